Source: an optimization exercise on an open RTL-to-GDS flow (aim: small area). Production flows keep margins and buffers that such runs may drop. RTL that was checked went through simulation tests only; none was proved equivalent to the original. Runs are listed by start time; runs that overlapped did not see each other's results, and the first one shown may already differ from the original design. The series may have gaps, and a smaller design here may also do less where the tests do not look. The RTL of runs 7 to 11 and 26 to 28 was laid out without a check of its function. No activity file was given, so power comes from the tool's default toggle rates.

==> flow/design.v <==
package fetch_pkg;
	localparam int ROB_TAG_W = 3;  
	localparam int BHT_IDX_W = 4;  
	typedef logic [31:0]          xlen_t;
	typedef logic [4:0]           reg_idx_t;
	typedef logic [ROB_TAG_W-1:0] rob_tag_t;
	typedef logic [BHT_IDX_W-1:0] bht_idx_t;
	localparam logic [6:0] OPC_LUI    = 7'h37;
	localparam logic [6:0] OPC_AUIPC  = 7'h17;
	localparam logic [6:0] OPC_JAL    = 7'h6f;
	localparam logic [6:0] OPC_JALR   = 7'h67;
	localparam logic [6:0] OPC_BRANCH = 7'h63;
	localparam logic [6:0] OPC_LOAD   = 7'h03;
	localparam logic [6:0] OPC_STORE  = 7'h23;
	localparam logic [6:0] OPC_OP     = 7'h33;  
	localparam logic [6:0] OPC_OP_IMM = 7'h13;  
	typedef enum logic [2:0] {
		ic_alu,
		ic_load,
		ic_store,
		ic_branch,
		ic_jal,
		ic_jalr,
		ic_lui_auipc
	} inst_class_e;
	typedef struct packed {
		xlen_t       pc;
		xlen_t       inst;
		inst_class_e cls;
		reg_idx_t    rd;      
		xlen_t       imm;     
		xlen_t       target;  
		logic        taken;   
	} q_entry_t;
	typedef struct packed {
		q_entry_t entry;
		rob_tag_t tag;
	} issue_entry_t;
endpackage
module fetch_ctrl (
	input  logic clk,
	input  logic rst,
	input  logic flush,
	input  logic mem_ack,
	input  logic queue_full,
	output logic mem_req,
	output logic fetch_done
);
	typedef enum logic [1:0] {
		st_idle,          
		st_wait_ack,      
		st_wait_release,  
		st_discard        
	} state_e;
	state_e state, state_nxt;
	logic can_start;
	assign can_start = !mem_ack && (!queue_full || flush);
	always_comb begin
		state_nxt = state;
		case (state)
			st_idle: begin
				if (can_start)
					state_nxt = st_wait_ack;  
			end
			st_wait_ack: begin
				if (mem_ack)
					state_nxt = st_wait_release;  
				else if (flush)
					state_nxt = st_discard;  
			end
			st_discard: begin
				if (mem_ack)
					state_nxt = st_wait_release;
			end
			st_wait_release: begin
				if (!mem_ack)
					state_nxt = st_idle;
			end
			default: state_nxt = st_idle;
		endcase
	end
	always_ff @(posedge clk) begin
		if (rst)
			state <= st_idle;
		else
			state <= state_nxt;
	end
	assign mem_req = (state == st_wait_ack) || (state == st_discard);
	assign fetch_done = (state == st_wait_ack) && mem_ack && !flush;
endmodule
module pc_gen #(
	parameter logic [31:0] RESET_PC = '0
) (
	input  logic     clk,
	input  logic     rst,
	input  logic     flush,
	input  fetch_pkg::xlen_t    flush_pc,
	input  logic     fetch_done,
	input  fetch_pkg::xlen_t    inst,       
	input  logic     bht_taken,  
	output fetch_pkg::xlen_t    pc
);
	logic is_jal, is_br;
	fetch_pkg::xlen_t step, pc_next;
	assign is_jal = inst[6:0] == fetch_pkg::OPC_JAL;
	assign is_br  = inst[6:0] == fetch_pkg::OPC_BRANCH;
	always_comb begin
		if (is_jal)
			step = {{11{inst[31]}}, inst[31], inst[19:12], inst[20], inst[30:21], 1'b0};
		else if (is_br && bht_taken)
			step = {{19{inst[31]}}, inst[31], inst[7], inst[30:25], inst[11:8], 1'b0};
		else
			step = 32'd4;
	end
	assign pc_next = pc + step;
	always_ff @(posedge clk) begin
		if (rst)
			pc <= RESET_PC;
		else if (flush)
			pc <= flush_pc;  
		else if (fetch_done)
			pc <= pc_next;
	end
endmodule
module inst_decode (
	input  fetch_pkg::xlen_t    inst,
	output logic [2:0]          cls,
	output fetch_pkg::reg_idx_t rd,
	output fetch_pkg::xlen_t    imm
);
	logic [6:0] opcode;
	assign opcode = inst[6:0];
	always_comb begin
		rd  = inst[11:7];
		cls = fetch_pkg::ic_alu;
		imm = {{20{inst[31]}}, inst[31:20]};  
		case (opcode)
			fetch_pkg::OPC_LOAD: cls = fetch_pkg::ic_load;
			fetch_pkg::OPC_STORE: begin
				cls = fetch_pkg::ic_store;
				rd  = '0;
				imm = {{20{inst[31]}}, inst[31:25], inst[11:7]};
			end
			fetch_pkg::OPC_BRANCH: begin
				cls = fetch_pkg::ic_branch;
				rd  = '0;
				imm = {{19{inst[31]}}, inst[31], inst[7],
					inst[30:25], inst[11:8], 1'b0};
			end
			fetch_pkg::OPC_JAL: begin
				cls = fetch_pkg::ic_jal;
				imm = {{11{inst[31]}}, inst[31], inst[19:12],
					inst[20], inst[30:21], 1'b0};
			end
			fetch_pkg::OPC_JALR: cls = fetch_pkg::ic_jalr;
			fetch_pkg::OPC_LUI, fetch_pkg::OPC_AUIPC: begin
				cls = fetch_pkg::ic_lui_auipc;
				imm = {inst[31:12], 12'b0};  
			end
			default: cls = fetch_pkg::ic_alu;  
		endcase
	end
endmodule
module inst_queue #(
	parameter int QUEUE_DEPTH = 8
) (
	input  logic        clk,
	input  logic        rst,
	input  logic        flush,
	input  logic        push,
	input  logic [31:0] push_inst,
	input  logic        push_bht,
	input  logic        pop,
	output logic [31:0] head_inst,
	output logic        head_bht,
	output logic        empty,
	output logic        full
);
	localparam int PTR_W = $clog2(QUEUE_DEPTH);
	logic [32:0] mem [0:QUEUE_DEPTH-1];
	logic [PTR_W:0] head_ptr, tail_ptr;
	logic do_push;
	assign empty   = head_ptr == tail_ptr;
	assign full    = (head_ptr[PTR_W-1:0] == tail_ptr[PTR_W-1:0]) &&
		(head_ptr[PTR_W] != tail_ptr[PTR_W]);
	assign do_push = push && !full;
	assign {head_bht, head_inst} = mem[head_ptr[PTR_W-1:0]];
	always_ff @(posedge clk) begin
		if (rst || flush) begin
			head_ptr <= '0;
			tail_ptr <= '0;
		end else begin
			if (do_push)
				tail_ptr <= tail_ptr + 1'b1;
			if (pop)
				head_ptr <= head_ptr + 1'b1;  
		end
	end
	always_ff @(posedge clk) begin
		if (do_push)
			mem[tail_ptr[PTR_W-1:0]] <= {push_bht, push_inst};
	end
endmodule
module issue_router #(
	parameter logic [31:0] RESET_PC = '0
) (
	input  logic         clk,
	input  logic         rst,
	input  logic         flush,
	input  fetch_pkg::xlen_t        flush_pc,
	input  logic         empty,
	input  logic [31:0]  head_inst,
	input  logic         head_bht,
	input  logic         rob_full,
	input  logic         slb_full,
	input  logic         rs_full,
	output logic         pop,
	output logic         issue_valid,
	output logic         issue_to_slb,
	output fetch_pkg::issue_entry_t issue_entry
);
	fetch_pkg::rob_tag_t tag_cnt;  
	fetch_pkg::xlen_t    head_pc;  
	logic [2:0]          cls;
	fetch_pkg::reg_idx_t rd;
	fetch_pkg::xlen_t    imm, target, pc_plus4, pc_next;
	logic                is_jal, is_br, taken, target_full;
	inst_decode u_dec (.inst(head_inst), .cls, .rd, .imm);
	assign is_jal = cls == fetch_pkg::ic_jal;
	assign is_br  = cls == fetch_pkg::ic_branch;
	assign taken  = is_jal || (is_br && head_bht);
	assign pc_plus4 = head_pc + 32'd4;
	assign target   = head_pc + ((is_jal || is_br) ? imm : 32'd4);
	assign pc_next  = taken ? target : pc_plus4;
	assign issue_to_slb = (cls == fetch_pkg::ic_load) || (cls == fetch_pkg::ic_store);
	assign target_full  = issue_to_slb ? slb_full : rs_full;
	assign issue_valid = !empty && !rob_full && !target_full;
	assign pop         = issue_valid;
	assign issue_entry = {head_pc, head_inst, cls, rd, imm, target, taken, tag_cnt};
	always_ff @(posedge clk) begin
		if (rst || flush)
			tag_cnt <= '0;  
		else if (issue_valid)
			tag_cnt <= tag_cnt + 1'b1;  
	end
	always_ff @(posedge clk) begin
		if (rst)
			head_pc <= RESET_PC;
		else if (flush)
			head_pc <= flush_pc;
		else if (issue_valid)
			head_pc <= pc_next;
	end
endmodule
module ifu_top #(
	parameter int    QUEUE_DEPTH = 8,
	parameter logic [31:0] RESET_PC    = '0
) (
	input  logic         clk,
	input  logic         rst,
	input  logic         flush,
	input  fetch_pkg::xlen_t        flush_pc,
	output logic         mem_req,
	output fetch_pkg::xlen_t        mem_addr,
	input  logic         mem_ack,
	input  fetch_pkg::xlen_t        mem_data,
	output fetch_pkg::bht_idx_t     bht_idx,
	input  logic         bht_taken,
	input  logic         rob_full,
	input  logic         slb_full,
	input  logic         rs_full,
	output logic         issue_valid,
	output logic         issue_to_slb,
	output fetch_pkg::issue_entry_t issue_entry
);
	logic     fetch_done, queue_full, queue_empty, queue_pop;
	fetch_pkg::xlen_t    pc;
	logic [31:0] head_inst;
	logic        head_bht;
	assign mem_addr = pc;  
	assign bht_idx  = mem_data[fetch_pkg::BHT_IDX_W+1:2];
	fetch_ctrl u_ctrl (.clk, .rst, .flush, .mem_ack, .queue_full,
		.mem_req, .fetch_done);
	pc_gen #(.RESET_PC(RESET_PC)) u_pc (.clk, .rst, .flush, .flush_pc,
		.fetch_done, .inst(mem_data), .bht_taken, .pc);
	inst_queue #(.QUEUE_DEPTH(QUEUE_DEPTH)) u_q (.clk, .rst, .flush,
		.push(fetch_done), .push_inst(mem_data), .push_bht(bht_taken),
		.pop(queue_pop), .head_inst, .head_bht,
		.empty(queue_empty), .full(queue_full));
	issue_router #(.RESET_PC(RESET_PC)) u_iss (.clk, .rst, .flush, .flush_pc,
		.empty(queue_empty), .head_inst, .head_bht, .rob_full, .slb_full,
		.rs_full, .pop(queue_pop), .issue_valid, .issue_to_slb, .issue_entry);
endmodule
==> flow/run.sh <==
#!/bin/bash
# synth_recipe.tcl (not shown) runs the flow's synth.tcl, then flattens the netlist and writes it again
# the make line also repeats each setting of config.mk as NAME=value (left out here)
make -C /OpenROAD-flow-scripts/flow DESIGN_CONFIG=/design/flow/config.mk WORK_HOME=/design/flow/orfs CLKGATE_MAP_FILE= SYNTH_SCRIPT=/design/flow/synth_recipe.tcl finish
==> flow/config.mk <==
export PLATFORM = sky130hd
export DESIGN_NAME = ifu_top
export DESIGN_NICKNAME = ifu_top
export VERILOG_FILES = /design/flow/design.v
export SDC_FILE = /design/flow/constraint.sdc
export NUM_CORES = 4
export LEC_CHECK = 0
export CAP_MARGIN = 20
export CORE_MARGIN = 2
export CORE_UTILIZATION = 40
export SLEW_MARGIN = 20
==> flow/constraint.sdc <==
create_clock -name core_clock -period 6.0 [get_ports {clk}]
set_input_delay 1.2000 -clock core_clock [delete_from_list [all_inputs] [get_ports {clk}]]
set_output_delay 1.2000 -clock core_clock [all_outputs]
set_load 0.01 [all_outputs]
==> results of run 1 <==
[worst max-delay path, delay by kind of cell, from the launching register on]
family / cells / cell delay, ns
AOI/OAI and AO/OA: 6 / 0.94
xor gates and xnor gates: 1 / 0.14
adders and majority gates: 1 / 0.32
buffers and inverters: 6 / 0.83
DFF: 1 / 0.39
muxes: 2 / 0.72
and+or+nand+nor: 6 / 1.14
[synth_stat cells (5+ instances only)]
| library cell | instances | area share, % |
|---|---|---|
| sky130_fd_sc_hd__a211o_1 | 12 | 0.58 |
| sky130_fd_sc_hd__a211oi_1 | 21 | 0.87 |
| sky130_fd_sc_hd__a21boi_0 | 9 | 0.37 |
| sky130_fd_sc_hd__a21o_1 | 22 | 0.91 |
| sky130_fd_sc_hd__a21oi_1 | 118 | 3.3 |
| sky130_fd_sc_hd__a222oi_1 | 13 | 0.72 |
| sky130_fd_sc_hd__a22oi_1 | 5 | 0.21 |
| sky130_fd_sc_hd__a31oi_1 | 18 | 0.62 |
| sky130_fd_sc_hd__and2_1 | 18 | 0.62 |
| sky130_fd_sc_hd__and3_1 | 13 | 0.45 |
| sky130_fd_sc_hd__buf_1 | 9 | 0.19 |
| sky130_fd_sc_hd__buf_2 | 21 | 0.58 |
| sky130_fd_sc_hd__buf_4 | 7 | 0.29 |
| sky130_fd_sc_hd__clkbuf_1 | 45 | 0.93 |
| sky130_fd_sc_hd__dfxtp_1 | 80 | 8.9 |
| sky130_fd_sc_hd__edfxtp_1 | 264 | 44 |
| sky130_fd_sc_hd__ha_1 | 65 | 4.5 |
| sky130_fd_sc_hd__inv_1 | 52 | 1.1 |
| sky130_fd_sc_hd__mux2_2 | 14 | 0.87 |
| sky130_fd_sc_hd__mux2i_1 | 30 | 1.7 |
| sky130_fd_sc_hd__mux4_2 | 65 | 8.1 |
| sky130_fd_sc_hd__nand2_1 | 98 | 2.0 |
| sky130_fd_sc_hd__nand2b_1 | 15 | 0.52 |
| sky130_fd_sc_hd__nand3_1 | 35 | 0.97 |
| sky130_fd_sc_hd__nand4_1 | 14 | 0.48 |
| sky130_fd_sc_hd__nor2_1 | 106 | 2.2 |
| sky130_fd_sc_hd__nor2b_1 | 31 | 1.1 |
| sky130_fd_sc_hd__nor3_1 | 22 | 0.61 |
| sky130_fd_sc_hd__nor3b_1 | 8 | 0.33 |
| sky130_fd_sc_hd__o211ai_1 | 6 | 0.25 |
| sky130_fd_sc_hd__o21a_1 | 28 | 1.2 |
| sky130_fd_sc_hd__o21ai_0 | 54 | 1.5 |
| sky130_fd_sc_hd__o21ai_1 | 7 | 0.19 |
| sky130_fd_sc_hd__o21bai_1 | 8 | 0.33 |
| sky130_fd_sc_hd__o22ai_1 | 10 | 0.35 |
| sky130_fd_sc_hd__o311ai_0 | 5 | 0.24 |
| sky130_fd_sc_hd__o31a_1 | 6 | 0.29 |
| sky130_fd_sc_hd__o31ai_1 | 8 | 0.33 |
| sky130_fd_sc_hd__xnor2_1 | 49 | 2.4 |
| sky130_fd_sc_hd__xor2_1 | 20 | 0.97 |
[area by class of cell]
class	count	area [µm²]	area share, %
Clock buffer	49	992	4.01
Timing Repair Buffer	502	4410	17.8
Inverter	56	210	0.849
Multi-Input combinational cell	1026	8700	35.1
Sequential cell	344	9540	38.5
Tap cell	592	741	2.99
Clock inverter	20	171	0.692
[worst min-delay path by stage]
stage               cells past startpoint                to  slack (ns)              from
floorplan                               2              flop        0.49   u_q.head_ptr[1]
detailed placement                      2        u_pc.pc[0]        0.47        u_pc.pc[0]
CTS                                     2        u_pc.pc[0]        0.48        u_pc.pc[0]
global placement                        2  u_iss.tag_cnt[1]        0.47  u_iss.tag_cnt[1]
finish                                  2        u_pc.pc[0]        0.48        u_pc.pc[0]
global route                            2  u_iss.tag_cnt[1]        0.52  u_iss.tag_cnt[1]
[what timing repair did]
action	in CTS	in global routing
setup buffers	24	17
gates cloned	0	1
pin swaps	31	45
endpoints found under the setup margin	28	25
gates resized for setup	150	101
[layout by cell type, fill, tap and decap left out, drive strengths merged, types with 14 or more instances in the layout]
cell type and n:
nand2b 15, a21oi 118, ha 65, mux2 14, xnor2 49, mux2i 32, a211oi 21, clkdlybuf4s50 222
nand4 14, clkbuf 52, nor2 107, buf 272, edfxtp 264, mux4 68, dfxtp 80, xor2 21
a21o 22, clkinv 16, inv 58, o21ai 61, nor2b 32, nand2 98, a31oi 18, nand3 35
nor3 22, and2 19, o21a 28
[registers in the layout, indices dropped and copies added (netlist names), named ones only]
signal and cells:
u_pc.pc 32, u_q.mem 264, u_q.head_ptr 4, u_iss.head_pc 32, u_ctrl.state 2, u_iss.tag_cnt 3, u_q.tail_ptr 4
[metal layers]
metal / global-route usage, % / wire length (µm)
met4: 7.01 / 1470
met5: 0 / 47
met3: 5.16 / 5050
met1: 34.0 / 25500
met2: 38.2 / 26400
[metrics by stage]
stage | utilization [%] | instances | worst slack (ns)
2_1_floorplan | - | 1510 | 0.0558
3_3_place_gp | 50.9 | 2478 | -0.615
3_5_place_dp | 50.9 | 2478 | -0.624
4_1_cts | 54.5 | 2571 | -0.314
5_1_grt | 55.7 | 2589 | -0.385
6_report | 55.7 | 2589 | -0.236
[cells by family after synthesis]
family	after synthesis	share of synthesized area, %
multiplexers	114	11.3
XOR/XNOR	70	3.43
AO/OA/AOI/OAI	380	13.8
other	1	0.0207
adder cells (fa/ha/maj)	67	4.72
buffers and inverters	140	3.28
AND/OR/NAND/NOR	394	10.8
flip-flops	344	52.7
[power groups by stage]
| stage | clock network, µW | registers (µW) | logic (µW) |
|---|---|---|---|
| after global routing | 2360 | 2640 | 548 |
| after global placement | 0 | 2690 | 476 |
| final | 2230 | 2640 | 509 |
| after detailed placement | 0 | 2690 | 482 |
| after CTS | 2270 | 2640 | 492 |
| after floorplan | 0 | 2680 | 194 |
==> notes.md, run 1 <==
* Status: finished with violations
* Reasons for failing layout checks: setup timing
* CP Capture Point: issue_entry[34]
* Detailed Place HPWL at 41,600 µm
* Cell internal pwr at 4110 µW
* I/O pins at 251
* Synthesized Nets at 1,649
* Total inserted antenna cells at 0
* Post-route DRC violation count at 0
* Arrival time at the worst endpoint at 5.04 ns
* CTS buffer count at 38
* Synthesized instance count at 1,510
* Port Buffer Count at 250
* Startpoint-to-endpoint class of the critical path: reg -> out
* Initial core utilization at 40.7%
* Final worst path period need at 6.24 ns
* Main flop type after synthesis: sky130_fd_sc_hd__edfxtp_1
* CTS max path bufs at 3
* Clock network fraction of design power at 41.5%
* Root Buffer: sky130_fd_sc_hd__clkbuf_16
* Switching Fraction at 23.6%
* Worst vdd ir at 0.000162 V
* Via count of the routed design at 14,618
* Fmax at 160 MHz
* TritonCTS clock tree: built
* Share of the yosys chip area belonging to registers at 52.7%
* Crit path required time at 4.80 ns
* Number of sinks on the clock net at 344
* Number of distinct library cell variants in the gate-level netlist after synthesis at 83
* Reg power frac at 49.1%
* Fin. Hold Viols at 0
* Clock-pin slew on the worst setup and hold paths at 0.06 ns
* Number of cells on the worst reg-to-reg path at 29
* Routed wirelength normalized by instance count at 22.6 µm
* Post-route clock skew at 0.0295 ns
* DIE AREA at 47,000 µm²
* Final setup violating endpoints at 14
* Final count of pins violating max slew at 0
* Depth of the CTS H-tree at 2
* Worst hold-check path type: reg -> reg
* Power, Total at 5380 µW
* Period utilisation layout at 104%
* Capturing element type of the critical path: output pin
* Number of vias per cell at 5.65
* Gate power share at 9.5%
* GRT Total Usage at 24.3%
* Fraction of final layout cells sized beyond drive strength 1 at 26.5%
* Cts hold-fix bufs at 0
* Final-layout fill cell count at 3,717
* Cell Area, Placed at 22,600 µm²
* Floorplan core area at 44,400 µm²
* Tightest Pin Transition at 0.924 ns
* Endpoint of the worst-slack reg-to-reg timing path: u_iss.head_pc[15]
* Switching Power at 1270 µW
* Number of synthesized register bits at 344
* Ys async rst share at 0%
* Worst Hold Slack at 0.479 ns
* Global placement routability congestion at 0.919
* Chip Height at 217 µm
* Max Cap Viol at 0
* First-pass GRT wire length at 86,200 µm
* Areal power density over the cells at 217 nW/µm²
* Pin count of the biggest net entering global routing at 74
* Category of the worst setup path launch point: flop
* Number of synthesized flops with an enable pin at 264
* Count of routing violations after the opening detailed-route iteration at 1,524
* Floorplan die width at 217 µm
* Slowest stage cell, crit path: sky130_fd_sc_hd__mux4_2
* Worst path setup slack after routing at -0.236 ns
* WL final at 58,500 µm
* Largest fanout on the critical path at 8
* Worst max-slew margin expressed relative to the limit at 38.2%
* Mean instance size in the synthesized netlist at 12.0 µm²
* Post-layout net count at 2,107
* P_leak at 0.00918 µW
* Clock network latency to the later pin of the worst-skew pair at 0.57 ns
* Antenna-violating nets left at 0
* Biggest cell delay along the critical path at 0.52 ns
* Slack of the worst reg-to-reg path at 0.71 ns
* Final global-route overflow total at 0
* Number of rows created at floorplan at 77
* Netlist area before placement at 18,100 µm²
* Area Overhead vs Synth at 36.8%
* Ordered list of cells on the worst path: buf_8 -> mux4_2 -> mux2i_4 -> buf_4 -> buf_6 -> a2111oi_4 -> buf_4 -> buf_6 -> or3_4 -> o21a_1 -> nor2b_1 -> ha_1 -> a21o_1 -> a21oi_2 -> nor3b_4 -> o311ai_4 -> nand4_1 -> nand3_2 -> o2111ai_2 -> nand2_1 -> xor2_1 -> buf_2
* RSZ-0062 raised after global routing: true
* Post-route standard cell area excluding fillers at 24,800 µm²
* Number of antenna violations at the first check in global routing at 5
* Number of warning messages in the yosys log at 5
* Final total negative setup slack at -2.16 ns
* Number of global-route vias before repair at 14,266
* Router iterations before antenna repair at 7
==> inputs of run 2 (changes only) <==
--- a/flow/design.v
+++ b/flow/design.v
@@ -178,20 +178,36 @@
 );
-	localparam int PTR_W = $clog2(QUEUE_DEPTH);
-	logic [32:0] mem [0:QUEUE_DEPTH-1];
-	logic [PTR_W:0] head_ptr, tail_ptr;
-	logic do_push;
-	assign empty   = head_ptr == tail_ptr;
-	assign full    = (head_ptr[PTR_W-1:0] == tail_ptr[PTR_W-1:0]) &&
-		(head_ptr[PTR_W] != tail_ptr[PTR_W]);
+	localparam int RING  = QUEUE_DEPTH - 1;
+	localparam int PTR_W = $clog2(RING);
+	localparam int CNT_W = $clog2(QUEUE_DEPTH + 1);
+	logic [32:0] ring [0:RING-1];
+	logic [32:0] head_q, ring_out;
+	logic [PTR_W-1:0] rd_ptr, wr_ptr;
+	logic [CNT_W-1:0] count;  
+	logic do_push, one, head_load, head_from_ring, ring_push;
+	assign empty   = count == '0;
+	assign one     = count == CNT_W'(1);
+	assign full    = count == CNT_W'(QUEUE_DEPTH);
 	assign do_push = push && !full;
-	assign {head_bht, head_inst} = mem[head_ptr[PTR_W-1:0]];
+	assign {head_bht, head_inst} = head_q;
+	assign ring_out = ring[rd_ptr];
+	assign head_from_ring = pop && !one;
+	assign head_load      = head_from_ring || (do_push && (empty || (pop && one)));
+	assign ring_push      = do_push && !empty && !(pop && one);
+	function automatic logic [PTR_W-1:0] ptr_inc(input logic [PTR_W-1:0] p);
+		ptr_inc = (p == PTR_W'(RING - 1)) ? '0 : p + 1'b1;
+	endfunction
 	always_ff @(posedge clk) begin
 		if (rst || flush) begin
-			head_ptr <= '0;
-			tail_ptr <= '0;
+			rd_ptr <= '0;
+			wr_ptr <= '0;
+			count  <= '0;
 		end else begin
-			if (do_push)
-				tail_ptr <= tail_ptr + 1'b1;
-			if (pop)
-				head_ptr <= head_ptr + 1'b1;  
+			if (ring_push)
+				wr_ptr <= ptr_inc(wr_ptr);
+			if (head_from_ring)
+				rd_ptr <= ptr_inc(rd_ptr);
+			if (do_push && !pop)
+				count <= count + 1'b1;
+			else if (pop && !do_push)
+				count <= count - 1'b1;
 		end
@@ -199,9 +215,9 @@
 	always_ff @(posedge clk) begin
-		if (do_push)
-			mem[tail_ptr[PTR_W-1:0]] <= {push_bht, push_inst};
+		if (head_load)
+			head_q <= head_from_ring ? ring_out : {push_bht, push_inst};
+		if (ring_push)
+			ring[wr_ptr] <= {push_bht, push_inst};
 	end
 endmodule
-module issue_router #(
-	parameter logic [31:0] RESET_PC = '0
-) (
+module issue_router (
 	input  logic         clk,
@@ -209,3 +225,3 @@
 	input  logic         flush,
-	input  fetch_pkg::xlen_t        flush_pc,
+	input  fetch_pkg::xlen_t        fetch_pc,
 	input  logic         empty,
@@ -246,6 +262,4 @@
 	always_ff @(posedge clk) begin
-		if (rst)
-			head_pc <= RESET_PC;
-		else if (flush)
-			head_pc <= flush_pc;
+		if (empty)
+			head_pc <= fetch_pc;
 		else if (issue_valid)
@@ -289,3 +303,3 @@
 		.empty(queue_empty), .full(queue_full));
-	issue_router #(.RESET_PC(RESET_PC)) u_iss (.clk, .rst, .flush, .flush_pc,
+	issue_router u_iss (.clk, .rst, .flush, .fetch_pc(pc),
 		.empty(queue_empty), .head_inst, .head_bht, .rob_full, .slb_full,
--- a/flow/config.mk
+++ b/flow/config.mk
@@ -7,2 +7,3 @@
 export LEC_CHECK = 0
+export ABC_AREA = 1
 export CAP_MARGIN = 20
==> run 2 against run 1 <==
  * Now clean on timing, DRC and antenna
  * Largest power group unchanged
  * Clock power grew 2%
  * Global-route usage is 5.0 points higher
  * Core utilization fell by 6.3 points
  * Clock skew decreased by 0.013 ns
  * Non-clock buffer count shrank 224
  * Synthesized cell count up 62%
  * Final cell count is 31% higher
  * Worst setup slack better by 0.43 ns
==> notes.md, run 2 <==
* Worst setup timing slack at the placement stage at 0.487 ns (+1.11 ns)
* Netlist area before placement at 20,000 µm² (+11%)
* Number of synthesized register bits at 346 (+0.58%)
* Depth of the CTS H-tree at 2 (unchanged)
* Fmax at 172 MHz (+7.3%)
* Floorplan die width at 228 µm (+5.1%)
* Max Cap Viol at 0 (unchanged)
* Chip Height at 228 µm (+5.1%)
* Root Buffer: sky130_fd_sc_hd__clkbuf_16
* First-pass GRT wire length at 114,000 µm (+32%)
* Main flop type after synthesis: sky130_fd_sc_hd__edfxtp_1
* CTS buffer count at 39 (+2.6%)
* Max reg flops at 231 (-13%)
* Cell Area, Placed at 23,300 µm² (+2.8%)
* TritonCTS clock tree: built
* Xor/xnor cell area share of the yosys netlist at 2.45% (-0.98 points)
* Worst R2R Start: u_q.head_q[0]
* Number of global-route vias before repair at 17,528 (+23%)
* Most common library cell in the layout ignoring fill and taps: sky130_fd_sc_hd__nand2_1
* Worst path setup slack after routing at 0.190 ns (+0.426 ns)
* Post-synthesis cell type with the largest combined area: sky130_fd_sc_hd__edfxtp_1
* Highest-count cells in the layout ignoring fill and taps: sky130_fd_sc_hd__nand2_1 (619), sky130_fd_sc_hd__nor2_1 (302), sky130_fd_sc_hd__edfxtp_1 (296)
* Total inserted antenna cells at 0 (unchanged)
* Proportion of netlist area held by the largest area contributor at 44.4% (+0.54 points)
* Router iterations before antenna repair at 8 (+1)
* Largest fanout on the critical path at 12 (+4)
* Status: finished clean
* Number of warning messages in the yosys log at 5 (unchanged)
* Tightest Pin Transition at 0.903 ns (-0.0208 ns)
* Post-route DRC violation count at 0 (unchanged)
* Library cell with the highest instance count after synthesis: sky130_fd_sc_hd__nand2_1
* Post-Layout Cell Count at 3,383 (+31%)
* Number of antenna violations at the first check in global routing at 7 (+2)
* Fraction of the mapped netlist area in compound gates at 11.6% (-2.2 points)
* Arrival time at the worst endpoint at 4.61 ns (-0.43 ns)
* Count of routing violations after the opening detailed-route iteration at 1,690 (+11%)
* Area fraction in and, or, nand and nor cells after synthesis at 25.1% (+14 points)
* Mean instance size in the synthesized netlist at 8.18 µm² (-32%)
* Pin count of the biggest net entering global routing at 75 (+1.4%)
* Initial core utilization at 40.3% (-0.46 points)
* Post-layout util at 49.4% (-6.3 points)
* Detailed Place HPWL at 58,600 µm (+41%)
* Post-route standard cell area excluding fillers at 24,600 µm² (-0.67%)
* Final count of pins violating max slew at 0 (unchanged)
* Share of the yosys chip area belonging to registers at 49.3% (-3.3 points)
* Number of cells on the worst reg-to-reg path at 22 (-24%)
* Post-route clock skew at 0.0161 ns (-0.0134 ns)
* Port Buffer Count at 250 (unchanged)
* Combinational family with the most area after synthesis: simple AND/OR/NAND/NOR gates
* GRT Total Usage at 29.3% (+5.0 points)
* Fin. Hold Viols at 0 (unchanged)
* Crit path required time at 4.80 ns (about the same)
* Final setup violating endpoints at 0 (-14)
* CTS max path bufs at 3 (unchanged)
* Fraction of synthesized area in multiplexers at 0% (-11 points)
* Critical hold path startpoint: u_q.wr_ptr[1]
* Capturing element type of the critical path: output pin
* Number of distinct library cell variants in the gate-level netlist after synthesis at 50 (-40%)
* Number of vias per cell at 5.41 (-4.2%)
* Category of the worst setup path launch point: flop
* I/O pins at 251 (unchanged)
* Routed wirelength normalized by instance count at 23.0 µm (+1.7%)
* Global placement routability congestion at 1.07 (+16%)
* Startpoint-to-endpoint class of the critical path: reg -> out
* Number of synthesized flops with an enable pin at 296 (+12%)
* List of most frequent post-synthesis cells: sky130_fd_sc_hd__nand2_1 (622), sky130_fd_sc_hd__nor2_1 (311), sky130_fd_sc_hd__edfxtp_1 (296)
* Hold-critical path endpoint: u_q.wr_ptr[1]
* Worst vdd ir at 0.000218 V (+34%)
* Worst hold-check path type: reg -> reg
* Fraction of the mapped netlist area in adder cells at 4.38% (-0.33 points)
* Cell types with the largest area share after synthesis: sky130_fd_sc_hd__edfxtp_1 (44%), sky130_fd_sc_hd__nand2_1 (12%), sky130_fd_sc_hd__nor2_1 (5.8%)
* Number of placed instances, taps included at 3,311 (+34%)
* Period utilisation layout at 96.8% (-7.1 points)
* Post-layout net count at 2,823 (+34%)
* Clock-pin slew on the worst setup and hold paths at 0.06 ns (about the same)
* Clock network latency to the later pin of the worst-skew pair at 0.57 ns (about the same)
* DIE AREA at 51,900 µm² (+11%)
* Synthesized Nets at 2,590 (+57%)
* Floorplan core area at 49,800 µm² (+12%)
* Areal power density over the cells at 255 nW/µm² (+17%)
* Number of sinks on the clock net at 346 (+0.58%)
* P_leak at 0.0104 µW (+13%)
* Endpoint of the worst-slack reg-to-reg timing path: u_iss.head_pc[25]
* Ys async rst share at 0% (unchanged)
* RSZ-0062 raised after global routing: true
* Number of rows created at floorplan at 82 (+6.5%)
* WL final at 77,700 µm (+33%)
* Fraction of final layout cells sized beyond drive strength 1 at 5.75% (-21 points)
* Area Overhead vs Synth at 22.7%
* Synthesized instance count at 2,449 (+62%)
* Final global-route overflow total at 0 (unchanged)
* Via count of the routed design at 18,305 (+25%)
* Antenna-violating nets left at 0 (unchanged)
* Final worst path period need at 5.81 ns (-0.426 ns)
* Slack of the worst reg-to-reg path at 1.99 ns (+1.28 ns)
* WHS Path Cells at 2 (unchanged)
* Worst max-slew margin expressed relative to the limit at 39.6% (+1.5 points)
## run 2: worst max path at each step
stage,from,endpoint
3_5_place_dp,u_q.head_q[0],issue_entry[24]
3_3_place_gp,u_q.head_q[1],issue_entry[24]
4_1_cts,u_q.head_q[1],issue_entry[22]
5_1_grt,u_q.head_q[0],issue_entry[20]
6_report,u_q.head_q[0],issue_entry[23]
2_1_floorplan,mem_ack,u_q.ring[0][0]
## run 2: kinds of logic after synthesis
logic type	count (synthesis)
simple gates	1203
xor+xnor	56
fa+ha+maj	69
other cells	1
compound gates	412
flops	346
buf+inv	362
## run 2: per-layer routing
| layer | track usage (%) | share of wire [%] | wire length [µm] | vias up |
|---|---|---|---|---|
| met5 | 0 | 0.064 | 50 | - |
| met1 | 42.0 | 46 | 35400 | 8749 |
| met2 | 45.6 | 44 | 34200 | 738 |
| met3 | 4.51 | 7.1 | 5480 | 121 |
| li1 | - | - | - | 8689 |
| met4 | 9.48 | 3.3 | 2570 | 8 |
## run 2: stage by stage
step,power [µW],hold WS [ns],setup TNS [ns]
after global placement,4010,0.479,0
after detailed placement,4010,0.486,0
final,6270,0.494,0
after floorplan,3340,0.459,0
after global routing,6470,0.525,-0.0334
after CTS,6290,0.495,0
## run 2: layout make-up
type                            count  area (µm²)
Sequential cell                   346        9890
Timing Repair Buffer              278        2730
Multi-Input combinational cell   1741        8880
Clock inverter                     25         196
Fill cell                        4851       25200
Tap cell                          672         841
Clock buffer                       45        1010
Inverter                          276        1040
## run 2: repair_timing
action,4_1_cts,5_1_grt
setup buffers,1,1
pin swaps,1,1
setup endpoints to repair,1,16
hold buffers,0,0
gates resized for setup,1,30
## run 2: power by group
part | internal (µW) | leakage [µW] | total (µW) | switching, µW
Sequential | 2710 | 0.00315 | 2900 | 195
Clock | 1260 | 0.000584 | 2280 | 1020
Combinational | 459 | 0.00665 | 1090 | 635
Total | 4430 | 0.0104 | 6270 | 1850
## run 2: critical path, stage by stage (launching register included)
cell	delay, ns
sky130_fd_sc_hd__edfxtp_1	0.40
sky130_fd_sc_hd__nand2_1	0.18
sky130_fd_sc_hd__inv_2	0.08
sky130_fd_sc_hd__nand2_1	0.06
sky130_fd_sc_hd__nor2_1	0.05
sky130_fd_sc_hd__nand3_1	0.16
sky130_fd_sc_hd__nand2_4	0.12
sky130_fd_sc_hd__inv_1	0.12
sky130_fd_sc_hd__nand2_2	0.11
sky130_fd_sc_hd__o21ai_4	0.18
sky130_fd_sc_hd__inv_4	0.11
sky130_fd_sc_hd__a21oi_1	0.24
sky130_fd_sc_hd__and2_1	0.17
sky130_fd_sc_hd__ha_2	0.31
sky130_fd_sc_hd__nand2_1	0.15
sky130_fd_sc_hd__inv_1	0.07
sky130_fd_sc_hd__nand2_1	0.14
sky130_fd_sc_hd__inv_1	0.09
sky130_fd_sc_hd__nand2_1	0.07
sky130_fd_sc_hd__nand3_1	0.11
sky130_fd_sc_hd__nand3b_1	0.27
sky130_fd_sc_hd__xor2_2	0.27
sky130_fd_sc_hd__clkdlybuf4s50_1	0.59
==> inputs of run 3 (changes only) <==
--- a/flow/config.mk
+++ b/flow/config.mk
@@ -7,3 +7,2 @@
 export LEC_CHECK = 0
-export ABC_AREA = 1
 export CAP_MARGIN = 20
==> run 3 against run 2 <==
  * Still clean on timing, DRC and antenna
  * Combinational power fell by 23%
  * Routed wire length is 25% lower
  * Final cell count is 25% lower
  * Critical endpoint is now issue_entry[26]
  * Highest routed layer is now met4
==> notes.md, run 3 <==
* Status: finished clean
* Post-route clock skew at 0.00950 ns (-0.00663 ns)
* Period utilisation layout at 96.9% (about the same)
* Pin count of the biggest net entering global routing at 73 (-2.7%)
* Library cell with the highest instance count after synthesis: sky130_fd_sc_hd__edfxtp_1
* Worst max-slew margin expressed relative to the limit at 28.8% (-11 points)
* Final-layout fill cell count at 4,035 (-17%)
* TritonCTS clock tree: built
* Worst setup timing slack at the placement stage at 0.295 ns (-0.192 ns)
* Router iterations before antenna repair at 5 (-3)
* Area Overhead vs Synth at 26.1%
* Number of global-route vias before repair at 13,470 (-23%)
* Floorplan die width at 219 µm (-3.7%)
* Worst vdd ir at 0.000222 V (+1.8%)
* Depth of the CTS H-tree at 2 (unchanged)
* Sequential Area at 9900 µm² (about the same)
* Number of antenna violations at the first check in global routing at 3 (-4)
* Most common library cell in the layout ignoring fill and taps: sky130_fd_sc_hd__edfxtp_1
* Number of vias per cell at 5.59 (+3.2%)
* Number of distinct library cell variants in the gate-level netlist after synthesis at 84 (+68%)
* Max Cap Viol at 0 (unchanged)
* Post-route DRC violation count at 0 (unchanged)
* Final global-route overflow total at 0 (unchanged)
* DIE AREA at 48,200 µm² (-7.2%)
* Final total negative setup slack at 0 ns (unchanged)
* Port Buffer Count at 250 (unchanged)
* Highest-count cells in the layout ignoring fill and taps: sky130_fd_sc_hd__edfxtp_1 (296), sky130_fd_sc_hd__clkdlybuf4s50_1 (238), sky130_fd_sc_hd__nand2_1 (164)
* Hold-critical path endpoint: u_iss.tag_cnt[1]
* Uppermost metal layer occupied by signal nets: met4
* CTS buffer count at 38 (-2.6%)
* Startpoint-to-endpoint class of the critical path: reg -> out
* Post-synthesis cell type with the largest combined area: sky130_fd_sc_hd__edfxtp_1
* Routed wirelength normalized by instance count at 23.0 µm (about the same)
* Area of the multi-input gates at 8420 µm² (-5.2%)
* Antenna-violating nets left at 0 (unchanged)
* Category of the worst setup path launch point: flop
* Fmax at 172 MHz (about the same)
* Areal power density over the cells at 254 nW/µm² (-0.52%)
* Synthesized instance count at 1,636 (-33%)
* Final worst path period need at 5.82 ns (+0.00542 ns)
* Number of cells on the worst reg-to-reg path at 11 (-50%)
* Worst Hold Slack at 0.500 ns (+0.00598 ns)
* Number of rows created at floorplan at 78 (-4.9%)
* Max reg flops at 231 (unchanged)
* Mean instance size in the synthesized netlist at 11.4 µm² (+39%)
* Cell types with the largest area share after synthesis: sky130_fd_sc_hd__edfxtp_1 (48%), sky130_fd_sc_hd__dfxtp_1 (5.4%), sky130_fd_sc_hd__ha_1 (4.5%)
* Ys async rst share at 0% (unchanged)
* Final count of pins violating max slew at 0 (unchanged)
* WHS Path Cells at 2 (unchanged)
* Capturing element type of the critical path: output pin
* Number of synthesized flops with an enable pin at 296 (unchanged)
* Endpoint of the worst-slack reg-to-reg timing path: u_q.ring[5][19]
* Chip Height at 219 µm (-3.7%)
* Root Buffer: sky130_fd_sc_hd__clkbuf_16
* Synthesized Nets at 1,777 (-31%)
* Main flop type after synthesis: sky130_fd_sc_hd__edfxtp_1
* Largest fanout on the critical path at 14 (+2)
* First-pass GRT wire length at 85,300 µm (-25%)
* Clock network latency to the later pin of the worst-skew pair at 0.57 ns (about the same)
* Number of warning messages in the yosys log at 5 (unchanged)
* Global placement routability congestion at 0.944 (-11%)
* Proportion of netlist area held by the largest area contributor at 47.9% (+3.5 points)
* Initial core utilization at 40.7% (+0.47 points)
* Cell Area, Placed at 21,900 µm² (-5.8%)
* GRT Total Usage at 23.8% (-5.5 points)
* Fraction of final layout cells sized beyond drive strength 1 at 11.2% (+5.5 points)
* WL met3 at 3650 µm (-33%)
* CTS max path bufs at 3 (unchanged)
* Cts hold-fix bufs at 0 (unchanged)
* WL final at 58,000 µm (-25%)
* Worst hold-check path type: reg -> reg
* Tightest Pin Transition at 1.06 ns (+0.157 ns)
* Share of the yosys chip area belonging to registers at 53.3% (+3.9 points)
* Worst path setup slack after routing at 0.184 ns (-0.00542 ns)
* DRT met1 WL at 25,700 µm (-27%)
* Netlist area before placement at 18,600 µm² (-7.3%)
* List of most frequent post-synthesis cells: sky130_fd_sc_hd__edfxtp_1 (296), sky130_fd_sc_hd__nand2_1 (164), sky130_fd_sc_hd__o21ai_0 (131)
* RSZ-0062 raised after global routing: true
* Number of sinks on the clock net at 346 (unchanged)
* Fin. Hold Viols at 0 (unchanged)
* Detailed Place HPWL at 41,300 µm (-29%)
* I/O pins at 251 (unchanged)
* Final setup violating endpoints at 0 (unchanged)
* Floorplan core area at 45,600 µm² (-8.4%)
* Via count of the routed design at 14,120 (-23%)
* Post-layout net count at 2,036 (-28%)
* Met2 Routed Length at 26,900 µm (-21%)
* Critical hold path startpoint: u_iss.tag_cnt[1]
* Count of routing violations after the opening detailed-route iteration at 1,403 (-17%)
* Post-route standard cell area excluding fillers at 23,400 µm² (-4.7%)
* Slack of the worst reg-to-reg path at 1.70 ns (-0.29 ns)
* P_leak at 0.00863 µW (-17%)
* Arrival time at the worst endpoint at 4.62 ns (about the same)
* Number of synthesized register bits at 346 (unchanged)
* Crit path required time at 4.80 ns (about the same)
* Worst R2R Start: u_q.head_q[3]
* Clock-pin slew on the worst setup and hold paths at 0.06 ns (about the same)
[run 3: cell count changes in the layout (fill, tap and decap cells not counted), moves of 33 or more]
cell	previous run	this run
sky130_fd_sc_hd__a21o_1	2	44
sky130_fd_sc_hd__inv_1	265	34
sky130_fd_sc_hd__mux2i_1	0	76
sky130_fd_sc_hd__mux4_2	0	33
sky130_fd_sc_hd__nand2_1	619	164
sky130_fd_sc_hd__nand3_1	143	27
sky130_fd_sc_hd__nor2_1	302	106
[run 3: cell families after synthesis]
logic type,after synthesis,share of synthesized area [%]
AND/OR/NAND/NOR,471,12.3
other,1,0.0202
adder cells (fa/ha/maj),69,4.73
XOR/XNOR,86,4.06
flip-flops,346,53.3
AO/OA/AOI/OAI,432,14.9
multiplexers,109,8.10
buffers and inverters,122,2.69
[run 3: worst max path at each step]
stage	cells past startpoint	from	slack [ns]	endpoint
after detailed placement	14	u_q.head_q[3]	0.29	issue_entry[24]
after global routing	14	u_q.head_q[3]	-0.01	issue_entry[30]
final	15	u_q.head_q[4]	0.18	issue_entry[26]
after CTS	16	u_q.head_q[3]	0.004	issue_entry[28]
after global placement	14	u_q.head_q[3]	0.39	issue_entry[24]
after floorplan	6	mem_ack	-0.02	u_q.ring[0][0]
[run 3: area by class of cell]
| type | instances | share of cell area (%) |
|---|---|---|
| inverter | 34 | 0.545 |
| clock buffer | 47 | 4.29 |
| clock inverter | 23 | 0.887 |
| sequential | 346 | 42.3 |
| antenna | 3 | 0.0320 |
| multi-input combinational | 1168 | 35.9 |
| timing repair buffer | 307 | 12.8 |
| tap | 600 | 3.20 |
[run 3: through the flow]
step	cells	util (%)	total power [µW]
floorplan	1636	-	3210
CTS	2524	51.2	6000
global placement	2447	48.1	3670
global route	2528	51.4	6160
finish	2528	51.4	5950
detailed placement	2447	48.1	3680
[run 3: what timing repair did]
action,in CTS,in global routing
setup endpoints to repair,18,15
gates resized for setup,23,22
pin swaps,6,2
setup buffers,6,1
cloned,1,0
[run 3: per-layer routing]
layer  GRT usage, %  vias to the layer above
met5              0                        -
met2           37.9                      485
li1               -                     6635
met1           32.8                     6923
met4           9.17                        0
met3           3.59                       77
[run 3: where the power goes]
group	switching, µW	leakage [µW]	internal, µW
combinational	439	0.00488	401
sequential	120	0.00315	2690
clock	1000	0.000595	1300
[run 3: worst max-delay path: stages (launching register included)]
cell and delay, ns:
sky130_fd_sc_hd__edfxtp_1 0.42, sky130_fd_sc_hd__nand2b_1 0.21, sky130_fd_sc_hd__inv_1 0.07, sky130_fd_sc_hd__nand4_1 0.15, sky130_fd_sc_hd__buf_4 0.22, sky130_fd_sc_hd__a21oi_4 0.19
sky130_fd_sc_hd__buf_12 0.18, sky130_fd_sc_hd__nand2_1 0.10, sky130_fd_sc_hd__fa_1 0.44, sky130_fd_sc_hd__nor2b_1 0.16, sky130_fd_sc_hd__o31a_1 0.25, sky130_fd_sc_hd__a211oi_4 0.13
sky130_fd_sc_hd__o31ai_4 0.35, sky130_fd_sc_hd__a31oi_1 0.17, sky130_fd_sc_hd__xnor2_1 0.33, sky130_fd_sc_hd__clkdlybuf4s50_1 0.66
==> inputs of run 4 (changes only) <==
--- a/flow/design.v
+++ b/flow/design.v
@@ -179,7 +179,5 @@
 	localparam int RING  = QUEUE_DEPTH - 1;
-	localparam int PTR_W = $clog2(RING);
 	localparam int CNT_W = $clog2(QUEUE_DEPTH + 1);
-	logic [32:0] ring [0:RING-1];
+	logic [32:0] ring [0:RING-1];  
 	logic [32:0] head_q, ring_out;
-	logic [PTR_W-1:0] rd_ptr, wr_ptr;
 	logic [CNT_W-1:0] count;  
@@ -191,3 +189,3 @@
 	assign {head_bht, head_inst} = head_q;
-	assign ring_out = ring[rd_ptr];
+	assign ring_out = ring[count - CNT_W'(2)];  
 	assign head_from_ring = pop && !one;
@@ -195,20 +193,9 @@
 	assign ring_push      = do_push && !empty && !(pop && one);
-	function automatic logic [PTR_W-1:0] ptr_inc(input logic [PTR_W-1:0] p);
-		ptr_inc = (p == PTR_W'(RING - 1)) ? '0 : p + 1'b1;
-	endfunction
 	always_ff @(posedge clk) begin
-		if (rst || flush) begin
-			rd_ptr <= '0;
-			wr_ptr <= '0;
-			count  <= '0;
-		end else begin
-			if (ring_push)
-				wr_ptr <= ptr_inc(wr_ptr);
-			if (head_from_ring)
-				rd_ptr <= ptr_inc(rd_ptr);
-			if (do_push && !pop)
-				count <= count + 1'b1;
-			else if (pop && !do_push)
-				count <= count - 1'b1;
-		end
+		if (rst || flush)
+			count <= '0;
+		else if (do_push && !pop)
+			count <= count + 1'b1;
+		else if (pop && !do_push)
+			count <= count - 1'b1;
 	end
@@ -217,4 +204,7 @@
 			head_q <= head_from_ring ? ring_out : {push_bht, push_inst};
-		if (ring_push)
-			ring[wr_ptr] <= {push_bht, push_inst};
+		if (ring_push) begin
+			ring[0] <= {push_bht, push_inst};
+			for (int i = 1; i < RING; i++)
+				ring[i] <= ring[i-1];
+		end
 	end
--- a/flow/config.mk
+++ b/flow/config.mk
@@ -9,3 +9,4 @@
 export CORE_MARGIN = 2
-export CORE_UTILIZATION = 40
+export CORE_UTILIZATION = 55
+export CTS_BUF_LIST = sky130_fd_sc_hd__clkbuf_4 sky130_fd_sc_hd__clkbuf_8
 export SLEW_MARGIN = 20
==> run 4 against run 3 <==
  * Still clean
  * Routed wire length decreased by 1.5%
  * Core utilization is 19 points higher
  * Flip-flop and latch count down 9
  * Die area down 30%
  * Via count increased by 3.6%
  * Worst setup slack got worse by 0.020 ns
  * Total power down 2.0%
  * First-iteration DRC count increased by 6.3%
  * Clock power down 4%
  * Register-to-register slack improved by 0.03 ns
  * Critical path depth is the same
  * Worst hold slack worse by 0.064 ns
  * Critical endpoint is now issue_entry[21]
==> notes.md, run 4 <==
* Crit path required time at 4.80 ns (about the same)
* Endpoint of the worst-slack reg-to-reg timing path: u_iss.head_pc[28]
* Clock-pin slew on the worst setup and hold paths at 0.07 ns (about the same)
* Final-layout fill cell count at 2,326 (-42%)
* Arrival time at the worst endpoint at 4.64 ns (+0.02 ns)
* Fraction of the mapped netlist area in adder cells at 5.22% (+0.49 points)
* Antenna-violating nets left at 0 (unchanged)
* DIE AREA at 33,800 µm² (-30%)
* Ys async rst share at 0% (unchanged)
* Main flop type after synthesis: sky130_fd_sc_hd__edfxtp_1
* Netlist area before placement at 17,800 µm² (-4.3%)
* Areal power density over the cells at 260 nW/µm² (+2.5%)
* Most common library cell in the layout ignoring fill and taps: sky130_fd_sc_hd__edfxtp_1
* Most common cell on crit path: sky130_fd_sc_hd__buf_4
* I/O pins at 251 (unchanged)
* Worst hold-check path type: reg -> reg
* Fraction of the mapped netlist area in compound gates at 17.6% (+2.8 points)
* RSZ-0062 raised after global routing: true
* Port Buffer Count at 250 (unchanged)
* GRT Total Usage at 33.5% (+9.6 points)
* Highest-count cells in the layout ignoring fill and taps: sky130_fd_sc_hd__edfxtp_1 (296), sky130_fd_sc_hd__clkdlybuf4s50_1 (241), sky130_fd_sc_hd__nand2_1 (216)
* Worst vdd ir at 0.000210 V (-5.4%)
* Worst setup timing slack at the placement stage at 0.270 ns (-0.0250 ns)
* Number of global-route vias before repair at 14,420 (+7.1%)
* Total buffers and inverters traversed by the critical path at 4 (unchanged)
* Count of routing violations after the opening detailed-route iteration at 1,492 (+6.3%)
* Largest fanout on the critical path at 14 (unchanged)
* Proportion of netlist area held by the largest area contributor at 50.0% (+2.1 points)
* Share of the yosys chip area belonging to registers at 54.6% (+1.4 points)
* Fmax at 171 MHz (-0.35%)
* Tightest Pin Transition at 1.10 ns (+0.0405 ns)
* Fraction of synthesized area in multiplexers at 3.35% (-4.7 points)
* Worst max-slew margin expressed relative to the limit at 26.4% (-2.5 points)
* Router iterations before antenna repair at 6 (+1)
* Number of distinct library cell variants in the gate-level netlist after synthesis at 80 (-4.8%)
* Number of rows created at floorplan at 65 (-17%)
* First-pass GRT wire length at 85,300 µm (about the same)
* Worst Hold Slack at 0.435 ns (-0.0645 ns)
* Global placement routability congestion at 1.03 (+8.7%)
* Number of sinks on the clock net at 337 (-2.6%)
* Post-synthesis cell type with the largest combined area: sky130_fd_sc_hd__edfxtp_1
* Floorplan core area at 31,700 µm² (-30%)
* Number of synthesized register bits at 337 (-2.6%)
* Depth of the CTS H-tree at 2 (unchanged)
* Synthesized instance count at 1,618 (-1.1%)
* Floorplan die width at 184 µm (-16%)
* Final global-route overflow total at 0 (unchanged)
* Category of the worst setup path launch point: flop
* Top delay family on crit path: compound AO/OA/AOI/OAI gates
* Post-route clock skew at 0.0451 ns (+0.0356 ns)
* Combinational family with the most area after synthesis: compound AO/OA/AOI/OAI gates
* CTS buffer count at 55 (+45%)
* Capturing element type of the critical path: output pin
* Cell types with the largest area share after synthesis: sky130_fd_sc_hd__edfxtp_1 (50%), sky130_fd_sc_hd__ha_1 (5.0%), sky130_fd_sc_hd__nand2_1 (4.6%)
* Biggest cell delay along the critical path at 0.60 ns (-0.06 ns)
* Number of vias per cell at 6.24 (+12%)
* WL final at 57,200 µm (-1.5%)
* Initial core utilization at 56.1% (+15 points)
* Clock network latency to the later pin of the worst-skew pair at 0.62 ns (+0.05 ns)
* Worst path setup slack after routing at 0.164 ns (-0.0202 ns)
* Area fraction in and, or, nand and nor cells after synthesis at 12.6% (+0.32 points)
* Ordered list of cells on the worst path: buf_4 -> nand2_1 -> inv_1 -> o21a_2 -> buf_4 -> and2_1 -> ha_1 -> o21ai_1 -> a22o_2 -> a211oi_4 -> nor2_1 -> nor2b_1 -> o21ai_0 -> a21oi_1 -> clkdlybuf4s50_1
* Library cell with the highest instance count after synthesis: sky130_fd_sc_hd__edfxtp_1
* Number of warning messages in the yosys log at 6 (+1)
* Fraction of final layout cells sized beyond drive strength 1 at 13.1% (+1.8 points)
* Post-layout util at 70.6% (+19 points)
* Origin of the worst setup path: u_q.head_q[2]
* WHS Path Cells at 0 (-2)
* Chip Height at 184 µm (-16%)
* Fin. Hold Viols at 0 (unchanged)
* TritonCTS clock tree: built
* Slack of the worst reg-to-reg path at 1.73 ns (+0.03 ns)
* Post-route standard cell area excluding fillers at 22,400 µm² (-4.4%)
* Pin count of the biggest net entering global routing at 74 (+1.4%)
* Xor/xnor cell area share of the yosys netlist at 3.89% (-0.16 points)
* Critical hold path startpoint: u_q.ring[2][18]
* Number of antenna violations at the first check in global routing at 7 (+4)
* CTS max path bufs at 3 (unchanged)
* Final setup violating endpoints at 0 (unchanged)
* Max reg flops at 231 (unchanged)
* P_leak at 0.00859 µW (-0.47%)
* Number of synthesized flops with an enable pin at 296 (unchanged)
* Cell Area, Placed at 20,800 µm² (-5.1%)
* Period utilisation layout at 97.3% (+0.34 points)
* Routed wirelength normalized by instance count at 24.4 µm (+6.2%)
* Slowest stage cell, crit path: sky130_fd_sc_hd__clkdlybuf4s50_1
* Cts hold-fix bufs at 0 (unchanged)
* Final count of pins violating max slew at 0 (unchanged)
* Startpoint-to-endpoint class of the critical path: reg -> out
* Area Overhead vs Synth at 25.9%
* Detailed Place HPWL at 40,900 µm (-0.99%)
* Mean instance size in the synthesized netlist at 11.0 µm² (-3.2%)
* Max Cap Viol at 0 (unchanged)
* Final worst path period need at 5.84 ns (+0.0202 ns)
* Via count of the routed design at 14,629 (+3.6%)
* Status: finished clean
* List of most frequent post-synthesis cells: sky130_fd_sc_hd__edfxtp_1 (296), sky130_fd_sc_hd__nand2_1 (219), sky130_fd_sc_hd__a21oi_1 (141)
* Synthesized Nets at 1,763 (-0.79%)
* Post-route DRC violation count at 0 (unchanged)
* Worst R2R Start: u_q.head_q[4]
* Number of cells on the worst reg-to-reg path at 15 (+4)
* Hold-critical path endpoint: u_q.ring[3][18]
* Post-layout net count at 2,040 (+0.20%)
* Final total negative setup slack at 0 ns (unchanged)
* Root Buffer: sky130_fd_sc_hd__clkbuf_8
## run 4: stage by stage
step / power [µW] / std cells
floorplan: 3160 / 1618
global placement: 3620 / 2222
detailed placement: 3620 / 2222
CTS: 5820 / 2330
global route: 6010 / 2344
finish: 5820 / 2345
## run 4: layout make-up
cell class | instances | area [µm²] | share of cell area (%)
Sequential cell | 337 | 9710 | 43.4
Multi-Input combinational cell | 1166 | 7890 | 35.3
Timing Repair Buffer | 306 | 2960 | 13.2
Clock buffer | 69 | 868 | 3.88
Tap cell | 402 | 503 | 2.25
Clock inverter | 31 | 335 | 1.50
Inverter | 29 | 109 | 0.486
Antenna cell | 5 | 12.5 | 0.0559
## run 4: report_power, final
group / internal [µW] / switching [µW]
clock: 1260 / 948
combinational: 416 / 466
sequential: 2610 / 125
## run 4: kinds of logic (layout without fill, tap and decap cells)
family          count (synthesis)  after routing
buf+inv                       115            435
compound gates                477            477
simple gates                  481            481
flops                         337            337
other cells                     1              6
fa+ha+maj                      73             73
mux                            55             55
xor+xnor                       79             79
## run 4: timing repair
item | 4_1_cts | 5_1_grt
pin swaps | 2 | 12
gates resized for setup | 20 | 39
setup buffers | 8 | 10
setup endpoints to repair | 19 | 16
## run 4: layer usage
| layer | global-route usage [%] | share of wire (%) | vias up |
|---|---|---|---|
| li1 | - | - | 6663 |
| met3 | 6.77 | 8.2 | 133 |
| met2 | 55.7 | 48 | 774 |
| met5 | 0 | 0.045 | - |
| met1 | 42.1 | 39 | 7055 |
| met4 | 15.5 | 4.3 | 4 |
## run 4: worst max-delay path by stage
stage | end | cells after the start
2_1_floorplan | u_q.ring[0][0] | 5
3_3_place_gp | issue_entry[17] | 15
3_5_place_dp | issue_entry[32] | 14
4_1_cts | issue_entry[32] | 14
5_1_grt | issue_entry[31] | 15
6_report | issue_entry[21] | 15
==> inputs of run 5 (changes only) <==
--- a/flow/config.mk
+++ b/flow/config.mk
@@ -9,4 +9,3 @@
 export CORE_MARGIN = 2
-export CORE_UTILIZATION = 55
-export CTS_BUF_LIST = sky130_fd_sc_hd__clkbuf_4 sky130_fd_sc_hd__clkbuf_8
+export CORE_UTILIZATION = 40
 export SLEW_MARGIN = 20
==> run 5 against run 4 <==
  * Non-clock buffer count shrank 15
  * Critical endpoint is now issue_entry[32]
  * Largest cell class unchanged
  * Clock power grew 8%
  * Worst setup slack lost 0.17 ns
  * Final cell count grew 6.0%
  * Maximum frequency shrank 2.9%
  * The layout now fails its checks (setup timing)
==> notes.md, run 5 <==
* Worst path setup slack after routing at -0.00926 ns (-0.173 ns)
* Netlist area before placement at 17,800 µm² (unchanged)
* Total buffers and inverters traversed by the critical path at 4 (unchanged)
* Reasons for failing layout checks: setup timing
* GRT Total Usage at 25.3% (-8.2 points)
* Number of antenna violations at the first check in global routing at 8 (+1)
* Detailed Place HPWL at 42,900 µm (+4.8%)
* Worst vdd ir at 0.000238 V (+14%)
* Chip Height at 215 µm (+17%)
* Global placement routability congestion at 0.961 (-6.4%)
* Tightest Pin Transition at 0.910 ns (-0.191 ns)
* CP Capture Point: issue_entry[32]
* M2 GR Usage at 41.8% (-14 points)
* Proportion of netlist area held by the largest area contributor at 50.0% (unchanged)
* Top delay family on crit path: simple AND/OR/NAND/NOR gates
* Post-layout net count at 2,008 (-1.6%)
* Capturing element type of the critical path: output pin
* Antenna-violating nets left at 0 (unchanged)
* Number of distinct library cell variants in the gate-level netlist after synthesis at 80 (unchanged)
* Depth of the CTS H-tree at 2 (unchanged)
* Final worst path period need at 6.01 ns (+0.173 ns)
* TritonCTS clock tree: built
* Post-synthesis cell type with the largest combined area: sky130_fd_sc_hd__edfxtp_1
* Max Cap Viol at 0 (unchanged)
* Number of logic stages on the critical path including buffering at 16 (+1)
* Ys async rst share at 0% (unchanged)
* Count of routing violations after the opening detailed-route iteration at 1,425 (-4.5%)
* Floorplan die width at 215 µm (+17%)
* Number of rows created at floorplan at 77 (+18%)
* Clock network latency to the later pin of the worst-skew pair at 0.56 ns (-0.06 ns)
* Peak-usage layer in the global routing report: met2
* Fraction of synthesized area in multiplexers at 3.35% (unchanged)
* Share of the yosys chip area belonging to registers at 54.6% (unchanged)
* Number of synthesized register bits at 337 (unchanged)
* Worst setup timing slack at the placement stage at 0.313 ns (+0.0437 ns)
* Worst max-slew margin expressed relative to the limit at 39.1% (+13 points)
* Combinational family with the most area after synthesis: compound AO/OA/AOI/OAI gates
* Area Overhead vs Synth at 26.4%
* Floorplan core area at 44,000 µm² (+39%)
* Most common library cell in the layout ignoring fill and taps: sky130_fd_sc_hd__edfxtp_1
* Worst R2R Start: u_q.head_q[3]
* Cell types with the largest area share after synthesis: sky130_fd_sc_hd__edfxtp_1 (50%), sky130_fd_sc_hd__ha_1 (5.0%), sky130_fd_sc_hd__nand2_1 (4.6%)
* Clock-pin slew on the worst setup and hold paths at 0.07 ns (about the same)
* Library cell with the highest instance count after synthesis: sky130_fd_sc_hd__edfxtp_1
* Root Buffer: sky130_fd_sc_hd__clkbuf_16
* Category of the worst setup path launch point: flop
* Synthesized Nets at 1,763 (unchanged)
* RSZ-0062 raised after global routing: true
* First-pass GRT wire length at 87,900 µm (+3.1%)
* Routed wirelength normalized by instance count at 24.0 µm (-1.7%)
* Period utilisation layout at 100% (+2.9 points)
* I/O pins at 251 (unchanged)
* WL final at 59,600 µm (+4.1%)
* Largest fanout on the critical path at 14 (unchanged)
* Router iterations before antenna repair at 6 (unchanged)
* Number of vias per cell at 5.67 (-9.0%)
* CTS max path bufs at 3 (unchanged)
* Area fraction in and, or, nand and nor cells after synthesis at 12.6% (unchanged)
* Most common cell on crit path: sky130_fd_sc_hd__buf_4
* Post-route clock skew at 0.0118 ns (-0.0333 ns)
* Endpoint of the worst-slack reg-to-reg timing path: u_iss.head_pc[28]
* Areal power density over the cells at 266 nW/µm² (+2.4%)
* Max reg flops at 231 (unchanged)
* Fraction of final layout cells sized beyond drive strength 1 at 10.4% (-2.7 points)
* P_leak at 0.00843 µW (-1.8%)
* Startpoint-to-endpoint class of the critical path: reg -> out
* Number of warning messages in the yosys log at 6 (unchanged)
* Global-route track usage on met1 at 33.3% (-8.9 points)
* Met3 Track Usage GR at 4.54% (-2.2 points)
* Number of global-route vias before repair at 13,748 (-4.7%)
* Final setup violating endpoints at 1 (+1)
* Origin of the worst setup path: u_q.head_q[3]
* Number of sinks on the clock net at 337 (unchanged)
* Fraction of the mapped netlist area in compound gates at 17.6% (unchanged)
* Pin count of the biggest net entering global routing at 113 (+53%)
* Power, Total at 5980 µW (+2.8%)
* Cts hold-fix bufs at 0 (unchanged)
* Number of cells on the worst reg-to-reg path at 16 (+1)
* Final count of pins violating max slew at 0 (unchanged)
* Post-layout util at 51.0% (-20 points)
* Ordered list of cells on the worst path: buf_4 -> nand2_1 -> inv_1 -> o21a_1 -> buf_4 -> and2_1 -> ha_1 -> a21oi_1 -> o21ai_0 -> a31oi_2 -> a211oi_4 -> nor4b_4 -> nor2_1 -> or4_1 -> and3b_1 -> clkdlybuf4s50_1
* Highest-count cells in the layout ignoring fill and taps: sky130_fd_sc_hd__edfxtp_1 (296), sky130_fd_sc_hd__clkdlybuf4s50_1 (244), sky130_fd_sc_hd__nand2_1 (217)
* List of most frequent post-synthesis cells: sky130_fd_sc_hd__edfxtp_1 (296), sky130_fd_sc_hd__nand2_1 (219), sky130_fd_sc_hd__a21oi_1 (141)
* Post-route DRC violation count at 0 (unchanged)
* Crit path required time at 4.80 ns (about the same)
* Fraction of the mapped netlist area in adder cells at 5.22% (unchanged)
* Slack of the worst reg-to-reg path at 1.82 ns (+0.09 ns)
* Arrival time at the worst endpoint at 4.81 ns (+0.17 ns)
* Fmax at 166 MHz (-2.9%)
* Fin. Hold Viols at 0 (unchanged)
* Slowest stage cell, crit path: sky130_fd_sc_hd__edfxtp_1
* DIE AREA at 46,200 µm² (+37%)
* Initial core utilization at 40.4% (-16 points)
* Port Buffer Count at 250 (unchanged)
* Mean instance size in the synthesized netlist at 11.0 µm² (unchanged)
* Biggest cell delay along the critical path at 0.48 ns (-0.12 ns)
* CTS buffer count at 38 (-31%)
* Worst hold-check path type: reg -> reg
* Status: finished with violations
* Synthesized instance count at 1,618 (unchanged)
* Main flop type after synthesis: sky130_fd_sc_hd__edfxtp_1
* Number of synthesized flops with an enable pin at 296 (unchanged)
* Final global-route overflow total at 0 (unchanged)
* Xor/xnor cell area share of the yosys netlist at 3.89% (unchanged)
* Via count of the routed design at 14,102 (-3.6%)
## run 5: per-stage QoR
stage	instance area, µm²	TNS, ns	hold WS (ns)	instances
after floorplan	17800	-33.99	0.420	1618
after global placement	21000	0	0.422	2408
after detailed placement	21000	0	0.431	2408
after CTS	22300	0	0.440	2479
after global routing	22500	-0.260	0.453	2484
final	22500	-0.00926	0.440	2485
## run 5: cells by family (layout without fill, tap and decap cells)
family	after synthesis	after routing
xor gates and xnor gates	79	79
DFF	337	337
other	1	4
buffers and inverters	115	387
AOI/OAI and AO/OA	477	477
muxes	55	55
and+or+nand+nor	481	481
adders and majority gates	73	73
## run 5: metal layers
metal / wire length (µm) / up-vias
met4: 2110 / 8
li1: - / 6582
met5: 58 / -
met3: 3900 / 101
met2: 28500 / 542
met1: 25000 / 6869
## run 5: what timing repair did
item                                    CTS  global route
setup buffers                             4             3
pin swaps                                 0             7
gates resized for setup                   9            27
endpoints found under the setup margin   15            17
gates cloned                              0             0
## run 5: area by class of cell
type	instances	area [µm²]
inverter	29	109
sequential	337	9710
multi-input combinational	1166	7800
antenna	3	7.51
clock buffer	46	1000
clock inverter	21	246
timing repair buffer	291	2850
fill	3976	21600
tap	592	741
## run 5: worst min path at each step
stage                          startpoint         endpoint  cells past startpoint
after CTS                 u_q.ring[1][32]  u_q.ring[2][32]                      0
after detailed placement  u_q.ring[1][32]  u_q.ring[2][32]                      0
final                     u_q.ring[4][27]  u_q.ring[5][27]                      0
after floorplan            u_q.ring[1][0]   u_q.ring[2][0]                      0
after global routing      u_q.ring[4][27]  u_q.ring[5][27]                      0
after global placement    u_q.ring[1][17]  u_q.ring[2][17]                      0
## run 5: where the power goes
part / internal (µW) / switching (µW)
combinational: 412 / 467
sequential: 2610 / 120
clock: 1380 / 998
total: 4400 / 1590
==> inputs of run 6 (changes only) <==
==> flow/flow/run.sh (new file) <==
#!/bin/bash
# The standard layout, with plain buf_1 cells as the port buffers
# (every input and output port still gets its own buffer).
set -euo pipefail
export BUFFER_PORTS_ARGS="-buffer_cell sky130_fd_sc_hd__buf_1"
bash standard.sh finish > standard.log 2>&1
==> flow/standard.sh (new file) <==
#!/bin/bash
# synth_recipe.tcl (not shown) runs the flow's synth.tcl, then flattens the netlist and writes it again
# the make line also repeats each setting of config.mk as NAME=value (left out here)
make -C /OpenROAD-flow-scripts/flow DESIGN_CONFIG=/design/flow/config.mk WORK_HOME=/design/flow/orfs CLKGATE_MAP_FILE= SYNTH_SCRIPT=/design/flow/synth_recipe.tcl "${@:-finish}"
removed: flow/run.sh
==> run 6 against run 5 <==
  * The run now finishes clean
  * Via count about the same
  * Routed wire length shrank 3.0%
  * Die area unchanged
  * Synthesized cell count did not move
  * Global-route usage is 1.0 points lower
  * Worst setup slack better by 0.26 ns
  * Combinational power shrank 21%
  * Flip-flop and latch count is the same
  * Maximum frequency up 4.6%
  * First-iteration DRC count is 7.6% lower
  * Sequential power barely moved
  * Sequential share of layout area increased by 3.7 points
==> notes.md, run 6 <==
* Status: finished clean
* Synthesized Nets at 1,763 (unchanged)
* Area Overhead vs Synth at 16.4%
* I/O pins at 251 (unchanged)
* Post-route standard cell area excluding fillers at 20,700 µm² (-7.9%)
* Worst path setup slack after routing at 0.255 ns (+0.264 ns)
* Post-Layout Cell Count at 2,479 (-0.24%)
* Post-route clock skew at 0.0198 ns (+0.00797 ns)
* TritonCTS clock tree: built
* Fraction of the mapped netlist area in compound gates at 17.6% (unchanged)
* Number of placed instances, taps included at 2,400 (-0.33%)
* P_leak at 0.00762 µW (-9.6%)
* Met3 Track Usage GR at 4.71% (+0.17 points)
* Fraction of the mapped netlist area in adder cells at 5.22% (unchanged)
* Number of sinks on the clock net at 337 (unchanged)
* Number of synthesized register bits at 337 (unchanged)
* Port Buffer Count at 250 (unchanged)
* Fin. Hold Viols at 0 (unchanged)
* Category of the worst setup path launch point: flop
* Via count of the routed design at 14,116 (+0.099%)
* Period utilisation layout at 95.8% (-4.4 points)
* Critical hold path startpoint: u_q.ring[2][7]
* Crit path required time at 4.80 ns (about the same)
* Routed wirelength normalized by instance count at 23.3 µm (-2.7%)
* CTS max path bufs at 3 (unchanged)
* Number of distinct library cell variants in the gate-level netlist after synthesis at 80 (unchanged)
* Number of global-route vias before repair at 13,498 (-1.8%)
* Largest fanout on the critical path at 13 (-1)
* Ys async rst share at 0% (unchanged)
* Fraction of final layout cells sized beyond drive strength 1 at 9.09% (-1.3 points)
* Worst hold-check path type: reg -> reg
* Final setup violating endpoints at 0 (-1)
* Global placement routability congestion at 0.933 (-3.0%)
* Fmax at 174 MHz (+4.6%)
* Most common cell on crit path: sky130_fd_sc_hd__o21ai_1
* Max Cap Viol at 0 (unchanged)
* Cts hold-fix bufs at 0 (unchanged)
* Depth of the CTS H-tree at 2 (unchanged)
* DIE AREA at 46,200 µm² (unchanged)
* Proportion of netlist area held by the largest area contributor at 50.0% (unchanged)
* Netlist area before placement at 17,800 µm² (unchanged)
* Arrival time at the worst endpoint at 4.55 ns (-0.26 ns)
* WL final at 57,800 µm (-3.0%)
* Final worst path period need at 5.75 ns (-0.264 ns)
* Tightest Pin Transition at 1.18 ns (+0.267 ns)
* Origin of the worst setup path: u_q.head_q[4]
* Floorplan core area at 44,000 µm² (unchanged)
* Synthesized instance count at 1,618 (unchanged)
* Highest-count cells in the layout ignoring fill and taps: sky130_fd_sc_hd__edfxtp_1 (296), sky130_fd_sc_hd__buf_1 (249), sky130_fd_sc_hd__nand2_1 (217)
* Xor/xnor cell area share of the yosys netlist at 3.89% (unchanged)
* Fraction of synthesized area in multiplexers at 3.35% (unchanged)
* Root Buffer: sky130_fd_sc_hd__clkbuf_16
* Max reg flops at 231 (unchanged)
* M2 GR Usage at 40.3% (-1.5 points)
* Pin count of the biggest net entering global routing at 200 (+77%)
* Clock network latency to the later pin of the worst-skew pair at 0.54 ns (-0.02 ns)
* Worst max-slew margin expressed relative to the limit at 21.5% (-18 points)
* Number of rows created at floorplan at 77 (unchanged)
* Cell types with the largest area share after synthesis: sky130_fd_sc_hd__edfxtp_1 (50%), sky130_fd_sc_hd__ha_1 (5.0%), sky130_fd_sc_hd__nand2_1 (4.6%)
* Count of routing violations after the opening detailed-route iteration at 1,317 (-7.6%)
* Final count of pins violating max slew at 0 (unchanged)
* Worst vdd ir at 0.000195 V (-18%)
* Share of the yosys chip area belonging to registers at 54.6% (unchanged)
* First-pass GRT wire length at 85,000 µm (-3.3%)
* Detailed Place HPWL at 41,700 µm (-2.8%)
* Number of warning messages in the yosys log at 6 (unchanged)
* CTS buffer count at 36 (-5.3%)
* RSZ-0062 raised after global routing: true
* Areal power density over the cells at 275 nW/µm² (+3.4%)
* Area fraction in and, or, nand and nor cells after synthesis at 12.6% (unchanged)
* Capturing element type of the critical path: output pin
* Power, Total at 5700 µW (-4.8%)
* Final global-route overflow total at 0 (unchanged)
* Number of vias per cell at 5.69 (+0.34%)
* Clock-pin slew on the worst setup and hold paths at 0.06 ns (about the same)
* Cell Area, Placed at 19,400 µm² (-7.8%)
* Main flop type after synthesis: sky130_fd_sc_hd__edfxtp_1
* Combinational family with the most area after synthesis: compound AO/OA/AOI/OAI gates
* Post-synthesis cell type with the largest combined area: sky130_fd_sc_hd__edfxtp_1
* GRT Total Usage at 24.2% (-1.0 points)
* Initial core utilization at 40.4% (unchanged)
* Router iterations before antenna repair at 7 (+1)
* List of most frequent post-synthesis cells: sky130_fd_sc_hd__edfxtp_1 (296), sky130_fd_sc_hd__nand2_1 (219), sky130_fd_sc_hd__a21oi_1 (141)
* Post-route DRC violation count at 0 (unchanged)
* Floorplan die width at 215 µm (unchanged)
* Biggest cell delay along the critical path at 0.51 ns (+0.03 ns)
* Peak-usage layer in the global routing report: met2
* Startpoint-to-endpoint class of the critical path: reg -> out
* Library cell with the highest instance count after synthesis: sky130_fd_sc_hd__edfxtp_1
* Most common library cell in the layout ignoring fill and taps: sky130_fd_sc_hd__edfxtp_1
* Mean instance size in the synthesized netlist at 11.0 µm² (unchanged)
* Global-route track usage on met1 at 31.8% (-1.5 points)
* Ordered list of cells on the worst path: or3_1 -> or3b_4 -> nand3_1 -> a21oi_1 -> ha_1 -> o21ai_1 -> a21oi_2 -> o21ai_1 -> a211oi_2 -> nor4b_4 -> nor2_1 -> or4_1 -> and3b_1 -> buf_1
* Worst R2R Start: u_q.head_q[5]
* Number of antenna violations at the first check in global routing at 9 (+1)
* Final total negative setup slack at 0 ns (+0.00926 ns)
* Slowest stage cell, crit path: sky130_fd_sc_hd__or3_1
* Number of synthesized flops with an enable pin at 296 (unchanged)
* Antenna-violating nets left at 0 (unchanged)
* Post-layout net count at 2,000 (-0.40%)
* Worst setup timing slack at the placement stage at 0.471 ns (+0.157 ns)
* Chip Height at 215 µm (unchanged)
[run 6: cell counts after synthesis]
No cell type changed its count.
[run 6: kinds of logic (layout without fill, tap and decap cells)]
group,Yosys count,in the layout
and+or+nand+nor,481,481
muxes,55,55
buffers and inverters,115,378
other,1,7
DFF,337,337
AOI/OAI and AO/OA,477,477
xor gates and xnor gates,79,79
adders and majority gates,73,73
[run 6: per-stage QoR]
step           hold slack [ns]  utilization [%]
2_1_floorplan            0.420                -
5_1_grt                  0.449             47.0
6_report                 0.440             47.0
3_5_place_dp             0.428             44.0
3_3_place_gp             0.421             44.0
4_1_cts                  0.442             46.7
[run 6: path summary, 6_finish.rpt]
check | endpoint | slack [ns] | cells after the start
hold / removal | u_q.ring[3][7] | 0.44 | 0
setup reg to reg | u_iss.head_pc[29] | 1.68 | 15
hold reg to reg | u_q.ring[3][7] | 0.44 | 0
setup / recovery | issue_entry[32] | 0.25 | 14
[run 6: layout make-up]
type,instances,area (µm²)
multi-input cells,1166,7730
well taps,592,741
fillers,4182,23300
diodes,6,15.0
flip-flops and latches,337,9710
clock inverters,21,243
inverters,29,109
clock buffers,43,927
repair buffers,285,1210
[run 6: power breakdown]
group,switching [µW],internal (µW)
Clock,945,1320
Sequential,126,2610
Combinational,452,243
Total,1520,4180
[run 6: layer usage]
layer / part of all wire, % / wire, µm
met2: 48 / 27600
met3: 7.1 / 4080
met5: 0.073 / 42
met4: 3.0 / 1710
met1: 42 / 24400
[run 6: critical path: cells and delay by family (launching register included)]
| kind | cells | cell delay (ns) |
|---|---|---|
| buf+inv | 1 | 0.13 |
| flops | 1 | 0.46 |
| fa+ha+maj | 1 | 0.32 |
| compound gates | 5 | 0.91 |
| simple gates | 7 | 2.18 |
[run 6: timing repair]
item	CTS	global route
gates resized for setup	2	12
setup endpoints to repair	1	18
pin swaps	0	1
setup buffers	0	9
==> inputs of run 7 (changes only) <==
--- a/flow/design.v
+++ b/flow/design.v
@@ -98,8 +98,9 @@
 	input  logic     fetch_done,
-	input  fetch_pkg::xlen_t    inst,       
-	input  logic     bht_taken,  
+	input  logic [32:0]         last_push,  
 	output fetch_pkg::xlen_t    pc
 );
-	logic is_jal, is_br;
-	fetch_pkg::xlen_t step, pc_next;
+	logic advance;  
+	logic is_jal, is_br, bht;
+	fetch_pkg::xlen_t inst, step, pc_next;
+	assign {bht, inst} = last_push;
 	assign is_jal = inst[6:0] == fetch_pkg::OPC_JAL;
@@ -109,3 +110,3 @@
 			step = {{11{inst[31]}}, inst[31], inst[19:12], inst[20], inst[30:21], 1'b0};
-		else if (is_br && bht_taken)
+		else if (is_br && bht)
 			step = {{19{inst[31]}}, inst[31], inst[7], inst[30:25], inst[11:8], 1'b0};
@@ -114,3 +115,16 @@
 	end
-	assign pc_next = pc + step;
+	logic [32:0] carry;
+	always_comb begin
+		carry[0] = 1'b0;
+		for (int i = 0; i < 32; i++) begin
+			pc_next[i]  = pc[i] ^ step[i] ^ carry[i];
+			carry[i+1] = (pc[i] & step[i]) | (carry[i] & (pc[i] ^ step[i]));
+		end
+	end
+	always_ff @(posedge clk) begin
+		if (rst)
+			advance <= 1'b0;
+		else
+			advance <= fetch_done && !flush;
+	end
 	always_ff @(posedge clk) begin
@@ -120,3 +134,3 @@
 			pc <= flush_pc;  
-		else if (fetch_done)
+		else if (advance)
 			pc <= pc_next;
@@ -175,2 +189,3 @@
 	output logic        head_bht,
+	output logic [32:0] last_push,  
 	output logic        empty,
@@ -189,2 +204,3 @@
 	assign {head_bht, head_inst} = head_q;
+	assign last_push = ring[0];
 	assign ring_out = ring[count - CNT_W'(2)];  
@@ -204,7 +220,7 @@
 			head_q <= head_from_ring ? ring_out : {push_bht, push_inst};
-		if (ring_push) begin
+		if (do_push)
 			ring[0] <= {push_bht, push_inst};
+		if (ring_push)
 			for (int i = 1; i < RING; i++)
 				ring[i] <= ring[i-1];
-		end
 	end
@@ -283,2 +299,3 @@
 	logic        head_bht;
+	logic [32:0] last_push;
 	assign mem_addr = pc;  
@@ -288,6 +305,6 @@
 	pc_gen #(.RESET_PC(RESET_PC)) u_pc (.clk, .rst, .flush, .flush_pc,
-		.fetch_done, .inst(mem_data), .bht_taken, .pc);
+		.fetch_done, .last_push, .pc);
 	inst_queue #(.QUEUE_DEPTH(QUEUE_DEPTH)) u_q (.clk, .rst, .flush,
 		.push(fetch_done), .push_inst(mem_data), .push_bht(bht_taken),
-		.pop(queue_pop), .head_inst, .head_bht,
+		.pop(queue_pop), .head_inst, .head_bht, .last_push,
 		.empty(queue_empty), .full(queue_full));
==> flow/flow/run.sh (replaced) <==
#!/bin/bash
# The standard layout with these changes to how it is made:
#  - synthesis maps logic with an area-oriented ABC script (flow/abc_area.script)
#    and leaves adders to ABC instead of the platform's full-adder cells;
#    everything else in synthesis, registers included, is the standard one
#  - plain buf_1 cells as the port buffers (every port still gets its own buffer)
set -euo pipefail
here=$(pwd)
rm -rf "$here/scripts_abc"
cp -r "$FLOW_HOME/scripts" "$here/scripts_abc"
cp "$here/flow/abc_area.script" "$here/scripts_abc/abc_speed.script"
export BUFFER_PORTS_ARGS="-buffer_cell sky130_fd_sc_hd__buf_1"
bash standard.sh SCRIPTS_DIR="$here/scripts_abc" ADDER_MAP_FILE= synth > synth.log 2>&1
bash standard.sh finish > layout.log 2>&1
==> flow/flow/abc_area.script (new file) <==
&get -n
&st
&syn2
&dc2
&dch
&nf -R 1000
&put
topo
dnsize -c
==> run 7 against run 6 <==
  * The layout now fails its checks (setup timing)
  * Critical path depth is 19 higher
  * Routed wire length is 3.8% lower
  * Global-route usage is 2.8 points higher
  * Sequential share of layout area is 1.4 points lower
  * Largest power group unchanged
==> notes.md, run 7 <==
* CTS max path bufs at 3 (unchanged)
* Synthesized instance count at 1,310 (-19%)
* Max Cap Viol at 0 (unchanged)
* Most common cell on crit path: sky130_fd_sc_hd__nor2_2
* Worst max-slew margin expressed relative to the limit at 25.7% (+4.2 points)
* Clock network latency to the later pin of the worst-skew pair at 0.54 ns (about the same)
* Final count of pins violating max slew at 0 (unchanged)
* RSZ-0062 raised after global routing: true
* Post-route standard cell area excluding fillers at 21,400 µm² (+3.3%)
* Worst path setup slack after routing at -1.48 ns (-1.74 ns)
* Gate power share at 9.3% (-2.9 points)
* Power, Total at 5640 µW (-1.0%)
* Arrival time at the worst endpoint at 6.28 ns (+1.73 ns)
* Final global-route overflow total at 0 (unchanged)
* Number of synthesized flops with an enable pin at 296 (unchanged)
* Category of the worst setup path launch point: flop
* Fin. Hold Viols at 0 (unchanged)
* Worst hold-check path type: reg -> reg
* Number of vias per cell at 5.83 (+2.4%)
* Switching Power at 1360 µW (-11%)
* Cell types with the largest area share after synthesis: sky130_fd_sc_hd__edfxtp_1 (58%), sky130_fd_sc_hd__dfxtp_1 (5.5%), sky130_fd_sc_hd__a21oi_1 (4.5%)
* Post-synthesis cell type with the largest combined area: sky130_fd_sc_hd__edfxtp_1
* Areal power density over the cells at 264 nW/µm² (-4.1%)
* Pin count of the biggest net entering global routing at 64 (-68%)
* Area fraction in and, or, nand and nor cells after synthesis at 12.5% (-0.097 points)
* Origin of the worst setup path: u_q.head_q[3]
* Global placement routability congestion at 0.886 (-5.0%)
* Number of synthesized register bits at 338 (+0.30%)
* Number of antenna violations at the first check in global routing at 2 (-7)
* Library cell with the highest instance count after synthesis: sky130_fd_sc_hd__edfxtp_1
* Initial core utilization at 40.7% (+0.31 points)
* Post-route clock skew at 0.0192 ns (-0.000574 ns)
* Highest-count cells in the layout ignoring fill and taps: sky130_fd_sc_hd__edfxtp_1 (296), sky130_fd_sc_hd__buf_4 (245), sky130_fd_sc_hd__buf_1 (230)
* Final-layout fill cell count at 3,232 (-23%)
* Root Buffer: sky130_fd_sc_hd__clkbuf_16
* Reg power frac at 47.5% (-0.5 points)
* Capturing element type of the critical path: output pin
* Count of routing violations after the opening detailed-route iteration at 1,498 (+14%)
* Largest fanout on the critical path at 7 (-6)
* P_leak at 0.00770 µW (+1.1%)
* Cell internal pwr at 4280 µW (+2.6%)
* First-pass GRT wire length at 80,100 µm (-5.8%)
* Crit path required time at 4.80 ns (about the same)
* Proportion of netlist area held by the largest area contributor at 57.9% (+7.9 points)
* Post-Layout Cell Count at 2,402 (-3.1%)
* Worst vdd ir at 0.000187 V (-4.0%)
* Met2 Routed Length at 26,100 µm (-5.5%)
* Top delay family on crit path: compound AO/OA/AOI/OAI gates
* Number of distinct library cell variants in the gate-level netlist after synthesis at 46 (-43%)
* Number of rows created at floorplan at 71 (-7.8%)
* Fraction of the mapped netlist area in compound gates at 19.2% (+1.5 points)
* DIE AREA at 40,000 µm² (-13%)
* Via count of the routed design at 14,009 (-0.76%)
* Fraction of the mapped netlist area in adder cells at 0.456% (-4.8 points)
* Uppermost metal layer occupied by signal nets: met5
* Share of the yosys chip area belonging to registers at 63.3% (+8.7 points)
* Number of placed instances, taps included at 2,260 (-5.8%)
* Critical hold path startpoint: u_q.ring[4][24]
* Number of global-route vias before repair at 13,275 (-1.7%)
* Cts hold-fix bufs at 0 (unchanged)
* Post-route DRC violation count at 0 (unchanged)
* TritonCTS clock tree: built
* Final setup violating endpoints at 39 (+39)
* Fraction of final layout cells sized beyond drive strength 1 at 26.9% (+18 points)
* Clock network fraction of design power at 43.2% (+3.4 points)
* List of most frequent post-synthesis cells: sky130_fd_sc_hd__edfxtp_1 (296), sky130_fd_sc_hd__a21oi_1 (137), sky130_fd_sc_hd__o21ai_0 (136)
* Max reg flops at 231 (unchanged)
* Slowest stage cell, crit path: sky130_fd_sc_hd__or3_4
* Worst Hold Slack at 0.443 ns (+0.00297 ns)
* Number of sinks on the clock net at 338 (+0.30%)
* Router iterations before antenna repair at 6 (-1)
* Final worst path period need at 7.48 ns (+1.74 ns)
* Main flop type after synthesis: sky130_fd_sc_hd__edfxtp_1
* Ys async rst share at 0% (unchanged)
* Tightest Pin Transition at 1.11 ns (-0.0697 ns)
* Antenna-violating nets left at 0 (unchanged)
* Netlist area before placement at 15,400 µm² (-14%)
* Biggest cell delay along the critical path at 0.42 ns (-0.09 ns)
* Final total negative setup slack at -29.15 ns (-29.15 ns)
* Fmax at 134 MHz (-23%)
* I/O pins at 251 (unchanged)
* Reasons for failing layout checks: setup timing
* Depth of the CTS H-tree at 2 (unchanged)
* Cell Area, Placed at 18,700 µm² (-3.3%)
* Port Buffer Count at 250 (unchanged)
* Area Overhead vs Synth at 39.1%
* Combinational family with the most area after synthesis: compound AO/OA/AOI/OAI gates
* WL met3 at 4780 µm (+17%)
* Switching Fraction at 24.1% (-2.7 points)
* Most common library cell in the layout ignoring fill and taps: sky130_fd_sc_hd__edfxtp_1
* Chip Height at 200 µm (-6.9%)
* GRT Total Usage at 27.1% (+2.8 points)
* Synthesized Nets at 1,382 (-22%)
* Total buffers and inverters traversed by the critical path at 6 (+5)
* Clock-pin slew on the worst setup and hold paths at 0.06 ns (about the same)
* Floorplan core area at 37,800 µm² (-14%)
* Fraction of synthesized area in multiplexers at 0% (-3.3 points)
* Startpoint-to-endpoint class of the critical path: reg -> out
* Number of warning messages in the yosys log at 6 (unchanged)
* Post-layout net count at 1,933 (-3.4%)
* WL final at 55,600 µm (-3.8%)
* CTS buffer count at 39 (+8.3%)
* Xor/xnor cell area share of the yosys netlist at 3.63% (-0.26 points)
* Floorplan die width at 200 µm (-6.9%)
* Worst R2R Start: u_q.ring[0][4]
* Status: finished with violations
* Period utilisation layout at 125% (+29 points)
* Mean instance size in the synthesized netlist at 11.7 µm² (+6.7%)
* Detailed Place HPWL at 36,900 µm (-11%)
* Routed wirelength normalized by instance count at 23.1 µm (-0.76%)
* DRT met1 WL at 22,400 µm (-8.0%)
-- run 7: through the flow --
step | utilization [%] | setup slack [ns]
6_report | 56.6 | -1.48
5_1_grt | 56.6 | -1.81
3_5_place_dp | 49.6 | -1.19
2_1_floorplan | - | -12.60
3_3_place_gp | 49.5 | -1.02
4_1_cts | 55.4 | -1.44
-- run 7: per-layer routing --
metal | GRT usage (%) | vias up
met1 | 36.2 | 6910
met5 | 0 | -
met3 | 5.07 | 122
li1 | - | 6259
met2 | 43.0 | 716
met4 | 12.5 | 2
-- run 7: final cells by class --
| type | instances | area, µm² | area share, % |
|---|---|---|---|
| well taps | 511 | 639 | 2.99 |
| clock buffers | 52 | 1110 | 5.18 |
| repair buffers | 518 | 3140 | 14.7 |
| diodes | 2 | 5.00 | 0.0234 |
| clock inverters | 17 | 199 | 0.931 |
| inverters | 24 | 91.3 | 0.428 |
| flip-flops and latches | 338 | 9730 | 45.5 |
| multi-input cells | 940 | 6450 | 30.2 |
-- run 7: worst paths after layout --
path / to / slack (ns) / cells after the start
setup / recovery: issue_entry[32] / -1.48 / 33
hold reg to reg: u_q.ring[5][24] / 0.44 / 0
hold / removal: u_q.ring[5][24] / 0.44 / 0
setup reg to reg: u_pc.pc[31] / -1.23 / 40
-- run 7: power groups by stage --
| stage | Sequential, µW | Combinational [µW] | Clock (µW) |
|---|---|---|---|
| 5_1_grt | 2690 | 564 | 2550 |
| 4_1_cts | 2680 | 499 | 2470 |
| 3_5_place_dp | 2720 | 466 | 0 |
| 6_report | 2680 | 523 | 2440 |
| 2_1_floorplan | 2720 | 211 | 0 |
| 3_3_place_gp | 2720 | 461 | 0 |
-- run 7: logic make-up after synthesis --
family	Yosys count
xor+xnor	62
flops	338
fa+ha+maj	7
compound gates	458
simple gates	413
buf+inv	32
-- run 7: timing repair --
action	in CTS	in global routing
setup buffers	61	29
pin swaps	64	78
setup endpoints to repair	36	44
resized for setup	108	79
-- run 7: worst register-to-register path: cells and delay by family (launching register included) --
| kind | cells | cell delay, ns |
|---|---|---|
| AOI/OAI and AO/OA | 12 | 1.49 |
| xor gates and xnor gates | 1 | 0.18 |
| adders and majority gates | 6 | 1.99 |
| and+or+nand+nor | 19 | 2.85 |
| buffers and inverters | 2 | 0.29 |
| DFF | 1 | 0.39 |
==> inputs of run 8 (changes only) <==
--- a/flow/design.v
+++ b/flow/design.v
@@ -115,10 +115,3 @@
 	end
-	logic [32:0] carry;
-	always_comb begin
-		carry[0] = 1'b0;
-		for (int i = 0; i < 32; i++) begin
-			pc_next[i]  = pc[i] ^ step[i] ^ carry[i];
-			carry[i+1] = (pc[i] & step[i]) | (carry[i] & (pc[i] ^ step[i]));
-		end
-	end
+	assign pc_next = pc + step;
 	always_ff @(posedge clk) begin
@@ -253,4 +246,22 @@
 	assign taken  = is_jal || (is_br && head_bht);
-	assign pc_plus4 = head_pc + 32'd4;
-	assign target   = head_pc + ((is_jal || is_br) ? imm : 32'd4);
+	logic        jb, c_lo, c_inc, imm_sign;
+	logic [20:0] sum_lo;
+	logic [18:0] inc_lo;
+	logic [10:0] pc_hi, hi_up, hi_dn, target_hi;
+	assign jb       = is_jal || is_br;
+	assign imm_sign = jb && imm[31];
+	assign {c_lo, sum_lo}   = {1'b0, head_pc[20:0]} + {1'b0, jb ? imm[20:0] : 21'd4};
+	assign {c_inc, inc_lo}  = {1'b0, head_pc[20:2]} + 20'd1;
+	assign pc_hi = head_pc[31:21];
+	assign hi_up = pc_hi + 11'd1;
+	assign hi_dn = pc_hi - 11'd1;
+	always_comb begin
+		case ({imm_sign, c_lo})
+			2'b01:   target_hi = hi_up;
+			2'b10:   target_hi = hi_dn;
+			default: target_hi = pc_hi;
+		endcase
+	end
+	assign target   = {target_hi, sum_lo};
+	assign pc_plus4 = {c_inc ? hi_up : pc_hi, inc_lo, head_pc[1:0]};
 	assign pc_next  = taken ? target : pc_plus4;
==> flow/flow/run.sh (replaced) <==
#!/bin/bash
# The standard layout with two changes to how it is made:
#  - synthesis maps logic with an area-oriented ABC script (flow/abc_area.script);
#    everything else in synthesis, registers included, is the standard one
#  - plain buf_1 cells as the port buffers (every port still gets its own buffer)
set -euo pipefail
here=$(pwd)
rm -rf "$here/scripts_abc"
cp -r "$FLOW_HOME/scripts" "$here/scripts_abc"
cp "$here/flow/abc_area.script" "$here/scripts_abc/abc_speed.script"
export BUFFER_PORTS_ARGS="-buffer_cell sky130_fd_sc_hd__buf_1"
bash standard.sh SCRIPTS_DIR="$here/scripts_abc" synth > synth.log 2>&1
bash standard.sh finish > layout.log 2>&1
==> run 8 against run 7 <==
  * The layout still fails its checks (setup timing)
  * Total power grew 3.7%
  * Via count shrank 1.3%
  * Critical path type unchanged
  * Clock power shrank 6%
  * Maximum frequency grew 16%
  * Combinational power grew about 50%
  * Clock skew shrank 0.0012 ns
  * Non-clock buffer count shrank 151
  * Synthesized cell count grew 6.6%
  * Worst setup slack gained 1.0 ns
  * Critical endpoint is now issue_entry[35]
  * Die area grew 5.8%
==> notes.md, run 8 <==
* Proportion of netlist area held by the largest area contributor at 54.6% (-3.2 points)
* Depth of the CTS H-tree at 2 (unchanged)
* Number of antenna violations at the first check in global routing at 0 (-2)
* Cts hold-fix bufs at 0 (unchanged)
* Slack of the worst reg-to-reg path at 0.72 ns (+1.95 ns)
* Ys async rst share at 0% (unchanged)
* Fin. Hold Viols at 0 (unchanged)
* Netlist area before placement at 16,300 µm² (+5.9%)
* Cell types with the largest area share after synthesis: sky130_fd_sc_hd__edfxtp_1 (55%), sky130_fd_sc_hd__dfxtp_1 (5.2%), sky130_fd_sc_hd__ha_1 (5.0%)
* Cell internal pwr at 4270 µW (-0.24%)
* Number of synthesized register bits at 338 (unchanged)
* Root Buffer: sky130_fd_sc_hd__clkbuf_16
* Endpoint of the worst-slack reg-to-reg timing path: u_pc.pc[31]
* Number of rows created at floorplan at 73 (+2.8%)
* Area Overhead vs Synth at 25.8%
* Antenna-violating nets left at 0 (unchanged)
* Worst Hold Slack at 0.447 ns (+0.00330 ns)
* Worst vdd ir at 0.000154 V (-18%)
* Final setup violating endpoints at 14 (-64%)
* Count of routing violations after the opening detailed-route iteration at 1,560 (+4.1%)
* Pin count of the biggest net entering global routing at 157 (+150%)
* Crit path required time at 4.80 ns (about the same)
* List of most frequent post-synthesis cells: sky130_fd_sc_hd__edfxtp_1 (296), sky130_fd_sc_hd__nand2_1 (168), sky130_fd_sc_hd__a21oi_1 (130)
* Floorplan die width at 206 µm (+2.9%)
* Post-layout util at 51.3% (-5.3 points)
* Areal power density over the cells at 286 nW/µm² (+8.2%)
* Final global-route overflow total at 0 (unchanged)
* Post-route DRC violation count at 0 (unchanged)
* Peak-usage layer in the global routing report: met2
* Final worst path period need at 6.44 ns (-1.05 ns)
* TritonCTS clock tree: built
* Final count of pins violating max slew at 0 (unchanged)
* CTS max path bufs at 3 (unchanged)
* Worst max-slew margin expressed relative to the limit at 29.7% (+4.0 points)
* Worst path setup slack after routing at -0.438 ns (+1.05 ns)
* DIE AREA at 42,300 µm² (+5.8%)
* Category of the worst setup path launch point: flop
* Capturing element type of the critical path: output pin
* Number of synthesized flops with an enable pin at 296 (unchanged)
* Number of vias per cell at 5.89 (+1.0%)
* Power, Total at 5850 µW (+3.7%)
* Chip Height at 206 µm (+2.9%)
* Number of sinks on the clock net at 338 (unchanged)
* Startpoint-to-endpoint class of the critical path: reg -> out
* CTS buffer count at 38 (-2.6%)
* Slowest stage cell, crit path: sky130_fd_sc_hd__edfxtp_1
* Number of global-route vias before repair at 13,046 (-1.7%)
* Share of the yosys chip area belonging to registers at 59.8% (-3.6 points)
* GRT Total Usage at 25.6% (-1.5 points)
* Critical hold path startpoint: u_q.ring[3][12]
* Worst hold-check path type: reg -> reg
* Cell Area, Placed at 18,700 µm² (-0.35%)
* Tightest Pin Transition at 1.05 ns (-0.0556 ns)
* Fmax at 155 MHz (+16%)
* Synthesized instance count at 1,397 (+6.6%)
* Gate power share at 13.4% (+4.1 points)
* Fraction of final layout cells sized beyond drive strength 1 at 14.4% (-13 points)
* Hold-critical path endpoint: u_q.ring[4][12]
* Post-synthesis cell type with the largest combined area: sky130_fd_sc_hd__edfxtp_1
* WHS Path Cells at 0 (unchanged)
* Initial core utilization at 40.8% (+0.087 points)
* RSZ-0062 raised after global routing: true
* Clock-pin slew on the worst setup and hold paths at 0.06 ns (about the same)
* Switching Power at 1580 µW (+16%)
* Number of warning messages in the yosys log at 6 (unchanged)
* Main flop type after synthesis: sky130_fd_sc_hd__edfxtp_1
* Total inserted antenna cells at 0 (-2)
* M2 GR Usage at 39.1% (-3.9 points)
* Largest fanout on the critical path at 4 (-3)
* Arrival time at the worst endpoint at 5.24 ns (-1.04 ns)
* Status: finished with violations
* Post-route standard cell area excluding fillers at 20,500 µm² (-4.1%)
* Global-route track usage on met1 at 35.8% (-0.43 points)
* Highest-count cells in the layout ignoring fill and taps: sky130_fd_sc_hd__edfxtp_1 (296), sky130_fd_sc_hd__buf_1 (235), sky130_fd_sc_hd__nand2_1 (161)
* Detailed Place HPWL at 38,000 µm (+2.9%)
* P_leak at 0.00736 µW (-4.5%)
* Max Cap Viol at 0 (unchanged)
* Post-layout net count at 1,936 (+0.16%)
* I/O pins at 251 (unchanged)
* Number of distinct library cell variants in the gate-level netlist after synthesis at 53 (+15%)
* Post-route clock skew at 0.0180 ns (-0.00122 ns)
* Final-layout fill cell count at 3,582 (+11%)
* Reasons for failing layout checks: setup timing
* WL final at 55,400 µm (-0.31%)
* Via count of the routed design at 13,830 (-1.3%)
* Port Buffer Count at 250 (unchanged)
* Clock network latency to the later pin of the worst-skew pair at 0.56 ns (+0.02 ns)
* Global placement routability congestion at 0.903 (+1.9%)
* Biggest cell delay along the critical path at 0.40 ns (-0.02 ns)
* Synthesized Nets at 1,536 (+11%)
* Number of cells on the worst reg-to-reg path at 20 (-50%)
* Switching Fraction at 26.9% (+2.9 points)
* Clock network fraction of design power at 39.3% (-3.9 points)
* Router iterations before antenna repair at 5 (-1)
* First-pass GRT wire length at 80,600 µm (+0.58%)
* Met3 Track Usage GR at 5.50% (+0.42 points)
* Final total negative setup slack at -4.31 ns (+24.83 ns)
* Period utilisation layout at 107% (-17 points)
* Most common library cell in the layout ignoring fill and taps: sky130_fd_sc_hd__edfxtp_1
* Reg power frac at 47.3% (-0.2 points)
* Floorplan core area at 39,900 µm² (+5.7%)
* Max reg flops at 231 (unchanged)
* Library cell with the highest instance count after synthesis: sky130_fd_sc_hd__edfxtp_1
* Worst R2R Start: u_q.ring[0][4]
* Routed wirelength normalized by instance count at 23.6 µm (+2.0%)
* Mean instance size in the synthesized netlist at 11.7 µm² (-0.65%)
-- run 8: routing by layer --
metal / wire length [µm] / part of all wire (%) / vias to the layer above
met5: 0 / 0 / -
met4: 1820 / 3.3 / 0
met3: 5140 / 9.3 / 100
met2: 25000 / 45 / 672
met1: 23500 / 42 / 6778
li1: - / - / 6280
-- run 8: per-stage QoR --
stage / worst slack [ns] / cells
global route: -0.698 / 2347
CTS: -0.418 / 2337
floorplan: -1.44 / 1397
finish: -0.438 / 2347
detailed placement: -0.385 / 2259
global placement: -0.272 / 2259
-- run 8: worst max path at each step --
stage	from	end	slack [ns]	depth (start not counted)
6_report	u_q.head_q[0]	issue_entry[35]	-0.44	27
5_1_grt	u_q.head_q[0]	issue_entry[35]	-0.70	27
4_1_cts	u_q.head_q[4]	issue_entry[35]	-0.42	26
3_5_place_dp	u_q.head_q[0]	issue_entry[35]	-0.39	27
3_3_place_gp	u_q.head_q[1]	issue_entry[35]	-0.27	27
2_1_floorplan	u_q.head_q[0]	u_q.ring[1][0]	-1.44	10
-- run 8: cell families (layout without fill, tap and decap cells) --
family / Yosys count / after routing / share of synthesized area (%)
buf+inv: 55 / 480 / 1.41
fa+ha+maj: 67 / 67 / 5.24
compound gates: 454 / 454 / 18.5
simple gates: 427 / 427 / 12.1
xor+xnor: 55 / 55 / 2.96
other cells: 1 / 1 / 0.0230
flops: 338 / 338 / 59.8
-- run 8: worst max-delay path: cells and delay by family, from the launching register on --
kind | cells | cell delay [ns]
AO/OA/AOI/OAI | 10 | 1.63
XOR/XNOR | 1 | 0.15
adder cells (fa/ha/maj) | 2 | 0.53
buffers and inverters | 1 | 0.17
AND/OR/NAND/NOR | 13 | 1.78
flip-flops | 1 | 0.40
-- run 8: what timing repair did --
action                     CTS  global route
setup endpoints to repair   15            15
pin swaps                   30            32
setup buffers               13            10
gates resized for setup     61            50
cloned                       0             1
-- run 8: final cells by class --
class | count | area (µm²) | area share, %
clock inverter | 16 | 181 | 0.886
clock buffer | 49 | 1020 | 5.00
tap | 525 | 657 | 3.21
multi-input combinational | 1004 | 6790 | 33.1
timing repair buffer | 367 | 1920 | 9.35
inverter | 48 | 186 | 0.910
sequential | 338 | 9730 | 47.5
-- run 8: power groups by stage --
stage                     registers, µW  clock network, µW  logic [µW]
final                              2770               2300         784
after global routing               2780               2420         849
after CTS                          2760               2340         748
after detailed placement           2810                  0         711
after global placement             2810                  0         710
after floorplan                    2790                  0         362
==> inputs of run 9 (changes only) <==
--- a/flow/design.v
+++ b/flow/design.v
@@ -98,9 +98,8 @@
 	input  logic     fetch_done,
-	input  logic [32:0]         last_push,  
+	input  fetch_pkg::xlen_t    inst,       
+	input  logic     bht_taken,  
 	output fetch_pkg::xlen_t    pc
 );
-	logic advance;  
-	logic is_jal, is_br, bht;
-	fetch_pkg::xlen_t inst, step, pc_next;
-	assign {bht, inst} = last_push;
+	logic is_jal, is_br;
+	fetch_pkg::xlen_t step, pc_next;
 	assign is_jal = inst[6:0] == fetch_pkg::OPC_JAL;
@@ -110,3 +109,3 @@
 			step = {{11{inst[31]}}, inst[31], inst[19:12], inst[20], inst[30:21], 1'b0};
-		else if (is_br && bht)
+		else if (is_br && bht_taken)
 			step = {{19{inst[31]}}, inst[31], inst[7], inst[30:25], inst[11:8], 1'b0};
@@ -118,8 +117,2 @@
 		if (rst)
-			advance <= 1'b0;
-		else
-			advance <= fetch_done && !flush;
-	end
-	always_ff @(posedge clk) begin
-		if (rst)
 			pc <= RESET_PC;
@@ -127,3 +120,3 @@
 			pc <= flush_pc;  
-		else if (advance)
+		else if (fetch_done)
 			pc <= pc_next;
@@ -182,3 +175,2 @@
 	output logic        head_bht,
-	output logic [32:0] last_push,  
 	output logic        empty,
@@ -197,3 +189,2 @@
 	assign {head_bht, head_inst} = head_q;
-	assign last_push = ring[0];
 	assign ring_out = ring[count - CNT_W'(2)];  
@@ -213,7 +204,7 @@
 			head_q <= head_from_ring ? ring_out : {push_bht, push_inst};
-		if (do_push)
+		if (ring_push) begin
 			ring[0] <= {push_bht, push_inst};
-		if (ring_push)
 			for (int i = 1; i < RING; i++)
 				ring[i] <= ring[i-1];
+		end
 	end
@@ -310,3 +301,2 @@
 	logic        head_bht;
-	logic [32:0] last_push;
 	assign mem_addr = pc;  
@@ -316,6 +306,6 @@
 	pc_gen #(.RESET_PC(RESET_PC)) u_pc (.clk, .rst, .flush, .flush_pc,
-		.fetch_done, .last_push, .pc);
+		.fetch_done, .inst(mem_data), .bht_taken, .pc);
 	inst_queue #(.QUEUE_DEPTH(QUEUE_DEPTH)) u_q (.clk, .rst, .flush,
 		.push(fetch_done), .push_inst(mem_data), .push_bht(bht_taken),
-		.pop(queue_pop), .head_inst, .head_bht, .last_push,
+		.pop(queue_pop), .head_inst, .head_bht,
 		.empty(queue_empty), .full(queue_full));
==> run 9 against run 8 <==
  * Still fails the layout checks on setup timing
  * Clock skew decreased by 0.00064 ns
  * Synthesized cell count decreased by 2.4%
  * Die area decreased by 0.52%
  * Maximum frequency increased by 3.6%
  * Routed wire length decreased by 1.1%
  * Via count decreased by 2.0%
  * Global-route usage decreased by 0.21 points
==> notes.md, run 9 <==
* Post-route DRC violation count at 0 (unchanged)
* Post-route standard cell area excluding fillers at 20,200 µm² (-1.2%)
* Depth of the CTS H-tree at 2 (unchanged)
* Ordered list of cells on the worst path: buf_6 -> nor3_4 -> and2_4 -> nor2_4 -> a22o_1 -> or2_0 -> ha_1 -> a21oi_2 -> nand2_2 -> a31oi_4 -> o21ai_2 -> and3_4 -> a31oi_4 -> o31ai_4 -> nand3_2 -> a21oi_2 -> or3_4 -> ha_4 -> nand2b_4 -> or3b_1 -> o211ai_1 -> buf_2
* Crit path required time at 4.80 ns (about the same)
* Fraction of final layout cells sized beyond drive strength 1 at 12.9% (-1.4 points)
* Most common library cell in the layout ignoring fill and taps: sky130_fd_sc_hd__edfxtp_1
* Number of warning messages in the yosys log at 6 (unchanged)
* RSZ-0062 raised after global routing: true
* GRT Total Usage at 25.4% (-0.21 points)
* Synthesized instance count at 1,364 (-2.4%)
* Clock-pin slew on the worst setup and hold paths at 0.06 ns (about the same)
* WHS Path Cells at 0 (unchanged)
* Power, Total at 5860 µW (+0.23%)
* Mean instance size in the synthesized netlist at 11.9 µm² (+1.9%)
* Share of the yosys chip area belonging to registers at 60.0% (+0.20 points)
* Area Overhead vs Synth at 25.0%
* Number of distinct library cell variants in the gate-level netlist after synthesis at 52 (-1.9%)
* Startpoint-to-endpoint class of the critical path: reg -> out
* P_leak at 0.00715 µW (-2.9%)
* Via count of the routed design at 13,549 (-2.0%)
* Antenna-violating nets left at 0 (unchanged)
* CTS max path bufs at 3 (unchanged)
* Count of routing violations after the opening detailed-route iteration at 1,427 (-8.5%)
* Root Buffer: sky130_fd_sc_hd__clkbuf_16
* TritonCTS clock tree: built
* Cts hold-fix bufs at 0 (unchanged)
* Final count of pins violating max slew at 0 (unchanged)
* Largest fanout on the critical path at 8 (+4)
* Slack of the worst reg-to-reg path at 0.89 ns (+0.17 ns)
* Final-layout fill cell count at 3,679 (+2.7%)
* Worst path setup slack after routing at -0.214 ns (+0.224 ns)
* Reg power frac at 47.2% (about the same)
* Worst hold-check path type: reg -> reg
* Library cell with the highest instance count after synthesis: sky130_fd_sc_hd__edfxtp_1
* Cell types with the largest area share after synthesis: sky130_fd_sc_hd__edfxtp_1 (55%), sky130_fd_sc_hd__dfxtp_1 (5.1%), sky130_fd_sc_hd__ha_1 (5.0%)
* Category of the worst setup path launch point: flop
* Total buffers and inverters traversed by the critical path at 2 (+1)
* Max reg flops at 231 (unchanged)
* Number of antenna violations at the first check in global routing at 4 (+4)
* Synthesized Nets at 1,503 (-2.1%)
* Proportion of netlist area held by the largest area contributor at 54.9% (+0.30 points)
* Number of rows created at floorplan at 73 (unchanged)
* Main flop type after synthesis: sky130_fd_sc_hd__edfxtp_1
* Routed wirelength normalized by instance count at 23.7 µm (+0.26%)
* Area of the multi-input gates at 6740 µm² (-0.70%)
* Chip Height at 205 µm (-0.26%)
* Number of sinks on the clock net at 337 (-0.30%)
* Switching Fraction at 27.6% (+0.61 points)
* Final setup violating endpoints at 11 (-3)
* Router iterations before antenna repair at 8 (+3)
* Global placement routability congestion at 0.964 (+6.9%)
* Final total negative setup slack at -1.50 ns (+2.81 ns)
* Capturing element type of the critical path: output pin
* Fmax at 161 MHz (+3.6%)
* Final global-route overflow total at 0 (unchanged)
* Post-route clock skew at 0.0173 ns (-0.000643 ns)
* Post-Layout Cell Count at 2,315 (-1.4%)
* Ys async rst share at 0% (unchanged)
* Number of synthesized register bits at 337 (-0.30%)
* Top delay family on crit path: simple AND/OR/NAND/NOR gates
* Pin count of the biggest net entering global routing at 117 (-25%)
* Number of placed instances, taps included at 2,217 (-1.9%)
* Clock network latency to the later pin of the worst-skew pair at 0.54 ns (-0.02 ns)
* I/O pins at 251 (unchanged)
* Final worst path period need at 6.21 ns (-0.224 ns)
* Worst Hold Slack at 0.441 ns (-0.00602 ns)
* Worst vdd ir at 0.000153 V (-0.34%)
* Number of global-route vias before repair at 12,816 (-1.8%)
* Clock network fraction of design power at 38.8% (-0.5 points)
* Reasons for failing layout checks: setup timing
* Worst max-slew margin expressed relative to the limit at 28.3% (-1.4 points)
* Critical hold path startpoint: u_q.ring[1][30]
* Number of cells on the worst reg-to-reg path at 26 (+30%)
* Worst R2R Start: u_q.head_q[3]
* Arrival time at the worst endpoint at 5.01 ns (-0.23 ns)
* Biggest cell delay along the critical path at 0.49 ns (+0.09 ns)
* Fin. Hold Viols at 0 (unchanged)
* Gate power share at 14.0% (+0.6 points)
* Areal power density over the cells at 290 nW/µm² (+1.4%)
* Port Buffer Count at 250 (unchanged)
* Initial core utilization at 40.7% (-0.13 points)
* Period utilisation layout at 104% (-3.7 points)
* Cell internal pwr at 4250 µW (-0.61%)
* Post-layout net count at 1,895 (-2.1%)
* Cell Area, Placed at 18,500 µm² (-0.77%)
* WL final at 54,800 µm (-1.1%)
* Highest-count cells in the layout ignoring fill and taps: sky130_fd_sc_hd__edfxtp_1 (296), sky130_fd_sc_hd__buf_1 (239), sky130_fd_sc_hd__nand2_1 (143)
* Endpoint of the worst-slack reg-to-reg timing path: u_iss.head_pc[26]
* Floorplan core area at 39,800 µm² (-0.23%)
* Switching Power at 1620 µW (+2.5%)
* Sequential Area at 9710 µm² (-0.21%)
* Number of synthesized flops with an enable pin at 296 (unchanged)
* Number of vias per cell at 5.85 (-0.68%)
* Netlist area before placement at 16,200 µm² (-0.54%)
* Tightest Pin Transition at 1.07 ns (+0.0185 ns)
* Hold-critical path endpoint: u_q.ring[2][30]
* Post-synthesis cell type with the largest combined area: sky130_fd_sc_hd__edfxtp_1
* First-pass GRT wire length at 80,000 µm (-0.77%)
* Floorplan die width at 205 µm (-0.26%)
* CTS buffer count at 38 (unchanged)
* Slowest stage cell, crit path: sky130_fd_sc_hd__edfxtp_1
* Max Cap Viol at 0 (unchanged)
* List of most frequent post-synthesis cells: sky130_fd_sc_hd__edfxtp_1 (296), sky130_fd_sc_hd__nand2_1 (147), sky130_fd_sc_hd__o21ai_0 (104)
* DIE AREA at 42,100 µm² (-0.52%)
* Detailed Place HPWL at 38,400 µm (+1.1%)
* Status: finished with violations
run 9: per-stage QoR:
step | utilization, % | setup WS (ns)
floorplan | - | -2.52
CTS | 50.2 | -0.0784
finish | 50.8 | -0.214
global route | 50.8 | -0.436
detailed placement | 46.5 | -0.230
global placement | 46.5 | -0.0966
run 9: timing repair:
| item | CTS | global route |
|---|---|---|
| setup buffers | 9 | 14 |
| cloned | 1 | 0 |
| gates resized for setup | 49 | 30 |
| endpoints found under the setup margin | 12 | 13 |
| endpoints found under the hold margin | 0 | 0 |
| pin swaps | 28 | 18 |
run 9: worst max-delay path by stage:
stage               depth (start not counted)          start  slack [ns]               to
finish                                     22  u_q.head_q[3]       -0.21  issue_entry[27]
global route                               23  u_q.head_q[5]       -0.44  issue_entry[27]
CTS                                        22  u_q.head_q[1]       -0.08  issue_entry[27]
detailed placement                         24  u_q.head_q[3]       -0.23  issue_entry[28]
global placement                           25  u_q.head_q[1]        -0.1  issue_entry[28]
floorplan                                   4        mem_ack       -2.52   u_q.ring[0][0]
run 9: kinds of logic (layout without fill, tap and decap cells):
family / Yosys count / in the layout / synth area share [%]
muxes: 4 / 4 / 0.247
buffers and inverters: 32 / 454 / 0.881
adders and majority gates: 67 / 67 / 5.27
DFF: 337 / 337 / 60.0
other: 1 / 5 / 0.0232
and+or+nand+nor: 425 / 425 / 12.3
AOI/OAI and AO/OA: 431 / 431 / 17.7
xor gates and xnor gates: 67 / 67 / 3.62
run 9: layer usage:
metal  global-route usage, %  up-vias  share of wire [%]
li1                        -     6202                  -
met5                       0        -              0.024
met3                    4.78       99                8.3
met4                    9.35        2                3.7
met1                    36.4     6636                 44
met2                    38.3      610                 44
run 9: area by class of cell:
| cell class | count | share of cell area [%] |
|---|---|---|
| flip-flops and latches | 337 | 48.0 |
| multi-input cells | 995 | 33.3 |
| repair buffers | 359 | 9.02 |
| clock buffers | 51 | 5.14 |
| well taps | 525 | 3.25 |
| clock inverters | 19 | 0.810 |
| inverters | 25 | 0.470 |
| diodes | 4 | 0.0494 |
run 9: power groups by stage:
| stage | combinational, µW | sequential (µW) | clock, µW |
|---|---|---|---|
| global route | 891 | 2770 | 2400 |
| floorplan | 398 | 2790 | 0 |
| finish | 821 | 2770 | 2280 |
| global placement | 761 | 2800 | 0 |
| detailed placement | 763 | 2800 | 0 |
| CTS | 789 | 2760 | 2310 |
==> inputs of run 10 (changes only) <==
--- a/flow/design.v
+++ b/flow/design.v
@@ -175,2 +175,4 @@
 	output logic        head_bht,
+	output logic        head_jal,  
+	output logic        head_br,   
 	output logic        empty,
@@ -181,3 +183,3 @@
 	logic [32:0] ring [0:RING-1];  
-	logic [32:0] head_q, ring_out;
+	logic [32:0] head_q, ring_out, head_d;
 	logic [CNT_W-1:0] count;  
@@ -190,2 +192,3 @@
 	assign ring_out = ring[count - CNT_W'(2)];  
+	assign head_d   = head_from_ring ? ring_out : {push_bht, push_inst};
 	assign head_from_ring = pop && !one;
@@ -202,4 +205,7 @@
 	always_ff @(posedge clk) begin
-		if (head_load)
-			head_q <= head_from_ring ? ring_out : {push_bht, push_inst};
+		if (head_load) begin
+			head_q   <= head_d;
+			head_jal <= head_d[6:0] == fetch_pkg::OPC_JAL;
+			head_br  <= head_d[6:0] == fetch_pkg::OPC_BRANCH;
+		end
 		if (ring_push) begin
@@ -219,2 +225,4 @@
 	input  logic         head_bht,
+	input  logic         head_jal,
+	input  logic         head_br,
 	input  logic         rob_full,
@@ -234,6 +242,7 @@
 	inst_decode u_dec (.inst(head_inst), .cls, .rd, .imm);
-	assign is_jal = cls == fetch_pkg::ic_jal;
-	assign is_br  = cls == fetch_pkg::ic_branch;
+	assign is_jal = head_jal;
+	assign is_br  = head_br;
 	assign taken  = is_jal || (is_br && head_bht);
 	logic        jb, c_lo, c_inc, imm_sign;
+	logic [20:0] offset;
 	logic [20:0] sum_lo;
@@ -242,4 +251,13 @@
 	assign jb       = is_jal || is_br;
-	assign imm_sign = jb && imm[31];
-	assign {c_lo, sum_lo}   = {1'b0, head_pc[20:0]} + {1'b0, jb ? imm[20:0] : 21'd4};
+	assign imm_sign = jb && head_inst[31];
+	always_comb begin
+		if (is_jal)
+			offset = {head_inst[31], head_inst[19:12], head_inst[20], head_inst[30:21], 1'b0};
+		else if (is_br)
+			offset = {{8{head_inst[31]}}, head_inst[31], head_inst[7], head_inst[30:25],
+				head_inst[11:8], 1'b0};
+		else
+			offset = 21'd4;
+	end
+	assign {c_lo, sum_lo}   = {1'b0, head_pc[20:0]} + {1'b0, offset};
 	assign {c_inc, inc_lo}  = {1'b0, head_pc[20:2]} + 20'd1;
@@ -300,3 +318,3 @@
 	logic [31:0] head_inst;
-	logic        head_bht;
+	logic        head_bht, head_jal, head_br;
 	assign mem_addr = pc;  
@@ -309,6 +327,6 @@
 		.push(fetch_done), .push_inst(mem_data), .push_bht(bht_taken),
-		.pop(queue_pop), .head_inst, .head_bht,
+		.pop(queue_pop), .head_inst, .head_bht, .head_jal, .head_br,
 		.empty(queue_empty), .full(queue_full));
 	issue_router u_iss (.clk, .rst, .flush, .fetch_pc(pc),
-		.empty(queue_empty), .head_inst, .head_bht, .rob_full, .slb_full,
+		.empty(queue_empty), .head_inst, .head_bht, .head_jal, .head_br, .rob_full, .slb_full,
 		.rs_full, .pop(queue_pop), .issue_valid, .issue_to_slb, .issue_entry);
--- a/flow/config.mk
+++ b/flow/config.mk
@@ -10,2 +10,5 @@
 export CORE_UTILIZATION = 40
+export CTS_BUF_LIST = sky130_fd_sc_hd__clkbuf_8 sky130_fd_sc_hd__clkbuf_16
+export CTS_CLUSTER_DIAMETER = 80
+export CTS_CLUSTER_SIZE = 20
 export SLEW_MARGIN = 20
==> run 10 against run 9 <==
  * Largest cell class unchanged
  * Maximum frequency decreased by 4.0%
  * Global-route usage decreased by 0.052 points
  * Flip-flop and latch count increased by 2
  * Critical path depth increased by 4
  * Worst hold slack improved by 0.0081 ns
  * Still fails the layout checks on setup timing
  * Combinational power increased by 24%
  * First-iteration DRC count increased by 10%
  * Clock power decreased by 33%
  * Count of clock-buffer cells in the layout decreased by 28
  * Non-clock buffer count increased by 22
==> notes.md, run 10 <==
* Status: finished with violations
* Reasons for failing layout checks: setup timing
* Worst vdd ir at 0.000146 V (-4.8%)
* Combinational family with the most area after synthesis: compound AO/OA/AOI/OAI gates
* Power, Total at 5310 µW (-9.4%)
* Capturing element type of the critical path: output pin
* Floorplan core area at 40,600 µm² (+2.1%)
* Initial core utilization at 40.3% (-0.36 points)
* Worst R2R Start: u_q.head_jal
* Chip Height at 206 µm (+0.57%)
* Share of the yosys chip area belonging to registers at 59.6% (-0.33 points)
* Endpoint of the worst-slack reg-to-reg timing path: u_iss.head_pc[30]
* Worst Hold Slack at 0.449 ns (+0.00813 ns)
* CTS buffer count at 22 (-42%)
* Detailed Place HPWL at 39,200 µm (+2.2%)
* Post-route standard cell area excluding fillers at 20,100 µm² (-0.86%)
* Fraction of the mapped netlist area in compound gates at 16.9% (-0.78 points)
* Worst max-slew margin expressed relative to the limit at 26.3% (-2.0 points)
* Number of warning messages in the yosys log at 6 (unchanged)
* Final global-route overflow total at 0 (unchanged)
* Depth of the CTS H-tree at 1 (-1)
* Category of the worst setup path launch point: flop
* Number of cells on the worst reg-to-reg path at 28 (+7.7%)
* Global placement routability congestion at 0.964 (about the same)
* Area fraction in and, or, nand and nor cells after synthesis at 13.2% (+0.98 points)
* Count of routing violations after the opening detailed-route iteration at 1,570 (+10%)
* Cell types with the largest area share after synthesis: sky130_fd_sc_hd__edfxtp_1 (55%), sky130_fd_sc_hd__dfxtp_1 (5.0%), sky130_fd_sc_hd__ha_1 (5.0%)
* Largest fanout on the critical path at 3 (-5)
* Tightest Pin Transition at 1.10 ns (+0.0269 ns)
* Number of antenna violations at the first check in global routing at 1 (-3)
* Worst hold-check path type: reg -> reg
* Number of vias per cell at 5.90 (+0.78%)
* Startpoint-to-endpoint class of the critical path: reg -> out
* Clock network latency to the later pin of the worst-skew pair at 0.56 ns (+0.02 ns)
* Fraction of final layout cells sized beyond drive strength 1 at 12.5% (-0.43 points)
* GRT Total Usage at 25.3% (-0.052 points)
* Slowest stage cell, crit path: sky130_fd_sc_hd__edfxtp_1
* M2 GR Usage at 40.1% (+1.9 points)
* Post-route clock skew at 0.0197 ns (+0.00243 ns)
* WHS Path Cells at 0 (unchanged)
* Period utilisation layout at 108% (+4.3 points)
* Post-route DRC violation count at 0 (unchanged)
* Antenna-violating nets left at 0 (unchanged)
* Post-synthesis cell type with the largest combined area: sky130_fd_sc_hd__edfxtp_1
* Netlist area before placement at 16,400 µm² (+1.2%)
* DIE AREA at 42,600 µm² (+1.1%)
* Crit path required time at 4.80 ns (about the same)
* Main flop type after synthesis: sky130_fd_sc_hd__edfxtp_1
* Number of logic stages on the critical path including buffering at 26 (+18%)
* Arrival time at the worst endpoint at 5.27 ns (+0.26 ns)
* Areal power density over the cells at 265 nW/µm² (-8.6%)
* Library cell with the highest instance count after synthesis: sky130_fd_sc_hd__edfxtp_1
* Xor/xnor cell area share of the yosys netlist at 3.48% (-0.15 points)
* Final setup violating endpoints at 11 (unchanged)
* Top delay family on crit path: simple AND/OR/NAND/NOR gates
* Floorplan die width at 206 µm (+0.57%)
* Number of distinct library cell variants in the gate-level netlist after synthesis at 53 (+1.9%)
* Final total negative setup slack at -2.94 ns (-1.44 ns)
* Hold-critical path endpoint: u_q.ring[6][0]
* Number of placed instances, taps included at 2,281 (+2.9%)
* Via count of the routed design at 13,949 (+3.0%)
* Critical hold path startpoint: u_q.ring[5][0]
* Slack of the worst reg-to-reg path at 0.75 ns (-0.14 ns)
* Final-layout fill cell count at 3,730 (+1.4%)
* Fraction of synthesized area in multiplexers at 0.321% (+0.074 points)
* TritonCTS clock tree: built
* Number of synthesized flops with an enable pin at 298 (+0.68%)
* Max reg flops at 231 (unchanged)
* Clock-pin slew on the worst setup and hold paths at 0.09 ns (+0.03 ns)
* P_leak at 0.00710 µW (-0.66%)
* Worst path setup slack after routing at -0.474 ns (-0.260 ns)
* Fmax at 154 MHz (-4.0%)
* Fin. Hold Viols at 0 (unchanged)
* Post-layout net count at 1,956 (+3.2%)
* Fraction of the mapped netlist area in adder cells at 5.21% (-0.061 points)
* Number of sinks on the clock net at 339 (+0.59%)
* Synthesized Nets at 1,559 (+3.7%)
* Final worst path period need at 6.47 ns (+0.260 ns)
* Area Overhead vs Synth at 22.5%
* List of most frequent post-synthesis cells: sky130_fd_sc_hd__edfxtp_1 (298), sky130_fd_sc_hd__nand2_1 (163), sky130_fd_sc_hd__nor2_1 (131)
* Global-route track usage on met1 at 35.3% (-1.1 points)
* First-pass GRT wire length at 80,300 µm (+0.39%)
* Mean instance size in the synthesized netlist at 11.5 µm² (-2.8%)
* RSZ-0062 raised after global routing: true
* Root Buffer: sky130_fd_sc_hd__clkbuf_16
* Most common library cell in the layout ignoring fill and taps: sky130_fd_sc_hd__edfxtp_1
* Number of global-route vias before repair at 12,919 (+0.80%)
* Max Cap Viol at 0 (unchanged)
* Pin count of the biggest net entering global routing at 87 (-26%)
* Router iterations before antenna repair at 5 (-3)
* WL final at 56,100 µm (+2.5%)
* Routed wirelength normalized by instance count at 23.7 µm (+0.31%)
* Biggest cell delay along the critical path at 0.43 ns (-0.06 ns)
* Synthesized instance count at 1,420 (+4.1%)
* Peak-usage layer in the global routing report: met2
* Number of synthesized register bits at 339 (+0.59%)
* Total buffers and inverters traversed by the critical path at 2 (unchanged)
* Proportion of netlist area held by the largest area contributor at 54.6% (-0.27 points)
* Port Buffer Count at 250 (unchanged)
* Ys async rst share at 0% (unchanged)
* Post-Layout Cell Count at 2,365 (+2.2%)
* Final count of pins violating max slew at 0 (unchanged)
* Cell Area, Placed at 18,700 µm² (+0.99%)
* Highest-count cells in the layout ignoring fill and taps: sky130_fd_sc_hd__edfxtp_1 (298), sky130_fd_sc_hd__buf_1 (238), sky130_fd_sc_hd__nand2_1 (161)
* Met3 Track Usage GR at 4.27% (-0.51 points)
* CTS max path bufs at 3 (unchanged)
* Cts hold-fix bufs at 0 (unchanged)
* Number of rows created at floorplan at 74 (+1.4%)
* I/O pins at 251 (unchanged)
-- run 10: changes by cell type in the layout (fill, tap and decap cells not counted), sizes merged, moves of 7 or more --
cell,change
a21o,-13
o22ai,-7
a21oi,+13
inv,+12
buf,+20
nand2,+16
clkbuf,-26
o21ai,+7
nor2,+46
-- run 10: routing by layer --
metal / up-vias / wire [µm]
li1: 6322 / -
met1: 6824 / 23700
met2: 706 / 25500
met3: 95 / 4980
met4: 2 / 1920
met5: - / 17
-- run 10: cell type report --
cell class                      instances  area, µm²  share of cell area [%]
Antenna cell                            1       2.50                  0.0125
Clock buffer                           23        564                    2.81
Clock inverter                         16        101                   0.505
Inverter                               36        138                   0.686
Multi-Input combinational cell       1037       6810                    33.9
Sequential cell                       339       9770                    48.7
Tap cell                              532        666                    3.32
Timing Repair Buffer                  381       2020                    10.1
-- run 10: stage by stage --
stage | util, % | worst slack (ns)
5_1_grt | 49.4 | -0.706
6_report | 49.4 | -0.474
3_3_place_gp | 46.0 | -0.144
4_1_cts | 48.8 | -0.450
3_5_place_dp | 46.0 | -0.185
2_1_floorplan | - | 0.00748
-- run 10: worst max-delay path by stage --
stage                        from               to  slack (ns)
floorplan           u_q.head_q[3]   u_q.ring[0][0]       0.007
global placement     u_q.head_jal  issue_entry[34]       -0.14
detailed placement    u_q.head_br  issue_entry[35]       -0.19
CTS                  u_q.head_jal  issue_entry[34]       -0.45
global route         u_q.head_jal  issue_entry[34]       -0.71
finish               u_q.head_jal  issue_entry[34]       -0.47
-- run 10: logic make-up after synthesis --
group,count (synthesis)
and+or+nand+nor,478
AOI/OAI and AO/OA,422
DFF,339
adders and majority gates,67
xor gates and xnor gates,65
buffers and inverters,44
muxes,5
-- run 10: power by group --
group | total [µW] | switching [µW] | leakage, µW | internal [µW]
sequential | 2760 | 131 | 0.00310 | 2630
clock | 1530 | 834 | 0.000357 | 698
combinational | 1020 | 612 | 0.00364 | 404
total | 5310 | 1580 | 0.00710 | 3740
-- run 10: timing repair --
action | in CTS | in global routing
gates cloned | 0 | 0
setup buffers | 36 | 11
resized for setup | 46 | 42
setup endpoints to repair | 9 | 12
pin swaps | 20 | 26
==> inputs of run 11 (changes only) <==
--- a/flow/config.mk
+++ b/flow/config.mk
@@ -10,5 +10,2 @@
 export CORE_UTILIZATION = 40
-export CTS_BUF_LIST = sky130_fd_sc_hd__clkbuf_8 sky130_fd_sc_hd__clkbuf_16
-export CTS_CLUSTER_DIAMETER = 80
-export CTS_CLUSTER_SIZE = 20
 export SLEW_MARGIN = 20
==> run 11 against run 10 <==
  * Still fails the layout checks on setup timing
  * First-iteration DRC count is 7.3% higher
  * Highest routed layer unchanged
  * Final cell count is 1.3% higher
  * Via count is 0.98% higher
==> notes.md, run 11 <==
* Status: finished with violations
* Reasons for failing layout checks: setup timing
* Port Buffer Count at 250 (unchanged)
* Total buffers and inverters traversed by the critical path at 26 (+24)
* Power, Total at 5960 µW (+12%)
* DIE AREA at 42,600 µm² (unchanged)
* GRT Total Usage at 25.7% (+0.42 points)
* Area Overhead vs Synth at 25.5%
* Final global-route overflow total at 0 (unchanged)
* Main flop type after synthesis: sky130_fd_sc_hd__edfxtp_1
* Worst max-slew margin expressed relative to the limit at 26.9% (+0.65 points)
* I/O pins at 251 (unchanged)
* List of most frequent post-synthesis cells: sky130_fd_sc_hd__edfxtp_1 (298), sky130_fd_sc_hd__nand2_1 (163), sky130_fd_sc_hd__nor2_1 (131)
* Final-layout fill cell count at 3,678 (-1.4%)
* Global placement routability congestion at 0.964 (unchanged)
* Root Buffer: sky130_fd_sc_hd__clkbuf_16
* Cell types with the largest area share after synthesis: sky130_fd_sc_hd__edfxtp_1 (55%), sky130_fd_sc_hd__dfxtp_1 (5.0%), sky130_fd_sc_hd__ha_1 (5.0%)
* Slowest stage cell, crit path: sky130_fd_sc_hd__edfxtp_1
* Top delay family on crit path: buffers and inverters
* Routed wirelength normalized by instance count at 23.7 µm (about the same)
* Floorplan core area at 40,600 µm² (unchanged)
* Number of vias per cell at 5.88 (-0.28%)
* Ys async rst share at 0% (unchanged)
* Highest-count cells in the layout ignoring fill and taps: sky130_fd_sc_hd__edfxtp_1 (298), sky130_fd_sc_hd__buf_1 (238), sky130_fd_sc_hd__nand2_1 (161)
* Antenna-violating nets left at 0 (unchanged)
* Max Cap Viol at 0 (unchanged)
* Initial core utilization at 40.3% (unchanged)
* Router iterations before antenna repair at 6 (+1)
* Crit path required time at 4.80 ns (about the same)
* Biggest cell delay along the critical path at 0.42 ns (about the same)
* Post-route clock skew at 0.0143 ns (-0.00545 ns)
* Chip Height at 206 µm (unchanged)
* Final setup violating endpoints at 12 (+1)
* P_leak at 0.00731 µW (+3.0%)
* Worst hold-check path type: reg -> reg
* TritonCTS clock tree: built
* Pin count of the biggest net entering global routing at 87 (unchanged)
* Mean instance size in the synthesized netlist at 11.5 µm² (unchanged)
* Startpoint-to-endpoint class of the critical path: reg -> out
* Worst path setup slack after routing at -0.608 ns (-0.134 ns)
* Final count of pins violating max slew at 0 (unchanged)
* Number of global-route vias before repair at 13,118 (+1.5%)
* Number of distinct library cell variants in the gate-level netlist after synthesis at 53 (unchanged)
* RSZ-0062 raised after global routing: true
* CTS buffer count at 38 (+73%)
* Fraction of final layout cells sized beyond drive strength 1 at 13.4% (+0.87 points)
* Most common cell on crit path: sky130_fd_sc_hd__buf_4
* Library cell with the highest instance count after synthesis: sky130_fd_sc_hd__edfxtp_1
* Proportion of netlist area held by the largest area contributor at 54.6% (unchanged)
* Capturing element type of the critical path: output pin
* Largest fanout on the critical path at 4 (+1)
* Category of the worst setup path launch point: flop
* Fin. Hold Viols at 0 (unchanged)
* Synthesized Nets at 1,559 (unchanged)
* Number of synthesized register bits at 339 (unchanged)
* CTS max path bufs at 3 (unchanged)
* Number of synthesized flops with an enable pin at 298 (unchanged)
* Period utilisation layout at 110% (+2.2 points)
* Depth of the CTS H-tree at 2 (+1)
* Detailed Place HPWL at 39,200 µm (unchanged)
* Most common library cell in the layout ignoring fill and taps: sky130_fd_sc_hd__edfxtp_1
* Netlist area before placement at 16,400 µm² (unchanged)
* Post-layout util at 50.6% (+1.2 points)
* Final worst path period need at 6.61 ns (+0.134 ns)
* Worst vdd ir at 0.000227 V (+56%)
* Number of warning messages in the yosys log at 6 (unchanged)
* Areal power density over the cells at 290 nW/µm² (+9.6%)
* Number of sinks on the clock net at 339 (unchanged)
* Fmax at 151 MHz (-2.0%)
* First-pass GRT wire length at 81,200 µm (+1.2%)
* Number of rows created at floorplan at 74 (unchanged)
* Synthesized instance count at 1,420 (unchanged)
* Arrival time at the worst endpoint at 5.41 ns (+0.14 ns)
* Total inserted antenna cells at 0 (-1)
* Number of antenna violations at the first check in global routing at 1 (unchanged)
* Floorplan die width at 206 µm (unchanged)
* Cts hold-fix bufs at 0 (unchanged)
* Post-synthesis cell type with the largest combined area: sky130_fd_sc_hd__edfxtp_1
* Count of routing violations after the opening detailed-route iteration at 1,685 (+7.3%)
* Share of the yosys chip area belonging to registers at 59.6% (unchanged)
* Tightest Pin Transition at 1.09 ns (-0.00964 ns)
* Clock-pin slew on the worst setup and hold paths at 0.06 ns (-0.03 ns)
* WL final at 56,800 µm (+1.3%)
* Post-route DRC violation count at 0 (unchanged)
* Max reg flops at 231 (unchanged)
* Clock network latency to the later pin of the worst-skew pair at 0.54 ns (-0.02 ns)
* Post-layout net count at 1,976 (+1.0%)
* Via count of the routed design at 14,086 (+0.98%)
-- run 11: cell types whose count changed in the layout (fill, tap and decap cells not counted), sizes merged --
cell      previous run  this run
clkbuf              26        60
inv                 14         3
diode                1         0
buf                378       382
clkinvlp             1         0
clkinv              37        42
-- run 11: final cells by class --
cell class	instances	area, µm²	share of cell area, %
multi-input combinational	1037	6800	33.1
tap	532	666	3.24
timing repair buffer	385	2050	9.99
clock inverter	9	63.8	0.310
clock buffer	57	1060	5.17
inverter	36	138	0.669
sequential	339	9770	47.5
-- run 11: layer usage --
layer | track usage [%] | vias up | part of all wire (%)
met4 | 8.67 | 2 | 3.0
li1 | - | 6373 | -
met2 | 40.7 | 712 | 46
met5 | 0 | - | 0.028
met1 | 35.7 | 6907 | 42
met3 | 4.67 | 92 | 8.6
-- run 11: kinds of logic (layout without fill, tap and decap cells) --
family | after synthesis | in the layout | share of synthesized area, %
buf+inv | 44 | 487 | 1.17
flops | 339 | 339 | 59.6
mux | 5 | 5 | 0.321
simple gates | 478 | 478 | 13.2
xor+xnor | 65 | 65 | 3.48
fa+ha+maj | 67 | 67 | 5.21
compound gates | 422 | 422 | 16.9
-- run 11: final timing paths --
check	depth (start not counted)	from	to	slack [ns]
max	33	u_q.head_jal	issue_entry[9]	-0.61
min	0	u_q.ring[0][7]	u_q.ring[1][7]	0.44
max reg2reg	28	u_q.head_jal	u_iss.head_pc[30]	0.67
min reg2reg	0	u_q.ring[0][7]	u_q.ring[1][7]	0.44
-- run 11: stage by stage --
stage	worst slack, ns	instances	TNS, ns	hold slack (ns)	area (µm²)
final	-0.608	2395	-4.23	0.442	20600
after global routing	-0.763	2395	-6.46	0.449	20600
after CTS	-0.464	2384	-1.52	0.443	20300
after detailed placement	-0.185	2281	-0.331	0.428	18700
after global placement	-0.144	2280	-0.172	0.423	18700
after floorplan	0.00748	1420	0	0.421	16400
-- run 11: what timing repair did --
item	4_1_cts	5_1_grt
setup buffers	37	14
resized for setup	47	41
endpoints found under the setup margin	9	12
pin swaps	21	28
-- run 11: where the power goes --
part	leakage [µW]	switching, µW	internal [µW]
logic	0.00367	619	408
clock network	0.000549	936	1230
registers	0.00310	131	2640
total	0.00731	1690	4280
==> inputs of run 12 (changes only) <==
==> flow/design.v: back to that of run 4 <==
==> run 12 against run 11 <==
  * The run now finishes clean
  * Design area shrank 2.1%
  * Worst setup slack improved by 0.83 ns
  * Core utilization is 1.1 points lower
  * Maximum frequency rose by 14%
  * Flip-flop and latch count down 2
  * Highest routed layer is now met4
==> notes.md, run 12 <==
* Status: finished clean
* Fmax at 173 MHz (+14%)
* Antenna-violating nets left at 0 (unchanged)
* Category of the worst setup path launch point: flop
* Worst hold-check path type: reg -> reg
* Final global-route overflow total at 0 (unchanged)
* Period utilisation layout at 96.3% (-14 points)
* Number of synthesized register bits at 337 (-0.59%)
* Proportion of netlist area held by the largest area contributor at 54.1% (-0.49 points)
* Router iterations before antenna repair at 8 (+2)
* Final count of pins violating max slew at 0 (unchanged)
* Number of distinct library cell variants in the gate-level netlist after synthesis at 51 (-3.8%)
* RSZ-0062 raised after global routing: true
* Most common library cell in the layout ignoring fill and taps: sky130_fd_sc_hd__edfxtp_1
* Number of synthesized flops with an enable pin at 296 (-0.67%)
* Highest-count cells in the layout ignoring fill and taps: sky130_fd_sc_hd__edfxtp_1 (296), sky130_fd_sc_hd__buf_1 (245), sky130_fd_sc_hd__nand2_1 (164)
* Synthesized Nets at 1,542 (-1.1%)
* Tightest Pin Transition at 1.06 ns (-0.0320 ns)
* Crit path required time at 4.80 ns (about the same)
* Max Cap Viol at 0 (unchanged)
* Share of the yosys chip area belonging to registers at 59.1% (-0.50 points)
* Slowest stage cell, crit path: sky130_fd_sc_hd__fa_2
* CTS buffer count at 39 (+2.6%)
* Uppermost metal layer occupied by signal nets: met4
* Number of antenna violations at the first check in global routing at 1 (unchanged)
* Total inserted antenna cells at 0 (unchanged)
* Number of warning messages in the yosys log at 6 (unchanged)
* WL met3 at 4390 µm (-9.8%)
* Root Buffer: sky130_fd_sc_hd__clkbuf_16
* Main flop type after synthesis: sky130_fd_sc_hd__edfxtp_1
* Clock-pin slew on the worst setup and hold paths at 0.06 ns (about the same)
* Post-Layout Cell Count at 2,308 (-3.6%)
* Post-route DRC violation count at 0 (unchanged)
* Startpoint-to-endpoint class of the critical path: reg -> out
* Critical hold path startpoint: u_q.ring[0][11]
* Max reg flops at 231 (unchanged)
* Post-route clock skew at 0.0124 ns (-0.00192 ns)
* Pin count of the biggest net entering global routing at 172 (+98%)
* Cts hold-fix bufs at 0 (unchanged)
* Post-synthesis cell type with the largest combined area: sky130_fd_sc_hd__edfxtp_1
* P_leak at 0.00706 µW (-3.4%)
* First-pass GRT wire length at 79,800 µm (-1.8%)
* Port Buffer Count at 250 (unchanged)
* Final-layout fill cell count at 3,700 (+0.60%)
* Final worst path period need at 5.78 ns (-0.833 ns)
* Number of sinks on the clock net at 337 (-0.59%)
* Via count of the routed design at 13,512 (-4.1%)
* Netlist area before placement at 16,400 µm² (+0.22%)
* Fin. Hold Viols at 0 (unchanged)
* Met2 Routed Length at 25,200 µm (-4.2%)
* Worst vdd ir at 0.000166 V (-27%)
* Number of rows created at floorplan at 74 (unchanged)
* Fraction of final layout cells sized beyond drive strength 1 at 10.4% (-2.9 points)
* Largest fanout on the critical path at 6 (+2)
* GRT Total Usage at 25.1% (-0.65 points)
* Clock network latency to the later pin of the worst-skew pair at 0.57 ns (+0.03 ns)
* Cell types with the largest area share after synthesis: sky130_fd_sc_hd__edfxtp_1 (54%), sky130_fd_sc_hd__ha_1 (5.4%), sky130_fd_sc_hd__dfxtp_1 (5.0%)
* Final total negative setup slack at 0 ns (+4.23 ns)
* I/O pins at 251 (unchanged)
* Count of routing violations after the opening detailed-route iteration at 1,513 (-10%)
* WL final at 54,500 µm (-4.1%)
* Floorplan core area at 40,600 µm² (unchanged)
* Initial core utilization at 40.4% (+0.089 points)
* Worst max-slew margin expressed relative to the limit at 29.6% (+2.7 points)
* Post-layout net count at 1,890 (-4.4%)
* Final setup violating endpoints at 0 (-12)
* Areal power density over the cells at 289 nW/µm² (-0.34%)
* Worst R2R Start: u_q.head_q[0]
* Chip Height at 207 µm (+0.11%)
* DRT met1 WL at 23,200 µm (-2.9%)
* Number of global-route vias before repair at 13,044 (-0.56%)
* Ys async rst share at 0% (unchanged)
* Arrival time at the worst endpoint at 4.58 ns (-0.83 ns)
* Library cell with the highest instance count after synthesis: sky130_fd_sc_hd__edfxtp_1
* List of most frequent post-synthesis cells: sky130_fd_sc_hd__edfxtp_1 (296), sky130_fd_sc_hd__nand2_1 (168), sky130_fd_sc_hd__a21oi_1 (117)
* Synthesized instance count at 1,397 (-1.6%)
* Routed wirelength normalized by instance count at 23.6 µm (-0.46%)
* Origin of the worst setup path: u_q.head_q[0]
* Global placement routability congestion at 0.913 (-5.3%)
* Mean instance size in the synthesized netlist at 11.8 µm² (+1.9%)
* TritonCTS clock tree: built
* Capturing element type of the critical path: output pin
* Number of vias per cell at 5.85 (-0.46%)
* CTS max path bufs at 3 (unchanged)
* Depth of the CTS H-tree at 2 (unchanged)
* Detailed Place HPWL at 37,800 µm (-3.6%)
* DIE AREA at 42,700 µm² (+0.22%)
* Ordered list of cells on the worst path: nand2_2 -> nor3_4 -> and2_4 -> buf_6 -> a22o_1 -> nand2_2 -> fa_2 -> nor2b_1 -> o21ai_0 -> nand2b_1 -> a31oi_4 -> o21ai_2 -> a21oi_2 -> or3_1 -> o211ai_1 -> a21oi_2 -> or3_4 -> o21ai_4 -> xor2_2 -> buf_2
* Area Overhead vs Synth at 22.6%
* Floorplan die width at 207 µm (+0.11%)
* Biggest cell delay along the critical path at 0.38 ns (-0.04 ns)
* Number of placed instances, taps included at 2,220 (-2.7%)
## run 12: cell types whose count changed after synthesis, moves of 5 or more
cell,before,now
sky130_fd_sc_hd__nor2_1,131,71
sky130_fd_sc_hd__a221o_1,13,20
sky130_fd_sc_hd__nand2_1,163,168
sky130_fd_sc_hd__nor3_1,28,34
sky130_fd_sc_hd__ha_1,65,71
sky130_fd_sc_hd__xor2_1,29,36
sky130_fd_sc_hd__clkinv_1,36,22
sky130_fd_sc_hd__nor2b_1,35,23
sky130_fd_sc_hd__a31oi_1,9,14
sky130_fd_sc_hd__and2_0,5,41
sky130_fd_sc_hd__or2_0,9,2
sky130_fd_sc_hd__nand3_1,55,47
## run 12: logic make-up (layout without fill, tap and decap cells)
| logic type | Yosys count | count (layout) | share of synthesized area [%] |
|---|---|---|---|
| AOI/OAI and AO/OA | 453 | 453 | 18.2 |
| adders and majority gates | 73 | 73 | 5.66 |
| other | 1 | 1 | 0.0228 |
| muxes | 4 | 4 | 0.244 |
| buffers and inverters | 29 | 408 | 0.800 |
| DFF | 337 | 337 | 59.1 |
| xor gates and xnor gates | 71 | 71 | 3.79 |
| and+or+nand+nor | 429 | 429 | 12.2 |
## run 12: path summary, 6_finish.rpt
path	end	cells past startpoint	slack, ns
max	issue_entry[32]	20	0.22
min	u_q.ring[1][11]	0	0.44
max reg2reg	u_q.head_q[16]	14	1.48
min reg2reg	u_q.ring[1][11]	0	0.44
## run 12: routing by layer
layer  vias up  track usage, %
li1       6224               -
met4         0            8.39
met2       602            39.7
met3        90            5.04
met5         -               0
met1      6596            34.6
## run 12: repair_timing
item                                   in CTS  in global routing
setup buffers                               4                 12
resized for setup                          20                 48
setup endpoints to repair                  11                 12
endpoints found under the hold margin       0                  0
pin swaps                                   5                 20
## run 12: per-stage QoR
step | area (µm²) | hold WS (ns) | utilization [%] | total power, µW | setup slack (ns)
floorplan | 16500 | 0.421 | - | 3140 | -2.52
global placement | 18500 | 0.423 | 45.4 | 3470 | 0.155
detailed placement | 18500 | 0.426 | 45.4 | 3480 | 0.118
CTS | 19800 | 0.440 | 48.7 | 5820 | 0.00319
global route | 20100 | 0.447 | 49.5 | 6000 | -0.0524
finish | 20100 | 0.440 | 49.5 | 5820 | 0.225
## run 12: worst max-delay path, delay by kind of cell (launching register included)
family | cells | cell delay, ns
xor gates and xnor gates | 1 | 0.23
AOI/OAI and AO/OA | 8 | 1.17
adders and majority gates | 1 | 0.38
buffers and inverters | 2 | 0.30
and+or+nand+nor | 8 | 1.54
DFF | 1 | 0.37
## run 12: where the power goes
group	switching [µW]	total, µW	leakage, µW	internal (µW)
combinational	477	728	0.00337	251
clock	1010	2350	0.000612	1340
sequential	121	2740	0.00308	2620
## run 12: final cells by class
cell class | count | area [µm²] | share of cell area, %
inverters | 22 | 86.3 | 0.429
flip-flops and latches | 337 | 9710 | 48.3
clock inverters | 27 | 250 | 1.24
clock buffers | 45 | 998 | 4.96
well taps | 532 | 666 | 3.31
repair buffers | 314 | 1470 | 7.28
multi-input cells | 1031 | 6940 | 34.5
==> inputs of run 13 (changes only) <==
--- a/flow/design.v
+++ b/flow/design.v
@@ -175,2 +175,4 @@
 	output logic        head_bht,
+	output logic        head_jal,  
+	output logic        head_br,   
 	output logic        empty,
@@ -181,3 +183,3 @@
 	logic [32:0] ring [0:RING-1];  
-	logic [32:0] head_q, ring_out;
+	logic [32:0] head_q, ring_out, head_d;
 	logic [CNT_W-1:0] count;  
@@ -190,2 +192,3 @@
 	assign ring_out = ring[count - CNT_W'(2)];  
+	assign head_d   = head_from_ring ? ring_out : {push_bht, push_inst};
 	assign head_from_ring = pop && !one;
@@ -202,4 +205,7 @@
 	always_ff @(posedge clk) begin
-		if (head_load)
-			head_q <= head_from_ring ? ring_out : {push_bht, push_inst};
+		if (head_load) begin
+			head_q   <= head_d;
+			head_jal <= head_d[6:0] == fetch_pkg::OPC_JAL;
+			head_br  <= head_d[6:0] == fetch_pkg::OPC_BRANCH;
+		end
 		if (ring_push) begin
@@ -219,2 +225,4 @@
 	input  logic         head_bht,
+	input  logic         head_jal,
+	input  logic         head_br,
 	input  logic         rob_full,
@@ -234,7 +242,18 @@
 	inst_decode u_dec (.inst(head_inst), .cls, .rd, .imm);
-	assign is_jal = cls == fetch_pkg::ic_jal;
-	assign is_br  = cls == fetch_pkg::ic_branch;
+	assign is_jal = head_jal;
+	assign is_br  = head_br;
 	assign taken  = is_jal || (is_br && head_bht);
 	assign pc_plus4 = head_pc + 32'd4;
-	assign target   = head_pc + ((is_jal || is_br) ? imm : 32'd4);
+	fetch_pkg::xlen_t offset;
+	always_comb begin
+		if (is_jal)
+			offset = {{11{head_inst[31]}}, head_inst[31], head_inst[19:12], head_inst[20],
+				head_inst[30:21], 1'b0};
+		else if (is_br)
+			offset = {{19{head_inst[31]}}, head_inst[31], head_inst[7], head_inst[30:25],
+				head_inst[11:8], 1'b0};
+		else
+			offset = 32'd4;
+	end
+	assign target   = head_pc + offset;
 	assign pc_next  = taken ? target : pc_plus4;
@@ -282,3 +301,3 @@
 	logic [31:0] head_inst;
-	logic        head_bht;
+	logic        head_bht, head_jal, head_br;
 	assign mem_addr = pc;  
@@ -291,6 +310,6 @@
 		.push(fetch_done), .push_inst(mem_data), .push_bht(bht_taken),
-		.pop(queue_pop), .head_inst, .head_bht,
+		.pop(queue_pop), .head_inst, .head_bht, .head_jal, .head_br,
 		.empty(queue_empty), .full(queue_full));
 	issue_router u_iss (.clk, .rst, .flush, .fetch_pc(pc),
-		.empty(queue_empty), .head_inst, .head_bht, .rob_full, .slb_full,
+		.empty(queue_empty), .head_inst, .head_bht, .head_jal, .head_br, .rob_full, .slb_full,
 		.rs_full, .pop(queue_pop), .issue_valid, .issue_to_slb, .issue_entry);
==> run 13 against run 12 <==
  * Critical path type unchanged
  * Worst setup slack improved by 0.082 ns
  * Still clean
  * Final cell count decreased by 0.65%
  * Clock power increased by 5%
  * Non-clock buffer count decreased by 18
  * Routed wire length decreased by 2.7%
  * Largest cell class unchanged
  * Via count decreased by 1.7%
  * Critical path depth increased by 1
==> notes.md, run 13 <==
* Router iterations before antenna repair at 5 (-3)
* Proportion of netlist area held by the largest area contributor at 54.6% (+0.44 points)
* CTS buffer count at 39 (unchanged)
* Largest fanout on the critical path at 5 (-1)
* Number of distinct library cell variants in the gate-level netlist after synthesis at 54 (+5.9%)
* Highest-count cells in the layout ignoring fill and taps: sky130_fd_sc_hd__edfxtp_1 (298), sky130_fd_sc_hd__buf_1 (250), sky130_fd_sc_hd__nand2_1 (161)
* Number of sinks on the clock net at 339 (+0.59%)
* Status: finished clean
* Post-route DRC violation count at 0 (unchanged)
* Post-layout net count at 1,874 (-0.85%)
* Area Overhead vs Synth at 21.5%
* Mean instance size in the synthesized netlist at 11.7 µm² (-0.36%)
* Worst vdd ir at 0.000153 V (-7.7%)
* Initial core utilization at 40.3% (-0.058 points)
* P_leak at 0.00706 µW (-0.11%)
* Max reg flops at 231 (unchanged)
* Chip Height at 206 µm (about the same)
* List of most frequent post-synthesis cells: sky130_fd_sc_hd__edfxtp_1 (298), sky130_fd_sc_hd__nand2_1 (164), sky130_fd_sc_hd__a21oi_1 (129)
* Fmax at 176 MHz (+1.4%)
* Post-layout util at 49.0% (-0.51 points)
* Startpoint-to-endpoint class of the critical path: reg -> out
* Fraction of the mapped netlist area in adder cells at 5.66% (+0.0082 points)
* Final-layout fill cell count at 3,742 (+1.1%)
* Number of synthesized flops with an enable pin at 298 (+0.68%)
* Synthesized instance count at 1,400 (+0.21%)
* Number of antenna violations at the first check in global routing at 0 (-1)
* Post-route standard cell area excluding fillers at 19,900 µm² (-1.0%)
* Category of the worst setup path launch point: flop
* I/O pins at 251 (unchanged)
* DIE AREA at 42,600 µm² (-0.14%)
* Arrival time at the worst endpoint at 4.49 ns (-0.09 ns)
* Worst setup timing slack at the placement stage at 0.281 ns (+0.163 ns)
* Cell types with the largest area share after synthesis: sky130_fd_sc_hd__edfxtp_1 (55%), sky130_fd_sc_hd__ha_1 (5.4%), sky130_fd_sc_hd__dfxtp_1 (5.0%)
* Xor/xnor cell area share of the yosys netlist at 3.85% (+0.059 points)
* Antenna-violating nets left at 0 (unchanged)
* Final count of pins violating max slew at 0 (unchanged)
* Fraction of synthesized area in multiplexers at 0.183% (-0.061 points)
* Areal power density over the cells at 303 nW/µm² (+4.9%)
* Tightest Pin Transition at 1.06 ns (+0.00000411 ns)
* Library cell with the highest instance count after synthesis: sky130_fd_sc_hd__edfxtp_1
* Routed wirelength normalized by instance count at 23.1 µm (-2.1%)
* Detailed Place HPWL at 38,000 µm (+0.47%)
* Most common library cell in the layout ignoring fill and taps: sky130_fd_sc_hd__edfxtp_1
* Ys async rst share at 0% (unchanged)
* Root Buffer: sky130_fd_sc_hd__clkbuf_16
* Number of placed instances, taps included at 2,218 (-0.090%)
* Pin count of the biggest net entering global routing at 54 (-69%)
* Share of the yosys chip area belonging to registers at 59.6% (+0.45 points)
* Combinational family with the most area after synthesis: compound AO/OA/AOI/OAI gates
* First-pass GRT wire length at 78,600 µm (-1.5%)
* Worst hold-check path type: reg -> reg
* Main flop type after synthesis: sky130_fd_sc_hd__edfxtp_1
* TritonCTS clock tree: built
* Worst max-slew margin expressed relative to the limit at 29.6% (about the same)
* Post-route clock skew at 0.0247 ns (+0.0123 ns)
* Number of rows created at floorplan at 74 (unchanged)
* Number of global-route vias before repair at 12,674 (-2.8%)
* Floorplan die width at 206 µm (about the same)
* CTS max path bufs at 3 (unchanged)
* Post-Layout Cell Count at 2,293 (-0.65%)
* Count of routing violations after the opening detailed-route iteration at 1,328 (-12%)
* Final setup violating endpoints at 0 (unchanged)
* Max Cap Viol at 0 (unchanged)
* Netlist area before placement at 16,400 µm² (-0.14%)
* Port Buffer Count at 250 (unchanged)
* Number of synthesized register bits at 339 (+0.59%)
* Crit path required time at 4.80 ns (about the same)
* Worst path setup slack after routing at 0.307 ns (+0.0821 ns)
* Via count of the routed design at 13,283 (-1.7%)
* Fin. Hold Viols at 0 (unchanged)
* Final global-route overflow total at 0 (unchanged)
* Area of the multi-input gates at 6650 µm² (-4.2%)
* Sequential Area at 9770 µm² (+0.62%)
* Clock network latency to the later pin of the worst-skew pair at 0.57 ns (about the same)
* Capturing element type of the critical path: output pin
* Power, Total at 6040 µW (+3.8%)
* GRT Total Usage at 24.7% (-0.33 points)
* Depth of the CTS H-tree at 2 (unchanged)
* Floorplan core area at 40,600 µm² (unchanged)
* Area fraction in and, or, nand and nor cells after synthesis at 11.6% (-0.59 points)
* Number of vias per cell at 5.79 (-1.1%)
* Cell Area, Placed at 18,500 µm² (+0.12%)
* Final worst path period need at 5.69 ns (-0.0821 ns)
* Fraction of final layout cells sized beyond drive strength 1 at 7.73% (-2.7 points)
* Synthesized Nets at 1,545 (+0.19%)
* Clock-pin slew on the worst setup and hold paths at 0.06 ns (about the same)
* Global placement routability congestion at 0.917 (+0.44%)
* Period utilisation layout at 94.9% (-1.4 points)
* WL final at 53,000 µm (-2.7%)
* Fraction of the mapped netlist area in compound gates at 18.0% (-0.12 points)
* Number of warning messages in the yosys log at 6 (unchanged)
* Post-synthesis cell type with the largest combined area: sky130_fd_sc_hd__edfxtp_1
run 13: cell families after synthesis:
| logic type | after synthesis |
|---|---|
| simple gates | 418 |
| xor+xnor | 72 |
| compound gates | 455 |
| flops | 339 |
| buf+inv | 40 |
| fa+ha+maj | 73 |
| mux | 3 |
run 13: what timing repair did:
| action | 4_1_cts | 5_1_grt |
|---|---|---|
| hold buffers | 0 | 0 |
| resized for setup | 2 | 12 |
| setup buffers | 0 | 1 |
| endpoints found under the setup margin | 4 | 10 |
| pin swaps | 0 | 2 |
run 13: cell type report:
class / instances / share of cell area [%]
Antenna cell: 1 / 0.0126
Clock buffer: 44 / 5.00
Clock inverter: 28 / 1.73
Inverter: 32 / 0.603
Multi-Input combinational cell: 1021 / 33.4
Sequential cell: 339 / 49.1
Tap cell: 532 / 3.34
Timing Repair Buffer: 296 / 6.84
run 13: path summary, 6_finish.rpt:
path	slack, ns	to	cells past startpoint	startpoint
worst max-delay path	0.31	issue_entry[33]	21	u_q.head_br
worst max register to register	1.50	u_q.head_br	13	u_q.head_q[6]
worst min-delay path	0.43	u_q.ring[6][31]	0	u_q.ring[5][31]
worst min register to register	0.43	u_q.ring[6][31]	0	u_q.ring[5][31]
run 13: worst max-delay path, stage by stage (launching register included):
cell and delay (ns):
sky130_fd_sc_hd__edfxtp_1 0.45, sky130_fd_sc_hd__nor2b_4 0.18, sky130_fd_sc_hd__a22o_1 0.22, sky130_fd_sc_hd__ha_1 0.21, sky130_fd_sc_hd__fa_1 0.41, sky130_fd_sc_hd__a21o_1 0.20, sky130_fd_sc_hd__a21oi_1 0.22, sky130_fd_sc_hd__o21ai_1 0.14
sky130_fd_sc_hd__nand3_1 0.10, sky130_fd_sc_hd__nand2_1 0.10, sky130_fd_sc_hd__nand3_1 0.10, sky130_fd_sc_hd__nand2_1 0.08, sky130_fd_sc_hd__nand3_1 0.13, sky130_fd_sc_hd__nand2_1 0.11, sky130_fd_sc_hd__clkinv_1 0.06, sky130_fd_sc_hd__o221ai_1 0.16
sky130_fd_sc_hd__a21oi_1 0.30, sky130_fd_sc_hd__nor3_2 0.10, sky130_fd_sc_hd__nand4_1 0.10, sky130_fd_sc_hd__nand3b_1 0.13, sky130_fd_sc_hd__xor2_2 0.24, sky130_fd_sc_hd__buf_1 0.18
run 13: metal layers:
layer | vias up | global-route usage (%) | routed length, µm
li1 | 6182 | - | -
met1 | 6475 | 34.4 | 23200
met2 | 536 | 39.2 | 24400
met3 | 90 | 4.24 | 3660
met4 | 0 | 8.16 | 1850
met5 | - | 0 | 0
run 13: metrics by stage:
stage	hold WS, ns	TNS (ns)
finish	0.431	0
global route	0.446	-0.00493
CTS	0.424	0
detailed placement	0.427	0
global placement	0.422	0
floorplan	0.421	-595.26
run 13: power breakdown:
| part | switching [µW] | leakage [µW] | internal [µW] |
|---|---|---|---|
| clock | 1020 | 0.000650 | 1440 |
| combinational | 547 | 0.00330 | 280 |
| sequential | 120 | 0.00310 | 2630 |
==> inputs of run 14 (changes only) <==
--- a/flow/flow/run.sh
+++ b/flow/flow/run.sh
@@ -11,2 +11,3 @@
 export BUFFER_PORTS_ARGS="-buffer_cell sky130_fd_sc_hd__buf_1"
+export SETUP_MOVE_SEQUENCE="unbuffer,sizeup,swap"
 bash standard.sh SCRIPTS_DIR="$here/scripts_abc" synth > synth.log 2>&1
--- a/flow/config.mk
+++ b/flow/config.mk
@@ -10,2 +10,5 @@
 export CORE_UTILIZATION = 40
+export CTS_BUF_LIST = sky130_fd_sc_hd__clkbuf_8 sky130_fd_sc_hd__clkbuf_16
+export CTS_CLUSTER_DIAMETER = 80
+export CTS_CLUSTER_SIZE = 20
 export SLEW_MARGIN = 20
==> run 14 against run 13 <==
  * Sequential power barely moved
  * Count of clock-buffer cells in the layout fell by 22
  * Still clean on timing, DRC and antenna
  * Final cell count down 1.8%
  * First-iteration DRC count is 4.4% higher
  * Critical path depth fell by 2
  * Largest power group unchanged
  * Non-clock buffer count down 1
==> notes.md, run 14 <==
* Status: finished clean
* Pin count of the biggest net entering global routing at 54 (unchanged)
* CTS buffer count at 22 (-44%)
* Number of antenna violations at the first check in global routing at 0 (unchanged)
* List of most frequent post-synthesis cells: sky130_fd_sc_hd__edfxtp_1 (298), sky130_fd_sc_hd__nand2_1 (164), sky130_fd_sc_hd__a21oi_1 (129)
* Uppermost metal layer occupied by signal nets: met4
* Antenna-violating nets left at 0 (unchanged)
* Number of cells on the worst reg-to-reg path at 13 (unchanged)
* Clock-pin slew on the worst setup and hold paths at 0.08 ns (+0.02 ns)
* Final setup violating endpoints at 0 (unchanged)
* WL final at 52,500 µm (-0.98%)
* Mean instance size in the synthesized netlist at 11.7 µm² (unchanged)
* RSZ-0062 raised after global routing: false
* GRT Total Usage at 24.3% (-0.41 points)
* Number of warning messages in the yosys log at 6 (unchanged)
* Port Buffer Count at 250 (unchanged)
* Number of rows created at floorplan at 74 (unchanged)
* Number of vias per cell at 5.85 (+0.97%)
* Ys async rst share at 0% (unchanged)
* Worst vdd ir at 0.000148 V (-3.1%)
* Arrival time at the worst endpoint at 4.47 ns (-0.02 ns)
* Post-route clock skew at 0.0169 ns (-0.00775 ns)
* Floorplan die width at 206 µm (unchanged)
* Final count of pins violating max slew at 0 (unchanged)
* Highest-count cells in the layout ignoring fill and taps: sky130_fd_sc_hd__edfxtp_1 (298), sky130_fd_sc_hd__buf_1 (250), sky130_fd_sc_hd__nand2_1 (161)
* Met2 Routed Length at 24,100 µm (-0.87%)
* Detailed Place HPWL at 38,000 µm (unchanged)
* Router iterations before antenna repair at 5 (unchanged)
* Number of distinct library cell variants in the gate-level netlist after synthesis at 54 (unchanged)
* Number of global-route vias before repair at 12,441 (-1.8%)
* First-pass GRT wire length at 77,700 µm (-1.2%)
* Root Buffer: sky130_fd_sc_hd__clkbuf_16
* Main flop type after synthesis: sky130_fd_sc_hd__edfxtp_1
* Post-layout net count at 1,856 (-0.96%)
* Cts hold-fix bufs at 0 (unchanged)
* Final total negative setup slack at 0 ns (unchanged)
* Final worst path period need at 5.67 ns (-0.0276 ns)
* Number of synthesized register bits at 339 (unchanged)
* DRT met1 WL at 23,100 µm (-0.53%)
* Number of buffers inserted to repair setup after CTS at 0 (unchanged)
* Areal power density over the cells at 266 nW/µm² (-12%)
* WHS Path Cells at 0 (unchanged)
* Max reg flops at 231 (unchanged)
* Fmax at 177 MHz (+0.49%)
* Worst Hold Slack at 0.445 ns (+0.0136 ns)
* Global placement routability congestion at 0.917 (unchanged)
* Capturing element type of the critical path: output pin
* Crit path required time at 4.80 ns (about the same)
* Worst hold-check path type: reg -> reg
* Synthesized Nets at 1,545 (unchanged)
* Initial core utilization at 40.3% (unchanged)
* Max Cap Viol at 0 (unchanged)
* P_leak at 0.00674 µW (-4.5%)
* Post-route DRC violation count at 0 (unchanged)
* Routed wirelength normalized by instance count at 23.3 µm (+0.82%)
* Post-Layout Cell Count at 2,252 (-1.8%)
* Area Overhead vs Synth at 17.3%
* Startpoint-to-endpoint class of the critical path: reg -> out
* Cell types with the largest area share after synthesis: sky130_fd_sc_hd__edfxtp_1 (55%), sky130_fd_sc_hd__ha_1 (5.4%), sky130_fd_sc_hd__dfxtp_1 (5.0%)
* CTS max path bufs at 3 (unchanged)
* Proportion of netlist area held by the largest area contributor at 54.6% (unchanged)
* Floorplan core area at 40,600 µm² (unchanged)
* Period utilisation layout at 94.4% (-0.46 points)
* Library cell with the highest instance count after synthesis: sky130_fd_sc_hd__edfxtp_1
* Total inserted antenna cells at 0 (-1)
* Number of synthesized flops with an enable pin at 298 (unchanged)
* Final-layout fill cell count at 3,800 (+1.5%)
* Depth of the CTS H-tree at 1 (-1)
* Most common library cell in the layout ignoring fill and taps: sky130_fd_sc_hd__edfxtp_1
* Count of routing violations after the opening detailed-route iteration at 1,386 (+4.4%)
* Largest fanout on the critical path at 5 (unchanged)
* Worst max-slew margin expressed relative to the limit at 29.7% (+0.084 points)
* DIE AREA at 42,600 µm² (unchanged)
* Netlist area before placement at 16,400 µm² (unchanged)
* Synthesized instance count at 1,400 (unchanged)
* Number of sinks on the clock net at 339 (unchanged)
* Clock network latency to the later pin of the worst-skew pair at 0.56 ns (about the same)
* Post-layout util at 47.3% (-1.7 points)
* Fin. Hold Viols at 0 (unchanged)
* Share of the yosys chip area belonging to registers at 59.6% (unchanged)
* Post-synthesis cell type with the largest combined area: sky130_fd_sc_hd__edfxtp_1
* I/O pins at 251 (unchanged)
* Chip Height at 206 µm (unchanged)
* Post-route standard cell area excluding fillers at 19,200 µm² (-3.4%)
* Final global-route overflow total at 0 (unchanged)
* Via count of the routed design at 13,172 (-0.84%)
* Fraction of final layout cells sized beyond drive strength 1 at 6.05% (-1.7 points)
* WL met3 at 3490 µm (-4.6%)
* Number of placed instances, taps included at 2,218 (unchanged)
* TritonCTS clock tree: built
* Tightest Pin Transition at 1.05 ns (-0.00514 ns)
* Category of the worst setup path launch point: flop
* Cell Area, Placed at 18,500 µm² (unchanged)
## run 14: cell counts after synthesis
Identical to the previous run, type by type.
## run 14: per-stage QoR
stage	setup WS, ns	total power (µW)
final	0.335	5110
after detailed placement	0.281	3600
after global placement	0.458	3600
after CTS	0.0595	5130
after global routing	0.0155	5310
after floorplan	-2.58	3240
## run 14: final cells by class
cell class / instances / area, µm² / area share (%)
multi-input cells: 1021 / 6660 / 34.6
clock inverters: 11 / 109 / 0.566
flip-flops and latches: 339 / 9770 / 50.8
repair buffers: 295 / 1360 / 7.05
well taps: 532 / 666 / 3.46
clock buffers: 22 / 551 / 2.86
inverters: 32 / 120 / 0.625
## run 14: power breakdown
group | internal [µW] | switching, µW | total, µW
Sequential | 2630 | 121 | 2750
Combinational | 278 | 544 | 822
Clock | 722 | 817 | 1540
Total | 3630 | 1480 | 5110
## run 14: cells by family after synthesis
family,share of synthesized area [%]
buf+inv,1.08
fa+ha+maj,5.66
compound gates,18.0
flops,59.6
xor+xnor,3.85
simple gates,11.6
mux,0.183
## run 14: per-layer routing
metal | vias up | track usage, %
li1 | 6124 | -
met4 | 0 | 7.70
met2 | 531 | 38.7
met1 | 6430 | 34.6
met5 | - | 0
met3 | 87 | 3.22
## run 14: critical path, stage by stage, from the launching register on
cell and delay (ns):
sky130_fd_sc_hd__edfxtp_1 0.45, sky130_fd_sc_hd__nor2b_4 0.18, sky130_fd_sc_hd__a22o_1 0.22, sky130_fd_sc_hd__ha_1 0.21
sky130_fd_sc_hd__fa_1 0.41, sky130_fd_sc_hd__a21o_1 0.20, sky130_fd_sc_hd__a21oi_1 0.22, sky130_fd_sc_hd__o21ai_1 0.14
sky130_fd_sc_hd__nand3_1 0.10, sky130_fd_sc_hd__nand2_1 0.10, sky130_fd_sc_hd__nand3_1 0.10, sky130_fd_sc_hd__nand2_1 0.08
sky130_fd_sc_hd__nand3_1 0.14, sky130_fd_sc_hd__a31oi_2 0.14, sky130_fd_sc_hd__a21oi_1 0.25, sky130_fd_sc_hd__or3_1 0.15
sky130_fd_sc_hd__o211ai_1 0.17, sky130_fd_sc_hd__a21oi_1 0.28, sky130_fd_sc_hd__xnor2_2 0.18, sky130_fd_sc_hd__buf_1 0.18
## run 14: repair_timing
item / in CTS / in global routing
pin swaps: 0 / 1
gates resized for setup: 1 / 14
endpoints found under the setup margin: 2 / 10
## run 14: final timing paths
kind,from,to,slack [ns]
setup / recovery,u_q.head_br,issue_entry[31],0.33
hold / removal,u_q.ring[0][20],u_q.ring[1][20],0.44
setup reg to reg,u_q.head_q[6],u_q.count[2],1.50
hold reg to reg,u_q.ring[0][20],u_q.ring[1][20],0.44
==> inputs of run 15 (changes only) <==
--- a/flow/flow/run.sh
+++ b/flow/flow/run.sh
@@ -11,3 +11,2 @@
 export BUFFER_PORTS_ARGS="-buffer_cell sky130_fd_sc_hd__buf_1"
-export SETUP_MOVE_SEQUENCE="unbuffer,sizeup,swap"
 bash standard.sh SCRIPTS_DIR="$here/scripts_abc" synth > synth.log 2>&1
==> run 15 against run 14 <==
  * Still clean
  * Maximum frequency is 0.14% higher
  * Design area hardly changed
  * Worst setup slack better by 0.0078 ns
  * First-iteration DRC count is 0.51% lower
  * Sequential power hardly changed
  * Clock skew is 0.0028 ns lower
  * Via count hardly changed
  * Combinational power hardly changed
  * Worst hold slack better by 0.0020 ns
  * Global-route usage stayed put
  * Critical endpoint unchanged
  * Largest power group unchanged
  * Highest routed layer unchanged
==> notes.md, run 15 <==
* Status: finished clean
* Areal power density over the cells at 266 nW/µm² (about the same)
* Number of antenna violations at the first check in global routing at 0 (unchanged)
* Period utilisation layout at 94.3% (-0.13 points)
* Fraction of final layout cells sized beyond drive strength 1 at 6.04% (about the same)
* Critical hold path startpoint: u_q.ring[0][20]
* GRT Total Usage at 24.3% (unchanged)
* CTS max path bufs at 3 (unchanged)
* Synthesized instance count at 1,400 (unchanged)
* Floorplan core area at 40,600 µm² (unchanged)
* Highest-count cells in the layout ignoring fill and taps: sky130_fd_sc_hd__edfxtp_1 (298), sky130_fd_sc_hd__buf_1 (250), sky130_fd_sc_hd__nand2_1 (161)
* Number of rows created at floorplan at 74 (unchanged)
* Category of the worst setup path launch point: flop
* Router iterations before antenna repair at 5 (unchanged)
* Worst max-slew margin expressed relative to the limit at 30.4% (+0.68 points)
* Global placement routability congestion at 0.917 (unchanged)
* Number of cells on the worst reg-to-reg path at 13 (unchanged)
* Post-layout util at 47.3% (about the same)
* Floorplan die width at 206 µm (unchanged)
* Worst path setup slack after routing at 0.342 ns (+0.00782 ns)
* Post-Layout Cell Count at 2,253 (+0.044%)
* Final global-route overflow total at 0 (unchanged)
* Worst R2R Start: u_q.head_q[2]
* Fin. Hold Viols at 0 (unchanged)
* DIE AREA at 42,600 µm² (unchanged)
* Number of synthesized flops with an enable pin at 298 (unchanged)
* Count of routing violations after the opening detailed-route iteration at 1,379 (-0.51%)
* WHS Path Cells at 0 (unchanged)
* Routed wirelength normalized by instance count at 23.4 µm (+0.14%)
* Max reg flops at 231 (unchanged)
* First-pass GRT wire length at 77,700 µm (unchanged)
* Final worst path period need at 5.66 ns (-0.00782 ns)
* Worst vdd ir at 0.000148 V (about the same)
* WL final at 52,600 µm (+0.18%)
* Tightest Pin Transition at 1.04 ns (-0.00626 ns)
* Initial core utilization at 40.3% (unchanged)
* Post-route DRC violation count at 0 (unchanged)
* Pin count of the biggest net entering global routing at 54 (unchanged)
* Crit path required time at 4.80 ns (about the same)
* Post-synthesis cell type with the largest combined area: sky130_fd_sc_hd__edfxtp_1
* Endpoint of the worst-slack reg-to-reg timing path: u_q.head_br
* Number of distinct library cell variants in the gate-level netlist after synthesis at 54 (unchanged)
* Capturing element type of the critical path: output pin
* P_leak at 0.00674 µW (about the same)
* Number of sinks on the clock net at 339 (unchanged)
* Largest fanout on the critical path at 5 (unchanged)
* List of most frequent post-synthesis cells: sky130_fd_sc_hd__edfxtp_1 (298), sky130_fd_sc_hd__nand2_1 (164), sky130_fd_sc_hd__a21oi_1 (129)
* Depth of the CTS H-tree at 1 (unchanged)
* Ys async rst share at 0% (unchanged)
* Fmax at 177 MHz (+0.14%)
* Number of warning messages in the yosys log at 6 (unchanged)
* Proportion of netlist area held by the largest area contributor at 54.6% (unchanged)
* Netlist area before placement at 16,400 µm² (unchanged)
* Max Cap Viol at 0 (unchanged)
* RSZ-0062 raised after global routing: false
* Total inserted antenna cells at 0 (unchanged)
* Number of global-route vias before repair at 12,441 (unchanged)
* Antenna-violating nets left at 0 (unchanged)
* Synthesized Nets at 1,545 (unchanged)
* Most common library cell in the layout ignoring fill and taps: sky130_fd_sc_hd__edfxtp_1
* Worst setup timing slack at the placement stage at 0.281 ns (unchanged)
* Hold-critical path endpoint: u_q.ring[1][20]
* CTS buffer count at 22 (unchanged)
* Share of the yosys chip area belonging to registers at 59.6% (unchanged)
* Number of vias per cell at 5.85 (about the same)
* Arrival time at the worst endpoint at 4.46 ns (about the same)
* Slack of the worst reg-to-reg path at 1.54 ns (+0.04 ns)
* Detailed Place HPWL at 38,000 µm (unchanged)
* Final count of pins violating max slew at 0 (unchanged)
* Via count of the routed design at 13,182 (+0.076%)
* Clock network latency to the later pin of the worst-skew pair at 0.56 ns (about the same)
* Post-route clock skew at 0.0141 ns (-0.00279 ns)
* Chip Height at 206 µm (unchanged)
* Root Buffer: sky130_fd_sc_hd__clkbuf_16
* Cell Area, Placed at 18,500 µm² (unchanged)
* TritonCTS clock tree: built
* Worst hold-check path type: reg -> reg
* Library cell with the highest instance count after synthesis: sky130_fd_sc_hd__edfxtp_1
* Port Buffer Count at 250 (unchanged)
* Startpoint-to-endpoint class of the critical path: reg -> out
* Number of synthesized register bits at 339 (unchanged)
* Cell types with the largest area share after synthesis: sky130_fd_sc_hd__edfxtp_1 (55%), sky130_fd_sc_hd__ha_1 (5.4%), sky130_fd_sc_hd__dfxtp_1 (5.0%)
* Final setup violating endpoints at 0 (unchanged)
* Area Overhead vs Synth at 17.3% (about the same)
* Post-route standard cell area excluding fillers at 19,200 µm² (about the same)
* I/O pins at 251 (unchanged)
* Clock-pin slew on the worst setup and hold paths at 0.08 ns (about the same)
* Number of placed instances, taps included at 2,218 (unchanged)
* Mean instance size in the synthesized netlist at 11.7 µm² (unchanged)
* Post-layout net count at 1,857 (+0.054%)
* Main flop type after synthesis: sky130_fd_sc_hd__edfxtp_1
==> run 15: metal layers <==
metal	global-route usage, %	routed length (µm)	up-vias
li1	-	-	6118
met1	34.6	22800	6425
met2	38.7	24300	549
met3	3.22	3710	90
met4	7.70	1840	0
met5	0	0	-
==> run 15: worst max path at each step <==
| stage | slack [ns] | depth (start not counted) | from | endpoint |
|---|---|---|---|---|
| 4_1_cts | 0.06 | 17 | u_q.head_br | issue_entry[32] |
| 5_1_grt | 0.006 | 19 | u_q.head_jal | issue_entry[34] |
| 3_3_place_gp | 0.46 | 22 | mem_data[4] | u_pc.pc[25] |
| 2_1_floorplan | -2.58 | 4 | mem_ack | u_q.ring[0][0] |
| 6_report | 0.34 | 19 | u_q.head_br | issue_entry[31] |
| 3_5_place_dp | 0.28 | 22 | mem_data[6] | u_pc.pc[25] |
==> run 15: cell type report <==
class	instances	area (µm²)
clock buffer	22	551
clock inverter	11	109
fill	3801	21400
inverter	32	120
multi-input combinational	1021	6650
sequential	339	9770
tap	532	666
timing repair buffer	296	1360
==> run 15: power by group <==
group | switching [µW] | internal, µW | total, µW
clock network | 817 | 722 | 1540
registers | 120 | 2630 | 2750
logic | 545 | 280 | 825
total | 1480 | 3630 | 5110
==> run 15: kinds of logic after synthesis <==
group                    share of synthesized area (%)
AO/OA/AOI/OAI                                     18.0
AND/OR/NAND/NOR                                   11.6
flip-flops                                        59.6
adder cells (fa/ha/maj)                           5.66
XOR/XNOR                                          3.85
buffers and inverters                             1.08
multiplexers                                     0.183
==> run 15: what timing repair did <==
| item | CTS | global route |
|---|---|---|
| pin swaps | 0 | 1 |
| gates resized for setup | 1 | 13 |
| hold buffers | 0 | 0 |
| endpoints found under the setup margin | 2 | 10 |
| setup buffers | 0 | 1 |
==> run 15: critical path: stages (launching register included) <==
cell                       delay [ns]
sky130_fd_sc_hd__edfxtp_1        0.46
sky130_fd_sc_hd__nor2b_4         0.18
sky130_fd_sc_hd__a22o_1          0.22
sky130_fd_sc_hd__ha_1            0.21
sky130_fd_sc_hd__fa_1            0.41
sky130_fd_sc_hd__a21o_1          0.20
sky130_fd_sc_hd__a21oi_1         0.21
sky130_fd_sc_hd__o21ai_1         0.14
sky130_fd_sc_hd__nand3_1         0.10
sky130_fd_sc_hd__nand2_1         0.10
sky130_fd_sc_hd__nand3_1         0.10
sky130_fd_sc_hd__nand2_1         0.09
sky130_fd_sc_hd__nand3_1         0.14
sky130_fd_sc_hd__a31oi_2         0.14
sky130_fd_sc_hd__a21oi_1         0.25
sky130_fd_sc_hd__or3_1           0.14
sky130_fd_sc_hd__o211ai_1        0.17
sky130_fd_sc_hd__a21oi_1         0.28
sky130_fd_sc_hd__xnor2_2         0.18
sky130_fd_sc_hd__buf_1           0.18
==> run 15: metrics by stage <==
| stage | hold slack, ns | setup TNS [ns] | power (µW) |
|---|---|---|---|
| global placement | 0.422 | 0 | 3600 |
| floorplan | 0.421 | -595.26 | 3240 |
| CTS | 0.447 | 0 | 5130 |
| finish | 0.447 | 0 | 5110 |
| global route | 0.457 | 0 | 5310 |
| detailed placement | 0.427 | 0 | 3600 |
==> inputs of run 16 (changes only) <==
--- a/flow/config.mk
+++ b/flow/config.mk
@@ -13,2 +13,3 @@
 export CTS_CLUSTER_SIZE = 20
+export GPL_TIMING_DRIVEN = 0
 export SLEW_MARGIN = 20
==> run 16 against run 15 <==
  * Critical path depth is the same
  * Still clean
  * Synthesized cell count unchanged
  * Via count increased by 0.92%
  * Largest power group unchanged
  * Core utilization grew 0.99 points
  * Register-to-register slack worse by 0.52 ns
==> notes.md, run 16 <==
* Status: finished clean
* Number of warning messages in the yosys log at 6 (unchanged)
* Netlist area before placement at 16,400 µm² (unchanged)
* Cell Area, Placed at 18,700 µm² (+1.1%)
* Detailed Place HPWL at 38,000 µm (about the same)
* Share of the yosys chip area belonging to registers at 59.6% (unchanged)
* Period utilisation layout at 95.1% (+0.77 points)
* Worst path setup slack after routing at 0.296 ns (-0.0464 ns)
* WL final at 52,700 µm (+0.21%)
* Final global-route overflow total at 0 (unchanged)
* Final count of pins violating max slew at 0 (unchanged)
* Sequential Area at 9770 µm² (unchanged)
* Startpoint-to-endpoint class of the critical path: reg -> out
* Synthesized Nets at 1,545 (unchanged)
* Global placement routability congestion at 0.870 (-5.1%)
* Fmax at 175 MHz (-0.81%)
* Depth of the CTS H-tree at 1 (unchanged)
* Routed wirelength normalized by instance count at 23.2 µm (-0.67%)
* CTS max path bufs at 3 (unchanged)
* Post-layout util at 48.3% (+0.99 points)
* Root Buffer: sky130_fd_sc_hd__clkbuf_16
* Number of antenna violations at the first check in global routing at 0 (unchanged)
* Arrival time at the worst endpoint at 4.50 ns (+0.04 ns)
* Number of global-route vias before repair at 12,648 (+1.7%)
* Number of vias per cell at 5.85 (about the same)
* Fin. Hold Viols at 0 (unchanged)
* Router iterations before antenna repair at 5 (unchanged)
* Largest fanout on the critical path at 5 (unchanged)
* Switching Fraction at 29.2% (+0.22 points)
* Switching Power at 1530 µW (+3.3%)
* Tightest Pin Transition at 1.11 ns (+0.0645 ns)
* Top delay family on crit path: compound AO/OA/AOI/OAI gates
* Worst max-slew margin expressed relative to the limit at 25.5% (-4.9 points)
* Post-route standard cell area excluding fillers at 19,600 µm² (+2.1%)
* Final-layout fill cell count at 3,713 (-2.3%)
* Post-route DRC violation count at 0 (unchanged)
* Post-synthesis cell type with the largest combined area: sky130_fd_sc_hd__edfxtp_1
* Ordered list of cells on the worst path: buf_4 -> nor2b_4 -> a21oi_2 -> ha_1 -> a21o_1 -> a21oi_1 -> nor2_1 -> a211oi_2 -> o21ai_2 -> a31oi_2 -> o211ai_1 -> nand2_1 -> nor3_1 -> nor2_1 -> or3_1 -> o211ai_1 -> buf_4 -> xor2_1 -> buf_1
* Capturing element type of the critical path: output pin
* Slowest stage cell, crit path: sky130_fd_sc_hd__edfxtp_1
* Cell types with the largest area share after synthesis: sky130_fd_sc_hd__edfxtp_1 (55%), sky130_fd_sc_hd__ha_1 (5.4%), sky130_fd_sc_hd__dfxtp_1 (5.0%)
* List of most frequent post-synthesis cells: sky130_fd_sc_hd__edfxtp_1 (298), sky130_fd_sc_hd__nand2_1 (164), sky130_fd_sc_hd__a21oi_1 (129)
* Floorplan core area at 40,600 µm² (unchanged)
* Initial core utilization at 40.3% (unchanged)
* GRT Total Usage at 24.2% (-0.13 points)
* Main flop type after synthesis: sky130_fd_sc_hd__edfxtp_1
* Clock network fraction of design power at 31.6% (+1.5 points)
* I/O pins at 251 (unchanged)
* Mean instance size in the synthesized netlist at 11.7 µm² (unchanged)
* Fraction of final layout cells sized beyond drive strength 1 at 7.70% (+1.7 points)
* Max reg flops at 231 (unchanged)
* Via count of the routed design at 13,303 (+0.92%)
* Number of distinct library cell variants in the gate-level netlist after synthesis at 54 (unchanged)
* Number of synthesized flops with an enable pin at 298 (unchanged)
* Proportion of netlist area held by the largest area contributor at 54.6% (unchanged)
* TritonCTS clock tree: built
* Clock-pin slew on the worst setup and hold paths at 0.08 ns (about the same)
* Chip Height at 206 µm (unchanged)
* Reg power frac at 52.4% (-1.4 points)
* P_leak at 0.00695 µW (+3.0%)
* Floorplan die width at 206 µm (unchanged)
* Number of rows created at floorplan at 74 (unchanged)
* Antenna-violating nets left at 0 (unchanged)
* Clock network latency to the later pin of the worst-skew pair at 0.57 ns (about the same)
* Number of synthesized register bits at 339 (unchanged)
* Worst setup timing slack at the placement stage at -0.162 ns (-0.443 ns)
* Worst vdd ir at 0.000188 V (+27%)
* Post-layout net count at 1,868 (+0.59%)
* Cell internal pwr at 3710 µW (+2.2%)
* Ys async rst share at 0% (unchanged)
* Most common library cell in the layout ignoring fill and taps: sky130_fd_sc_hd__edfxtp_1
* Post-route clock skew at 0.0288 ns (+0.0146 ns)
* Biggest cell delay along the critical path at 0.43 ns (-0.03 ns)
* Final worst path period need at 5.70 ns (+0.0464 ns)
* Area of the multi-input gates at 6740 µm² (+1.3%)
* Cts hold-fix bufs at 0 (unchanged)
* Max Cap Viol at 0 (unchanged)
* First-pass GRT wire length at 77,700 µm (about the same)
* Worst hold-check path type: reg -> reg
* Port Buffer Count at 250 (unchanged)
* Gate power share at 16.0% (about the same)
* DIE AREA at 42,600 µm² (unchanged)
* Pin count of the biggest net entering global routing at 52 (-3.7%)
* Category of the worst setup path launch point: flop
* Number of sinks on the clock net at 339 (unchanged)
* Final setup violating endpoints at 0 (unchanged)
* Total buffers and inverters traversed by the critical path at 3 (+2)
* Area Overhead vs Synth at 19.8%
* CTS buffer count at 23 (+4.5%)
* Highest-count cells in the layout ignoring fill and taps: sky130_fd_sc_hd__edfxtp_1 (298), sky130_fd_sc_hd__buf_1 (249), sky130_fd_sc_hd__nand2_1 (161)
* Areal power density over the cells at 267 nW/µm² (+0.44%)
* Count of routing violations after the opening detailed-route iteration at 1,552 (+13%)
* Crit path required time at 4.80 ns (about the same)
* RSZ-0062 raised after global routing: false
* Synthesized instance count at 1,400 (unchanged)
* Library cell with the highest instance count after synthesis: sky130_fd_sc_hd__edfxtp_1
run 16: cell count changes in the layout (fill, tap and decap cells not counted), moves of 2 or more:
cell / before / now
sky130_fd_sc_hd__and2_0: 5 / 3
sky130_fd_sc_hd__buf_8: 0 / 7
sky130_fd_sc_hd__nor2b_2: 3 / 1
sky130_fd_sc_hd__a21oi_2: 1 / 4
sky130_fd_sc_hd__and2_2: 0 / 3
sky130_fd_sc_hd__buf_4: 39 / 19
sky130_fd_sc_hd__buf_16: 0 / 4
sky130_fd_sc_hd__buf_2: 0 / 8
sky130_fd_sc_hd__nor2b_4: 2 / 5
sky130_fd_sc_hd__nor2_4: 1 / 3
sky130_fd_sc_hd__a21oi_1: 128 / 125
sky130_fd_sc_hd__clkbuf_8: 0 / 2
sky130_fd_sc_hd__inv_1: 3 / 6
sky130_fd_sc_hd__buf_6: 1 / 14
run 16: final cells by class:
class | instances | share of cell area (%)
tap | 532 | 3.39
timing repair buffer | 298 | 7.81
clock buffer | 25 | 3.07
clock inverter | 17 | 0.739
sequential | 339 | 49.8
antenna | 1 | 0.0127
inverter | 32 | 0.618
multi-input combinational | 1021 | 34.3
buffer | 8 | 0.287
run 16: cell families (layout without fill, tap and decap cells):
| group | Yosys count | in the layout | synth area share, % |
|---|---|---|---|
| multiplexers | 3 | 3 | 0.183 |
| AO/OA/AOI/OAI | 455 | 455 | 18.0 |
| AND/OR/NAND/NOR | 418 | 418 | 11.6 |
| flip-flops | 339 | 339 | 59.6 |
| adder cells (fa/ha/maj) | 73 | 73 | 5.66 |
| XOR/XNOR | 72 | 72 | 3.85 |
| buffers and inverters | 40 | 380 | 1.08 |
| other | 0 | 1 | 0 |
run 16: worst paths after layout:
check	startpoint	end	slack (ns)	cells after the start
max reg2reg	u_q.head_q[3]	u_q.head_br	1.02	11
min reg2reg	u_q.ring[5][14]	u_q.ring[6][14]	0.44	0
max	u_q.head_jal	issue_entry[26]	0.30	19
min	u_q.ring[5][14]	u_q.ring[6][14]	0.44	0
run 16: worst register-to-register path, stage by stage (launching register included):
cell and delay [ns]:
sky130_fd_sc_hd__edfxtp_1 0.53, sky130_fd_sc_hd__nor4_4 1.00, sky130_fd_sc_hd__nor2b_4 0.08, sky130_fd_sc_hd__nor3b_4 0.54, sky130_fd_sc_hd__nor2b_1 0.17, sky130_fd_sc_hd__a2111oi_4 0.87, sky130_fd_sc_hd__nand2_4 0.33, sky130_fd_sc_hd__buf_12 0.29
sky130_fd_sc_hd__o21ai_0 0.38, sky130_fd_sc_hd__nand2_1 0.08, sky130_fd_sc_hd__or3_1 0.41, sky130_fd_sc_hd__nor3_1 0.14
run 16: power groups by stage:
stage,registers (µW),clock network (µW),logic (µW)
2_1_floorplan,2790,0,446
3_3_place_gp,2800,0,787
3_5_place_dp,2800,0,807
4_1_cts,2750,1690,818
5_1_grt,2760,1770,911
6_report,2750,1660,838
run 16: stage by stage:
stage	std cells	TNS (ns)	total power, µW	hold slack [ns]
after global routing	2272	0	5440	0.440
final	2273	0	5240	0.437
after CTS	2264	0	5250	0.434
after global placement	2182	-1660.15	3590	0.422
after detailed placement	2219	-0.733	3610	0.431
after floorplan	1400	-595.26	3240	0.421
run 16: layer usage:
metal	vias up	global-route usage, %	wire [µm]
met5	-	0	0
met4	0	7.60	1670
met3	82	2.49	3640
met2	560	39.4	24500
met1	6501	34.0	22900
li1	6160	-	-
run 16: what timing repair did:
item	4_1_cts	5_1_grt
pin swaps	0	2
endpoints found under the setup margin	13	13
gates resized for setup	7	16
setup buffers	3	5
==> inputs of run 17 (changes only) <==
==> flow/flow/abc_area.script (replaced) <==
strash
dc2
dch
map -a
&get -n
&st
&syn2
&dc2
&dch
&nf -R 1000
&put
topo
dnsize -c
--- a/flow/config.mk
+++ b/flow/config.mk
@@ -13,3 +13,2 @@
 export CTS_CLUSTER_SIZE = 20
-export GPL_TIMING_DRIVEN = 0
 export SLEW_MARGIN = 20
==> run 17 against run 16 <==
  * The layout now fails its checks (setup timing)
  * Sequential share of layout area fell by 1.8 points
  * Maximum frequency shrank 22%
  * Total power is 2.8% lower
  * Critical endpoint is now issue_entry[34]
  * Non-clock buffer count increased by 162
  * Routed wire length decreased by 4.1%
  * Final cell count up 1.1%
  * Via count decreased by 1.7%
  * Design area is 3.7% higher
  * Largest cell class unchanged
  * Sequential power decreased by 1%
==> notes.md, run 17 <==
* Status: finished with violations
* Reasons for failing layout checks: setup timing
* Number of sinks on the clock net at 339 (unchanged)
* Cell types with the largest area share after synthesis: sky130_fd_sc_hd__edfxtp_1 (56%), sky130_fd_sc_hd__ha_1 (5.6%), sky130_fd_sc_hd__dfxtp_1 (5.2%)
* Worst hold-check path type: reg -> reg
* Post-layout net count at 1,902 (+1.8%)
* Netlist area before placement at 15,900 µm² (-3.0%)
* Post-route clock skew at 0.0274 ns (-0.00140 ns)
* Clock network latency to the later pin of the worst-skew pair at 0.55 ns (-0.02 ns)
* Worst max-slew margin expressed relative to the limit at 25.6% (+0.12 points)
* Initial core utilization at 40.3% (about the same)
* Detailed Place HPWL at 33,400 µm (-12%)
* Post-route standard cell area excluding fillers at 20,400 µm² (+3.7%)
* Number of synthesized register bits at 339 (unchanged)
* Fin. Hold Viols at 0 (unchanged)
* Final-layout fill cell count at 3,533 (-4.8%)
* Most common cell on crit path: sky130_fd_sc_hd__o21bai_1
* RSZ-0062 raised after global routing: true
* Number of synthesized flops with an enable pin at 298 (unchanged)
* Final setup violating endpoints at 13 (+13)
* Areal power density over the cells at 250 nW/µm² (-6.3%)
* I/O pins at 251 (unchanged)
* GRT Total Usage at 23.6% (-0.64 points)
* Capturing element type of the critical path: output pin
* Highest-count cells in the layout ignoring fill and taps: sky130_fd_sc_hd__edfxtp_1 (298), sky130_fd_sc_hd__buf_1 (232), sky130_fd_sc_hd__buf_4 (211)
* Floorplan die width at 203 µm (-1.5%)
* Cts hold-fix bufs at 0 (unchanged)
* Routed wirelength normalized by instance count at 22.0 µm (-5.1%)
* Root Buffer: sky130_fd_sc_hd__clkbuf_16
* Final global-route overflow total at 0 (unchanged)
* Count of routing violations after the opening detailed-route iteration at 1,422 (-8.4%)
* Mean instance size in the synthesized netlist at 12.5 µm² (+6.7%)
* Floorplan core area at 39,500 µm² (-2.9%)
* Tightest Pin Transition at 1.11 ns (+0.00379 ns)
* P_leak at 0.00785 µW (+13%)
* Via count of the routed design at 13,082 (-1.7%)
* Fraction of final layout cells sized beyond drive strength 1 at 20.0% (+12 points)
* Number of antenna violations at the first check in global routing at 2 (+2)
* Crit path required time at 4.80 ns (about the same)
* First-pass GRT wire length at 74,400 µm (-4.2%)
* Number of distinct library cell variants in the gate-level netlist after synthesis at 46 (-15%)
* Synthesized instance count at 1,273 (-9.1%)
* Total inserted antenna cells at 0 (-1)
* Worst vdd ir at 0.000192 V (+2.1%)
* Endpoint of the worst-slack reg-to-reg timing path: u_iss.head_pc[30]
* WL final at 50,600 µm (-4.1%)
* Proportion of netlist area held by the largest area contributor at 56.3% (+1.7 points)
* Largest fanout on the critical path at 5 (unchanged)
* Area Overhead vs Synth at 28.1%
* Category of the worst setup path launch point: flop
* Arrival time at the worst endpoint at 6.10 ns (+1.60 ns)
* Clock-pin slew on the worst setup and hold paths at 0.09 ns (about the same)
* Number of cells on the worst reg-to-reg path at 35 (+24)
* Period utilisation layout at 122% (+27 points)
* Fmax at 137 MHz (-22%)
* Number of global-route vias before repair at 12,367 (-2.2%)
* Depth of the CTS H-tree at 1 (unchanged)
* Post-layout util at 51.6% (+3.3 points)
* TritonCTS clock tree: built
* Synthesized Nets at 1,418 (-8.2%)
* Number of rows created at floorplan at 73 (-1.4%)
* Worst R2R Start: u_q.head_jal
* Router iterations before antenna repair at 6 (+1)
* Slack of the worst reg-to-reg path at 0.28 ns (-0.74 ns)
* CTS max path bufs at 3 (unchanged)
* Max Cap Viol at 0 (unchanged)
* Pin count of the biggest net entering global routing at 120 (+130%)
* WHS Path Cells at 0 (unchanged)
* Number of warning messages in the yosys log at 6 (unchanged)
* Number of vias per cell at 5.69 (-2.7%)
* DIE AREA at 41,400 µm² (-2.9%)
* Area of the multi-input gates at 6310 µm² (-6.3%)
* Sequential Area at 9770 µm² (unchanged)
* Ys async rst share at 0% (unchanged)
* Post-route DRC violation count at 0 (unchanged)
* CP Capture Point: issue_entry[34]
* Startpoint-to-endpoint class of the critical path: reg -> out
* Chip Height at 203 µm (-1.5%)
* Cell Area, Placed at 18,600 µm² (-0.26%)
* Max reg flops at 231 (unchanged)
* Biggest cell delay along the critical path at 0.47 ns (+0.04 ns)
* Share of the yosys chip area belonging to registers at 61.4% (+1.8 points)
* Port Buffer Count at 250 (unchanged)
* Final worst path period need at 7.30 ns (+1.60 ns)
* List of most frequent post-synthesis cells: sky130_fd_sc_hd__edfxtp_1 (298), sky130_fd_sc_hd__a21oi_1 (135), sky130_fd_sc_hd__nand2_1 (117)
* Most common library cell in the layout ignoring fill and taps: sky130_fd_sc_hd__edfxtp_1
* Main flop type after synthesis: sky130_fd_sc_hd__edfxtp_1
* Global placement routability congestion at 0.884 (+1.7%)
* Library cell with the highest instance count after synthesis: sky130_fd_sc_hd__edfxtp_1
* CTS buffer count at 22 (-4.3%)
* Worst path setup slack after routing at -1.30 ns (-1.60 ns)
* Final count of pins violating max slew at 0 (unchanged)
* Origin of the worst setup path: u_q.head_jal
* Slowest stage cell, crit path: sky130_fd_sc_hd__edfxtp_1
* Post-synthesis cell type with the largest combined area: sky130_fd_sc_hd__edfxtp_1
* Antenna-violating nets left at 0 (unchanged)
run 17: cell count changes after synthesis, moves of 17 or more:
cell / before / now
sky130_fd_sc_hd__xnor2_1: 33 / 3
sky130_fd_sc_hd__o21ai_0: 118 / 55
sky130_fd_sc_hd__clkinv_1: 32 / 72
sky130_fd_sc_hd__o21bai_1: 2 / 47
sky130_fd_sc_hd__nor2_1: 88 / 67
sky130_fd_sc_hd__a222oi_1: 33 / 81
sky130_fd_sc_hd__o22ai_1: 19 / 2
sky130_fd_sc_hd__nand3_1: 51 / 19
sky130_fd_sc_hd__nand2_1: 164 / 117
sky130_fd_sc_hd__a221oi_1: 23 / 0
run 17: worst min path at each step:
stage	from	slack, ns	endpoint
after floorplan	u_q.ring[1][2]	0.43	u_q.ring[2][2]
after global placement	u_q.ring[2][21]	0.43	u_q.ring[3][21]
after detailed placement	u_q.ring[3][12]	0.43	u_q.ring[4][12]
after CTS	u_q.ring[3][18]	0.44	u_q.ring[4][18]
after global routing	u_q.ring[0][26]	0.44	u_q.ring[1][26]
final	u_q.ring[2][8]	0.44	u_q.ring[3][8]
run 17: power breakdown:
| group | total [µW] | switching, µW | leakage (µW) | internal, µW |
|---|---|---|---|---|
| clock | 1560 | 835 | 0.000373 | 722 |
| sequential | 2710 | 88.0 | 0.00310 | 2620 |
| combinational | 834 | 498 | 0.00437 | 335 |
| total | 5100 | 1420 | 0.00785 | 3680 |
run 17: critical path, delay by kind of cell (launching register included):
family	cells	cell delay (ns)
AOI/OAI and AO/OA	28	4.19
DFF	1	0.47
buffers and inverters	3	0.36
adders and majority gates	1	0.30
and+or+nand+nor	1	0.20
run 17: kinds of logic (layout without fill, tap and decap cells):
kind of cell	Yosys count	after routing	synth area share, %
AOI/OAI and AO/OA	432	432	19.1
DFF	339	339	61.4
and+or+nand+nor	293	293	8.44
buffers and inverters	80	580	2.05
adders and majority gates	73	73	5.84
xor gates and xnor gates	53	53	2.92
muxes	3	3	0.197
run 17: through the flow:
step	worst slack (ns)	hold slack, ns	setup TNS [ns]	power [µW]	instances
final	-1.30	0.440	-9.15	5100	2298
after global routing	-1.74	0.441	-16.19	5280	2298
after CTS	-1.18	0.442	-8.64	5100	2284
after detailed placement	-0.828	0.434	-8.88	3480	2172
after global placement	-0.693	0.428	-7.23	3480	2172
after floorplan	-14.50	0.425	-3382.97	3120	1273
run 17: metal layers:
layer,vias up,GRT usage [%],share of wire (%)
met5,-,0,0.040
met4,4,5.68,2.2
met3,69,4.01,7.0
met2,532,37.6,47
met1,6480,33.6,44
li1,5997,-,-
run 17: repair_timing:
item                                    in CTS  in global routing
pin swaps                                   16                 37
endpoints found under the setup margin      18                 29
gates resized for setup                     56                 49
setup buffers                               73                 15
run 17: area by class of cell:
class / instances / area share, %
clock buffers: 24 / 2.89
clock inverters: 16 / 0.467
inverters: 72 / 1.36
multi-input cells: 854 / 31.0
flip-flops and latches: 339 / 48.0
well taps: 525 / 3.22
repair buffers: 468 / 13.1
==> inputs of run 18 (changes only) <==
==> flow/flow/abc_area.script (replaced) <==
&get -n
&st
&syn2
&dc2
&dch
&nf -R 1000
&put
topo
dnsize -c
--- a/flow/config.mk
+++ b/flow/config.mk
@@ -10,5 +10,5 @@
 export CORE_UTILIZATION = 40
-export CTS_BUF_LIST = sky130_fd_sc_hd__clkbuf_8 sky130_fd_sc_hd__clkbuf_16
-export CTS_CLUSTER_DIAMETER = 80
-export CTS_CLUSTER_SIZE = 20
+export CTS_BUF_LIST = sky130_fd_sc_hd__clkbuf_16
+export CTS_CLUSTER_DIAMETER = 100
+export CTS_CLUSTER_SIZE = 28
 export SLEW_MARGIN = 20
==> run 18 against run 17 <==
  * Now clean on timing, DRC and antenna
  * Design area down 6.4%
  * Non-clock buffer count shrank 172
  * Count of clock-buffer cells in the layout fell by 7
  * Total power fell by 3.6%
  * Die area up 3.0%
  * Clock power down 14%
  * Sequential power rose by 1%
  * Largest cell class unchanged
==> notes.md, run 18 <==
* Status: finished clean
* Share of the yosys chip area belonging to registers at 59.6% (-1.8 points)
* Capturing element type of the critical path: output pin
* Floorplan die width at 206 µm (+1.5%)
* Number of warning messages in the yosys log at 6 (unchanged)
* RSZ-0062 raised after global routing: false
* Post-synthesis cell type with the largest combined area: sky130_fd_sc_hd__edfxtp_1
* Post-layout net count at 1,852 (-2.6%)
* Period utilisation layout at 95.1% (-27 points)
* I/O pins at 251 (unchanged)
* Max Cap Viol at 0 (unchanged)
* Clock network latency to the later pin of the worst-skew pair at 0.54 ns (about the same)
* Worst setup timing slack at the placement stage at 0.281 ns (+1.11 ns)
* Final-layout fill cell count at 3,819 (+8.1%)
* Library cell with the highest instance count after synthesis: sky130_fd_sc_hd__edfxtp_1
* Category of the worst setup path launch point: flop
* Clock network fraction of design power at 27.3% (-3.3 points)
* Synthesized instance count at 1,400 (+10%)
* Antenna-violating nets left at 0 (unchanged)
* Reg power frac at 56.0% (+2.9 points)
* Number of vias per cell at 5.88 (+3.3%)
* Port Buffer Count at 250 (unchanged)
* Cell types with the largest area share after synthesis: sky130_fd_sc_hd__edfxtp_1 (55%), sky130_fd_sc_hd__ha_1 (5.4%), sky130_fd_sc_hd__dfxtp_1 (5.0%)
* GRT Total Usage at 24.2% (+0.64 points)
* Post-route clock skew at 0.0263 ns (-0.00110 ns)
* Number of global-route vias before repair at 12,408 (+0.33%)
* Final global-route overflow total at 0 (unchanged)
* Post-Layout Cell Count at 2,244 (-2.3%)
* Highest-count cells in the layout ignoring fill and taps: sky130_fd_sc_hd__edfxtp_1 (298), sky130_fd_sc_hd__buf_1 (250), sky130_fd_sc_hd__nand2_1 (161)
* Number of synthesized register bits at 339 (unchanged)
* Global placement routability congestion at 0.917 (+3.7%)
* List of most frequent post-synthesis cells: sky130_fd_sc_hd__edfxtp_1 (298), sky130_fd_sc_hd__nand2_1 (164), sky130_fd_sc_hd__a21oi_1 (129)
* Critical hold path startpoint: u_q.ring[5][21]
* Cell internal pwr at 3450 µW (-6.0%)
* TritonCTS clock tree: built
* Max reg flops at 231 (unchanged)
* Count of routing violations after the opening detailed-route iteration at 1,342 (-5.6%)
* Total inserted antenna cells at 0 (unchanged)
* Arrival time at the worst endpoint at 4.51 ns (-1.59 ns)
* Proportion of netlist area held by the largest area contributor at 54.6% (-1.7 points)
* Number of antenna violations at the first check in global routing at 0 (-2)
* Number of placed instances, taps included at 2,218 (+2.1%)
* Final setup violating endpoints at 0 (-13)
* Crit path required time at 4.80 ns (about the same)
* WHS Path Cells at 0 (unchanged)
* Floorplan core area at 40,600 µm² (+3.0%)
* Chip Height at 206 µm (+1.5%)
* Fmax at 175 MHz (+28%)
* Area Overhead vs Synth at 16.3%
* Fin. Hold Viols at 0 (unchanged)
* Tightest Pin Transition at 1.03 ns (-0.0778 ns)
* Endpoint of the worst-slack reg-to-reg timing path: u_q.head_br
* Final total negative setup slack at 0 ns (+9.15 ns)
* Number of rows created at floorplan at 74 (+1.4%)
* Largest fanout on the critical path at 5 (unchanged)
* Worst max-slew margin expressed relative to the limit at 31.0% (+5.4 points)
* Number of sinks on the clock net at 339 (unchanged)
* Depth of the CTS H-tree at 1 (unchanged)
* Number of cells on the worst reg-to-reg path at 13 (-63%)
* Areal power density over the cells at 258 nW/µm² (+3.0%)
* Mean instance size in the synthesized netlist at 11.7 µm² (-6.3%)
* Power, Total at 4910 µW (-3.6%)
* Worst path setup slack after routing at 0.293 ns (+1.60 ns)
* Origin of the worst setup path: u_q.head_br
* First-pass GRT wire length at 77,500 µm (+4.2%)
* Root Buffer: sky130_fd_sc_hd__clkbuf_16
* Post-route DRC violation count at 0 (unchanged)
* Main flop type after synthesis: sky130_fd_sc_hd__edfxtp_1
* Slack of the worst reg-to-reg path at 1.49 ns (+1.21 ns)
* Pin count of the biggest net entering global routing at 54 (-55%)
* Switching Fraction at 29.7% (+1.8 points)
* Final count of pins violating max slew at 0 (unchanged)
* Hold-critical path endpoint: u_q.ring[6][21]
* Gate power share at 16.8% (+0.4 points)
* Router iterations before antenna repair at 6 (unchanged)
* Final worst path period need at 5.71 ns (-1.60 ns)
* Netlist area before placement at 16,400 µm² (+3.1%)
* Worst R2R Start: u_q.head_q[6]
* Worst hold-check path type: reg -> reg
* Clock-pin slew on the worst setup and hold paths at 0.12 ns (+0.03 ns)
* Routed wirelength normalized by instance count at 23.4 µm (+6.3%)
* P_leak at 0.00665 µW (-15%)
* WL final at 52,500 µm (+3.8%)
* Number of distinct library cell variants in the gate-level netlist after synthesis at 54 (+17%)
* Synthesized Nets at 1,545 (+9.0%)
* CTS buffer count at 17 (-23%)
* Initial core utilization at 40.3% (about the same)
* DIE AREA at 42,600 µm² (+3.0%)
* CTS max path bufs at 3 (unchanged)
* Switching Power at 1460 µW (+2.6%)
* Detailed Place HPWL at 38,000 µm (+14%)
* Fraction of final layout cells sized beyond drive strength 1 at 5.55% (-14 points)
* Worst vdd ir at 0.000172 V (-10%)
* Number of synthesized flops with an enable pin at 298 (unchanged)
* Startpoint-to-endpoint class of the critical path: reg -> out
* Most common library cell in the layout ignoring fill and taps: sky130_fd_sc_hd__edfxtp_1
* Ys async rst share at 0% (unchanged)
* Via count of the routed design at 13,198 (+0.89%)
==> run 18: how the worst max path moves through the flow <==
stage,to,slack (ns),cells past startpoint
4_1_cts,issue_entry[32],0.07,17
3_5_place_dp,u_pc.pc[25],0.28,22
3_3_place_gp,u_pc.pc[25],0.46,22
6_report,issue_entry[33],0.29,21
5_1_grt,issue_entry[33],0.01,21
2_1_floorplan,u_q.ring[0][0],-2.58,4
==> run 18: kinds of logic after synthesis <==
group	Yosys count	synth area share, %
simple gates	418	11.6
flops	339	59.6
compound gates	455	18.0
fa+ha+maj	73	5.66
buf+inv	40	1.08
xor+xnor	72	3.85
mux	3	0.183
==> run 18: power by group through the flow <==
stage	logic, µW	registers (µW)	clock network, µW
after floorplan	446	2790	0
after global placement	801	2800	0
after detailed placement	804	2800	0
after CTS	810	2750	1370
after global routing	897	2760	1440
final	823	2750	1340
==> run 18: per-stage QoR <==
step,instance area [µm²],utilization [%],hold WS (ns)
2_1_floorplan,16500,-,0.421
3_3_place_gp,18500,45.5,0.422
3_5_place_dp,18500,45.5,0.427
4_1_cts,19000,46.7,0.437
5_1_grt,19100,46.9,0.439
6_report,19100,46.9,0.435
==> run 18: critical path, cell delays in order (launching register included) <==
cell	delay, ns
sky130_fd_sc_hd__edfxtp_1	0.47
sky130_fd_sc_hd__nor2b_4	0.18
sky130_fd_sc_hd__a22o_1	0.22
sky130_fd_sc_hd__ha_1	0.21
sky130_fd_sc_hd__fa_1	0.41
sky130_fd_sc_hd__a21o_1	0.20
sky130_fd_sc_hd__a21oi_1	0.21
sky130_fd_sc_hd__o21ai_1	0.14
sky130_fd_sc_hd__nand3_1	0.10
sky130_fd_sc_hd__nand2_1	0.10
sky130_fd_sc_hd__nand3_1	0.10
sky130_fd_sc_hd__nand2_1	0.08
sky130_fd_sc_hd__nand3_1	0.13
sky130_fd_sc_hd__nand2_1	0.10
sky130_fd_sc_hd__clkinv_1	0.06
sky130_fd_sc_hd__o221ai_1	0.16
sky130_fd_sc_hd__a21oi_1	0.30
sky130_fd_sc_hd__nor3_2	0.10
sky130_fd_sc_hd__nand4_1	0.11
sky130_fd_sc_hd__nand3b_1	0.10
sky130_fd_sc_hd__xor2_1	0.29
sky130_fd_sc_hd__buf_1	0.19
==> run 18: layout make-up <==
type                       count  area (µm²)  share of cell area (%)
clock buffer                  17         425                    2.23
clock inverter                 7        73.8                   0.387
inverter                      32         120                   0.630
multi-input combinational   1021        6640                    34.8
sequential                   339        9770                    51.3
tap                          532         666                    3.49
timing repair buffer         296        1360                    7.15
==> run 18: timing repair <==
action                                  in CTS  in global routing
hold buffers                                 0                  0
pin swaps                                    0                  1
endpoints found under the setup margin       2                 10
setup buffers                                0                  1
gates cloned                                 0                  0
gates resized for setup                      1                 11
==> run 18: layer usage <==
| metal | up-vias | track usage [%] | routed length (µm) |
|---|---|---|---|
| met5 | - | 0 | 0 |
| met4 | 0 | 6.71 | 1650 |
| met3 | 72 | 3.09 | 3450 |
| met2 | 538 | 38.9 | 24200 |
| met1 | 6482 | 34.4 | 23200 |
| li1 | 6106 | - | - |
==> inputs of run 19 (changes only) <==
==> flow/flow/abc_area.script (replaced) <==
&get -n
&st
&syn2
&dc2
&syn2
&dc2
&dch
&nf -R 1000
&put
topo
dnsize -c
==> run 19 against run 18 <==
  * Now fails the layout checks on setup timing
  * Synthesized area fell by 1.6%
  * Routed wire length rose by 0.42%
  * Design area rose by 3.2%
  * Critical path type unchanged
  * Non-clock buffer count rose by 93
  * Global-route usage rose by 0.30 points
  * Worst setup slack got worse by 0.32 ns
  * Maximum frequency fell by 5.3%
  * Sequential power barely moved
  * Largest cell class unchanged
  * Register-to-register slack got worse by 0.42 ns
  * Worst hold slack improved by 0.0097 ns
==> notes.md, run 19 <==
* Worst vdd ir at 0.000149 V (-13%)
* First-pass GRT wire length at 77,900 µm (+0.59%)
* Clock network latency to the later pin of the worst-skew pair at 0.53 ns (about the same)
* Routed wirelength normalized by instance count at 23.1 µm (-1.1%)
* GRT Total Usage at 24.5% (+0.30 points)
* Cell Area, Placed at 18,400 µm² (-0.35%)
* Global placement routability congestion at 0.885 (-3.5%)
* Max reg flops at 231 (unchanged)
* Worst R2R Start: u_q.head_jal
* Status: finished with violations
* Number of vias per cell at 5.82 (-0.99%)
* Via count of the routed design at 13,271 (+0.55%)
* Capturing element type of the critical path: output pin
* Ys async rst share at 0% (unchanged)
* Xor/xnor cell area share of the yosys netlist at 2.99% (-0.86 points)
* Top delay family on crit path: compound AO/OA/AOI/OAI gates
* Largest fanout on the critical path at 4 (-1)
* Synthesized Nets at 1,493 (-3.4%)
* Area Overhead vs Synth at 21.9%
* TritonCTS clock tree: built
* Final setup violating endpoints at 2 (+2)
* Final global-route overflow total at 0 (unchanged)
* Slowest stage cell, crit path: sky130_fd_sc_hd__edfxtp_1
* Most common library cell in the layout ignoring fill and taps: sky130_fd_sc_hd__edfxtp_1
* Main flop type after synthesis: sky130_fd_sc_hd__edfxtp_1
* Number of distinct library cell variants in the gate-level netlist after synthesis at 51 (-5.6%)
* Worst path setup slack after routing at -0.0287 ns (-0.322 ns)
* Floorplan die width at 205 µm (-0.80%)
* Switching Power at 1430 µW (-1.8%)
* Combinational family with the most area after synthesis: compound AO/OA/AOI/OAI gates
* Switching Fraction at 28.9% (-0.77 points)
* P_leak at 0.00702 µW (+5.5%)
* Cell internal pwr at 3520 µW (+1.9%)
* Clock-pin slew on the worst setup and hold paths at 0.11 ns (about the same)
* Number of global-route vias before repair at 12,634 (+1.8%)
* Period utilisation layout at 100% (+5.4 points)
* RSZ-0062 raised after global routing: true
* Post-route DRC violation count at 0 (unchanged)
* I/O pins at 251 (unchanged)
* Count of routing violations after the opening detailed-route iteration at 1,373 (+2.3%)
* Clock network fraction of design power at 26.6% (-0.7 points)
* Proportion of netlist area held by the largest area contributor at 55.5% (+0.90 points)
* Crit path required time at 4.80 ns (about the same)
* Cell types with the largest area share after synthesis: sky130_fd_sc_hd__edfxtp_1 (55%), sky130_fd_sc_hd__ha_1 (5.5%), sky130_fd_sc_hd__dfxtp_1 (5.1%)
* Final worst path period need at 6.03 ns (+0.322 ns)
* Fraction of final layout cells sized beyond drive strength 1 at 14.0% (+8.5 points)
* Tightest Pin Transition at 1.01 ns (-0.0239 ns)
* Share of the yosys chip area belonging to registers at 60.6% (+0.98 points)
* Fraction of synthesized area in multiplexers at 0.186% (+0.0030 points)
* Reasons for failing layout checks: setup timing
* Number of sinks on the clock net at 339 (unchanged)
* Critical hold path startpoint: u_q.ring[3][8]
* Origin of the worst setup path: u_q.head_jal
* Pin count of the biggest net entering global routing at 232 (+330%)
* Startpoint-to-endpoint class of the critical path: reg -> out
* Biggest cell delay along the critical path at 0.46 ns (about the same)
* Category of the worst setup path launch point: flop
* Fmax at 166 MHz (-5.3%)
* Number of antenna violations at the first check in global routing at 3 (+3)
* CTS buffer count at 17 (unchanged)
* Max Cap Viol at 0 (unchanged)
* Most common cell on crit path: sky130_fd_sc_hd__buf_4
* Arrival time at the worst endpoint at 4.83 ns (+0.32 ns)
* Final total negative setup slack at -0.0411 ns (-0.0411 ns)
* Number of synthesized register bits at 339 (unchanged)
* Areal power density over the cells at 252 nW/µm² (-2.3%)
* DIE AREA at 41,900 µm² (-1.6%)
* Fin. Hold Viols at 0 (unchanged)
* Depth of the CTS H-tree at 1 (unchanged)
* Floorplan core area at 39,700 µm² (-2.3%)
* Highest-count cells in the layout ignoring fill and taps: sky130_fd_sc_hd__edfxtp_1 (298), sky130_fd_sc_hd__buf_1 (239), sky130_fd_sc_hd__buf_4 (132)
* Final count of pins violating max slew at 0 (unchanged)
* Gate power share at 18.0% (+1.2 points)
* Antenna-violating nets left at 0 (unchanged)
* Chip Height at 205 µm (-0.80%)
* Post-synthesis cell type with the largest combined area: sky130_fd_sc_hd__edfxtp_1
* Root Buffer: sky130_fd_sc_hd__clkbuf_16
* Worst max-slew margin expressed relative to the limit at 32.4% (+1.3 points)
* Post-route standard cell area excluding fillers at 19,700 µm² (+3.2%)
* Fraction of the mapped netlist area in adder cells at 5.76% (+0.093 points)
* Post-layout net count at 1,893 (+2.2%)
* WL final at 52,700 µm (+0.42%)
* Number of warning messages in the yosys log at 6 (unchanged)
* Cts hold-fix bufs at 0 (unchanged)
* Total buffers and inverters traversed by the critical path at 9 (+7)
* List of most frequent post-synthesis cells: sky130_fd_sc_hd__edfxtp_1 (298), sky130_fd_sc_hd__nand2_1 (137), sky130_fd_sc_hd__a21oi_1 (131)
* Post-layout util at 49.5% (+2.6 points)
* Reg power frac at 55.4% (-0.6 points)
* Synthesized instance count at 1,348 (-3.7%)
* Router iterations before antenna repair at 5 (-1)
* Number of rows created at floorplan at 73 (-1.4%)
* Final-layout fill cell count at 3,674 (-3.8%)
* CTS max path bufs at 3 (unchanged)
* Initial core utilization at 40.6% (+0.26 points)
* Number of synthesized flops with an enable pin at 298 (unchanged)
* Worst hold-check path type: reg -> reg
* Post-route clock skew at 0.0198 ns (-0.00651 ns)
* Port Buffer Count at 250 (unchanged)
* Worst Hold Slack at 0.444 ns (+0.00974 ns)
* Netlist area before placement at 16,100 µm² (-1.6%)
* Area fraction in and, or, nand and nor cells after synthesis at 11.1% (-0.52 points)
* Mean instance size in the synthesized netlist at 12.0 µm² (+2.2%)
* Library cell with the highest instance count after synthesis: sky130_fd_sc_hd__edfxtp_1
* Fraction of the mapped netlist area in compound gates at 18.2% (+0.20 points)
* Detailed Place HPWL at 36,700 µm (-3.5%)
-- run 19: routing by layer --
layer  GRT usage [%]  share of wire, %
met5               0             0.023
met2            38.8                46
met1            35.0                44
met4            6.68               2.7
met3            3.80               7.4
-- run 19: power by group through the flow --
stage               clock network (µW)  registers (µW)  logic (µW)
floorplan                            0            2780         418
global placement                     0            2790         754
detailed placement                   0            2800         760
CTS                               1350            2740         842
global route                      1410            2760         966
finish                            1320            2740         892
-- run 19: final timing paths --
kind	cells past startpoint	endpoint	slack [ns]
setup / recovery	29	issue_entry[23]	-0.03
hold / removal	0	u_q.ring[4][8]	0.44
setup reg to reg	31	u_iss.head_pc[19]	1.07
hold reg to reg	0	u_q.ring[4][8]	0.44
-- run 19: layout make-up --
type | instances | area (µm²) | area share, %
sequential | 339 | 9770 | 49.7
clock inverter | 7 | 66.3 | 0.337
timing repair buffer | 389 | 2050 | 10.4
inverter | 36 | 140 | 0.713
antenna | 1 | 2.50 | 0.0127
clock buffer | 17 | 425 | 2.16
tap | 525 | 657 | 3.34
multi-input combinational | 965 | 6560 | 33.3
-- run 19: worst register-to-register path, delay by kind of cell (launching register included) --
kind                       cells  cell delay, ns
AOI/OAI and AO/OA             10            1.62
xor gates and xnor gates       1            0.14
adders and majority gates      2            0.54
buffers and inverters         10            1.29
DFF                            1            0.46
and+or+nand+nor                8            0.66
-- run 19: cell families after synthesis --
| family | Yosys count |
|---|---|
| flops | 339 |
| fa+ha+maj | 73 |
| simple gates | 379 |
| buf+inv | 44 |
| xor+xnor | 55 |
| compound gates | 455 |
| mux | 3 |
-- run 19: what timing repair did --
item / in CTS / in global routing
endpoints found under the setup margin: 10 / 21
setup buffers: 42 / 14
resized for setup: 48 / 36
pin swaps: 29 / 36
-- run 19: per-stage QoR --
step,setup slack (ns),std cells,total power [µW]
after CTS,-0.0584,2267,4930
after floorplan,-2.13,1348,3200
after global placement,-0.236,2201,3550
final,-0.0287,2279,4950
after global routing,-0.277,2279,5130
after detailed placement,-0.320,2201,3560
==> inputs of run 20 (changes only) <==
==> flow/flow/abc_area.script (replaced) <==
&get -n
&st
&syn2
&dc2
&dch
&nf -R 1000
&put
topo
dnsize -c
--- a/flow/config.mk
+++ b/flow/config.mk
@@ -9,3 +9,3 @@
 export CORE_MARGIN = 2
-export CORE_UTILIZATION = 40
+export CORE_UTILIZATION = 60
 export CTS_BUF_LIST = sky130_fd_sc_hd__clkbuf_16
==> run 20 against run 19 <==
  * Largest power group unchanged
  * Design area fell by 4.8%
  * First-iteration DRC count rose by 21%
  * Final cell count fell by 10%
  * The run now finishes clean
  * Worst hold slack improved by 0.0031 ns
  * Critical path depth fell by 9
  * Global-route usage rose by 8.3 points
  * Clock skew rose by 0.0062 ns
  * Synthesized area rose by 1.6%
  * Combinational power fell by 12%
  * Core utilization rose by 20 points
  * Count of clock-buffer cells in the layout did not move
==> notes.md, run 20 <==
* Worst setup timing slack at the placement stage at 0.420 ns (+0.740 ns)
* Proportion of netlist area held by the largest area contributor at 54.6% (-0.90 points)
* GRT Total Usage at 32.8% (+8.3 points)
* Post-synthesis cell type with the largest combined area: sky130_fd_sc_hd__edfxtp_1
* Synthesized Nets at 1,545 (+3.5%)
* Number of synthesized register bits at 339 (unchanged)
* Clock network latency to the later pin of the worst-skew pair at 0.53 ns (about the same)
* Max Cap Viol at 0 (unchanged)
* Clock-pin slew on the worst setup and hold paths at 0.11 ns (about the same)
* Netlist area before placement at 16,400 µm² (+1.6%)
* Highest-count cells in the layout ignoring fill and taps: sky130_fd_sc_hd__edfxtp_1 (298), sky130_fd_sc_hd__buf_1 (250), sky130_fd_sc_hd__nand2_1 (161)
* Tightest Pin Transition at 1.12 ns (+0.106 ns)
* Floorplan core area at 26,900 µm² (-32%)
* Arrival time at the worst endpoint at 4.52 ns (-0.31 ns)
* Max reg flops at 231 (unchanged)
* Post-layout net count at 1,843 (-2.6%)
* Count of routing violations after the opening detailed-route iteration at 1,668 (+21%)
* DIE AREA at 28,700 µm² (-32%)
* Largest fanout on the critical path at 5 (+1)
* TritonCTS clock tree: built
* Initial core utilization at 61.0% (+20 points)
* CTS buffer count at 16 (-1)
* Slack of the worst reg-to-reg path at 1.45 ns (+0.38 ns)
* Startpoint-to-endpoint class of the critical path: reg -> out
* Routed wirelength normalized by instance count at 23.5 µm (+1.5%)
* Router iterations before antenna repair at 6 (+1)
* Chip Height at 169 µm (-17%)
* Status: finished clean
* RSZ-0062 raised after global routing: true
* Slowest stage cell, crit path: sky130_fd_sc_hd__edfxtp_1
* Via count of the routed design at 13,483 (+1.6%)
* Root Buffer: sky130_fd_sc_hd__clkbuf_16
* List of most frequent post-synthesis cells: sky130_fd_sc_hd__edfxtp_1 (298), sky130_fd_sc_hd__nand2_1 (164), sky130_fd_sc_hd__a21oi_1 (129)
* Period utilisation layout at 95.3% (-5.2 points)
* Fmax at 175 MHz (+5.5%)
* Number of rows created at floorplan at 60 (-18%)
* Floorplan die width at 169 µm (-17%)
* Number of global-route vias before repair at 12,473 (-1.3%)
* P_leak at 0.00662 µW (-5.6%)
* Number of synthesized flops with an enable pin at 298 (unchanged)
* Post-route DRC violation count at 0 (unchanged)
* Cts hold-fix bufs at 0 (unchanged)
* Antenna-violating nets left at 0 (unchanged)
* Final worst path period need at 5.72 ns (-0.313 ns)
* CTS max path bufs at 3 (unchanged)
* Synthesized instance count at 1,400 (+3.9%)
* Crit path required time at 4.80 ns (about the same)
* I/O pins at 251 (unchanged)
* Fin. Hold Viols at 0 (unchanged)
* Final total negative setup slack at 0 ns (+0.0411 ns)
* Critical hold path startpoint: u_q.ring[1][26]
* Main flop type after synthesis: sky130_fd_sc_hd__edfxtp_1
* Top delay family on crit path: compound AO/OA/AOI/OAI gates
* Share of the yosys chip area belonging to registers at 59.6% (-0.98 points)
* Global placement routability congestion at 1.01 (+14%)
* Worst hold-check path type: reg -> reg
* Number of cells on the worst reg-to-reg path at 12 (-61%)
* Most common library cell in the layout ignoring fill and taps: sky130_fd_sc_hd__edfxtp_1
* Endpoint of the worst-slack reg-to-reg timing path: u_q.head_br
* Ys async rst share at 0% (unchanged)
* Final setup violating endpoints at 0 (-2)
* Cell types with the largest area share after synthesis: sky130_fd_sc_hd__edfxtp_1 (55%), sky130_fd_sc_hd__ha_1 (5.4%), sky130_fd_sc_hd__dfxtp_1 (5.0%)
* Number of antenna violations at the first check in global routing at 0 (-3)
* WL final at 48,100 µm (-8.8%)
* Mean instance size in the synthesized netlist at 11.7 µm² (-2.1%)
* Worst R2R Start: u_q.head_q[6]
* Worst vdd ir at 0.000242 V (+62%)
* Category of the worst setup path launch point: flop
* Library cell with the highest instance count after synthesis: sky130_fd_sc_hd__edfxtp_1
* Biggest cell delay along the critical path at 0.51 ns (+0.05 ns)
* Post-route clock skew at 0.0260 ns (+0.00619 ns)
* Number of vias per cell at 6.58 (+13%)
* Capturing element type of the critical path: output pin
* Areal power density over the cells at 259 nW/µm² (+2.9%)
* Ordered list of cells on the worst path: nor2b_4 -> a22o_1 -> ha_1 -> fa_1 -> a21o_1 -> a21oi_1 -> o21ai_1 -> nand3_1 -> nand2_1 -> nand3_1 -> nand2_1 -> nand3_1 -> a31oi_1 -> a21oi_2 -> or3_1 -> o211ai_1 -> nand4_1 -> nand2_1 -> xnor2_1 -> buf_1
* Port Buffer Count at 250 (unchanged)
* Worst path setup slack after routing at 0.285 ns (+0.313 ns)
* Number of distinct library cell variants in the gate-level netlist after synthesis at 54 (+5.9%)
* First-pass GRT wire length at 72,100 µm (-7.4%)
* Final count of pins violating max slew at 0 (unchanged)
* Depth of the CTS H-tree at 1 (unchanged)
* WHS Path Cells at 0 (unchanged)
* Pin count of the biggest net entering global routing at 50 (-78%)
* Fraction of final layout cells sized beyond drive strength 1 at 5.09% (-8.9 points)
* Final global-route overflow total at 0 (unchanged)
* Number of sinks on the clock net at 339 (unchanged)
* Area Overhead vs Synth at 14.2%
* Worst max-slew margin expressed relative to the limit at 25.2% (-7.2 points)
* Final-layout fill cell count at 2,058 (-44%)
* Number of warning messages in the yosys log at 6 (unchanged)
* Hold-critical path endpoint: u_q.ring[2][26]
* Total buffers and inverters traversed by the critical path at 1 (-8)
* Total inserted antenna cells at 0 (-1)
* Detailed Place HPWL at 33,800 µm (-7.7%)
==> run 20: timing repair <==
item	in CTS	in global routing
pin swaps	0	0
endpoints found under the hold margin	0	0
endpoints found under the setup margin	1	10
resized for setup	1	13
setup buffers	0	1
==> run 20: logic make-up (layout without fill, tap and decap cells) <==
group           after synthesis  after routing  share of synthesized area (%)
compound gates              455            455                           18.0
simple gates                418            418                           11.6
flops                       339            339                           59.6
fa+ha+maj                    73             73                           5.66
xor+xnor                     72             72                           3.85
buf+inv                      40            348                           1.08
mux                           3              3                          0.183
==> run 20: final cells by class <==
type / instances / area (µm²) / area share (%)
Clock inverter: 11 / 87.6 / 0.468
Clock buffer: 17 / 425 / 2.27
Multi-Input combinational cell: 1021 / 6650 / 35.5
Sequential cell: 339 / 9770 / 52.2
Tap cell: 341 / 427 / 2.28
Timing Repair Buffer: 288 / 1240 / 6.61
Inverter: 32 / 120 / 0.642
==> run 20: routing by layer <==
layer	track usage [%]	up-vias	wire [µm]
li1	-	6089	-
met1	47.3	6538	19600
met2	52.4	759	22200
met3	4.71	97	4830
met4	9.18	0	1440
met5	0	-	0
==> run 20: through the flow <==
step | utilization, % | instance area, µm² | cells | hold WS (ns) | power [µW]
floorplan | - | 16500 | 1400 | 0.421 | 3240
global placement | 67.5 | 18100 | 2020 | 0.424 | 3550
detailed placement | 67.5 | 18100 | 2020 | 0.428 | 3560
CTS | 69.4 | 18700 | 2048 | 0.451 | 4850
global route | 69.6 | 18700 | 2049 | 0.459 | 5000
finish | 69.6 | 18700 | 2049 | 0.448 | 4850
==> run 20: worst max path at each step <==
stage / to / cells past startpoint / startpoint
2_1_floorplan: u_q.ring[0][0] / 4 / mem_ack
3_3_place_gp: u_pc.pc[31] / 22 / mem_data[5]
3_5_place_dp: u_pc.pc[31] / 22 / mem_data[5]
4_1_cts: issue_entry[34] / 18 / u_q.head_br
5_1_grt: issue_entry[35] / 20 / u_q.head_br
6_report: issue_entry[35] / 20 / u_q.head_br
==> run 20: worst reg2reg max path, cell delays in order, from the launching register on <==
cell and delay (ns):
sky130_fd_sc_hd__edfxtp_1 0.53, sky130_fd_sc_hd__or4_1 0.50, sky130_fd_sc_hd__o32ai_1 0.12, sky130_fd_sc_hd__nand2b_1 0.12, sky130_fd_sc_hd__nor2b_4 0.15, sky130_fd_sc_hd__nor3b_4 0.46
sky130_fd_sc_hd__nor2b_1 0.14, sky130_fd_sc_hd__a2111oi_4 0.69, sky130_fd_sc_hd__nand2_2 0.56, sky130_fd_sc_hd__o21ai_0 0.40, sky130_fd_sc_hd__nand2_1 0.08, sky130_fd_sc_hd__or3_1 0.39
sky130_fd_sc_hd__nor3_1 0.23
==> run 20: where the power goes <==
group          switching [µW]  total [µW]  internal (µW)
Combinational             515         787            272
Clock                     746        1320            573
Sequential                115        2740           2630
Total                    1380        4850           3470
==> inputs of run 21 (changes only) <==
--- a/flow/config.mk
+++ b/flow/config.mk
@@ -7,3 +7,3 @@
 export LEC_CHECK = 0
-export CAP_MARGIN = 20
+export CAP_MARGIN = 5
 export CORE_MARGIN = 2
@@ -13,2 +13,2 @@
 export CTS_CLUSTER_SIZE = 28
-export SLEW_MARGIN = 20
+export SLEW_MARGIN = 5
==> run 21 against run 20 <==
  * Maximum frequency is the same
  * Die area unchanged
  * Clock skew unchanged
  * Global-route usage unchanged
  * Critical endpoint unchanged
==> notes.md, run 21 <==
* Antenna-violating nets left at 0 (unchanged)
* Number of sinks on the clock net at 339 (unchanged)
* Synthesized instance count at 1,400 (unchanged)
* Clock-pin slew on the worst setup and hold paths at 0.11 ns (about the same)
* Arrival time at the worst endpoint at 4.52 ns (about the same)
* Post-route clock skew at 0.0260 ns (unchanged)
* Tightest Pin Transition at 1.12 ns (unchanged)
* Areal power density over the cells at 259 nW/µm² (unchanged)
* Clock network latency to the later pin of the worst-skew pair at 0.53 ns (about the same)
* Post-Layout Cell Count at 2,049 (unchanged)
* Number of warning messages in the yosys log at 6 (unchanged)
* Post-route standard cell area excluding fillers at 18,700 µm² (unchanged)
* WHS Path Cells at 0 (unchanged)
* DIE AREA at 28,700 µm² (unchanged)
* Global placement routability congestion at 1.01 (unchanged)
* Cts hold-fix bufs at 0 (unchanged)
* Floorplan core area at 26,900 µm² (unchanged)
* Clock network fraction of design power at 27.2% (about the same)
* Floorplan die width at 169 µm (unchanged)
* List of most frequent post-synthesis cells: sky130_fd_sc_hd__edfxtp_1 (298), sky130_fd_sc_hd__nand2_1 (164), sky130_fd_sc_hd__a21oi_1 (129)
* Hold-critical path endpoint: u_q.ring[2][26]
* Count of routing violations after the opening detailed-route iteration at 1,668 (unchanged)
* Final-layout fill cell count at 2,058 (unchanged)
* DRT met1 WL at 19,600 µm (unchanged)
* P_leak at 0.00662 µW (unchanged)
* Critical hold path startpoint: u_q.ring[1][26]
* Number of synthesized flops with an enable pin at 298 (unchanged)
* Status: finished clean
* Capturing element type of the critical path: output pin
* Router iterations before antenna repair at 6 (unchanged)
* Max Cap Viol at 0 (unchanged)
* Library cell with the highest instance count after synthesis: sky130_fd_sc_hd__edfxtp_1
* Number of vias per cell at 6.58 (unchanged)
* WL met3 at 4830 µm (unchanged)
* Final total negative setup slack at 0 ns (unchanged)
* CTS buffer count at 16 (unchanged)
* Ys async rst share at 0% (unchanged)
* Cell internal pwr at 3470 µW (unchanged)
* Number of global-route vias before repair at 12,473 (unchanged)
* Slack of the worst reg-to-reg path at 1.45 ns (about the same)
* CTS max path bufs at 3 (unchanged)
* Proportion of netlist area held by the largest area contributor at 54.6% (unchanged)
* Endpoint of the worst-slack reg-to-reg timing path: u_q.head_br
* Depth of the CTS H-tree at 1 (unchanged)
* Fmax at 175 MHz (unchanged)
* Worst vdd ir at 0.000242 V (unchanged)
* Synthesized Nets at 1,545 (unchanged)
* Fin. Hold Viols at 0 (unchanged)
* Initial core utilization at 61.0% (unchanged)
* Via count of the routed design at 13,483 (unchanged)
* Largest fanout on the critical path at 5 (unchanged)
* Crit path required time at 4.80 ns (about the same)
* Number of rows created at floorplan at 60 (unchanged)
* Number of distinct library cell variants in the gate-level netlist after synthesis at 54 (unchanged)
* Switching Power at 1380 µW (unchanged)
* RSZ-0062 raised after global routing: true
* Gate power share at 16.2% (about the same)
* Cell Area, Placed at 18,100 µm² (unchanged)
* Max reg flops at 231 (unchanged)
* Worst R2R Start: u_q.head_q[6]
* WL final at 48,100 µm (unchanged)
* Share of the yosys chip area belonging to registers at 59.6% (unchanged)
* Detailed Place HPWL at 33,800 µm (unchanged)
* Category of the worst setup path launch point: flop
* Root Buffer: sky130_fd_sc_hd__clkbuf_16
* Startpoint-to-endpoint class of the critical path: reg -> out
* Worst Hold Slack at 0.448 ns (unchanged)
* First-pass GRT wire length at 72,100 µm (unchanged)
* Post-route DRC violation count at 0 (unchanged)
* Number of cells on the worst reg-to-reg path at 12 (unchanged)
* Mean instance size in the synthesized netlist at 11.7 µm² (unchanged)
* Met2 Routed Length at 22,200 µm (unchanged)
* Chip Height at 169 µm (unchanged)
* TritonCTS clock tree: built
* Port Buffer Count at 250 (unchanged)
* Worst hold-check path type: reg -> reg
* Number of antenna violations at the first check in global routing at 0 (unchanged)
* Final setup violating endpoints at 0 (unchanged)
* Pin count of the biggest net entering global routing at 50 (unchanged)
* Number of synthesized register bits at 339 (unchanged)
* GRT Total Usage at 32.8% (unchanged)
* Uppermost metal layer occupied by signal nets: met4
* Main flop type after synthesis: sky130_fd_sc_hd__edfxtp_1
* Switching Fraction at 28.4% (unchanged)
* Period utilisation layout at 95.3% (unchanged)
* Post-layout net count at 1,843 (unchanged)
* Worst max-slew margin expressed relative to the limit at 25.2% (unchanged)
* I/O pins at 251 (unchanged)
* Post-synthesis cell type with the largest combined area: sky130_fd_sc_hd__edfxtp_1
* Final global-route overflow total at 0 (unchanged)
* Reg power frac at 56.6% (about the same)
* Number of placed instances, taps included at 2,020 (unchanged)
* Power, Total at 4850 µW (unchanged)
* Netlist area before placement at 16,400 µm² (unchanged)
* Most common library cell in the layout ignoring fill and taps: sky130_fd_sc_hd__edfxtp_1
* Final count of pins violating max slew at 0 (unchanged)
* Routed wirelength normalized by instance count at 23.5 µm (unchanged)
* Fraction of final layout cells sized beyond drive strength 1 at 5.09% (unchanged)
* Area Overhead vs Synth at 14.2% (unchanged)
* Total inserted antenna cells at 0 (unchanged)
* Cell types with the largest area share after synthesis: sky130_fd_sc_hd__edfxtp_1 (55%), sky130_fd_sc_hd__ha_1 (5.4%), sky130_fd_sc_hd__dfxtp_1 (5.0%)
* Final worst path period need at 5.72 ns (unchanged)
* Highest-count cells in the layout ignoring fill and taps: sky130_fd_sc_hd__edfxtp_1 (298), sky130_fd_sc_hd__buf_1 (250), sky130_fd_sc_hd__nand2_1 (161)
-- run 21: cells by family (layout without fill, tap and decap cells) --
logic type,count (synthesis),in the layout,synth area share [%]
DFF,339,339,59.6
muxes,3,3,0.183
adders and majority gates,73,73,5.66
xor gates and xnor gates,72,72,3.85
and+or+nand+nor,418,418,11.6
AOI/OAI and AO/OA,455,455,18.0
buffers and inverters,40,348,1.08
-- run 21: critical path, stage by stage (launching register included) --
cell and delay, ns:
sky130_fd_sc_hd__edfxtp_1 0.51, sky130_fd_sc_hd__nor2b_4 0.20, sky130_fd_sc_hd__a22o_1 0.22, sky130_fd_sc_hd__ha_1 0.21, sky130_fd_sc_hd__fa_1 0.40, sky130_fd_sc_hd__a21o_1 0.20, sky130_fd_sc_hd__a21oi_1 0.24, sky130_fd_sc_hd__o21ai_1 0.15
sky130_fd_sc_hd__nand3_1 0.11, sky130_fd_sc_hd__nand2_1 0.08, sky130_fd_sc_hd__nand3_1 0.09, sky130_fd_sc_hd__nand2_1 0.10, sky130_fd_sc_hd__nand3_1 0.13, sky130_fd_sc_hd__a31oi_1 0.15, sky130_fd_sc_hd__a21oi_2 0.24, sky130_fd_sc_hd__or3_1 0.13
sky130_fd_sc_hd__o211ai_1 0.16, sky130_fd_sc_hd__nand4_1 0.15, sky130_fd_sc_hd__nand2_1 0.09, sky130_fd_sc_hd__xnor2_1 0.24, sky130_fd_sc_hd__buf_1 0.18
-- run 21: area by class of cell --
type	instances	area (µm²)	share of cell area, %
Clock inverter	11	87.6	0.468
Clock buffer	17	425	2.27
Timing Repair Buffer	288	1240	6.61
Sequential cell	339	9770	52.2
Tap cell	341	427	2.28
Inverter	32	120	0.642
Multi-Input combinational cell	1021	6650	35.5
-- run 21: repair_timing --
item,CTS,global route
setup buffers,0,1
setup endpoints to repair,1,10
hold endpoints to repair,0,0
resized for setup,1,13
cloned,0,0
-- run 21: power groups by stage --
stage          clock, µW  combinational, µW  sequential [µW]
6_report            1320                787             2740
3_3_place_gp           0                756             2790
2_1_floorplan          0                446             2790
3_5_place_dp           0                765             2790
4_1_cts             1340                770             2740
5_1_grt             1400                851             2750
-- run 21: how the worst max path moves through the flow --
stage | startpoint | to | slack, ns | cells past startpoint
3_5_place_dp | mem_data[5] | u_pc.pc[31] | 0.42 | 22
4_1_cts | u_q.head_br | issue_entry[34] | 0.07 | 18
2_1_floorplan | mem_ack | u_q.ring[0][0] | -2.58 | 4
5_1_grt | u_q.head_br | issue_entry[35] | -0.009 | 20
6_report | u_q.head_br | issue_entry[35] | 0.28 | 20
3_3_place_gp | mem_data[5] | u_pc.pc[31] | 0.50 | 22
-- run 21: through the flow --
stage / setup WS [ns] / utilization, %
CTS: 0.0719 / 69.4
floorplan: -2.58 / -
finish: 0.285 / 69.6
global placement: 0.504 / 67.5
detailed placement: 0.420 / 67.5
global route: -0.00941 / 69.6
-- run 21: per-layer routing --
metal  GRT usage (%)  vias up
met5               0        -
li1                -     6089
met3            4.71       97
met2            52.4      759
met1            47.3     6538
met4            9.18        0
==> inputs of run 22 (changes only) <==
==> flow/flow/abc_area.script (replaced) <==
&get -n
&st
&syn2
&dc2
&syn2
&dc2
&dch
&nf -R 1000
&put
topo
dnsize -c
--- a/flow/config.mk
+++ b/flow/config.mk
@@ -7,3 +7,3 @@
 export LEC_CHECK = 0
-export CAP_MARGIN = 5
+export CAP_MARGIN = 20
 export CORE_MARGIN = 2
@@ -13,2 +13,2 @@
 export CTS_CLUSTER_SIZE = 28
-export SLEW_MARGIN = 5
+export SLEW_MARGIN = 20
==> run 22 against run 21 <==
  * The layout now fails its checks (setup timing)
  * Global-route usage increased by 0.75 points
  * Design area up 2.1%
  * Critical endpoint is now issue_entry[33]
  * Maximum frequency shrank 4.8%
  * Count of clock-buffer cells in the layout unchanged
  * Register-to-register slack lost 0.14 ns
  * Routed wire length is 1.8% higher
  * Final cell count is 0.78% higher
==> notes.md, run 22 <==
* P_leak at 0.00686 µW (+3.6%)
* DIE AREA at 28,200 µm² (-1.6%)
* Startpoint-to-endpoint class of the critical path: reg -> out
* WHS Path Cells at 0 (unchanged)
* Reasons for failing layout checks: setup timing
* Post-layout net count at 1,856 (+0.71%)
* CTS max path bufs at 3 (unchanged)
* Most common library cell in the layout ignoring fill and taps: sky130_fd_sc_hd__edfxtp_1
* Worst setup timing slack at the placement stage at -0.0871 ns (-0.507 ns)
* I/O pins at 251 (unchanged)
* Worst vdd ir at 0.000166 V (-32%)
* Global placement routability congestion at 0.979 (-3.4%)
* Router iterations before antenna repair at 6 (unchanged)
* Highest-count cells in the layout ignoring fill and taps: sky130_fd_sc_hd__edfxtp_1 (298), sky130_fd_sc_hd__buf_1 (242), sky130_fd_sc_hd__nand2_1 (126)
* Number of rows created at floorplan at 60 (unchanged)
* Area Overhead vs Synth at 18.5%
* Worst max-slew margin expressed relative to the limit at 25.8% (+0.65 points)
* WL final at 49,000 µm (+1.8%)
* CTS buffer count at 16 (unchanged)
* Floorplan core area at 26,700 µm² (-0.84%)
* Worst Hold Slack at 0.447 ns (-0.000506 ns)
* Cts hold-fix bufs at 0 (unchanged)
* GRT Total Usage at 33.5% (+0.75 points)
* Capturing element type of the critical path: output pin
* Status: finished with violations
* Top delay family on crit path: simple AND/OR/NAND/NOR gates
* Main flop type after synthesis: sky130_fd_sc_hd__edfxtp_1
* Final total negative setup slack at -0.00213 ns (-0.00213 ns)
* Largest fanout on the critical path at 4 (-1)
* Number of vias per cell at 6.51 (-1.1%)
* TritonCTS clock tree: built
* Most common cell on crit path: sky130_fd_sc_hd__nand2_2
* Fraction of final layout cells sized beyond drive strength 1 at 11.1% (+6.0 points)
* Period utilisation layout at 100% (+4.8 points)
* Synthesized instance count at 1,348 (-3.7%)
* Number of synthesized register bits at 339 (unchanged)
* Post-route standard cell area excluding fillers at 19,100 µm² (+2.1%)
* Number of distinct library cell variants in the gate-level netlist after synthesis at 51 (-5.6%)
* Depth of the CTS H-tree at 1 (unchanged)
* Synthesized Nets at 1,493 (-3.4%)
* First-pass GRT wire length at 72,200 µm (+0.12%)
* Worst path setup slack after routing at -0.00213 ns (-0.287 ns)
* Port Buffer Count at 250 (unchanged)
* Fmax at 167 MHz (-4.8%)
* Routed wirelength normalized by instance count at 23.7 µm (+1.0%)
* Crit path required time at 4.80 ns (about the same)
* Via count of the routed design at 13,439 (-0.33%)
* Proportion of netlist area held by the largest area contributor at 55.5% (+0.90 points)
* Number of synthesized flops with an enable pin at 298 (unchanged)
* Ys async rst share at 0% (unchanged)
* Cell Area, Placed at 18,100 µm² (-0.36%)
* Clock-pin slew on the worst setup and hold paths at 0.11 ns (about the same)
* Clock network latency to the later pin of the worst-skew pair at 0.53 ns (about the same)
* Max Cap Viol at 0 (unchanged)
* Share of the yosys chip area belonging to registers at 60.6% (+0.98 points)
* Slowest stage cell, crit path: sky130_fd_sc_hd__edfxtp_1
* Final count of pins violating max slew at 0 (unchanged)
* RSZ-0062 raised after global routing: true
* Number of warning messages in the yosys log at 6 (unchanged)
* Post-route clock skew at 0.0272 ns (+0.00123 ns)
* Fin. Hold Viols at 0 (unchanged)
* Post-route DRC violation count at 0 (unchanged)
* Count of routing violations after the opening detailed-route iteration at 1,615 (-3.2%)
* Total buffers and inverters traversed by the critical path at 2 (+1)
* Areal power density over the cells at 257 nW/µm² (-0.99%)
* Detailed Place HPWL at 33,900 µm (+0.27%)
* Tightest Pin Transition at 1.10 ns (-0.0139 ns)
* Floorplan die width at 168 µm (-0.79%)
* Number of logic stages on the critical path including buffering at 31 (+55%)
* Post-synthesis cell type with the largest combined area: sky130_fd_sc_hd__edfxtp_1
* Root Buffer: sky130_fd_sc_hd__clkbuf_16
* Biggest cell delay along the critical path at 0.49 ns (-0.02 ns)
* List of most frequent post-synthesis cells: sky130_fd_sc_hd__edfxtp_1 (298), sky130_fd_sc_hd__nand2_1 (137), sky130_fd_sc_hd__a21oi_1 (131)
* Netlist area before placement at 16,100 µm² (-1.6%)
* Mean instance size in the synthesized netlist at 12.0 µm² (+2.2%)
* Number of cells on the worst reg-to-reg path at 32 (+20)
* Arrival time at the worst endpoint at 4.80 ns (+0.28 ns)
* Pin count of the biggest net entering global routing at 97 (+94%)
* Cell types with the largest area share after synthesis: sky130_fd_sc_hd__edfxtp_1 (55%), sky130_fd_sc_hd__ha_1 (5.5%), sky130_fd_sc_hd__dfxtp_1 (5.1%)
* Final worst path period need at 6.00 ns (+0.287 ns)
* Final setup violating endpoints at 1 (+1)
* Post-Layout Cell Count at 2,065 (+0.78%)
* Max reg flops at 231 (unchanged)
* Worst hold-check path type: reg -> reg
* Initial core utilization at 60.5% (-0.48 points)
* Number of sinks on the clock net at 339 (unchanged)
* Number of global-route vias before repair at 12,692 (+1.8%)
* Category of the worst setup path launch point: flop
* Final global-route overflow total at 0 (unchanged)
* Library cell with the highest instance count after synthesis: sky130_fd_sc_hd__edfxtp_1
* Chip Height at 168 µm (-0.79%)
* Antenna-violating nets left at 0 (unchanged)
* Number of placed instances, taps included at 1,999 (-1.0%)
* Number of antenna violations at the first check in global routing at 2 (+2)
==> run 22: power breakdown <==
part	leakage [µW]	total [µW]	internal, µW	switching (µW)
clock	0.000279	1330	574	755
sequential	0.00310	2730	2630	107
combinational	0.00348	840	321	519
==> run 22: logic make-up after synthesis <==
kind of cell / share of synthesized area [%]
buffers and inverters: 1.19
AO/OA/AOI/OAI: 18.2
adder cells (fa/ha/maj): 5.76
XOR/XNOR: 2.99
AND/OR/NAND/NOR: 11.1
multiplexers: 0.186
flip-flops: 60.6
==> run 22: path summary, 6_finish.rpt <==
check                        from                end  slack [ns]
setup / recovery     u_q.head_jal    issue_entry[33]      -0.002
hold / removal    u_q.ring[0][30]    u_q.ring[1][30]        0.45
setup reg to reg     u_q.head_jal  u_iss.head_pc[25]        1.31
hold reg to reg   u_q.ring[0][30]    u_q.ring[1][30]        0.45
==> run 22: repair_timing <==
action,CTS,global route
hold endpoints to repair,0,0
setup buffers,24,11
gates resized for setup,27,41
pin swaps,13,15
endpoints found under the setup margin,10,14
==> run 22: area by class of cell <==
cell class | instances | area (µm²)
clock buffer | 17 | 425
fill | 1955 | 7550
multi-input combinational | 965 | 6480
inverter | 36 | 140
antenna | 3 | 7.51
clock inverter | 11 | 87.6
timing repair buffer | 353 | 1760
sequential | 339 | 9770
tap | 341 | 427
==> run 22: metrics by stage <==
step	utilization, %	total power [µW]
global route	71.7	5040
detailed placement	67.8	3530
floorplan	-	3200
finish	71.7	4900
global placement	67.8	3520
CTS	70.8	4850
==> run 22: layer usage <==
layer	GRT usage (%)	part of all wire [%]	up-vias
met2	53.3	47	769
met3	7.71	10	115
met1	45.2	39	6504
met5	0	0	-
li1	-	-	6051
met4	13.1	3.7	0
==> inputs of run 23 (changes only) <==
==> flow/flow/abc_area.script (replaced) <==
&get -n
&st
&syn2
&dc2
&dch
&nf -R 1000
&put
topo
dnsize -c
--- a/flow/config.mk
+++ b/flow/config.mk
@@ -9,3 +9,3 @@
 export CORE_MARGIN = 2
-export CORE_UTILIZATION = 60
+export CORE_UTILIZATION = 72
 export CTS_BUF_LIST = sky130_fd_sc_hd__clkbuf_16
==> run 23 against run 22 <==
  * The run now finishes clean
  * Design area is 2.7% lower
  * Global-route usage is 6.9 points higher
  * Critical path type unchanged
  * Combinational power is 5.6% lower
  * Worst hold slack better by 0.0044 ns
==> notes.md, run 23 <==
* Final count of pins violating max slew at 0 (unchanged)
* Number of placed instances, taps included at 1,961 (-1.9%)
* Cell types with the largest area share after synthesis: sky130_fd_sc_hd__edfxtp_1 (55%), sky130_fd_sc_hd__ha_1 (5.4%), sky130_fd_sc_hd__dfxtp_1 (5.0%)
* WHS Path Cells at 0 (unchanged)
* WL final at 49,400 µm (+0.90%)
* First-pass GRT wire length at 74,000 µm (+2.4%)
* Chip Height at 155 µm (-7.8%)
* Count of cells resized by post-cts repair at 0 (-100%)
* Category of the worst setup path launch point: flop
* Number of sinks on the clock net at 339 (unchanged)
* Number of antenna violations at the first check in global routing at 0 (-2)
* Final global-route overflow total at 0 (unchanged)
* Capturing element type of the critical path: output pin
* Number of buffers inserted to repair setup after CTS at 0 (-100%)
* Post-layout net count at 1,840 (-0.86%)
* Clock network latency to the later pin of the worst-skew pair at 0.52 ns (about the same)
* Number of vias per cell at 7.00 (+7.6%)
* Count of routing violations after the opening detailed-route iteration at 2,030 (+26%)
* Number of logic stages on the critical path including buffering at 20 (-35%)
* Fin. Hold Viols at 0 (unchanged)
* Total buffers and inverters traversed by the critical path at 1 (-1)
* Cts hold-fix bufs at 0 (unchanged)
* Number of warning messages in the yosys log at 6 (unchanged)
* Main flop type after synthesis: sky130_fd_sc_hd__edfxtp_1
* Arrival time at the worst endpoint at 4.59 ns (-0.21 ns)
* Number of synthesized flops with an enable pin at 298 (unchanged)
* Fmax at 173 MHz (+3.6%)
* DIE AREA at 24,000 µm² (-15%)
* Final worst path period need at 5.79 ns (-0.208 ns)
* Number of synthesized register bits at 339 (unchanged)
* Root Buffer: sky130_fd_sc_hd__clkbuf_16
* I/O pins at 251 (unchanged)
* Areal power density over the cells at 257 nW/µm² (about the same)
* Proportion of netlist area held by the largest area contributor at 54.6% (-0.90 points)
* Top delay family on crit path: compound AO/OA/AOI/OAI gates
* Final setup violating endpoints at 0 (-1)
* Router iterations before antenna repair at 9 (+3)
* Post-route clock skew at 0.0156 ns (-0.0116 ns)
* Max Cap Viol at 0 (unchanged)
* Port Buffer Count at 250 (unchanged)
* Synthesized Nets at 1,545 (+3.5%)
* Startpoint-to-endpoint class of the critical path: reg -> out
* Worst vdd ir at 0.000250 V (+51%)
* Worst max-slew margin expressed relative to the limit at 27.8% (+2.0 points)
* Area Overhead vs Synth at 13.4%
* Share of the yosys chip area belonging to registers at 59.6% (-0.98 points)
* Period utilisation layout at 96.6% (-3.5 points)
* Antenna-violating nets left at 0 (unchanged)
* Crit path required time at 4.80 ns (about the same)
* List of most frequent post-synthesis cells: sky130_fd_sc_hd__edfxtp_1 (298), sky130_fd_sc_hd__nand2_1 (164), sky130_fd_sc_hd__a21oi_1 (129)
* Highest-count cells in the layout ignoring fill and taps: sky130_fd_sc_hd__edfxtp_1 (298), sky130_fd_sc_hd__buf_1 (250), sky130_fd_sc_hd__nand2_1 (161)
* Library cell with the highest instance count after synthesis: sky130_fd_sc_hd__edfxtp_1
* Worst hold-check path type: reg -> reg
* Synthesized instance count at 1,400 (+3.9%)
* Routed wirelength normalized by instance count at 24.9 µm (+4.9%)
* Number of rows created at floorplan at 55 (-8.3%)
* P_leak at 0.00657 µW (-4.2%)
* Fraction of final layout cells sized beyond drive strength 1 at 4.59% (-6.5 points)
* RSZ-0062 raised after global routing: true
* Floorplan core area at 22,500 µm² (-16%)
* Number of cells on the worst reg-to-reg path at 12 (-63%)
* CTS max path bufs at 3 (unchanged)
* Ordered list of cells on the worst path: nor2b_2 -> a22o_1 -> ha_1 -> fa_1 -> a21o_1 -> a21oi_1 -> o21ai_0 -> nand3_1 -> nand2_1 -> nand3_1 -> nand2_1 -> nand3_1 -> a31oi_1 -> a21oi_1 -> or3_1 -> o211ai_1 -> nand4_1 -> nand2_1 -> xnor2_1 -> buf_1
* Depth of the CTS H-tree at 1 (unchanged)
* Slowest stage cell, crit path: sky130_fd_sc_hd__edfxtp_1
* Mean instance size in the synthesized netlist at 11.7 µm² (-2.1%)
* Detailed Place HPWL at 35,300 µm (+4.0%)
* Post-Layout Cell Count at 1,986 (-3.8%)
* Netlist area before placement at 16,400 µm² (+1.6%)
* Floorplan die width at 155 µm (-7.8%)
* Via count of the routed design at 13,905 (+3.5%)
* Biggest cell delay along the critical path at 0.47 ns (-0.02 ns)
* Number of distinct library cell variants in the gate-level netlist after synthesis at 54 (+5.9%)
* Number of global-route vias before repair at 13,112 (+3.3%)
* Clock-pin slew on the worst setup and hold paths at 0.11 ns (about the same)
* Most common library cell in the layout ignoring fill and taps: sky130_fd_sc_hd__edfxtp_1
* Tightest Pin Transition at 1.08 ns (-0.0241 ns)
* Post-route DRC violation count at 0 (unchanged)
* CTS buffer count at 16 (unchanged)
* Post-synthesis cell type with the largest combined area: sky130_fd_sc_hd__edfxtp_1
* Global placement routability congestion at 1.04 (+6.3%)
* Slack of the worst reg-to-reg path at 1.10 ns (-0.21 ns)
* Status: finished clean
* Post-layout util at 82.6% (+11 points)
* GRT Total Usage at 40.4% (+6.9 points)
* Max reg flops at 231 (unchanged)
* Pin count of the biggest net entering global routing at 71 (-27%)
* Initial core utilization at 72.8% (+12 points)
* TritonCTS clock tree: built
* Ys async rst share at 0% (unchanged)
* Largest fanout on the critical path at 5 (+1)
## run 23: changes by cell type after synthesis, moves of 7 or more
cell,before,now
sky130_fd_sc_hd__a21o_1,10,17
sky130_fd_sc_hd__a221oi_1,16,23
sky130_fd_sc_hd__a222oi_1,19,33
sky130_fd_sc_hd__a22oi_1,56,20
sky130_fd_sc_hd__nand2_1,137,164
sky130_fd_sc_hd__nand3_1,69,51
sky130_fd_sc_hd__nand4_1,3,13
sky130_fd_sc_hd__nor2_1,55,88
sky130_fd_sc_hd__o21ai_0,104,118
sky130_fd_sc_hd__o21bai_1,12,2
sky130_fd_sc_hd__xor2_1,27,39
## run 23: routing by layer
layer,GRT usage (%),wire length (µm),vias to the layer above
met5,0,0,-
met4,18.1,2420,0
met3,8.52,6180,185
met2,65.6,23200,1099
met1,53.1,17600,6544
li1,-,-,6077
## run 23: area by class of cell
cell class,instances,area [µm²]
Inverter,32,120
Timing Repair Buffer,285,1250
Antenna cell,1,2.50
Sequential cell,339,9770
Multi-Input combinational cell,1021,6610
Clock buffer,17,425
Fill cell,1277,3910
Tap cell,285,357
Clock inverter,6,48.8
## run 23: cells by family after synthesis
group | share of synthesized area (%)
buffers and inverters | 1.08
adders and majority gates | 5.66
and+or+nand+nor | 11.6
xor gates and xnor gates | 3.85
DFF | 59.6
AOI/OAI and AO/OA | 18.0
muxes | 0.183
## run 23: final timing paths
path,start,end
max,u_q.head_br,issue_entry[35]
min,u_q.ring[0][31],u_q.ring[1][31]
max reg2reg,u_q.head_q[2],u_q.head_br
min reg2reg,u_q.ring[0][31],u_q.ring[1][31]
## run 23: where the power goes
group | internal, µW | total, µW | switching (µW)
clock network | 526 | 1230 | 708
registers | 2630 | 2750 | 116
logic | 270 | 793 | 523
## run 23: stage by stage
step | total power, µW | setup TNS, ns | instance area [µm²] | hold slack, ns | setup slack, ns
finish | 4770 | 0 | 18600 | 0.451 | 0.205
global route | 4910 | -0.0743 | 18600 | 0.459 | -0.0544
CTS | 4750 | 0 | 18600 | 0.451 | 0.0974
detailed placement | 3560 | 0 | 18100 | 0.427 | 0.466
global placement | 3540 | 0 | 18100 | 0.422 | 0.605
floorplan | 3240 | -595.26 | 16500 | 0.421 | -2.58
==> inputs of run 24 (changes only) <==
==> flow/flow/abc_area.script (replaced) <==
&get -n
&st
&dc2
&syn2
&dch
&nf -R 1000
&put
topo
dnsize -c
--- a/flow/config.mk
+++ b/flow/config.mk
@@ -9,3 +9,3 @@
 export CORE_MARGIN = 2
-export CORE_UTILIZATION = 72
+export CORE_UTILIZATION = 60
 export CTS_BUF_LIST = sky130_fd_sc_hd__clkbuf_16
==> run 24 against run 23 <==
  * Still clean
  * Total power is 0.31% lower
  * Die area is 19% higher
  * Combinational power is 1% lower
  * Register-to-register slack better by 0.48 ns
  * Flip-flop and latch count stayed put
  * Synthesized cell count is 2.2% lower
  * Worst setup slack worse by 0.019 ns
  * Global-route usage is 8.7 points lower
  * Via count is 7.1% lower
  * Core utilization is 13 points lower
  * Count of clock-buffer cells in the layout stayed put
  * Sequential share of layout area is 0.22 points lower
  * Critical path type unchanged
==> notes.md, run 24 <==
* Root Buffer: sky130_fd_sc_hd__clkbuf_16
* Library cell with the highest instance count after synthesis: sky130_fd_sc_hd__edfxtp_1
* Tightest Pin Transition at 1.06 ns (-0.0173 ns)
* Post-layout util at 69.7% (-13 points)
* Met2 Routed Length at 21,100 µm (-9.1%)
* Max Cap Viol at 0 (unchanged)
* Synthesized instance count at 1,369 (-2.2%)
* Clock-pin slew on the worst setup and hold paths at 0.11 ns (about the same)
* Switching Fraction at 27.7% (-0.51 points)
* Most common library cell in the layout ignoring fill and taps: sky130_fd_sc_hd__edfxtp_1
* Largest fanout on the critical path at 4 (-1)
* Final count of pins violating max slew at 0 (unchanged)
* Number of synthesized register bits at 339 (unchanged)
* Router iterations before antenna repair at 6 (-3)
* Depth of the CTS H-tree at 1 (unchanged)
* Cell Area, Placed at 17,900 µm² (-0.74%)
* RSZ-0062 raised after global routing: true
* Power, Total at 4760 µW (-0.31%)
* Floorplan core area at 26,800 µm² (+19%)
* Synthesized Nets at 1,514 (-2.0%)
* Worst R2R Start: u_q.head_br
* Main flop type after synthesis: sky130_fd_sc_hd__edfxtp_1
* Number of warning messages in the yosys log at 6 (unchanged)
* Post-route standard cell area excluding fillers at 18,700 µm² (+0.42%)
* P_leak at 0.00666 µW (+1.3%)
* Fraction of final layout cells sized beyond drive strength 1 at 6.77% (+2.2 points)
* Reg power frac at 57.5% (about the same)
* Antenna-violating nets left at 0 (unchanged)
* DRT met1 WL at 19,400 µm (+10%)
* DIE AREA at 28,400 µm² (+19%)
* Via count of the routed design at 12,913 (-7.1%)
* Cell types with the largest area share after synthesis: sky130_fd_sc_hd__edfxtp_1 (55%), sky130_fd_sc_hd__ha_1 (5.5%), sky130_fd_sc_hd__dfxtp_1 (5.0%)
* Category of the worst setup path launch point: flop
* Routed wirelength normalized by instance count at 22.8 µm (-8.2%)
* Slack of the worst reg-to-reg path at 1.58 ns (+0.48 ns)
* Areal power density over the cells at 255 nW/µm² (-0.72%)
* Netlist area before placement at 16,300 µm² (-0.82%)
* Worst hold-check path type: reg -> reg
* Port Buffer Count at 250 (unchanged)
* Pin count of the biggest net entering global routing at 128 (+80%)
* CTS buffer count at 16 (unchanged)
* Post-Layout Cell Count at 2,026 (+2.0%)
* Clock network latency to the later pin of the worst-skew pair at 0.52 ns (about the same)
* Worst vdd ir at 0.000200 V (-20%)
* Critical hold path startpoint: u_q.ring[5][22]
* Number of placed instances, taps included at 1,989 (+1.4%)
* Post-synthesis cell type with the largest combined area: sky130_fd_sc_hd__edfxtp_1
* Area Overhead vs Synth at 14.8%
* Proportion of netlist area held by the largest area contributor at 55.0% (+0.45 points)
* Share of the yosys chip area belonging to registers at 60.1% (+0.50 points)
* Highest-count cells in the layout ignoring fill and taps: sky130_fd_sc_hd__edfxtp_1 (298), sky130_fd_sc_hd__buf_1 (248), sky130_fd_sc_hd__nand2_1 (167)
* WHS Path Cells at 0 (unchanged)
* Worst path setup slack after routing at 0.187 ns (-0.0187 ns)
* GRT Total Usage at 31.7% (-8.7 points)
* Final worst path period need at 5.81 ns (+0.0187 ns)
* Number of distinct library cell variants in the gate-level netlist after synthesis at 50 (-7.4%)
* CTS max path bufs at 3 (unchanged)
* Period utilisation layout at 96.9% (+0.31 points)
* Startpoint-to-endpoint class of the critical path: reg -> out
* Switching Power at 1320 µW (-2.1%)
* Mean instance size in the synthesized netlist at 11.9 µm² (+1.4%)
* Endpoint of the worst-slack reg-to-reg timing path: u_iss.head_pc[24]
* Post-layout net count at 1,826 (-0.76%)
* Number of vias per cell at 6.37 (-9.0%)
* Worst max-slew margin expressed relative to the limit at 28.9% (+1.2 points)
* WL met3 at 4360 µm (-29%)
* I/O pins at 251 (unchanged)
* Sequential Area at 9770 µm² (unchanged)
* Number of cells on the worst reg-to-reg path at 23 (+11)
* Number of antenna violations at the first check in global routing at 1 (+1)
* Gate power share at 16.5% (about the same)
* Number of rows created at floorplan at 60 (+9.1%)
* Number of synthesized flops with an enable pin at 298 (unchanged)
* Chip Height at 169 µm (+8.9%)
* Clock network fraction of design power at 26.0% (about the same)
* Ys async rst share at 0% (unchanged)
* TritonCTS clock tree: built
* Post-route DRC violation count at 0 (unchanged)
* Detailed Place HPWL at 32,900 µm (-6.9%)
* Fin. Hold Viols at 0 (unchanged)
* First-pass GRT wire length at 69,400 µm (-6.1%)
* Status: finished clean
* List of most frequent post-synthesis cells: sky130_fd_sc_hd__edfxtp_1 (298), sky130_fd_sc_hd__nand2_1 (169), sky130_fd_sc_hd__nor2_1 (114)
* Capturing element type of the critical path: output pin
* Hold-critical path endpoint: u_q.ring[6][22]
* Count of routing violations after the opening detailed-route iteration at 1,423 (-30%)
* Final-layout fill cell count at 1,983 (+55%)
* Cell internal pwr at 3440 µW (+0.40%)
* Number of sinks on the clock net at 339 (unchanged)
* Max reg flops at 231 (unchanged)
* Total inserted antenna cells at 0 (-1)
* Final global-route overflow total at 0 (unchanged)
* Number of global-route vias before repair at 11,995 (-8.5%)
* Uppermost metal layer occupied by signal nets: met4
* Cts hold-fix bufs at 0 (unchanged)
* Post-route clock skew at 0.0221 ns (+0.00657 ns)
* Global placement routability congestion at 1.02 (-2.3%)
* WL final at 46,300 µm (-6.3%)
* Fmax at 172 MHz (-0.32%)
* Arrival time at the worst endpoint at 4.61 ns (+0.02 ns)
* Area of the multi-input gates at 6560 µm² (-0.81%)
* Floorplan die width at 169 µm (+8.9%)
* Final setup violating endpoints at 0 (unchanged)
* Worst setup timing slack at the placement stage at 0.0560 ns (-0.410 ns)
* Crit path required time at 4.80 ns (about the same)
* Initial core utilization at 60.7% (-12 points)
## run 24: per-layer routing
layer / GRT usage (%) / vias up
li1: - / 5948
met2: 49.5 / 717
met5: 0 / -
met1: 46.3 / 6167
met3: 5.24 / 81
met4: 9.37 / 0
## run 24: worst max path at each step
stage | slack, ns | end | startpoint
detailed placement | 0.06 | issue_entry[34] | u_q.head_br
CTS | 0.006 | issue_entry[35] | u_q.head_br
global placement | 0.15 | issue_entry[35] | u_q.head_br
global route | -0.05 | issue_entry[28] | u_q.head_br
finish | 0.19 | issue_entry[28] | u_q.head_br
floorplan | -2.63 | u_q.ring[0][0] | mem_ack
## run 24: logic make-up after synthesis
logic type | after synthesis | synth area share [%]
simple gates | 425 | 11.6
compound gates | 411 | 17.0
flops | 339 | 60.1
xor+xnor | 84 | 4.53
fa+ha+maj | 73 | 5.71
buf+inv | 35 | 0.970
mux | 2 | 0.123
## run 24: layout make-up
cell class	instances	area share (%)
clock buffers	17	2.28
flip-flops and latches	339	52.3
multi-input cells	995	35.1
repair buffers	302	7.22
inverters	27	0.543
well taps	341	2.29
clock inverters	5	0.208
## run 24: critical path, stage by stage, from the launching register on
cell	delay (ns)
sky130_fd_sc_hd__edfxtp_1	0.42
sky130_fd_sc_hd__nor2b_4	0.15
sky130_fd_sc_hd__buf_4	0.15
sky130_fd_sc_hd__a21oi_2	0.17
sky130_fd_sc_hd__ha_1	0.25
sky130_fd_sc_hd__a21o_1	0.17
sky130_fd_sc_hd__a21oi_2	0.19
sky130_fd_sc_hd__o21ai_2	0.10
sky130_fd_sc_hd__a21o_1	0.20
sky130_fd_sc_hd__a21oi_2	0.17
sky130_fd_sc_hd__nor2_1	0.07
sky130_fd_sc_hd__a211oi_2	0.15
sky130_fd_sc_hd__buf_4	0.16
sky130_fd_sc_hd__o21ai_2	0.07
sky130_fd_sc_hd__a41oi_2	0.26
sky130_fd_sc_hd__nor3_2	0.08
sky130_fd_sc_hd__a2111oi_2	0.23
sky130_fd_sc_hd__buf_4	0.18
sky130_fd_sc_hd__nor2_2	0.05
sky130_fd_sc_hd__nor2b_2	0.16
sky130_fd_sc_hd__buf_4	0.13
sky130_fd_sc_hd__o21ai_0	0.11
sky130_fd_sc_hd__xor2_1	0.28
sky130_fd_sc_hd__buf_1	0.19
## run 24: stage by stage
step | setup TNS (ns) | hold WS, ns
4_1_cts | 0 | 0.456
5_1_grt | -0.0914 | 0.464
6_report | 0 | 0.455
2_1_floorplan | -607.80 | 0.425
3_5_place_dp | 0 | 0.433
3_3_place_gp | 0 | 0.427
## run 24: what timing repair did
action                                  4_1_cts  5_1_grt
pin swaps                                     7       19
resized for setup                            18       26
setup buffers                                 5       10
endpoints found under the setup margin       10       11
## run 24: power groups by stage
stage	sequential [µW]	combinational (µW)	clock, µW
after floorplan	2790	430	0
after global placement	2780	730	0
after detailed placement	2780	738	0
after CTS	2730	753	1260
after global routing	2750	851	1330
final	2740	784	1240
==> inputs of run 25 (changes only) <==
--- a/flow/config.mk
+++ b/flow/config.mk
@@ -9,3 +9,3 @@
 export CORE_MARGIN = 2
-export CORE_UTILIZATION = 60
+export CORE_UTILIZATION = 72
 export CTS_BUF_LIST = sky130_fd_sc_hd__clkbuf_16
==> run 25 against run 24 <==
  * Synthesized cell count unchanged
  * Flip-flop and latch count unchanged
  * Largest power group unchanged
  * Combinational power rose by 2.7%
  * Critical path type unchanged
  * Sequential power barely moved
  * Routed wire length up 2.5%
  * Largest cell class unchanged
  * Sequential share of layout area grew 0.23 points
==> notes.md, run 25 <==
* Status: finished clean
* Fraction of final layout cells sized beyond drive strength 1 at 6.64% (-0.13 points)
* Peak-usage layer in the global routing report: met2
* Pin count of the biggest net entering global routing at 135 (+5.5%)
* Final count of pins violating max slew at 0 (unchanged)
* Slowest stage cell, crit path: sky130_fd_sc_hd__edfxtp_1
* Endpoint of the worst-slack reg-to-reg timing path: u_iss.head_pc[30]
* M2 GR Usage at 62.3% (+13 points)
* Detailed Place HPWL at 33,000 µm (+0.48%)
* Slack of the worst reg-to-reg path at 1.50 ns (-0.08 ns)
* Number of distinct library cell variants in the gate-level netlist after synthesis at 50 (unchanged)
* Global-route track usage on met1 at 53.5% (+7.2 points)
* Synthesized Nets at 1,514 (unchanged)
* Cell Area, Placed at 17,800 µm² (-0.60%)
* CP Capture Point: issue_entry[34]
* DIE AREA at 23,800 µm² (-16%)
* Ys async rst share at 0% (unchanged)
* Via count of the routed design at 13,611 (+5.4%)
* Cts hold-fix bufs at 0 (unchanged)
* Number of global-route vias before repair at 12,887 (+7.4%)
* P_leak at 0.00669 µW (+0.44%)
* Sequential Area at 9770 µm² (unchanged)
* Root Buffer: sky130_fd_sc_hd__clkbuf_16
* Netlist area before placement at 16,300 µm² (unchanged)
* Fin. Hold Viols at 0 (unchanged)
* First-pass GRT wire length at 71,600 µm (+3.2%)
* Library cell with the highest instance count after synthesis: sky130_fd_sc_hd__edfxtp_1
* Number of antenna violations at the first check in global routing at 1 (unchanged)
* Cell types with the largest area share after synthesis: sky130_fd_sc_hd__edfxtp_1 (55%), sky130_fd_sc_hd__ha_1 (5.5%), sky130_fd_sc_hd__dfxtp_1 (5.0%)
* Floorplan die width at 154 µm (-8.5%)
* Final global-route overflow total at 0 (unchanged)
* Origin of the worst setup path: u_q.head_jal
* Period utilisation layout at 98.3% (+1.4 points)
* Post-route standard cell area excluding fillers at 18,600 µm² (-0.43%)
* Clock network fraction of design power at 26.4% (+0.4 points)
* Final worst path period need at 5.90 ns (+0.0860 ns)
* Clock-pin slew on the worst setup and hold paths at 0.12 ns (about the same)
* WL final at 47,400 µm (+2.5%)
* Worst hold-check path type: reg -> reg
* Max Cap Viol at 0 (unchanged)
* Gate power share at 16.7% (+0.2 points)
* CTS max path bufs at 3 (unchanged)
* Arrival time at the worst endpoint at 4.70 ns (+0.09 ns)
* Met3 Track Usage GR at 7.76% (+2.5 points)
* Worst R2R Start: u_q.head_jal
* Highest-count cells in the layout ignoring fill and taps: sky130_fd_sc_hd__edfxtp_1 (298), sky130_fd_sc_hd__buf_1 (246), sky130_fd_sc_hd__nand2_1 (167)
* Worst Hold Slack at 0.416 ns (-0.0387 ns)
* Global placement routability congestion at 0.943 (-7.1%)
* Fmax at 170 MHz (-1.5%)
* CTS buffer count at 16 (unchanged)
* Initial core utilization at 73.8% (+13 points)
* Top delay family on crit path: compound AO/OA/AOI/OAI gates
* Antenna-violating nets left at 0 (unchanged)
* Number of placed instances, taps included at 1,923 (-3.3%)
* Post-route DRC violation count at 0 (unchanged)
* Tightest Pin Transition at 1.21 ns (+0.151 ns)
* Number of cells on the worst reg-to-reg path at 23 (unchanged)
* Switching Fraction at 28.8% (+1.1 points)
* Switching Power at 1390 µW (+5.2%)
* Worst setup timing slack at the placement stage at -0.0187 ns (-0.0747 ns)
* Port Buffer Count at 250 (unchanged)
* Final-layout fill cell count at 1,198 (-40%)
* Most common library cell in the layout ignoring fill and taps: sky130_fd_sc_hd__edfxtp_1
* Post-layout net count at 1,822 (-0.22%)
* Proportion of netlist area held by the largest area contributor at 55.0% (unchanged)
* GRT Total Usage at 38.8% (+7.1 points)
* Largest fanout on the critical path at 14 (+10)
* Number of rows created at floorplan at 54 (-10%)
* Total buffers and inverters traversed by the critical path at 4 (-1)
* Biggest cell delay along the critical path at 0.50 ns (+0.08 ns)
* TritonCTS clock tree: built
* Area of the multi-input gates at 6550 µm² (-0.15%)
* Depth of the CTS H-tree at 1 (unchanged)
* Floorplan core area at 22,000 µm² (-18%)
* Post-synthesis cell type with the largest combined area: sky130_fd_sc_hd__edfxtp_1
* Post-route clock skew at 0.0501 ns (+0.0279 ns)
* Main flop type after synthesis: sky130_fd_sc_hd__edfxtp_1
* Chip Height at 154 µm (-8.5%)
* I/O pins at 251 (unchanged)
* Max reg flops at 231 (unchanged)
* Number of logic stages on the critical path including buffering at 21 (-8.7%)
* Post-Layout Cell Count at 1,968 (-2.9%)
* Critical hold path startpoint: u_q.ring[4][20]
* Area Overhead vs Synth at 14.3%
* Number of warning messages in the yosys log at 6 (unchanged)
* Reg power frac at 56.9% (-0.6 points)
* Crit path required time at 4.80 ns (about the same)
* Routed wirelength normalized by instance count at 24.1 µm (+5.5%)
* Number of synthesized flops with an enable pin at 298 (unchanged)
* Count of routing violations after the opening detailed-route iteration at 2,050 (+44%)
* Startpoint-to-endpoint class of the critical path: reg -> out
* Category of the worst setup path launch point: flop
* Final setup violating endpoints at 0 (unchanged)
* Ordered list of cells on the worst path: buf_6 -> a22o_1 -> ha_1 -> a21oi_2 -> o21ai_2 -> a21o_1 -> a21oi_2 -> nor2_1 -> a211oi_1 -> buf_4 -> o21ai_2 -> a41oi_2 -> nor3_2 -> a2111oi_2 -> buf_4 -> nor2_2 -> nor2b_2 -> or3_1 -> o21ai_1 -> xor2_1 -> clkbuf_2
* Worst vdd ir at 0.000264 V (+32%)
* Share of the yosys chip area belonging to registers at 60.1% (unchanged)
* Number of vias per cell at 6.92 (+8.5%)
* Clock network latency to the later pin of the worst-skew pair at 0.55 ns (+0.03 ns)
* Synthesized instance count at 1,369 (unchanged)
* Worst path setup slack after routing at 0.101 ns (-0.0860 ns)
* Cell internal pwr at 3430 µW (-0.32%)
* Router iterations before antenna repair at 9 (+3)
* Mean instance size in the synthesized netlist at 11.9 µm² (unchanged)
* Number of sinks on the clock net at 339 (unchanged)
* Areal power density over the cells at 259 nW/µm² (+1.6%)
* Power, Total at 4820 µW (+1.2%)
* Capturing element type of the critical path: output pin
* List of most frequent post-synthesis cells: sky130_fd_sc_hd__edfxtp_1 (298), sky130_fd_sc_hd__nand2_1 (169), sky130_fd_sc_hd__nor2_1 (114)
* Number of synthesized register bits at 339 (unchanged)
* Worst max-slew margin expressed relative to the limit at 18.8% (-10 points)
[run 25: cells by family (layout without fill, tap and decap cells)]
| group | after synthesis | in the layout | synth area share [%] |
|---|---|---|---|
| other | 0 | 1 | 0 |
| multiplexers | 2 | 2 | 0.123 |
| XOR/XNOR | 84 | 84 | 4.53 |
| flip-flops | 339 | 339 | 60.1 |
| buffers and inverters | 35 | 353 | 0.970 |
| AO/OA/AOI/OAI | 411 | 411 | 17.0 |
| adder cells (fa/ha/maj) | 73 | 73 | 5.71 |
| AND/OR/NAND/NOR | 425 | 425 | 11.6 |
[run 25: metal layers]
metal	routed length, µm	part of all wire [%]
met1	17100	36
met4	1960	4.1
met2	22100	47
met3	6200	13
met5	16	0.034
[run 25: layout make-up]
class,count,area share (%)
Tap cell,280,1.88
Inverter,27,0.545
Timing Repair Buffer,298,7.17
Multi-Input combinational cell,995,35.2
Clock buffer,16,2.15
Sequential cell,339,52.6
Antenna cell,1,0.0135
Clock inverter,12,0.444
[run 25: through the flow]
stage / util [%] / setup TNS, ns
after floorplan: - / -607.80
after global placement: 81.0 / 0
after detailed placement: 81.0 / -0.0187
after CTS: 83.7 / 0
after global routing: 84.4 / -0.227
final: 84.4 / 0
[run 25: power by group through the flow]
| stage | Clock, µW | Combinational [µW] | Sequential [µW] |
|---|---|---|---|
| final | 1270 | 805 | 2740 |
| after global routing | 1330 | 865 | 2750 |
| after CTS | 1260 | 764 | 2730 |
| after detailed placement | 0 | 738 | 2790 |
| after global placement | 0 | 723 | 2780 |
| after floorplan | 0 | 430 | 2790 |
[run 25: worst min-delay path by stage]
stage                           end  slack, ns  cells past startpoint
global route        u_q.ring[5][20]       0.42                      0
detailed placement   u_q.ring[1][7]       0.43                      0
CTS                 u_q.ring[5][20]       0.41                      0
finish              u_q.ring[5][20]       0.42                      0
global placement     u_q.ring[1][1]       0.43                      0
floorplan            u_q.ring[2][1]       0.43                      0
[run 25: timing repair]
item,4_1_cts,5_1_grt
hold endpoints to repair,0,0
cloned,0,0
setup buffers,8,8
pin swaps,6,14
gates resized for setup,23,21
endpoints found under the setup margin,12,10
[run 25: worst reg2reg max path, stage by stage, from the launching register on]
cell	delay [ns]
sky130_fd_sc_hd__edfxtp_1	0.50
sky130_fd_sc_hd__nor2b_1	0.21
sky130_fd_sc_hd__a21oi_2	0.20
sky130_fd_sc_hd__ha_1	0.28
sky130_fd_sc_hd__a21o_1	0.17
sky130_fd_sc_hd__a21oi_2	0.18
sky130_fd_sc_hd__o21ai_2	0.10
sky130_fd_sc_hd__a21o_1	0.21
sky130_fd_sc_hd__a21oi_2	0.17
sky130_fd_sc_hd__nor2_1	0.06
sky130_fd_sc_hd__a211oi_1	0.18
sky130_fd_sc_hd__buf_4	0.18
sky130_fd_sc_hd__o21ai_2	0.08
sky130_fd_sc_hd__a41oi_2	0.21
sky130_fd_sc_hd__nor3_2	0.09
sky130_fd_sc_hd__a2111oi_2	0.34
sky130_fd_sc_hd__buf_4	0.18
sky130_fd_sc_hd__nor2_2	0.05
sky130_fd_sc_hd__nor2b_2	0.14
sky130_fd_sc_hd__or3_1	0.16
sky130_fd_sc_hd__o21ai_1	0.09
sky130_fd_sc_hd__xor2_1	0.16
sky130_fd_sc_hd__a22oi_1	0.15
sky130_fd_sc_hd__o21ai_0	0.11
==> inputs of run 26 (changes only) <==
--- a/flow/design.v
+++ b/flow/design.v
@@ -98,8 +98,14 @@
 	input  logic     fetch_done,
-	input  fetch_pkg::xlen_t    inst,       
-	input  logic     bht_taken,  
+	input  logic [32:0]         last_push,  
 	output fetch_pkg::xlen_t    pc
 );
-	logic is_jal, is_br;
-	fetch_pkg::xlen_t step, pc_next;
+	logic add_lo, add_hi;  
+	logic carry_q;         
+	logic is_jal, is_br, bht;
+	fetch_pkg::xlen_t inst, step;
+	logic [11:0] sum_lo;
+	logic [10:0] sum_mid;
+	logic        c21;
+	logic [10:0] pc_top;
+	assign {bht, inst} = last_push;
 	assign is_jal = inst[6:0] == fetch_pkg::OPC_JAL;
@@ -109,3 +115,3 @@
 			step = {{11{inst[31]}}, inst[31], inst[19:12], inst[20], inst[30:21], 1'b0};
-		else if (is_br && bht_taken)
+		else if (is_br && bht)
 			step = {{19{inst[31]}}, inst[31], inst[7], inst[30:25], inst[11:8], 1'b0};
@@ -114,3 +120,36 @@
 	end
-	assign pc_next = pc + step;
+	logic [21:0] carry;
+	always_comb begin
+		carry[0]  = 1'b0;
+		carry[11] = carry_q;
+		sum_mid[10] = 1'b0;
+		for (int i = 0; i < 21; i++) begin
+			if (i < 11) sum_lo[i] = pc[i] ^ step[i] ^ carry[i];
+			else sum_mid[i-11] = pc[i] ^ step[i] ^ carry[i];
+			if (i != 10)
+				carry[i+1] = (pc[i] & step[i]) | (carry[i] & (pc[i] ^ step[i]));
+		end
+		sum_lo[11] = (pc[10] & step[10]) | (carry[10] & (pc[10] ^ step[10]));
+	end
+	assign c21 = carry[21];
+	always_comb begin
+		case ({step[31], c21})
+			2'b01:   pc_top = pc[31:21] + 11'd1;
+			2'b10:   pc_top = pc[31:21] - 11'd1;
+			default: pc_top = pc[31:21];
+		endcase
+	end
+	always_ff @(posedge clk) begin
+		if (rst || flush) begin
+			add_lo <= 1'b0;
+			add_hi <= 1'b0;
+		end else begin
+			add_lo <= fetch_done;
+			add_hi <= add_lo;
+		end
+	end
+	always_ff @(posedge clk) begin
+		if (add_lo)
+			carry_q <= sum_lo[11];
+	end
 	always_ff @(posedge clk) begin
@@ -120,4 +159,6 @@
 			pc <= flush_pc;  
-		else if (fetch_done)
-			pc <= pc_next;
+		else if (add_lo)
+			pc[10:0] <= sum_lo[10:0];
+		else if (add_hi)
+			pc[31:11] <= {pc_top, sum_mid[9:0]};
 	end
@@ -177,2 +218,3 @@
 	output logic        head_br,   
+	output logic [32:0] last_push,  
 	output logic        empty,
@@ -191,2 +233,3 @@
 	assign {head_bht, head_inst} = head_q;
+	assign last_push = ring[0];
 	assign ring_out = ring[count - CNT_W'(2)];  
@@ -210,7 +253,7 @@
 		end
-		if (ring_push) begin
+		if (do_push)
 			ring[0] <= {push_bht, push_inst};
+		if (ring_push)
 			for (int i = 1; i < RING; i++)
 				ring[i] <= ring[i-1];
-		end
 	end
@@ -302,2 +345,3 @@
 	logic        head_bht, head_jal, head_br;
+	logic [32:0] last_push;
 	assign mem_addr = pc;  
@@ -307,6 +351,6 @@
 	pc_gen #(.RESET_PC(RESET_PC)) u_pc (.clk, .rst, .flush, .flush_pc,
-		.fetch_done, .inst(mem_data), .bht_taken, .pc);
+		.fetch_done, .last_push, .pc);
 	inst_queue #(.QUEUE_DEPTH(QUEUE_DEPTH)) u_q (.clk, .rst, .flush,
 		.push(fetch_done), .push_inst(mem_data), .push_bht(bht_taken),
-		.pop(queue_pop), .head_inst, .head_bht, .head_jal, .head_br,
+		.pop(queue_pop), .head_inst, .head_bht, .head_jal, .head_br, .last_push,
 		.empty(queue_empty), .full(queue_full));
==> flow/flow/abc_area.script (replaced) <==
&get -n
&st
&syn2
&dc2
&dch
&nf -R 1000
&put
topo
dnsize -c
--- a/flow/config.mk
+++ b/flow/config.mk
@@ -9,3 +9,3 @@
 export CORE_MARGIN = 2
-export CORE_UTILIZATION = 72
+export CORE_UTILIZATION = 60
 export CTS_BUF_LIST = sky130_fd_sc_hd__clkbuf_16
==> run 26 against run 25 <==
  * Now fails the layout checks on setup timing
  * Worst setup slack got worse by 1.1 ns
  * Flip-flop and latch count increased by 3
  * Total power decreased by 1.2%
  * Routed wire length increased by 1.2%
  * Sequential power about the same
  * Register-to-register slack got worse by 2.5 ns
  * Synthesized cell count decreased by 1.4%
  * Clock power about the same
  * Via count decreased by 3.2%
==> notes.md, run 26 <==
* Switching Fraction at 28.3% (-0.54 points)
* Global placement routability congestion at 0.939 (-0.42%)
* Power, Total at 4760 µW (-1.2%)
* Most common library cell in the layout ignoring fill and taps: sky130_fd_sc_hd__edfxtp_1
* Largest fanout on the critical path at 7 (-7)
* RSZ-0062 raised after global routing: true
* Gate power share at 15.2% (-1.5 points)
* Number of cells on the worst reg-to-reg path at 29 (+26%)
* Cell types with the largest area share after synthesis: sky130_fd_sc_hd__edfxtp_1 (56%), sky130_fd_sc_hd__dfxtp_1 (5.4%), sky130_fd_sc_hd__a21oi_1 (4.1%)
* Max reg flops at 231 (unchanged)
* Worst path setup slack after routing at -0.966 ns (-1.07 ns)
* Areal power density over the cells at 252 nW/µm² (-2.6%)
* Post-layout util at 71.9% (-12 points)
* Endpoint of the worst-slack reg-to-reg timing path: u_pc.pc[31]
* Post-route DRC violation count at 0 (unchanged)
* Biggest cell delay along the critical path at 0.37 ns (-0.13 ns)
* First-pass GRT wire length at 72,400 µm (+1.0%)
* Crit path required time at 6.45 ns (+1.65 ns)
* Fraction of final layout cells sized beyond drive strength 1 at 9.14% (+2.5 points)
* Number of global-route vias before repair at 12,573 (-2.4%)
* Clock network fraction of design power at 26.8% (+0.4 points)
* Reasons for failing layout checks: setup timing
* Share of the yosys chip area belonging to registers at 61.2% (+1.1 points)
* WL final at 48,000 µm (+1.2%)
* Arrival time at the worst endpoint at 7.41 ns (+2.71 ns)
* Port Buffer Count at 250 (unchanged)
* Floorplan die width at 168 µm (+8.7%)
* Root Buffer: sky130_fd_sc_hd__clkbuf_16
* P_leak at 0.00653 µW (-2.3%)
* Number of synthesized register bits at 342 (+0.88%)
* Clock-pin slew on the worst setup and hold paths at 0.11 ns (about the same)
* Antenna-violating nets left at 0 (unchanged)
* Critical hold path startpoint: u_q.ring[4][10]
* Tightest Pin Transition at 1.13 ns (-0.0812 ns)
* Via count of the routed design at 13,182 (-3.2%)
* Depth of the CTS H-tree at 1 (unchanged)
* M2 GR Usage at 51.6% (-11 points)
* Pin count of the biggest net entering global routing at 67 (-50%)
* Ys async rst share at 0% (unchanged)
* Post-layout net count at 1,840 (+0.99%)
* Capturing element type of the critical path: flop
* Fmax at 144 MHz (-15%)
* Cell internal pwr at 3410 µW (-0.46%)
* Final total negative setup slack at -3.40 ns (-3.40 ns)
* Global-route track usage on met1 at 48.3% (-5.2 points)
* Max Cap Viol at 0 (unchanged)
* Number of rows created at floorplan at 59 (+9.3%)
* CTS buffer count at 16 (unchanged)
* Slack of the worst reg-to-reg path at -0.97 ns (-2.47 ns)
* Post-route clock skew at 0.0467 ns (-0.00336 ns)
* Fin. Hold Viols at 0 (unchanged)
* Startpoint-to-endpoint class of the critical path: reg -> reg
* Worst max-slew margin expressed relative to the limit at 24.3% (+5.4 points)
* Area Overhead vs Synth at 17.2%
* Number of antenna violations at the first check in global routing at 0 (-1)
* Category of the worst setup path launch point: flop
* Synthesized Nets at 1,493 (-1.4%)
* Router iterations before antenna repair at 9 (unchanged)
* Final global-route overflow total at 0 (unchanged)
* Number of warning messages in the yosys log at 6 (unchanged)
* Cts hold-fix bufs at 0 (unchanged)
* GRT Total Usage at 33.8% (-5.0 points)
* TritonCTS clock tree: built
* Mean instance size in the synthesized netlist at 11.9 µm² (+0.30%)
* Clock network latency to the later pin of the worst-skew pair at 0.55 ns (about the same)
* Met3 Track Usage GR at 7.26% (-0.51 points)
* Status: finished with violations
* CTS max path bufs at 3 (unchanged)
* Hold-critical path endpoint: u_q.ring[5][10]
* DIE AREA at 28,100 µm² (+18%)
* Slowest stage cell, crit path: sky130_fd_sc_hd__fa_2
* Period utilisation layout at 116% (+18 points)
* Number of distinct library cell variants in the gate-level netlist after synthesis at 53 (+6.0%)
* Routed wirelength normalized by instance count at 23.5 µm (-2.5%)
* Number of synthesized flops with an enable pin at 299 (+0.34%)
* Most common cell on crit path: sky130_fd_sc_hd__fa_2
* Library cell with the highest instance count after synthesis: sky130_fd_sc_hd__edfxtp_1
* Switching Power at 1340 µW (-3.1%)
* Peak-usage layer in the global routing report: met2
* Main flop type after synthesis: sky130_fd_sc_hd__edfxtp_1
* Synthesized instance count at 1,350 (-1.4%)
* Final count of pins violating max slew at 0 (unchanged)
* List of most frequent post-synthesis cells: sky130_fd_sc_hd__edfxtp_1 (299), sky130_fd_sc_hd__nand2_1 (173), sky130_fd_sc_hd__a21oi_1 (132)
* Count of routing violations after the opening detailed-route iteration at 1,777 (-13%)
* Floorplan core area at 26,200 µm² (+19%)
* Highest-count cells in the layout ignoring fill and taps: sky130_fd_sc_hd__edfxtp_1 (299), sky130_fd_sc_hd__buf_1 (250), sky130_fd_sc_hd__nand2_1 (171)
* Final setup violating endpoints at 7 (+7)
* Post-synthesis cell type with the largest combined area: sky130_fd_sc_hd__edfxtp_1
* Reg power frac at 58.0% (+1.1 points)
* Worst R2R Start: u_q.ring[0][6]
* Worst hold-check path type: reg -> reg
* I/O pins at 251 (unchanged)
* Proportion of netlist area held by the largest area contributor at 55.8% (+0.79 points)
* Worst vdd ir at 0.000259 V (-1.7%)
* Initial core utilization at 61.4% (-12 points)
* Number of sinks on the clock net at 342 (+0.88%)
* Detailed Place HPWL at 33,600 µm (+1.6%)
* Final worst path period need at 6.97 ns (+1.07 ns)
* Chip Height at 168 µm (+8.7%)
* Netlist area before placement at 16,100 µm² (-1.1%)
* Number of vias per cell at 6.45 (-6.7%)
* WHS Path Cells at 0 (unchanged)
[run 26: changes by cell type after synthesis, sizes merged, moves of 21 or more]
cell    change
clkinv     +25
nor2       -27
xnor2      -26
o21ai      +35
a22oi      -23
ha         -21
a21o       -28
[run 26: worst max-delay path, delay by kind of cell, from the launching register on]
family                     cells  cell delay (ns)
adders and majority gates     11             3.88
AOI/OAI and AO/OA             10             1.50
xor gates and xnor gates       1             0.10
and+or+nand+nor                7             1.05
DFF                            1             0.36
[run 26: through the flow]
step                setup slack (ns)  hold WS [ns]  std cells  cell area, µm²
floorplan                      -1.57         0.425       1350           16300
global placement              -0.760         0.428       2003           18200
detailed placement            -0.853         0.434       2005           18200
CTS                           -0.909         0.450       2038           18800
global route                   -1.24         0.451       2042           18800
finish                        -0.966         0.448       2043           18800
[run 26: how the worst max path moves through the flow]
stage,cells past startpoint,slack [ns],startpoint,to
floorplan,8,-1.57,u_q.head_q[0],u_q.ring[1][0]
global placement,29,-0.76,u_q.ring[0][5],u_pc.pc[31]
detailed placement,29,-0.85,u_q.ring[0][6],u_pc.pc[31]
CTS,29,-0.91,u_q.ring[0][6],u_pc.pc[31]
global route,29,-1.24,u_q.ring[0][5],u_pc.pc[31]
finish,29,-0.97,u_q.ring[0][6],u_pc.pc[31]
[run 26: metal layers]
metal  share of wire [%]  up-vias
li1                    -     5902
met1                  40     6331
met2                  45      847
met3                  11      102
met4                 3.5        0
met5                   0        -
[run 26: final cells by class]
type                       count  area, µm²
timing repair buffer         338       1640
clock inverter                12       75.1
multi-input combinational    947       6280
clock buffer                  16        400
antenna                        1       2.50
tap                          335        419
fill                        1957       7360
inverter                      52        195
sequential                   342       9840
[run 26: kinds of logic after synthesis]
family,share of synthesized area (%)
DFF,61.2
and+or+nand+nor,11.4
AOI/OAI and AO/OA,16.5
buffers and inverters,1.61
xor gates and xnor gates,2.67
muxes,0.0623
adders and majority gates,6.51
[run 26: power groups by stage]
stage          logic [µW]  registers (µW)  clock network (µW)
6_report              723            2760                1280
5_1_grt               786            2770                1360
4_1_cts               708            2750                1280
3_5_place_dp          701            2810                   0
3_3_place_gp          691            2810                   0
2_1_floorplan         399            2800                   0
[run 26: timing repair]
action / 4_1_cts / 5_1_grt
gates resized for setup: 7 / 8
setup endpoints to repair: 15 / 20
setup buffers: 6 / 4
pin swaps: 8 / 5
==> inputs of run 27 (changes only) <==
--- a/flow/design.v
+++ b/flow/design.v
@@ -98,2 +98,4 @@
 	input  logic     fetch_done,
+	input  fetch_pkg::xlen_t    mem_data,   
+	input  logic     bht_taken,
 	input  logic [32:0]         last_push,  
@@ -103,11 +105,9 @@
 	logic carry_q;         
-	logic is_jal, is_br, bht;
+	logic is_jal, is_brt;  
 	fetch_pkg::xlen_t inst, step;
-	logic [11:0] sum_lo;
-	logic [10:0] sum_mid;
+	logic [12:0] sum_lo;
+	logic [8:0]  sum_mid;
 	logic        c21;
 	logic [10:0] pc_top;
-	assign {bht, inst} = last_push;
-	assign is_jal = inst[6:0] == fetch_pkg::OPC_JAL;
-	assign is_br  = inst[6:0] == fetch_pkg::OPC_BRANCH;
+	assign inst = last_push[31:0];
 	always_comb begin
@@ -115,3 +115,3 @@
 			step = {{11{inst[31]}}, inst[31], inst[19:12], inst[20], inst[30:21], 1'b0};
-		else if (is_br && bht)
+		else if (is_brt)
 			step = {{19{inst[31]}}, inst[31], inst[7], inst[30:25], inst[11:8], 1'b0};
@@ -123,11 +123,10 @@
 		carry[0]  = 1'b0;
-		carry[11] = carry_q;
-		sum_mid[10] = 1'b0;
+		carry[12] = carry_q;
 		for (int i = 0; i < 21; i++) begin
-			if (i < 11) sum_lo[i] = pc[i] ^ step[i] ^ carry[i];
-			else sum_mid[i-11] = pc[i] ^ step[i] ^ carry[i];
-			if (i != 10)
+			if (i < 12) sum_lo[i] = pc[i] ^ step[i] ^ carry[i];
+			else sum_mid[i-12] = pc[i] ^ step[i] ^ carry[i];
+			if (i != 11)
 				carry[i+1] = (pc[i] & step[i]) | (carry[i] & (pc[i] ^ step[i]));
 		end
-		sum_lo[11] = (pc[10] & step[10]) | (carry[10] & (pc[10] ^ step[10]));
+		sum_lo[12] = (pc[11] & step[11]) | (carry[11] & (pc[11] ^ step[11]));
 	end
@@ -152,3 +151,7 @@
 		if (add_lo)
-			carry_q <= sum_lo[11];
+			carry_q <= sum_lo[12];
+		if (fetch_done) begin
+			is_jal <= mem_data[6:0] == fetch_pkg::OPC_JAL;
+			is_brt <= mem_data[6:0] == fetch_pkg::OPC_BRANCH && bht_taken;
+		end
 	end
@@ -160,5 +163,5 @@
 		else if (add_lo)
-			pc[10:0] <= sum_lo[10:0];
+			pc[11:0] <= sum_lo[11:0];
 		else if (add_hi)
-			pc[31:11] <= {pc_top, sum_mid[9:0]};
+			pc[31:12] <= {pc_top, sum_mid};
 	end
@@ -351,3 +354,3 @@
 	pc_gen #(.RESET_PC(RESET_PC)) u_pc (.clk, .rst, .flush, .flush_pc,
-		.fetch_done, .last_push, .pc);
+		.fetch_done, .mem_data, .bht_taken, .last_push, .pc);
 	inst_queue #(.QUEUE_DEPTH(QUEUE_DEPTH)) u_q (.clk, .rst, .flush,
==> run 27 against run 26 <==
  * Still fails the layout checks on setup timing
  * Clock skew fell by 0.023 ns
  * Global-route usage down 1.1 points
  * Critical endpoint unchanged
  * Count of clock-buffer cells in the layout grew 1
==> notes.md, run 27 <==
* Post-route clock skew at 0.0236 ns (-0.0230 ns)
* Number of global-route vias before repair at 11,819 (-6.0%)
* Most common library cell in the layout ignoring fill and taps: sky130_fd_sc_hd__edfxtp_1
* Chip Height at 168 µm (+0.29%)
* List of most frequent post-synthesis cells: sky130_fd_sc_hd__edfxtp_1 (301), sky130_fd_sc_hd__nand2_1 (182), sky130_fd_sc_hd__a21oi_1 (125)
* Category of the worst setup path launch point: flop
* Router iterations before antenna repair at 8 (-1)
* Endpoint of the worst-slack reg-to-reg timing path: u_pc.pc[31]
* CTS max path bufs at 3 (unchanged)
* Final count of pins violating max slew at 0 (unchanged)
* Via count of the routed design at 12,977 (-1.6%)
* Power, Total at 4800 µW (+0.94%)
* Top delay family on crit path: adder cells
* Synthesized Nets at 1,505 (+0.80%)
* Floorplan die width at 168 µm (+0.29%)
* Gate power share at 15.2% (about the same)
* Worst hold-check path type: reg -> reg
* Period utilisation layout at 101% (-15 points)
* Largest fanout on the critical path at 5 (-2)
* Final global-route overflow total at 0 (unchanged)
* Startpoint-to-endpoint class of the critical path: reg -> reg
* Antenna-violating nets left at 0 (unchanged)
* Port Buffer Count at 250 (unchanged)
* Share of the yosys chip area belonging to registers at 61.2% (about the same)
* P_leak at 0.00640 µW (-1.9%)
* Max reg flops at 231 (unchanged)
* Initial core utilization at 60.5% (-0.83 points)
* Fraction of final layout cells sized beyond drive strength 1 at 6.68% (-2.5 points)
* Highest-count cells in the layout ignoring fill and taps: sky130_fd_sc_hd__edfxtp_1 (301), sky130_fd_sc_hd__buf_1 (250), sky130_fd_sc_hd__nand2_1 (179)
* Number of synthesized register bits at 344 (+0.58%)
* Fin. Hold Viols at 0 (unchanged)
* First-pass GRT wire length at 70,900 µm (-2.1%)
* Proportion of netlist area held by the largest area contributor at 55.9% (about the same)
* Routed wirelength normalized by instance count at 23.4 µm (-0.61%)
* Origin of the worst setup path: u_pc.is_jal
* Total buffers and inverters traversed by the critical path at 1 (+1)
* Number of synthesized flops with an enable pin at 301 (+0.67%)
* Area Overhead vs Synth at 15.1%
* Floorplan core area at 26,700 µm² (+2.0%)
* Slowest stage cell, crit path: sky130_fd_sc_hd__edfxtp_1
* Post-route DRC violation count at 0 (unchanged)
* Depth of the CTS H-tree at 1 (unchanged)
* Worst R2R Start: u_pc.is_jal
* Total inserted antenna cells at 0 (-1)
* Post-layout net count at 1,810 (-1.6%)
* Post-route standard cell area excluding fillers at 18,600 µm² (-1.2%)
* Number of sinks on the clock net at 344 (+0.58%)
* Reasons for failing layout checks: setup timing
* Reg power frac at 57.7% (-0.3 points)
* Worst vdd ir at 0.000206 V (-20%)
* Tightest Pin Transition at 1.10 ns (-0.0350 ns)
* DIE AREA at 28,300 µm² (+0.59%)
* I/O pins at 251 (unchanged)
* Switching Fraction at 27.8% (-0.52 points)
* WL final at 47,100 µm (-1.8%)
* Main flop type after synthesis: sky130_fd_sc_hd__edfxtp_1
* Cell types with the largest area share after synthesis: sky130_fd_sc_hd__edfxtp_1 (56%), sky130_fd_sc_hd__dfxtp_1 (5.3%), sky130_fd_sc_hd__nand2_1 (4.2%)
* Final-layout fill cell count at 2,058 (+5.2%)
* GRT Total Usage at 32.7% (-1.1 points)
* Cell internal pwr at 3470 µW (+1.7%)
* Post-synthesis cell type with the largest combined area: sky130_fd_sc_hd__edfxtp_1
* Worst max-slew margin expressed relative to the limit at 26.9% (+2.6 points)
* Worst path setup slack after routing at -0.0420 ns (+0.925 ns)
* Number of logic stages on the critical path including buffering at 28 (-3.4%)
* Final worst path period need at 6.04 ns (-0.925 ns)
* Slack of the worst reg-to-reg path at -0.04 ns (+0.92 ns)
* Number of distinct library cell variants in the gate-level netlist after synthesis at 50 (-5.7%)
* Cell Area, Placed at 18,000 µm² (-1.3%)
* Crit path required time at 6.46 ns (about the same)
* Max Cap Viol at 0 (unchanged)
* Ys async rst share at 0% (unchanged)
* Netlist area before placement at 16,200 µm² (+0.60%)
* Fmax at 166 MHz (+15%)
* Clock network latency to the later pin of the worst-skew pair at 0.53 ns (-0.02 ns)
* Switching Power at 1330 µW (-0.91%)
* CP Capture Point: u_pc.pc[31]
* Status: finished with violations
* Number of cells on the worst reg-to-reg path at 28 (-3.4%)
* Detailed Place HPWL at 32,700 µm (-2.6%)
* Number of vias per cell at 6.43 (-0.34%)
* Count of routing violations after the opening detailed-route iteration at 2,000 (+13%)
* Clock network fraction of design power at 27.1% (+0.3 points)
* Most common cell on crit path: sky130_fd_sc_hd__fa_2
* Global placement routability congestion at 0.928 (-1.2%)
* Capturing element type of the critical path: flop
* Areal power density over the cells at 258 nW/µm² (+2.2%)
* Pin count of the biggest net entering global routing at 91 (+36%)
* RSZ-0062 raised after global routing: true
* Final setup violating endpoints at 1 (-6)
* Synthesized instance count at 1,362 (+0.89%)
* Number of warning messages in the yosys log at 6 (unchanged)
* Library cell with the highest instance count after synthesis: sky130_fd_sc_hd__edfxtp_1
* Arrival time at the worst endpoint at 6.50 ns (-0.91 ns)
* CTS buffer count at 16 (unchanged)
* Biggest cell delay along the critical path at 0.43 ns (+0.06 ns)
* Clock-pin slew on the worst setup and hold paths at 0.12 ns (about the same)
* Root Buffer: sky130_fd_sc_hd__clkbuf_16
* TritonCTS clock tree: built
* Number of antenna violations at the first check in global routing at 0 (unchanged)
* Mean instance size in the synthesized netlist at 11.9 µm² (-0.29%)
* Number of rows created at floorplan at 60 (+1.7%)
* Final total negative setup slack at -0.0420 ns (+3.36 ns)
* Worst Hold Slack at 0.446 ns (-0.00200 ns)
[run 27: cell types whose count changed in the layout (fill, tap and decap cells not counted), moves of 4 or more]
cell | before | now
sky130_fd_sc_hd__xor2_1 | 24 | 20
sky130_fd_sc_hd__xnor2_1 | 22 | 30
sky130_fd_sc_hd__o211ai_1 | 6 | 2
sky130_fd_sc_hd__buf_4 | 84 | 43
sky130_fd_sc_hd__nand4_1 | 8 | 4
sky130_fd_sc_hd__nand2_1 | 171 | 179
sky130_fd_sc_hd__a22oi_1 | 25 | 18
sky130_fd_sc_hd__nand2b_1 | 3 | 7
sky130_fd_sc_hd__a221o_1 | 7 | 12
sky130_fd_sc_hd__a21oi_1 | 122 | 118
sky130_fd_sc_hd__nor2_1 | 86 | 94
sky130_fd_sc_hd__clkinv_1 | 52 | 46
sky130_fd_sc_hd__and3_1 | 8 | 12
[run 27: how the worst min path moves through the flow]
stage | cells after the start | to | slack, ns | startpoint
5_1_grt | 0 | u_q.ring[3][32] | 0.46 | u_q.ring[2][32]
3_3_place_gp | 0 | u_q.ring[1][32] | 0.42 | u_q.ring[0][32]
6_report | 0 | u_q.ring[3][32] | 0.45 | u_q.ring[2][32]
2_1_floorplan | 0 | u_q.ring[1][0] | 0.42 | u_q.ring[0][0]
3_5_place_dp | 0 | u_q.ring[6][2] | 0.43 | u_q.ring[5][2]
4_1_cts | 0 | u_q.ring[3][32] | 0.45 | u_q.ring[2][32]
[run 27: cell families (layout without fill, tap and decap cells)]
family          after synthesis  in the layout  synth area share (%)
flops                       344            344                  61.2
fa+ha+maj                    71             71                  6.47
simple gates                437            437                  12.1
buf+inv                      56            371                  1.49
compound gates              400            400                  15.8
xor+xnor                     51             51                  2.76
mux                           3              3                 0.186
[run 27: final cells by class]
class	count	area, µm²	share of cell area, %
well taps	341	427	2.29
clock buffers	17	425	2.28
multi-input cells	962	6300	33.8
repair buffers	296	1320	7.09
flip-flops and latches	344	9900	53.2
clock inverters	11	71.3	0.383
inverters	47	181	0.974
[run 27: power groups by stage]
stage	logic, µW	registers [µW]	clock network (µW)
global route	799	2780	1380
finish	731	2770	1300
global placement	706	2820	0
floorplan	410	2820	0
CTS	716	2760	1320
detailed placement	711	2820	0
[run 27: routing by layer]
metal  global-route usage, %  up-vias  share of wire [%]
met5                       0        -                  0
met4                    7.42        0                2.3
met3                    5.01       68                 11
met2                    51.7      802                 46
met1                    48.7     6276                 41
li1                        -     5831                  -
[run 27: timing repair]
action	in CTS	in global routing
cloned	0	0
setup buffers	0	3
endpoints found under the setup margin	3	8
pin swaps	2	10
resized for setup	3	15
hold buffers	0	0
[run 27: per-stage QoR]
step	setup slack, ns	util [%]	instances
CTS	-0.0525	69.3	2015
global placement	0.0186	67.4	1987
detailed placement	-0.0406	67.4	1987
finish	-0.0420	69.7	2018
floorplan	-1.56	-	1362
global route	-0.351	69.7	2018
==> inputs of run 28 (changes only) <==
--- a/flow/design.v
+++ b/flow/design.v
@@ -107,4 +107,4 @@
 	fetch_pkg::xlen_t inst, step;
-	logic [12:0] sum_lo;
-	logic [8:0]  sum_mid;
+	logic [13:0] sum_lo;
+	logic [7:0]  sum_mid;
 	logic        c21;
@@ -123,10 +123,10 @@
 		carry[0]  = 1'b0;
-		carry[12] = carry_q;
+		carry[13] = carry_q;
 		for (int i = 0; i < 21; i++) begin
-			if (i < 12) sum_lo[i] = pc[i] ^ step[i] ^ carry[i];
-			else sum_mid[i-12] = pc[i] ^ step[i] ^ carry[i];
-			if (i != 11)
+			if (i < 13) sum_lo[i] = pc[i] ^ step[i] ^ carry[i];
+			else sum_mid[i-13] = pc[i] ^ step[i] ^ carry[i];
+			if (i != 12)
 				carry[i+1] = (pc[i] & step[i]) | (carry[i] & (pc[i] ^ step[i]));
 		end
-		sum_lo[12] = (pc[11] & step[11]) | (carry[11] & (pc[11] ^ step[11]));
+		sum_lo[13] = (pc[12] & step[12]) | (carry[12] & (pc[12] ^ step[12]));
 	end
@@ -151,3 +151,3 @@
 		if (add_lo)
-			carry_q <= sum_lo[12];
+			carry_q <= sum_lo[13];
 		if (fetch_done) begin
@@ -163,5 +163,5 @@
 		else if (add_lo)
-			pc[11:0] <= sum_lo[11:0];
+			pc[12:0] <= sum_lo[12:0];
 		else if (add_hi)
-			pc[31:12] <= {pc_top, sum_mid};
+			pc[31:13] <= {pc_top, sum_mid};
 	end
==> run 28 against run 27 <==
  * Non-clock buffer count rose by 11
  * The run now finishes clean
  * Sequential share of layout area fell by 0.26 points
  * Highest routed layer unchanged
  * Largest power group unchanged
  * Die area is 0.10% higher
==> notes.md, run 28 <==
* Status: finished clean
* Initial core utilization at 60.6% (+0.061 points)
* Total inserted antenna cells at 0 (unchanged)
* Post-route standard cell area excluding fillers at 18,700 µm² (+0.50%)
* Worst max-slew margin expressed relative to the limit at 27.7% (+0.86 points)
* Count of routing violations after the opening detailed-route iteration at 1,530 (-24%)
* Final total negative setup slack at 0 ns (+0.0420 ns)
* First-pass GRT wire length at 69,100 µm (-2.5%)
* Worst hold-check path type: reg -> reg
* Number of rows created at floorplan at 60 (unchanged)
* Arrival time at the worst endpoint at 6.17 ns (-0.33 ns)
* Router iterations before antenna repair at 6 (-2)
* Number of sinks on the clock net at 344 (unchanged)
* Number of global-route vias before repair at 11,946 (+1.1%)
* Via count of the routed design at 12,771 (-1.6%)
* Most common cell on crit path: sky130_fd_sc_hd__fa_2
* Netlist area before placement at 16,200 µm² (+0.10%)
* Power, Total at 5090 µW (+6.0%)
* Synthesized Nets at 1,503 (-0.13%)
* Category of the worst setup path launch point: flop
* Number of vias per cell at 6.31 (-1.9%)
* Final global-route overflow total at 0 (unchanged)
* Final-layout fill cell count at 2,023 (-1.7%)
* Final count of pins violating max slew at 0 (unchanged)
* TritonCTS clock tree: built
* P_leak at 0.00645 µW (+0.78%)
* GRT Total Usage at 31.8% (-0.94 points)
* List of most frequent post-synthesis cells: sky130_fd_sc_hd__edfxtp_1 (301), sky130_fd_sc_hd__nand2_1 (170), sky130_fd_sc_hd__o21ai_0 (121)
* Worst path setup slack after routing at 0.228 ns (+0.270 ns)
* Ys async rst share at 0% (unchanged)
* Depth of the CTS H-tree at 1 (unchanged)
* Slowest stage cell, crit path: sky130_fd_sc_hd__edfxtp_1
* Number of synthesized register bits at 344 (unchanged)
* Number of warning messages in the yosys log at 6 (unchanged)
* Most common library cell in the layout ignoring fill and taps: sky130_fd_sc_hd__edfxtp_1
* Fin. Hold Viols at 0 (unchanged)
* Final worst path period need at 5.77 ns (-0.270 ns)
* Global placement routability congestion at 0.918 (-1.1%)
* Synthesized instance count at 1,360 (-0.15%)
* DIE AREA at 28,300 µm² (+0.10%)
* Main flop type after synthesis: sky130_fd_sc_hd__edfxtp_1
* Startpoint-to-endpoint class of the critical path: reg -> reg
* Floorplan core area at 26,700 µm² (unchanged)
* Sequential Area at 9900 µm² (unchanged)
* Cell Area, Placed at 18,000 µm² (about the same)
* Number of distinct library cell variants in the gate-level netlist after synthesis at 50 (unchanged)
* Tightest Pin Transition at 1.08 ns (-0.0151 ns)
* Cell types with the largest area share after synthesis: sky130_fd_sc_hd__edfxtp_1 (56%), sky130_fd_sc_hd__dfxtp_1 (5.3%), sky130_fd_sc_hd__nand2_1 (3.9%)
* Highest-count cells in the layout ignoring fill and taps: sky130_fd_sc_hd__edfxtp_1 (301), sky130_fd_sc_hd__buf_1 (249), sky130_fd_sc_hd__nand2_1 (167)
* Areal power density over the cells at 272 nW/µm² (+5.5%)
* Clock network latency to the later pin of the worst-skew pair at 0.52 ns (about the same)
* Max Cap Viol at 0 (unchanged)
* Final setup violating endpoints at 0 (-1)
* I/O pins at 251 (unchanged)
* Cts hold-fix bufs at 0 (unchanged)
* WL final at 46,100 µm (-2.2%)
* Fraction of final layout cells sized beyond drive strength 1 at 7.55% (+0.87 points)
* Root Buffer: sky130_fd_sc_hd__clkbuf_16
* Pin count of the biggest net entering global routing at 151 (+66%)
* Post-route DRC violation count at 0 (unchanged)
* Crit path required time at 6.40 ns (-0.06 ns)
* Library cell with the highest instance count after synthesis: sky130_fd_sc_hd__edfxtp_1
* Mean instance size in the synthesized netlist at 11.9 µm² (+0.25%)
* CTS max path bufs at 3 (unchanged)
* Post-synthesis cell type with the largest combined area: sky130_fd_sc_hd__edfxtp_1
* Max reg flops at 231 (unchanged)
* Area Overhead vs Synth at 15.6%
* Area of the multi-input gates at 6310 µm² (+0.24%)
* Proportion of netlist area held by the largest area contributor at 55.8% (-0.056 points)
* Number of synthesized flops with an enable pin at 301 (unchanged)
* Capturing element type of the critical path: flop
* Post-route clock skew at 0.0195 ns (-0.00417 ns)
* Post-Layout Cell Count at 2,024 (+0.30%)
* Share of the yosys chip area belonging to registers at 61.1% (-0.061 points)
* Fmax at 173 MHz (+4.7%)
* Clock-pin slew on the worst setup and hold paths at 0.11 ns (about the same)
* Worst vdd ir at 0.000347 V (+68%)
* Number of antenna violations at the first check in global routing at 0 (unchanged)
* CTS buffer count at 16 (unchanged)
* Worst setup timing slack at the placement stage at -0.127 ns (-0.0861 ns)
* Post-layout net count at 1,819 (+0.50%)
* Period utilisation layout at 96.2% (-4.5 points)
* Biggest cell delay along the critical path at 0.42 ns (about the same)
* Routed wirelength normalized by instance count at 22.8 µm (-2.5%)
* Detailed Place HPWL at 32,000 µm (-2.2%)
* Antenna-violating nets left at 0 (unchanged)
* Number of placed instances, taps included at 1,987 (unchanged)
* Port Buffer Count at 250 (unchanged)
* Chip Height at 168 µm (about the same)
* Largest fanout on the critical path at 5 (unchanged)
* Floorplan die width at 168 µm (about the same)
## run 28: cell types whose count changed after synthesis, sizes merged, moves of 5 or more
| cell | delta |
|---|---|
| a211oi | +6 |
| a21oi | -9 |
| nand2 | -12 |
| nor2 | +5 |
| nor3 | +11 |
## run 28: final timing paths
kind / start / endpoint / slack [ns] / cells after the start
worst max-delay path: u_pc.is_jal / u_pc.pc[29] / 0.23 / 28
worst min-delay path: u_q.ring[5][30] / u_q.ring[6][30] / 0.45 / 0
worst min register to register: u_q.ring[5][30] / u_q.ring[6][30] / 0.45 / 0
worst max register to register: u_pc.is_jal / u_pc.pc[29] / 0.23 / 28
## run 28: timing repair
action / 4_1_cts / 5_1_grt
gates resized for setup: 9 / 19
endpoints found under the setup margin: 3 / 15
pin swaps: 6 / 9
setup buffers: 6 / 6
## run 28: where the power goes
| part | total [µW] | switching, µW | internal, µW |
|---|---|---|---|
| combinational | 997 | 642 | 355 |
| clock | 1300 | 738 | 567 |
| sequential | 2790 | 114 | 2670 |
## run 28: layout make-up
| class | count | share of cell area (%) |
|---|---|---|
| Sequential cell | 344 | 52.9 |
| Multi-Input combinational cell | 960 | 33.7 |
| Timing Repair Buffer | 307 | 7.48 |
| Tap cell | 341 | 2.28 |
| Clock buffer | 17 | 2.27 |
| Inverter | 47 | 0.969 |
| Clock inverter | 8 | 0.374 |
## run 28: worst max-delay path: cells and delay by family (launching register included)
kind | cells | cell delay, ns
flip-flops | 1 | 0.42
adder cells (fa/ha/maj) | 9 | 3.14
AND/OR/NAND/NOR | 8 | 0.74
buffers and inverters | 4 | 0.41
AO/OA/AOI/OAI | 6 | 0.81
XOR/XNOR | 1 | 0.09
## run 28: cells by family after synthesis
kind of cell / after synthesis / synth area share [%]
xor+xnor: 51 / 2.76
fa+ha+maj: 71 / 6.46
mux: 3 / 0.185
flops: 344 / 61.1
buf+inv: 56 / 1.48
compound gates: 401 / 15.9
simple gates: 434 / 12.1
## run 28: layer usage
| metal | vias to the layer above | wire, µm | GRT usage (%) |
|---|---|---|---|
| li1 | 5841 | - | - |
| met1 | 6139 | 19100 | 46.5 |
| met2 | 711 | 21100 | 49.6 |
| met3 | 80 | 4400 | 4.63 |
| met4 | 0 | 1480 | 10.5 |
| met5 | - | 0 | 0 |
## run 28: through the flow
step,utilization (%),hold slack [ns]
6_report,70.0,0.452
5_1_grt,70.0,0.457
4_1_cts,69.5,0.449
3_5_place_dp,67.4,0.431
3_3_place_gp,67.4,0.422
2_1_floorplan,-,0.421

what the ideal ports hide:
The flow's constraints put no driver on any port. The routed layouts listed below were extracted and timed again, unchanged, in two steps. Step 1, drivers: a clkbuf_16 drives clk and a buf_2 each remaining input, both assumed. Step 2, shift: input delay + t, output delay - t, t = (earliest + latest rising clock arrival at the registers) / 2. This alone moves slack from input paths to output paths. Slacks: ideal ports / drivers / drivers and shift; pairs: ideal ports / drivers.
| run | shift t [ns] | setup slack, ns | worst setup path at the end | worst slew at a driven data input, ns |
|---|---|---|---|---|
| run 1 | 0.611 | -0.236 / -0.290 / 0.212 | input to register | 0.11 |
| run 2 | 0.618 | 0.190 / 0.129 / 0.747 | register to output | 0.09 |
| run 3 | 0.617 | 0.184 / 0.130 / 0.418 | input to register | 0.10 |
| run 4 | 0.649 | 0.164 / 0.115 / 0.645 | input to register | 0.11 |
| run 5 | 0.610 | -0.009 / -0.064 / 0.351 | input to register | 0.10 |
| run 6 | 0.583 | 0.255 / 0.199 / 0.782 | register to output | 0.11 |
| run 7 | 0.585 | -1.485 / -1.536 / -1.231 | register to register | 0.08 |
| run 8 | 0.609 | -0.438 / -0.494 / 0.115 | register to output | 0.07 |
| run 9 | 0.581 | -0.214 / -0.267 / 0.091 | input to register | 0.09 |
| run 10 | 0.606 | -0.474 / -0.531 / 0.075 | register to output | 0.08 |
| run 11 | 0.593 | -0.608 / -0.666 / -0.073 | register to output | 0.08 |
| run 12 | 0.615 | 0.225 / 0.171 / 0.075 | input to register | 0.06 |
| run 13 | 0.613 | 0.307 / 0.255 / 0.204 | input to register | 0.05 |
| run 14 | 0.595 | 0.335 / 0.285 / 0.233 | input to register | 0.06 |
| run 15 | 0.597 | 0.342 / 0.293 / 0.218 | input to register | 0.06 |
| run 16 | 0.613 | 0.296 / 0.242 / -0.120 | input to register | 0.08 |
| run 17 | 0.591 | -1.304 / -1.354 / -0.763 | register to output | 0.09 |
| run 18 | 0.574 | 0.293 / 0.241 / 0.218 | input to register | 0.06 |
| run 19 | 0.574 | -0.029 / -0.084 / -0.084 | input to register | 0.09 |
| run 20 | 0.572 | 0.285 / 0.232 / 0.306 | input to register | 0.05 |
| run 21 | 0.572 | 0.285 / 0.232 / 0.306 | input to register | 0.05 |
| run 22 | 0.570 | -0.002 / -0.054 / -0.022 | input to register | 0.08 |
| run 23 | 0.562 | 0.205 / 0.154 / 0.286 | input to register | 0.07 |
| run 24 | 0.561 | 0.187 / 0.135 / 0.216 | input to register | 0.07 |
| run 25 | 0.575 | 0.101 / 0.051 / 0.049 | input to register | 0.06 |
| run 26 | 0.582 | -0.966 / -0.966 / -0.966 | register to register | 0.06 |
| run 27 | 0.568 | -0.042 / -0.042 / -0.042 | register to register | 0.05 |
| run 28 | 0.567 | 0.228 / 0.203 / 0.228 | register to register | 0.09 |
With both steps, setup timing fails in run 16, where it was met with ideal ports. The setup slack of run 16, which loses most, moves by -0.054 ns with the drivers and by -0.416 ns with both steps.
